Context: an optimization exercise on an open-source flow, tuned for small area, a short achievable clock period and few clock cycles. The choices shown serve that exercise and are no tape-out recipe.
At most, simulation tests tie the RTL to the original design; equivalence was not proved.
Order is by start time. A run may have started before the one above it ended, and the first run may already hold edits.
Not every run is shown, and edits may drop behaviour that the tests do not exercise.
The RTL of runs 4, 6, 7, 10 and 16 was laid out without a check of its function.
Power figures rest on the tool's default switching activity, not on a simulated workload.

===== flow/config.mk =====
export PLATFORM = sky130hd
export DESIGN_NAME = complex_unit
export DESIGN_NICKNAME = complex_unit
export VERILOG_FILES = /design/flow/design.v
export SDC_FILE = /design/flow/constraint.sdc
export NUM_CORES = 4
export LEC_CHECK = 0
export CAP_MARGIN = 20
export CORE_MARGIN = 2
export CORE_UTILIZATION = 40
export SLEW_MARGIN = 20

===== flow/constraint.sdc =====
create_clock -name core_clock -period 10.0 [get_ports {cpu_clk_i}]
set_input_delay 2.0000 -clock core_clock [delete_from_list [all_inputs] [get_ports {cpu_clk_i}]]
set_output_delay 2.0000 -clock core_clock [all_outputs]
set_load 0.01 [all_outputs]

===== flow/design.v =====
module complex_unit (
    input  logic          cpu_clk_i,
    input  logic          rst_i,
    input  logic          flush_i,
    input  logic          cu_valid_i,
    input  logic [2:0]    cu_opcode_i,
    input  logic [31:0]   cu_operand1_i,
    input  logic [31:0]   cu_operand2_i,
    output logic          busy_o,
    output logic [31:0]   result_o,
    output logic          wb_valid_o
);
    typedef enum logic [1:0] {IDLE, MUL, DIV, FIX} state_t;
    state_t      r_state;
    state_t      w_next_state;
    logic [5:0]  r_cnt;
    logic [1:0]  r_op;
    logic [31:0] r_a;
    logic [31:0] r_b;
    logic [31:0] r_div;
    logic [31:0] r_quo;
    logic [31:0] r_rem;
    logic        r_neg_q;
    logic        r_neg_r;
    logic        r_div_zero;
    logic        r_ovf;
    logic [31:0] r_result;
    logic        w_accept;
    logic        w_is_div;
    logic        w_div_signed;
    logic        w_a_neg;
    logic        w_b_neg;
    logic [31:0] w_a_mag;
    logic [31:0] w_b_mag;
    logic        w_b_zero;
    logic        w_ovf;
    logic        w_busy;
    logic        w_wb_valid;
    logic signed [32:0] w_mul_a;
    logic signed [32:0] w_mul_b;
    logic signed [63:0] w_prod;
    logic [31:0] w_mul_res;
    logic [32:0] w_trial;
    logic [32:0] w_sub;
    logic [31:0] w_q_fix;
    logic [31:0] w_r_fix;
    assign w_accept     = (r_state == IDLE) && cu_valid_i && !flush_i;
    assign w_is_div     = cu_opcode_i[2];
    assign w_div_signed = w_is_div && !cu_opcode_i[0];
    assign w_a_neg      = w_div_signed && cu_operand1_i[31];
    assign w_b_neg      = w_div_signed && cu_operand2_i[31];
    assign w_a_mag      = w_a_neg ? (32'd0 - cu_operand1_i) : cu_operand1_i;
    assign w_b_mag      = w_b_neg ? (32'd0 - cu_operand2_i) : cu_operand2_i;
    assign w_b_zero     = (cu_operand2_i == 32'd0);
    assign w_ovf        = w_div_signed && (cu_operand1_i == 32'h8000_0000)
                          && (cu_operand2_i == 32'hFFFF_FFFF);
    assign w_mul_a   = {((r_op == 2'b01) || (r_op == 2'b10)) && r_a[31], r_a};
    assign w_mul_b   = {(r_op == 2'b01) && r_b[31], r_b};
    assign w_prod    = 64'(w_mul_a) * 64'(w_mul_b);
    assign w_mul_res = (r_op == 2'b00) ? w_prod[31:0] : w_prod[63:32];
    assign w_trial = {r_rem, r_quo[31]};
    assign w_sub   = w_trial - {1'b0, r_div};
    assign w_q_fix = r_div_zero ? 32'hFFFF_FFFF :
                     r_ovf      ? 32'h8000_0000 :
                     r_neg_q    ? (32'd0 - r_quo) : r_quo;
    assign w_r_fix = r_div_zero ? r_a :
                     r_ovf      ? 32'd0 :
                     r_neg_r    ? (32'd0 - r_rem) : r_rem;
    always_ff @(posedge cpu_clk_i) begin
        if (rst_i) begin
            r_state <= IDLE;
        end else begin
            r_state <= w_next_state;
        end
    end
    always_comb begin
        w_next_state = r_state;
        w_busy       = (r_state != IDLE);
        w_wb_valid   = 1'b0;
        case (r_state)
            IDLE: begin
                if (w_accept) begin
                    w_next_state = w_is_div ? DIV : MUL;
                end
            end
            MUL: w_next_state = FIX;
            DIV: begin
                if (r_cnt == 6'd32) begin
                    w_next_state = FIX;
                end
            end
            FIX: begin
                w_next_state = IDLE;
                w_wb_valid   = !flush_i && !rst_i;
            end
            default: w_next_state = IDLE;
        endcase
        if (flush_i) begin
            w_next_state = IDLE;
        end
    end
    always_ff @(posedge cpu_clk_i) begin
        if (rst_i) begin
            r_cnt      <= 6'd0;
            r_op       <= 2'b00;
            r_a        <= 32'd0;
            r_b        <= 32'd0;
            r_div      <= 32'd0;
            r_quo      <= 32'd0;
            r_rem      <= 32'd0;
            r_neg_q    <= 1'b0;
            r_neg_r    <= 1'b0;
            r_div_zero <= 1'b0;
            r_ovf      <= 1'b0;
            r_result   <= 32'd0;
        end else if (w_accept) begin
            r_op       <= cu_opcode_i[1:0];
            r_a        <= cu_operand1_i;
            r_b        <= cu_operand2_i;
            r_div      <= w_b_mag;
            r_quo      <= w_a_mag;
            r_rem      <= 32'd0;
            r_neg_q    <= w_a_neg ^ w_b_neg;
            r_neg_r    <= w_a_neg;
            r_div_zero <= w_is_div && w_b_zero;
            r_ovf      <= w_ovf;
            r_cnt      <= 6'd0;
        end else if (flush_i) begin
            r_cnt <= 6'd0;
        end else begin
            case (r_state)
                MUL: r_result <= w_mul_res;
                DIV: begin
                    if (r_cnt == 6'd32) begin
                        r_result <= r_op[1] ? w_r_fix : w_q_fix;
                        r_cnt    <= 6'd0;
                    end else begin
                        r_cnt <= r_cnt + 6'd1;
                        if (!w_sub[32]) begin
                            r_rem <= w_sub[31:0];
                            r_quo <= {r_quo[30:0], 1'b1};
                        end else begin
                            r_rem <= w_trial[31:0];
                            r_quo <= {r_quo[30:0], 1'b0};
                        end
                    end
                end
                default: ;
            endcase
        end
    end
    assign busy_o     = w_busy;
    assign wb_valid_o = w_wb_valid;
    assign result_o   = w_wb_valid ? r_result : 32'd0;
endmodule

===== flow/run.sh =====
#!/bin/bash
# synth_recipe.tcl (not shown) runs the flow's synth.tcl, then flattens the netlist and writes it again
# the make line also repeats each setting of config.mk as NAME=value (left out here)
make -C /OpenROAD-flow-scripts/flow DESIGN_CONFIG=/design/flow/config.mk WORK_HOME=/design/flow/orfs CLKGATE_MAP_FILE= SYNTH_SCRIPT=/design/flow/synth_recipe.tcl finish

==> Flow_metrics.wiki, run 1 <==
{| class="wikitable"
! Metric !! Value
|-
| Final Slew Violations || 0
|-
| Vias in the first global route || 43100
|-
| Global router's overall resource usage || 25.3%
|-
| Ys Warns || 1
|-
| Number of instances in the synthesized netlist || 6080
|-
| Max-cap viol count || 0
|-
| Part of the total power dissipated in the clock network || 31.4%
|-
| Worst Reg-to-Reg Cells || 28
|-
| Switch Pwr || 1350 µW
|-
| Final cycle utilization of the critical path || 92.6%
|-
| Critical Path AT || 9.71 ns
|-
| Area of the mapped netlist || 51600 µm²
|-
| Total core area || 128000 µm²
|-
| Delay of the slowest critical-path stage || 0.90 ns
|-
| Maximum number of pins on one net before global-route repair || 75
|-
| Global placer's final weighted congestion || 0.973
|-
| Commonest cells in the synthesized netlist || 1257 x sky130_fd_sc_hd__inv_1, 1126 x sky130_fd_sc_hd__fa_1, 1088 x sky130_fd_sc_hd__nand2_1, 353 x sky130_fd_sc_hd__clkbuf_1, 310 x sky130_fd_sc_hd__and2_1
|-
| Count of endpoints failing setup in the final report || 0
|-
| Share of total power in combinational logic || 38.5%
|-
| Crit-path max FO || 19
|-
| Post-CTS Setup Inserts || 0
|-
| DRT Pass-1 Iters || 6
|-
| Clock transition time at the flip-flop clock pins of the worst setup and hold paths || 0.07 ns
|-
| Max clock buf depth || 3
|-
| Width of the die || 363 µm
|-
| Number of synthesized flops with an enable pin || 0
|-
| Internal cell power || 1850 µW
|-
| Final setup TNS || 0 ns
|-
| Number of library cell types mapped by synthesis || 100
|-
| Routed wire per std cell || 21.4 µm
|-
| Net count, final || 7416
|-
| Cell depth of the worst hold path || 2
|-
| Synthesized flop and latch total || 205
|-
| Leak pwr || 0.0249 µW
|-
| Clock tree from TritonCTS || built
|-
| Die area || 132000 µm²
|-
| Top cell family by delay on the critical path || adder cells
|-
| Clock Skew || 0.0206 ns
|-
| Metal1 wirelength || 68500 µm
|-
| Clock Sinks || 205
|-
| RSZ-0062 raised after global routing || false
|-
| Wire length on met2 || 76900 µm
|-
| Starting DRC count in detailed routing || 3178
|-
| Proportion of netlist area held by the largest area contributor || 43.7%
|-
| Crit path depth || 28
|-
| Worst min path class || reg -> reg
|-
| Cell at the slowest stage of the critical path || sky130_fd_sc_hd__fa_1
|-
| Type of the worst setup path || reg -> reg
|-
| DRC viols || 0
|-
| Std-Cell Rows || 131
|-
| Hold-fix buffers, CTS || 0
|-
| Maximum vdd ir drop || 0.137 mV
|-
| Final WL || 163000 µm
|-
| Count of pins on the block boundary || 105
|-
| Number of buffer cells added on primary ports || 104
|-
| Clock root buffer || sky130_fd_sc_hd__clkbuf_16
|-
| CP Buf/Inv Count || 9
|-
| Synthesized area divided by synthesized cell count || 8.49 µm²
|-
| Starting Density || 40.4%
|-
| Final Hold Fails || 0
|-
| Cell type with the highest aggregate area in the netlist || sky130_fd_sc_hd__fa_1
|-
| Filler cell count || 12700
|-
| Sw Ratio || 42.2%
|-
| Most numerous cell in the Yosys netlist || sky130_fd_sc_hd__inv_1
|-
| Placed wire-length estimate || 134000 µm
|-
| Outcome || timing/DRC/antenna clean
|-
| Nets in the synthesized netlist || 7533
|-
| Worst skew pair latency || 0.58 ns
|-
| Total overflow reported by the global router || 0
|-
| Top_reg_cell synth || sky130_fd_sc_hd__dfxtp_1
|-
| Share of synthesized registers carrying an async set or reset || 0%
|-
| Crit path time final || 9.26 ns
|-
| Startpoint kind of the worst setup timing path || register
|-
| Share of synthesized area occupied by flip-flops and latches || 7.95%
|-
| First-pass GRT wire length || 257000 µm
|-
| Total of cells resized after clock tree synthesis || 0
|-
| Via count of the routed design || 41100
|-
| Top achievable clock speed || 0.108 GHz
|-
| Transition time at the pin with the least slew margin || 1.09 ns
|-
| Number of antenna violations at the first check in global routing || 7
|-
| Data required time at the worst endpoint || 10.45 ns
|-
| Synth top area cells || sky130_fd_sc_hd__fa_1 44%, sky130_fd_sc_hd__inv_1 9.1%, sky130_fd_sc_hd__dfxtp_1 7.9%
|-
| Share of final-layout standard cells stronger than drive strength 1 || 4.09%
|-
| Power density of the placed cells || 57.9 nW/µm²
|-
| Layout Area Growth over Synthesis || 6.97%
|-
| CTS H-tree lvls || 1
|-
| Highest routed metal layer || met4
|-
| Element type at the critical path end || register
|-
| Routed length on met3 || 11000 µm
|-
| Average via count per standard cell || 5.37
|-
| Routed Antenna Nets || 0
|-
| Max-slew headroom at the worst pin || 27.4%
|-
| Chip height || 363 µm
|-
| Total CTS buffers || 27
|-
| Sequential group share of total power || 30.1%
|-
| Share of the core filled with cells || 43.2%
|}
## routing by layer
layer | vias to the layer above | track usage, %
met2 | 1383 | 41.7
met1 | 21300 | 34.3
met3 | 275 | 3.06
li1 | 18200 | -
met4 | 0 | 9.16
met5 | - | 0
## area by class of cell
type | count | area (µm²) | share of cell area (%)
Sequential cell | 205 | 4120 | 7.46
Clock inverter | 15 | 133 | 0.240
Multi-Input combinational cell | 4239 | 41400 | 74.9
Inverter | 1259 | 4730 | 8.56
Timing Repair Buffer | 231 | 2040 | 3.70
Antenna cell | 5 | 12.5 | 0.0227
Tap cell | 1662 | 2080 | 3.77
Clock buffer | 35 | 756 | 1.37
## path summary, 6_finish.rpt
kind              startpoint           end  slack [ns]
hold / removal     r_div[31]     r_div[31]        0.45
hold reg to reg    r_div[31]     r_div[31]        0.45
setup reg to reg     r_op[0]  r_result[31]        0.74
setup / recovery     r_op[0]  r_result[31]        0.74
## cells by family (layout without fill, tap and decap cells)
| kind of cell | count (synthesis) | in the layout | share of synthesized area [%] |
|---|---|---|---|
| AOI/OAI and AO/OA | 713 | 713 | 9.04 |
| xor gates and xnor gates | 205 | 205 | 3.48 |
| adders and majority gates | 1382 | 1382 | 49.9 |
| buffers and inverters | 1636 | 1540 | 12.0 |
| DFF | 205 | 205 | 7.95 |
| muxes | 63 | 63 | 1.22 |
| other | 0 | 5 | 0 |
| and+or+nand+nor | 1876 | 1876 | 16.4 |
## metrics by stage
stage	instance area [µm²]	hold slack [ns]	instances	power, µW	setup WS (ns)
2_1_floorplan	51600	0.407	6080	1720	1.25
3_3_place_gp	54300	0.441	7596	2180	0.920
3_5_place_dp	54300	0.447	7596	2190	0.810
4_1_cts	55200	0.454	7646	3190	0.728
5_1_grt	55200	0.469	7647	3360	0.177
6_report	55200	0.451	7651	3200	0.735
## power by group through the flow
stage                     logic [µW]  clock network, µW  registers (µW)
after floorplan                  826                  0             893
after global placement          1200                  0             977
after detailed placement        1210                  0             979
after CTS                       1220               1010             960
after global routing            1350               1040             967
final                           1230               1000             964
## placed cells by master, fill, tap and decap left out, drive strengths merged, types with 13 or more instances in the layout
cell / Yosys / final
a31oi: 24 / 24
buf: 24 / 128
o221ai: 13 / 13
o21a: 14 / 14
a21oi: 222 / 222
fa: 1126 / 1126
clkbuf: 353 / 35
xor2: 91 / 91
ha: 256 / 256
nor3: 32 / 32
nor2: 211 / 211
dfxtp: 205 / 205
o31ai: 31 / 31
o21ai: 151 / 151
clkdlybuf4s50: 0 / 103
o41ai: 15 / 15
and2: 313 / 313
nand2: 1089 / 1089
or2: 17 / 17
nor4: 20 / 20
nand4: 22 / 22
a21o: 41 / 41
o22ai: 17 / 17
mux2i: 62 / 62
nand2b: 18 / 18
o21bai: 16 / 16
or3: 30 / 30
nand3: 49 / 49
xnor2: 114 / 114
o211ai: 15 / 15
a211oi: 65 / 65
inv: 1259 / 1264
and3: 32 / 32
## worst register-to-register path: cells and delay by family (launching register included)
| kind | cells | cell delay (ns) |
|---|---|---|
| buffers and inverters | 9 | 1.36 |
| and+or+nand+nor | 2 | 0.71 |
| AOI/OAI and AO/OA | 6 | 1.62 |
| xor gates and xnor gates | 1 | 0.15 |
| adders and majority gates | 10 | 4.95 |
| DFF | 1 | 0.36 |
## registers in the layout, indices dropped and copies added, names as in the netlist
register / flops
r_quo: 32
r_op: 2
r_b: 32
r_state: 2
r_div: 31
r_div_zero: 1
r_cnt: 6
r_ovf: 1
r_rem: 32
r_result: 32
r_neg_q: 1
r_a: 32
r_neg_r: 1
Testbench counts, summed over its fixed seeds: cycles 40,960.
==> inputs of run 2 (changes only) <==
==> flow/design.v (replaced) <==
module complex_unit (
    input  logic          cpu_clk_i,
    input  logic          rst_i,
    input  logic          flush_i,
    input  logic          cu_valid_i,
    input  logic [2:0]    cu_opcode_i,
    input  logic [31:0]   cu_operand1_i,
    input  logic [31:0]   cu_operand2_i,
    output logic          busy_o,
    output logic [31:0]   result_o,
    output logic          wb_valid_o
);
    localparam logic [2:0] S_IDLE = 3'd0, S_MUL = 3'd1, S_NORM = 3'd2,
                           S_DIV = 3'd3, S_DONE = 3'd4;
    logic [2:0]  r_state;
    logic [32:0] r_p;       
    logic [31:0] r_q;       
    logic [32:0] r_x;       
    logic [4:0]  r_cnt;     
    logic        r_div;     
    logic        r_hi;      
    logic        r_neg;     
    function automatic logic [5:0] bitlen(input logic [31:0] v);
        bitlen = 6'd0;
        for (int i = 0; i < 32; i++)
            if (v[i]) bitlen = 6'(i + 1);
    endfunction
    function automatic logic [64:0] bk_add(input logic [63:0] a, input logic [63:0] b,
                                           input logic cin, input int w);
        logic [64:0] g, p, gg, pp;
        logic [64:0] r;
        g = '0; p = '0;
        g[0] = cin; p[0] = 1'b0;
        for (int i = 0; i < w; i++) begin
            g[i+1] = a[i] & b[i];
            p[i+1] = a[i] ^ b[i];
        end
        gg = g; pp = p;
        for (int d = 1; d <= 64; d = d * 2)
            for (int i = 2*d - 1; i <= w; i = i + 2*d) begin
                gg[i] = gg[i] | (pp[i] & gg[i-d]);
                pp[i] = pp[i] & pp[i-d];
            end
        for (int d = 32; d >= 1; d = d / 2)
            for (int i = 3*d - 1; i <= w; i = i + 2*d) begin
                gg[i] = gg[i] | (pp[i] & gg[i-d]);
                pp[i] = pp[i] & pp[i-d];
            end
        r = '0;
        for (int i = 0; i < w; i++) r[i] = p[i+1] ^ gg[i];
        r[w] = gg[w];
        bk_add = r;
    endfunction
    function automatic logic [1:0] bytelen(input logic [31:0] v, input logic s);
        logic [31:0] m;
        m = (s && v[31]) ? ~v : v;
        if (m[31:8] == 24'd0)       bytelen = 2'd0;
        else if (m[31:16] == 16'd0) bytelen = 2'd1;
        else if (m[31:24] == 8'd0)  bytelen = 2'd2;
        else                        bytelen = 2'd3;
    endfunction
    logic        w_busy, w_accept;
    logic        w_is_div, w_sa, w_sb, w_a_neg, w_b_neg, w_swap;
    logic [32:0] w_a_ext, w_b_ext, w_na, w_nb;
    logic [31:0] w_abs_a, w_abs_b;
    logic [32:0] w_mx;
    assign w_busy   = (r_state != S_IDLE) && (r_state != S_DONE);
    assign w_accept = !w_busy && cu_valid_i && !flush_i && !rst_i;
    assign w_is_div = cu_opcode_i[2];
    assign w_sa     = !(cu_opcode_i[0] && (cu_opcode_i[1] || cu_opcode_i[2]));
    assign w_sb     = cu_opcode_i[2] ? !cu_opcode_i[0] : !cu_opcode_i[1];
    assign w_a_neg  = w_sa && cu_operand1_i[31];
    assign w_b_neg  = w_sb && cu_operand2_i[31];
    assign w_a_ext  = {w_a_neg, cu_operand1_i};
    assign w_b_ext  = {w_b_neg, cu_operand2_i};
    logic [64:0] w_na_f, w_nb_f;
    assign w_na_f   = bk_add({31'd0, ~w_a_ext}, 64'd0, 1'b1, 33);
    assign w_nb_f   = bk_add({31'd0, ~w_b_ext}, 64'd0, 1'b1, 33);
    assign w_na     = w_na_f[32:0];
    assign w_nb     = w_nb_f[32:0];
    assign w_abs_a  = w_a_neg ? w_na[31:0] : cu_operand1_i;
    assign w_abs_b  = w_b_neg ? w_nb[31:0] : cu_operand2_i;
    assign w_swap   = bytelen(cu_operand1_i, w_sa) < bytelen(cu_operand2_i, w_sb);
    assign w_mx     = w_swap ? (w_a_neg ? w_nb : w_b_ext) : (w_b_neg ? w_na : w_a_ext);
    logic [40:0] w_prod;
    mul_step u_mul (.p(r_p), .x(r_x), .d(r_q[7:0]), .s(w_prod));
    logic w_mul_last;
    always_comb begin
        case (r_cnt[1:0])
            2'd0:    w_mul_last = (r_q[31:8] == 24'd0);
            2'd1:    w_mul_last = (r_q[23:8] == 16'd0);
            2'd2:    w_mul_last = (r_q[15:8] == 8'd0);
            default: w_mul_last = 1'b1;
        endcase
    end
    logic [5:0]  w_lp, w_lx, w_j;
    logic        w_x_zero, w_small;
    assign w_lp     = bitlen(r_p[31:0]);
    assign w_lx     = bitlen(r_x[31:0]);
    assign w_j      = w_lp - w_lx;
    assign w_x_zero = (r_x[31:0] == 32'd0);
    assign w_small  = (w_lp < w_lx);
    logic [34:0] w_ta, w_tb, w_tc;
    logic        w_a_ok, w_b_ok, w_c_ok, w_q1, w_q2;
    logic [31:0] w_r2;
    assign w_ta   = {3'b0, r_p[31:0]} - {2'b0, r_x};
    assign w_tb   = {3'b0, r_p[31:0]} - {3'b0, r_x[32:1]};
    assign w_tc   = {3'b0, r_p[31:0]} - {2'b0, r_x} - {3'b0, r_x[32:1]};
    assign w_a_ok = !w_ta[34];
    assign w_b_ok = !w_tb[34];
    assign w_c_ok = !w_tc[34];
    assign w_q1   = w_a_ok;
    assign w_q2   = w_a_ok ? w_c_ok : w_b_ok;
    always_comb begin
        case ({w_q1, w_q2})
            2'b11:   w_r2 = w_tc[31:0];
            2'b10:   w_r2 = w_ta[31:0];
            2'b01:   w_r2 = w_tb[31:0];
            default: w_r2 = r_p[31:0];
        endcase
    end
    always_ff @(posedge cpu_clk_i) begin
        if (rst_i || flush_i) begin
            r_state <= S_IDLE;
        end else if (w_accept) begin
            r_state <= w_is_div ? S_NORM : S_MUL;
        end else begin
            case (r_state)
                S_MUL:  if (w_mul_last) r_state <= S_DONE;
                S_NORM: if (w_x_zero || w_small) r_state <= S_DONE;
                        else r_state <= S_DIV;
                S_DIV:  if (r_cnt == 5'd0) r_state <= S_DONE;
                default: r_state <= S_IDLE;
            endcase
        end
    end
    always_ff @(posedge cpu_clk_i) begin
        if (w_accept) begin
            r_p   <= w_is_div ? {1'b0, w_abs_a} : 33'd0;
            r_x   <= w_is_div ? {1'b0, w_abs_b} : w_mx;
            r_q   <= w_is_div ? 32'd0 : (w_swap ? w_abs_a : w_abs_b);
            r_cnt <= 5'd0;
            r_div <= w_is_div;
            r_hi  <= w_is_div ? cu_opcode_i[1] : (cu_opcode_i[1:0] != 2'b00);
            r_neg <= cu_opcode_i[1] ? w_a_neg : (w_a_neg ^ w_b_neg);
        end else begin
            case (r_state)
                S_MUL: begin
                    r_p <= w_prod[40:8];
                    r_q <= {w_prod[7:0], r_q[31:8]};
                    if (!w_mul_last) r_cnt <= r_cnt + 5'd1;
                end
                S_NORM: begin
                    r_x   <= r_x << (w_j[4:0] | 5'd1);
                    r_cnt <= w_j[5:1];
                    if (w_x_zero) begin
                        r_q <= 32'hFFFF_FFFF;
                        if (!r_hi) r_neg <= 1'b0;
                    end
                end
                S_DIV: begin
                    r_p   <= {1'b0, w_r2};
                    r_q   <= {r_q[29:0], w_q1, w_q2};
                    r_x   <= {2'b0, r_x[32:2]};
                    r_cnt <= r_cnt - 5'd1;
                end
                default: ;
            endcase
        end
    end
    logic [1:0]  w_sh;
    logic [95:0] w_cat;
    logic [63:0] w_win;
    logic [31:0] w_mres, w_dsel, w_dres;
    assign w_sh   = ~r_cnt[1:0];
    assign w_cat  = {{32{r_p[32]}}, r_p[31:0], r_q};
    assign w_win  = r_hi ? w_cat[95:32] : w_cat[63:0];
    assign w_mres = 32'(w_win >> {w_sh, 3'b000});
    assign w_dsel = r_hi ? r_p[31:0] : r_q;
    logic [64:0] w_dneg;
    assign w_dneg = bk_add({32'd0, ~w_dsel}, 64'd0, 1'b1, 32);
    assign w_dres = r_neg ? w_dneg[31:0] : w_dsel;
    assign busy_o     = w_busy;
    assign wb_valid_o = (r_state == S_DONE) && !flush_i && !rst_i;
    assign result_o   = r_div ? w_dres : w_mres;
endmodule
module mul_step (
    input  logic [32:0] p,
    input  logic [32:0] x,
    input  logic [7:0]  d,
    output logic [40:0] s
);
    logic t1;
    logic t2;
    logic t3;
    logic t4;
    logic t5;
    logic t6;
    logic t7;
    logic t8;
    logic t9;
    logic t10;
    logic t11;
    logic t12;
    logic t13;
    logic t14;
    logic t15;
    logic t16;
    logic t17;
    logic t18;
    logic t19;
    logic t20;
    logic t21;
    logic t22;
    logic t23;
    logic t24;
    logic t25;
    logic t26;
    logic t27;
    logic t28;
    logic t29;
    logic t30;
    logic t31;
    logic t32;
    logic t33;
    logic t34;
    logic t35;
    logic t36;
    logic t37;
    logic t38;
    logic t39;
    logic t40;
    logic t41;
    logic t42;
    logic t43;
    logic t44;
    logic t45;
    logic t46;
    logic t47;
    logic t48;
    logic t49;
    logic t50;
    logic t51;
    logic t52;
    logic t53;
    logic t54;
    logic t55;
    logic t56;
    logic t57;
    logic t58;
    logic t59;
    logic t60;
    logic t61;
    logic t62;
    logic t63;
    logic t64;
    logic t65;
    logic t66;
    logic t67;
    logic t68;
    logic t69;
    logic t70;
    logic t71;
    logic t72;
    logic t73;
    logic t74;
    logic t75;
    logic t76;
    logic t77;
    logic t78;
    logic t79;
    logic t80;
    logic t81;
    logic t82;
    logic t83;
    logic t84;
    logic t85;
    logic t86;
    logic t87;
    logic t88;
    logic t89;
    logic t90;
    logic t91;
    logic t92;
    logic t93;
    logic t94;
    logic t95;
    logic t96;
    logic t97;
    logic t98;
    logic t99;
    logic t100;
    logic t101;
    logic t102;
    logic t103;
    logic t104;
    logic t105;
    logic t106;
    logic t107;
    logic t108;
    logic t109;
    logic t110;
    logic t111;
    logic t112;
    logic t113;
    logic t114;
    logic t115;
    logic t116;
    logic t117;
    logic t118;
    logic t119;
    logic t120;
    logic t121;
    logic t122;
    logic t123;
    logic t124;
    logic t125;
    logic t126;
    logic t127;
    logic t128;
    logic t129;
    logic t130;
    logic t131;
    logic t132;
    logic t133;
    logic t134;
    logic t135;
    logic t136;
    logic t137;
    logic t138;
    logic t139;
    logic t140;
    logic t141;
    logic t142;
    logic t143;
    logic t144;
    logic t145;
    logic t146;
    logic t147;
    logic t148;
    logic t149;
    logic t150;
    logic t151;
    logic t152;
    logic t153;
    logic t154;
    logic t155;
    logic t156;
    logic t157;
    logic t158;
    logic t159;
    logic t160;
    logic t161;
    logic t162;
    logic t163;
    logic t164;
    logic t165;
    logic t166;
    logic t167;
    logic t168;
    logic t169;
    logic t170;
    logic t171;
    logic t172;
    logic t173;
    logic t174;
    logic t175;
    logic t176;
    logic t177;
    logic t178;
    logic t179;
    logic t180;
    logic t181;
    logic t182;
    logic t183;
    logic t184;
    logic t185;
    logic t186;
    logic t187;
    logic t188;
    logic t189;
    logic t190;
    logic t191;
    logic t192;
    logic t193;
    logic t194;
    logic t195;
    logic t196;
    logic t197;
    logic t198;
    logic t199;
    logic t200;
    logic t201;
    logic t202;
    logic t203;
    logic t204;
    logic t205;
    logic t206;
    logic t207;
    logic t208;
    logic t209;
    logic t210;
    logic t211;
    logic t212;
    logic t213;
    logic t214;
    logic t215;
    logic t216;
    logic t217;
    logic t218;
    logic t219;
    logic t220;
    logic t221;
    logic t222;
    logic t223;
    logic t224;
    logic t225;
    logic t226;
    logic t227;
    logic t228;
    logic t229;
    logic t230;
    logic t231;
    logic t232;
    logic t233;
    logic t234;
    logic t235;
    logic t236;
    logic t237;
    logic t238;
    logic t239;
    logic t240;
    logic t241;
    logic t242;
    logic t243;
    logic t244;
    logic t245;
    logic t246;
    logic t247;
    logic t248;
    logic t249;
    logic t250;
    logic t251;
    logic t252;
    logic t253;
    logic t254;
    logic t255;
    logic t256;
    logic t257;
    logic t258;
    logic t259;
    logic t260;
    logic t261;
    logic t262;
    logic t263;
    logic t264;
    logic t265;
    logic t266;
    logic t267;
    logic t268;
    logic t269;
    logic t270;
    logic t271;
    logic t272;
    logic t273;
    logic t274;
    logic t275;
    logic t276;
    logic t277;
    logic t278;
    logic t279;
    logic t280;
    logic t281;
    logic t282;
    logic t283;
    logic t284;
    logic t285;
    logic t286;
    logic t287;
    logic t288;
    logic t289;
    logic t290;
    logic t291;
    logic t292;
    logic t293;
    logic t294;
    logic t295;
    logic t296;
    logic t297;
    logic t298;
    logic t299;
    logic t300;
    logic t301;
    logic t302;
    logic t303;
    logic t304;
    logic t305;
    logic t306;
    logic t307;
    logic t308;
    logic t309;
    logic t310;
    logic t311;
    logic t312;
    logic t313;
    logic t314;
    logic t315;
    logic t316;
    logic t317;
    logic t318;
    logic t319;
    logic t320;
    logic t321;
    logic t322;
    logic t323;
    logic t324;
    logic t325;
    logic t326;
    logic t327;
    logic t328;
    logic t329;
    logic t330;
    logic t331;
    logic t332;
    logic t333;
    logic t334;
    logic t335;
    logic t336;
    logic t337;
    logic t338;
    logic t339;
    logic t340;
    logic t341;
    logic t342;
    logic t343;
    logic t344;
    logic t345;
    logic t346;
    logic t347;
    logic t348;
    logic t349;
    logic t350;
    logic t351;
    logic t352;
    logic t353;
    logic t354;
    logic t355;
    logic t356;
    logic t357;
    logic t358;
    logic t359;
    logic t360;
    logic t361;
    logic t362;
    logic t363;
    logic t364;
    logic t365;
    logic t366;
    logic t367;
    logic t368;
    logic t369;
    logic t370;
    logic t371;
    logic t372;
    logic t373;
    logic t374;
    logic t375;
    logic t376;
    logic t377;
    logic t378;
    logic t379;
    logic t380;
    logic t381;
    logic t382;
    logic t383;
    logic t384;
    logic t385;
    logic t386;
    logic t387;
    logic t388;
    logic t389;
    logic t390;
    logic t391;
    logic t392;
    logic t393;
    logic t394;
    logic t395;
    logic t396;
    logic t397;
    logic t398;
    logic t399;
    logic t400;
    logic t401;
    logic t402;
    logic t403;
    logic t404;
    logic t405;
    logic t406;
    logic t407;
    logic t408;
    logic t409;
    logic t410;
    logic t411;
    logic t412;
    logic t413;
    logic t414;
    logic t415;
    logic t416;
    logic t417;
    logic t418;
    logic t419;
    logic t420;
    logic t421;
    logic t422;
    logic t423;
    logic t424;
    logic t425;
    logic t426;
    logic t427;
    logic t428;
    logic t429;
    logic t430;
    logic t431;
    logic t432;
    logic t433;
    logic t434;
    logic t435;
    logic t436;
    logic t437;
    logic t438;
    logic t439;
    logic t440;
    logic t441;
    logic t442;
    logic t443;
    logic t444;
    logic t445;
    logic t446;
    logic t447;
    logic t448;
    assign t1 = (x[5] & d[0]) ^ (x[4] & d[1]);
    assign t2 = (x[5] & d[0]) & (x[4] & d[1]);
    assign t3 = (x[6] & d[0]) ^ (x[5] & d[1]) ^ (x[4] & d[2]);
    assign t4 = ((x[6] & d[0]) & (x[5] & d[1])) | ((x[4] & d[2]) & ((x[6] & d[0]) ^ (x[5] & d[1])));
    assign t5 = (x[3] & d[3]) ^ (x[2] & d[4]);
    assign t6 = (x[3] & d[3]) & (x[2] & d[4]);
    assign t7 = (x[7] & d[0]) ^ (x[6] & d[1]) ^ (x[5] & d[2]);
    assign t8 = ((x[7] & d[0]) & (x[6] & d[1])) | ((x[5] & d[2]) & ((x[7] & d[0]) ^ (x[6] & d[1])));
    assign t9 = (x[4] & d[3]) ^ (x[3] & d[4]) ^ (x[2] & d[5]);
    assign t10 = ((x[4] & d[3]) & (x[3] & d[4])) | ((x[2] & d[5]) & ((x[4] & d[3]) ^ (x[3] & d[4])));
    assign t11 = (x[1] & d[6]) ^ (x[0] & d[7]);
    assign t12 = (x[1] & d[6]) & (x[0] & d[7]);
    assign t13 = (x[8] & d[0]) ^ (x[7] & d[1]) ^ (x[6] & d[2]);
    assign t14 = ((x[8] & d[0]) & (x[7] & d[1])) | ((x[6] & d[2]) & ((x[8] & d[0]) ^ (x[7] & d[1])));
    assign t15 = (x[5] & d[3]) ^ (x[4] & d[4]) ^ (x[3] & d[5]);
    assign t16 = ((x[5] & d[3]) & (x[4] & d[4])) | ((x[3] & d[5]) & ((x[5] & d[3]) ^ (x[4] & d[4])));
    assign t17 = (x[2] & d[6]) ^ (x[1] & d[7]) ^ p[8];
    assign t18 = ((x[2] & d[6]) & (x[1] & d[7])) | (p[8] & ((x[2] & d[6]) ^ (x[1] & d[7])));
    assign t19 = (x[9] & d[0]) ^ (x[8] & d[1]) ^ (x[7] & d[2]);
    assign t20 = ((x[9] & d[0]) & (x[8] & d[1])) | ((x[7] & d[2]) & ((x[9] & d[0]) ^ (x[8] & d[1])));
    assign t21 = (x[6] & d[3]) ^ (x[5] & d[4]) ^ (x[4] & d[5]);
    assign t22 = ((x[6] & d[3]) & (x[5] & d[4])) | ((x[4] & d[5]) & ((x[6] & d[3]) ^ (x[5] & d[4])));
    assign t23 = (x[3] & d[6]) ^ (x[2] & d[7]) ^ p[9];
    assign t24 = ((x[3] & d[6]) & (x[2] & d[7])) | (p[9] & ((x[3] & d[6]) ^ (x[2] & d[7])));
    assign t25 = (x[10] & d[0]) ^ (x[9] & d[1]) ^ (x[8] & d[2]);
    assign t26 = ((x[10] & d[0]) & (x[9] & d[1])) | ((x[8] & d[2]) & ((x[10] & d[0]) ^ (x[9] & d[1])));
    assign t27 = (x[7] & d[3]) ^ (x[6] & d[4]) ^ (x[5] & d[5]);
    assign t28 = ((x[7] & d[3]) & (x[6] & d[4])) | ((x[5] & d[5]) & ((x[7] & d[3]) ^ (x[6] & d[4])));
    assign t29 = (x[4] & d[6]) ^ (x[3] & d[7]) ^ p[10];
    assign t30 = ((x[4] & d[6]) & (x[3] & d[7])) | (p[10] & ((x[4] & d[6]) ^ (x[3] & d[7])));
    assign t31 = (x[11] & d[0]) ^ (x[10] & d[1]) ^ (x[9] & d[2]);
    assign t32 = ((x[11] & d[0]) & (x[10] & d[1])) | ((x[9] & d[2]) & ((x[11] & d[0]) ^ (x[10] & d[1])));
    assign t33 = (x[8] & d[3]) ^ (x[7] & d[4]) ^ (x[6] & d[5]);
    assign t34 = ((x[8] & d[3]) & (x[7] & d[4])) | ((x[6] & d[5]) & ((x[8] & d[3]) ^ (x[7] & d[4])));
    assign t35 = (x[5] & d[6]) ^ (x[4] & d[7]) ^ p[11];
    assign t36 = ((x[5] & d[6]) & (x[4] & d[7])) | (p[11] & ((x[5] & d[6]) ^ (x[4] & d[7])));
    assign t37 = (x[12] & d[0]) ^ (x[11] & d[1]) ^ (x[10] & d[2]);
    assign t38 = ((x[12] & d[0]) & (x[11] & d[1])) | ((x[10] & d[2]) & ((x[12] & d[0]) ^ (x[11] & d[1])));
    assign t39 = (x[9] & d[3]) ^ (x[8] & d[4]) ^ (x[7] & d[5]);
    assign t40 = ((x[9] & d[3]) & (x[8] & d[4])) | ((x[7] & d[5]) & ((x[9] & d[3]) ^ (x[8] & d[4])));
    assign t41 = (x[6] & d[6]) ^ (x[5] & d[7]) ^ p[12];
    assign t42 = ((x[6] & d[6]) & (x[5] & d[7])) | (p[12] & ((x[6] & d[6]) ^ (x[5] & d[7])));
    assign t43 = (x[13] & d[0]) ^ (x[12] & d[1]) ^ (x[11] & d[2]);
    assign t44 = ((x[13] & d[0]) & (x[12] & d[1])) | ((x[11] & d[2]) & ((x[13] & d[0]) ^ (x[12] & d[1])));
    assign t45 = (x[10] & d[3]) ^ (x[9] & d[4]) ^ (x[8] & d[5]);
    assign t46 = ((x[10] & d[3]) & (x[9] & d[4])) | ((x[8] & d[5]) & ((x[10] & d[3]) ^ (x[9] & d[4])));
    assign t47 = (x[7] & d[6]) ^ (x[6] & d[7]) ^ p[13];
    assign t48 = ((x[7] & d[6]) & (x[6] & d[7])) | (p[13] & ((x[7] & d[6]) ^ (x[6] & d[7])));
    assign t49 = (x[14] & d[0]) ^ (x[13] & d[1]) ^ (x[12] & d[2]);
    assign t50 = ((x[14] & d[0]) & (x[13] & d[1])) | ((x[12] & d[2]) & ((x[14] & d[0]) ^ (x[13] & d[1])));
    assign t51 = (x[11] & d[3]) ^ (x[10] & d[4]) ^ (x[9] & d[5]);
    assign t52 = ((x[11] & d[3]) & (x[10] & d[4])) | ((x[9] & d[5]) & ((x[11] & d[3]) ^ (x[10] & d[4])));
    assign t53 = (x[8] & d[6]) ^ (x[7] & d[7]) ^ p[14];
    assign t54 = ((x[8] & d[6]) & (x[7] & d[7])) | (p[14] & ((x[8] & d[6]) ^ (x[7] & d[7])));
    assign t55 = (x[15] & d[0]) ^ (x[14] & d[1]) ^ (x[13] & d[2]);
    assign t56 = ((x[15] & d[0]) & (x[14] & d[1])) | ((x[13] & d[2]) & ((x[15] & d[0]) ^ (x[14] & d[1])));
    assign t57 = (x[12] & d[3]) ^ (x[11] & d[4]) ^ (x[10] & d[5]);
    assign t58 = ((x[12] & d[3]) & (x[11] & d[4])) | ((x[10] & d[5]) & ((x[12] & d[3]) ^ (x[11] & d[4])));
    assign t59 = (x[9] & d[6]) ^ (x[8] & d[7]) ^ p[15];
    assign t60 = ((x[9] & d[6]) & (x[8] & d[7])) | (p[15] & ((x[9] & d[6]) ^ (x[8] & d[7])));
    assign t61 = (x[16] & d[0]) ^ (x[15] & d[1]) ^ (x[14] & d[2]);
    assign t62 = ((x[16] & d[0]) & (x[15] & d[1])) | ((x[14] & d[2]) & ((x[16] & d[0]) ^ (x[15] & d[1])));
    assign t63 = (x[13] & d[3]) ^ (x[12] & d[4]) ^ (x[11] & d[5]);
    assign t64 = ((x[13] & d[3]) & (x[12] & d[4])) | ((x[11] & d[5]) & ((x[13] & d[3]) ^ (x[12] & d[4])));
    assign t65 = (x[10] & d[6]) ^ (x[9] & d[7]) ^ p[16];
    assign t66 = ((x[10] & d[6]) & (x[9] & d[7])) | (p[16] & ((x[10] & d[6]) ^ (x[9] & d[7])));
    assign t67 = (x[17] & d[0]) ^ (x[16] & d[1]) ^ (x[15] & d[2]);
    assign t68 = ((x[17] & d[0]) & (x[16] & d[1])) | ((x[15] & d[2]) & ((x[17] & d[0]) ^ (x[16] & d[1])));
    assign t69 = (x[14] & d[3]) ^ (x[13] & d[4]) ^ (x[12] & d[5]);
    assign t70 = ((x[14] & d[3]) & (x[13] & d[4])) | ((x[12] & d[5]) & ((x[14] & d[3]) ^ (x[13] & d[4])));
    assign t71 = (x[11] & d[6]) ^ (x[10] & d[7]) ^ p[17];
    assign t72 = ((x[11] & d[6]) & (x[10] & d[7])) | (p[17] & ((x[11] & d[6]) ^ (x[10] & d[7])));
    assign t73 = (x[18] & d[0]) ^ (x[17] & d[1]) ^ (x[16] & d[2]);
    assign t74 = ((x[18] & d[0]) & (x[17] & d[1])) | ((x[16] & d[2]) & ((x[18] & d[0]) ^ (x[17] & d[1])));
    assign t75 = (x[15] & d[3]) ^ (x[14] & d[4]) ^ (x[13] & d[5]);
    assign t76 = ((x[15] & d[3]) & (x[14] & d[4])) | ((x[13] & d[5]) & ((x[15] & d[3]) ^ (x[14] & d[4])));
    assign t77 = (x[12] & d[6]) ^ (x[11] & d[7]) ^ p[18];
    assign t78 = ((x[12] & d[6]) & (x[11] & d[7])) | (p[18] & ((x[12] & d[6]) ^ (x[11] & d[7])));
    assign t79 = (x[19] & d[0]) ^ (x[18] & d[1]) ^ (x[17] & d[2]);
    assign t80 = ((x[19] & d[0]) & (x[18] & d[1])) | ((x[17] & d[2]) & ((x[19] & d[0]) ^ (x[18] & d[1])));
    assign t81 = (x[16] & d[3]) ^ (x[15] & d[4]) ^ (x[14] & d[5]);
    assign t82 = ((x[16] & d[3]) & (x[15] & d[4])) | ((x[14] & d[5]) & ((x[16] & d[3]) ^ (x[15] & d[4])));
    assign t83 = (x[13] & d[6]) ^ (x[12] & d[7]) ^ p[19];
    assign t84 = ((x[13] & d[6]) & (x[12] & d[7])) | (p[19] & ((x[13] & d[6]) ^ (x[12] & d[7])));
    assign t85 = (x[20] & d[0]) ^ (x[19] & d[1]) ^ (x[18] & d[2]);
    assign t86 = ((x[20] & d[0]) & (x[19] & d[1])) | ((x[18] & d[2]) & ((x[20] & d[0]) ^ (x[19] & d[1])));
    assign t87 = (x[17] & d[3]) ^ (x[16] & d[4]) ^ (x[15] & d[5]);
    assign t88 = ((x[17] & d[3]) & (x[16] & d[4])) | ((x[15] & d[5]) & ((x[17] & d[3]) ^ (x[16] & d[4])));
    assign t89 = (x[14] & d[6]) ^ (x[13] & d[7]) ^ p[20];
    assign t90 = ((x[14] & d[6]) & (x[13] & d[7])) | (p[20] & ((x[14] & d[6]) ^ (x[13] & d[7])));
    assign t91 = (x[21] & d[0]) ^ (x[20] & d[1]) ^ (x[19] & d[2]);
    assign t92 = ((x[21] & d[0]) & (x[20] & d[1])) | ((x[19] & d[2]) & ((x[21] & d[0]) ^ (x[20] & d[1])));
    assign t93 = (x[18] & d[3]) ^ (x[17] & d[4]) ^ (x[16] & d[5]);
    assign t94 = ((x[18] & d[3]) & (x[17] & d[4])) | ((x[16] & d[5]) & ((x[18] & d[3]) ^ (x[17] & d[4])));
    assign t95 = (x[15] & d[6]) ^ (x[14] & d[7]) ^ p[21];
    assign t96 = ((x[15] & d[6]) & (x[14] & d[7])) | (p[21] & ((x[15] & d[6]) ^ (x[14] & d[7])));
    assign t97 = (x[22] & d[0]) ^ (x[21] & d[1]) ^ (x[20] & d[2]);
    assign t98 = ((x[22] & d[0]) & (x[21] & d[1])) | ((x[20] & d[2]) & ((x[22] & d[0]) ^ (x[21] & d[1])));
    assign t99 = (x[19] & d[3]) ^ (x[18] & d[4]) ^ (x[17] & d[5]);
    assign t100 = ((x[19] & d[3]) & (x[18] & d[4])) | ((x[17] & d[5]) & ((x[19] & d[3]) ^ (x[18] & d[4])));
    assign t101 = (x[16] & d[6]) ^ (x[15] & d[7]) ^ p[22];
    assign t102 = ((x[16] & d[6]) & (x[15] & d[7])) | (p[22] & ((x[16] & d[6]) ^ (x[15] & d[7])));
    assign t103 = (x[23] & d[0]) ^ (x[22] & d[1]) ^ (x[21] & d[2]);
    assign t104 = ((x[23] & d[0]) & (x[22] & d[1])) | ((x[21] & d[2]) & ((x[23] & d[0]) ^ (x[22] & d[1])));
    assign t105 = (x[20] & d[3]) ^ (x[19] & d[4]) ^ (x[18] & d[5]);
    assign t106 = ((x[20] & d[3]) & (x[19] & d[4])) | ((x[18] & d[5]) & ((x[20] & d[3]) ^ (x[19] & d[4])));
    assign t107 = (x[17] & d[6]) ^ (x[16] & d[7]) ^ p[23];
    assign t108 = ((x[17] & d[6]) & (x[16] & d[7])) | (p[23] & ((x[17] & d[6]) ^ (x[16] & d[7])));
    assign t109 = (x[24] & d[0]) ^ (x[23] & d[1]) ^ (x[22] & d[2]);
    assign t110 = ((x[24] & d[0]) & (x[23] & d[1])) | ((x[22] & d[2]) & ((x[24] & d[0]) ^ (x[23] & d[1])));
    assign t111 = (x[21] & d[3]) ^ (x[20] & d[4]) ^ (x[19] & d[5]);
    assign t112 = ((x[21] & d[3]) & (x[20] & d[4])) | ((x[19] & d[5]) & ((x[21] & d[3]) ^ (x[20] & d[4])));
    assign t113 = (x[18] & d[6]) ^ (x[17] & d[7]) ^ p[24];
    assign t114 = ((x[18] & d[6]) & (x[17] & d[7])) | (p[24] & ((x[18] & d[6]) ^ (x[17] & d[7])));
    assign t115 = (x[25] & d[0]) ^ (x[24] & d[1]) ^ (x[23] & d[2]);
    assign t116 = ((x[25] & d[0]) & (x[24] & d[1])) | ((x[23] & d[2]) & ((x[25] & d[0]) ^ (x[24] & d[1])));
    assign t117 = (x[22] & d[3]) ^ (x[21] & d[4]) ^ (x[20] & d[5]);
    assign t118 = ((x[22] & d[3]) & (x[21] & d[4])) | ((x[20] & d[5]) & ((x[22] & d[3]) ^ (x[21] & d[4])));
    assign t119 = (x[19] & d[6]) ^ (x[18] & d[7]) ^ p[25];
    assign t120 = ((x[19] & d[6]) & (x[18] & d[7])) | (p[25] & ((x[19] & d[6]) ^ (x[18] & d[7])));
    assign t121 = (x[26] & d[0]) ^ (x[25] & d[1]) ^ (x[24] & d[2]);
    assign t122 = ((x[26] & d[0]) & (x[25] & d[1])) | ((x[24] & d[2]) & ((x[26] & d[0]) ^ (x[25] & d[1])));
    assign t123 = (x[23] & d[3]) ^ (x[22] & d[4]) ^ (x[21] & d[5]);
    assign t124 = ((x[23] & d[3]) & (x[22] & d[4])) | ((x[21] & d[5]) & ((x[23] & d[3]) ^ (x[22] & d[4])));
    assign t125 = (x[20] & d[6]) ^ (x[19] & d[7]) ^ p[26];
    assign t126 = ((x[20] & d[6]) & (x[19] & d[7])) | (p[26] & ((x[20] & d[6]) ^ (x[19] & d[7])));
    assign t127 = (x[27] & d[0]) ^ (x[26] & d[1]) ^ (x[25] & d[2]);
    assign t128 = ((x[27] & d[0]) & (x[26] & d[1])) | ((x[25] & d[2]) & ((x[27] & d[0]) ^ (x[26] & d[1])));
    assign t129 = (x[24] & d[3]) ^ (x[23] & d[4]) ^ (x[22] & d[5]);
    assign t130 = ((x[24] & d[3]) & (x[23] & d[4])) | ((x[22] & d[5]) & ((x[24] & d[3]) ^ (x[23] & d[4])));
    assign t131 = (x[21] & d[6]) ^ (x[20] & d[7]) ^ p[27];
    assign t132 = ((x[21] & d[6]) & (x[20] & d[7])) | (p[27] & ((x[21] & d[6]) ^ (x[20] & d[7])));
    assign t133 = (x[28] & d[0]) ^ (x[27] & d[1]) ^ (x[26] & d[2]);
    assign t134 = ((x[28] & d[0]) & (x[27] & d[1])) | ((x[26] & d[2]) & ((x[28] & d[0]) ^ (x[27] & d[1])));
    assign t135 = (x[25] & d[3]) ^ (x[24] & d[4]) ^ (x[23] & d[5]);
    assign t136 = ((x[25] & d[3]) & (x[24] & d[4])) | ((x[23] & d[5]) & ((x[25] & d[3]) ^ (x[24] & d[4])));
    assign t137 = (x[22] & d[6]) ^ (x[21] & d[7]) ^ p[28];
    assign t138 = ((x[22] & d[6]) & (x[21] & d[7])) | (p[28] & ((x[22] & d[6]) ^ (x[21] & d[7])));
    assign t139 = (x[29] & d[0]) ^ (x[28] & d[1]) ^ (x[27] & d[2]);
    assign t140 = ((x[29] & d[0]) & (x[28] & d[1])) | ((x[27] & d[2]) & ((x[29] & d[0]) ^ (x[28] & d[1])));
    assign t141 = (x[26] & d[3]) ^ (x[25] & d[4]) ^ (x[24] & d[5]);
    assign t142 = ((x[26] & d[3]) & (x[25] & d[4])) | ((x[24] & d[5]) & ((x[26] & d[3]) ^ (x[25] & d[4])));
    assign t143 = (x[23] & d[6]) ^ (x[22] & d[7]) ^ p[29];
    assign t144 = ((x[23] & d[6]) & (x[22] & d[7])) | (p[29] & ((x[23] & d[6]) ^ (x[22] & d[7])));
    assign t145 = (x[30] & d[0]) ^ (x[29] & d[1]) ^ (x[28] & d[2]);
    assign t146 = ((x[30] & d[0]) & (x[29] & d[1])) | ((x[28] & d[2]) & ((x[30] & d[0]) ^ (x[29] & d[1])));
    assign t147 = (x[27] & d[3]) ^ (x[26] & d[4]) ^ (x[25] & d[5]);
    assign t148 = ((x[27] & d[3]) & (x[26] & d[4])) | ((x[25] & d[5]) & ((x[27] & d[3]) ^ (x[26] & d[4])));
    assign t149 = (x[24] & d[6]) ^ (x[23] & d[7]) ^ p[30];
    assign t150 = ((x[24] & d[6]) & (x[23] & d[7])) | (p[30] & ((x[24] & d[6]) ^ (x[23] & d[7])));
    assign t151 = (x[31] & d[0]) ^ (x[30] & d[1]) ^ (x[29] & d[2]);
    assign t152 = ((x[31] & d[0]) & (x[30] & d[1])) | ((x[29] & d[2]) & ((x[31] & d[0]) ^ (x[30] & d[1])));
    assign t153 = (x[28] & d[3]) ^ (x[27] & d[4]) ^ (x[26] & d[5]);
    assign t154 = ((x[28] & d[3]) & (x[27] & d[4])) | ((x[26] & d[5]) & ((x[28] & d[3]) ^ (x[27] & d[4])));
    assign t155 = (x[25] & d[6]) ^ (x[24] & d[7]) ^ p[31];
    assign t156 = ((x[25] & d[6]) & (x[24] & d[7])) | (p[31] & ((x[25] & d[6]) ^ (x[24] & d[7])));
    assign t157 = (x[31] & d[1]) ^ (x[30] & d[2]) ^ (x[29] & d[3]);
    assign t158 = ((x[31] & d[1]) & (x[30] & d[2])) | ((x[29] & d[3]) & ((x[31] & d[1]) ^ (x[30] & d[2])));
    assign t159 = (x[28] & d[4]) ^ (x[27] & d[5]) ^ (x[26] & d[6]);
    assign t160 = ((x[28] & d[4]) & (x[27] & d[5])) | ((x[26] & d[6]) & ((x[28] & d[4]) ^ (x[27] & d[5])));
    assign t161 = (x[25] & d[7]) ^ ~(x[32] & d[0]) ^ ~p[32];
    assign t162 = ((x[25] & d[7]) & ~(x[32] & d[0])) | (~p[32] & ((x[25] & d[7]) ^ ~(x[32] & d[0])));
    assign t163 = (x[31] & d[2]) ^ (x[30] & d[3]) ^ (x[29] & d[4]);
    assign t164 = ((x[31] & d[2]) & (x[30] & d[3])) | ((x[29] & d[4]) & ((x[31] & d[2]) ^ (x[30] & d[3])));
    assign t165 = (x[28] & d[5]) ^ (x[27] & d[6]) ^ (x[26] & d[7]);
    assign t166 = ((x[28] & d[5]) & (x[27] & d[6])) | ((x[26] & d[7]) & ((x[28] & d[5]) ^ (x[27] & d[6])));
    assign t167 = (x[31] & d[3]) ^ (x[30] & d[4]) ^ (x[29] & d[5]);
    assign t168 = ((x[31] & d[3]) & (x[30] & d[4])) | ((x[29] & d[5]) & ((x[31] & d[3]) ^ (x[30] & d[4])));
    assign t169 = (x[3] & d[0]) ^ (x[2] & d[1]);
    assign t170 = (x[3] & d[0]) & (x[2] & d[1]);
    assign t171 = (x[4] & d[0]) ^ (x[3] & d[1]) ^ (x[2] & d[2]);
    assign t172 = ((x[4] & d[0]) & (x[3] & d[1])) | ((x[2] & d[2]) & ((x[4] & d[0]) ^ (x[3] & d[1])));
    assign t173 = (x[1] & d[3]) ^ (x[0] & d[4]);
    assign t174 = (x[1] & d[3]) & (x[0] & d[4]);
    assign t175 = (x[3] & d[2]) ^ (x[2] & d[3]) ^ (x[1] & d[4]);
    assign t176 = ((x[3] & d[2]) & (x[2] & d[3])) | ((x[1] & d[4]) & ((x[3] & d[2]) ^ (x[2] & d[3])));
    assign t177 = (x[0] & d[5]) ^ p[5] ^ t1;
    assign t178 = ((x[0] & d[5]) & p[5]) | (t1 & ((x[0] & d[5]) ^ p[5]));
    assign t179 = (x[1] & d[5]) ^ (x[0] & d[6]) ^ p[6];
    assign t180 = ((x[1] & d[5]) & (x[0] & d[6])) | (p[6] & ((x[1] & d[5]) ^ (x[0] & d[6])));
    assign t181 = t3 ^ t5 ^ t2;
    assign t182 = (t3 & t5) | (t2 & (t3 ^ t5));
    assign t183 = p[7] ^ t7 ^ t9;
    assign t184 = (p[7] & t7) | (t9 & (p[7] ^ t7));
    assign t185 = t11 ^ t4 ^ t6;
    assign t186 = (t11 & t4) | (t6 & (t11 ^ t4));
    assign t187 = t13 ^ t15 ^ t17;
    assign t188 = (t13 & t15) | (t17 & (t13 ^ t15));
    assign t189 = t8 ^ t10 ^ t12;
    assign t190 = (t8 & t10) | (t12 & (t8 ^ t10));
    assign t191 = t19 ^ t21 ^ t23;
    assign t192 = (t19 & t21) | (t23 & (t19 ^ t21));
    assign t193 = t14 ^ t16 ^ t18;
    assign t194 = (t14 & t16) | (t18 & (t14 ^ t16));
    assign t195 = t25 ^ t27 ^ t29;
    assign t196 = (t25 & t27) | (t29 & (t25 ^ t27));
    assign t197 = t20 ^ t22 ^ t24;
    assign t198 = (t20 & t22) | (t24 & (t20 ^ t22));
    assign t199 = t31 ^ t33 ^ t35;
    assign t200 = (t31 & t33) | (t35 & (t31 ^ t33));
    assign t201 = t26 ^ t28 ^ t30;
    assign t202 = (t26 & t28) | (t30 & (t26 ^ t28));
    assign t203 = t37 ^ t39 ^ t41;
    assign t204 = (t37 & t39) | (t41 & (t37 ^ t39));
    assign t205 = t32 ^ t34 ^ t36;
    assign t206 = (t32 & t34) | (t36 & (t32 ^ t34));
    assign t207 = t43 ^ t45 ^ t47;
    assign t208 = (t43 & t45) | (t47 & (t43 ^ t45));
    assign t209 = t38 ^ t40 ^ t42;
    assign t210 = (t38 & t40) | (t42 & (t38 ^ t40));
    assign t211 = t49 ^ t51 ^ t53;
    assign t212 = (t49 & t51) | (t53 & (t49 ^ t51));
    assign t213 = t44 ^ t46 ^ t48;
    assign t214 = (t44 & t46) | (t48 & (t44 ^ t46));
    assign t215 = t55 ^ t57 ^ t59;
    assign t216 = (t55 & t57) | (t59 & (t55 ^ t57));
    assign t217 = t50 ^ t52 ^ t54;
    assign t218 = (t50 & t52) | (t54 & (t50 ^ t52));
    assign t219 = t61 ^ t63 ^ t65;
    assign t220 = (t61 & t63) | (t65 & (t61 ^ t63));
    assign t221 = t56 ^ t58 ^ t60;
    assign t222 = (t56 & t58) | (t60 & (t56 ^ t58));
    assign t223 = t67 ^ t69 ^ t71;
    assign t224 = (t67 & t69) | (t71 & (t67 ^ t69));
    assign t225 = t62 ^ t64 ^ t66;
    assign t226 = (t62 & t64) | (t66 & (t62 ^ t64));
    assign t227 = t73 ^ t75 ^ t77;
    assign t228 = (t73 & t75) | (t77 & (t73 ^ t75));
    assign t229 = t68 ^ t70 ^ t72;
    assign t230 = (t68 & t70) | (t72 & (t68 ^ t70));
    assign t231 = t79 ^ t81 ^ t83;
    assign t232 = (t79 & t81) | (t83 & (t79 ^ t81));
    assign t233 = t74 ^ t76 ^ t78;
    assign t234 = (t74 & t76) | (t78 & (t74 ^ t76));
    assign t235 = t85 ^ t87 ^ t89;
    assign t236 = (t85 & t87) | (t89 & (t85 ^ t87));
    assign t237 = t80 ^ t82 ^ t84;
    assign t238 = (t80 & t82) | (t84 & (t80 ^ t82));
    assign t239 = t91 ^ t93 ^ t95;
    assign t240 = (t91 & t93) | (t95 & (t91 ^ t93));
    assign t241 = t86 ^ t88 ^ t90;
    assign t242 = (t86 & t88) | (t90 & (t86 ^ t88));
    assign t243 = t97 ^ t99 ^ t101;
    assign t244 = (t97 & t99) | (t101 & (t97 ^ t99));
    assign t245 = t92 ^ t94 ^ t96;
    assign t246 = (t92 & t94) | (t96 & (t92 ^ t94));
    assign t247 = t103 ^ t105 ^ t107;
    assign t248 = (t103 & t105) | (t107 & (t103 ^ t105));
    assign t249 = t98 ^ t100 ^ t102;
    assign t250 = (t98 & t100) | (t102 & (t98 ^ t100));
    assign t251 = t109 ^ t111 ^ t113;
    assign t252 = (t109 & t111) | (t113 & (t109 ^ t111));
    assign t253 = t104 ^ t106 ^ t108;
    assign t254 = (t104 & t106) | (t108 & (t104 ^ t106));
    assign t255 = t115 ^ t117 ^ t119;
    assign t256 = (t115 & t117) | (t119 & (t115 ^ t117));
    assign t257 = t110 ^ t112 ^ t114;
    assign t258 = (t110 & t112) | (t114 & (t110 ^ t112));
    assign t259 = t121 ^ t123 ^ t125;
    assign t260 = (t121 & t123) | (t125 & (t121 ^ t123));
    assign t261 = t116 ^ t118 ^ t120;
    assign t262 = (t116 & t118) | (t120 & (t116 ^ t118));
    assign t263 = t127 ^ t129 ^ t131;
    assign t264 = (t127 & t129) | (t131 & (t127 ^ t129));
    assign t265 = t122 ^ t124 ^ t126;
    assign t266 = (t122 & t124) | (t126 & (t122 ^ t124));
    assign t267 = t133 ^ t135 ^ t137;
    assign t268 = (t133 & t135) | (t137 & (t133 ^ t135));
    assign t269 = t128 ^ t130 ^ t132;
    assign t270 = (t128 & t130) | (t132 & (t128 ^ t130));
    assign t271 = t139 ^ t141 ^ t143;
    assign t272 = (t139 & t141) | (t143 & (t139 ^ t141));
    assign t273 = t134 ^ t136 ^ t138;
    assign t274 = (t134 & t136) | (t138 & (t134 ^ t136));
    assign t275 = t145 ^ t147 ^ t149;
    assign t276 = (t145 & t147) | (t149 & (t145 ^ t147));
    assign t277 = t140 ^ t142 ^ t144;
    assign t278 = (t140 & t142) | (t144 & (t140 ^ t142));
    assign t279 = t151 ^ t153 ^ t155;
    assign t280 = (t151 & t153) | (t155 & (t151 ^ t153));
    assign t281 = t146 ^ t148 ^ t150;
    assign t282 = (t146 & t148) | (t150 & (t146 ^ t148));
    assign t283 = t157 ^ t159 ^ t161;
    assign t284 = (t157 & t159) | (t161 & (t157 ^ t159));
    assign t285 = t152 ^ t154 ^ t156;
    assign t286 = (t152 & t154) | (t156 & (t152 ^ t154));
    assign t287 = ~(x[32] & d[1]) ^ t163 ^ t165;
    assign t288 = (~(x[32] & d[1]) & t163) | (t165 & (~(x[32] & d[1]) ^ t163));
    assign t289 = t158 ^ t160 ^ t162;
    assign t290 = (t158 & t160) | (t162 & (t158 ^ t160));
    assign t291 = (x[28] & d[6]) ^ (x[27] & d[7]) ^ ~(x[32] & d[2]);
    assign t292 = ((x[28] & d[6]) & (x[27] & d[7])) | (~(x[32] & d[2]) & ((x[28] & d[6]) ^ (x[27] & d[7])));
    assign t293 = t167 ^ t164 ^ t166;
    assign t294 = (t167 & t164) | (t166 & (t167 ^ t164));
    assign t295 = (x[31] & d[4]) ^ (x[30] & d[5]) ^ (x[29] & d[6]);
    assign t296 = ((x[31] & d[4]) & (x[30] & d[5])) | ((x[29] & d[6]) & ((x[31] & d[4]) ^ (x[30] & d[5])));
    assign t297 = (x[28] & d[7]) ^ ~(x[32] & d[3]) ^ t168;
    assign t298 = ((x[28] & d[7]) & ~(x[32] & d[3])) | (t168 & ((x[28] & d[7]) ^ ~(x[32] & d[3])));
    assign t299 = (x[31] & d[5]) ^ (x[30] & d[6]) ^ (x[29] & d[7]);
    assign t300 = ((x[31] & d[5]) & (x[30] & d[6])) | ((x[29] & d[7]) & ((x[31] & d[5]) ^ (x[30] & d[6])));
    assign t301 = (x[2] & d[0]) ^ (x[1] & d[1]);
    assign t302 = (x[2] & d[0]) & (x[1] & d[1]);
    assign t303 = (x[1] & d[2]) ^ (x[0] & d[3]) ^ p[3];
    assign t304 = ((x[1] & d[2]) & (x[0] & d[3])) | (p[3] & ((x[1] & d[2]) ^ (x[0] & d[3])));
    assign t305 = p[4] ^ t171 ^ t173;
    assign t306 = (p[4] & t171) | (t173 & (p[4] ^ t171));
    assign t307 = t175 ^ t177 ^ t172;
    assign t308 = (t175 & t177) | (t172 & (t175 ^ t177));
    assign t309 = t179 ^ t181 ^ t176;
    assign t310 = (t179 & t181) | (t176 & (t179 ^ t181));
    assign t311 = t183 ^ t185 ^ t180;
    assign t312 = (t183 & t185) | (t180 & (t183 ^ t185));
    assign t313 = t187 ^ t189 ^ t184;
    assign t314 = (t187 & t189) | (t184 & (t187 ^ t189));
    assign t315 = t191 ^ t193 ^ t188;
    assign t316 = (t191 & t193) | (t188 & (t191 ^ t193));
    assign t317 = t195 ^ t197 ^ t192;
    assign t318 = (t195 & t197) | (t192 & (t195 ^ t197));
    assign t319 = t199 ^ t201 ^ t196;
    assign t320 = (t199 & t201) | (t196 & (t199 ^ t201));
    assign t321 = t203 ^ t205 ^ t200;
    assign t322 = (t203 & t205) | (t200 & (t203 ^ t205));
    assign t323 = t207 ^ t209 ^ t204;
    assign t324 = (t207 & t209) | (t204 & (t207 ^ t209));
    assign t325 = t211 ^ t213 ^ t208;
    assign t326 = (t211 & t213) | (t208 & (t211 ^ t213));
    assign t327 = t215 ^ t217 ^ t212;
    assign t328 = (t215 & t217) | (t212 & (t215 ^ t217));
    assign t329 = t219 ^ t221 ^ t216;
    assign t330 = (t219 & t221) | (t216 & (t219 ^ t221));
    assign t331 = t223 ^ t225 ^ t220;
    assign t332 = (t223 & t225) | (t220 & (t223 ^ t225));
    assign t333 = t227 ^ t229 ^ t224;
    assign t334 = (t227 & t229) | (t224 & (t227 ^ t229));
    assign t335 = t231 ^ t233 ^ t228;
    assign t336 = (t231 & t233) | (t228 & (t231 ^ t233));
    assign t337 = t235 ^ t237 ^ t232;
    assign t338 = (t235 & t237) | (t232 & (t235 ^ t237));
    assign t339 = t239 ^ t241 ^ t236;
    assign t340 = (t239 & t241) | (t236 & (t239 ^ t241));
    assign t341 = t243 ^ t245 ^ t240;
    assign t342 = (t243 & t245) | (t240 & (t243 ^ t245));
    assign t343 = t247 ^ t249 ^ t244;
    assign t344 = (t247 & t249) | (t244 & (t247 ^ t249));
    assign t345 = t251 ^ t253 ^ t248;
    assign t346 = (t251 & t253) | (t248 & (t251 ^ t253));
    assign t347 = t255 ^ t257 ^ t252;
    assign t348 = (t255 & t257) | (t252 & (t255 ^ t257));
    assign t349 = t259 ^ t261 ^ t256;
    assign t350 = (t259 & t261) | (t256 & (t259 ^ t261));
    assign t351 = t263 ^ t265 ^ t260;
    assign t352 = (t263 & t265) | (t260 & (t263 ^ t265));
    assign t353 = t267 ^ t269 ^ t264;
    assign t354 = (t267 & t269) | (t264 & (t267 ^ t269));
    assign t355 = t271 ^ t273 ^ t268;
    assign t356 = (t271 & t273) | (t268 & (t271 ^ t273));
    assign t357 = t275 ^ t277 ^ t272;
    assign t358 = (t275 & t277) | (t272 & (t275 ^ t277));
    assign t359 = t279 ^ t281 ^ t276;
    assign t360 = (t279 & t281) | (t276 & (t279 ^ t281));
    assign t361 = t283 ^ t285 ^ t280;
    assign t362 = (t283 & t285) | (t280 & (t283 ^ t285));
    assign t363 = t287 ^ t289 ^ t284;
    assign t364 = (t287 & t289) | (t284 & (t287 ^ t289));
    assign t365 = t291 ^ t293 ^ t288;
    assign t366 = (t291 & t293) | (t288 & (t291 ^ t293));
    assign t367 = t295 ^ t297 ^ t292;
    assign t368 = (t295 & t297) | (t292 & (t295 ^ t297));
    assign t369 = ~(x[32] & d[4]) ^ t299 ^ t296;
    assign t370 = (~(x[32] & d[4]) & t299) | (t296 & (~(x[32] & d[4]) ^ t299));
    assign t371 = (x[31] & d[6]) ^ (x[30] & d[7]) ^ ~(x[32] & d[5]);
    assign t372 = ((x[31] & d[6]) & (x[30] & d[7])) | (~(x[32] & d[5]) & ((x[31] & d[6]) ^ (x[30] & d[7])));
    assign t373 = (x[1] & d[0]) ^ (x[0] & d[1]);
    assign t374 = (x[1] & d[0]) & (x[0] & d[1]);
    assign t375 = (x[0] & d[2]) ^ p[2] ^ t301;
    assign t376 = ((x[0] & d[2]) & p[2]) | (t301 & ((x[0] & d[2]) ^ p[2]));
    assign t377 = t169 ^ t303 ^ t302;
    assign t378 = (t169 & t303) | (t302 & (t169 ^ t303));
    assign t379 = t170 ^ t305 ^ t304;
    assign t380 = (t170 & t305) | (t304 & (t170 ^ t305));
    assign t381 = t174 ^ t307 ^ t306;
    assign t382 = (t174 & t307) | (t306 & (t174 ^ t307));
    assign t383 = t178 ^ t309 ^ t308;
    assign t384 = (t178 & t309) | (t308 & (t178 ^ t309));
    assign t385 = t182 ^ t311 ^ t310;
    assign t386 = (t182 & t311) | (t310 & (t182 ^ t311));
    assign t387 = t186 ^ t313 ^ t312;
    assign t388 = (t186 & t313) | (t312 & (t186 ^ t313));
    assign t389 = t190 ^ t315 ^ t314;
    assign t390 = (t190 & t315) | (t314 & (t190 ^ t315));
    assign t391 = t194 ^ t317 ^ t316;
    assign t392 = (t194 & t317) | (t316 & (t194 ^ t317));
    assign t393 = t198 ^ t319 ^ t318;
    assign t394 = (t198 & t319) | (t318 & (t198 ^ t319));
    assign t395 = t202 ^ t321 ^ t320;
    assign t396 = (t202 & t321) | (t320 & (t202 ^ t321));
    assign t397 = t206 ^ t323 ^ t322;
    assign t398 = (t206 & t323) | (t322 & (t206 ^ t323));
    assign t399 = t210 ^ t325 ^ t324;
    assign t400 = (t210 & t325) | (t324 & (t210 ^ t325));
    assign t401 = t214 ^ t327 ^ t326;
    assign t402 = (t214 & t327) | (t326 & (t214 ^ t327));
    assign t403 = t218 ^ t329 ^ t328;
    assign t404 = (t218 & t329) | (t328 & (t218 ^ t329));
    assign t405 = t222 ^ t331 ^ t330;
    assign t406 = (t222 & t331) | (t330 & (t222 ^ t331));
    assign t407 = t226 ^ t333 ^ t332;
    assign t408 = (t226 & t333) | (t332 & (t226 ^ t333));
    assign t409 = t230 ^ t335 ^ t334;
    assign t410 = (t230 & t335) | (t334 & (t230 ^ t335));
    assign t411 = t234 ^ t337 ^ t336;
    assign t412 = (t234 & t337) | (t336 & (t234 ^ t337));
    assign t413 = t238 ^ t339 ^ t338;
    assign t414 = (t238 & t339) | (t338 & (t238 ^ t339));
    assign t415 = t242 ^ t341 ^ t340;
    assign t416 = (t242 & t341) | (t340 & (t242 ^ t341));
    assign t417 = t246 ^ t343 ^ t342;
    assign t418 = (t246 & t343) | (t342 & (t246 ^ t343));
    assign t419 = t250 ^ t345 ^ t344;
    assign t420 = (t250 & t345) | (t344 & (t250 ^ t345));
    assign t421 = t254 ^ t347 ^ t346;
    assign t422 = (t254 & t347) | (t346 & (t254 ^ t347));
    assign t423 = t258 ^ t349 ^ t348;
    assign t424 = (t258 & t349) | (t348 & (t258 ^ t349));
    assign t425 = t262 ^ t351 ^ t350;
    assign t426 = (t262 & t351) | (t350 & (t262 ^ t351));
    assign t427 = t266 ^ t353 ^ t352;
    assign t428 = (t266 & t353) | (t352 & (t266 ^ t353));
    assign t429 = t270 ^ t355 ^ t354;
    assign t430 = (t270 & t355) | (t354 & (t270 ^ t355));
    assign t431 = t274 ^ t357 ^ t356;
    assign t432 = (t274 & t357) | (t356 & (t274 ^ t357));
    assign t433 = t278 ^ t359 ^ t358;
    assign t434 = (t278 & t359) | (t358 & (t278 ^ t359));
    assign t435 = t282 ^ t361 ^ t360;
    assign t436 = (t282 & t361) | (t360 & (t282 ^ t361));
    assign t437 = t286 ^ t363 ^ t362;
    assign t438 = (t286 & t363) | (t362 & (t286 ^ t363));
    assign t439 = t290 ^ t365 ^ t364;
    assign t440 = (t290 & t365) | (t364 & (t290 ^ t365));
    assign t441 = t294 ^ t367 ^ t366;
    assign t442 = (t294 & t367) | (t366 & (t294 ^ t367));
    assign t443 = t298 ^ t369 ^ t368;
    assign t444 = (t298 & t369) | (t368 & (t298 ^ t369));
    assign t445 = t300 ^ t371 ^ t370;
    assign t446 = (t300 & t371) | (t370 & (t300 ^ t371));
    assign t447 = (x[31] & d[7]) ^ ~(x[32] & d[6]) ^ t372;
    assign t448 = ((x[31] & d[7]) & ~(x[32] & d[6])) | (t372 & ((x[31] & d[7]) ^ ~(x[32] & d[6])));
    logic [40:0] ra, rb;
    assign ra = {1'b1, ~(x[32] & d[7]), t447, t445, t443, t441, t439, t437, t435, t433, t431, t429, t427, t425, t423, t421, t419, t417, t415, t413, t411, t409, t407, t405, t403, t401, t399, t397, t395, t393, t391, t389, t387, t385, t383, t381, t379, t377, t375, p[1], (x[0] & d[0])};
    assign rb = {1'b0, t448, t446, t444, t442, t440, t438, t436, t434, t432, t430, t428, t426, t424, t422, t420, t418, t416, t414, t412, t410, t408, t406, t404, t402, t400, t398, t396, t394, t392, t390, t388, t386, t384, t382, t380, t378, t376, t374, t373, p[0]};
    logic [41:0] sum;
    assign sum = {1'b0, ra} + {1'b0, rb};
    assign s = sum[40:0];
endmodule
--- a/flow/config.mk
+++ b/flow/config.mk
@@ -8,4 +8,4 @@
 export CAP_MARGIN = 20
 export CORE_MARGIN = 2
-export CORE_UTILIZATION = 40
+export CORE_UTILIZATION = 50
 export SLEW_MARGIN = 20
==> run 2 against run 1 <==
  * Still clean
  * Hold slack better by 0.039 ns
  * Utilization is 11 points higher
  * Via count fell by 34%
  * Wire length decreased by 31%
  * Final area down 48%
  * Critical path depth is 13 lower
  * Setup slack improved by 2.0 ns
  * Non-clock buffer count decreased by 78
  * Synthesized cell count fell by 43%
  * First-iteration DRC count increased by 3.0%
  * Final cell count down 46%
  * Largest cell class unchanged
  * Highest routed layer unchanged
==> Flow_metrics.wiki, run 2 <==
{| class="wikitable"
! Metric !! Value
|-
| Starting Density || 50.3% (was 40.4%)
|-
| Share of the core filled with cells || 54.0% (was 43.2%)
|-
| Outcome || timing/DRC/antenna clean (unchanged)
|-
| Number of buffer cells added on primary ports || 104 (unchanged)
|-
| Global placer's final weighted congestion || 1.04 (was 0.973)
|-
| Count of pins on the block boundary || 105 (unchanged)
|-
| Data required time at the worst endpoint || 8.00 ns (was 10.45 ns)
|-
| First-pass GRT wire length || 169000 µm (was 257000 µm)
|-
| CTS H-tree lvls || 3 (was 1)
|-
| Top_reg_cell synth || sky130_fd_sc_hd__edfxtp_1 (was sky130_fd_sc_hd__dfxtp_1)
|-
| Post-CTS Setup Inserts || 0 (unchanged)
|-
| Starting DRC count in detailed routing || 3273 (was 3178)
|-
| Global router's overall resource usage || 40.4% (was 25.3%)
|-
| Worst skew pair latency || 0.41 ns (was 0.58 ns)
|-
| Number of instances in the synthesized netlist || 3482 (was 6080)
|-
| Most numerous cell in the Yosys netlist || sky130_fd_sc_hd__inv_1 (unchanged)
|-
| Critical Path AT || 5.24 ns (was 9.71 ns)
|-
| Type of the worst setup path || reg -> out (was reg -> reg)
|-
| Clock Sinks || 109 (was 205)
|-
| Finished Cell Area || 28900 µm² (was 55200 µm²)
|-
| Setup Slack @ Placement || 3.02 ns (was 0.810 ns)
|-
| Proportion of netlist area held by the largest area contributor || 16.6% (was 43.7%)
|-
| Die area || 55700 µm² (was 132000 µm²)
|-
| RSZ-0062 raised after global routing || false (unchanged)
|-
| Max-slew headroom at the worst pin || 19.8% (was 27.4%)
|-
| Width of the die || 236 µm (was 363 µm)
|-
| Number of library cell types mapped by synthesis || 84 (was 100)
|-
| Average via count per standard cell || 6.56 (was 5.37)
|-
| Cell type with the highest aggregate area in the netlist || sky130_fd_sc_hd__fa_1 (unchanged)
|-
| Placed wire-length estimate || 89400 µm (was 134000 µm)
|-
| Share of synthesized registers carrying an async set or reset || 0% (unchanged)
|-
| Clock root buffer || sky130_fd_sc_hd__clkbuf_16 (unchanged)
|-
| Worst setup margin || 2.76 ns (was 0.735 ns)
|-
| Clock tree from TritonCTS || built (unchanged)
|-
| Largest registers ranked by flip-flop count || r_p x33, r_x x33, r_q x32
|-
| Synthesized area divided by synthesized cell count || 7.74 µm² (was 8.49 µm²)
|-
| Vias in the first global route || 26600 (was 43100)
|-
| Max clock buf depth || 2 (was 3)
|-
| Share of synthesized area occupied by flip-flops and latches || 11.9% (was 7.95%)
|-
| Final setup TNS || 0 ns (unchanged)
|-
| Max-cap viol count || 0 (unchanged)
|-
| Final cycle utilization of the critical path || 72.4% (was 92.6%)
|-
| Final WL || 113000 µm (was 163000 µm)
|-
| Chip height || 236 µm (was 363 µm)
|-
| Area of the mapped netlist || 26900 µm² (was 51600 µm²)
|-
| Maximum number of pins on one net before global-route repair || 70 (was 75)
|-
| Crit-path max FO || 69 (was 19)
|-
| Nets in the synthesized netlist || 3973 (was 7533)
|-
| Share of final-layout standard cells stronger than drive strength 1 || 4.60% (was 4.09%)
|-
| Via count of the routed design || 27200 (was 41100)
|-
| Total CTS buffers || 9 (was 27)
|-
| DRT Pass-1 Iters || 6 (unchanged)
|-
| Leading cell types in the layout, fill and taps excluded || 429 x sky130_fd_sc_hd__inv_1, 333 x sky130_fd_sc_hd__nand2_1, 289 x sky130_fd_sc_hd__nor2_1 (was 1257 x sky130_fd_sc_hd__inv_1, 1126 x sky130_fd_sc_hd__fa_1, 1087 x sky130_fd_sc_hd__nand2_1)
|-
| Clock transition time at the flip-flop clock pins of the worst setup and hold paths || 0.09 ns (was 0.07 ns)
|-
| Final Slew Violations || 0 (unchanged)
|-
| Startpoint kind of the worst setup timing path || register (unchanged)
|-
| Filler cell count || 5182 (was 12700)
|-
| Routed wire per std cell || 27.2 µm (was 21.4 µm)
|-
| Transition time at the pin with the least slew margin || 1.17 ns (was 1.09 ns)
|-
| Number of antenna violations at the first check in global routing || 5 (was 7)
|-
| Clock Skew || 0.0153 ns (was 0.0206 ns)
|-
| Std-Cell Rows || 85 (was 131)
|-
| Count of endpoints failing setup in the final report || 0 (unchanged)
|-
| Placement Cell Area || 28600 µm² (was 54300 µm²)
|-
| Crit path time final || 7.24 ns (was 9.26 ns)
|-
| Net count, final || 3941 (was 7416)
|-
| Final Hold Fails || 0 (unchanged)
|-
| Total of cells resized after clock tree synthesis || 0 (unchanged)
|-
| Commonest non-fill, non-tap cell in the layout || sky130_fd_sc_hd__inv_1 (unchanged)
|-
| Number of synthesized flops with an enable pin || 101 (was 0)
|-
| Total overflow reported by the global router || 0 (unchanged)
|-
| Element type at the critical path end || primary output (was register)
|-
| Top achievable clock speed || 0.138 GHz (was 0.108 GHz)
|-
| Total core area || 53500 µm² (was 128000 µm²)
|-
| Routed Antenna Nets || 0 (unchanged)
|-
| Worst min path class || reg -> reg (unchanged)
|-
| Commonest cells in the synthesized netlist || 430 x sky130_fd_sc_hd__inv_1, 336 x sky130_fd_sc_hd__nand2_1, 291 x sky130_fd_sc_hd__nor2_1, 224 x sky130_fd_sc_hd__a21oi_1, 223 x sky130_fd_sc_hd__fa_1 (was 1257 x sky130_fd_sc_hd__inv_1, 1126 x sky130_fd_sc_hd__fa_1, 1088 x sky130_fd_sc_hd__nand2_1, 353 x sky130_fd_sc_hd__clkbuf_1, 310 x sky130_fd_sc_hd__and2_1)
|-
| Layout Area Growth over Synthesis || 7.22% (was 6.97%)
|-
| Hold-fix buffers, CTS || 0 (unchanged)
|-
| DRC viols || 0 (unchanged)
|-
| Synthesized flop and latch total || 109 (was 205)
|-
| Ys Warns || 1 (unchanged)
|-
| Synth top area cells || sky130_fd_sc_hd__fa_1 17%, sky130_fd_sc_hd__edfxtp_1 11%, sky130_fd_sc_hd__ha_1 9.2% (was sky130_fd_sc_hd__fa_1 44%, sky130_fd_sc_hd__inv_1 9.1%, sky130_fd_sc_hd__dfxtp_1 7.9%)
|}
==> run 2: final timing paths <==
kind,from,endpoint,slack [ns],cells past startpoint
max,r_hi,result_o[30],2.76,15
min,r_cnt[3],r_cnt[3],0.49,2
max reg2reg,r_x[2],r_p[26],2.80,21
min reg2reg,r_cnt[3],r_cnt[3],0.49,2
==> run 2: stage by stage <==
stage / hold WS [ns] / std cells
after floorplan: 0.444 / 3482
after global placement: 0.465 / 4135
after detailed placement: 0.474 / 4135
after CTS: 0.489 / 4151
after global routing: 0.527 / 4152
final: 0.490 / 4152
==> run 2: logic make-up (layout without fill, tap and decap cells) <==
group / count (synthesis) / after routing / synth area share (%)
AND/OR/NAND/NOR: 1064 / 1064 / 18.7
multiplexers: 188 / 188 / 7.43
XOR/XNOR: 191 / 191 / 6.21
buffers and inverters: 628 / 601 / 8.77
AO/OA/AOI/OAI: 882 / 882 / 21.3
other: 0 / 1 / 0
flip-flops: 109 / 109 / 11.9
adder cells (fa/ha/maj): 420 / 420 / 25.7
==> run 2: final cells by class <==
type                            count  area [µm²]  share of cell area (%)
Antenna cell                        1        2.50                 0.00867
Clock buffer                       10         250                   0.867
Clock inverter                      6        53.8                   0.186
Inverter                          432        1620                    5.62
Multi-Input combinational cell   2745       21500                    74.3
Sequential cell                   109        3190                    11.1
Tap cell                          696         871                    3.02
Timing Repair Buffer              153        1420                    4.92
==> run 2: worst max-delay path, cell delays in order (launching register included) <==
cell,delay (ns)
sky130_fd_sc_hd__edfxtp_1,0.38
sky130_fd_sc_hd__buf_4,0.69
sky130_fd_sc_hd__nor3b_1,0.39
sky130_fd_sc_hd__o221ai_2,0.21
sky130_fd_sc_hd__nor4_2,0.41
sky130_fd_sc_hd__nand3_1,0.23
sky130_fd_sc_hd__nor4_1,0.47
sky130_fd_sc_hd__and3_1,0.26
sky130_fd_sc_hd__and3_1,0.24
sky130_fd_sc_hd__nand4_1,0.17
sky130_fd_sc_hd__nor3_1,0.29
sky130_fd_sc_hd__ha_1,0.19
sky130_fd_sc_hd__nand2b_1,0.12
sky130_fd_sc_hd__xnor2_1,0.07
sky130_fd_sc_hd__a21oi_1,0.17
sky130_fd_sc_hd__clkdlybuf4s50_1,0.55
==> run 2: routing by layer <==
layer  up-vias  GRT usage, %  routed length, µm
met5         -             0                  0
met3       332          7.34              11200
met1     13200          52.6              44100
li1      12100             -                  -
met2      1619          62.1              49000
met4         0          25.2               8660
Testbench counts for the RTL of run 2, summed over its fixed seeds: cycles 13,035.
Power of run 2 is not shown: default switching activity piles up to over one toggle a cycle in this logic, so the estimate is an artifact.
==> inputs of run 3 (changes only) <==
--- a/flow/config.mk
+++ b/flow/config.mk
@@ -9,3 +9,4 @@
 export CORE_MARGIN = 2
 export CORE_UTILIZATION = 50
+export SETUP_SLACK_MARGIN = 4
 export SLEW_MARGIN = 20
==> run 3 against run 2 <==
  * Final area increased by 7.2%
  * Die area did not move
  * Setup slack improved by 1.1 ns
  * Non-clock buffer count grew 129
  * Sequential share of layout area decreased by 0.74 points
  * Register-to-register slack better by 1.2 ns
==> Flow_metrics.wiki, run 3 <==
{| class="wikitable"
! Metric !! Value
|-
| Routed wire per std cell || 27.8 µm (was 27.2 µm)
|-
| Outcome || timing/DRC/antenna clean (unchanged)
|-
| Clock Sinks || 109 (unchanged)
|-
| Starting Density || 50.3% (unchanged)
|-
| Commonest non-fill, non-tap cell in the layout || sky130_fd_sc_hd__inv_1 (unchanged)
|-
| Global router's overall resource usage || 41.8% (was 40.4%)
|-
| Share of final-layout standard cells stronger than drive strength 1 || 12.0% (was 4.60%)
|-
| Net count, final || 4073 (was 3941)
|-
| Synth top area cells || sky130_fd_sc_hd__fa_1 17%, sky130_fd_sc_hd__edfxtp_1 11%, sky130_fd_sc_hd__ha_1 9.2% (unchanged)
|-
| Synthesized area divided by synthesized cell count || 7.74 µm² (unchanged)
|-
| Maximum number of pins on one net before global-route repair || 70 (unchanged)
|-
| Max-slew headroom at the worst pin || 19.7% (was 19.8%)
|-
| Final WL || 119000 µm (was 113000 µm)
|-
| Proportion of netlist area held by the largest area contributor || 16.6% (unchanged)
|-
| Largest registers ranked by flip-flop count || r_p x33, r_x x33, r_q x32 (unchanged)
|-
| Share of synthesized area occupied by flip-flops and latches || 11.9% (unchanged)
|-
| Final Slew Violations || 0 (unchanged)
|-
| Crit-path max FO || 13 (was 69)
|-
| Startpoint kind of the worst setup timing path || register (unchanged)
|-
| Filler cell count || 4991 (was 5182)
|-
| DRC viols || 0 (unchanged)
|-
| Worst min path class || reg -> reg (unchanged)
|-
| Count of endpoints failing setup in the final report || 0 (unchanged)
|-
| Placed wire-length estimate || 89400 µm (unchanged)
|-
| Routed Antenna Nets || 0 (unchanged)
|-
| Area of the multi-input gates || 22300 µm² (was 21500 µm²)
|-
| Total overflow reported by the global router || 0 (unchanged)
|-
| Hold-fix buffers, CTS || 0 (unchanged)
|-
| Cell type with the highest aggregate area in the netlist || sky130_fd_sc_hd__fa_1 (unchanged)
|-
| Chip height || 236 µm (unchanged)
|-
| Synthesized flop and latch total || 109 (unchanged)
|-
| Nets in the synthesized netlist || 3973 (unchanged)
|-
| Number of instances in the synthesized netlist || 3482 (unchanged)
|-
| Startpoint of the worst hold path || r_cnt[3] (unchanged)
|-
| Share of synthesized registers carrying an async set or reset || 0% (unchanged)
|-
| Average via count per standard cell || 6.60 (was 6.56)
|-
| Element type at the critical path end || primary output (unchanged)
|-
| Clock Skew || 0.0156 ns (was 0.0153 ns)
|-
| Global routing usage on met3 || 8.51% (was 7.34%)
|-
| Ys Warns || 1 (unchanged)
|-
| Final Hold Fails || 0 (unchanged)
|-
| Startpoint of the worst-slack reg-to-reg timing path || r_x[1] (was r_x[2])
|-
| Starting DRC count in detailed routing || 3645 (was 3273)
|-
| Critical Path AT || 4.13 ns (was 5.24 ns)
|-
| Crit path time final || 6.13 ns (was 7.24 ns)
|-
| Data required time at the worst endpoint || 8.00 ns (about the same)
|-
| Global routing usage on met1 || 54.3% (was 52.6%)
|-
| Number of buffer cells added on primary ports || 104 (unchanged)
|-
| Total core area || 53500 µm² (unchanged)
|-
| Top_reg_cell synth || sky130_fd_sc_hd__edfxtp_1 (unchanged)
|-
| CTS H-tree lvls || 3 (unchanged)
|-
| Finished Cell Area || 31000 µm² (was 28900 µm²)
|-
| Sequential standard cell area || 3190 µm² (unchanged)
|-
| Die area || 55700 µm² (unchanged)
|-
| Gr busiest metal || met2 (unchanged)
|-
| Number of synthesized flops with an enable pin || 101 (unchanged)
|-
| Launch point of the critical path || r_hi (unchanged)
|-
| Layout Area Growth over Synthesis || 15.0% (was 7.22%)
|-
| Max-cap viol count || 0 (unchanged)
|-
| Number of library cell types mapped by synthesis || 84 (unchanged)
|-
| Clock tree from TritonCTS || built (unchanged)
|-
| Commonest cells in the synthesized netlist || 430 x sky130_fd_sc_hd__inv_1, 336 x sky130_fd_sc_hd__nand2_1, 291 x sky130_fd_sc_hd__nor2_1, 224 x sky130_fd_sc_hd__a21oi_1, 223 x sky130_fd_sc_hd__fa_1 (unchanged)
|-
| Max clock buf depth || 2 (unchanged)
|-
| Final cycle utilization of the critical path || 61.3% (was 72.4%)
|-
| Width of the die || 236 µm (unchanged)
|-
| Clock transition time at the flip-flop clock pins of the worst setup and hold paths || 0.09 ns (about the same)
|-
| RSZ-0062 raised after global routing || true (was false)
|-
| Std-Cell Rows || 85 (unchanged)
|-
| Clock root buffer || sky130_fd_sc_hd__clkbuf_16 (unchanged)
|-
| Routing usage on met2 || 63.7% (was 62.1%)
|-
| Leading cell types in the layout, fill and taps excluded || 419 x sky130_fd_sc_hd__inv_1, 333 x sky130_fd_sc_hd__nand2_1, 280 x sky130_fd_sc_hd__nor2_1 (was 429 x sky130_fd_sc_hd__inv_1, 333 x sky130_fd_sc_hd__nand2_1, 289 x sky130_fd_sc_hd__nor2_1)
|-
| Number of antenna violations at the first check in global routing || 4 (was 5)
|-
| Most numerous cell in the Yosys netlist || sky130_fd_sc_hd__inv_1 (unchanged)
|-
| Vias in the first global route || 27200 (was 26600)
|-
| Via count of the routed design || 28300 (was 27200)
|-
| Area of the mapped netlist || 26900 µm² (unchanged)
|-
| First-pass GRT wire length || 174000 µm (was 169000 µm)
|-
| Global placer's final weighted congestion || 1.04 (unchanged)
|-
| Count of pins on the block boundary || 105 (unchanged)
|-
| DRT Pass-1 Iters || 8 (was 6)
|-
| Total CTS buffers || 9 (unchanged)
|-
| Final setup TNS || 0 ns (unchanged)
|-
| Type of the worst setup path || reg -> out (unchanged)
|-
| Placement Cell Area || 28600 µm² (unchanged)
|-
| Worst skew pair latency || 0.41 ns (about the same)
|-
| Top achievable clock speed || 0.163 GHz (was 0.138 GHz)
|-
| Transition time at the pin with the least slew margin || 1.19 ns (was 1.17 ns)
|}
run 3: cell counts after synthesis:
No cell type changed its count.
run 3: final cells by class:
| cell class | count | area share [%] |
|---|---|---|
| Clock inverter | 6 | 0.174 |
| Antenna cell | 1 | 0.00808 |
| Timing Repair Buffer | 282 | 8.49 |
| Tap cell | 696 | 2.81 |
| Clock buffer | 10 | 0.808 |
| Inverter | 432 | 5.29 |
| Sequential cell | 109 | 10.3 |
| Multi-Input combinational cell | 2748 | 72.1 |
run 3: timing repair:
| item | in CTS | in global routing |
|---|---|---|
| resized for setup | 117 | 140 |
| setup buffers | 79 | 46 |
| gates cloned | 6 | 1 |
| pin swaps | 14 | 32 |
| setup endpoints to repair | 98 | 92 |
run 3: kinds of logic after synthesis:
| logic type | Yosys count | synth area share (%) |
|---|---|---|
| DFF | 109 | 11.9 |
| xor gates and xnor gates | 191 | 6.21 |
| and+or+nand+nor | 1064 | 18.7 |
| AOI/OAI and AO/OA | 882 | 21.3 |
| adders and majority gates | 420 | 25.7 |
| muxes | 188 | 7.43 |
| buffers and inverters | 628 | 8.77 |
run 3: routing by layer:
| layer | up-vias | wire (µm) |
|---|---|---|
| met5 | - | 14 |
| met3 | 403 | 13100 |
| met1 | 13700 | 45300 |
| li1 | 12300 | - |
| met4 | 2 | 9450 |
| met2 | 1802 | 51200 |
run 3: worst paths after layout:
check                       to  cells after the start  slack (ns)
hold reg to reg       r_cnt[3]                      2        0.49
hold / removal        r_cnt[3]                      2        0.49
setup / recovery  result_o[30]                     14        3.87
setup reg to reg       r_x[31]                     19        3.99
run 3: worst max-delay path: stages, from the launching register on:
cell and delay, ns:
sky130_fd_sc_hd__edfxtp_1 0.52, sky130_fd_sc_hd__buf_12 0.19, sky130_fd_sc_hd__buf_4 0.19, sky130_fd_sc_hd__mux2i_2 0.49, sky130_fd_sc_hd__nand2_1 0.17, sky130_fd_sc_hd__nor4_4 0.31, sky130_fd_sc_hd__and3_4 0.23, sky130_fd_sc_hd__and3_4 0.20
sky130_fd_sc_hd__nand4_1 0.16, sky130_fd_sc_hd__nor3_2 0.19, sky130_fd_sc_hd__ha_1 0.17, sky130_fd_sc_hd__nand2b_1 0.12, sky130_fd_sc_hd__xnor2_1 0.07, sky130_fd_sc_hd__a21oi_1 0.17, sky130_fd_sc_hd__clkdlybuf4s50_1 0.55
run 3: through the flow:
step | util [%] | worst slack [ns] | std cells | hold WS [ns]
after floorplan | - | 4.06 | 3482 | 0.444
after global placement | 53.4 | 3.05 | 4135 | 0.465
after detailed placement | 53.4 | 3.02 | 4135 | 0.474
after CTS | 56.1 | 3.73 | 4236 | 0.489
after global routing | 57.9 | 3.76 | 4284 | 0.527
final | 57.9 | 3.87 | 4284 | 0.491
Power of run 3 is left out for the same reason.
==> inputs of run 4 (changes only) <==
--- a/flow/design.v
+++ b/flow/design.v
@@ -11,17 +11,17 @@
     output logic          wb_valid_o
 );
-    localparam logic [2:0] S_IDLE = 3'd0, S_MUL = 3'd1, S_NORM = 3'd2,
-                           S_DIV = 3'd3, S_DONE = 3'd4;
-    logic [2:0]  r_state;
+    localparam logic [1:0] S_IDLE = 2'd0, S_MUL = 2'd1, S_DIV = 2'd2, S_DONE = 2'd3;
+    logic [1:0]  r_state;
     logic [32:0] r_p;       
     logic [31:0] r_q;       
-    logic [32:0] r_x;       
+    logic [34:0] r_x;       
     logic [4:0]  r_cnt;     
     logic        r_div;     
     logic        r_hi;      
     logic        r_neg;     
-    function automatic logic [5:0] bitlen(input logic [31:0] v);
+    logic        r_rem;     
+    function automatic logic [5:0] bitlen(input logic [32:0] v);
         bitlen = 6'd0;
-        for (int i = 0; i < 32; i++)
+        for (int i = 0; i < 33; i++)
             if (v[i]) bitlen = 6'(i + 1);
     endfunction
@@ -83,6 +83,15 @@
     assign w_swap   = bytelen(cu_operand1_i, w_sa) < bytelen(cu_operand2_i, w_sb);
     assign w_mx     = w_swap ? (w_a_neg ? w_nb : w_b_ext) : (w_b_neg ? w_na : w_a_ext);
+    logic [5:0]  w_lpe, w_lxe, w_j;
+    logic        w_small, w_b_zero;
+    logic [34:0] w_xal;
+    assign w_lpe    = bitlen(w_a_neg ? {~cu_operand1_i, 1'b1} : {1'b0, cu_operand1_i});
+    assign w_lxe    = bitlen({1'b0, w_b_neg ? ~cu_operand2_i : cu_operand2_i});
+    assign w_small  = (w_lpe < w_lxe);
+    assign w_j      = w_lpe - w_lxe;
+    assign w_b_zero = (cu_operand2_i == 32'd0);
+    assign w_xal    = {3'b0, w_abs_b} << (w_j | 6'd1);
     logic [40:0] w_prod;
-    mul_step u_mul (.p(r_p), .x(r_x), .d(r_q[7:0]), .s(w_prod));
+    mul_step u_mul (.p(r_p), .x(r_x[32:0]), .d(r_q[7:0]), .s(w_prod));
     logic w_mul_last;
     always_comb begin
@@ -94,20 +103,13 @@
         endcase
     end
-    logic [5:0]  w_lp, w_lx, w_j;
-    logic        w_x_zero, w_small;
-    assign w_lp     = bitlen(r_p[31:0]);
-    assign w_lx     = bitlen(r_x[31:0]);
-    assign w_j      = w_lp - w_lx;
-    assign w_x_zero = (r_x[31:0] == 32'd0);
-    assign w_small  = (w_lp < w_lx);
-    logic [34:0] w_ta, w_tb, w_tc;
+    logic [36:0] w_ta, w_tb, w_tc;
     logic        w_a_ok, w_b_ok, w_c_ok, w_q1, w_q2;
     logic [31:0] w_r2;
-    assign w_ta   = {3'b0, r_p[31:0]} - {2'b0, r_x};
-    assign w_tb   = {3'b0, r_p[31:0]} - {3'b0, r_x[32:1]};
-    assign w_tc   = {3'b0, r_p[31:0]} - {2'b0, r_x} - {3'b0, r_x[32:1]};
-    assign w_a_ok = !w_ta[34];
-    assign w_b_ok = !w_tb[34];
-    assign w_c_ok = !w_tc[34];
+    assign w_ta   = {5'b0, r_p[31:0]} - {2'b0, r_x};
+    assign w_tb   = {5'b0, r_p[31:0]} - {3'b0, r_x[34:1]};
+    assign w_tc   = {5'b0, r_p[31:0]} - {2'b0, r_x} - {3'b0, r_x[34:1]};
+    assign w_a_ok = !w_ta[36];
+    assign w_b_ok = !w_tb[36];
+    assign w_c_ok = !w_tc[36];
     assign w_q1   = w_a_ok;
     assign w_q2   = w_a_ok ? w_c_ok : w_b_ok;
@@ -124,10 +126,8 @@
             r_state <= S_IDLE;
         end else if (w_accept) begin
-            r_state <= w_is_div ? S_NORM : S_MUL;
+            r_state <= !w_is_div ? S_MUL : ((w_b_zero || w_small) ? S_DONE : S_DIV);
         end else begin
             case (r_state)
                 S_MUL:  if (w_mul_last) r_state <= S_DONE;
-                S_NORM: if (w_x_zero || w_small) r_state <= S_DONE;
-                        else r_state <= S_DIV;
                 S_DIV:  if (r_cnt == 5'd0) r_state <= S_DONE;
                 default: r_state <= S_IDLE;
@@ -138,10 +138,11 @@
         if (w_accept) begin
             r_p   <= w_is_div ? {1'b0, w_abs_a} : 33'd0;
-            r_x   <= w_is_div ? {1'b0, w_abs_b} : w_mx;
-            r_q   <= w_is_div ? 32'd0 : (w_swap ? w_abs_a : w_abs_b);
-            r_cnt <= 5'd0;
+            r_x   <= w_is_div ? w_xal : {{2{w_mx[32]}}, w_mx};
+            r_q   <= w_is_div ? {32{w_b_zero}} : (w_swap ? w_abs_a : w_abs_b);
+            r_cnt <= w_is_div ? w_j[5:1] : 5'd0;
             r_div <= w_is_div;
             r_hi  <= w_is_div ? cu_opcode_i[1] : (cu_opcode_i[1:0] != 2'b00);
-            r_neg <= cu_opcode_i[1] ? w_a_neg : (w_a_neg ^ w_b_neg);
+            r_neg <= cu_opcode_i[1] ? w_a_neg : (w_a_neg ^ w_b_neg) && !w_b_zero;
+            r_rem <= cu_opcode_i[1];
         end else begin
             case (r_state)
@@ -151,16 +152,8 @@
                     if (!w_mul_last) r_cnt <= r_cnt + 5'd1;
                 end
-                S_NORM: begin
-                    r_x   <= r_x << (w_j[4:0] | 5'd1);
-                    r_cnt <= w_j[5:1];
-                    if (w_x_zero) begin
-                        r_q <= 32'hFFFF_FFFF;
-                        if (!r_hi) r_neg <= 1'b0;
-                    end
-                end
                 S_DIV: begin
                     r_p   <= {1'b0, w_r2};
                     r_q   <= {r_q[29:0], w_q1, w_q2};
-                    r_x   <= {2'b0, r_x[32:2]};
+                    r_x   <= {2'b0, r_x[34:2]};
                     r_cnt <= r_cnt - 5'd1;
                 end
@@ -177,8 +170,14 @@
     assign w_win  = r_hi ? w_cat[95:32] : w_cat[63:0];
     assign w_mres = 32'(w_win >> {w_sh, 3'b000});
-    assign w_dsel = r_hi ? r_p[31:0] : r_q;
-    logic [64:0] w_dneg;
-    assign w_dneg = bk_add({32'd0, ~w_dsel}, 64'd0, 1'b1, 32);
-    assign w_dres = r_neg ? w_dneg[31:0] : w_dsel;
+    logic [31:0] w_po;
+    assign w_dsel = r_rem ? r_p[31:0] : r_q;
+    always_comb begin
+        w_po = {w_dsel[30:0], 1'b0};
+        for (int l = 0; l < 5; l++)
+            for (int i = 0; i < 32; i++)
+                if ((i >> l) & 1)
+                    w_po[i] = w_po[i] | w_po[((i >> l) << l) - 1];
+    end
+    assign w_dres = w_dsel ^ ({32{r_neg}} & w_po);
     assign busy_o     = w_busy;
     assign wb_valid_o = (r_state == S_DONE) && !flush_i && !rst_i;
==> run 4 against run 3 <==
  * Still clean
  * First-iteration DRC count grew 9.0%
  * Maximum frequency grew 0.65%
  * Global-route usage rose by 1.5 points
  * Largest cell class unchanged
  * Highest routed layer unchanged
==> Flow_metrics.wiki, run 4 <==
{| class="wikitable"
! Metric !! Value
|-
| Post-synthesis adder-cell area fraction || 23.9% (was 25.7%)
|-
| Top achievable clock speed || 0.164 GHz (was 0.163 GHz)
|-
| Total core area || 56400 µm² (was 53500 µm²)
|-
| Count of endpoints failing setup in the final report || 0 (unchanged)
|-
| Routed Antenna Nets || 0 (unchanged)
|-
| Number of instances in the synthesized netlist || 3782 (was 3482)
|-
| Share of synthesized area spent on multiplexers || 5.17% (was 7.43%)
|-
| Crit-path max FO || 10 (was 13)
|-
| RSZ-0062 raised after global routing || true (unchanged)
|-
| Type of the worst setup path || reg -> reg (was reg -> out)
|-
| Routed wire per std cell || 28.5 µm (was 27.8 µm)
|-
| First-pass GRT wire length || 191000 µm (was 174000 µm)
|-
| Global placer's final weighted congestion || 1.08 (was 1.04)
|-
| Global router's overall resource usage || 43.3% (was 41.8%)
|-
| Nets in the synthesized netlist || 4264 (was 3973)
|-
| Width of the die || 243 µm (was 236 µm)
|-
| Hold-fix buffers, CTS || 0 (unchanged)
|-
| Max reg flops || 35
|-
| Cell at the slowest stage of the critical path || sky130_fd_sc_hd__o21ai_0 (was sky130_fd_sc_hd__clkdlybuf4s50_1)
|-
| Max clock buf depth || 2 (unchanged)
|-
| Number of library cell types mapped by synthesis || 94 (was 84)
|-
| Area of the mapped netlist || 28500 µm² (was 26900 µm²)
|-
| Filler cell count || 5196 (was 4991)
|-
| Synthesized area divided by synthesized cell count || 7.54 µm² (was 7.74 µm²)
|-
| Final setup TNS || 0 ns (unchanged)
|-
| Number of synthesized flops with an enable pin || 109 (was 101)
|-
| CTS H-tree lvls || 3 (unchanged)
|-
| Starting DRC count in detailed routing || 3974 (was 3645)
|-
| Number of antenna violations at the first check in global routing || 12 (was 4)
|-
| Share of the synthesized netlist area taken by xor and xnor gates || 6.63% (was 6.21%)
|-
| Worst slack on hold paths || 0.568 ns (was 0.491 ns)
|-
| Commonest cells in the synthesized netlist || 437 x sky130_fd_sc_hd__inv_1, 399 x sky130_fd_sc_hd__nand2_1, 305 x sky130_fd_sc_hd__nor2_1, 265 x sky130_fd_sc_hd__a21oi_1, 223 x sky130_fd_sc_hd__fa_1 (was 430 x sky130_fd_sc_hd__inv_1, 336 x sky130_fd_sc_hd__nand2_1, 291 x sky130_fd_sc_hd__nor2_1, 224 x sky130_fd_sc_hd__a21oi_1, 223 x sky130_fd_sc_hd__fa_1)
|-
| Die area || 59000 µm² (was 55700 µm²)
|-
| Clock root buffer || sky130_fd_sc_hd__clkbuf_16 (unchanged)
|-
| Top cell family by delay on the critical path || adder cells (was simple AND/OR/NAND/NOR gates)
|-
| Top_reg_cell synth || sky130_fd_sc_hd__edfxtp_1 (unchanged)
|-
| Top reg by flops || r_x
|-
| Average via count per standard cell || 6.64 (was 6.60)
|-
| Via count of the routed design || 31000 (was 28300)
|-
| Data required time at the worst endpoint || 10.06 ns (was 8.00 ns)
|-
| Starting Density || 50.6% (was 50.3%)
|-
| Cells along the critical path || buf_4 > buf_4 > nand2_1 > fa_1 > inv_1 > fa_1 > fa_1 > fa_1 > ha_2 > nand2_1 > nor3_2 > a221o_1 > o21ai_2 > nor2_1 > and4_1 > nor2_1 > xnor2_1 > o21ai_0 > o22ai_1 (was buf_12 > buf_4 > mux2i_2 > nand2_1 > nor4_4 > and3_4 > and3_4 > nand4_1 > nor3_2 > ha_1 > nand2b_1 > xnor2_1 > a21oi_1 > clkdlybuf4s50_1)
|-
| Final WL || 133000 µm (was 119000 µm)
|-
| Net count, final || 4394 (was 4073)
|-
| Max-cap viol count || 0 (unchanged)
|-
| Layout Area Growth over Synthesis || 17.7% (was 15.0%)
|-
| Critical Path AT || 6.14 ns (was 4.13 ns)
|-
| Ys Warns || 1 (unchanged)
|-
| Synth top area cells || sky130_fd_sc_hd__fa_1 16%, sky130_fd_sc_hd__edfxtp_1 11%, sky130_fd_sc_hd__ha_1 8.2% (was sky130_fd_sc_hd__fa_1 17%, sky130_fd_sc_hd__edfxtp_1 11%, sky130_fd_sc_hd__ha_1 9.2%)
|-
| Clock Sinks || 111 (was 109)
|-
| Chip height || 243 µm (was 236 µm)
|-
| Share of final-layout standard cells stronger than drive strength 1 || 13.6% (was 12.0%)
|-
| Outcome || timing/DRC/antenna clean (unchanged)
|-
| Number of buffer cells added on primary ports || 104 (unchanged)
|-
| Max-slew headroom at the worst pin || 23.6% (was 19.7%)
|-
| Proportion of netlist area held by the largest area contributor || 15.7% (was 16.6%)
|-
| Startpoint kind of the worst setup timing path || register (unchanged)
|-
| Worst min path class || reg -> reg (unchanged)
|-
| Most numerous cell in the Yosys netlist || sky130_fd_sc_hd__inv_1 (unchanged)
|-
| DRC viols || 0 (unchanged)
|-
| Worst skew pair latency || 0.38 ns (was 0.41 ns)
|-
| Leading cell types in the layout, fill and taps excluded || 427 x sky130_fd_sc_hd__inv_1, 393 x sky130_fd_sc_hd__nand2_1, 296 x sky130_fd_sc_hd__nor2_1 (was 419 x sky130_fd_sc_hd__inv_1, 333 x sky130_fd_sc_hd__nand2_1, 280 x sky130_fd_sc_hd__nor2_1)
|-
| Final Hold Fails || 0 (unchanged)
|-
| Commonest non-fill, non-tap cell in the layout || sky130_fd_sc_hd__inv_1 (unchanged)
|-
| Transition time at the pin with the least slew margin || 1.13 ns (was 1.19 ns)
|-
| Count of pins on the block boundary || 105 (unchanged)
|-
| DRT Pass-1 Iters || 8 (unchanged)
|-
| Most repeated library cell on the critical path || sky130_fd_sc_hd__fa_1 (was sky130_fd_sc_hd__and3_4)
|-
| Simple-gate portion of the synthesized area || 19.5% (was 18.7%)
|-
| Synthesized flop and latch total || 111 (was 109)
|-
| Final Slew Violations || 0 (unchanged)
|-
| Total CTS buffers || 9 (unchanged)
|-
| Std-Cell Rows || 87 (was 85)
|-
| Clock transition time at the flip-flop clock pins of the worst setup and hold paths || 0.08 ns (was 0.09 ns)
|-
| Fraction of the mapped netlist area in compound gates || 23.8% (was 21.3%)
|-
| Cell type with the highest aggregate area in the netlist || sky130_fd_sc_hd__fa_1 (unchanged)
|-
| Clock Skew || 0.0164 ns (was 0.0156 ns)
|-
| Placed wire-length estimate || 101000 µm (was 89400 µm)
|-
| Total overflow reported by the global router || 0 (unchanged)
|-
| Largest family of logic cells by synthesized area || adder cells (unchanged)
|-
| Delay of the slowest critical-path stage || 0.78 ns (was 0.55 ns)
|-
| Clock tree from TritonCTS || built (unchanged)
|-
| CP Buf/Inv Count || 3 (unchanged)
|-
| Share of synthesized registers carrying an async set or reset || 0% (unchanged)
|-
| Final cycle utilization of the critical path || 60.9% (was 61.3%)
|-
| Maximum number of pins on one net before global-route repair || 80 (was 70)
|-
| Vias in the first global route || 29400 (was 27200)
|-
| Crit path time final || 6.09 ns (was 6.13 ns)
|-
| Share of synthesized area occupied by flip-flops and latches || 11.6% (was 11.9%)
|-
| Largest registers ranked by flip-flop count || r_x x35, r_p x33, r_q x32 (was r_p x33, r_x x33, r_q x32)
|-
| Element type at the critical path end || register (was primary output)
|}
[run 4: cell types whose count changed after synthesis, sizes merged, moves of 29 or more]
cell	before	now
a21oi	224	266
a211oi	68	111
o22ai	74	31
nand2	336	399
mux2i	141	105
xnor2	119	152
buf	16	57
o21ai	180	209
nand3	44	76
[run 4: metal layers]
layer	vias up	wire [µm]	global-route usage [%]
li1	13400	-	-
met1	14900	50200	56.4
met2	2141	56600	64.9
met3	505	15800	9.79
met4	8	10600	27.7
met5	-	54	0
[run 4: cells by family after synthesis]
group / count (synthesis)
AO/OA/AOI/OAI: 1032
AND/OR/NAND/NOR: 1185
buffers and inverters: 694
XOR/XNOR: 216
flip-flops: 111
multiplexers: 133
adder cells (fa/ha/maj): 411
[run 4: layout make-up]
| type | instances | area [µm²] | share of cell area (%) |
|---|---|---|---|
| Antenna cell | 2 | 5.00 | 0.0149 |
| Clock buffer | 12 | 236 | 0.704 |
| Clock inverter | 4 | 37.5 | 0.112 |
| Inverter | 442 | 1690 | 5.04 |
| Multi-Input combinational cell | 2981 | 23700 | 70.6 |
| Sequential cell | 111 | 3310 | 9.87 |
| Tap cell | 756 | 946 | 2.82 |
| Timing Repair Buffer | 367 | 3620 | 10.8 |
[run 4: worst paths after layout]
kind,from,endpoint,slack (ns),cells after the start
max,r_x[1],r_p[11],3.91,19
min,r_state[1],r_state[1],0.57,2
max reg2reg,r_x[1],r_p[11],3.91,19
min reg2reg,r_state[1],r_state[1],0.57,2
[run 4: through the flow]
step,cell area (µm²),worst slack [ns],utilization [%],instances
6_report,33600,3.91,59.5,4675
2_1_floorplan,28600,4.01,-,3782
4_1_cts,32100,3.84,57.0,4595
5_1_grt,33600,3.88,59.5,4673
3_3_place_gp,30100,1.57,53.3,4450
3_5_place_dp,30100,1.51,53.3,4450
[run 4: what timing repair did]
item,4_1_cts,5_1_grt
gates resized for setup,214,222
gates cloned,9,7
endpoints found under the hold margin,0,0
pin swaps,29,87
setup endpoints to repair,116,77
setup buffers,120,70
[run 4: worst min-delay path, cell delays in order (launching register included)]
cell,delay (ns)
sky130_fd_sc_hd__dfxtp_1,0.34
sky130_fd_sc_hd__inv_1,0.08
sky130_fd_sc_hd__a2111oi_0,0.09
Power of run 4 is left out for the same reason.
==> inputs of run 5 (changes only) <==
--- a/flow/design.v
+++ b/flow/design.v
@@ -11,9 +11,10 @@
     output logic          wb_valid_o
 );
-    localparam logic [1:0] S_IDLE = 2'd0, S_MUL = 2'd1, S_DIV = 2'd2, S_DONE = 2'd3;
-    logic [1:0]  r_state;
+    localparam logic [2:0] S_IDLE = 3'd0, S_MUL = 3'd1, S_NORM = 3'd2,
+                           S_DIV = 3'd3, S_DONE = 3'd4;
+    logic [2:0]  r_state;
     logic [32:0] r_p;       
     logic [31:0] r_q;       
-    logic [34:0] r_x;       
+    logic [32:0] r_x;       
     logic [4:0]  r_cnt;     
     logic        r_div;     
@@ -21,7 +22,7 @@
     logic        r_neg;     
     logic        r_rem;     
-    function automatic logic [5:0] bitlen(input logic [32:0] v);
+    function automatic logic [5:0] bitlen(input logic [31:0] v);
         bitlen = 6'd0;
-        for (int i = 0; i < 33; i++)
+        for (int i = 0; i < 32; i++)
             if (v[i]) bitlen = 6'(i + 1);
     endfunction
@@ -83,15 +84,6 @@
     assign w_swap   = bytelen(cu_operand1_i, w_sa) < bytelen(cu_operand2_i, w_sb);
     assign w_mx     = w_swap ? (w_a_neg ? w_nb : w_b_ext) : (w_b_neg ? w_na : w_a_ext);
-    logic [5:0]  w_lpe, w_lxe, w_j;
-    logic        w_small, w_b_zero;
-    logic [34:0] w_xal;
-    assign w_lpe    = bitlen(w_a_neg ? {~cu_operand1_i, 1'b1} : {1'b0, cu_operand1_i});
-    assign w_lxe    = bitlen({1'b0, w_b_neg ? ~cu_operand2_i : cu_operand2_i});
-    assign w_small  = (w_lpe < w_lxe);
-    assign w_j      = w_lpe - w_lxe;
-    assign w_b_zero = (cu_operand2_i == 32'd0);
-    assign w_xal    = {3'b0, w_abs_b} << (w_j | 6'd1);
     logic [40:0] w_prod;
-    mul_step u_mul (.p(r_p), .x(r_x[32:0]), .d(r_q[7:0]), .s(w_prod));
+    mul_step u_mul (.p(r_p), .x(r_x), .d(r_q[7:0]), .s(w_prod));
     logic w_mul_last;
     always_comb begin
@@ -103,13 +95,20 @@
         endcase
     end
-    logic [36:0] w_ta, w_tb, w_tc;
+    logic [5:0]  w_lp, w_lx, w_j;
+    logic        w_x_zero, w_small;
+    assign w_lp     = bitlen(r_p[31:0]);
+    assign w_lx     = bitlen(r_x[31:0]);
+    assign w_j      = w_lp - w_lx;
+    assign w_x_zero = (r_x[31:0] == 32'd0);
+    assign w_small  = (w_lp < w_lx);
+    logic [34:0] w_ta, w_tb, w_tc;
     logic        w_a_ok, w_b_ok, w_c_ok, w_q1, w_q2;
     logic [31:0] w_r2;
-    assign w_ta   = {5'b0, r_p[31:0]} - {2'b0, r_x};
-    assign w_tb   = {5'b0, r_p[31:0]} - {3'b0, r_x[34:1]};
-    assign w_tc   = {5'b0, r_p[31:0]} - {2'b0, r_x} - {3'b0, r_x[34:1]};
-    assign w_a_ok = !w_ta[36];
-    assign w_b_ok = !w_tb[36];
-    assign w_c_ok = !w_tc[36];
+    assign w_ta   = {3'b0, r_p[31:0]} - {2'b0, r_x};
+    assign w_tb   = {3'b0, r_p[31:0]} - {3'b0, r_x[32:1]};
+    assign w_tc   = {3'b0, r_p[31:0]} - {2'b0, r_x} - {3'b0, r_x[32:1]};
+    assign w_a_ok = !w_ta[34];
+    assign w_b_ok = !w_tb[34];
+    assign w_c_ok = !w_tc[34];
     assign w_q1   = w_a_ok;
     assign w_q2   = w_a_ok ? w_c_ok : w_b_ok;
@@ -126,8 +125,10 @@
             r_state <= S_IDLE;
         end else if (w_accept) begin
-            r_state <= !w_is_div ? S_MUL : ((w_b_zero || w_small) ? S_DONE : S_DIV);
+            r_state <= w_is_div ? S_NORM : S_MUL;
         end else begin
             case (r_state)
                 S_MUL:  if (w_mul_last) r_state <= S_DONE;
+                S_NORM: if (w_x_zero || w_small) r_state <= S_DONE;
+                        else r_state <= S_DIV;
                 S_DIV:  if (r_cnt == 5'd0) r_state <= S_DONE;
                 default: r_state <= S_IDLE;
@@ -138,10 +139,10 @@
         if (w_accept) begin
             r_p   <= w_is_div ? {1'b0, w_abs_a} : 33'd0;
-            r_x   <= w_is_div ? w_xal : {{2{w_mx[32]}}, w_mx};
-            r_q   <= w_is_div ? {32{w_b_zero}} : (w_swap ? w_abs_a : w_abs_b);
-            r_cnt <= w_is_div ? w_j[5:1] : 5'd0;
+            r_x   <= w_is_div ? {1'b0, w_abs_b} : w_mx;
+            r_q   <= w_is_div ? 32'd0 : (w_swap ? w_abs_a : w_abs_b);
+            r_cnt <= 5'd0;
             r_div <= w_is_div;
             r_hi  <= w_is_div ? cu_opcode_i[1] : (cu_opcode_i[1:0] != 2'b00);
-            r_neg <= cu_opcode_i[1] ? w_a_neg : (w_a_neg ^ w_b_neg) && !w_b_zero;
+            r_neg <= cu_opcode_i[1] ? w_a_neg : (w_a_neg ^ w_b_neg);
             r_rem <= cu_opcode_i[1];
         end else begin
@@ -152,8 +153,16 @@
                     if (!w_mul_last) r_cnt <= r_cnt + 5'd1;
                 end
+                S_NORM: begin
+                    r_x   <= r_x << (w_j[4:0] | 5'd1);
+                    r_cnt <= w_j[5:1];
+                    if (w_x_zero) begin
+                        r_q <= 32'hFFFF_FFFF;
+                        if (!r_rem) r_neg <= 1'b0;
+                    end
+                end
                 S_DIV: begin
                     r_p   <= {1'b0, w_r2};
                     r_q   <= {r_q[29:0], w_q1, w_q2};
-                    r_x   <= {2'b0, r_x[34:2]};
+                    r_x   <= {2'b0, r_x[32:2]};
                     r_cnt <= r_cnt - 5'd1;
                 end
==> run 5 against run 4 <==
  * Clock skew shrank 0.0019 ns
  * Die area shrank 4.6%
  * Final cell count fell by 6.8%
  * Utilization is 0.47 points lower
  * Highest routed layer unchanged
==> Flow_metrics.wiki, run 5 <==
{| class="wikitable"
! Metric !! Value
|-
| Outcome || timing/DRC/antenna clean (unchanged)
|-
| Synthesized flop and latch total || 110 (was 111)
|-
| Transition time at the pin with the least slew margin || 1.15 ns (was 1.13 ns)
|-
| Max-slew headroom at the worst pin || 23.4% (was 23.6%)
|-
| Max clock buf depth || 2 (unchanged)
|-
| Post-synthesis adder-cell area fraction || 24.8% (was 23.9%)
|-
| First-pass GRT wire length || 177000 µm (was 191000 µm)
|-
| Fraction of the mapped netlist area in compound gates || 23.5% (was 23.8%)
|-
| Synth top area cells || sky130_fd_sc_hd__fa_1 16%, sky130_fd_sc_hd__edfxtp_1 11%, sky130_fd_sc_hd__ha_1 8.4% (was sky130_fd_sc_hd__fa_1 16%, sky130_fd_sc_hd__edfxtp_1 11%, sky130_fd_sc_hd__ha_1 8.2%)
|-
| Count of endpoints failing setup in the final report || 0 (unchanged)
|-
| Commonest cells in the synthesized netlist || 421 x sky130_fd_sc_hd__inv_1, 318 x sky130_fd_sc_hd__nand2_1, 264 x sky130_fd_sc_hd__a21oi_1, 256 x sky130_fd_sc_hd__nor2_1, 223 x sky130_fd_sc_hd__fa_1 (was 437 x sky130_fd_sc_hd__inv_1, 399 x sky130_fd_sc_hd__nand2_1, 305 x sky130_fd_sc_hd__nor2_1, 265 x sky130_fd_sc_hd__a21oi_1, 223 x sky130_fd_sc_hd__fa_1)
|-
| Synthesized area divided by synthesized cell count || 7.73 µm² (was 7.54 µm²)
|-
| Leading cell types in the layout, fill and taps excluded || 408 x sky130_fd_sc_hd__inv_1, 314 x sky130_fd_sc_hd__nand2_1, 246 x sky130_fd_sc_hd__a21oi_1 (was 427 x sky130_fd_sc_hd__inv_1, 393 x sky130_fd_sc_hd__nand2_1, 296 x sky130_fd_sc_hd__nor2_1)
|-
| Top_reg_cell synth || sky130_fd_sc_hd__edfxtp_1 (unchanged)
|-
| Ys Warns || 1 (unchanged)
|-
| Final WL || 123000 µm (was 133000 µm)
|-
| Total CTS buffers || 9 (unchanged)
|-
| Share of the synthesized netlist area taken by xor and xnor gates || 6.90% (was 6.63%)
|-
| Total overflow reported by the global router || 0 (unchanged)
|-
| Routed Antenna Nets || 0 (unchanged)
|-
| Crit path time final || 6.31 ns (was 6.09 ns)
|-
| Crit-path max FO || 4 (was 10)
|-
| Placement Cell Area || 28900 µm² (was 30100 µm²)
|-
| Die area || 56200 µm² (was 59000 µm²)
|-
| Net count, final || 4127 (was 4394)
|-
| Via count of the routed design || 28800 (was 31000)
|-
| Simple-gate portion of the synthesized area || 17.0% (was 19.5%)
|-
| Clock transition time at the flip-flop clock pins of the worst setup and hold paths || 0.09 ns (was 0.08 ns)
|-
| Number of antenna violations at the first check in global routing || 4 (was 12)
|-
| Global router's overall resource usage || 42.2% (was 43.3%)
|-
| Layout Area Growth over Synthesis || 16.9% (was 17.7%)
|-
| Starting Density || 50.5% (was 50.6%)
|-
| Element type at the critical path end || register (unchanged)
|-
| Share of synthesized registers carrying an async set or reset || 0% (unchanged)
|-
| Type of the worst setup path || in -> reg (was reg -> reg)
|-
| DRT Pass-1 Iters || 7 (was 8)
|-
| Clock root buffer || sky130_fd_sc_hd__clkbuf_16 (unchanged)
|-
| Final Hold Fails || 0 (unchanged)
|-
| Max-cap viol count || 0 (unchanged)
|-
| Number of buffer cells added on primary ports || 104 (unchanged)
|-
| Routed wire per std cell || 28.2 µm (was 28.5 µm)
|-
| Most numerous cell in the Yosys netlist || sky130_fd_sc_hd__inv_1 (unchanged)
|-
| Largest family of logic cells by synthesized area || adder cells (unchanged)
|-
| Maximum number of pins on one net before global-route repair || 77 (was 80)
|-
| Vias in the first global route || 27600 (was 29400)
|-
| Filler cell count || 4935 (was 5196)
|-
| Data required time at the worst endpoint || 10.11 ns (was 10.06 ns)
|-
| Clock Sinks || 110 (was 111)
|-
| Area of the mapped netlist || 27200 µm² (was 28500 µm²)
|-
| Std-Cell Rows || 85 (was 87)
|-
| Number of synthesized flops with an enable pin || 102 (was 109)
|-
| Critical Path AT || 6.42 ns (was 6.14 ns)
|-
| Final Slew Violations || 0 (unchanged)
|-
| DRC viols || 0 (unchanged)
|-
| Worst skew pair latency || 0.39 ns (was 0.38 ns)
|-
| Total core area || 53800 µm² (was 56400 µm²)
|-
| Largest registers ranked by flip-flop count || r_p x33, r_x x33, r_q x32 (was r_x x35, r_p x33, r_q x32)
|-
| Top achievable clock speed || 0.158 GHz (was 0.164 GHz)
|-
| Commonest non-fill, non-tap cell in the layout || sky130_fd_sc_hd__inv_1 (unchanged)
|-
| Hold-fix buffers, CTS || 0 (unchanged)
|-
| CTS H-tree lvls || 3 (unchanged)
|-
| Number of library cell types mapped by synthesis || 83 (was 94)
|-
| Share of synthesized area occupied by flip-flops and latches || 11.9% (was 11.6%)
|-
| Starting DRC count in detailed routing || 3768 (was 3974)
|-
| Global placer's final weighted congestion || 1.02 (was 1.08)
|-
| Startpoint kind of the worst setup timing path || input port (was register)
|-
| Worst slack on hold paths || 0.541 ns (was 0.568 ns)
|-
| Finished Cell Area || 31800 µm² (was 33600 µm²)
|-
| Placed wire-length estimate || 91200 µm (was 101000 µm)
|-
| Cell type with the highest aggregate area in the netlist || sky130_fd_sc_hd__fa_1 (unchanged)
|-
| Share of final-layout standard cells stronger than drive strength 1 || 13.4% (was 13.6%)
|-
| Width of the die || 237 µm (was 243 µm)
|-
| Count of pins on the block boundary || 105 (unchanged)
|-
| Final cycle utilization of the critical path || 63.1% (was 60.9%)
|-
| Final setup TNS || 0 ns (unchanged)
|-
| Number of instances in the synthesized netlist || 3515 (was 3782)
|-
| Nets in the synthesized netlist || 3991 (was 4264)
|-
| RSZ-0062 raised after global routing || true (unchanged)
|-
| Share of synthesized area spent on multiplexers || 7.00% (was 5.17%)
|-
| Worst min path class || reg -> reg (unchanged)
|-
| Average via count per standard cell || 6.62 (was 6.64)
|-
| Clock tree from TritonCTS || built (unchanged)
|-
| Chip height || 237 µm (was 243 µm)
|-
| Proportion of netlist area held by the largest area contributor || 16.4% (was 15.7%)
|-
| Clock Skew || 0.0145 ns (was 0.0164 ns)
|}
## run 5: cell types whose count changed in the layout (fill, tap and decap cells not counted), moves of 18 or more
cell,before,now
sky130_fd_sc_hd__clkdlybuf4s50_1,67,90
sky130_fd_sc_hd__inv_1,427,408
sky130_fd_sc_hd__mux2_2,15,47
sky130_fd_sc_hd__mux2i_1,92,134
sky130_fd_sc_hd__nand2_1,393,314
sky130_fd_sc_hd__nand3_1,75,36
sky130_fd_sc_hd__nor2_1,296,242
sky130_fd_sc_hd__nor3_1,81,49
sky130_fd_sc_hd__o21ai_1,26,4
sky130_fd_sc_hd__o22ai_1,29,83
sky130_fd_sc_hd__xnor2_1,147,129
## run 5: cell type report
type / count / area, µm² / share of cell area [%]
Antenna cell: 3 / 7.51 / 0.0236
Clock buffer: 9 / 225 / 0.709
Clock inverter: 7 / 63.8 / 0.201
Inverter: 425 / 1620 / 5.09
Multi-Input combinational cell: 2766 / 22600 / 71.0
Sequential cell: 110 / 3220 / 10.1
Tap cell: 696 / 871 / 2.74
Timing Repair Buffer: 339 / 3210 / 10.1
## run 5: metrics by stage
stage | setup slack, ns | std cells | util [%]
floorplan | 4.10 | 3515 | -
global placement | 2.62 | 4172 | 53.7
detailed placement | 2.66 | 4172 | 53.7
CTS | 3.80 | 4281 | 56.6
global route | 3.67 | 4352 | 59.1
finish | 3.69 | 4355 | 59.1
## run 5: repair_timing
action / in CTS / in global routing
resized for setup: 149 / 159
setup buffers: 89 / 64
cloned: 4 / 7
endpoints found under the setup margin: 104 / 91
pin swaps: 27 / 72
hold endpoints to repair: 0 / 0
## run 5: critical path, cell delays in order
cell,delay (ns)
sky130_fd_sc_hd__dlygate4sd2_1,0.35
sky130_fd_sc_hd__or4_4,0.48
sky130_fd_sc_hd__nor2_4,0.14
sky130_fd_sc_hd__nand2_2,0.06
sky130_fd_sc_hd__or3_4,0.34
sky130_fd_sc_hd__or3_4,0.34
sky130_fd_sc_hd__or3_4,0.34
sky130_fd_sc_hd__or3_4,0.34
sky130_fd_sc_hd__or3_4,0.38
sky130_fd_sc_hd__nor4b_4,0.29
sky130_fd_sc_hd__ha_2,0.24
sky130_fd_sc_hd__nor2_2,0.04
sky130_fd_sc_hd__xnor2_1,0.23
sky130_fd_sc_hd__o21ai_1,0.10
sky130_fd_sc_hd__a222oi_1,0.50
sky130_fd_sc_hd__o221ai_1,0.23
## run 5: logic make-up (layout without fill, tap and decap cells)
family,count (synthesis),after routing
xor+xnor,214,214
mux,183,183
simple gates,973,977
fa+ha+maj,405,405
buf+inv,643,780
compound gates,987,987
other cells,0,3
flops,110,110
## run 5: final timing paths
path | start | to | slack, ns | cells past startpoint
hold / removal | r_cnt[3] | r_cnt[3] | 0.54 | 2
setup / recovery | cu_operand2_i[12] | r_x[30] | 3.69 | 16
hold reg to reg | r_cnt[3] | r_cnt[3] | 0.54 | 2
setup reg to reg | r_q[3] | r_p[26] | 4.01 | 24
## run 5: layer usage
metal	global-route usage (%)	vias to the layer above	wire length (µm)
li1	-	12600	-
met1	53.0	13900	45600
met2	64.4	1864	52600
met3	9.01	493	13000
met4	31.0	4	11600
met5	0	-	27
Testbench counts for the RTL of run 5, summed over its fixed seeds: cycles 13,035.
Power of run 5 is left out for the same reason.
==> inputs of run 6 (changes only) <==
--- a/flow/design.v
+++ b/flow/design.v
@@ -12,5 +12,5 @@
 );
     localparam logic [2:0] S_IDLE = 3'd0, S_MUL = 3'd1, S_NORM = 3'd2,
-                           S_DIV = 3'd3, S_DONE = 3'd4;
+                           S_DIV = 3'd3, S_DONE = 3'd4, S_SDIV = 3'd5;
     logic [2:0]  r_state;
     logic [32:0] r_p;       
@@ -84,4 +84,34 @@
     assign w_swap   = bytelen(cu_operand1_i, w_sa) < bytelen(cu_operand2_i, w_sb);
     assign w_mx     = w_swap ? (w_a_neg ? w_nb : w_b_ext) : (w_b_neg ? w_na : w_a_ext);
+    function automatic logic [3:0] nlen(input logic [31:0] v);
+        nlen = 4'd0;
+        for (int i = 0; i < 8; i++)
+            if (v[4*i +: 4] != 4'd0) nlen = 4'(i + 1);
+    endfunction
+    logic w_q0;
+    assign w_q0 = nlen(w_abs_a) < nlen(w_abs_b);
+    logic        w_sdiv;
+    assign w_sdiv = w_is_div && (w_abs_b[31:9] == 23'd0) && (cu_operand2_i != 32'd0)
+                    && (w_abs_a[31:16] != 16'd0);
+    function automatic logic [10:0] sdiv_step(input logic [10:0] v, input logic [8:0] b,
+                                              input logic [10:0] b3);
+        logic [11:0] t1, t2, t3;
+        t1 = {1'b0, v} - {3'b0, b};
+        t2 = {1'b0, v} - {2'b0, b, 1'b0};
+        t3 = {1'b0, v} - {1'b0, b3};
+        if (!t3[11])      sdiv_step = {2'd3, t3[8:0]};
+        else if (!t2[11]) sdiv_step = {2'd2, t2[8:0]};
+        else if (!t1[11]) sdiv_step = {2'd1, t1[8:0]};
+        else              sdiv_step = {2'd0, v[8:0]};
+    endfunction
+    logic [10:0] w_s0, w_s1;
+    logic [3:0]  w_sq;
+    logic [8:0]  w_sr;
+    assign w_s0 = sdiv_step({r_p[8:0], r_q[31:30]}, r_x[8:0], r_x[19:9]);
+    assign w_s1 = sdiv_step({w_s0[8:0], r_q[29:28]}, r_x[8:0], r_x[19:9]);
+    assign w_sq = {w_s0[10:9], w_s1[10:9]};
+    assign w_sr = w_s1[8:0];
+    logic [10:0] w_b3;
+    assign w_b3 = {1'b0, w_abs_b[8:0], 1'b0} + {2'b0, w_abs_b[8:0]};
     logic [40:0] w_prod;
     mul_step u_mul (.p(r_p), .x(r_x), .d(r_q[7:0]), .s(w_prod));
@@ -125,5 +155,5 @@
             r_state <= S_IDLE;
         end else if (w_accept) begin
-            r_state <= w_is_div ? S_NORM : S_MUL;
+            r_state <= !w_is_div ? S_MUL : (w_q0 ? S_DONE : (w_sdiv ? S_SDIV : S_NORM));
         end else begin
             case (r_state)
@@ -131,5 +161,5 @@
                 S_NORM: if (w_x_zero || w_small) r_state <= S_DONE;
                         else r_state <= S_DIV;
-                S_DIV:  if (r_cnt == 5'd0) r_state <= S_DONE;
+                S_DIV, S_SDIV: if (r_cnt == 5'd0) r_state <= S_DONE;
                 default: r_state <= S_IDLE;
             endcase
@@ -138,8 +168,8 @@
     always_ff @(posedge cpu_clk_i) begin
         if (w_accept) begin
-            r_p   <= w_is_div ? {1'b0, w_abs_a} : 33'd0;
-            r_x   <= w_is_div ? {1'b0, w_abs_b} : w_mx;
-            r_q   <= w_is_div ? 32'd0 : (w_swap ? w_abs_a : w_abs_b);
-            r_cnt <= 5'd0;
+            r_p   <= (w_is_div && !w_sdiv) ? {1'b0, w_abs_a} : 33'd0;
+            r_x   <= w_is_div ? (w_sdiv ? {13'd0, w_b3, w_abs_b[8:0]} : {1'b0, w_abs_b}) : w_mx;
+            r_q   <= w_is_div ? (w_sdiv ? w_abs_a : 32'd0) : (w_swap ? w_abs_a : w_abs_b);
+            r_cnt <= w_sdiv ? 5'd7 : 5'd0;
             r_div <= w_is_div;
             r_hi  <= w_is_div ? cu_opcode_i[1] : (cu_opcode_i[1:0] != 2'b00);
@@ -161,4 +191,9 @@
                     end
                 end
+                S_SDIV: begin
+                    r_p   <= {24'd0, w_sr};
+                    r_q   <= {r_q[27:0], w_sq};
+                    r_cnt <= r_cnt - 5'd1;
+                end
                 S_DIV: begin
                     r_p   <= {1'b0, w_r2};
==> run 6 against run 5 <==
  * Synthesized cell count grew 15%
  * Still clean
  * Clock skew up 0.0057 ns
  * Hold slack improved by 0.18 ns
  * Non-clock buffer count increased by 75
  * Wire length up 22%
  * Flip-flop and latch count stayed put
  * Largest cell class unchanged
  * Utilization up 2.2 points
  * Final area is 19% higher
  * Clock-buffer cell count unchanged
  * Global-route usage is 3.0 points higher
  * Sequential share of layout area is 1.5 points lower
==> Flow_metrics.wiki, run 6 <==
{| class="wikitable"
! Metric !! Value
|-
| Cell depth of the worst hold path || 3 (was 2)
|-
| Worst hold endpoint || r_x[29] (was r_cnt[3])
|-
| Worst Reg-to-Reg Cells || 20 (was 24)
|-
| Max clock buf depth || 2 (unchanged)
|-
| Hold-fix buffers, CTS || 0 (unchanged)
|-
| Final Slew Violations || 0 (unchanged)
|-
| Delay of the slowest critical-path stage || 0.93 ns (was 0.50 ns)
|-
| Final WL || 150000 µm (was 123000 µm)
|-
| Data required time at the worst endpoint || 10.15 ns (was 10.11 ns)
|-
| Count of endpoints failing setup in the final report || 0 (unchanged)
|-
| Proportion of netlist area held by the largest area contributor || 14.9% (was 16.4%)
|-
| Crit path time final || 6.31 ns (about the same)
|-
| Final Hold Fails || 0 (unchanged)
|-
| Std-Cell Rows || 91 (was 85)
|-
| Clock transition time at the flip-flop clock pins of the worst setup and hold paths || 0.10 ns (was 0.09 ns)
|-
| Net count, final || 4786 (was 4127)
|-
| Starting DRC count in detailed routing || 4789 (was 3768)
|-
| Outcome || timing/DRC/antenna clean (unchanged)
|-
| Number of instances in the synthesized netlist || 4032 (was 3515)
|-
| Final cycle utilization of the critical path || 63.1% (about the same)
|-
| Leading cell types in the layout, fill and taps excluded || 433 x sky130_fd_sc_hd__inv_1, 385 x sky130_fd_sc_hd__nand2_1, 280 x sky130_fd_sc_hd__nor2_1 (was 408 x sky130_fd_sc_hd__inv_1, 314 x sky130_fd_sc_hd__nand2_1, 246 x sky130_fd_sc_hd__a21oi_1)
|-
| Worst skew pair latency || 0.39 ns (about the same)
|-
| Starting Density || 50.4% (was 50.5%)
|-
| Commonest non-fill, non-tap cell in the layout || sky130_fd_sc_hd__inv_1 (unchanged)
|-
| Synthesized area divided by synthesized cell count || 7.69 µm² (was 7.73 µm²)
|-
| Share of synthesized area occupied by flip-flops and latches || 10.6% (was 11.9%)
|-
| Crit-path max FO || 18 (was 4)
|-
| Routed wire per std cell || 29.8 µm (was 28.2 µm)
|-
| Startpoint of the worst-slack reg-to-reg timing path || r_q[1] (was r_q[3])
|-
| Clock root buffer || sky130_fd_sc_hd__clkbuf_16 (unchanged)
|-
| Startpoint kind of the worst setup timing path || register (was input port)
|-
| Clock Sinks || 110 (unchanged)
|-
| Total overflow reported by the global router || 0 (unchanged)
|-
| First-pass GRT wire length || 211000 µm (was 177000 µm)
|-
| Nets in the synthesized netlist || 4583 (was 3991)
|-
| Clock tree from TritonCTS || built (unchanged)
|-
| Via count of the routed design || 33700 (was 28800)
|-
| Area of the mapped netlist || 31000 µm² (was 27200 µm²)
|-
| Worst R2R End || r_p[18] (was r_p[26])
|-
| Type of the worst setup path || reg -> reg (was in -> reg)
|-
| Filler cell count || 5671 (was 4935)
|-
| Layout Area Growth over Synthesis || 21.5% (was 16.9%)
|-
| FF-to-FF setup slack || 3.69 ns (was 4.01 ns)
|-
| Cells along the critical path || buf_12 > buf_8 > buf_6 > and2_1 > fa_1 > fa_1 > fa_1 > inv_1 > fa_1 > inv_1 > ha_1 > a21o_1 > a21o_1 > a21oi_1 > o31ai_2 > a21oi_4 > a21oi_2 > xnor2_1 > o22ai_1 > a311o_1 (was dlygate4sd2_1 > or4_4 > nor2_4 > nand2_2 > or3_4 > or3_4 > or3_4 > or3_4 > or3_4 > nor4b_4 > ha_2 > nor2_2 > xnor2_1 > o21ai_1 > a222oi_1 > o221ai_1)
|-
| Worst min path class || reg -> reg (unchanged)
|-
| Worst slack on hold paths || 0.723 ns (was 0.541 ns)
|-
| Number of antenna violations at the first check in global routing || 7 (was 4)
|-
| Synthesized flop and latch total || 110 (unchanged)
|-
| Die area || 64000 µm² (was 56200 µm²)
|-
| Largest registers ranked by flip-flop count || r_p x33, r_x x33, r_q x32 (unchanged)
|-
| Vias in the first global route || 30800 (was 27600)
|-
| Global placer's final weighted congestion || 1.07 (was 1.02)
|-
| Commonest cells in the synthesized netlist || 447 x sky130_fd_sc_hd__inv_1, 391 x sky130_fd_sc_hd__nand2_1, 305 x sky130_fd_sc_hd__nor2_1, 250 x sky130_fd_sc_hd__ha_1, 248 x sky130_fd_sc_hd__a21oi_1 (was 421 x sky130_fd_sc_hd__inv_1, 318 x sky130_fd_sc_hd__nand2_1, 264 x sky130_fd_sc_hd__a21oi_1, 256 x sky130_fd_sc_hd__nor2_1, 223 x sky130_fd_sc_hd__fa_1)
|-
| Maximum number of pins on one net before global-route repair || 78 (was 77)
|-
| Startpoint of the worst hold path || r_x[31] (was r_cnt[3])
|-
| Top cell family by delay on the critical path || adder cells (was simple AND/OR/NAND/NOR gates)
|-
| Cell type with the highest aggregate area in the netlist || sky130_fd_sc_hd__fa_1 (unchanged)
|-
| Cell at the slowest stage of the critical path || sky130_fd_sc_hd__xnor2_1 (was sky130_fd_sc_hd__a222oi_1)
|-
| Global router's overall resource usage || 45.3% (was 42.2%)
|-
| Total core area || 61500 µm² (was 53800 µm²)
|-
| Number of synthesized flops with an enable pin || 107 (was 102)
|-
| DRT Pass-1 Iters || 8 (was 7)
|-
| Top_reg_cell synth || sky130_fd_sc_hd__edfxtp_1 (unchanged)
|-
| Critical Path AT || 6.46 ns (was 6.42 ns)
|-
| Final setup TNS || 0 ns (unchanged)
|-
| Max-slew headroom at the worst pin || 18.4% (was 23.4%)
|-
| Element type at the critical path end || register (unchanged)
|-
| Chip height || 253 µm (was 237 µm)
|-
| Most repeated library cell on the critical path || sky130_fd_sc_hd__fa_1 (was sky130_fd_sc_hd__or3_4)
|-
| Clock Skew || 0.0202 ns (was 0.0145 ns)
|-
| Number of library cell types mapped by synthesis || 85 (was 83)
|-
| Setup Slack @ Placement || 1.88 ns (was 2.66 ns)
|-
| Width of the die || 253 µm (was 237 µm)
|-
| Routed Antenna Nets || 0 (unchanged)
|-
| Number of buffer cells added on primary ports || 104 (unchanged)
|-
| Total CTS buffers || 9 (unchanged)
|-
| Count of pins on the block boundary || 105 (unchanged)
|-
| Share of final-layout standard cells stronger than drive strength 1 || 16.2% (was 13.4%)
|-
| DRC viols || 0 (unchanged)
|-
| Max-cap viol count || 0 (unchanged)
|-
| CTS H-tree lvls || 3 (unchanged)
|-
| Ys Warns || 1 (unchanged)
|-
| Most numerous cell in the Yosys netlist || sky130_fd_sc_hd__inv_1 (unchanged)
|-
| Transition time at the pin with the least slew margin || 1.19 ns (was 1.15 ns)
|-
| Synth top area cells || sky130_fd_sc_hd__fa_1 15%, sky130_fd_sc_hd__edfxtp_1 10%, sky130_fd_sc_hd__ha_1 10% (was sky130_fd_sc_hd__fa_1 16%, sky130_fd_sc_hd__edfxtp_1 11%, sky130_fd_sc_hd__ha_1 8.4%)
|-
| CP Buf/Inv Count || 5 (was 1)
|-
| Share of synthesized registers carrying an async set or reset || 0% (unchanged)
|-
| Placed wire-length estimate || 110000 µm (was 91200 µm)
|-
| Worst setup margin || 3.69 ns (about the same)
|-
| Launch point of the critical path || r_q[1] (was cu_operand2_i[12])
|-
| Top achievable clock speed || 0.159 GHz (was 0.158 GHz)
|-
| RSZ-0062 raised after global routing || true (unchanged)
|-
| Average via count per standard cell || 6.70 (was 6.62)
|}
==> run 6: cell types whose count changed after synthesis, sizes merged, moves of 29 or more <==
cell	delta
and3	+30
ha	+68
nand2	+73
nor2	+48
nor3	+29
o21ai	+65
o221ai	+50
o22ai	-60
==> run 6: final cells by class <==
| class | count | area (µm²) | share of cell area, % |
|---|---|---|---|
| well taps | 790 | 988 | 2.62 |
| diodes | 2 | 5.00 | 0.0133 |
| flip-flops and latches | 110 | 3270 | 8.69 |
| clock inverters | 7 | 82.6 | 0.219 |
| inverters | 451 | 1740 | 4.61 |
| multi-input cells | 3249 | 27300 | 72.5 |
| clock buffers | 9 | 225 | 0.598 |
| repair buffers | 414 | 4040 | 10.7 |
==> run 6: how the worst max path moves through the flow <==
stage	endpoint	slack, ns	cells past startpoint
detailed placement	r_p[18]	1.88	17
global placement	r_p[21]	1.96	17
finish	r_p[18]	3.69	20
global route	r_p[18]	3.55	20
CTS	r_x[26]	3.82	18
floorplan	r_x[20]	3.82	17
==> run 6: cells by family (layout without fill, tap and decap cells) <==
family | after synthesis | in the layout | synth area share (%)
simple gates | 1226 | 1236 | 18.7
buf+inv | 683 | 881 | 8.45
other cells | 0 | 2 | 0
xor+xnor | 246 | 246 | 6.95
flops | 110 | 110 | 10.6
mux | 187 | 187 | 6.65
fa+ha+maj | 480 | 480 | 24.9
compound gates | 1100 | 1100 | 23.7
==> run 6: repair_timing <==
action | in CTS | in global routing
setup endpoints to repair | 122 | 109
resized for setup | 270 | 262
setup buffers | 104 | 84
pin swaps | 53 | 79
gates cloned | 11 | 9
==> run 6: worst register-to-register path, cell delays in order, from the launching register on <==
cell and delay [ns]:
sky130_fd_sc_hd__edfxtp_1 0.42, sky130_fd_sc_hd__buf_12 0.17, sky130_fd_sc_hd__buf_8 0.16, sky130_fd_sc_hd__buf_6 0.18, sky130_fd_sc_hd__and2_1 0.18, sky130_fd_sc_hd__fa_1 0.53
sky130_fd_sc_hd__fa_1 0.44, sky130_fd_sc_hd__fa_1 0.49, sky130_fd_sc_hd__inv_1 0.05, sky130_fd_sc_hd__fa_1 0.51, sky130_fd_sc_hd__inv_1 0.04, sky130_fd_sc_hd__ha_1 0.38
sky130_fd_sc_hd__a21o_1 0.21, sky130_fd_sc_hd__a21o_1 0.16, sky130_fd_sc_hd__a21oi_1 0.21, sky130_fd_sc_hd__o31ai_2 0.14, sky130_fd_sc_hd__a21oi_4 0.21, sky130_fd_sc_hd__a21oi_2 0.13
sky130_fd_sc_hd__xnor2_1 0.93, sky130_fd_sc_hd__o22ai_1 0.21, sky130_fd_sc_hd__a311o_1 0.31
==> run 6: stage by stage <==
stage / utilization [%] / instances / instance area [µm²]
3_5_place_dp: 53.7 / 4803 / 33000
6_report: 61.3 / 5032 / 37700
4_1_cts: 57.9 / 4934 / 35600
5_1_grt: 61.3 / 5030 / 37700
3_3_place_gp: 53.7 / 4803 / 33000
2_1_floorplan: - / 4032 / 31100
==> run 6: layer usage <==
metal  vias to the layer above  GRT usage [%]  wire, µm
li1                      14700              -         -
met3                       567           12.1     19800
met1                     16100           59.8     57100
met5                         -              0        40
met2                      2349           63.3     58700
met4                         6           33.4     14100
Power of run 6 is left out for the same reason.
==> inputs of run 7 (changes only) <==
--- a/flow/design.v
+++ b/flow/design.v
@@ -12,5 +12,5 @@
 );
     localparam logic [2:0] S_IDLE = 3'd0, S_MUL = 3'd1, S_NORM = 3'd2,
-                           S_DIV = 3'd3, S_DONE = 3'd4, S_SDIV = 3'd5;
+                           S_DIV = 3'd3, S_DONE = 3'd4;
     logic [2:0]  r_state;
     logic [32:0] r_p;       
@@ -91,27 +91,4 @@
     logic w_q0;
     assign w_q0 = nlen(w_abs_a) < nlen(w_abs_b);
-    logic        w_sdiv;
-    assign w_sdiv = w_is_div && (w_abs_b[31:9] == 23'd0) && (cu_operand2_i != 32'd0)
-                    && (w_abs_a[31:16] != 16'd0);
-    function automatic logic [10:0] sdiv_step(input logic [10:0] v, input logic [8:0] b,
-                                              input logic [10:0] b3);
-        logic [11:0] t1, t2, t3;
-        t1 = {1'b0, v} - {3'b0, b};
-        t2 = {1'b0, v} - {2'b0, b, 1'b0};
-        t3 = {1'b0, v} - {1'b0, b3};
-        if (!t3[11])      sdiv_step = {2'd3, t3[8:0]};
-        else if (!t2[11]) sdiv_step = {2'd2, t2[8:0]};
-        else if (!t1[11]) sdiv_step = {2'd1, t1[8:0]};
-        else              sdiv_step = {2'd0, v[8:0]};
-    endfunction
-    logic [10:0] w_s0, w_s1;
-    logic [3:0]  w_sq;
-    logic [8:0]  w_sr;
-    assign w_s0 = sdiv_step({r_p[8:0], r_q[31:30]}, r_x[8:0], r_x[19:9]);
-    assign w_s1 = sdiv_step({w_s0[8:0], r_q[29:28]}, r_x[8:0], r_x[19:9]);
-    assign w_sq = {w_s0[10:9], w_s1[10:9]};
-    assign w_sr = w_s1[8:0];
-    logic [10:0] w_b3;
-    assign w_b3 = {1'b0, w_abs_b[8:0], 1'b0} + {2'b0, w_abs_b[8:0]};
     logic [40:0] w_prod;
     mul_step u_mul (.p(r_p), .x(r_x), .d(r_q[7:0]), .s(w_prod));
@@ -132,28 +109,18 @@
     assign w_x_zero = (r_x[31:0] == 32'd0);
     assign w_small  = (w_lp < w_lx);
-    logic [34:0] w_ta, w_tb, w_tc;
-    logic        w_a_ok, w_b_ok, w_c_ok, w_q1, w_q2;
-    logic [31:0] w_r2;
-    assign w_ta   = {3'b0, r_p[31:0]} - {2'b0, r_x};
-    assign w_tb   = {3'b0, r_p[31:0]} - {3'b0, r_x[32:1]};
-    assign w_tc   = {3'b0, r_p[31:0]} - {2'b0, r_x} - {3'b0, r_x[32:1]};
-    assign w_a_ok = !w_ta[34];
-    assign w_b_ok = !w_tb[34];
-    assign w_c_ok = !w_tc[34];
-    assign w_q1   = w_a_ok;
-    assign w_q2   = w_a_ok ? w_c_ok : w_b_ok;
-    always_comb begin
-        case ({w_q1, w_q2})
-            2'b11:   w_r2 = w_tc[31:0];
-            2'b10:   w_r2 = w_ta[31:0];
-            2'b01:   w_r2 = w_tb[31:0];
-            default: w_r2 = r_p[31:0];
-        endcase
-    end
+    logic [64:0] w_t1f, w_t2f;
+    logic [31:0] w_r1, w_r2;
+    logic        w_q1, w_q2;
+    assign w_t1f = bk_add({32'd0, r_p[31:0]}, {31'd0, ~r_x}, 1'b1, 33);
+    assign w_q1  = w_t1f[33];
+    assign w_r1  = w_q1 ? w_t1f[31:0] : r_p[31:0];
+    assign w_t2f = bk_add({32'd0, w_r1}, {32'd0, ~r_x[32:1]}, 1'b1, 32);
+    assign w_q2  = w_t2f[32];
+    assign w_r2  = w_q2 ? w_t2f[31:0] : w_r1;
     always_ff @(posedge cpu_clk_i) begin
         if (rst_i || flush_i) begin
             r_state <= S_IDLE;
         end else if (w_accept) begin
-            r_state <= !w_is_div ? S_MUL : (w_q0 ? S_DONE : (w_sdiv ? S_SDIV : S_NORM));
+            r_state <= !w_is_div ? S_MUL : (w_q0 ? S_DONE : S_NORM);
         end else begin
             case (r_state)
@@ -161,5 +128,5 @@
                 S_NORM: if (w_x_zero || w_small) r_state <= S_DONE;
                         else r_state <= S_DIV;
-                S_DIV, S_SDIV: if (r_cnt == 5'd0) r_state <= S_DONE;
+                S_DIV:  if (r_cnt == 5'd0) r_state <= S_DONE;
                 default: r_state <= S_IDLE;
             endcase
@@ -168,8 +135,8 @@
     always_ff @(posedge cpu_clk_i) begin
         if (w_accept) begin
-            r_p   <= (w_is_div && !w_sdiv) ? {1'b0, w_abs_a} : 33'd0;
-            r_x   <= w_is_div ? (w_sdiv ? {13'd0, w_b3, w_abs_b[8:0]} : {1'b0, w_abs_b}) : w_mx;
-            r_q   <= w_is_div ? (w_sdiv ? w_abs_a : 32'd0) : (w_swap ? w_abs_a : w_abs_b);
-            r_cnt <= w_sdiv ? 5'd7 : 5'd0;
+            r_p   <= w_is_div ? {1'b0, w_abs_a} : 33'd0;
+            r_x   <= w_is_div ? {1'b0, w_abs_b} : w_mx;
+            r_q   <= w_is_div ? 32'd0 : (w_swap ? w_abs_a : w_abs_b);
+            r_cnt <= 5'd0;
             r_div <= w_is_div;
             r_hi  <= w_is_div ? cu_opcode_i[1] : (cu_opcode_i[1:0] != 2'b00);
@@ -191,9 +158,4 @@
                     end
                 end
-                S_SDIV: begin
-                    r_p   <= {24'd0, w_sr};
-                    r_q   <= {r_q[27:0], w_sq};
-                    r_cnt <= r_cnt - 5'd1;
-                end
                 S_DIV: begin
                     r_p   <= {1'b0, w_r2};
--- a/flow/config.mk
+++ b/flow/config.mk
@@ -8,5 +8,5 @@
 export CAP_MARGIN = 20
 export CORE_MARGIN = 2
-export CORE_UTILIZATION = 50
+export CORE_UTILIZATION = 40
 export SETUP_SLACK_MARGIN = 4
 export SLEW_MARGIN = 20
==> run 7 against run 6 <==
  * Global-route usage down 14 points
  * Via count fell by 21%
  * Register-to-register slack worse by 0.04 ns
  * Final cell count decreased by 14%
  * Synthesized cell count fell by 16%
  * Critical path depth rose by 8
  * Critical endpoint is now r_p[11]
  * Highest routed layer is now met4
  * Clock skew is 0.0059 ns lower
  * Maximum frequency down 0.58%
  * Utilization decreased by 15 points
  * Hold slack got worse by 0.24 ns
  * Wire length is 28% lower
  * Synthesized area is 15% lower
==> Flow_metrics.wiki, run 7 <==
{| class="wikitable"
! Metric !! Value
|-
| Startpoint of the worst-slack reg-to-reg timing path || r_x[5] (was r_q[1])
|-
| Via count of the routed design || 26500 (was 33700)
|-
| Number of buffer cells added on primary ports || 104 (unchanged)
|-
| Fraction of the mapped netlist area in compound gates || 21.5% (was 23.7%)
|-
| Final Slew Violations || 0 (unchanged)
|-
| Top_reg_cell synth || sky130_fd_sc_hd__edfxtp_1 (unchanged)
|-
| Number of library cell types mapped by synthesis || 99 (was 85)
|-
| Most repeated library cell on the critical path || sky130_fd_sc_hd__buf_6 (was sky130_fd_sc_hd__fa_1)
|-
| Total CTS buffers || 9 (unchanged)
|-
| Clock root buffer || sky130_fd_sc_hd__clkbuf_16 (unchanged)
|-
| Synthesized flop and latch total || 110 (unchanged)
|-
| Number of instances in the synthesized netlist || 3384 (was 4032)
|-
| Average via count per standard cell || 6.10 (was 6.70)
|-
| Global router's overall resource usage || 31.0% (was 45.3%)
|-
| Element type at the critical path end || register (unchanged)
|-
| Count of endpoints failing setup in the final report || 0 (unchanged)
|-
| Total core area || 65600 µm² (was 61500 µm²)
|-
| First-pass GRT wire length || 159000 µm (was 211000 µm)
|-
| Routed Antenna Nets || 0 (unchanged)
|-
| Ys Warns || 1 (unchanged)
|-
| Max-cap viol count || 0 (unchanged)
|-
| Largest registers ranked by flip-flop count || r_p x33, r_x x33, r_q x32 (unchanged)
|-
| Type of the worst setup path || reg -> reg (unchanged)
|-
| Post-synthesis adder-cell area fraction || 26.1% (was 24.9%)
|-
| RSZ-0062 raised after global routing || true (unchanged)
|-
| Chip height || 261 µm (was 253 µm)
|-
| Share of final-layout standard cells stronger than drive strength 1 || 12.8% (was 16.2%)
|-
| Commonest non-fill, non-tap cell in the layout || sky130_fd_sc_hd__inv_1 (unchanged)
|-
| DRC viols || 0 (unchanged)
|-
| CTS H-tree lvls || 3 (unchanged)
|-
| Crit-path max FO || 5 (was 18)
|-
| Proportion of netlist area held by the largest area contributor || 19.0% (was 14.9%)
|-
| Std-Cell Rows || 94 (was 91)
|-
| Share of synthesized area occupied by flip-flops and latches || 12.2% (was 10.6%)
|-
| Top achievable clock speed || 0.158 GHz (was 0.159 GHz)
|-
| Net count, final || 3947 (was 4786)
|-
| Worst skew pair latency || 0.41 ns (was 0.39 ns)
|-
| Count of pins on the block boundary || 105 (unchanged)
|-
| Share of synthesized registers carrying an async set or reset || 0% (unchanged)
|-
| Crit path time final || 6.34 ns (was 6.31 ns)
|-
| Startpoint kind of the worst setup timing path || register (unchanged)
|-
| Transition time at the pin with the least slew margin || 1.09 ns (was 1.19 ns)
|-
| Layout Area Growth over Synthesis || 15.2% (was 21.5%)
|-
| Startpoint of the worst hold path || r_cnt[3] (was r_x[31])
|-
| Total overflow reported by the global router || 0 (unchanged)
|-
| Worst Reg-to-Reg Cells || 28 (was 20)
|-
| Outcome || timing/DRC/antenna clean (unchanged)
|-
| Global placer's final weighted congestion || 1.01 (was 1.07)
|-
| Most numerous cell in the Yosys netlist || sky130_fd_sc_hd__inv_1 (unchanged)
|-
| Clock Skew || 0.0143 ns (was 0.0202 ns)
|-
| DRT Pass-1 Iters || 6 (was 8)
|-
| Simple-gate portion of the synthesized area || 18.3% (was 18.7%)
|-
| Routed wire per std cell || 25.0 µm (was 29.8 µm)
|-
| Number of synthesized flops with an enable pin || 102 (was 107)
|-
| Max-slew headroom at the worst pin || 27.1% (was 18.4%)
|-
| Die area || 68300 µm² (was 64000 µm²)
|-
| Number of antenna violations at the first check in global routing || 1 (was 7)
|-
| Width of the die || 261 µm (was 253 µm)
|-
| Synth top area cells || sky130_fd_sc_hd__fa_1 19%, sky130_fd_sc_hd__edfxtp_1 12%, sky130_fd_sc_hd__ha_1 7.2% (was sky130_fd_sc_hd__fa_1 15%, sky130_fd_sc_hd__edfxtp_1 10%, sky130_fd_sc_hd__ha_1 10%)
|-
| Worst min path class || reg -> reg (unchanged)
|-
| Final cycle utilization of the critical path || 63.4% (was 63.1%)
|-
| Share of the synthesized netlist area taken by xor and xnor gates || 5.39% (was 6.95%)
|-
| Vias in the first global route || 24800 (was 30800)
|-
| Placed wire-length estimate || 81400 µm (was 110000 µm)
|-
| Largest family of logic cells by synthesized area || adder cells (unchanged)
|-
| Final WL || 108000 µm (was 150000 µm)
|-
| Max clock buf depth || 2 (unchanged)
|-
| Final Hold Fails || 0 (unchanged)
|-
| Cell at the slowest stage of the critical path || sky130_fd_sc_hd__fa_4 (was sky130_fd_sc_hd__xnor2_1)
|-
| Filler cell count || 6552 (was 5671)
|-
| Sequential standard cell area || 3220 µm² (was 3270 µm²)
|-
| Area of the multi-input gates || 21600 µm² (was 27300 µm²)
|-
| Cell type with the highest aggregate area in the netlist || sky130_fd_sc_hd__fa_1 (unchanged)
|-
| FF-to-FF setup slack || 3.66 ns (was 3.69 ns)
|-
| Antenna diodes || 0 (was 2)
|-
| Nets in the synthesized netlist || 3858 (was 4583)
|-
| Final setup TNS || 0 ns (unchanged)
|-
| Clock Sinks || 110 (unchanged)
|-
| Data required time at the worst endpoint || 10.11 ns (was 10.15 ns)
|-
| Share of synthesized area spent on multiplexers || 6.97% (was 6.65%)
|-
| Commonest cells in the synthesized netlist || 415 x sky130_fd_sc_hd__inv_1, 315 x sky130_fd_sc_hd__nand2_1, 288 x sky130_fd_sc_hd__nor2_1, 287 x sky130_fd_sc_hd__a21oi_1, 251 x sky130_fd_sc_hd__fa_1 (was 447 x sky130_fd_sc_hd__inv_1, 391 x sky130_fd_sc_hd__nand2_1, 305 x sky130_fd_sc_hd__nor2_1, 250 x sky130_fd_sc_hd__ha_1, 248 x sky130_fd_sc_hd__a21oi_1)
|-
| Worst Setup EP || r_p[11] (was r_p[18])
|-
| Area of the mapped netlist || 26500 µm² (was 31000 µm²)
|-
| Maximum number of pins on one net before global-route repair || 73 (was 78)
|-
| Launch point of the critical path || r_x[5] (was r_q[1])
|-
| Worst R2R End || r_p[11] (was r_p[18])
|-
| Critical Path AT || 6.46 ns (about the same)
|-
| Leading cell types in the layout, fill and taps excluded || 398 x sky130_fd_sc_hd__inv_1, 310 x sky130_fd_sc_hd__nand2_1, 282 x sky130_fd_sc_hd__nor2_1 (was 433 x sky130_fd_sc_hd__inv_1, 385 x sky130_fd_sc_hd__nand2_1, 280 x sky130_fd_sc_hd__nor2_1)
|-
| Clock tree from TritonCTS || built (unchanged)
|-
| Clock transition time at the flip-flop clock pins of the worst setup and hold paths || 0.10 ns (about the same)
|-
| Delay of the slowest critical-path stage || 0.55 ns (was 0.93 ns)
|-
| Starting Density || 40.4% (was 50.4%)
|-
| Starting DRC count in detailed routing || 2984 (was 4789)
|-
| Synthesized area divided by synthesized cell count || 7.83 µm² (was 7.69 µm²)
|}
-- run 7: cell types whose count changed in the layout (fill, tap and decap cells not counted), moves of 35 or more --
cell	before	now
sky130_fd_sc_hd__inv_1	433	398
sky130_fd_sc_hd__nand2_1	385	310
sky130_fd_sc_hd__o22ai_1	21	68
sky130_fd_sc_hd__ha_1	235	133
sky130_fd_sc_hd__a21oi_1	227	266
sky130_fd_sc_hd__buf_4	236	174
sky130_fd_sc_hd__o21ai_0	210	102
-- run 7: cell families after synthesis --
kind of cell               after synthesis
AOI/OAI and AO/OA                      880
buffers and inverters                  644
and+or+nand+nor                       1016
muxes                                  168
DFF                                    110
xor gates and xnor gates               163
adders and majority gates              403
-- run 7: layer usage --
| layer | routed length [µm] | vias up | GRT usage, % |
|---|---|---|---|
| met1 | 44500 | 12900 | 42.6 |
| li1 | - | 11900 | - |
| met2 | 45000 | 1473 | 45.5 |
| met4 | 7220 | 0 | 17.3 |
| met5 | 0 | - | 0 |
| met3 | 11600 | 259 | 6.39 |
-- run 7: metrics by stage --
step / hold WS (ns) / setup WS, ns / util [%] / std cells / instance area [µm²]
after floorplan: 0.444 / 4.00 / - / 3384 / 26600
after global placement: 0.467 / 2.45 / 43.0 / 4184 / 28200
after detailed placement: 0.470 / 2.34 / 43.0 / 4184 / 28200
after CTS: 0.484 / 3.75 / 45.0 / 4283 / 29500
after global routing: 0.508 / 3.45 / 46.5 / 4342 / 30500
final: 0.482 / 3.66 / 46.5 / 4342 / 30500
-- run 7: timing repair --
action / CTS / global route
setup buffers: 81 / 57
setup endpoints to repair: 82 / 83
pin swaps: 34 / 55
cloned: 2 / 2
endpoints found under the hold margin: 0 / 0
gates resized for setup: 133 / 119
hold buffers: 0 / 0
-- run 7: how the worst min path moves through the flow --
stage,endpoint,slack [ns],cells past startpoint
6_report,r_cnt[3],0.48,2
5_1_grt,r_cnt[3],0.51,2
4_1_cts,r_cnt[3],0.48,2
3_5_place_dp,r_cnt[3],0.47,2
3_3_place_gp,r_cnt[3],0.47,2
2_1_floorplan,r_cnt[3],0.44,2
-- run 7: layout make-up --
type	count	area share, %
Inverter	419	5.22
Timing Repair Buffer	301	8.79
Multi-Input combinational cell	2632	70.8
Clock buffer	9	0.738
Tap cell	864	3.54
Sequential cell	110	10.6
Clock inverter	7	0.332
-- run 7: worst max-delay path: cells and delay by family, from the launching register on --
kind | cells | cell delay, ns
compound gates | 15 | 2.94
fa+ha+maj | 3 | 1.05
buf+inv | 7 | 0.97
flops | 1 | 0.45
mux | 1 | 0.32
simple gates | 2 | 0.29
Power of run 7 is left out for the same reason.
==> inputs of run 8 (changes only) <==
--- a/flow/design.v
+++ b/flow/design.v
@@ -1096,5 +1096,27 @@
     assign rb = {1'b0, t448, t446, t444, t442, t440, t438, t436, t434, t432, t430, t428, t426, t424, t422, t420, t418, t416, t414, t412, t410, t408, t406, t404, t402, t400, t398, t396, t394, t392, t390, t388, t386, t384, t382, t380, t378, t376, t374, t373, p[0]};
     logic [41:0] sum;
-    assign sum = {1'b0, ra} + {1'b0, rb};
+    assign sum = bk_add41(ra, rb, 1'b0);
     assign s = sum[40:0];
+    function automatic logic [41:0] bk_add41(input logic [40:0] a, input logic [40:0] b,
+                                             input logic cin);
+        logic [41:0] g, p, gg, pp;
+        g[0] = cin; p[0] = 1'b0;
+        for (int i = 0; i < 41; i++) begin
+            g[i+1] = a[i] & b[i];
+            p[i+1] = a[i] ^ b[i];
+        end
+        gg = g; pp = p;
+        for (int d = 1; d <= 41; d = d * 2)
+            for (int i = 2*d - 1; i <= 41; i = i + 2*d) begin
+                gg[i] = gg[i] | (pp[i] & gg[i-d]);
+                pp[i] = pp[i] & pp[i-d];
+            end
+        for (int d = 64; d >= 1; d = d / 2)
+            for (int i = 3*d - 1; i <= 41; i = i + 2*d) begin
+                gg[i] = gg[i] | (pp[i] & gg[i-d]);
+                pp[i] = pp[i] & pp[i-d];
+            end
+        for (int i = 0; i < 41; i++) bk_add41[i] = p[i+1] ^ gg[i];
+        bk_add41[41] = gg[41];
+    endfunction
 endmodule
==> run 8 against run 7 <==
  * Die area decreased by 5.4%
  * Global-route usage increased by 2.7 points
  * Highest routed layer unchanged
  * Setup slack got worse by 0.15 ns
  * Critical endpoint is now r_p[5]
  * Wire length increased by 3.4%
  * Critical path depth increased by 1
  * Synthesized cell count decreased by 10%
  * Utilization increased by 1.7 points
  * Final cell count decreased by 7.4%
  * Sequential share of layout area increased by 0.25 points
  * Register-to-register slack got worse by 0.15 ns
  * Hold slack improved by 0.0073 ns
==> Flow_metrics.wiki, run 8 <==
{| class="wikitable"
! Metric !! Value
|-
| Outcome || timing/DRC/antenna clean (unchanged)
|-
| Commonest cells in the synthesized netlist || 303 x sky130_fd_sc_hd__nand2_1, 299 x sky130_fd_sc_hd__inv_1, 270 x sky130_fd_sc_hd__fa_1, 248 x sky130_fd_sc_hd__nor2_1, 209 x sky130_fd_sc_hd__a21oi_1 (was 415 x sky130_fd_sc_hd__inv_1, 315 x sky130_fd_sc_hd__nand2_1, 288 x sky130_fd_sc_hd__nor2_1, 287 x sky130_fd_sc_hd__a21oi_1, 251 x sky130_fd_sc_hd__fa_1)
|-
| Delay of the slowest critical-path stage || 0.50 ns (was 0.55 ns)
|-
| Proportion of netlist area held by the largest area contributor || 21.6% (was 19.0%)
|-
| Largest registers ranked by flip-flop count || r_p x33, r_x x33, r_q x32 (unchanged)
|-
| Total CTS buffers || 9 (unchanged)
|-
| Count of endpoints failing setup in the final report || 0 (unchanged)
|-
| Number of cells after detailed placement || 3827 (was 4184)
|-
| Synthesized area divided by synthesized cell count || 8.22 µm² (was 7.83 µm²)
|-
| Top achievable clock speed || 0.154 GHz (was 0.158 GHz)
|-
| Final setup TNS || 0 ns (unchanged)
|-
| Nets in the synthesized netlist || 3539 (was 3858)
|-
| Routed Antenna Nets || 0 (unchanged)
|-
| Leading cell types in the layout, fill and taps excluded || 298 x sky130_fd_sc_hd__nand2_1, 287 x sky130_fd_sc_hd__inv_1, 264 x sky130_fd_sc_hd__fa_1 (was 398 x sky130_fd_sc_hd__inv_1, 310 x sky130_fd_sc_hd__nand2_1, 282 x sky130_fd_sc_hd__nor2_1)
|-
| Global placer's final weighted congestion || 1.00 (was 1.01)
|-
| Total overflow reported by the global router || 0 (unchanged)
|-
| Share of synthesized area occupied by flip-flops and latches || 12.9% (was 12.2%)
|-
| Starting DRC count in detailed routing || 3354 (was 2984)
|-
| Top_reg_cell synth || sky130_fd_sc_hd__edfxtp_1 (unchanged)
|-
| Startpoint kind of the worst setup timing path || register (unchanged)
|-
| Max clock buf depth || 2 (unchanged)
|-
| Final instance count without filler cells || 4021 (was 4342)
|-
| Number of instances in the synthesized netlist || 3047 (was 3384)
|-
| Most numerous cell in the Yosys netlist || sky130_fd_sc_hd__nand2_1 (was sky130_fd_sc_hd__inv_1)
|-
| Worst Reg-to-Reg Cells || 29 (was 28)
|-
| Synthesized flop and latch total || 110 (unchanged)
|-
| Maximum number of pins on one net before global-route repair || 74 (was 73)
|-
| Commonest non-fill, non-tap cell in the layout || sky130_fd_sc_hd__nand2_1 (was sky130_fd_sc_hd__inv_1)
|-
| Worst skew pair latency || 0.40 ns (was 0.41 ns)
|-
| Final WL || 112000 µm (was 108000 µm)
|-
| CTS H-tree lvls || 3 (unchanged)
|-
| Most repeated library cell on the critical path || sky130_fd_sc_hd__o21ai_2 (was sky130_fd_sc_hd__buf_6)
|-
| Cell depth of the worst hold path || 2 (unchanged)
|-
| Worst min path class || reg -> reg (unchanged)
|-
| Synth top area cells || sky130_fd_sc_hd__fa_1 22%, sky130_fd_sc_hd__edfxtp_1 12%, sky130_fd_sc_hd__ha_1 7.5% (was sky130_fd_sc_hd__fa_1 19%, sky130_fd_sc_hd__edfxtp_1 12%, sky130_fd_sc_hd__ha_1 7.2%)
|-
| Total core area || 61800 µm² (was 65600 µm²)
|-
| Max-cap viol count || 0 (unchanged)
|-
| RSZ-0062 raised after global routing || true (unchanged)
|-
| Number of antenna violations at the first check in global routing || 4 (was 1)
|-
| Clock Sinks || 110 (unchanged)
|-
| Worst hold endpoint || r_cnt[3] (unchanged)
|-
| CP Buf/Inv Count || 3 (was 7)
|-
| Starting Density || 40.5% (was 40.4%)
|-
| Area of the mapped netlist || 25000 µm² (was 26500 µm²)
|-
| Number of library cell types mapped by synthesis || 84 (was 99)
|-
| Type of the worst setup path || reg -> reg (unchanged)
|-
| Crit path time final || 6.50 ns (was 6.34 ns)
|-
| Max-slew headroom at the worst pin || 23.7% (was 27.1%)
|-
| Share of final-layout standard cells stronger than drive strength 1 || 15.1% (was 12.8%)
|-
| Chip height || 254 µm (was 261 µm)
|-
| Share of the core filled with cells || 48.2% (was 46.5%)
|-
| Net count, final || 3668 (was 3947)
|-
| Routed wire per std cell || 27.9 µm (was 25.0 µm)
|-
| Via count of the routed design || 25200 (was 26500)
|-
| Final Hold Fails || 0 (unchanged)
|-
| Critical Path AT || 6.66 ns (was 6.46 ns)
|-
| Clock root buffer || sky130_fd_sc_hd__clkbuf_16 (unchanged)
|-
| Transition time at the pin with the least slew margin || 1.13 ns (was 1.09 ns)
|-
| Worst R2R End || r_p[5] (was r_p[11])
|-
| Startpoint of the worst hold path || r_cnt[3] (unchanged)
|-
| Launch point of the critical path || r_x[1] (was r_x[5])
|-
| Global router's overall resource usage || 33.7% (was 31.0%)
|-
| Layout Area Growth over Synthesis || 19.0% (was 15.2%)
|-
| Startpoint of the worst-slack reg-to-reg timing path || r_x[1] (was r_x[5])
|-
| Die area || 64600 µm² (was 68300 µm²)
|-
| Top cell family by delay on the critical path || compound AO/OA/AOI/OAI gates (unchanged)
|-
| Share of synthesized registers carrying an async set or reset || 0% (unchanged)
|-
| Final cycle utilization of the critical path || 65.0% (was 63.4%)
|-
| Clock Skew || 0.0202 ns (was 0.0143 ns)
|-
| Number of synthesized flops with an enable pin || 102 (unchanged)
|-
| First-pass GRT wire length || 161000 µm (was 159000 µm)
|-
| Vias in the first global route || 24400 (was 24800)
|-
| Placed wire-length estimate || 81800 µm (was 81400 µm)
|-
| Cell type with the highest aggregate area in the netlist || sky130_fd_sc_hd__fa_1 (unchanged)
|-
| Count of pins on the block boundary || 105 (unchanged)
|-
| Std-Cell Rows || 91 (was 94)
|-
| Final Slew Violations || 0 (unchanged)
|-
| Element type at the critical path end || register (unchanged)
|-
| Ys Warns || 2 (was 1)
|-
| DRT Pass-1 Iters || 7 (was 6)
|-
| Width of the die || 254 µm (was 261 µm)
|-
| DRC viols || 0 (unchanged)
|-
| FF-to-FF setup slack || 3.50 ns (was 3.66 ns)
|-
| Cell at the slowest stage of the critical path || sky130_fd_sc_hd__edfxtp_1 (was sky130_fd_sc_hd__fa_4)
|-
| Data required time at the worst endpoint || 10.16 ns (was 10.11 ns)
|-
| Clock tree from TritonCTS || built (unchanged)
|-
| Crit-path max FO || 8 (was 5)
|-
| Number of buffer cells added on primary ports || 104 (unchanged)
|-
| Average via count per standard cell || 6.27 (was 6.10)
|-
| Clock transition time at the flip-flop clock pins of the worst setup and hold paths || 0.09 ns (was 0.10 ns)
|}
run 8: cell count changes after synthesis, moves of 13 or more:
cell                       change
sky130_fd_sc_hd__a21oi_1      -78
sky130_fd_sc_hd__a221o_1      +14
sky130_fd_sc_hd__a221oi_1     +20
sky130_fd_sc_hd__clkbuf_1     -13
sky130_fd_sc_hd__fa_1         +19
sky130_fd_sc_hd__inv_1       -116
sky130_fd_sc_hd__nor2_1       -40
sky130_fd_sc_hd__nor3_1       -14
sky130_fd_sc_hd__o211ai_1     +21
sky130_fd_sc_hd__o21ai_0      -13
sky130_fd_sc_hd__o221ai_1     -18
sky130_fd_sc_hd__o22ai_1      +14
sky130_fd_sc_hd__xnor2_1      -13
run 8: per-stage QoR:
stage	hold WS, ns	worst slack (ns)	area [µm²]
floorplan	0.449	3.80	25200
global placement	0.472	2.50	26800
detailed placement	0.481	2.24	26800
CTS	0.492	3.66	28900
global route	0.513	3.39	29800
finish	0.489	3.50	29800
run 8: how the worst max path moves through the flow:
stage                  to  slack [ns]  depth (start not counted)
2_1_floorplan  r_state[1]        3.80                         19
3_3_place_gp       r_p[6]        2.50                         27
3_5_place_dp       r_p[6]        2.24                         27
4_1_cts           r_p[19]        3.66                         29
5_1_grt           r_p[17]        3.39                         29
6_report           r_p[5]        3.50                         29
run 8: layout make-up:
| type | instances | area, µm² |
|---|---|---|
| Multi-Input combinational cell | 2429 | 20900 |
| Timing Repair Buffer | 322 | 3130 |
| Inverter | 304 | 1160 |
| Antenna cell | 3 | 7.51 |
| Clock buffer | 9 | 225 |
| Tap cell | 837 | 1050 |
| Sequential cell | 110 | 3220 |
| Clock inverter | 7 | 81.3 |
| Fill cell | 5904 | 32000 |
run 8: timing repair:
item	CTS	global route
hold buffers	0	0
resized for setup	195	88
setup buffers	120	41
pin swaps	48	38
setup endpoints to repair	103	83
gates cloned	9	5
hold endpoints to repair	0	0
run 8: worst reg2reg max path: cells and delay by family, from the launching register on:
kind | cells | cell delay [ns]
and+or+nand+nor | 7 | 1.25
buffers and inverters | 3 | 0.47
AOI/OAI and AO/OA | 15 | 2.83
muxes | 1 | 0.35
adders and majority gates | 3 | 0.89
DFF | 1 | 0.50
run 8: kinds of logic after synthesis:
family / count (synthesis) / share of synthesized area (%)
DFF: 110 / 12.9
muxes: 161 / 7.14
AOI/OAI and AO/OA: 774 / 20.1
xor gates and xnor gates: 152 / 5.32
adders and majority gates: 421 / 29.1
buffers and inverters: 514 / 7.98
and+or+nand+nor: 915 / 17.5
run 8: routing by layer:
| layer | up-vias | track usage [%] | part of all wire [%] |
|---|---|---|---|
| met5 | - | 0 | 0 |
| met4 | 0 | 16.1 | 6.0 |
| met3 | 280 | 8.07 | 12 |
| met2 | 1625 | 49.6 | 42 |
| met1 | 12400 | 46.4 | 40 |
| li1 | 10900 | - | - |
Testbench counts for the RTL of run 8, summed over its fixed seeds: cycles 12,772.
Power of run 8 is left out for the same reason.
==> inputs of run 9 (changes only) <==
==> flow/design.v: back to that of run 5 <==
==> run 9 against run 8 <==
  * Still clean on timing, DRC and antenna
  * Clock skew decreased by 0.0096 ns
  * Utilization decreased by 2.0 points
  * First-iteration DRC count increased by 18%
  * Maximum frequency increased by 9.0%
  * Final cell count increased by 11%
  * Die area increased by 8.4%
  * Synthesized cell count increased by 15%
  * Critical endpoint is now r_x[23]
==> Flow_metrics.wiki, run 9 <==
{| class="wikitable"
! Metric !! Value
|-
| CTS H-tree lvls || 3 (unchanged)
|-
| Number of synthesized flops with an enable pin || 102 (unchanged)
|-
| Transition time at the pin with the least slew margin || 1.12 ns (was 1.13 ns)
|-
| Area of the mapped netlist || 27200 µm² (was 25000 µm²)
|-
| Worst min path class || reg -> reg (unchanged)
|-
| Outcome || timing/DRC/antenna clean (unchanged)
|-
| Max-slew headroom at the worst pin || 25.0% (was 23.7%)
|-
| Final WL || 120000 µm (was 112000 µm)
|-
| Number of library cell types mapped by synthesis || 83 (was 84)
|-
| Cells along the critical path || clkdlybuf4s50_1 > o21a_1 > nand2b_4 > mux2i_1 > nor3_1 > o41ai_1 > o21ai_1 > nand2b_2 > nand2_1 > o21ai_0 > a221oi_1 > o221ai_1
|-
| Count of endpoints failing setup in the final report || 0 (unchanged)
|-
| DRC viols || 0 (unchanged)
|-
| Most numerous cell in the Yosys netlist || sky130_fd_sc_hd__inv_1 (was sky130_fd_sc_hd__nand2_1)
|-
| Post-synthesis adder-cell area fraction || 24.8% (was 29.1%)
|-
| Finished Cell Area || 31100 µm² (was 29800 µm²)
|-
| Commonest cells in the synthesized netlist || 421 x sky130_fd_sc_hd__inv_1, 318 x sky130_fd_sc_hd__nand2_1, 264 x sky130_fd_sc_hd__a21oi_1, 256 x sky130_fd_sc_hd__nor2_1, 223 x sky130_fd_sc_hd__fa_1 (was 303 x sky130_fd_sc_hd__nand2_1, 299 x sky130_fd_sc_hd__inv_1, 270 x sky130_fd_sc_hd__fa_1, 248 x sky130_fd_sc_hd__nor2_1, 209 x sky130_fd_sc_hd__a21oi_1)
|-
| Worst skew pair latency || 0.40 ns (about the same)
|-
| Die area || 70100 µm² (was 64600 µm²)
|-
| Placed wire-length estimate || 90300 µm (was 81800 µm)
|-
| Vias in the first global route || 26600 (was 24400)
|-
| Max clock buf depth || 2 (unchanged)
|-
| Chip height || 265 µm (was 254 µm)
|-
| Share of the synthesized netlist area taken by xor and xnor gates || 6.90% (was 5.32%)
|-
| Cell at the slowest stage of the critical path || sky130_fd_sc_hd__clkdlybuf4s50_1 (was sky130_fd_sc_hd__edfxtp_1)
|-
| Startpoint of the worst hold path || r_cnt[3] (unchanged)
|-
| Number of antenna violations at the first check in global routing || 7 (was 4)
|-
| Count of pins on the block boundary || 105 (unchanged)
|-
| Leading cell types in the layout, fill and taps excluded || 410 x sky130_fd_sc_hd__inv_1, 317 x sky130_fd_sc_hd__nand2_1, 250 x sky130_fd_sc_hd__a21oi_1 (was 298 x sky130_fd_sc_hd__nand2_1, 287 x sky130_fd_sc_hd__inv_1, 264 x sky130_fd_sc_hd__fa_1)
|-
| Startpoint kind of the worst setup timing path || input port (was register)
|-
| Routed wire per std cell || 26.9 µm (was 27.9 µm)
|-
| CP Buf/Inv Count || 1 (was 3)
|-
| Final Hold Fails || 0 (unchanged)
|-
| Layout Area Growth over Synthesis || 14.5% (was 19.0%)
|-
| Commonest non-fill, non-tap cell in the layout || sky130_fd_sc_hd__inv_1 (was sky130_fd_sc_hd__nand2_1)
|-
| DRT Pass-1 Iters || 6 (was 7)
|-
| Via count of the routed design || 28200 (was 25200)
|-
| Clock Sinks || 110 (unchanged)
|-
| Synth top area cells || sky130_fd_sc_hd__fa_1 16%, sky130_fd_sc_hd__edfxtp_1 11%, sky130_fd_sc_hd__ha_1 8.4% (was sky130_fd_sc_hd__fa_1 22%, sky130_fd_sc_hd__edfxtp_1 12%, sky130_fd_sc_hd__ha_1 7.5%)
|-
| Top_reg_cell synth || sky130_fd_sc_hd__edfxtp_1 (unchanged)
|-
| Element type at the critical path end || register (unchanged)
|-
| FF-to-FF setup slack || 4.05 ns (was 3.50 ns)
|-
| Clock transition time at the flip-flop clock pins of the worst setup and hold paths || 0.09 ns (about the same)
|-
| Proportion of netlist area held by the largest area contributor || 16.4% (was 21.6%)
|-
| Setup Slack @ Placement || 2.85 ns (was 2.24 ns)
|-
| Synthesized area divided by synthesized cell count || 7.73 µm² (was 8.22 µm²)
|-
| Type of the worst setup path || in -> reg (was reg -> reg)
|-
| Final setup TNS || 0 ns (unchanged)
|-
| Top cell family by delay on the critical path || compound AO/OA/AOI/OAI gates (unchanged)
|-
| Cell depth of the worst hold path || 2 (unchanged)
|-
| Share of synthesized registers carrying an async set or reset || 0% (unchanged)
|-
| Global router's overall resource usage || 33.6% (was 33.7%)
|-
| Share of synthesized area spent on multiplexers || 7.00% (was 7.14%)
|-
| Synthesized flop and latch total || 110 (unchanged)
|-
| Filler cell count || 6845 (was 5904)
|-
| Placement Cell Area || 29000 µm² (was 26800 µm²)
|-
| Clock tree from TritonCTS || built (unchanged)
|-
| Number of instances in the synthesized netlist || 3515 (was 3047)
|-
| Routed Antenna Nets || 0 (unchanged)
|-
| Starting DRC count in detailed routing || 3942 (was 3354)
|-
| Total core area || 67300 µm² (was 61800 µm²)
|-
| Worst hold endpoint || r_cnt[3] (unchanged)
|-
| First-pass GRT wire length || 175000 µm (was 161000 µm)
|-
| Net count, final || 4067 (was 3668)
|-
| Largest registers ranked by flip-flop count || r_p x33, r_x x33, r_q x32 (unchanged)
|-
| Worst setup margin || 4.04 ns (was 3.50 ns)
|-
| Fraction of the mapped netlist area in compound gates || 23.5% (was 20.1%)
|-
| Maximum number of pins on one net before global-route repair || 78 (was 74)
|-
| Delay of the slowest critical-path stage || 0.74 ns (was 0.50 ns)
|-
| Total overflow reported by the global router || 0 (unchanged)
|-
| Final cycle utilization of the critical path || 59.6% (was 65.0%)
|-
| Crit-path max FO || 23 (was 8)
|-
| Clock root buffer || sky130_fd_sc_hd__clkbuf_16 (unchanged)
|-
| Starting Density || 40.4% (was 40.5%)
|-
| Critical Path AT || 6.08 ns (was 6.66 ns)
|-
| Worst R2R End || r_p[26] (was r_p[5])
|-
| Max-cap viol count || 0 (unchanged)
|-
| Global placer's final weighted congestion || 1.05 (was 1.00)
|-
| Crit path time final || 5.96 ns (was 6.50 ns)
|-
| Clock Skew || 0.0106 ns (was 0.0202 ns)
|-
| Average via count per standard cell || 6.29 (was 6.27)
|-
| Ys Warns || 1 (was 2)
|-
| Total CTS buffers || 9 (unchanged)
|-
| Share of the core filled with cells || 46.2% (was 48.2%)
|-
| Share of final-layout standard cells stronger than drive strength 1 || 11.0% (was 15.1%)
|-
| RSZ-0062 raised after global routing || true (unchanged)
|-
| Nets in the synthesized netlist || 3991 (was 3539)
|-
| Largest family of logic cells by synthesized area || adder cells (unchanged)
|-
| Top achievable clock speed || 0.168 GHz (was 0.154 GHz)
|-
| Launch point of the critical path || cu_opcode_i[1] (was r_x[1])
|-
| Width of the die || 265 µm (was 254 µm)
|-
| Worst Reg-to-Reg Cells || 21 (was 29)
|-
| Crit path depth || 12 (was 29)
|-
| Std-Cell Rows || 95 (was 91)
|-
| Number of buffer cells added on primary ports || 104 (unchanged)
|-
| Cell type with the highest aggregate area in the netlist || sky130_fd_sc_hd__fa_1 (unchanged)
|-
| Share of synthesized area occupied by flip-flops and latches || 11.9% (was 12.9%)
|-
| Simple-gate portion of the synthesized area || 17.0% (was 17.5%)
|-
| Final Slew Violations || 0 (unchanged)
|-
| Startpoint of the worst-slack reg-to-reg timing path || r_q[2] (was r_x[1])
|-
| Data required time at the worst endpoint || 10.12 ns (was 10.16 ns)
|}
[run 9: cell types whose count changed after synthesis, sizes merged, moves of 18 or more]
cell,before,now
o21ai,126,190
ha,151,182
a211oi,77,95
xnor2,102,134
xor2,50,80
fa,270,223
a21oi,210,264
inv,300,421
o211ai,44,24
buf,47,23
mux2i,109,135
clkbuf,163,195
[run 9: tightest hold or removal path, stage by stage (launching register included)]
cell and delay [ns]:
sky130_fd_sc_hd__dfxtp_1 0.34, sky130_fd_sc_hd__a21oi_1 0.13, sky130_fd_sc_hd__nor2_1 0.04
[run 9: metal layers]
layer / vias up / track usage, % / share of wire (%)
met1: 13500 / 43.0 / 39
met2: 1781 / 50.6 / 42
met3: 409 / 8.61 / 11
met5: - / 0 / 0.011
met4: 2 / 20.7 / 7.9
li1: 12500 / - / -
[run 9: timing repair]
action / in CTS / in global routing
cloned: 3 / 3
endpoints found under the hold margin: 0 / 0
gates resized for setup: 103 / 140
setup buffers: 87 / 24
hold buffers: 0 / 0
endpoints found under the setup margin: 105 / 98
pin swaps: 20 / 37
[run 9: stage by stage]
step,cells,hold WS [ns]
after detailed placement,4336,0.535
after global placement,4336,0.526
after floorplan,3515,0.478
after CTS,4442,0.548
final,4478,0.550
after global routing,4469,0.619
[run 9: worst max-delay path by stage]
| stage | slack (ns) | end |
|---|---|---|
| after floorplan | 4.10 | r_p[30] |
| after global routing | 3.83 | r_p[32] |
| after global placement | 2.96 | r_p[9] |
| after detailed placement | 2.85 | r_p[9] |
| after CTS | 3.93 | r_p[30] |
| final | 4.04 | r_x[23] |
[run 9: final cells by class]
| cell class | count | area (µm²) | area share [%] |
|---|---|---|---|
| Antenna cell | 9 | 22.5 | 0.0724 |
| Clock buffer | 12 | 279 | 0.897 |
| Clock inverter | 4 | 32.5 | 0.105 |
| Inverter | 425 | 1630 | 5.24 |
| Multi-Input combinational cell | 2766 | 22200 | 71.4 |
| Sequential cell | 110 | 3220 | 10.4 |
| Tap cell | 873 | 1090 | 3.51 |
| Timing Repair Buffer | 279 | 2610 | 8.40 |
[run 9: cells by family (layout without fill, tap and decap cells)]
group	after synthesis	count (layout)
simple gates	973	977
xor+xnor	214	214
mux	183	183
compound gates	987	987
flops	110	110
buf+inv	643	720
other cells	0	9
fa+ha+maj	405	405
Testbench counts for the RTL of run 9, summed over its fixed seeds: cycles 13,035.
Power of run 9 is left out for the same reason.
==> inputs of run 10 (changes only) <==
--- a/flow/design.v
+++ b/flow/design.v
@@ -84,4 +84,11 @@
     assign w_swap   = bytelen(cu_operand1_i, w_sa) < bytelen(cu_operand2_i, w_sb);
     assign w_mx     = w_swap ? (w_a_neg ? w_nb : w_b_ext) : (w_b_neg ? w_na : w_a_ext);
+    function automatic logic [3:0] nlen(input logic [31:0] v);
+        nlen = 4'd0;
+        for (int i = 0; i < 8; i++)
+            if (v[4*i +: 4] != 4'd0) nlen = 4'(i + 1);
+    endfunction
+    logic w_q0;
+    assign w_q0 = nlen(w_abs_a) < nlen(w_abs_b);
     logic [40:0] w_prod;
     mul_step u_mul (.p(r_p), .x(r_x), .d(r_q[7:0]), .s(w_prod));
@@ -102,28 +109,18 @@
     assign w_x_zero = (r_x[31:0] == 32'd0);
     assign w_small  = (w_lp < w_lx);
-    logic [34:0] w_ta, w_tb, w_tc;
-    logic        w_a_ok, w_b_ok, w_c_ok, w_q1, w_q2;
-    logic [31:0] w_r2;
-    assign w_ta   = {3'b0, r_p[31:0]} - {2'b0, r_x};
-    assign w_tb   = {3'b0, r_p[31:0]} - {3'b0, r_x[32:1]};
-    assign w_tc   = {3'b0, r_p[31:0]} - {2'b0, r_x} - {3'b0, r_x[32:1]};
-    assign w_a_ok = !w_ta[34];
-    assign w_b_ok = !w_tb[34];
-    assign w_c_ok = !w_tc[34];
-    assign w_q1   = w_a_ok;
-    assign w_q2   = w_a_ok ? w_c_ok : w_b_ok;
-    always_comb begin
-        case ({w_q1, w_q2})
-            2'b11:   w_r2 = w_tc[31:0];
-            2'b10:   w_r2 = w_ta[31:0];
-            2'b01:   w_r2 = w_tb[31:0];
-            default: w_r2 = r_p[31:0];
-        endcase
-    end
+    logic [64:0] w_t1f, w_t2f;
+    logic [31:0] w_r1, w_r2;
+    logic        w_q1, w_q2;
+    assign w_t1f = bk_add({32'd0, r_p[31:0]}, {31'd0, ~r_x}, 1'b1, 33);
+    assign w_q1  = w_t1f[33];
+    assign w_r1  = w_q1 ? w_t1f[31:0] : r_p[31:0];
+    assign w_t2f = bk_add({32'd0, w_r1}, {32'd0, ~r_x[32:1]}, 1'b1, 32);
+    assign w_q2  = w_t2f[32];
+    assign w_r2  = w_q2 ? w_t2f[31:0] : w_r1;
     always_ff @(posedge cpu_clk_i) begin
         if (rst_i || flush_i) begin
             r_state <= S_IDLE;
         end else if (w_accept) begin
-            r_state <= w_is_div ? S_NORM : S_MUL;
+            r_state <= !w_is_div ? S_MUL : (w_q0 ? S_DONE : S_NORM);
         end else begin
             case (r_state)
--- a/flow/config.mk
+++ b/flow/config.mk
@@ -8,5 +8,5 @@
 export CAP_MARGIN = 20
 export CORE_MARGIN = 2
-export CORE_UTILIZATION = 40
+export CORE_UTILIZATION = 30
 export SETUP_SLACK_MARGIN = 4
 export SLEW_MARGIN = 20
==> run 10 against run 9 <==
  * Still clean on timing, DRC and antenna
  * Utilization down 11 points
  * Clock skew about the same
  * Largest cell class unchanged
  * Sequential share of layout area increased by 0.051 points
  * Final area fell by 0.49%
  * Clock-buffer cell count shrank 3
==> Flow_metrics.wiki, run 10 <==
{| class="wikitable"
! Metric !! Value
|-
| Ys Warns || 1 (unchanged)
|-
| Largest registers ranked by flip-flop count || r_p x33, r_x x33, r_q x32 (unchanged)
|-
| Type of the worst setup path || reg -> reg (was in -> reg)
|-
| Delay of the slowest critical-path stage || 0.57 ns (was 0.74 ns)
|-
| Cell type with the highest aggregate area in the netlist || sky130_fd_sc_hd__fa_1 (unchanged)
|-
| Commonest non-fill, non-tap cell in the layout || sky130_fd_sc_hd__inv_1 (unchanged)
|-
| Max-slew headroom at the worst pin || 25.9% (was 25.0%)
|-
| Synth top area cells || sky130_fd_sc_hd__fa_1 19%, sky130_fd_sc_hd__edfxtp_1 12%, sky130_fd_sc_hd__ha_1 7.2% (was sky130_fd_sc_hd__fa_1 16%, sky130_fd_sc_hd__edfxtp_1 11%, sky130_fd_sc_hd__ha_1 8.4%)
|-
| Transition time at the pin with the least slew margin || 1.10 ns (was 1.12 ns)
|-
| Most repeated library cell on the critical path || sky130_fd_sc_hd__buf_12
|-
| Global router's overall resource usage || 23.4% (was 33.6%)
|-
| Total CTS buffers || 9 (unchanged)
|-
| Worst setup margin || 3.67 ns (was 4.04 ns)
|-
| Number of instances in the synthesized netlist || 3384 (was 3515)
|-
| Share of synthesized area occupied by flip-flops and latches || 12.2% (was 11.9%)
|-
| Cell at the slowest stage of the critical path || sky130_fd_sc_hd__fa_4 (was sky130_fd_sc_hd__clkdlybuf4s50_1)
|-
| Starting Density || 30.4% (was 40.4%)
|-
| Most numerous cell in the Yosys netlist || sky130_fd_sc_hd__inv_1 (unchanged)
|-
| Final Slew Violations || 0 (unchanged)
|-
| Crit-path max FO || 7 (was 23)
|-
| Total overflow reported by the global router || 0 (unchanged)
|-
| Routed wire per std cell || 23.5 µm (was 26.9 µm)
|-
| Filler cell count || 9143 (was 6845)
|-
| Net count, final || 3946 (was 4067)
|-
| Count of endpoints failing setup in the final report || 0 (unchanged)
|-
| Element type at the critical path end || register (unchanged)
|-
| Sequential standard cell area || 3220 µm² (unchanged)
|-
| Via count of the routed design || 26600 (was 28200)
|-
| Worst skew pair latency || 0.40 ns (about the same)
|-
| Top achievable clock speed || 0.158 GHz (was 0.168 GHz)
|-
| Die area || 90700 µm² (was 70100 µm²)
|-
| Startpoint of the worst-slack reg-to-reg timing path || r_p[7] (was r_q[2])
|-
| Top_reg_cell synth || sky130_fd_sc_hd__edfxtp_1 (unchanged)
|-
| Startpoint of the worst hold path || r_cnt[3] (unchanged)
|-
| Nets in the synthesized netlist || 3858 (was 3991)
|-
| Number of library cell types mapped by synthesis || 99 (was 83)
|-
| Cell depth of the worst hold path || 2 (unchanged)
|-
| Average via count per standard cell || 5.74 (was 6.29)
|-
| CTS H-tree lvls || 3 (unchanged)
|-
| Critical Path AT || 6.44 ns (was 6.08 ns)
|-
| DRC viols || 0 (unchanged)
|-
| Clock tree from TritonCTS || built (unchanged)
|-
| Area of the multi-input gates || 21600 µm² (was 22200 µm²)
|-
| Final cycle utilization of the critical path || 63.3% (was 59.6%)
|-
| Worst min path class || reg -> reg (unchanged)
|-
| DRT Pass-1 Iters || 6 (unchanged)
|-
| Synthesized area divided by synthesized cell count || 7.83 µm² (was 7.73 µm²)
|-
| Proportion of netlist area held by the largest area contributor || 19.0% (was 16.4%)
|-
| Crit path time final || 6.33 ns (was 5.96 ns)
|-
| Count of pins on the block boundary || 105 (unchanged)
|-
| Commonest cells in the synthesized netlist || 415 x sky130_fd_sc_hd__inv_1, 315 x sky130_fd_sc_hd__nand2_1, 288 x sky130_fd_sc_hd__nor2_1, 287 x sky130_fd_sc_hd__a21oi_1, 251 x sky130_fd_sc_hd__fa_1 (was 421 x sky130_fd_sc_hd__inv_1, 318 x sky130_fd_sc_hd__nand2_1, 264 x sky130_fd_sc_hd__a21oi_1, 256 x sky130_fd_sc_hd__nor2_1, 223 x sky130_fd_sc_hd__fa_1)
|-
| Layout Area Growth over Synthesis || 16.8% (was 14.5%)
|-
| Outcome || timing/DRC/antenna clean (unchanged)
|-
| Share of final-layout standard cells stronger than drive strength 1 || 12.8% (was 11.0%)
|-
| Placed wire-length estimate || 82700 µm (was 90300 µm)
|-
| Maximum number of pins on one net before global-route repair || 74 (was 78)
|-
| Std-Cell Rows || 108 (was 95)
|-
| RSZ-0062 raised after global routing || true (unchanged)
|-
| Vias in the first global route || 25000 (was 26600)
|-
| Starting DRC count in detailed routing || 2834 (was 3942)
|-
| Setup Slack @ Placement || 1.84 ns (was 2.85 ns)
|-
| Final WL || 109000 µm (was 120000 µm)
|-
| Width of the die || 301 µm (was 265 µm)
|-
| Launch point of the critical path || r_p[7] (was cu_opcode_i[1])
|-
| Clock Skew || 0.0108 ns (was 0.0106 ns)
|-
| Final Hold Fails || 0 (unchanged)
|-
| Synthesized flop and latch total || 110 (unchanged)
|-
| Antenna diodes || 0 (was 9)
|-
| Chip height || 301 µm (was 265 µm)
|-
| Number of antenna violations at the first check in global routing || 3 (was 7)
|-
| Clock transition time at the flip-flop clock pins of the worst setup and hold paths || 0.09 ns (about the same)
|-
| Clock Sinks || 110 (unchanged)
|-
| Final setup TNS || 0 ns (unchanged)
|-
| Leading cell types in the layout, fill and taps excluded || 394 x sky130_fd_sc_hd__inv_1, 310 x sky130_fd_sc_hd__nand2_1, 282 x sky130_fd_sc_hd__nor2_1 (was 410 x sky130_fd_sc_hd__inv_1, 317 x sky130_fd_sc_hd__nand2_1, 250 x sky130_fd_sc_hd__a21oi_1)
|-
| Max clock buf depth || 2 (unchanged)
|-
| Worst Reg-to-Reg Cells || 26 (was 21)
|-
| First-pass GRT wire length || 161000 µm (was 175000 µm)
|-
| Number of buffer cells added on primary ports || 104 (unchanged)
|-
| Number of synthesized flops with an enable pin || 102 (unchanged)
|-
| Area of the mapped netlist || 26500 µm² (was 27200 µm²)
|-
| Clock root buffer || sky130_fd_sc_hd__clkbuf_16 (unchanged)
|-
| Global placer's final weighted congestion || 0.999 (was 1.05)
|-
| Max-cap viol count || 0 (unchanged)
|-
| Total core area || 87200 µm² (was 67300 µm²)
|-
| Share of synthesized registers carrying an async set or reset || 0% (unchanged)
|-
| Data required time at the worst endpoint || 10.12 ns (about the same)
|-
| Startpoint kind of the worst setup timing path || register (was input port)
|-
| Routed Antenna Nets || 0 (unchanged)
|}
[run 10: cell count changes after synthesis, sizes merged, moves of 21 or more]
cell / previous run / this run
mux2i: 135 / 114
o21ai: 190 / 145
buf: 23 / 48
a21oi: 264 / 287
ha: 182 / 152
nor2: 257 / 289
fa: 223 / 251
xor2: 80 / 48
[run 10: final cells by class]
type,instances,area share (%)
clock buffers,9,0.727
clock inverters,7,0.279
inverters,419,5.15
multi-input cells,2631,69.8
flip-flops and latches,110,10.4
well taps,1155,4.67
repair buffers,301,8.95
[run 10: timing repair]
action                                  CTS  global route
gates resized for setup                 192            67
gates cloned                              3             2
hold buffers                              0             0
endpoints found under the setup margin   98            88
setup buffers                            94            50
pin swaps                                56            33
[run 10: layer usage]
layer	vias up	GRT usage [%]	routed length (µm)
met5	-	0	26
met4	4	12.6	6660
met3	243	3.94	10800
met2	1391	35.8	47000
met1	13100	31.6	44600
li1	11900	-	-
[run 10: cell families (layout without fill, tap and decap cells)]
family	after synthesis	count (layout)	synth area share, %
and+or+nand+nor	1016	1017	18.3
muxes	168	168	6.97
AOI/OAI and AO/OA	880	880	21.5
adders and majority gates	403	403	26.1
xor gates and xnor gates	163	163	5.39
DFF	110	110	12.2
buffers and inverters	644	736	9.48
[run 10: path summary, 6_finish.rpt]
| path | to | slack, ns |
|---|---|---|
| worst max register to register | r_p[7] | 3.67 |
| worst min register to register | r_cnt[3] | 0.49 |
| worst min-delay path | r_cnt[3] | 0.49 |
| worst max-delay path | r_p[7] | 3.67 |
[run 10: stage by stage]
step	instance area (µm²)	cells	util, %	hold slack (ns)
3_5_place_dp	28500	4467	32.7	0.474
3_3_place_gp	28500	4467	32.7	0.471
5_1_grt	31000	4632	35.5	0.526
6_report	31000	4632	35.5	0.488
2_1_floorplan	26600	3384	-	0.444
4_1_cts	30300	4580	34.7	0.482
[run 10: critical path, delay by kind of cell, from the launching register on]
family	cells	cell delay, ns
mux	2	0.49
simple gates	2	0.30
buf+inv	6	0.80
flops	1	0.49
fa+ha+maj	3	1.10
compound gates	13	2.84
Power of run 10 is left out for the same reason.
==> inputs of run 11 (changes only) <==
--- a/flow/design.v
+++ b/flow/design.v
@@ -1096,5 +1096,27 @@
     assign rb = {1'b0, t448, t446, t444, t442, t440, t438, t436, t434, t432, t430, t428, t426, t424, t422, t420, t418, t416, t414, t412, t410, t408, t406, t404, t402, t400, t398, t396, t394, t392, t390, t388, t386, t384, t382, t380, t378, t376, t374, t373, p[0]};
     logic [41:0] sum;
-    assign sum = {1'b0, ra} + {1'b0, rb};
+    assign sum = bk_add41(ra, rb, 1'b0);
     assign s = sum[40:0];
+    function automatic logic [41:0] bk_add41(input logic [40:0] a, input logic [40:0] b,
+                                             input logic cin);
+        logic [41:0] g, p, gg, pp;
+        g[0] = cin; p[0] = 1'b0;
+        for (int i = 0; i < 41; i++) begin
+            g[i+1] = a[i] & b[i];
+            p[i+1] = a[i] ^ b[i];
+        end
+        gg = g; pp = p;
+        for (int d = 1; d <= 41; d = d * 2)
+            for (int i = 2*d - 1; i <= 41; i = i + 2*d) begin
+                gg[i] = gg[i] | (pp[i] & gg[i-d]);
+                pp[i] = pp[i] & pp[i-d];
+            end
+        for (int d = 64; d >= 1; d = d / 2)
+            for (int i = 3*d - 1; i <= 41; i = i + 2*d) begin
+                gg[i] = gg[i] | (pp[i] & gg[i-d]);
+                pp[i] = pp[i] & pp[i-d];
+            end
+        for (int i = 0; i < 41; i++) bk_add41[i] = p[i+1] ^ gg[i];
+        bk_add41[41] = gg[41];
+    endfunction
 endmodule
--- a/flow/config.mk
+++ b/flow/config.mk
@@ -8,5 +8,5 @@
 export CAP_MARGIN = 20
 export CORE_MARGIN = 2
-export CORE_UTILIZATION = 30
-export SETUP_SLACK_MARGIN = 4
+export CORE_UTILIZATION = 40
+export SETUP_SLACK_MARGIN = 4.5
 export SLEW_MARGIN = 20
==> run 11 against run 10 <==
  * Still clean
  * Synthesized cell count shrank 10%
  * Via count is 4.7% lower
  * Maximum frequency decreased by 0.94%
  * Clock skew decreased by 0.0011 ns
  * Final cell count shrank 13%
  * Critical path type unchanged
  * Critical endpoint is now r_p[14]
==> Flow_metrics.wiki, run 11 <==
{| class="wikitable"
! Metric !! Value
|-
| Cell depth of the worst hold path || 2 (unchanged)
|-
| Clock root buffer || sky130_fd_sc_hd__clkbuf_16 (unchanged)
|-
| Critical Path AT || 6.64 ns (was 6.44 ns)
|-
| Global placer's final weighted congestion || 1.01 (was 0.999)
|-
| Final WL || 108000 µm (was 109000 µm)
|-
| Worst R2R End || r_p[14] (was r_p[7])
|-
| Proportion of netlist area held by the largest area contributor || 21.6% (was 19.0%)
|-
| Layout Area Growth over Synthesis || 20.8% (was 16.8%)
|-
| Chip height || 254 µm (was 301 µm)
|-
| Max clock buf depth || 2 (unchanged)
|-
| Share of synthesized area occupied by flip-flops and latches || 12.9% (was 12.2%)
|-
| Element type at the critical path end || register (unchanged)
|-
| Starting Density || 40.5% (was 30.4%)
|-
| Cell type with the highest aggregate area in the netlist || sky130_fd_sc_hd__fa_1 (unchanged)
|-
| Vias in the first global route || 24400 (was 25000)
|-
| Average via count per standard cell || 6.28 (was 5.74)
|-
| Total overflow reported by the global router || 0 (unchanged)
|-
| Top_reg_cell synth || sky130_fd_sc_hd__edfxtp_1 (unchanged)
|-
| Max-slew headroom at the worst pin || 29.8% (was 25.9%)
|-
| Starting DRC count in detailed routing || 3221 (was 2834)
|-
| Cell at the slowest stage of the critical path || sky130_fd_sc_hd__edfxtp_1 (was sky130_fd_sc_hd__fa_4)
|-
| Ys Warns || 2 (was 1)
|-
| Final Slew Violations || 0 (unchanged)
|-
| Worst skew pair latency || 0.40 ns (about the same)
|-
| Gr busiest metal || met2 (unchanged)
|-
| Area of the mapped netlist || 25000 µm² (was 26500 µm²)
|-
| Synthesized flop and latch total || 110 (unchanged)
|-
| Synth top area cells || sky130_fd_sc_hd__fa_1 22%, sky130_fd_sc_hd__edfxtp_1 12%, sky130_fd_sc_hd__ha_1 7.5% (was sky130_fd_sc_hd__fa_1 19%, sky130_fd_sc_hd__edfxtp_1 12%, sky130_fd_sc_hd__ha_1 7.2%)
|-
| Count of pins on the block boundary || 105 (unchanged)
|-
| Final instance count without filler cells || 4037 (was 4632)
|-
| Routed Antenna Nets || 0 (unchanged)
|-
| Global routing usage on met3 || 7.25% (was 3.94%)
|-
| Std-Cell Rows || 91 (was 108)
|-
| Transition time at the pin with the least slew margin || 1.04 ns (was 1.10 ns)
|-
| Max-cap viol count || 0 (unchanged)
|-
| Worst hold endpoint || r_cnt[3] (unchanged)
|-
| Startpoint of the worst-slack reg-to-reg timing path || r_p[1] (was r_p[7])
|-
| Number of cells after detailed placement || 3830 (was 4467)
|-
| Number of library cell types mapped by synthesis || 84 (was 99)
|-
| Type of the worst setup path || reg -> reg (unchanged)
|-
| Final setup TNS || 0 ns (unchanged)
|-
| Filler cell count || 5914 (was 9143)
|-
| Global router's overall resource usage || 32.5% (was 23.4%)
|-
| Total core area || 61800 µm² (was 87200 µm²)
|-
| Routed wire per std cell || 26.7 µm (was 23.5 µm)
|-
| Startpoint of the worst hold path || r_cnt[3] (unchanged)
|-
| DRT Pass-1 Iters || 8 (was 6)
|-
| Crit path time final || 6.39 ns (was 6.33 ns)
|-
| Number of synthesized flops with an enable pin || 102 (unchanged)
|-
| Top achievable clock speed || 0.157 GHz (was 0.158 GHz)
|-
| Clock Sinks || 110 (unchanged)
|-
| Antenna diodes || 0 (unchanged)
|-
| Total CTS buffers || 9 (unchanged)
|-
| Placed wire-length estimate || 79100 µm (was 82700 µm)
|-
| FF-to-FF setup slack || 3.61 ns (was 3.67 ns)
|-
| Via count of the routed design || 25300 (was 26600)
|-
| Delay of the slowest critical-path stage || 0.47 ns (was 0.57 ns)
|-
| Commonest non-fill, non-tap cell in the layout || sky130_fd_sc_hd__nand2_1 (was sky130_fd_sc_hd__inv_1)
|-
| Clock transition time at the flip-flop clock pins of the worst setup and hold paths || 0.10 ns (was 0.09 ns)
|-
| Most repeated library cell on the critical path || sky130_fd_sc_hd__buf_6 (was sky130_fd_sc_hd__buf_12)
|-
| Share of final-layout standard cells stronger than drive strength 1 || 17.4% (was 12.8%)
|-
| Most numerous cell in the Yosys netlist || sky130_fd_sc_hd__nand2_1 (was sky130_fd_sc_hd__inv_1)
|-
| Worst min path class || reg -> reg (unchanged)
|-
| DRC viols || 0 (unchanged)
|-
| Number of buffer cells added on primary ports || 104 (unchanged)
|-
| Crit-path max FO || 5 (was 7)
|-
| Clock tree from TritonCTS || built (unchanged)
|-
| Worst Reg-to-Reg Cells || 30 (was 26)
|-
| Share of synthesized registers carrying an async set or reset || 0% (unchanged)
|-
| CTS H-tree lvls || 3 (unchanged)
|-
| Width of the die || 254 µm (was 301 µm)
|-
| Global routing usage on met1 || 44.6% (was 31.6%)
|-
| First-pass GRT wire length || 157000 µm (was 161000 µm)
|-
| Clock Skew || 0.00975 ns (was 0.0108 ns)
|-
| Final Hold Fails || 0 (unchanged)
|-
| Die area || 64600 µm² (was 90700 µm²)
|-
| Number of instances in the synthesized netlist || 3047 (was 3384)
|-
| Final cycle utilization of the critical path || 63.9% (was 63.3%)
|-
| Commonest cells in the synthesized netlist || 303 x sky130_fd_sc_hd__nand2_1, 299 x sky130_fd_sc_hd__inv_1, 270 x sky130_fd_sc_hd__fa_1, 248 x sky130_fd_sc_hd__nor2_1, 209 x sky130_fd_sc_hd__a21oi_1 (was 415 x sky130_fd_sc_hd__inv_1, 315 x sky130_fd_sc_hd__nand2_1, 288 x sky130_fd_sc_hd__nor2_1, 287 x sky130_fd_sc_hd__a21oi_1, 251 x sky130_fd_sc_hd__fa_1)
|-
| Startpoint kind of the worst setup timing path || register (unchanged)
|-
| Data required time at the worst endpoint || 10.26 ns (was 10.12 ns)
|-
| Number of antenna violations at the first check in global routing || 0 (was 3)
|-
| Outcome || timing/DRC/antenna clean (unchanged)
|-
| Count of endpoints failing setup in the final report || 0 (unchanged)
|-
| Routing usage on met2 || 47.8% (was 35.8%)
|-
| Maximum number of pins on one net before global-route repair || 74 (unchanged)
|-
| Leading cell types in the layout, fill and taps excluded || 295 x sky130_fd_sc_hd__nand2_1, 283 x sky130_fd_sc_hd__inv_1, 262 x sky130_fd_sc_hd__fa_1 (was 394 x sky130_fd_sc_hd__inv_1, 310 x sky130_fd_sc_hd__nand2_1, 282 x sky130_fd_sc_hd__nor2_1)
|-
| Nets in the synthesized netlist || 3539 (was 3858)
|-
| Synthesized area divided by synthesized cell count || 8.22 µm² (was 7.83 µm²)
|-
| Largest registers ranked by flip-flop count || r_p x33, r_x x33, r_q x32 (unchanged)
|-
| RSZ-0062 raised after global routing || true (unchanged)
|-
| Net count, final || 3687 (was 3946)
|}
[run 11: per-layer routing]
layer / up-vias / routed length [µm] / share of wire (%)
met3: 275 / 11900 / 11
met5: - / 0 / 0
met1: 12500 / 43300 / 40
li1: 11000 / - / -
met4: 0 / 6570 / 6.1
met2: 1562 / 45800 / 43
[run 11: area by class of cell]
type,instances,area [µm²],area share (%)
Multi-Input combinational cell,2429,21200,70.2
Timing Repair Buffer,341,3280,10.8
Sequential cell,110,3220,10.7
Inverter,304,1170,3.85
Tap cell,837,1050,3.46
Clock buffer,9,225,0.744
Clock inverter,7,86.3,0.285
[run 11: worst max path at each step]
stage / to / slack, ns / depth (start not counted) / from
6_report: r_p[14] / 3.61 / 30 / r_p[1]
5_1_grt: r_p[23] / 3.47 / 28 / r_p[12]
4_1_cts: r_state[1] / 3.58 / 20 / cu_operand2_i[1]
3_5_place_dp: r_p[23] / 2.35 / 25 / r_x[4]
3_3_place_gp: r_p[23] / 2.50 / 25 / r_x[4]
2_1_floorplan: r_state[1] / 3.80 / 19 / cu_operand2_i[10]
[run 11: repair_timing]
action / CTS / global route
setup buffers: 126 / 52
resized for setup: 257 / 146
hold buffers: 0 / 0
setup endpoints to repair: 125 / 118
pin swaps: 75 / 60
gates cloned: 11 / 2
[run 11: worst max-delay path, delay by kind of cell, from the launching register on]
family,cells,cell delay (ns)
AND/OR/NAND/NOR,9,1.24
buffers and inverters,4,0.57
adder cells (fa/ha/maj),4,1.40
flip-flops,1,0.47
multiplexers,1,0.20
AO/OA/AOI/OAI,11,2.16
XOR/XNOR,1,0.15
[run 11: per-stage QoR]
| stage | hold slack, ns | area [µm²] | util [%] | setup WS, ns |
|---|---|---|---|---|
| 2_1_floorplan | 0.449 | 25300 | - | 3.80 |
| 3_5_place_dp | 0.475 | 26900 | 43.5 | 2.35 |
| 5_1_grt | 0.505 | 30300 | 48.9 | 3.47 |
| 3_3_place_gp | 0.468 | 26900 | 43.5 | 2.50 |
| 4_1_cts | 0.488 | 29200 | 47.2 | 3.58 |
| 6_report | 0.487 | 30300 | 48.9 | 3.61 |
[run 11: logic make-up after synthesis]
group                    count (synthesis)  share of synthesized area (%)
AO/OA/AOI/OAI                          774                           20.1
buffers and inverters                  514                           7.98
flip-flops                             110                           12.9
XOR/XNOR                               152                           5.32
adder cells (fa/ha/maj)                421                           29.1
multiplexers                           161                           7.14
AND/OR/NAND/NOR                        915                           17.5
Testbench counts for the RTL of run 11, summed over its fixed seeds: cycles 12,772.
Power of run 11 is left out for the same reason.
==> inputs of run 12 (changes only) <==
--- a/flow/design.v
+++ b/flow/design.v
@@ -109,13 +109,23 @@
     assign w_x_zero = (r_x[31:0] == 32'd0);
     assign w_small  = (w_lp < w_lx);
-    logic [64:0] w_t1f, w_t2f;
-    logic [31:0] w_r1, w_r2;
-    logic        w_q1, w_q2;
-    assign w_t1f = bk_add({32'd0, r_p[31:0]}, {31'd0, ~r_x}, 1'b1, 33);
-    assign w_q1  = w_t1f[33];
-    assign w_r1  = w_q1 ? w_t1f[31:0] : r_p[31:0];
-    assign w_t2f = bk_add({32'd0, w_r1}, {32'd0, ~r_x[32:1]}, 1'b1, 32);
-    assign w_q2  = w_t2f[32];
-    assign w_r2  = w_q2 ? w_t2f[31:0] : w_r1;
+    logic [34:0] w_ta, w_tb, w_tc;
+    logic        w_a_ok, w_b_ok, w_c_ok, w_q1, w_q2;
+    logic [31:0] w_r2;
+    assign w_ta   = {3'b0, r_p[31:0]} - {2'b0, r_x};
+    assign w_tb   = {3'b0, r_p[31:0]} - {3'b0, r_x[32:1]};
+    assign w_tc   = {3'b0, r_p[31:0]} - {2'b0, r_x} - {3'b0, r_x[32:1]};
+    assign w_a_ok = !w_ta[34];
+    assign w_b_ok = !w_tb[34];
+    assign w_c_ok = !w_tc[34];
+    assign w_q1   = w_a_ok;
+    assign w_q2   = w_a_ok ? w_c_ok : w_b_ok;
+    always_comb begin
+        case ({w_q1, w_q2})
+            2'b11:   w_r2 = w_tc[31:0];
+            2'b10:   w_r2 = w_ta[31:0];
+            2'b01:   w_r2 = w_tb[31:0];
+            default: w_r2 = r_p[31:0];
+        endcase
+    end
     always_ff @(posedge cpu_clk_i) begin
         if (rst_i || flush_i) begin
@@ -1096,27 +1106,5 @@
     assign rb = {1'b0, t448, t446, t444, t442, t440, t438, t436, t434, t432, t430, t428, t426, t424, t422, t420, t418, t416, t414, t412, t410, t408, t406, t404, t402, t400, t398, t396, t394, t392, t390, t388, t386, t384, t382, t380, t378, t376, t374, t373, p[0]};
     logic [41:0] sum;
-    assign sum = bk_add41(ra, rb, 1'b0);
+    assign sum = {1'b0, ra} + {1'b0, rb};
     assign s = sum[40:0];
-    function automatic logic [41:0] bk_add41(input logic [40:0] a, input logic [40:0] b,
-                                             input logic cin);
-        logic [41:0] g, p, gg, pp;
-        g[0] = cin; p[0] = 1'b0;
-        for (int i = 0; i < 41; i++) begin
-            g[i+1] = a[i] & b[i];
-            p[i+1] = a[i] ^ b[i];
-        end
-        gg = g; pp = p;
-        for (int d = 1; d <= 41; d = d * 2)
-            for (int i = 2*d - 1; i <= 41; i = i + 2*d) begin
-                gg[i] = gg[i] | (pp[i] & gg[i-d]);
-                pp[i] = pp[i] & pp[i-d];
-            end
-        for (int d = 64; d >= 1; d = d / 2)
-            for (int i = 3*d - 1; i <= 41; i = i + 2*d) begin
-                gg[i] = gg[i] | (pp[i] & gg[i-d]);
-                pp[i] = pp[i] & pp[i-d];
-            end
-        for (int i = 0; i < 41; i++) bk_add41[i] = p[i+1] ^ gg[i];
-        bk_add41[41] = gg[41];
-    endfunction
 endmodule
--- a/flow/config.mk
+++ b/flow/config.mk
@@ -9,4 +9,4 @@
 export CORE_MARGIN = 2
 export CORE_UTILIZATION = 40
-export SETUP_SLACK_MARGIN = 4.5
+export SETUP_SLACK_MARGIN = 4
 export SLEW_MARGIN = 20
==> run 12 against run 11 <==
  * Maximum frequency is 2.2% higher
  * Wire length rose by 15%
  * Global-route usage is 0.99 points higher
  * Final area grew 6.8%
  * Utilization is 2.0 points lower
  * Register-to-register slack better by 0.49 ns
  * Die area is 11% higher
  * Clock skew increased by 0.0078 ns
  * Largest cell class unchanged
  * Highest routed layer is now met5
==> Flow_metrics.wiki, run 12 <==
{| class="wikitable"
! Metric !! Value
|-
| Count of pins on the block boundary || 105 (unchanged)
|-
| Data required time at the worst endpoint || 10.28 ns (was 10.26 ns)
|-
| Via count of the routed design || 29400 (was 25300)
|-
| Final WL || 124000 µm (was 108000 µm)
|-
| Leading cell types in the layout, fill and taps excluded || 429 x sky130_fd_sc_hd__inv_1, 312 x sky130_fd_sc_hd__nor2_1, 300 x sky130_fd_sc_hd__nand2_1 (was 295 x sky130_fd_sc_hd__nand2_1, 283 x sky130_fd_sc_hd__inv_1, 262 x sky130_fd_sc_hd__fa_1)
|-
| Starting Density || 40.5% (about the same)
|-
| Global placer's final weighted congestion || 1.06 (was 1.01)
|-
| Clock Sinks || 110 (unchanged)
|-
| Most numerous cell in the Yosys netlist || sky130_fd_sc_hd__inv_1 (was sky130_fd_sc_hd__nand2_1)
|-
| Starting DRC count in detailed routing || 4084 (was 3221)
|-
| Element type at the critical path end || register (unchanged)
|-
| Final cycle utilization of the critical path || 62.5% (was 63.9%)
|-
| Crit-path max FO || 3 (was 5)
|-
| Global router's overall resource usage || 33.5% (was 32.5%)
|-
| Area of the mapped netlist || 27900 µm² (was 25000 µm²)
|-
| Synthesized flop and latch total || 110 (unchanged)
|-
| Top_reg_cell synth || sky130_fd_sc_hd__edfxtp_1 (unchanged)
|-
| Synthesized area divided by synthesized cell count || 7.63 µm² (was 8.22 µm²)
|-
| Crit path time final || 6.25 ns (was 6.39 ns)
|-
| Clock tree from TritonCTS || built (unchanged)
|-
| Placed wire-length estimate || 93400 µm (was 79100 µm)
|-
| Share of final-layout standard cells stronger than drive strength 1 || 11.9% (was 17.4%)
|-
| Final Slew Violations || 0 (unchanged)
|-
| Average via count per standard cell || 6.24 (was 6.28)
|-
| Worst min path class || reg -> reg (unchanged)
|-
| Commonest non-fill, non-tap cell in the layout || sky130_fd_sc_hd__inv_1 (was sky130_fd_sc_hd__nand2_1)
|-
| Routed wire per std cell || 26.3 µm (was 26.7 µm)
|-
| Layout Area Growth over Synthesis || 15.8% (was 20.8%)
|-
| Routed Antenna Nets || 0 (unchanged)
|-
| Width of the die || 268 µm (was 254 µm)
|-
| Startpoint of the worst-slack reg-to-reg timing path || r_x[5] (was r_p[1])
|-
| Worst Setup EP || r_state[1] (was r_p[14])
|-
| Launch point of the critical path || cu_operand2_i[2] (was r_p[1])
|-
| Transition time at the pin with the least slew margin || 1.26 ns (was 1.04 ns)
|-
| Net count, final || 4253 (was 3687)
|-
| Number of synthesized flops with an enable pin || 102 (unchanged)
|-
| First-pass GRT wire length || 179000 µm (was 157000 µm)
|-
| Maximum number of pins on one net before global-route repair || 77 (was 74)
|-
| Filler cell count || 6883 (was 5914)
|-
| Proportion of netlist area held by the largest area contributor || 16.0% (was 21.6%)
|-
| Ys Warns || 1 (was 2)
|-
| DRC viols || 0 (unchanged)
|-
| Die area || 71900 µm² (was 64600 µm²)
|-
| Outcome || timing/DRC/antenna clean (unchanged)
|-
| Largest registers ranked by flip-flop count || r_p x33, r_x x33, r_q x32 (unchanged)
|-
| Std-Cell Rows || 96 (was 91)
|-
| Max-cap viol count || 0 (unchanged)
|-
| Count of endpoints failing setup in the final report || 0 (unchanged)
|-
| CTS H-tree lvls || 3 (unchanged)
|-
| Number of antenna violations at the first check in global routing || 5 (was 0)
|-
| Nets in the synthesized netlist || 4135 (was 3539)
|-
| Number of instances in the synthesized netlist || 3656 (was 3047)
|-
| Chip height || 268 µm (was 254 µm)
|-
| Clock Skew || 0.0175 ns (was 0.00975 ns)
|-
| Top achievable clock speed || 0.160 GHz (was 0.157 GHz)
|-
| Worst skew pair latency || 0.39 ns (was 0.40 ns)
|-
| Share of synthesized area occupied by flip-flops and latches || 11.6% (was 12.9%)
|-
| Synth top area cells || sky130_fd_sc_hd__fa_1 16%, sky130_fd_sc_hd__edfxtp_1 11%, sky130_fd_sc_hd__ha_1 8.3% (was sky130_fd_sc_hd__fa_1 22%, sky130_fd_sc_hd__edfxtp_1 12%, sky130_fd_sc_hd__ha_1 7.5%)
|-
| Vias in the first global route || 27400 (was 24400)
|-
| DRT Pass-1 Iters || 12 (was 8)
|-
| Number of library cell types mapped by synthesis || 80 (was 84)
|-
| Share of synthesized registers carrying an async set or reset || 0% (unchanged)
|-
| Worst R2R End || r_p[31] (was r_p[14])
|-
| Final Hold Fails || 0 (unchanged)
|-
| Worst Reg-to-Reg Cells || 22 (was 30)
|-
| Total overflow reported by the global router || 0 (unchanged)
|-
| Clock transition time at the flip-flop clock pins of the worst setup and hold paths || 0.09 ns (was 0.10 ns)
|-
| Commonest cells in the synthesized netlist || 435 x sky130_fd_sc_hd__inv_1, 318 x sky130_fd_sc_hd__nor2_1, 307 x sky130_fd_sc_hd__nand2_1, 288 x sky130_fd_sc_hd__a21oi_1, 223 x sky130_fd_sc_hd__fa_1 (was 303 x sky130_fd_sc_hd__nand2_1, 299 x sky130_fd_sc_hd__inv_1, 270 x sky130_fd_sc_hd__fa_1, 248 x sky130_fd_sc_hd__nor2_1, 209 x sky130_fd_sc_hd__a21oi_1)
|-
| FF-to-FF setup slack || 4.10 ns (was 3.61 ns)
|-
| Max-slew headroom at the worst pin || 15.9% (was 29.8%)
|-
| RSZ-0062 raised after global routing || true (unchanged)
|-
| Clock root buffer || sky130_fd_sc_hd__clkbuf_16 (unchanged)
|-
| Total CTS buffers || 9 (unchanged)
|-
| Number of buffer cells added on primary ports || 104 (unchanged)
|-
| Type of the worst setup path || in -> reg (was reg -> reg)
|-
| Critical Path AT || 6.52 ns (was 6.64 ns)
|-
| Max clock buf depth || 2 (unchanged)
|-
| Cell type with the highest aggregate area in the netlist || sky130_fd_sc_hd__fa_1 (unchanged)
|-
| Total core area || 68800 µm² (was 61800 µm²)
|-
| Startpoint kind of the worst setup timing path || input port (was register)
|-
| Final setup TNS || 0 ns (unchanged)
|}
run 12: cell count changes in the layout (fill, tap and decap cells not counted), sizes merged, moves of 22 or more:
cell	change
nor2	+68
ha	+34
nor3	+25
o21ai	+71
a211oi	+22
xnor2	+38
fa	-47
a21oi	+79
inv	+132
run 12: repair_timing:
| action | CTS | global route |
|---|---|---|
| setup buffers | 89 | 53 |
| hold buffers | 0 | 0 |
| pin swaps | 22 | 61 |
| endpoints found under the hold margin | 0 | 0 |
| gates cloned | 1 | 7 |
| endpoints found under the setup margin | 85 | 81 |
| resized for setup | 86 | 145 |
run 12: final cells by class:
cell class              count  area (µm²)  share of cell area, %
multi-input cells        2889       23000                   71.2
flip-flops and latches    110        3230                   9.98
repair buffers            326        2950                   9.13
inverters                 438        1660                   5.13
well taps                 931        1160                   3.61
clock buffers              10         239                  0.740
clock inverters             6        62.6                  0.194
diodes                      2        5.00                 0.0155
run 12: worst min-delay path by stage:
stage | cells after the start | start | end
finish | 2 | r_cnt[3] | r_cnt[3]
global route | 2 | r_cnt[3] | r_cnt[3]
detailed placement | 2 | r_cnt[3] | r_cnt[3]
CTS | 2 | r_cnt[3] | r_cnt[3]
floorplan | 2 | r_cnt[3] | r_cnt[3]
global placement | 2 | r_cnt[3] | r_cnt[3]
run 12: logic make-up after synthesis:
kind of cell	after synthesis	share of synthesized area (%)
adders and majority gates	408	24.3
AOI/OAI and AO/OA	1026	23.9
DFF	110	11.6
and+or+nand+nor	1086	18.5
buffers and inverters	662	9.05
xor gates and xnor gates	207	6.50
muxes	157	6.21
run 12: layer usage:
metal	wire length, µm	global-route usage [%]	up-vias	share of wire [%]
met3	14500	7.60	371	12
met4	8860	19.3	4	7.2
met2	51100	49.2	1874	41
li1	-	-	13000	-
met1	49200	45.0	14100	40
met5	24	0	-	0.019
run 12: stage by stage:
stage	worst slack, ns	util [%]	instances	hold slack (ns)	instance area (µm²)
2_1_floorplan	3.88	-	3656	0.478	27900
3_3_place_gp	2.79	43.4	4543	0.529	29900
3_5_place_dp	2.78	43.4	4543	0.524	29900
4_1_cts	3.61	45.3	4649	0.536	31200
5_1_grt	3.58	46.9	4710	0.561	32300
6_report	3.75	46.9	4712	0.541	32300
run 12: worst max-delay path: stages:
cell and delay (ns):
sky130_fd_sc_hd__buf_8 0.10, sky130_fd_sc_hd__nor3_4 0.18, sky130_fd_sc_hd__nor3b_4 0.23, sky130_fd_sc_hd__nand2_2 0.11, sky130_fd_sc_hd__nor3_4 0.16, sky130_fd_sc_hd__nand3_2 0.10
sky130_fd_sc_hd__or3_4 0.33, sky130_fd_sc_hd__or3_4 0.33, sky130_fd_sc_hd__or3_4 0.34, sky130_fd_sc_hd__or4_4 0.53, sky130_fd_sc_hd__nor3_4 0.15, sky130_fd_sc_hd__and2_4 0.18
sky130_fd_sc_hd__ha_4 0.20, sky130_fd_sc_hd__a21oi_4 0.17, sky130_fd_sc_hd__nand4_1 0.24, sky130_fd_sc_hd__a21o_1 0.23, sky130_fd_sc_hd__ha_1 0.29, sky130_fd_sc_hd__a21o_1 0.21
sky130_fd_sc_hd__a2111oi_4 0.35, sky130_fd_sc_hd__nor2_1 0.08
Testbench counts for the RTL of run 12, summed over its fixed seeds: cycles 12,772.
Power of run 12 is left out for the same reason.
==> inputs of run 13 (changes only) <==
--- a/flow/config.mk
+++ b/flow/config.mk
@@ -9,4 +9,4 @@
 export CORE_MARGIN = 2
 export CORE_UTILIZATION = 40
-export SETUP_SLACK_MARGIN = 4
+export SETUP_SLACK_MARGIN = 3.5
 export SLEW_MARGIN = 20
==> run 13 against run 12 <==
  * Synthesized area unchanged
  * Critical path type unchanged
  * Clock skew is 0.00098 ns lower
  * Non-clock buffer count fell by 72
  * Synthesized cell count stayed put
  * Largest cell class unchanged
  * Flip-flop and latch count unchanged
  * Register-to-register slack got worse by 0.47 ns
  * Maximum frequency fell by 4.2%
  * Sequential share of layout area is 0.40 points higher
  * Critical path depth fell by 5
  * Via count is 2.4% lower
  * Still clean on timing, DRC and antenna
  * Global-route usage fell by 0.14 points
  * Final area fell by 3.9%
==> Flow_metrics.wiki, run 13 <==
{| class="wikitable"
! Metric !! Value
|-
| Proportion of netlist area held by the largest area contributor || 16.0% (unchanged)
|-
| Die area || 71900 µm² (unchanged)
|-
| Count of endpoints failing setup in the final report || 0 (unchanged)
|-
| Clock tree from TritonCTS || built (unchanged)
|-
| Crit-path max FO || 4 (was 3)
|-
| Finished Cell Area || 31100 µm² (was 32300 µm²)
|-
| Max-cap viol count || 0 (unchanged)
|-
| Hold-fix buffers, CTS || 0 (unchanged)
|-
| Number of buffer cells added on primary ports || 104 (unchanged)
|-
| Total core area || 68800 µm² (unchanged)
|-
| Share of synthesized area occupied by flip-flops and latches || 11.6% (unchanged)
|-
| Clock transition time at the flip-flop clock pins of the worst setup and hold paths || 0.09 ns (about the same)
|-
| Element type at the critical path end || register (unchanged)
|-
| Net count, final || 4176 (was 4253)
|-
| Share of synthesized area spent on multiplexers || 6.21% (unchanged)
|-
| Clock root buffer || sky130_fd_sc_hd__clkbuf_16 (unchanged)
|-
| Final WL || 121000 µm (was 124000 µm)
|-
| Final Slew Violations || 0 (unchanged)
|-
| Nets in the synthesized netlist || 4135 (unchanged)
|-
| RSZ-0062 raised after global routing || true (unchanged)
|-
| Crit path time final || 6.52 ns (was 6.25 ns)
|-
| Count of pins on the block boundary || 105 (unchanged)
|-
| Startpoint kind of the worst setup timing path || input port (unchanged)
|-
| Transition time at the pin with the least slew margin || 1.09 ns (was 1.26 ns)
|-
| Vias in the first global route || 26900 (was 27400)
|-
| Synth top area cells || sky130_fd_sc_hd__fa_1 16%, sky130_fd_sc_hd__edfxtp_1 11%, sky130_fd_sc_hd__ha_1 8.3% (unchanged)
|-
| Most numerous cell in the Yosys netlist || sky130_fd_sc_hd__inv_1 (unchanged)
|-
| Simple-gate portion of the synthesized area || 18.5% (unchanged)
|-
| Top achievable clock speed || 0.153 GHz (was 0.160 GHz)
|-
| Number of synthesized flops with an enable pin || 102 (unchanged)
|-
| Std-Cell Rows || 96 (unchanged)
|-
| Starting DRC count in detailed routing || 3798 (was 4084)
|-
| Post-synthesis adder-cell area fraction || 24.3% (unchanged)
|-
| Worst skew pair latency || 0.38 ns (was 0.39 ns)
|-
| Placed wire-length estimate || 93900 µm (was 93400 µm)
|-
| Worst min path class || reg -> reg (unchanged)
|-
| Via count of the routed design || 28700 (was 29400)
|-
| Share of final-layout standard cells stronger than drive strength 1 || 8.05% (was 11.9%)
|-
| Number of antenna violations at the first check in global routing || 5 (unchanged)
|-
| Share of the synthesized netlist area taken by xor and xnor gates || 6.50% (unchanged)
|-
| Placement Cell Area || 29900 µm² (about the same)
|-
| Final Hold Fails || 0 (unchanged)
|-
| Data required time at the worst endpoint || 10.27 ns (was 10.28 ns)
|-
| Starting Density || 40.5% (unchanged)
|-
| Global routing usage on met1 || 43.9% (was 45.0%)
|-
| Top_reg_cell synth || sky130_fd_sc_hd__edfxtp_1 (unchanged)
|-
| Global router's overall resource usage || 33.3% (was 33.5%)
|-
| Fraction of the mapped netlist area in compound gates || 23.9% (unchanged)
|-
| Max clock buf depth || 2 (unchanged)
|-
| First-pass GRT wire length || 177000 µm (was 179000 µm)
|-
| Routing usage on met2 || 49.3% (was 49.2%)
|-
| Leading cell types in the layout, fill and taps excluded || 432 x sky130_fd_sc_hd__inv_1, 316 x sky130_fd_sc_hd__nor2_1, 303 x sky130_fd_sc_hd__nand2_1 (was 429 x sky130_fd_sc_hd__inv_1, 312 x sky130_fd_sc_hd__nor2_1, 300 x sky130_fd_sc_hd__nand2_1)
|-
| Critical Path AT || 6.79 ns (was 6.52 ns)
|-
| Synthesized flop and latch total || 110 (unchanged)
|-
| Largest registers ranked by flip-flop count || r_p x33, r_x x33, r_q x32 (unchanged)
|-
| Commonest cells in the synthesized netlist || 435 x sky130_fd_sc_hd__inv_1, 318 x sky130_fd_sc_hd__nor2_1, 307 x sky130_fd_sc_hd__nand2_1, 288 x sky130_fd_sc_hd__a21oi_1, 223 x sky130_fd_sc_hd__fa_1 (unchanged)
|-
| Maximum number of pins on one net before global-route repair || 77 (unchanged)
|-
| Total CTS buffers || 9 (unchanged)
|-
| Gr busiest metal || met2 (unchanged)
|-
| Average via count per standard cell || 6.19 (was 6.24)
|-
| Number of instances in the synthesized netlist || 3656 (unchanged)
|-
| Max-slew headroom at the worst pin || 26.9% (was 15.9%)
|-
| Routed Antenna Nets || 0 (unchanged)
|-
| Width of the die || 268 µm (unchanged)
|-
| Area of the mapped netlist || 27900 µm² (unchanged)
|-
| Global routing usage on met3 || 8.96% (was 7.60%)
|-
| Layout Area Growth over Synthesis || 11.3% (was 15.8%)
|-
| Clock Sinks || 110 (unchanged)
|-
| Commonest non-fill, non-tap cell in the layout || sky130_fd_sc_hd__inv_1 (unchanged)
|-
| Ys Warns || 1 (unchanged)
|-
| Outcome || timing/DRC/antenna clean (unchanged)
|-
| Number of library cell types mapped by synthesis || 80 (unchanged)
|-
| Final cycle utilization of the critical path || 65.2% (was 62.5%)
|-
| Largest family of logic cells by synthesized area || adder cells (unchanged)
|-
| DRC viols || 0 (unchanged)
|-
| Share of synthesized registers carrying an async set or reset || 0% (unchanged)
|-
| Routed wire per std cell || 26.2 µm (was 26.3 µm)
|-
| CTS H-tree lvls || 3 (unchanged)
|-
| Total overflow reported by the global router || 0 (unchanged)
|-
| Synthesized area divided by synthesized cell count || 7.63 µm² (unchanged)
|-
| Global placer's final weighted congestion || 1.07 (was 1.06)
|-
| Type of the worst setup path || in -> reg (unchanged)
|-
| Chip height || 268 µm (unchanged)
|-
| Clock Skew || 0.0166 ns (was 0.0175 ns)
|-
| Cell type with the highest aggregate area in the netlist || sky130_fd_sc_hd__fa_1 (unchanged)
|-
| Final setup TNS || 0 ns (unchanged)
|-
| DRT Pass-1 Iters || 8 (was 12)
|}
[run 13: cell type report]
type | instances | area, µm²
diodes | 1 | 2.50
inverters | 438 | 1650
clock buffers | 10 | 229
multi-input cells | 2884 | 22500
clock inverters | 6 | 63.8
well taps | 931 | 1160
flip-flops and latches | 110 | 3230
fillers | 7054 | 37800
repair buffers | 254 | 2250
[run 13: cells by family after synthesis]
group	Yosys count
adder cells (fa/ha/maj)	408
AND/OR/NAND/NOR	1086
AO/OA/AOI/OAI	1026
buffers and inverters	662
multiplexers	157
XOR/XNOR	207
flip-flops	110
[run 13: final timing paths]
kind              slack (ns)              from  cells after the start          to
setup reg to reg        3.63            r_q[4]                     21     r_p[20]
hold / removal          0.56          r_cnt[3]                      2    r_cnt[3]
setup / recovery        3.48  cu_operand1_i[0]                     15  r_state[1]
hold reg to reg         0.56          r_cnt[3]                      2    r_cnt[3]
[run 13: routing by layer]
| layer | wire, µm | part of all wire [%] | vias to the layer above |
|---|---|---|---|
| met1 | 48200 | 40 | 13800 |
| li1 | - | - | 12900 |
| met5 | 0 | 0 | - |
| met4 | 8230 | 6.8 | 0 |
| met2 | 50800 | 42 | 1669 |
| met3 | 14000 | 12 | 369 |
[run 13: repair_timing]
| action | in CTS | in global routing |
|---|---|---|
| endpoints found under the hold margin | 0 | 0 |
| endpoints found under the setup margin | 47 | 45 |
| cloned | 0 | 0 |
| gates resized for setup | 18 | 51 |
| pin swaps | 7 | 10 |
| setup buffers | 52 | 22 |
[run 13: worst max-delay path: stages]
cell                              delay (ns)
sky130_fd_sc_hd__clkdlybuf4s50_1        0.68
sky130_fd_sc_hd__nor3_1                 0.51
sky130_fd_sc_hd__and4_1                 0.34
sky130_fd_sc_hd__nand4_1                0.16
sky130_fd_sc_hd__nand4b_1               0.43
sky130_fd_sc_hd__nor3_1                 0.30
sky130_fd_sc_hd__ha_1                   0.21
sky130_fd_sc_hd__nor2_1                 0.06
sky130_fd_sc_hd__xnor2_1                0.50
sky130_fd_sc_hd__nand4b_1               0.44
sky130_fd_sc_hd__a31oi_1                0.29
sky130_fd_sc_hd__ha_1                   0.27
sky130_fd_sc_hd__a21o_1                 0.21
sky130_fd_sc_hd__a2111oi_4              0.30
sky130_fd_sc_hd__nor2_1                 0.08
[run 13: through the flow]
| step | std cells | hold WS, ns | util [%] | worst slack, ns |
|---|---|---|---|---|
| after floorplan | 3656 | 0.478 | - | 3.77 |
| after global placement | 4541 | 0.514 | 43.4 | 2.68 |
| after detailed placement | 4542 | 0.523 | 43.4 | 2.59 |
| after CTS | 4610 | 0.542 | 44.6 | 3.39 |
| after global routing | 4633 | 0.558 | 45.1 | 3.41 |
| final | 4634 | 0.555 | 45.1 | 3.48 |
Power of run 13 is left out for the same reason.
==> inputs of run 14 (changes only) <==
==> flow/design.v: back to that of run 8 <==
--- a/flow/config.mk
+++ b/flow/config.mk
@@ -9,4 +9,4 @@
 export CORE_MARGIN = 2
 export CORE_UTILIZATION = 40
-export SETUP_SLACK_MARGIN = 3.5
+export SETUP_SLACK_MARGIN = 3
 export SLEW_MARGIN = 20
==> run 14 against run 13 <==
  * Setup slack lost 0.29 ns
  * Synthesized cell count shrank 17%
  * Final area shrank 9.5%
  * Non-clock buffer count shrank 7
  * First-iteration DRC count shrank 22%
  * Via count shrank 14%
  * Sequential share of layout area grew 1.1 points
  * Utilization grew 0.34 points
  * Critical path depth grew 6
  * Clock-buffer cell count shrank 1
  * Clock skew shrank 0.0045 ns
  * Highest routed layer is now met5
  * Final cell count shrank 15%
==> Flow_metrics.wiki, run 14 <==
{| class="wikitable"
! Metric !! Value
|-
| Outcome || timing/DRC/antenna clean (unchanged)
|-
| Crit path time final || 6.81 ns (was 6.52 ns)
|-
| Commonest cells in the synthesized netlist || 303 x sky130_fd_sc_hd__nand2_1, 299 x sky130_fd_sc_hd__inv_1, 270 x sky130_fd_sc_hd__fa_1, 248 x sky130_fd_sc_hd__nor2_1, 209 x sky130_fd_sc_hd__a21oi_1 (was 435 x sky130_fd_sc_hd__inv_1, 318 x sky130_fd_sc_hd__nor2_1, 307 x sky130_fd_sc_hd__nand2_1, 288 x sky130_fd_sc_hd__a21oi_1, 223 x sky130_fd_sc_hd__fa_1)
|-
| Layout Area Growth over Synthesis || 12.2% (was 11.3%)
|-
| Number of synthesized flops with an enable pin || 102 (unchanged)
|-
| Vias in the first global route || 24100 (was 26900)
|-
| CTS H-tree lvls || 3 (unchanged)
|-
| Clock Skew || 0.0121 ns (was 0.0166 ns)
|-
| Most numerous cell in the Yosys netlist || sky130_fd_sc_hd__nand2_1 (was sky130_fd_sc_hd__inv_1)
|-
| Worst Reg-to-Reg Cells || 21 (unchanged)
|-
| DRC viols || 0 (unchanged)
|-
| Total CTS buffers || 9 (unchanged)
|-
| Starting Density || 40.5% (about the same)
|-
| Number of antenna violations at the first check in global routing || 6 (was 5)
|-
| Sequential standard cell area || 3220 µm² (was 3230 µm²)
|-
| Cells along the critical path || buf_4 > nand2_1 > fa_1 > inv_1 > fa_1 > fa_1 > fa_1 > ha_1 > a21o_1 > a21o_1 > a21oi_1 > o21ai_2 > a21oi_1 > o31ai_4 > nor4_1 > o41ai_2 > a21o_1 > a21oi_1 > fa_1 > o21ai_0 > a221o_1 (was clkdlybuf4s50_1 > nor3_1 > and4_1 > nand4_1 > nand4b_1 > nor3_1 > ha_1 > nor2_1 > xnor2_1 > nand4b_1 > a31oi_1 > ha_1 > a21o_1 > a2111oi_4 > nor2_1)
|-
| Worst skew pair latency || 0.41 ns (was 0.38 ns)
|-
| Final setup TNS || 0 ns (unchanged)
|-
| Final cycle utilization of the critical path || 68.1% (was 65.2%)
|-
| Proportion of netlist area held by the largest area contributor || 21.6% (was 16.0%)
|-
| Clock tree from TritonCTS || built (unchanged)
|-
| Most repeated library cell on the critical path || sky130_fd_sc_hd__fa_1
|-
| DRT Pass-1 Iters || 6 (was 8)
|-
| Routed wire per std cell || 27.0 µm (was 26.2 µm)
|-
| Routed Antenna Nets || 0 (unchanged)
|-
| Net count, final || 3589 (was 4176)
|-
| Leading cell types in the layout, fill and taps excluded || 300 x sky130_fd_sc_hd__nand2_1, 290 x sky130_fd_sc_hd__inv_1, 268 x sky130_fd_sc_hd__fa_1 (was 432 x sky130_fd_sc_hd__inv_1, 316 x sky130_fd_sc_hd__nor2_1, 303 x sky130_fd_sc_hd__nand2_1)
|-
| Delay of the slowest critical-path stage || 0.63 ns (was 0.68 ns)
|-
| Transition time at the pin with the least slew margin || 1.10 ns (was 1.09 ns)
|-
| Startpoint kind of the worst setup timing path || register (was input port)
|-
| Number of instances in the synthesized netlist || 3047 (was 3656)
|-
| Number of library cell types mapped by synthesis || 84 (was 80)
|-
| Ys Warns || 2 (was 1)
|-
| Worst min path class || reg -> reg (unchanged)
|-
| Share of synthesized area occupied by flip-flops and latches || 12.9% (was 11.6%)
|-
| Hold-fix buffers, CTS || 0 (unchanged)
|-
| Max-cap viol count || 0 (unchanged)
|-
| Top_reg_cell synth || sky130_fd_sc_hd__edfxtp_1 (unchanged)
|-
| Final Slew Violations || 0 (unchanged)
|-
| Maximum number of pins on one net before global-route repair || 73 (was 77)
|-
| Total core area || 61800 µm² (was 68800 µm²)
|-
| Average via count per standard cell || 6.27 (was 6.19)
|-
| Max-slew headroom at the worst pin || 25.9% (was 26.9%)
|-
| Via count of the routed design || 24700 (was 28700)
|-
| Worst slack on hold paths || 0.492 ns (was 0.555 ns)
|-
| First-pass GRT wire length || 156000 µm (was 177000 µm)
|-
| Area of the mapped netlist || 25000 µm² (was 27900 µm²)
|-
| Final Hold Fails || 0 (unchanged)
|-
| Std-Cell Rows || 91 (was 96)
|-
| Data required time at the worst endpoint || 10.28 ns (was 10.27 ns)
|-
| Critical Path AT || 7.09 ns (was 6.79 ns)
|-
| Chip height || 254 µm (was 268 µm)
|-
| Top achievable clock speed || 0.147 GHz (was 0.153 GHz)
|-
| Worst hold endpoint || r_cnt[3] (unchanged)
|-
| Area of the multi-input gates || 20100 µm² (was 22500 µm²)
|-
| Width of the die || 254 µm (was 268 µm)
|-
| Number of buffer cells added on primary ports || 104 (unchanged)
|-
| Synthesized area divided by synthesized cell count || 8.22 µm² (was 7.63 µm²)
|-
| Synth top area cells || sky130_fd_sc_hd__fa_1 22%, sky130_fd_sc_hd__edfxtp_1 12%, sky130_fd_sc_hd__ha_1 7.5% (was sky130_fd_sc_hd__fa_1 16%, sky130_fd_sc_hd__edfxtp_1 11%, sky130_fd_sc_hd__ha_1 8.3%)
|-
| Count of endpoints failing setup in the final report || 0 (unchanged)
|-
| Global placer's final weighted congestion || 0.971 (was 1.07)
|-
| Final WL || 106000 µm (was 121000 µm)
|-
| Cell type with the highest aggregate area in the netlist || sky130_fd_sc_hd__fa_1 (unchanged)
|-
| Worst R2R End || r_p[31] (was r_p[20])
|-
| Die area || 64600 µm² (was 71900 µm²)
|-
| Commonest non-fill, non-tap cell in the layout || sky130_fd_sc_hd__nand2_1 (was sky130_fd_sc_hd__inv_1)
|-
| Count of pins on the block boundary || 105 (unchanged)
|-
| Filler cell count || 6133 (was 7054)
|-
| Share of synthesized registers carrying an async set or reset || 0% (unchanged)
|-
| Element type at the critical path end || register (unchanged)
|-
| Largest registers ranked by flip-flop count || r_p x33, r_x x33, r_q x32 (unchanged)
|-
| Startpoint of the worst-slack reg-to-reg timing path || r_q[4] (unchanged)
|-
| Cell at the slowest stage of the critical path || sky130_fd_sc_hd__fa_1 (was sky130_fd_sc_hd__clkdlybuf4s50_1)
|-
| Clock transition time at the flip-flop clock pins of the worst setup and hold paths || 0.09 ns (about the same)
|-
| Share of final-layout standard cells stronger than drive strength 1 || 9.48% (was 8.05%)
|-
| Startpoint of the worst hold path || r_cnt[3] (unchanged)
|-
| Starting DRC count in detailed routing || 2952 (was 3798)
|-
| Synthesized flop and latch total || 110 (unchanged)
|-
| Crit-path max FO || 23 (was 4)
|-
| Cell depth of the worst hold path || 2 (unchanged)
|-
| FF-to-FF setup slack || 3.19 ns (was 3.63 ns)
|-
| Clock Sinks || 110 (unchanged)
|-
| Total overflow reported by the global router || 0 (unchanged)
|-
| Clock root buffer || sky130_fd_sc_hd__clkbuf_16 (unchanged)
|-
| Global router's overall resource usage || 32.6% (was 33.3%)
|-
| RSZ-0062 raised after global routing || false (was true)
|-
| Type of the worst setup path || reg -> reg (was in -> reg)
|-
| Nets in the synthesized netlist || 3539 (was 4135)
|-
| Placed wire-length estimate || 81900 µm (was 93900 µm)
|-
| Max clock buf depth || 2 (unchanged)
|}
run 14: layout make-up:
| cell class | count | area share [%] |
|---|---|---|
| clock inverter | 7 | 0.280 |
| multi-input combinational | 2425 | 71.7 |
| tap | 837 | 3.73 |
| sequential | 110 | 11.5 |
| clock buffer | 9 | 0.801 |
| antenna | 3 | 0.0267 |
| timing repair buffer | 247 | 7.95 |
| inverter | 304 | 4.08 |
run 14: cells by family after synthesis:
logic type | after synthesis | share of synthesized area, %
simple gates | 915 | 17.5
compound gates | 774 | 20.1
buf+inv | 514 | 7.98
fa+ha+maj | 421 | 29.1
mux | 161 | 7.14
xor+xnor | 152 | 5.32
flops | 110 | 12.9
run 14: worst max path at each step:
stage	startpoint	endpoint	slack, ns	depth (start not counted)
2_1_floorplan	r_x[2]	r_p[13]	3.55	29
3_3_place_gp	r_x[12]	r_p[13]	2.22	27
3_5_place_dp	r_x[12]	r_p[13]	1.91	26
4_1_cts	r_q[0]	r_p[31]	3.02	20
5_1_grt	r_q[0]	r_p[31]	2.96	20
6_report	r_q[4]	r_p[31]	3.19	21
run 14: metal layers:
metal / vias to the layer above / wire, µm / GRT usage [%]
met2: 1421 / 46700 / 50.3
met3: 262 / 11500 / 6.27
met1: 12200 / 42700 / 44.2
li1: 10800 / - / -
met5: - / 54 / 0
met4: 8 / 5480 / 14.8
run 14: what timing repair did:
action,4_1_cts,5_1_grt
gates cloned,0,3
setup endpoints to repair,35,39
gates resized for setup,26,56
setup buffers,53,35
pin swaps,1,16
run 14: worst max-delay path, delay by kind of cell, from the launching register on:
| kind | cells | cell delay, ns |
|---|---|---|
| AO/OA/AOI/OAI | 11 | 2.14 |
| adder cells (fa/ha/maj) | 6 | 3.00 |
| buffers and inverters | 2 | 0.50 |
| flip-flops | 1 | 0.42 |
| AND/OR/NAND/NOR | 2 | 0.62 |
run 14: stage by stage:
| stage | std cells | utilization, % | worst slack (ns) | instance area [µm²] |
|---|---|---|---|---|
| final | 3942 | 45.5 | 3.19 | 28100 |
| after global routing | 3939 | 45.5 | 2.96 | 28100 |
| after CTS | 3901 | 44.6 | 3.02 | 27600 |
| after detailed placement | 3832 | 43.3 | 1.91 | 26700 |
| after global placement | 3832 | 43.3 | 2.22 | 26700 |
| after floorplan | 3047 | - | 3.55 | 25000 |
Testbench counts for the RTL of run 14, summed over its fixed seeds: cycles 12,772.
Power of run 14 is left out for the same reason.
==> inputs of run 15 (changes only) <==
--- a/flow/config.mk
+++ b/flow/config.mk
@@ -9,4 +9,4 @@
 export CORE_MARGIN = 2
 export CORE_UTILIZATION = 40
-export SETUP_SLACK_MARGIN = 3
+export SETUP_SLACK_MARGIN = 3.5
 export SLEW_MARGIN = 20
==> run 15 against run 14 <==
  * Maximum frequency rose by 5.3%
  * Die area did not move
  * Synthesized cell count did not move
  * Non-clock buffer count rose by 49
  * Setup slack improved by 0.35 ns
  * Highest routed layer unchanged
  * Register-to-register slack improved by 0.35 ns
  * Wire length rose by 2.3%
  * Utilization rose by 1.5 points
  * First-iteration DRC count rose by 5.3%
  * Synthesized area did not move
==> Flow_metrics.wiki, run 15 <==
{| class="wikitable"
! Metric !! Value
|-
| Outcome || timing/DRC/antenna clean (unchanged)
|-
| Clock transition time at the flip-flop clock pins of the worst setup and hold paths || 0.09 ns (about the same)
|-
| Proportion of netlist area held by the largest area contributor || 21.6% (unchanged)
|-
| Commonest cells in the synthesized netlist || 303 x sky130_fd_sc_hd__nand2_1, 299 x sky130_fd_sc_hd__inv_1, 270 x sky130_fd_sc_hd__fa_1, 248 x sky130_fd_sc_hd__nor2_1, 209 x sky130_fd_sc_hd__a21oi_1 (unchanged)
|-
| Hold-fix buffers, CTS || 0 (unchanged)
|-
| Die area || 64600 µm² (unchanged)
|-
| Startpoint kind of the worst setup timing path || register (unchanged)
|-
| Share of synthesized registers carrying an async set or reset || 0% (unchanged)
|-
| Clock root buffer || sky130_fd_sc_hd__clkbuf_16 (unchanged)
|-
| Total overflow reported by the global router || 0 (unchanged)
|-
| Ys Warns || 2 (unchanged)
|-
| Total CTS buffers || 9 (unchanged)
|-
| Critical Path AT || 6.64 ns (was 7.09 ns)
|-
| Most numerous cell in the Yosys netlist || sky130_fd_sc_hd__nand2_1 (unchanged)
|-
| Synthesized area divided by synthesized cell count || 8.22 µm² (unchanged)
|-
| Net count, final || 3640 (was 3589)
|-
| Placed wire-length estimate || 81900 µm (unchanged)
|-
| Element type at the critical path end || register (unchanged)
|-
| Clock Skew || 0.0134 ns (was 0.0121 ns)
|-
| Std-Cell Rows || 91 (unchanged)
|-
| Vias in the first global route || 24700 (was 24100)
|-
| Area of the mapped netlist || 25000 µm² (unchanged)
|-
| Number of library cell types mapped by synthesis || 84 (unchanged)
|-
| Worst Reg-to-Reg Cells || 34 (was 21)
|-
| First-pass GRT wire length || 159000 µm (was 156000 µm)
|-
| Type of the worst setup path || reg -> reg (unchanged)
|-
| Nets in the synthesized netlist || 3539 (unchanged)
|-
| Count of pins on the block boundary || 105 (unchanged)
|-
| Final WL || 109000 µm (was 106000 µm)
|-
| CTS H-tree lvls || 3 (unchanged)
|-
| Cell at the slowest stage of the critical path || sky130_fd_sc_hd__edfxtp_1 (was sky130_fd_sc_hd__fa_1)
|-
| Most repeated library cell on the critical path || sky130_fd_sc_hd__buf_6 (was sky130_fd_sc_hd__fa_1)
|-
| Crit-path max FO || 7 (was 23)
|-
| Top achievable clock speed || 0.155 GHz (was 0.147 GHz)
|-
| Chip height || 254 µm (unchanged)
|-
| Max-slew headroom at the worst pin || 18.5% (was 25.9%)
|-
| Max-cap viol count || 0 (unchanged)
|-
| Clock Sinks || 110 (unchanged)
|-
| Largest registers ranked by flip-flop count || r_p x33, r_x x33, r_q x32 (unchanged)
|-
| Routed Antenna Nets || 0 (unchanged)
|-
| Final Slew Violations || 0 (unchanged)
|-
| Clock tree from TritonCTS || built (unchanged)
|-
| Via count of the routed design || 25100 (was 24700)
|-
| Final cycle utilization of the critical path || 64.7% (was 68.1%)
|-
| Average via count per standard cell || 6.28 (was 6.27)
|-
| Width of the die || 254 µm (unchanged)
|-
| Data required time at the worst endpoint || 10.17 ns (was 10.28 ns)
|-
| Synth top area cells || sky130_fd_sc_hd__fa_1 22%, sky130_fd_sc_hd__edfxtp_1 12%, sky130_fd_sc_hd__ha_1 7.5% (unchanged)
|-
| Cell depth of the worst hold path || 2 (unchanged)
|-
| Maximum number of pins on one net before global-route repair || 73 (unchanged)
|-
| Synthesized flop and latch total || 110 (unchanged)
|-
| Worst min path class || reg -> reg (unchanged)
|-
| Transition time at the pin with the least slew margin || 1.21 ns (was 1.10 ns)
|-
| DRT Pass-1 Iters || 8 (was 6)
|-
| Commonest non-fill, non-tap cell in the layout || sky130_fd_sc_hd__nand2_1 (unchanged)
|-
| Leading cell types in the layout, fill and taps excluded || 297 x sky130_fd_sc_hd__nand2_1, 292 x sky130_fd_sc_hd__inv_1, 264 x sky130_fd_sc_hd__fa_1 (was 300 x sky130_fd_sc_hd__nand2_1, 290 x sky130_fd_sc_hd__inv_1, 268 x sky130_fd_sc_hd__fa_1)
|-
| Share of final-layout standard cells stronger than drive strength 1 || 12.9% (was 9.48%)
|-
| Final Hold Fails || 0 (unchanged)
|-
| Crit path time final || 6.47 ns (was 6.81 ns)
|-
| Cell type with the highest aggregate area in the netlist || sky130_fd_sc_hd__fa_1 (unchanged)
|-
| Antenna diodes || 0 (was 3)
|-
| Max clock buf depth || 2 (unchanged)
|-
| Number of synthesized flops with an enable pin || 102 (unchanged)
|-
| Global placer's final weighted congestion || 0.971 (unchanged)
|-
| Starting Density || 40.5% (unchanged)
|-
| Delay of the slowest critical-path stage || 0.51 ns (was 0.63 ns)
|-
| Number of instances in the synthesized netlist || 3047 (unchanged)
|-
| Count of endpoints failing setup in the final report || 0 (unchanged)
|-
| Starting DRC count in detailed routing || 3107 (was 2952)
|-
| Number of antenna violations at the first check in global routing || 5 (was 6)
|-
| Final setup TNS || 0 ns (unchanged)
|-
| Routed wire per std cell || 27.3 µm (was 27.0 µm)
|-
| Layout Area Growth over Synthesis || 16.0% (was 12.2%)
|-
| Share of synthesized area occupied by flip-flops and latches || 12.9% (unchanged)
|-
| DRC viols || 0 (unchanged)
|-
| RSZ-0062 raised after global routing || true (was false)
|-
| Number of buffer cells added on primary ports || 104 (unchanged)
|-
| Worst skew pair latency || 0.41 ns (about the same)
|-
| Global router's overall resource usage || 33.4% (was 32.6%)
|-
| Total core area || 61800 µm² (unchanged)
|-
| Top_reg_cell synth || sky130_fd_sc_hd__edfxtp_1 (unchanged)
|}
[run 15: critical path: cells and delay by family, from the launching register on]
family / cells / cell delay (ns)
DFF: 1 / 0.51
and+or+nand+nor: 4 / 0.57
AOI/OAI and AO/OA: 12 / 2.23
muxes: 1 / 0.31
adders and majority gates: 3 / 0.87
buffers and inverters: 14 / 1.68
[run 15: final timing paths]
| path | from | endpoint | slack (ns) |
|---|---|---|---|
| setup / recovery | r_x[1] | r_p[13] | 3.53 |
| hold / removal | r_cnt[3] | r_cnt[3] | 0.49 |
| setup reg to reg | r_x[1] | r_p[13] | 3.53 |
| hold reg to reg | r_cnt[3] | r_cnt[3] | 0.49 |
[run 15: per-stage QoR]
stage	cell area (µm²)	hold slack, ns	util (%)	worst slack [ns]	instances
after detailed placement	26700	0.471	43.3	1.91	3832
after global placement	26700	0.465	43.3	2.22	3832
after CTS	28300	0.486	45.9	3.36	3959
final	29000	0.490	47.0	3.53	3990
after floorplan	25000	0.449	-	3.55	3047
after global routing	29000	0.513	47.0	3.41	3990
[run 15: cell families after synthesis]
group	Yosys count	synth area share [%]
buf+inv	514	7.98
simple gates	915	17.5
fa+ha+maj	421	29.1
compound gates	774	20.1
mux	161	7.14
flops	110	12.9
xor+xnor	152	5.32
[run 15: what timing repair did]
action / CTS / global route
endpoints found under the setup margin: 44 / 46
cloned: 5 / 2
setup buffers: 106 / 29
pin swaps: 54 / 53
gates resized for setup: 150 / 90
[run 15: per-layer routing]
metal  GRT usage, %  part of all wire (%)
met5              0                 0.035
met4           16.7                   5.6
met3           6.89                    11
met2           51.4                    44
met1           44.5                    39
[run 15: area by class of cell]
class                      count  area (µm²)
timing repair buffer         296        2740
clock buffer                   9         225
multi-input combinational   2427       20600
tap                          837        1050
inverter                     304        1140
fill                        6032       32800
sequential                   110        3220
clock inverter                 7        78.8
Power of run 15 is left out for the same reason.
==> inputs of run 16 (changes only) <==
--- a/flow/design.v
+++ b/flow/design.v
@@ -1096,27 +1096,5 @@
     assign rb = {1'b0, t448, t446, t444, t442, t440, t438, t436, t434, t432, t430, t428, t426, t424, t422, t420, t418, t416, t414, t412, t410, t408, t406, t404, t402, t400, t398, t396, t394, t392, t390, t388, t386, t384, t382, t380, t378, t376, t374, t373, p[0]};
     logic [41:0] sum;
-    assign sum = bk_add41(ra, rb, 1'b0);
+    assign sum = {1'b0, ra} + {1'b0, rb};
     assign s = sum[40:0];
-    function automatic logic [41:0] bk_add41(input logic [40:0] a, input logic [40:0] b,
-                                             input logic cin);
-        logic [41:0] g, p, gg, pp;
-        g[0] = cin; p[0] = 1'b0;
-        for (int i = 0; i < 41; i++) begin
-            g[i+1] = a[i] & b[i];
-            p[i+1] = a[i] ^ b[i];
-        end
-        gg = g; pp = p;
-        for (int d = 1; d <= 41; d = d * 2)
-            for (int i = 2*d - 1; i <= 41; i = i + 2*d) begin
-                gg[i] = gg[i] | (pp[i] & gg[i-d]);
-                pp[i] = pp[i] & pp[i-d];
-            end
-        for (int d = 64; d >= 1; d = d / 2)
-            for (int i = 3*d - 1; i <= 41; i = i + 2*d) begin
-                gg[i] = gg[i] | (pp[i] & gg[i-d]);
-                pp[i] = pp[i] & pp[i-d];
-            end
-        for (int i = 0; i < 41; i++) bk_add41[i] = p[i+1] ^ gg[i];
-        bk_add41[41] = gg[41];
-    endfunction
 endmodule
==> run 16 against run 15 <==
  * Utilization is 2.0 points lower
  * First-iteration DRC count is 1.3% lower
  * Hold slack better by 0.00098 ns
  * Final area is 1.6% higher
  * Clock-buffer cell count stayed put
  * Setup slack better by 0.051 ns
  * Synthesized area is 5.8% higher
  * Critical endpoint is now r_x[5]
==> Flow_metrics.wiki, run 16 <==
{| class="wikitable"
! Metric !! Value
|-
| Outcome || timing/DRC/antenna clean (unchanged)
|-
| Final Slew Violations || 0 (unchanged)
|-
| Startpoint of the worst-slack reg-to-reg timing path || r_p[3] (was r_x[1])
|-
| DRC viols || 0 (unchanged)
|-
| Metal1 wirelength || 44200 µm (was 42800 µm)
|-
| Max-cap viol count || 0 (unchanged)
|-
| Width of the die || 261 µm (was 254 µm)
|-
| Worst skew pair latency || 0.40 ns (was 0.41 ns)
|-
| Synth top area cells || sky130_fd_sc_hd__fa_1 19%, sky130_fd_sc_hd__edfxtp_1 12%, sky130_fd_sc_hd__ha_1 7.2% (was sky130_fd_sc_hd__fa_1 22%, sky130_fd_sc_hd__edfxtp_1 12%, sky130_fd_sc_hd__ha_1 7.5%)
|-
| Layout Area Growth over Synthesis || 11.3% (was 16.0%)
|-
| Worst R2R End || r_x[5] (was r_p[13])
|-
| Vias in the first global route || 24700 (about the same)
|-
| Net count, final || 3891 (was 3640)
|-
| Final WL || 107000 µm (was 109000 µm)
|-
| Clock root buffer || sky130_fd_sc_hd__clkbuf_16 (unchanged)
|-
| Number of antenna violations at the first check in global routing || 7 (was 5)
|-
| Critical Path AT || 6.54 ns (was 6.64 ns)
|-
| Number of synthesized flops with an enable pin || 102 (unchanged)
|-
| Global router's overall resource usage || 31.0% (was 33.4%)
|-
| Crit path time final || 6.42 ns (was 6.47 ns)
|-
| Crit-path max FO || 22 (was 7)
|-
| CTS H-tree lvls || 3 (unchanged)
|-
| Starting DRC count in detailed routing || 3067 (was 3107)
|-
| Total core area || 65600 µm² (was 61800 µm²)
|-
| Commonest cells in the synthesized netlist || 415 x sky130_fd_sc_hd__inv_1, 315 x sky130_fd_sc_hd__nand2_1, 288 x sky130_fd_sc_hd__nor2_1, 287 x sky130_fd_sc_hd__a21oi_1, 251 x sky130_fd_sc_hd__fa_1 (was 303 x sky130_fd_sc_hd__nand2_1, 299 x sky130_fd_sc_hd__inv_1, 270 x sky130_fd_sc_hd__fa_1, 248 x sky130_fd_sc_hd__nor2_1, 209 x sky130_fd_sc_hd__a21oi_1)
|-
| Clock tree from TritonCTS || built (unchanged)
|-
| Highest routed metal layer || met5 (unchanged)
|-
| Type of the worst setup path || reg -> reg (unchanged)
|-
| Chip height || 261 µm (was 254 µm)
|-
| Worst min path class || reg -> reg (unchanged)
|-
| Maximum number of pins on one net before global-route repair || 74 (was 73)
|-
| Cell type with the highest aggregate area in the netlist || sky130_fd_sc_hd__fa_1 (unchanged)
|-
| First-pass GRT wire length || 159000 µm (about the same)
|-
| Std-Cell Rows || 94 (was 91)
|-
| DRT Pass-1 Iters || 6 (was 8)
|-
| Nets in the synthesized netlist || 3858 (was 3539)
|-
| Share of the core filled with cells || 44.9% (was 47.0%)
|-
| Routed wire per std cell || 25.0 µm (was 27.3 µm)
|-
| Die area || 68300 µm² (was 64600 µm²)
|-
| Average via count per standard cell || 6.10 (was 6.28)
|-
| Worst Reg-to-Reg Cells || 18 (was 34)
|-
| Count of endpoints failing setup in the final report || 0 (unchanged)
|-
| Cell depth of the worst hold path || 2 (unchanged)
|-
| Filler cell count || 6656 (was 6032)
|-
| Area of the mapped netlist || 26500 µm² (was 25000 µm²)
|-
| Placed wire-length estimate || 82800 µm (was 81900 µm)
|-
| Clock Sinks || 110 (unchanged)
|-
| RSZ-0062 raised after global routing || true (unchanged)
|-
| Clock transition time at the flip-flop clock pins of the worst setup and hold paths || 0.10 ns (was 0.09 ns)
|-
| Top_reg_cell synth || sky130_fd_sc_hd__edfxtp_1 (unchanged)
|-
| Number of instances in the synthesized netlist || 3384 (was 3047)
|-
| Max clock buf depth || 2 (unchanged)
|-
| Share of final-layout standard cells stronger than drive strength 1 || 8.94% (was 12.9%)
|-
| Total overflow reported by the global router || 0 (unchanged)
|-
| Largest registers ranked by flip-flop count || r_p x33, r_x x33, r_q x32 (unchanged)
|-
| Clock Skew || 0.0184 ns (was 0.0134 ns)
|-
| Final cycle utilization of the critical path || 64.2% (was 64.7%)
|-
| Commonest non-fill, non-tap cell in the layout || sky130_fd_sc_hd__inv_1 (was sky130_fd_sc_hd__nand2_1)
|-
| Wire length on met2 || 45000 µm (was 47800 µm)
|-
| Synthesized flop and latch total || 110 (unchanged)
|-
| Max-slew headroom at the worst pin || 21.3% (was 18.5%)
|-
| Leading cell types in the layout, fill and taps excluded || 406 x sky130_fd_sc_hd__inv_1, 311 x sky130_fd_sc_hd__nand2_1, 283 x sky130_fd_sc_hd__nor2_1 (was 297 x sky130_fd_sc_hd__nand2_1, 292 x sky130_fd_sc_hd__inv_1, 264 x sky130_fd_sc_hd__fa_1)
|-
| Total CTS buffers || 9 (unchanged)
|-
| Top achievable clock speed || 0.156 GHz (was 0.155 GHz)
|-
| Worst hold endpoint || r_cnt[3] (unchanged)
|-
| Starting Density || 40.4% (was 40.5%)
|-
| Routed length on met3 || 11400 µm (was 12200 µm)
|-
| Startpoint of the worst hold path || r_cnt[3] (unchanged)
|-
| Most numerous cell in the Yosys netlist || sky130_fd_sc_hd__inv_1 (was sky130_fd_sc_hd__nand2_1)
|-
| Via count of the routed design || 26200 (was 25100)
|-
| Final Hold Fails || 0 (unchanged)
|-
| Ys Warns || 1 (was 2)
|-
| Data required time at the worst endpoint || 10.12 ns (was 10.17 ns)
|-
| FF-to-FF setup slack || 3.58 ns (was 3.53 ns)
|-
| Synthesized area divided by synthesized cell count || 7.83 µm² (was 8.22 µm²)
|-
| Number of library cell types mapped by synthesis || 99 (was 84)
|-
| Share of synthesized area occupied by flip-flops and latches || 12.2% (was 12.9%)
|-
| Startpoint kind of the worst setup timing path || register (unchanged)
|-
| Share of synthesized registers carrying an async set or reset || 0% (unchanged)
|-
| Global placer's final weighted congestion || 1.00 (was 0.971)
|-
| Routed Antenna Nets || 0 (unchanged)
|-
| Count of pins on the block boundary || 105 (unchanged)
|-
| Final setup TNS || 0 ns (unchanged)
|-
| Proportion of netlist area held by the largest area contributor || 19.0% (was 21.6%)
|-
| Number of buffer cells added on primary ports || 104 (unchanged)
|-
| Element type at the critical path end || register (unchanged)
|-
| Transition time at the pin with the least slew margin || 1.18 ns (was 1.21 ns)
|}
==> run 16: changes by cell type in the layout (fill, tap and decap cells not counted), moves of 18 or more <==
cell,delta
sky130_fd_sc_hd__a221oi_1,-20
sky130_fd_sc_hd__inv_1,+114
sky130_fd_sc_hd__xnor2_1,+21
sky130_fd_sc_hd__buf_4,-28
sky130_fd_sc_hd__a21oi_1,+87
sky130_fd_sc_hd__o221ai_1,+19
sky130_fd_sc_hd__nor3_1,+18
sky130_fd_sc_hd__nor2_1,+45
sky130_fd_sc_hd__o211ai_1,-21
==> run 16: layer usage <==
metal / track usage (%) / vias to the layer above
li1: - / 11800
met1: 42.4 / 12700
met2: 45.9 / 1395
met3: 7.13 / 298
met4: 15.1 / 12
met5: 0 / -
==> run 16: how the worst max path moves through the flow <==
stage	to	startpoint	depth (start not counted)	slack (ns)
6_report	r_x[5]	r_p[3]	18	3.58
2_1_floorplan	r_p[30]	r_p[4]	25	3.52
4_1_cts	result_o[30]	r_rem	11	3.51
3_5_place_dp	r_p[28]	r_x[5]	25	1.83
3_3_place_gp	r_p[26]	r_x[5]	25	1.93
5_1_grt	r_p[1]	r_x[1]	27	3.44
==> run 16: what timing repair did <==
action,CTS,global route
endpoints found under the setup margin,40,46
hold buffers,0,0
setup buffers,49,29
resized for setup,37,50
pin swaps,9,16
cloned,0,1
==> run 16: layout make-up <==
| cell class | count | area (µm²) | share of cell area [%] |
|---|---|---|---|
| antenna | 2 | 5.00 | 0.0170 |
| clock buffer | 9 | 225 | 0.764 |
| clock inverter | 7 | 101 | 0.344 |
| inverter | 419 | 1570 | 5.33 |
| multi-input combinational | 2631 | 21100 | 71.6 |
| sequential | 110 | 3220 | 10.9 |
| tap | 864 | 1080 | 3.67 |
| timing repair buffer | 246 | 2170 | 7.36 |
==> run 16: worst max-delay path, stage by stage (launching register included) <==
cell	delay [ns]
sky130_fd_sc_hd__edfxtp_1	0.42
sky130_fd_sc_hd__buf_4	0.21
sky130_fd_sc_hd__o31ai_1	0.30
sky130_fd_sc_hd__a211oi_1	0.17
sky130_fd_sc_hd__o31ai_1	0.29
sky130_fd_sc_hd__a211oi_1	0.14
sky130_fd_sc_hd__o31ai_1	0.54
sky130_fd_sc_hd__a311oi_1	0.23
sky130_fd_sc_hd__o311ai_0	0.63
sky130_fd_sc_hd__nand2_1	0.16
sky130_fd_sc_hd__fa_1	0.53
sky130_fd_sc_hd__nor2b_1	0.15
sky130_fd_sc_hd__o21ai_0	0.18
sky130_fd_sc_hd__nand2b_1	0.21
sky130_fd_sc_hd__xnor2_1	0.15
sky130_fd_sc_hd__nand2_1	0.53
sky130_fd_sc_hd__nor3_4	0.58
sky130_fd_sc_hd__a221oi_2	0.22
sky130_fd_sc_hd__a31oi_1	0.47
==> run 16: through the flow <==
stage	std cells	cell area [µm²]	worst slack (ns)	hold WS (ns)
6_report	4288	29500	3.58	0.491
5_1_grt	4287	29500	3.44	0.506
4_1_cts	4256	29100	3.51	0.493
3_5_place_dp	4191	28200	1.83	0.478
3_3_place_gp	4191	28200	1.93	0.468
2_1_floorplan	3384	26500	3.52	0.444
==> run 16: cells by family (layout without fill, tap and decap cells) <==
family	Yosys count	count (layout)	synth area share (%)
xor gates and xnor gates	163	163	5.39
other	0	2	0
and+or+nand+nor	1016	1017	18.3
DFF	110	110	12.2
buffers and inverters	644	681	9.48
muxes	168	168	6.97
AOI/OAI and AO/OA	880	880	21.5
adders and majority gates	403	403	26.1
Power of run 16 is left out for the same reason.
==> inputs of run 17 (changes only) <==
--- a/flow/design.v
+++ b/flow/design.v
@@ -1096,5 +1096,27 @@
     assign rb = {1'b0, t448, t446, t444, t442, t440, t438, t436, t434, t432, t430, t428, t426, t424, t422, t420, t418, t416, t414, t412, t410, t408, t406, t404, t402, t400, t398, t396, t394, t392, t390, t388, t386, t384, t382, t380, t378, t376, t374, t373, p[0]};
     logic [41:0] sum;
-    assign sum = {1'b0, ra} + {1'b0, rb};
+    assign sum = bk_add41(ra, rb, 1'b0);
     assign s = sum[40:0];
+    function automatic logic [41:0] bk_add41(input logic [40:0] a, input logic [40:0] b,
+                                             input logic cin);
+        logic [41:0] g, p, gg, pp;
+        g[0] = cin; p[0] = 1'b0;
+        for (int i = 0; i < 41; i++) begin
+            g[i+1] = a[i] & b[i];
+            p[i+1] = a[i] ^ b[i];
+        end
+        gg = g; pp = p;
+        for (int d = 1; d <= 41; d = d * 2)
+            for (int i = 2*d - 1; i <= 41; i = i + 2*d) begin
+                gg[i] = gg[i] | (pp[i] & gg[i-d]);
+                pp[i] = pp[i] & pp[i-d];
+            end
+        for (int d = 64; d >= 1; d = d / 2)
+            for (int i = 3*d - 1; i <= 41; i = i + 2*d) begin
+                gg[i] = gg[i] | (pp[i] & gg[i-d]);
+                pp[i] = pp[i] & pp[i-d];
+            end
+        for (int i = 0; i < 41; i++) bk_add41[i] = p[i+1] ^ gg[i];
+        bk_add41[41] = gg[41];
+    endfunction
 endmodule
--- a/flow/config.mk
+++ b/flow/config.mk
@@ -8,5 +8,5 @@
 export CAP_MARGIN = 20
 export CORE_MARGIN = 2
-export CORE_UTILIZATION = 40
+export CORE_UTILIZATION = 50
 export SETUP_SLACK_MARGIN = 3.5
 export SLEW_MARGIN = 20
==> run 17 against run 16 <==
  * Still clean on timing, DRC and antenna
  * Setup slack got worse by 0.018 ns
  * Synthesized area down 5.5%
  * First-iteration DRC count rose by 2.8%
  * Register-to-register slack lost 0.02 ns
  * Global-route usage up 12 points
  * Utilization grew 15 points
  * Clock-buffer cell count stayed put
==> Flow_metrics.wiki, run 17 <==
{| class="wikitable"
! Metric !! Value
|-
| First-pass GRT wire length || 165000 µm (was 159000 µm)
|-
| Data required time at the worst endpoint || 10.17 ns (was 10.12 ns)
|-
| Launch point of the critical path || r_q[1] (was r_p[3])
|-
| DRT Pass-1 Iters || 8 (was 6)
|-
| Top achievable clock speed || 0.155 GHz (was 0.156 GHz)
|-
| Net count, final || 3678 (was 3891)
|-
| Average via count per standard cell || 6.68 (was 6.10)
|-
| Global router's overall resource usage || 42.9% (was 31.0%)
|-
| Share of synthesized area occupied by flip-flops and latches || 12.9% (was 12.2%)
|-
| Critical Path AT || 6.60 ns (was 6.54 ns)
|-
| Startpoint of the worst-slack reg-to-reg timing path || r_q[1] (was r_p[3])
|-
| Starting DRC count in detailed routing || 3152 (was 3067)
|-
| Layout Area Growth over Synthesis || 18.1% (was 11.3%)
|-
| Final cycle utilization of the critical path || 64.3% (was 64.2%)
|-
| Die area || 51900 µm² (was 68300 µm²)
|-
| Delay of the slowest critical-path stage || 0.57 ns (was 0.63 ns)
|-
| Startpoint of the worst hold path || r_cnt[3] (unchanged)
|-
| Top cell family by delay on the critical path || adder cells (was compound AO/OA/AOI/OAI gates)
|-
| Std-Cell Rows || 82 (was 94)
|-
| DRC viols || 0 (unchanged)
|-
| Via count of the routed design || 25800 (was 26200)
|-
| Number of cells after detailed placement || 3665 (was 4191)
|-
| Routed wire per std cell || 30.2 µm (was 25.0 µm)
|-
| Area of the mapped netlist || 25000 µm² (was 26500 µm²)
|-
| Startpoint kind of the worst setup timing path || register (unchanged)
|-
| RSZ-0062 raised after global routing || true (unchanged)
|-
| Number of synthesized flops with an enable pin || 102 (unchanged)
|-
| Crit path time final || 6.43 ns (was 6.42 ns)
|-
| Clock Sinks || 110 (unchanged)
|-
| Crit-path max FO || 7 (was 22)
|-
| Global placer's final weighted congestion || 1.04 (was 1.00)
|-
| Clock root buffer || sky130_fd_sc_hd__clkbuf_16 (unchanged)
|-
| Largest registers ranked by flip-flop count || r_p x33, r_x x33, r_q x32 (unchanged)
|-
| Transition time at the pin with the least slew margin || 1.34 ns (was 1.18 ns)
|-
| Nets in the synthesized netlist || 3539 (was 3858)
|-
| Maximum number of pins on one net before global-route repair || 74 (unchanged)
|-
| Commonest non-fill, non-tap cell in the layout || sky130_fd_sc_hd__nand2_1 (was sky130_fd_sc_hd__inv_1)
|-
| Clock tree from TritonCTS || built (unchanged)
|-
| Most repeated library cell on the critical path || sky130_fd_sc_hd__fa_1 (was sky130_fd_sc_hd__o31ai_1)
|-
| Proportion of netlist area held by the largest area contributor || 21.6% (was 19.0%)
|-
| Synthesized flop and latch total || 110 (unchanged)
|-
| Routed Antenna Nets || 0 (unchanged)
|-
| Worst skew pair latency || 0.41 ns (was 0.40 ns)
|-
| Max clock buf depth || 2 (unchanged)
|-
| Synth top area cells || sky130_fd_sc_hd__fa_1 22%, sky130_fd_sc_hd__edfxtp_1 12%, sky130_fd_sc_hd__ha_1 7.5% (was sky130_fd_sc_hd__fa_1 19%, sky130_fd_sc_hd__edfxtp_1 12%, sky130_fd_sc_hd__ha_1 7.2%)
|-
| Max-slew headroom at the worst pin || 10.2% (was 21.3%)
|-
| Share of final-layout standard cells stronger than drive strength 1 || 15.2% (was 8.94%)
|-
| Final instance count without filler cells || 3865 (was 4288)
|-
| Type of the worst setup path || reg -> reg (unchanged)
|-
| Total CTS buffers || 9 (unchanged)
|-
| Leading cell types in the layout, fill and taps excluded || 296 x sky130_fd_sc_hd__nand2_1, 284 x sky130_fd_sc_hd__inv_1, 258 x sky130_fd_sc_hd__fa_1 (was 406 x sky130_fd_sc_hd__inv_1, 311 x sky130_fd_sc_hd__nand2_1, 283 x sky130_fd_sc_hd__nor2_1)
|-
| Total core area || 49800 µm² (was 65600 µm²)
|-
| CP Buf/Inv Count || 3 (was 1)
|-
| Final Slew Violations || 0 (unchanged)
|-
| Number of antenna violations at the first check in global routing || 6 (was 7)
|-
| Commonest cells in the synthesized netlist || 303 x sky130_fd_sc_hd__nand2_1, 299 x sky130_fd_sc_hd__inv_1, 270 x sky130_fd_sc_hd__fa_1, 248 x sky130_fd_sc_hd__nor2_1, 209 x sky130_fd_sc_hd__a21oi_1 (was 415 x sky130_fd_sc_hd__inv_1, 315 x sky130_fd_sc_hd__nand2_1, 288 x sky130_fd_sc_hd__nor2_1, 287 x sky130_fd_sc_hd__a21oi_1, 251 x sky130_fd_sc_hd__fa_1)
|-
| Max-cap viol count || 0 (unchanged)
|-
| Worst Reg-to-Reg Cells || 23 (was 18)
|-
| Top_reg_cell synth || sky130_fd_sc_hd__edfxtp_1 (unchanged)
|-
| Share of synthesized registers carrying an async set or reset || 0% (unchanged)
|-
| Cell depth of the worst hold path || 2 (unchanged)
|-
| CTS H-tree lvls || 3 (unchanged)
|-
| Filler cell count || 4544 (was 6656)
|-
| Cell at the slowest stage of the critical path || sky130_fd_sc_hd__fa_2 (was sky130_fd_sc_hd__o311ai_0)
|-
| Cells along the critical path || buf_6 > buf_12 > and2_4 > fa_1 > fa_1 > fa_1 > fa_2 > ha_4 > a211o_1 > a211o_1 > o211ai_1 > nand2_2 > nand2_4 > buf_4 > nand2b_4 > nand2b_1 > o211ai_1 > a21oi_2 > o21bai_1 > fa_1 > xnor2_2 > o22ai_1 > a221o_1 (was buf_4 > o31ai_1 > a211oi_1 > o31ai_1 > a211oi_1 > o31ai_1 > a311oi_1 > o311ai_0 > nand2_1 > fa_1 > nor2b_1 > o21ai_0 > nand2b_1 > xnor2_1 > nand2_1 > nor3_4 > a221oi_2 > a31oi_1)
|-
| Vias in the first global route || 24900 (was 24700)
|-
| Outcome || timing/DRC/antenna clean (unchanged)
|-
| Element type at the critical path end || register (unchanged)
|-
| Ys Warns || 2 (was 1)
|-
| Count of endpoints failing setup in the final report || 0 (unchanged)
|-
| Count of pins on the block boundary || 105 (unchanged)
|-
| Width of the die || 228 µm (was 261 µm)
|-
| Final Hold Fails || 0 (unchanged)
|-
| Clock Skew || 0.0202 ns (was 0.0184 ns)
|-
| Worst min path class || reg -> reg (unchanged)
|-
| Total overflow reported by the global router || 0 (unchanged)
|-
| Most numerous cell in the Yosys netlist || sky130_fd_sc_hd__nand2_1 (was sky130_fd_sc_hd__inv_1)
|-
| Starting Density || 50.3% (was 40.4%)
|-
| Final WL || 117000 µm (was 107000 µm)
|-
| Cell type with the highest aggregate area in the netlist || sky130_fd_sc_hd__fa_1 (unchanged)
|-
| Number of library cell types mapped by synthesis || 84 (was 99)
|-
| Crit path depth || 23 (was 18)
|-
| Final setup TNS || 0 ns (unchanged)
|-
| Chip height || 228 µm (was 261 µm)
|-
| Synthesized area divided by synthesized cell count || 8.22 µm² (was 7.83 µm²)
|-
| Placed wire-length estimate || 83900 µm (was 82800 µm)
|-
| Number of instances in the synthesized netlist || 3047 (was 3384)
|-
| Number of buffer cells added on primary ports || 104 (unchanged)
|-
| Clock transition time at the flip-flop clock pins of the worst setup and hold paths || 0.10 ns (about the same)
|}
==> run 17: changes by cell type after synthesis, sizes merged, moves of 14 or more <==
cell and change:
inv -117, a21oi -77, nor2 -39, o211ai +21
a221oi +19, fa +19, o21ai -19, o221ai -18
nor3 -16, a221o +14, clkbuf -14, o22ai +14
==> run 17: stage by stage <==
| stage | hold slack [ns] | cell area, µm² | setup WS [ns] | util (%) |
|---|---|---|---|---|
| floorplan | 0.449 | 25000 | 3.55 | - |
| global placement | 0.462 | 26500 | 2.11 | 53.3 |
| detailed placement | 0.477 | 26500 | 1.92 | 53.3 |
| CTS | 0.489 | 28300 | 3.50 | 56.8 |
| global route | 0.520 | 29600 | 3.36 | 59.5 |
| finish | 0.503 | 29600 | 3.57 | 59.5 |
==> run 17: worst register-to-register path, stage by stage, from the launching register on <==
cell,delay [ns]
sky130_fd_sc_hd__edfxtp_1,0.44
sky130_fd_sc_hd__buf_6,0.16
sky130_fd_sc_hd__buf_12,0.14
sky130_fd_sc_hd__and2_4,0.17
sky130_fd_sc_hd__fa_1,0.53
sky130_fd_sc_hd__fa_1,0.44
sky130_fd_sc_hd__fa_1,0.49
sky130_fd_sc_hd__fa_2,0.57
sky130_fd_sc_hd__ha_4,0.22
sky130_fd_sc_hd__a211o_1,0.27
sky130_fd_sc_hd__a211o_1,0.27
sky130_fd_sc_hd__o211ai_1,0.30
sky130_fd_sc_hd__nand2_2,0.19
sky130_fd_sc_hd__nand2_4,0.14
sky130_fd_sc_hd__buf_4,0.13
sky130_fd_sc_hd__nand2b_4,0.06
sky130_fd_sc_hd__nand2b_1,0.08
sky130_fd_sc_hd__o211ai_1,0.12
sky130_fd_sc_hd__a21oi_2,0.24
sky130_fd_sc_hd__o21bai_1,0.13
sky130_fd_sc_hd__fa_1,0.45
sky130_fd_sc_hd__xnor2_2,0.24
sky130_fd_sc_hd__o22ai_1,0.14
sky130_fd_sc_hd__a221o_1,0.28
==> run 17: logic make-up after synthesis <==
group                      after synthesis  share of synthesized area (%)
buffers and inverters                  514                           7.98
AOI/OAI and AO/OA                      774                           20.1
xor gates and xnor gates               152                           5.32
DFF                                    110                           12.9
and+or+nand+nor                        915                           17.5
adders and majority gates              421                           29.1
muxes                                  161                           7.14
==> run 17: worst paths after layout <==
check | endpoint | slack (ns)
max reg2reg | r_p[22] | 3.57
min | r_cnt[3] | 0.50
min reg2reg | r_cnt[3] | 0.50
max | r_p[22] | 3.57
==> run 17: per-layer routing <==
layer	wire (µm)	share of wire, %	global-route usage (%)	vias up
li1	-	-	-	11000
met2	49100	42	64.4	1888
met3	15100	13	10.8	449
met4	9970	8.5	26.8	2
met1	42400	36	55.3	12500
met5	25	0.021	0	-
==> run 17: final cells by class <==
| type | instances | area [µm²] | share of cell area [%] |
|---|---|---|---|
| antenna | 2 | 5.00 | 0.0169 |
| clock buffer | 9 | 225 | 0.761 |
| clock inverter | 7 | 62.6 | 0.211 |
| inverter | 304 | 1150 | 3.88 |
| multi-input combinational | 2429 | 20800 | 70.4 |
| sequential | 110 | 3220 | 10.9 |
| tap | 672 | 841 | 2.84 |
| timing repair buffer | 332 | 3240 | 11.0 |
==> run 17: timing repair <==
item	in CTS	in global routing
hold buffers	0	0
pin swaps	57	105
gates resized for setup	165	134
setup endpoints to repair	44	55
setup buffers	111	55
cloned	5	11
Testbench counts for the RTL of run 17, summed over its fixed seeds: cycles 12,772.
Power of run 17 is left out for the same reason.
==> inputs of run 18 (changes only) <==
--- a/flow/config.mk
+++ b/flow/config.mk
@@ -8,5 +8,5 @@
 export CAP_MARGIN = 20
 export CORE_MARGIN = 2
-export CORE_UTILIZATION = 50
-export SETUP_SLACK_MARGIN = 3.5
+export CORE_UTILIZATION = 40
+export SETUP_SLACK_MARGIN = 3.75
 export SLEW_MARGIN = 20
==> run 18 against run 17 <==
  * First-iteration DRC count rose by 0.16%
  * Synthesized area unchanged
  * Setup slack improved by 0.018 ns
  * Final cell count rose by 4.8%
  * Clock skew is 0.0062 ns lower
  * Wire length is 0.75% lower
  * Register-to-register slack better by 0.02 ns
  * Critical path depth fell by 3
  * Utilization fell by 11 points
  * Global-route usage fell by 8.0 points
  * Critical path type unchanged
  * Highest routed layer unchanged
==> Flow_metrics.wiki, run 18 <==
{| class="wikitable"
! Metric !! Value
|-
| Outcome || timing/DRC/antenna clean (unchanged)
|-
| Total overflow reported by the global router || 0 (unchanged)
|-
| Final Hold Fails || 0 (unchanged)
|-
| Data required time at the worst endpoint || 10.15 ns (was 10.17 ns)
|-
| Area of the multi-input gates || 21000 µm² (was 20800 µm²)
|-
| Routing usage on met2 || 51.5% (was 64.4%)
|-
| Via count of the routed design || 25900 (was 25800)
|-
| Global router's overall resource usage || 34.8% (was 42.9%)
|-
| Clock Skew || 0.0141 ns (was 0.0202 ns)
|-
| Std-Cell Rows || 91 (was 82)
|-
| Gr busiest metal || met2 (unchanged)
|-
| Share of synthesized registers carrying an async set or reset || 0% (unchanged)
|-
| Cell type with the highest aggregate area in the netlist || sky130_fd_sc_hd__fa_1 (unchanged)
|-
| Starting Density || 40.5% (was 50.3%)
|-
| Ys Warns || 2 (unchanged)
|-
| Final cycle utilization of the critical path || 64.2% (was 64.3%)
|-
| Proportion of netlist area held by the largest area contributor || 21.6% (unchanged)
|-
| Share of the core filled with cells || 48.9% (was 59.5%)
|-
| Placed wire-length estimate || 84500 µm (was 83900 µm)
|-
| CTS H-tree lvls || 3 (unchanged)
|-
| Routed wire per std cell || 28.6 µm (was 30.2 µm)
|-
| Worst skew pair latency || 0.40 ns (was 0.41 ns)
|-
| Critical Path AT || 6.57 ns (was 6.60 ns)
|-
| Area of the mapped netlist || 25000 µm² (unchanged)
|-
| First-pass GRT wire length || 165000 µm (about the same)
|-
| Total core area || 61800 µm² (was 49800 µm²)
|-
| Cell at the slowest stage of the critical path || sky130_fd_sc_hd__fa_2 (unchanged)
|-
| Die area || 64600 µm² (was 51900 µm²)
|-
| Number of buffer cells added on primary ports || 104 (unchanged)
|-
| Final Slew Violations || 0 (unchanged)
|-
| Share of synthesized area occupied by flip-flops and latches || 12.9% (unchanged)
|-
| Average via count per standard cell || 6.39 (was 6.68)
|-
| Transition time at the pin with the least slew margin || 1.20 ns (was 1.34 ns)
|-
| Count of endpoints failing setup in the final report || 0 (unchanged)
|-
| Worst min path class || reg -> reg (unchanged)
|-
| Most numerous cell in the Yosys netlist || sky130_fd_sc_hd__nand2_1 (unchanged)
|-
| Commonest non-fill, non-tap cell in the layout || sky130_fd_sc_hd__nand2_1 (unchanged)
|-
| Net count, final || 3696 (was 3678)
|-
| Vias in the first global route || 25100 (was 24900)
|-
| Number of synthesized flops with an enable pin || 102 (unchanged)
|-
| Type of the worst setup path || reg -> reg (unchanged)
|-
| Delay of the slowest critical-path stage || 0.63 ns (was 0.57 ns)
|-
| Routed Antenna Nets || 0 (unchanged)
|-
| Max-cap viol count || 0 (unchanged)
|-
| Element type at the critical path end || register (unchanged)
|-
| Crit-path max FO || 8 (was 7)
|-
| Synth top area cells || sky130_fd_sc_hd__fa_1 22%, sky130_fd_sc_hd__edfxtp_1 12%, sky130_fd_sc_hd__ha_1 7.5% (unchanged)
|-
| Starting DRC count in detailed routing || 3157 (was 3152)
|-
| Synthesized area divided by synthesized cell count || 8.22 µm² (unchanged)
|-
| Synthesized flop and latch total || 110 (unchanged)
|-
| Number of library cell types mapped by synthesis || 84 (unchanged)
|-
| Maximum number of pins on one net before global-route repair || 74 (unchanged)
|-
| Layout Area Growth over Synthesis || 20.7% (was 18.1%)
|-
| Sequential standard cell area || 3220 µm² (unchanged)
|-
| Total CTS buffers || 9 (unchanged)
|-
| DRC viols || 0 (unchanged)
|-
| Chip height || 254 µm (was 228 µm)
|-
| Commonest cells in the synthesized netlist || 303 x sky130_fd_sc_hd__nand2_1, 299 x sky130_fd_sc_hd__inv_1, 270 x sky130_fd_sc_hd__fa_1, 248 x sky130_fd_sc_hd__nor2_1, 209 x sky130_fd_sc_hd__a21oi_1 (unchanged)
|-
| Clock transition time at the flip-flop clock pins of the worst setup and hold paths || 0.09 ns (was 0.10 ns)
|-
| Leading cell types in the layout, fill and taps excluded || 297 x sky130_fd_sc_hd__nand2_1, 282 x sky130_fd_sc_hd__inv_1, 258 x sky130_fd_sc_hd__fa_1 (was 296 x sky130_fd_sc_hd__nand2_1, 284 x sky130_fd_sc_hd__inv_1, 258 x sky130_fd_sc_hd__fa_1)
|-
| Count of pins on the block boundary || 105 (unchanged)
|-
| Width of the die || 254 µm (was 228 µm)
|-
| Clock tree from TritonCTS || built (unchanged)
|-
| Max clock buf depth || 2 (unchanged)
|-
| Global placer's final weighted congestion || 1.08 (was 1.04)
|-
| Filler cell count || 5953 (was 4544)
|-
| Final WL || 116000 µm (was 117000 µm)
|-
| Most repeated library cell on the critical path || sky130_fd_sc_hd__fa_1 (unchanged)
|-
| Largest registers ranked by flip-flop count || r_p x33, r_x x33, r_q x32 (unchanged)
|-
| RSZ-0062 raised after global routing || true (unchanged)
|-
| Crit path time final || 6.42 ns (was 6.43 ns)
|-
| Nets in the synthesized netlist || 3539 (unchanged)
|-
| Final setup TNS || 0 ns (unchanged)
|-
| Share of final-layout standard cells stronger than drive strength 1 || 16.3% (was 15.2%)
|-
| Clock Sinks || 110 (unchanged)
|-
| Clock root buffer || sky130_fd_sc_hd__clkbuf_16 (unchanged)
|-
| Hold-fix buffers, CTS || 0 (unchanged)
|-
| Top_reg_cell synth || sky130_fd_sc_hd__edfxtp_1 (unchanged)
|-
| Number of antenna violations at the first check in global routing || 8 (was 6)
|-
| Startpoint kind of the worst setup timing path || register (unchanged)
|-
| Top achievable clock speed || 0.156 GHz (was 0.155 GHz)
|-
| Global routing usage on met3 || 10.0% (was 10.8%)
|-
| Global routing usage on met1 || 43.7% (was 55.3%)
|-
| Cells along the critical path || buf_4 > clkinvlp_4 > fa_1 > inv_1 > fa_1 > fa_1 > fa_1 > ha_1 > and4_4 > o211ai_1 > nand2_2 > nand2_4 > o31ai_4 > nor4_4 > o41ai_2 > a21o_1 > a21oi_2 > fa_2 > o21ai_1 > a221o_1 (was buf_6 > buf_12 > and2_4 > fa_1 > fa_1 > fa_1 > fa_2 > ha_4 > a211o_1 > a211o_1 > o211ai_1 > nand2_2 > nand2_4 > buf_4 > nand2b_4 > nand2b_1 > o211ai_1 > a21oi_2 > o21bai_1 > fa_1 > xnor2_2 > o22ai_1 > a221o_1)
|-
| DRT Pass-1 Iters || 6 (was 8)
|-
| Number of instances in the synthesized netlist || 3047 (unchanged)
|-
| Max-slew headroom at the worst pin || 19.8% (was 10.2%)
|}
-- run 18: metal layers --
metal / routed length, µm / up-vias
li1: - / 11000
met4: 9940 / 6
met2: 48600 / 1752
met1: 42800 / 12700
met3: 14400 / 430
met5: 44 / -
-- run 18: logic make-up after synthesis --
| family | synth area share, % |
|---|---|
| DFF | 12.9 |
| buffers and inverters | 7.98 |
| xor gates and xnor gates | 5.32 |
| muxes | 7.14 |
| adders and majority gates | 29.1 |
| and+or+nand+nor | 17.5 |
| AOI/OAI and AO/OA | 20.1 |
-- run 18: layout make-up --
type,instances,share of cell area [%]
inverters,304,3.85
diodes,4,0.0331
well taps,837,3.47
repair buffers,351,11.5
clock buffers,9,0.745
multi-input cells,2428,69.5
flip-flops and latches,110,10.7
clock inverters,7,0.207
-- run 18: stage by stage --
step | hold WS, ns | setup slack (ns) | instances | area [µm²]
after floorplan | 0.449 | 3.75 | 3047 | 25100
after global placement | 0.465 | 1.79 | 3832 | 26800
after detailed placement | 0.496 | 1.60 | 3832 | 26800
after CTS | 0.509 | 3.53 | 3990 | 29100
after global routing | 0.542 | 3.43 | 4046 | 30200
final | 0.505 | 3.58 | 4050 | 30200
-- run 18: final timing paths --
check	startpoint	to	slack [ns]	cells after the start
setup reg to reg	r_p[15]	r_p[31]	3.58	20
setup / recovery	r_p[15]	r_p[31]	3.58	20
hold / removal	r_cnt[3]	r_cnt[3]	0.50	2
hold reg to reg	r_cnt[3]	r_cnt[3]	0.50	2
-- run 18: critical path: cells and delay by family (launching register included) --
kind / cells / cell delay [ns]
flip-flops: 1 / 0.34
AND/OR/NAND/NOR: 4 / 0.62
adder cells (fa/ha/maj): 6 / 3.09
buffers and inverters: 3 / 0.56
AO/OA/AOI/OAI: 7 / 1.59
-- run 18: timing repair --
item,in CTS,in global routing
setup buffers,137,48
pin swaps,71,81
endpoints found under the setup margin,116,77
cloned,5,7
gates resized for setup,227,105
Power of run 18 is left out for the same reason.
==> inputs of run 19 (changes only) <==
--- a/flow/config.mk
+++ b/flow/config.mk
@@ -9,4 +9,4 @@
 export CORE_MARGIN = 2
 export CORE_UTILIZATION = 40
-export SETUP_SLACK_MARGIN = 3.75
+export SETUP_SLACK_MARGIN = 3.25
 export SLEW_MARGIN = 20
==> run 19 against run 18 <==
  * Via count shrank 4.4%
  * Synthesized area unchanged
  * Die area unchanged
  * Hold slack worse by 0.016 ns
  * Sequential share of layout area is 0.76 points higher
  * Wire length fell by 7.4%
  * Critical path depth stayed put
  * Clock skew is 0.0019 ns lower
  * Flip-flop and latch count stayed put
  * Synthesized cell count stayed put
  * Non-clock buffer count fell by 106
  * Final cell count shrank 2.7%
==> Flow_metrics.wiki, run 19 <==
{| class="wikitable"
! Metric !! Value
|-
| CTS H-tree lvls || 3 (unchanged)
|-
| DRT Pass-1 Iters || 6 (unchanged)
|-
| Startpoint kind of the worst setup timing path || register (unchanged)
|-
| Launch point of the critical path || r_p[18] (was r_p[15])
|-
| Synth top area cells || sky130_fd_sc_hd__fa_1 22%, sky130_fd_sc_hd__edfxtp_1 12%, sky130_fd_sc_hd__ha_1 7.5% (unchanged)
|-
| Number of synthesized flops with an enable pin || 102 (unchanged)
|-
| Final WL || 107000 µm (was 116000 µm)
|-
| Starting DRC count in detailed routing || 3037 (was 3157)
|-
| Global placer's final weighted congestion || 0.971 (was 1.08)
|-
| Clock tree from TritonCTS || built (unchanged)
|-
| Startpoint of the worst hold path || r_cnt[3] (unchanged)
|-
| Final cycle utilization of the critical path || 66.1% (was 64.2%)
|-
| Placement Cell Area || 26700 µm² (was 26800 µm²)
|-
| Net count, final || 3588 (was 3696)
|-
| Share of the synthesized netlist area taken by xor and xnor gates || 5.32% (unchanged)
|-
| Transition time at the pin with the least slew margin || 1.07 ns (was 1.20 ns)
|-
| Finished Cell Area || 28200 µm² (was 30200 µm²)
|-
| Ys Warns || 2 (unchanged)
|-
| Std-Cell Rows || 91 (unchanged)
|-
| Maximum number of pins on one net before global-route repair || 73 (was 74)
|-
| Most repeated library cell on the critical path || sky130_fd_sc_hd__fa_1 (unchanged)
|-
| Metal1 wirelength || 43300 µm (was 42800 µm)
|-
| Outcome || timing/DRC/antenna clean (unchanged)
|-
| CP Buf/Inv Count || 2 (was 3)
|-
| Post-synthesis adder-cell area fraction || 29.1% (unchanged)
|-
| Number of buffer cells added on primary ports || 104 (unchanged)
|-
| Number of antenna violations at the first check in global routing || 4 (was 8)
|-
| Commonest cells in the synthesized netlist || 303 x sky130_fd_sc_hd__nand2_1, 299 x sky130_fd_sc_hd__inv_1, 270 x sky130_fd_sc_hd__fa_1, 248 x sky130_fd_sc_hd__nor2_1, 209 x sky130_fd_sc_hd__a21oi_1 (unchanged)
|-
| Routed wire per std cell || 27.2 µm (was 28.6 µm)
|-
| Commonest non-fill, non-tap cell in the layout || sky130_fd_sc_hd__nand2_1 (unchanged)
|-
| Total overflow reported by the global router || 0 (unchanged)
|-
| Max-slew headroom at the worst pin || 28.3% (was 19.8%)
|-
| Global router's overall resource usage || 32.9% (was 34.8%)
|-
| Simple-gate portion of the synthesized area || 17.5% (unchanged)
|-
| Top cell family by delay on the critical path || adder cells (unchanged)
|-
| Cell type with the highest aggregate area in the netlist || sky130_fd_sc_hd__fa_1 (unchanged)
|-
| Critical Path AT || 6.89 ns (was 6.57 ns)
|-
| Element type at the critical path end || register (unchanged)
|-
| Placed wire-length estimate || 81900 µm (was 84500 µm)
|-
| DRC viols || 0 (unchanged)
|-
| Share of synthesized area spent on multiplexers || 7.14% (unchanged)
|-
| Synthesized area divided by synthesized cell count || 8.22 µm² (unchanged)
|-
| Top_reg_cell synth || sky130_fd_sc_hd__edfxtp_1 (unchanged)
|-
| Clock transition time at the flip-flop clock pins of the worst setup and hold paths || 0.09 ns (about the same)
|-
| Delay of the slowest critical-path stage || 0.63 ns (about the same)
|-
| Worst min path class || reg -> reg (unchanged)
|-
| Via count of the routed design || 24700 (was 25900)
|-
| Crit path time final || 6.61 ns (was 6.42 ns)
|-
| Clock Sinks || 110 (unchanged)
|-
| Clock Skew || 0.0122 ns (was 0.0141 ns)
|-
| Leading cell types in the layout, fill and taps excluded || 300 x sky130_fd_sc_hd__nand2_1, 293 x sky130_fd_sc_hd__inv_1, 268 x sky130_fd_sc_hd__fa_1 (was 297 x sky130_fd_sc_hd__nand2_1, 282 x sky130_fd_sc_hd__inv_1, 258 x sky130_fd_sc_hd__fa_1)
|-
| Startpoint of the worst-slack reg-to-reg timing path || r_p[18] (was r_p[15])
|-
| Total CTS buffers || 9 (unchanged)
|-
| Most numerous cell in the Yosys netlist || sky130_fd_sc_hd__nand2_1 (unchanged)
|-
| Routed length on met3 || 11200 µm (was 14400 µm)
|-
| Number of library cell types mapped by synthesis || 84 (unchanged)
|-
| Share of synthesized area occupied by flip-flops and latches || 12.9% (unchanged)
|-
| Share of synthesized registers carrying an async set or reset || 0% (unchanged)
|-
| Top achievable clock speed || 0.151 GHz (was 0.156 GHz)
|-
| Wire length on met2 || 47400 µm (was 48600 µm)
|-
| Number of instances in the synthesized netlist || 3047 (unchanged)
|-
| Cell at the slowest stage of the critical path || sky130_fd_sc_hd__fa_1 (was sky130_fd_sc_hd__fa_2)
|-
| Largest family of logic cells by synthesized area || adder cells (unchanged)
|-
| Share of final-layout standard cells stronger than drive strength 1 || 9.77% (was 16.3%)
|-
| Type of the worst setup path || reg -> reg (unchanged)
|-
| Final Hold Fails || 0 (unchanged)
|-
| Area of the mapped netlist || 25000 µm² (unchanged)
|-
| Average via count per standard cell || 6.27 (was 6.39)
|-
| Starting Density || 40.5% (unchanged)
|-
| Die area || 64600 µm² (unchanged)
|-
| Crit-path max FO || 8 (unchanged)
|-
| Nets in the synthesized netlist || 3539 (unchanged)
|-
| Final setup TNS || 0 ns (unchanged)
|-
| Fraction of the mapped netlist area in compound gates || 20.1% (unchanged)
|-
| Share of the core filled with cells || 45.6% (was 48.9%)
|-
| Cells along the critical path || inv_1 > fa_1 > inv_1 > fa_1 > fa_1 > fa_1 > ha_1 > a21o_1 > a21o_1 > a21oi_1 > o21ai_2 > a21oi_1 > o31ai_4 > nor4_2 > o41ai_2 > a21o_1 > a21oi_1 > fa_1 > o21ai_0 > a221o_1 (was buf_4 > clkinvlp_4 > fa_1 > inv_1 > fa_1 > fa_1 > fa_1 > ha_1 > and4_4 > o211ai_1 > nand2_2 > nand2_4 > o31ai_4 > nor4_4 > o41ai_2 > a21o_1 > a21oi_2 > fa_2 > o21ai_1 > a221o_1)
|-
| Layout Area Growth over Synthesis || 12.7% (was 20.7%)
|-
| RSZ-0062 raised after global routing || true (unchanged)
|-
| Largest registers ranked by flip-flop count || r_p x33, r_x x33, r_q x32 (unchanged)
|-
| Total core area || 61800 µm² (unchanged)
|-
| Count of endpoints failing setup in the final report || 0 (unchanged)
|-
| Proportion of netlist area held by the largest area contributor || 21.6% (unchanged)
|-
| Routed Antenna Nets || 0 (unchanged)
|-
| First-pass GRT wire length || 157000 µm (was 165000 µm)
|-
| Filler cell count || 6119 (was 5953)
|-
| Chip height || 254 µm (unchanged)
|-
| Highest routed metal layer || met5 (unchanged)
|-
| Count of pins on the block boundary || 105 (unchanged)
|-
| Final Slew Violations || 0 (unchanged)
|-
| Worst skew pair latency || 0.41 ns (was 0.40 ns)
|-
| Width of the die || 254 µm (unchanged)
|-
| Vias in the first global route || 24300 (was 25100)
|-
| Data required time at the worst endpoint || 10.29 ns (was 10.15 ns)
|-
| Max clock buf depth || 2 (unchanged)
|-
| Synthesized flop and latch total || 110 (unchanged)
|-
| Clock root buffer || sky130_fd_sc_hd__clkbuf_16 (unchanged)
|-
| Max-cap viol count || 0 (unchanged)
|}
## run 19: cell types whose count changed in the layout (fill, tap and decap cells not counted), sizes merged, moves of 3 or more
cell	change
dlygate4sd2	-3
buf	-108
clkinvlp	-4
dlymetal6s2s	+4
clkdlybuf4s50	+6
inv	+3
## run 19: through the flow
| step | cells | hold slack [ns] | setup WS (ns) |
|---|---|---|---|
| 6_report | 3940 | 0.488 | 3.39 |
| 3_3_place_gp | 3832 | 0.465 | 2.22 |
| 5_1_grt | 3938 | 0.513 | 3.12 |
| 2_1_floorplan | 3047 | 0.449 | 3.55 |
| 4_1_cts | 3915 | 0.486 | 3.26 |
| 3_5_place_dp | 3832 | 0.471 | 1.91 |
## run 19: logic make-up after synthesis
logic type / Yosys count
xor+xnor: 152
fa+ha+maj: 421
buf+inv: 514
compound gates: 774
flops: 110
simple gates: 915
mux: 161
## run 19: final timing paths
kind / slack, ns / depth (start not counted) / to
setup reg to reg: 3.39 / 20 / r_p[31]
setup / recovery: 3.39 / 20 / r_p[31]
hold / removal: 0.49 / 2 / r_cnt[3]
hold reg to reg: 0.49 / 2 / r_cnt[3]
## run 19: repair_timing
item | CTS | global route
pin swaps | 14 | 25
resized for setup | 55 | 53
cloned | 2 | 3
endpoints found under the setup margin | 37 | 40
hold buffers | 0 | 0
setup buffers | 65 | 20
## run 19: tightest hold or removal path, cell delays in order, from the launching register on
cell and delay [ns]:
sky130_fd_sc_hd__dfxtp_1 0.34, sky130_fd_sc_hd__nand2_1 0.06, sky130_fd_sc_hd__a21oi_1 0.05
## run 19: area by class of cell
type / count / area, µm² / share of cell area, %
multi-input combinational: 2426 / 20200 / 71.6
clock inverter: 7 / 78.8 / 0.279
tap: 837 / 1050 / 3.71
clock buffer: 9 / 225 / 0.798
antenna: 2 / 5.00 / 0.0177
inverter: 304 / 1140 / 4.06
sequential: 110 / 3220 / 11.4
timing repair buffer: 245 / 2280 / 8.09
## run 19: per-layer routing
metal / vias up / global-route usage [%]
li1: 10800 / -
met1: 12200 / 44.9
met2: 1468 / 51.0
met3: 240 / 5.82
met4: 6 / 14.6
met5: - / 0
Power of run 19 is left out for the same reason.
==> inputs of run 20 (changes only) <==
--- a/flow/config.mk
+++ b/flow/config.mk
@@ -9,4 +9,5 @@
 export CORE_MARGIN = 2
 export CORE_UTILIZATION = 40
-export SETUP_SLACK_MARGIN = 3.25
+export SETUP_SLACK_MARGIN = 3.75
 export SLEW_MARGIN = 20
+export TNS_END_PERCENT = 30
==> run 20 against run 19 <==
  * Still clean
  * Sequential share of layout area decreased by 0.76 points
  * Global-route usage rose by 1.9 points
  * Non-clock buffer count rose by 103
  * Clock-buffer cell count is the same
  * Hold slack gained 0.010 ns
==> Flow_metrics.wiki, run 20 <==
{| class="wikitable"
! Metric !! Value
|-
| DRT Pass-1 Iters || 7 (was 6)
|-
| Most repeated library cell on the critical path || sky130_fd_sc_hd__buf_6 (was sky130_fd_sc_hd__fa_1)
|-
| Launch point of the critical path || r_x[1] (was r_p[18])
|-
| Net count, final || 3692 (was 3588)
|-
| Synth top area cells || sky130_fd_sc_hd__fa_1 22%, sky130_fd_sc_hd__edfxtp_1 12%, sky130_fd_sc_hd__ha_1 7.5% (unchanged)
|-
| Share of final-layout standard cells stronger than drive strength 1 || 16.6% (was 9.77%)
|-
| Ys Warns || 2 (unchanged)
|-
| Total overflow reported by the global router || 0 (unchanged)
|-
| Simple-gate portion of the synthesized area || 17.5% (unchanged)
|-
| Filler cell count || 5951 (was 6119)
|-
| Die area || 64600 µm² (unchanged)
|-
| Delay of the slowest critical-path stage || 0.44 ns (was 0.63 ns)
|-
| Leading cell types in the layout, fill and taps excluded || 293 x sky130_fd_sc_hd__nand2_1, 282 x sky130_fd_sc_hd__inv_1, 257 x sky130_fd_sc_hd__fa_1 (was 300 x sky130_fd_sc_hd__nand2_1, 293 x sky130_fd_sc_hd__inv_1, 268 x sky130_fd_sc_hd__fa_1)
|-
| Vias in the first global route || 25100 (was 24300)
|-
| Crit path depth || 32 (was 20)
|-
| Final WL || 116000 µm (was 107000 µm)
|-
| Top achievable clock speed || 0.156 GHz (was 0.151 GHz)
|-
| FF-to-FF setup slack || 3.59 ns (was 3.39 ns)
|-
| Final Hold Fails || 0 (unchanged)
|-
| Outcome || timing/DRC/antenna clean (unchanged)
|-
| Starting Density || 40.5% (unchanged)
|-
| Fraction of the mapped netlist area in compound gates || 20.1% (unchanged)
|-
| Share of synthesized area occupied by flip-flops and latches || 12.9% (unchanged)
|-
| Clock transition time at the flip-flop clock pins of the worst setup and hold paths || 0.09 ns (about the same)
|-
| Chip height || 254 µm (unchanged)
|-
| Routed Antenna Nets || 0 (unchanged)
|-
| Total CTS buffers || 9 (unchanged)
|-
| Clock root buffer || sky130_fd_sc_hd__clkbuf_16 (unchanged)
|-
| Std-Cell Rows || 91 (unchanged)
|-
| Cell at the slowest stage of the critical path || sky130_fd_sc_hd__edfxtp_1 (was sky130_fd_sc_hd__fa_1)
|-
| Type of the worst setup path || reg -> reg (unchanged)
|-
| Layout Area Growth over Synthesis || 20.7% (was 12.7%)
|-
| Worst skew pair latency || 0.39 ns (was 0.41 ns)
|-
| DRC viols || 0 (unchanged)
|-
| Number of antenna violations at the first check in global routing || 5 (was 4)
|-
| Maximum number of pins on one net before global-route repair || 74 (was 73)
|-
| Clock tree from TritonCTS || built (unchanged)
|-
| Proportion of netlist area held by the largest area contributor || 21.6% (unchanged)
|-
| Placement Cell Area || 26800 µm² (was 26700 µm²)
|-
| Top cell family by delay on the critical path || compound AO/OA/AOI/OAI gates (was adder cells)
|-
| Routed wire per std cell || 28.8 µm (was 27.2 µm)
|-
| Starting DRC count in detailed routing || 3155 (was 3037)
|-
| Number of synthesized flops with an enable pin || 102 (unchanged)
|-
| Synthesized flop and latch total || 110 (unchanged)
|-
| Worst R2R End || r_p[6] (was r_p[31])
|-
| Startpoint of the worst-slack reg-to-reg timing path || r_x[1] (was r_p[18])
|-
| Commonest non-fill, non-tap cell in the layout || sky130_fd_sc_hd__nand2_1 (unchanged)
|-
| Number of instances in the synthesized netlist || 3047 (unchanged)
|-
| Final setup TNS || 0 ns (unchanged)
|-
| Max clock buf depth || 2 (unchanged)
|-
| Global placer's final weighted congestion || 1.08 (was 0.971)
|-
| RSZ-0062 raised after global routing || true (unchanged)
|-
| Placed wire-length estimate || 84500 µm (was 81900 µm)
|-
| Data required time at the worst endpoint || 10.14 ns (was 10.29 ns)
|-
| Element type at the critical path end || register (unchanged)
|-
| Worst min path class || reg -> reg (unchanged)
|-
| Largest family of logic cells by synthesized area || adder cells (unchanged)
|-
| Final Slew Violations || 0 (unchanged)
|-
| Finished Cell Area || 30200 µm² (was 28200 µm²)
|-
| Via count of the routed design || 25900 (was 24700)
|-
| Most numerous cell in the Yosys netlist || sky130_fd_sc_hd__nand2_1 (unchanged)
|-
| Count of pins on the block boundary || 105 (unchanged)
|-
| Total core area || 61800 µm² (unchanged)
|-
| Area of the mapped netlist || 25000 µm² (unchanged)
|-
| Width of the die || 254 µm (unchanged)
|-
| Synthesized area divided by synthesized cell count || 8.22 µm² (unchanged)
|-
| Average via count per standard cell || 6.41 (was 6.27)
|-
| Commonest cells in the synthesized netlist || 303 x sky130_fd_sc_hd__nand2_1, 299 x sky130_fd_sc_hd__inv_1, 270 x sky130_fd_sc_hd__fa_1, 248 x sky130_fd_sc_hd__nor2_1, 209 x sky130_fd_sc_hd__a21oi_1 (unchanged)
|-
| Max-slew headroom at the worst pin || 20.9% (was 28.3%)
|-
| Cell type with the highest aggregate area in the netlist || sky130_fd_sc_hd__fa_1 (unchanged)
|-
| Clock Sinks || 110 (unchanged)
|-
| Share of synthesized registers carrying an async set or reset || 0% (unchanged)
|-
| Transition time at the pin with the least slew margin || 1.18 ns (was 1.07 ns)
|-
| Crit-path max FO || 9 (was 8)
|-
| Startpoint kind of the worst setup timing path || register (unchanged)
|-
| Crit path time final || 6.41 ns (was 6.61 ns)
|-
| Startpoint of the worst hold path || r_cnt[3] (unchanged)
|-
| Number of library cell types mapped by synthesis || 84 (unchanged)
|-
| Nets in the synthesized netlist || 3539 (unchanged)
|-
| CP Buf/Inv Count || 5 (was 2)
|-
| Clock Skew || 0.0114 ns (was 0.0122 ns)
|-
| Top_reg_cell synth || sky130_fd_sc_hd__edfxtp_1 (unchanged)
|-
| Global router's overall resource usage || 34.8% (was 32.9%)
|-
| Worst Reg-to-Reg Cells || 32 (was 20)
|-
| Share of synthesized area spent on multiplexers || 7.14% (unchanged)
|-
| Worst slack on hold paths || 0.499 ns (was 0.488 ns)
|-
| Post-synthesis adder-cell area fraction || 29.1% (unchanged)
|-
| First-pass GRT wire length || 165000 µm (was 157000 µm)
|-
| Count of endpoints failing setup in the final report || 0 (unchanged)
|-
| Worst Setup EP || r_p[6] (was r_p[31])
|-
| Critical Path AT || 6.55 ns (was 6.89 ns)
|-
| Max-cap viol count || 0 (unchanged)
|-
| Largest registers ranked by flip-flop count || r_p x33, r_x x33, r_q x32 (unchanged)
|-
| Number of buffer cells added on primary ports || 104 (unchanged)
|-
| CTS H-tree lvls || 3 (unchanged)
|-
| Final cycle utilization of the critical path || 64.1% (was 66.1%)
|-
| Share of the synthesized netlist area taken by xor and xnor gates || 5.32% (unchanged)
|}
## run 20: worst min-delay path, cell delays in order (launching register included)
cell and delay (ns):
sky130_fd_sc_hd__dfxtp_1 0.34, sky130_fd_sc_hd__nand2_1 0.06, sky130_fd_sc_hd__a21oi_1 0.06
## run 20: how the worst min path moves through the flow
stage	end	slack [ns]	cells after the start
2_1_floorplan	r_cnt[3]	0.45	2
3_3_place_gp	r_cnt[3]	0.46	2
3_5_place_dp	r_cnt[3]	0.50	2
4_1_cts	r_cnt[3]	0.51	2
5_1_grt	r_cnt[3]	0.54	2
6_report	r_cnt[3]	0.50	2
## run 20: layer usage
metal	GRT usage [%]	wire length, µm	part of all wire [%]
met1	43.7	42800	37
met2	51.4	49000	42
met3	9.97	14500	12
met4	24.6	9970	8.6
met5	0	66	0.057
## run 20: final cells by class
cell class / instances / area, µm² / area share [%]
inverters: 304 / 1160 / 3.84
diodes: 2 / 5.00 / 0.0166
clock inverters: 7 / 62.6 / 0.207
clock buffers: 9 / 225 / 0.745
multi-input cells: 2427 / 21000 / 69.5
repair buffers: 348 / 3480 / 11.5
well taps: 837 / 1050 / 3.47
flip-flops and latches: 110 / 3220 / 10.7
## run 20: cell families (layout without fill, tap and decap cells)
logic type	count (synthesis)	count (layout)
AOI/OAI and AO/OA	774	774
xor gates and xnor gates	152	152
adders and majority gates	421	421
buffers and inverters	514	668
DFF	110	110
muxes	161	161
other	0	2
and+or+nand+nor	915	919
## run 20: repair_timing
action	4_1_cts	5_1_grt
hold buffers	0	0
cloned	5	5
endpoints found under the setup margin	116	91
pin swaps	71	91
gates resized for setup	188	162
setup buffers	134	49
## run 20: through the flow
stage	utilization, %	cells	worst slack [ns]
2_1_floorplan	-	3047	3.75
3_3_place_gp	43.3	3832	1.79
3_5_place_dp	43.3	3832	1.60
4_1_cts	47.0	3987	3.47
5_1_grt	48.9	4042	3.43
6_report	48.9	4044	3.59
Power of run 20 is left out for the same reason.
==> inputs of run 21 (changes only) <==
--- a/flow/config.mk
+++ b/flow/config.mk
@@ -9,5 +9,5 @@
 export CORE_MARGIN = 2
 export CORE_UTILIZATION = 40
-export SETUP_SLACK_MARGIN = 3.75
+export SETUP_SLACK_MARGIN = 3.25
 export SLEW_MARGIN = 20
 export TNS_END_PERCENT = 30
==> run 21 against run 20 <==
  * Critical path depth down 13
  * Synthesized area unchanged
  * Critical path type unchanged
  * Utilization down 3.4 points
  * Largest cell class unchanged
  * Clock-buffer cell count unchanged
  * Register-to-register slack worse by 0.30 ns
  * Die area unchanged
==> Flow_metrics.wiki, run 21 <==
{| class="wikitable"
! Metric !! Value
|-
| Max clock buf depth || 2 (unchanged)
|-
| Clock Sinks || 110 (unchanged)
|-
| Layout Area Growth over Synthesis || 12.3% (was 20.7%)
|-
| Share of the core filled with cells || 45.5% (was 48.9%)
|-
| Number of library cell types mapped by synthesis || 84 (unchanged)
|-
| Cell type with the highest aggregate area in the netlist || sky130_fd_sc_hd__fa_1 (unchanged)
|-
| Largest family of logic cells by synthesized area || adder cells (unchanged)
|-
| Final WL || 107000 µm (was 116000 µm)
|-
| Antenna diodes || 0 (was 2)
|-
| Area of the multi-input gates || 20200 µm² (was 21000 µm²)
|-
| Final Slew Violations || 0 (unchanged)
|-
| Commonest non-fill, non-tap cell in the layout || sky130_fd_sc_hd__nand2_1 (unchanged)
|-
| Worst hold endpoint || r_cnt[3] (unchanged)
|-
| Starting DRC count in detailed routing || 3115 (was 3155)
|-
| First-pass GRT wire length || 157000 µm (was 165000 µm)
|-
| Routed wire per std cell || 27.2 µm (was 28.8 µm)
|-
| Crit path time final || 6.71 ns (was 6.41 ns)
|-
| Placement Cell Area || 26700 µm² (was 26800 µm²)
|-
| Maximum number of pins on one net before global-route repair || 73 (was 74)
|-
| Clock transition time at the flip-flop clock pins of the worst setup and hold paths || 0.09 ns (about the same)
|-
| Cell depth of the worst hold path || 2 (unchanged)
|-
| Starting Density || 40.5% (unchanged)
|-
| Worst min path class || reg -> reg (unchanged)
|-
| Commonest cells in the synthesized netlist || 303 x sky130_fd_sc_hd__nand2_1, 299 x sky130_fd_sc_hd__inv_1, 270 x sky130_fd_sc_hd__fa_1, 248 x sky130_fd_sc_hd__nor2_1, 209 x sky130_fd_sc_hd__a21oi_1 (unchanged)
|-
| Final cycle utilization of the critical path || 67.1% (was 64.1%)
|-
| Total overflow reported by the global router || 0 (unchanged)
|-
| Synthesized flop and latch total || 110 (unchanged)
|-
| Routed Antenna Nets || 0 (unchanged)
|-
| Filler cell count || 6133 (was 5951)
|-
| Outcome || timing/DRC/antenna clean (unchanged)
|-
| Final Hold Fails || 0 (unchanged)
|-
| Max-slew headroom at the worst pin || 29.8% (was 20.9%)
|-
| Share of synthesized registers carrying an async set or reset || 0% (unchanged)
|-
| Fraction of the mapped netlist area in compound gates || 20.1% (unchanged)
|-
| Largest registers ranked by flip-flop count || r_p x33, r_x x33, r_q x32 (unchanged)
|-
| Worst setup margin || 3.29 ns (was 3.59 ns)
|-
| Most numerous cell in the Yosys netlist || sky130_fd_sc_hd__nand2_1 (unchanged)
|-
| Std-Cell Rows || 91 (unchanged)
|-
| Net count, final || 3584 (was 3692)
|-
| Clock tree from TritonCTS || built (unchanged)
|-
| Total CTS buffers || 9 (unchanged)
|-
| Finished Cell Area || 28100 µm² (was 30200 µm²)
|-
| Share of synthesized area spent on multiplexers || 7.14% (unchanged)
|-
| Critical Path AT || 6.88 ns (was 6.55 ns)
|-
| Clock Skew || 0.0127 ns (was 0.0114 ns)
|-
| Worst skew pair latency || 0.41 ns (was 0.39 ns)
|-
| Leading cell types in the layout, fill and taps excluded || 300 x sky130_fd_sc_hd__nand2_1, 293 x sky130_fd_sc_hd__inv_1, 268 x sky130_fd_sc_hd__fa_1 (was 293 x sky130_fd_sc_hd__nand2_1, 282 x sky130_fd_sc_hd__inv_1, 257 x sky130_fd_sc_hd__fa_1)
|-
| Vias in the first global route || 24300 (was 25100)
|-
| Type of the worst setup path || reg -> reg (unchanged)
|-
| Global router's overall resource usage || 32.9% (was 34.8%)
|-
| Top_reg_cell synth || sky130_fd_sc_hd__edfxtp_1 (unchanged)
|-
| Average via count per standard cell || 6.29 (was 6.41)
|-
| Nets in the synthesized netlist || 3539 (unchanged)
|-
| Synthesized area divided by synthesized cell count || 8.22 µm² (unchanged)
|-
| Top achievable clock speed || 0.149 GHz (was 0.156 GHz)
|-
| Share of the synthesized netlist area taken by xor and xnor gates || 5.32% (unchanged)
|-
| Startpoint of the worst-slack reg-to-reg timing path || r_q[0] (was r_x[1])
|-
| Element type at the critical path end || register (unchanged)
|-
| Crit-path max FO || 25 (was 9)
|-
| Area of the mapped netlist || 25000 µm² (unchanged)
|-
| Final setup TNS || 0 ns (unchanged)
|-
| Startpoint kind of the worst setup timing path || register (unchanged)
|-
| Placed wire-length estimate || 81900 µm (was 84500 µm)
|-
| RSZ-0062 raised after global routing || true (unchanged)
|-
| Synth top area cells || sky130_fd_sc_hd__fa_1 22%, sky130_fd_sc_hd__edfxtp_1 12%, sky130_fd_sc_hd__ha_1 7.5% (unchanged)
|-
| Post-synthesis adder-cell area fraction || 29.1% (unchanged)
|-
| Transition time at the pin with the least slew margin || 1.04 ns (was 1.18 ns)
|-
| FF-to-FF setup slack || 3.29 ns (was 3.59 ns)
|-
| Count of pins on the block boundary || 105 (unchanged)
|-
| Setup Slack @ Placement || 1.91 ns (was 1.60 ns)
|-
| Share of synthesized area occupied by flip-flops and latches || 12.9% (unchanged)
|-
| Proportion of netlist area held by the largest area contributor || 21.6% (unchanged)
|-
| Max-cap viol count || 0 (unchanged)
|-
| DRT Pass-1 Iters || 6 (was 7)
|-
| Clock root buffer || sky130_fd_sc_hd__clkbuf_16 (unchanged)
|-
| Worst Reg-to-Reg Cells || 19 (was 32)
|-
| Share of final-layout standard cells stronger than drive strength 1 || 9.53% (was 16.6%)
|-
| Number of antenna violations at the first check in global routing || 4 (was 5)
|-
| Chip height || 254 µm (unchanged)
|-
| Number of synthesized flops with an enable pin || 102 (unchanged)
|-
| Total core area || 61800 µm² (unchanged)
|-
| Number of buffer cells added on primary ports || 104 (unchanged)
|-
| Data required time at the worst endpoint || 10.17 ns (was 10.14 ns)
|-
| Number of instances in the synthesized netlist || 3047 (unchanged)
|-
| Startpoint of the worst hold path || r_cnt[3] (unchanged)
|-
| Worst R2R End || r_p[18] (was r_p[6])
|-
| Ys Warns || 2 (unchanged)
|-
| Global placer's final weighted congestion || 0.971 (was 1.08)
|-
| Simple-gate portion of the synthesized area || 17.5% (unchanged)
|-
| CTS H-tree lvls || 3 (unchanged)
|-
| Count of endpoints failing setup in the final report || 0 (unchanged)
|-
| Width of the die || 254 µm (unchanged)
|-
| Die area || 64600 µm² (unchanged)
|-
| Via count of the routed design || 24700 (was 25900)
|-
| Sequential standard cell area || 3220 µm² (unchanged)
|-
| DRC viols || 0 (unchanged)
|}
-- run 21: cell counts after synthesis --
No cell type changed its count.
-- run 21: per-stage QoR --
stage               instances  hold WS, ns
CTS                      3915        0.486
floorplan                3047        0.449
global route             3934        0.513
global placement         3832        0.465
detailed placement       3832        0.471
finish                   3934        0.490
-- run 21: kinds of logic after synthesis --
kind of cell	after synthesis
simple gates	915
fa+ha+maj	421
compound gates	774
flops	110
xor+xnor	152
buf+inv	514
mux	161
-- run 21: how the worst max path moves through the flow --
stage                           from         end  slack [ns]  cells after the start
detailed placement           r_x[12]     r_p[13]        1.91                     26
finish                        r_q[0]     r_p[18]        3.29                     19
global placement             r_x[12]     r_p[13]        2.22                     27
global route        cu_operand2_i[5]  r_state[1]        3.12                     20
CTS                           r_q[0]     r_p[31]        3.22                     20
floorplan                     r_x[2]     r_p[13]        3.55                     29
-- run 21: what timing repair did --
item / in CTS / in global routing
cloned: 2 / 2
gates resized for setup: 54 / 46
hold buffers: 0 / 0
pin swaps: 12 / 24
setup buffers: 65 / 17
endpoints found under the setup margin: 37 / 41
-- run 21: per-layer routing --
metal / part of all wire, % / GRT usage, % / up-vias
met5: 0.038 / 0 / -
met2: 44 / 51.0 / 1473
li1: - / - / 10700
met1: 40 / 44.9 / 12300
met3: 11 / 5.82 / 268
met4: 5.2 / 14.6 / 6
-- run 21: layout make-up --
cell class | instances | area share, %
Clock buffer | 9 | 0.801
Clock inverter | 7 | 0.280
Inverter | 304 | 4.07
Multi-Input combinational cell | 2426 | 71.8
Sequential cell | 110 | 11.5
Tap cell | 837 | 3.72
Timing Repair Buffer | 241 | 7.85
-- run 21: critical path, stage by stage (launching register included) --
cell and delay (ns):
sky130_fd_sc_hd__edfxtp_1 0.52, sky130_fd_sc_hd__buf_12 0.24, sky130_fd_sc_hd__and2_1 0.19, sky130_fd_sc_hd__fa_1 0.51, sky130_fd_sc_hd__fa_1 0.53, sky130_fd_sc_hd__fa_1 0.57, sky130_fd_sc_hd__fa_1 0.42, sky130_fd_sc_hd__ha_1 0.35
sky130_fd_sc_hd__a211o_1 0.29, sky130_fd_sc_hd__a211o_1 0.33, sky130_fd_sc_hd__o211ai_1 0.36, sky130_fd_sc_hd__nand2_2 0.22, sky130_fd_sc_hd__nand2_4 0.17, sky130_fd_sc_hd__nand2b_1 0.12, sky130_fd_sc_hd__a21o_1 0.19, sky130_fd_sc_hd__a21o_1 0.18
sky130_fd_sc_hd__fa_1 0.38, sky130_fd_sc_hd__xnor2_1 0.40, sky130_fd_sc_hd__o22ai_1 0.21, sky130_fd_sc_hd__a221o_1 0.29
Power of run 21 is left out for the same reason.

-- separate check: timing with driven ports --
In the flow no input, the clock included, has a driving cell. The finished layouts below were timed again as built, in two steps.
Step 1 (the two cells are an assumption about what drives the block):
set clk [get_ports {cpu_clk_i}]
set_driving_cell -lib_cell sky130_fd_sc_hd__clkbuf_16 $clk
set_driving_cell -lib_cell sky130_fd_sc_hd__buf_2 [delete_from_list [all_inputs] $clk]
Step 2, shift: input delay + t, output delay - t, t = (earliest + latest rising clock arrival at the registers) / 2. This alone moves slack from input paths to output paths.
Three values: no drivers, after step 1, after step 2; two values: the first two.
run	shift t [ns]	slack for setup (ns)	clock arrival spread, ns	worst slew at a driven data input, ns	pins driven straight from the clock port
run 1	0.626	0.735 / 0.735 / 0.735	0.022 / 0.022	0.08	1
run 2	0.459	2.757 / 2.699 / 2.802	0.015 / 0.015	0.17	1
run 3	0.460	3.873 / 3.815 / 3.454	0.016 / 0.015	0.17	1
run 4	0.421	3.912 / 3.912 / 3.524	0.016 / 0.016	0.16	1
run 5	0.442	3.688 / 3.722 / 3.280	0.015 / 0.014	0.06	1
run 6	0.439	3.692 / 3.692 / 3.375	0.021 / 0.020	0.05	1
run 7	0.453	3.655 / 3.655 / 3.541	0.015 / 0.014	0.07	1
run 8	0.437	3.502 / 3.502 / 3.377	0.021 / 0.020	0.06	1
run 9	0.464	4.039 / 4.050 / 3.615	0.011 / 0.011	0.06	1
run 10	0.442	3.674 / 3.674 / 3.438	0.011 / 0.011	0.09	1
run 11	0.448	3.614 / 3.614 / 3.281	0.010 / 0.010	0.07	1
run 12	0.442	3.753 / 3.777 / 3.335	0.018 / 0.018	0.05	1
run 13	0.431	3.478 / 3.514 / 3.083	0.017 / 0.017	0.05	1
run 14	0.453	3.187 / 3.187 / 2.804	0.012 / 0.012	0.05	1
run 15	0.450	3.532 / 3.523 / 3.139	0.013 / 0.014	0.05	1
run 16	0.446	3.583 / 3.583 / 3.191	0.018 / 0.019	0.07	1
run 17	0.444	3.565 / 3.551 / 3.161	0.020 / 0.020	0.06	1
run 18	0.435	3.584 / 3.584 / 3.285	0.014 / 0.014	0.07	1
run 19	0.454	3.393 / 3.366 / 3.061	0.013 / 0.012	0.05	1
run 20	0.433	3.591 / 3.591 / 3.327	0.011 / 0.011	0.07	1
run 21	0.454	3.287 / 3.287 / 3.035	0.013 / 0.013	0.05	1
After both steps every run listed still meets setup and hold. The setup slack of run 9, which loses most, moves by +0.011 ns with the drivers and by -0.424 ns with both steps.
